Source: an optimization exercise on an open RTL-to-GDS flow (aim: small area, a short achievable clock period and few clock cycles per item). Production flows keep margins and buffers that such runs may drop. The RTL was checked by simulation tests, not by an equivalence proof against the original design. Order is by start time. A run may have started before the one above it ended, and the first run may already hold edits. The series may have gaps, and a smaller design here may also do less where the tests do not look.

==> design.v <==
`default_nettype none
package nemd_pkg;
  localparam logic [1:0]  REG_ATTACK = 2'd0;
  localparam logic [1:0]  REG_RISE   = 2'd1;
  localparam logic [1:0]  REG_FALL   = 2'd2;
  localparam logic [15:0] ATTACK_RESET = 16'd5243;
  localparam logic [8:0]  RISE_RESET   = 9'd179;
  localparam logic [8:0]  FALL_RESET   = 9'd72;
  localparam logic        ACT_OFF = 1'b1;
  localparam logic [11:0] REST_BELOW = 12'd20;
  localparam logic [11:0] PITCH_LOW  = 12'd110;
  localparam logic [11:0] PITCH_HIGH = 12'd850;
  localparam logic [16:0] PITCH_SPAN = 17'd740;
  localparam logic [16:0] ONE_Q16    = 17'h10000;
  localparam logic [16:0] BASE_Q16   = 17'd42598;
  localparam logic [14:0] DEPTH_Q16  = 15'd22938;
  localparam logic [15:0] DUR_MAX    = 16'hFFFF;
  typedef struct packed {
    logic        start;
    logic [16:0] rem_init;
    logic [15:0] num_lo;
    logic [16:0] divisor;
  } div_req_t;
  typedef struct packed {
    logic        done;
    logic [15:0] quot;
  } div_rsp_t;
endpackage
`default_nettype wire
`default_nettype none
import nemd_pkg::*;
module nemd_div (
  input  logic               clk,
  input  logic               rst,
  input  nemd_pkg::div_req_t req,
  output nemd_pkg::div_rsp_t rsp
);
  logic        busy;
  logic        done;
  logic [3:0]  cnt;
  logic [16:0] rem;
  logic [15:0] num;
  logic [16:0] dvsr;
  logic [15:0] quot;
  logic [17:0] trial;
  logic [17:0] diff;
  logic        fits;
  always_comb begin
    trial = {rem, num[15]};
    diff  = trial - {1'b0, dvsr};
    fits  = (trial >= {1'b0, dvsr});
  end
  always_ff @(posedge clk) begin
    if (rst) begin
      busy <= 1'b0;
      done <= 1'b0;
      cnt  <= 4'd0;
    end else begin
      done <= 1'b0;
      if (req.start) begin
        busy <= 1'b1;
        cnt  <= 4'd15;
      end else if (busy) begin
        cnt <= cnt - 4'd1;
        if (cnt == 4'd0) begin
          busy <= 1'b0;
          done <= 1'b1;
        end
      end
    end
  end
  always_ff @(posedge clk) begin
    if (req.start) begin
      rem  <= req.rem_init;
      num  <= req.num_lo;
      dvsr <= req.divisor;
    end else if (busy) begin
      rem  <= fits ? diff[16:0] : trial[16:0];
      num  <= {num[14:0], 1'b0};
      quot <= {quot[14:0], fits};
    end
  end
  assign rsp.done = done;
  assign rsp.quot = quot;
endmodule
`default_nettype wire
`default_nettype none
import nemd_pkg::*;
module note_envelope_motor_drive (
  input  logic        clk,
  input  logic        rst,
  input  logic        s_tvalid,
  output logic        s_tready,
  input  logic [63:0] s_tdata,
  input  logic        s_tuser,
  output logic        m_tvalid,
  input  logic        m_tready,
  output logic [7:0]  m_tdata,
  input  logic        psel,
  input  logic        penable,
  input  logic        pwrite,
  input  logic [3:0]  paddr,
  input  logic [31:0] pwdata,
  output logic [31:0] prdata,
  output logic        pready
);
  typedef enum logic [11:0] {
    S_IDLE  = 12'b000000000001,
    S_DUR   = 12'b000000000010,
    S_PHASE = 12'b000000000100,
    S_ENV   = 12'b000000001000,
    S_EDIV  = 12'b000000010000,
    S_PITCH = 12'b000000100000,
    S_STREN = 12'b000001000000,
    S_PROD  = 12'b000010000000,
    S_TGT   = 12'b000100000000,
    S_DIFF  = 12'b001000000000,
    S_APPLY = 12'b010000000000,
    S_HOLD  = 12'b100000000000
  } state_t;
  state_t      state;
  logic        div_wait;
  logic        kill;
  logic        rise_dir;
  logic [15:0] attack_fraction;
  logic [8:0]  rise_gain;
  logic [8:0]  fall_gain;
  logic [15:0] level;
  logic [11:0] note_freq;
  logic [15:0] note_length;
  logic [15:0] elapsed_time;
  logic [11:0] tempo;
  logic [15:0] dur;
  logic [16:0] phase;
  logic [16:0] env;
  logic [16:0] pitch;
  logic [16:0] strength;
  logic [31:0] dmul;
  logic [33:0] prod;
  logic [15:0] target;
  logic [16:0] delta;
  nemd_pkg::div_req_t dreq;
  nemd_pkg::div_rsp_t drsp;
  logic        dur_sat;
  logic        phase_full;
  logic        in_attack;
  logic        pitch_low;
  logic        pitch_high;
  logic        out_free;
  logic        cfg_wr;
  logic [31:0] dmul_val;
  logic [31:0] pmul_val;
  logic [33:0] prod_val;
  logic [41:0] scaled;
  logic        rising;
  logic [15:0] mag;
  logic [8:0]  gain;
  logic [24:0] dprod;
  logic [17:0] sum;
  logic [15:0] lvl_raw;
  logic [15:0] lvl_next;
  nemd_div u_div (
    .clk (clk),
    .rst (rst),
    .req (dreq),
    .rsp (drsp)
  );
  assign s_tready = (state == S_IDLE);
  assign pready   = 1'b1;
  assign cfg_wr   = psel && penable && pwrite && pready;
  assign out_free = !m_tvalid || m_tready;
  always_comb begin
    case (paddr[3:2])
      REG_ATTACK: prdata = {16'd0, attack_fraction};
      REG_RISE:   prdata = {23'd0, rise_gain};
      REG_FALL:   prdata = {23'd0, fall_gain};
      default:    prdata = 32'd0;
    endcase
  end
  always_ff @(posedge clk) begin
    if (rst) begin
      attack_fraction <= ATTACK_RESET;
      rise_gain       <= RISE_RESET;
      fall_gain       <= FALL_RESET;
    end else if (cfg_wr) begin
      case (paddr[3:2])
        REG_ATTACK: attack_fraction <= pwdata[15:0];
        REG_RISE:   rise_gain       <= pwdata[8:0];
        REG_FALL:   fall_gain       <= pwdata[8:0];
        default:    ;
      endcase
    end
  end
  always_comb begin
    dur_sat    = (note_length[15:8] >= tempo);
    phase_full = (elapsed_time >= dur);
    in_attack  = (attack_fraction != 16'd0) && (phase < {1'b0, attack_fraction});
    pitch_low  = (note_freq <= PITCH_LOW);
    pitch_high = (note_freq >= PITCH_HIGH);
    dmul_val   = {15'd0, phase - {1'b0, attack_fraction}} * {17'd0, DEPTH_Q16};
    pmul_val   = {15'd0, pitch} * {17'd0, DEPTH_Q16};
    prod_val   = {17'd0, env} * {17'd0, strength};
    scaled     = {prod, 8'd0} - {8'd0, prod};
    rising     = (target > level);
    mag        = rising ? (target - level) : (level - target);
    gain       = rising ? rise_gain : fall_gain;
    dprod      = {9'd0, mag} * {16'd0, gain};
    sum        = {2'd0, level} + {1'b0, delta};
    if (kill) begin
      lvl_raw = 16'd0;
    end else if (rise_dir) begin
      lvl_raw = (sum > {2'd0, DUR_MAX}) ? DUR_MAX : sum[15:0];
    end else begin
      lvl_raw = (delta >= {1'b0, level}) ? 16'd0 : (level - delta[15:0]);
    end
    lvl_next = (lvl_raw[15:8] == 8'd0) ? 16'd0 : lvl_raw;
  end
  always_comb begin
    dreq = '0;
    case (state)
      S_DUR: begin
        dreq.start    = !div_wait && !dur_sat;
        dreq.rem_init = {9'd0, note_length[15:8]};
        dreq.num_lo   = {note_length[7:0], 8'd0};
        dreq.divisor  = {5'd0, tempo};
      end
      S_PHASE: begin
        dreq.start    = !div_wait && !phase_full;
        dreq.rem_init = {1'b0, elapsed_time};
        dreq.num_lo   = 16'd0;
        dreq.divisor  = {1'b0, dur};
      end
      S_ENV: begin
        dreq.start    = !div_wait && in_attack;
        dreq.rem_init = phase;
        dreq.num_lo   = 16'd0;
        dreq.divisor  = {1'b0, attack_fraction};
      end
      S_EDIV: begin
        dreq.start    = !div_wait;
        dreq.rem_init = {1'b0, dmul[31:16]};
        dreq.num_lo   = dmul[15:0];
        dreq.divisor  = ONE_Q16 - {1'b0, attack_fraction};
      end
      S_PITCH: begin
        dreq.start    = !div_wait && !pitch_low && !pitch_high;
        dreq.rem_init = {5'd0, note_freq - PITCH_LOW};
        dreq.num_lo   = 16'd0;
        dreq.divisor  = PITCH_SPAN;
      end
      default: dreq = '0;
    endcase
  end
  always_ff @(posedge clk) begin
    if (rst) begin
      state    <= S_IDLE;
      div_wait <= 1'b0;
      kill     <= 1'b0;
      level    <= 16'd0;
      m_tvalid <= 1'b0;
    end else begin
      if (state == S_HOLD && out_free) begin
        m_tvalid <= 1'b1;
      end else if (m_tready) begin
        m_tvalid <= 1'b0;
      end
      if (dreq.start) begin
        div_wait <= 1'b1;
      end else if (drsp.done) begin
        div_wait <= 1'b0;
      end
      case (state)
        S_IDLE: begin
          if (s_tvalid) begin
            if (s_tuser == ACT_OFF || !s_tdata[0]) begin
              kill  <= 1'b1;
              state <= S_APPLY;
            end else begin
              kill <= 1'b0;
              if (!s_tdata[1] || s_tdata[13:2] < REST_BELOW || s_tdata[57:46] == 12'd0) begin
                state <= S_DIFF;
              end else begin
                state <= S_DUR;
              end
            end
          end
        end
        S_DUR: begin
          if (!div_wait && dur_sat) begin
            state <= S_PHASE;
          end else if (drsp.done) begin
            state <= (drsp.quot == 16'd0) ? S_DIFF : S_PHASE;
          end
        end
        S_PHASE: begin
          if ((!div_wait && phase_full) || drsp.done) begin
            state <= S_ENV;
          end
        end
        S_ENV: begin
          if (!div_wait && !in_attack) begin
            state <= S_EDIV;
          end else if (drsp.done) begin
            state <= S_PITCH;
          end
        end
        S_EDIV: begin
          if (drsp.done) begin
            state <= S_PITCH;
          end
        end
        S_PITCH: begin
          if ((!div_wait && (pitch_low || pitch_high)) || drsp.done) begin
            state <= S_STREN;
          end
        end
        S_STREN: state <= S_PROD;
        S_PROD:  state <= S_TGT;
        S_TGT:   state <= S_DIFF;
        S_DIFF:  state <= S_APPLY;
        S_APPLY: state <= S_HOLD;
        S_HOLD: begin
          if (out_free) begin
            level <= lvl_next;
            state <= S_IDLE;
          end
        end
        default: state <= S_IDLE;
      endcase
    end
  end
  always_ff @(posedge clk) begin
    case (state)
      S_IDLE: begin
        note_freq    <= s_tdata[13:2];
        note_length  <= s_tdata[29:14];
        elapsed_time <= s_tdata[45:30];
        tempo        <= s_tdata[57:46];
        target       <= 16'd0;
      end
      S_DUR: begin
        if (!div_wait && dur_sat) begin
          dur <= DUR_MAX;
        end else if (drsp.done) begin
          dur <= drsp.quot;
        end
      end
      S_PHASE: begin
        if (!div_wait && phase_full) begin
          phase <= ONE_Q16;
        end else if (drsp.done) begin
          phase <= {1'b0, drsp.quot};
        end
      end
      S_ENV: begin
        if (!div_wait && !in_attack) begin
          dmul <= dmul_val;
        end else if (drsp.done) begin
          env <= {1'b0, drsp.quot};
        end
      end
      S_EDIV: begin
        if (drsp.done) begin
          env <= ONE_Q16 - {1'b0, drsp.quot};
        end
      end
      S_PITCH: begin
        if (!div_wait && pitch_low) begin
          pitch <= 17'd0;
        end else if (!div_wait && pitch_high) begin
          pitch <= ONE_Q16;
        end else if (drsp.done) begin
          pitch <= {1'b0, drsp.quot};
        end
      end
      S_STREN: strength <= BASE_Q16 + {1'b0, pmul_val[31:16]};
      S_PROD:  prod <= prod_val;
      S_TGT:   target <= scaled[39:24];
      S_DIFF: begin
        rise_dir <= rising;
        delta    <= dprod[24:8];
      end
      S_HOLD: begin
        if (out_free) begin
          m_tdata <= lvl_next[15:8];
        end
      end
      default: ;
    endcase
  end
endmodule
`default_nettype wire
==> run.sh <==
#!/bin/bash
# synth_recipe.tcl (not shown) runs the flow's synth.tcl, then flattens the netlist and writes it again
# the make line also repeats each setting of config.mk as NAME=value (left out here)
make -C /OpenROAD-flow-scripts/flow DESIGN_CONFIG=/design/flow/config.mk WORK_HOME=/design/flow/orfs CLKGATE_MAP_FILE= SYNTH_SCRIPT=/design/flow/synth_recipe.tcl finish
==> config.mk <==
export PLATFORM = sky130hd
export DESIGN_NAME = note_envelope_motor_drive
export DESIGN_NICKNAME = note_envelope_motor_drive
export VERILOG_FILES = /design/flow/design.v
export SDC_FILE = /design/flow/constraint.sdc
export NUM_CORES = 4
export LEC_CHECK = 0
export CAP_MARGIN = 20
export CORE_MARGIN = 2
export CORE_UTILIZATION = 40
export SLEW_MARGIN = 20
==> constraint.sdc <==
create_clock -name core_clock -period 10.0 [get_ports {clk}]
set_input_delay 2.0000 -clock core_clock [delete_from_list [all_inputs] [get_ports {clk}]]
set_output_delay 2.0000 -clock core_clock [all_outputs]
set_load 0.01 [all_outputs]
==> reports/results.ini, run 1 <==
[route]
wl_per_cell_um = 18.79
antenna_left = 0
drtPass1Iterations = 8
drt_iter0_drc = 2448
post-route-drc-count = 0
wirelength_um = 117900
vias = 32960
vias_per_cell = 5.252

[logic_synthesis]
synth_comb_area_leader = adder cells
synthFlopType = edfxtp_1
synthArstFlopShare = 0
ys_ff_latch = 383
synthAdderAreaFrac = 0.3701
syn_avg_cell_area_um2 = 9.574
synth-simple-area-share = 0.1353
synthesis.instances = 4697
synth.area.mux_share = 0.01686
yosysWarnings = 2
synth_area_um2 = 44970
ys_types = 112
synth_edf_count = 312
synth-xor-area-share = 0.03834
seq_area_frac_synth = 0.2400
synth_compound_area_frac = 0.1123

[min_path]
hp-class = reg -> reg
hold_depth = 2

[sta]
fmax_mhz = 111.9
maxSlewViolCount = 0
fin_crit_ns = 8.936
rsz0062_at_grt = false
worst_slew_pin_slew_ns = 1.038
hold_viol_final = 0
worst_slew_margin_rel = 0.2902
fin_crit_sh = 0.8936
setup_viol = 0
fin_tns_setup_ns = 0
finClkSkew_ns = 0.03945

[final_layout]
final_layout_size_suffix_gt1_frac = 0.04545
n_antenna_cell = 0
fin_nets = 5888
synthToLayoutAreaGrowth_pct = 9.218
nFillCells = 10930

[placement]
place_congestion = 0.9289
port_buffers = 109
dpl.hpwl_um = 95380

[global_routing]
grt.overflow.total = 0
grt_max_degree = 64
grt_pass1_wl_um = 186700
grt_usage = 0.2043
first_global_vias = 33350
antenna_found_initial = 2

[critical_path]
worst_setup_path_start_kind = flop
worst-path-stages = 33
required_ns = 10.36
critPathMaxStageDelay_ns = 0.64
cp.arrival_ns = 9.30
reg2reg_depth = 33
critical_path.top_delay_family = adder cells
path_max_fanout = 6
rrSetupSlack_ns = 1.06
critical_path.slowest_cell = nor4_1
crit_buf_inv = 6
worst_path_most_repeated_cell = inv_1
crit_path_end_kind = flop
criticalPathCategory = reg -> reg

[clock_tree]
clock-root-buffer = clkbuf_16
cts.repair.resized = 0
ctsHoldBuffers = 0
clock_path_buffers = 3
h-tree-depth = 2
cts_tree = built
path_clk_slew_ns = 0.06
clock_latency_ns = 0.61
cts_inserted_buffers = 46
post-cts-setup-buffer-count = 0
clock-sinks = 383

[run]
cap_violations = 0

[floorplan]
io_pins = 151
die_h_um = 339.3
start_util = 0.4014
die_area_um2 = 115100
die_x_um = 339.3
coreArea_um2 = 112000
rows = 123

[outcome]
status = complete, no violations

[synthesized netlist by cell type (all sizes together), types with 24 or more instances]
cell      n  area [um^2]
nand4    29        181.4
clkbuf  124        466.7
edfxtp  312         9369
xor2     54        473.0
dfxtp    71         1421
nor3     84        435.4
nand2   443         1665
nand3    66        335.3
a21o     61        457.9
nand2b   49        306.5
inv     844         3168
nor2    255        959.7
o31ai    25        187.7
buf      45        277.8
nor4     24        162.7
ha      562         7032
nor2b    51        319.1
and2    126        788.3
fa      480         9609
o21ai   156        788.3
or2      27        168.9
a21oi   182        929.7
xnor2   142         1251
a31oi    28        190.2
mux2i    57        574.3
[layout by cell type, fill, tap and decap left out, drive strengths merged, types with 18 or more instances in the layout]
master         Yosys  layout
inv              844     850
dfxtp             71      71
nand3             66      66
a311oi            19      19
edfxtp           312     312
or3               22      22
nand2b            49      49
nor2b             51      51
buf               45      39
a21oi            182     182
ha               562     562
a21boi            22      22
a222oi            22      22
and3              22      22
nor2             255     255
nand4             29      29
o21bai            23      23
xnor2            142     142
o211ai            18      18
o21a              21      21
or2               27      27
a211oi            23      23
nand2            443     443
a21o              61      61
mux2i             57      57
clkbuf           124      56
and2             126     126
o21ai            156     156
o31ai             25      25
nor4              24      24
nor3              84      84
clkdlybuf4s50      0     108
xor2              54      54
fa               480     480
a211o             22      22
a31oi             28      28
[final timing paths]
kind                       from            to
min reg2reg        fall_gain[5]  fall_gain[5]
min                fall_gain[5]  fall_gain[5]
max reg2reg  attack_fraction[1]      dmul[31]
max          attack_fraction[1]      dmul[31]
[worst register-to-register path: cells and delay by family (launching register included)]
family                   cells  cell delay [ns]
flip-flops                   1             0.45
XOR/XNOR                     2             0.45
buffers and inverters        6             0.69
adder cells (fa/ha/maj)      8             3.34
AND/OR/NAND/NOR              3             0.87
AO/OA/AOI/OAI               14             2.89
[state kept, by name (all words and copies together) (netlist names), 9 cells and up]
name	cells
strength	17
elapsed_time	16
state	12
rise_gain	9
u_div.dvsr	17
note_freq	12
prod	34
u_div.num	15
dmul	31
u_div.quot	16
env	17
attack_fraction	16
fall_gain	9
delta	17
note_length	16
level	16
dur	16
phase	17
target	16
pitch	17
u_div.rem	17
tempo	12
[metal layers]
| layer | GRT usage | routed length (um) | share of wire | vias to the layer above |
|---|---|---|---|---|
| met5 | 0 | 13 | 0.00011 | - |
| met4 | 0.06075 | 3552 | 0.030 | 2 |
| met3 | 0.02291 | 6240 | 0.053 | 158 |
| met2 | 0.3378 | 54880 | 0.47 | 884 |
| met1 | 0.2822 | 53230 | 0.45 | 16200 |
| li1 | - | - | - | 15710 |
[layout make-up]
| type | instances | area, um^2 | share of cell area |
|---|---|---|---|
| Inverter | 844 | 3168 | 0.06451 |
| Clock inverter | 29 | 297.8 | 0.006063 |
| Tap cell | 1500 | 1877 | 0.03821 |
| Multi-Input combinational cell | 3316 | 30370 | 0.6184 |
| Clock buffer | 56 | 1230 | 0.02504 |
| Sequential cell | 383 | 10790 | 0.2197 |
| Timing Repair Buffer | 147 | 1379 | 0.02807 |
[logic make-up after synthesis]
kind of cell | count (synthesis)
XOR/XNOR | 196
AND/OR/NAND/NOR | 1253
buffers and inverters | 1013
adder cells (fa/ha/maj) | 1042
flip-flops | 383
multiplexers | 73
AO/OA/AOI/OAI | 735
other | 2
[through the flow]
step / instances / hold slack, ns / worst slack, ns / cell area [um^2] / util
floorplan: 4712 / 0.4244 / 2.453 / 45020 / -
global placement: 6188 / 0.4582 / 1.137 / 47560 / 0.4245
detailed placement: 6189 / 0.4760 / 1.101 / 47580 / 0.4246
CTS: 6274 / 0.4854 / 1.064 / 49100 / 0.4383
global route: 6275 / 0.5112 / 0.4747 / 49110 / 0.4384
finish: 6275 / 0.4849 / 1.064 / 49110 / 0.4384
Testbench counts, summed over its fixed seeds: cycles 324,715, items 4,800.
Power of run 1 is not shown: default switching activity piles up to over one toggle a cycle in this logic, so the estimate is an artifact.
==> run 2, diff against run 1 <==
==> design.v (replaced) <==
`default_nettype none
package nemd_pkg;
  localparam logic [1:0]  REG_ATTACK = 2'd0;
  localparam logic [1:0]  REG_RISE   = 2'd1;
  localparam logic [1:0]  REG_FALL   = 2'd2;
  localparam logic [15:0] ATTACK_RESET = 16'd5243;
  localparam logic [8:0]  RISE_RESET   = 9'd179;
  localparam logic [8:0]  FALL_RESET   = 9'd72;
  localparam logic        ACT_OFF = 1'b1;
  localparam logic [11:0] REST_BELOW = 12'd20;
  localparam logic [11:0] PITCH_LOW  = 12'd110;
  localparam logic [11:0] PITCH_HIGH = 12'd850;
  localparam logic [16:0] PITCH_SPAN = 17'd740;
  localparam logic [16:0] ONE_Q16    = 17'h10000;
  localparam logic [16:0] BASE_Q16   = 17'd42598;
  localparam logic [14:0] DEPTH_Q16  = 15'd22938;
  localparam logic [15:0] DUR_MAX    = 16'hFFFF;
  typedef struct packed {
    logic        start;
    logic [16:0] rem_init;
    logic [15:0] num_lo;
    logic [16:0] divisor;
  } div_req_t;
  typedef struct packed {
    logic        done;
    logic [15:0] quot;
  } div_rsp_t;
endpackage
`default_nettype wire
`default_nettype none
import nemd_pkg::*;
module nemd_div (
  input  logic               clk,
  input  logic               rst,
  input  nemd_pkg::div_req_t req,
  output nemd_pkg::div_rsp_t rsp
);
  logic        busy;
  logic        done;
  logic [3:0]  cnt;
  logic [16:0] rem;
  logic [15:0] num;
  logic [16:0] dvsr;
  logic [15:0] quot;
  logic [17:0] trial;
  logic [17:0] diff;
  logic        fits;
  always_comb begin
    trial = {rem, num[15]};
    diff  = trial - {1'b0, dvsr};
    fits  = (trial >= {1'b0, dvsr});
  end
  always_ff @(posedge clk) begin
    if (rst) begin
      busy <= 1'b0;
      done <= 1'b0;
      cnt  <= 4'd0;
    end else begin
      done <= 1'b0;
      if (req.start) begin
        busy <= 1'b1;
        cnt  <= 4'd15;
      end else if (busy) begin
        cnt <= cnt - 4'd1;
        if (cnt == 4'd0) begin
          busy <= 1'b0;
          done <= 1'b1;
        end
      end
    end
  end
  always_ff @(posedge clk) begin
    if (req.start) begin
      rem  <= req.rem_init;
      num  <= req.num_lo;
      dvsr <= req.divisor;
    end else if (busy) begin
      rem  <= fits ? diff[16:0] : trial[16:0];
      num  <= {num[14:0], 1'b0};
      quot <= {quot[14:0], fits};
    end
  end
  assign rsp.done = done;
  assign rsp.quot = quot;
endmodule
`default_nettype wire
`default_nettype none
import nemd_pkg::*;
module note_envelope_motor_drive (
  input  logic        clk,
  input  logic        rst,
  input  logic        s_tvalid,
  output logic        s_tready,
  input  logic [63:0] s_tdata,
  input  logic        s_tuser,
  output logic        m_tvalid,
  input  logic        m_tready,
  output logic [7:0]  m_tdata,
  input  logic        psel,
  input  logic        penable,
  input  logic        pwrite,
  input  logic [3:0]  paddr,
  input  logic [31:0] pwdata,
  output logic [31:0] prdata,
  output logic        pready
);
  localparam int DEPTH = 31;
  logic [15:0] attack_fraction;
  logic [8:0]  rise_gain;
  logic [8:0]  fall_gain;
  logic [15:0] level;
  logic [16:0] att_dec;
  logic [4:0]  be_rn, be_ro, be_rt, be_fn, be_fo, be_ft;
  wire [9:0] wa = 10'd256 - {1'b0, pwdata[8:0]};
  wire [10:0] wx = {wa, 1'b0};
  wire [4:0] wa_n, wa_o, wa_t;
  for (genvar j = 0; j < 5; j++) begin : g_benc
    assign wa_n[j] = wx[2*j+2];
    assign wa_o[j] = wx[2*j+1] ^ wx[2*j];
    assign wa_t[j] = (wx[2*j+2] & ~wx[2*j+1] & ~wx[2*j]) | (~wx[2*j+2] & wx[2*j+1] & wx[2*j]);
  end
  logic        s_tready_q;
  logic [4:0] inflight;
  logic [4:0] fcount;
  logic [4:0] wptr, rptr;
  logic [7:0]  fmem [DEPTH];
  logic        p1_v;
  logic        p1_kill;
  logic        p1_tz;
  logic        p1_dsat;
  logic [9:0] p1_x;
  logic [15:0] p1_el;
  logic [11:0] p1_tempo;
  logic [11:0] p1_rem;
  logic [15:0] p1_nq;
  logic        p2_v;
  logic        p2_kill;
  logic        p2_tz;
  logic        p2_dsat;
  logic [9:0] p2_x;
  logic [15:0] p2_el;
  logic [11:0] p2_tempo;
  logic [11:0] p2_rem;
  logic [15:0] p2_nq;
  logic        p3_v;
  logic        p3_kill;
  logic        p3_tz;
  logic        p3_dsat;
  logic [9:0] p3_x;
  logic [15:0] p3_el;
  logic [11:0] p3_tempo;
  logic [11:0] p3_rem;
  logic [15:0] p3_nq;
  logic        p4_v;
  logic        p4_kill;
  logic        p4_tz;
  logic        p4_dsat;
  logic [9:0] p4_x;
  logic [15:0] p4_el;
  logic [11:0] p4_tempo;
  logic [11:0] p4_rem;
  logic [15:0] p4_nq;
  logic        p5_v;
  logic        p5_kill;
  logic        p5_tz;
  logic        p5_dsat;
  logic [9:0] p5_x;
  logic [15:0] p5_el;
  logic [11:0] p5_tempo;
  logic [11:0] p5_rem;
  logic [15:0] p5_nq;
  logic        p6_v;
  logic        p6_kill;
  logic        p6_tz;
  logic        p6_dsat;
  logic [9:0] p6_x;
  logic [15:0] p6_el;
  logic [11:0] p6_tempo;
  logic [11:0] p6_rem;
  logic [15:0] p6_nq;
  logic        p7_v;
  logic        p7_kill;
  logic        p7_tz;
  logic        p7_dsat;
  logic [9:0] p7_x;
  logic [15:0] p7_el;
  logic [11:0] p7_tempo;
  logic [11:0] p7_rem;
  logic [15:0] p7_nq;
  logic        p8_v;
  logic        p8_kill;
  logic        p8_tz;
  logic        p8_dsat;
  logic [9:0] p8_x;
  logic [15:0] p8_el;
  logic [11:0] p8_tempo;
  logic [11:0] p8_rem;
  logic [15:0] p8_nq;
  logic        p9_v;
  logic        p9_kill;
  logic        p9_tz;
  logic        p9_dsat;
  logic [9:0] p9_x;
  logic [15:0] p9_el;
  logic [11:0] p9_tempo;
  logic [11:0] p9_rem;
  logic [15:0] p9_nq;
  logic        p10_v;
  logic        p10_kill;
  logic        p10_tz;
  logic        p10_pfull;
  logic [9:0] p10_x;
  logic [15:0] p10_dur;
  logic [15:0] p10_rem;
  logic [15:0] p10_nq;
  logic        p11_v;
  logic        p11_kill;
  logic        p11_tz;
  logic        p11_pfull;
  logic [9:0] p11_x;
  logic [15:0] p11_dur;
  logic [15:0] p11_rem;
  logic [15:0] p11_nq;
  logic        p12_v;
  logic        p12_kill;
  logic        p12_tz;
  logic        p12_pfull;
  logic [9:0] p12_x;
  logic [15:0] p12_dur;
  logic [15:0] p12_rem;
  logic [15:0] p12_nq;
  logic        p13_v;
  logic        p13_kill;
  logic        p13_tz;
  logic        p13_pfull;
  logic [9:0] p13_x;
  logic [15:0] p13_dur;
  logic [15:0] p13_rem;
  logic [15:0] p13_nq;
  logic        p14_v;
  logic        p14_kill;
  logic        p14_tz;
  logic        p14_pfull;
  logic [9:0] p14_x;
  logic [15:0] p14_dur;
  logic [15:0] p14_rem;
  logic [15:0] p14_nq;
  logic        p15_v;
  logic        p15_kill;
  logic        p15_tz;
  logic        p15_pfull;
  logic [9:0] p15_x;
  logic [15:0] p15_dur;
  logic [15:0] p15_rem;
  logic [15:0] p15_nq;
  logic        p16_v;
  logic        p16_kill;
  logic        p16_tz;
  logic        p16_pfull;
  logic [9:0] p16_x;
  logic [15:0] p16_dur;
  logic [15:0] p16_rem;
  logic [15:0] p16_nq;
  logic        p17_v;
  logic        p17_kill;
  logic        p17_tz;
  logic        p17_pfull;
  logic [9:0] p17_x;
  logic [15:0] p17_dur;
  logic [15:0] p17_rem;
  logic [15:0] p17_nq;
  logic        p18_v;
  logic        p18_kill;
  logic        p18_tz;
  logic        p18_att;
  logic [9:0] p18_x;
  logic [16:0] p18_pd;
  logic        p19_v;
  logic        p19_kill;
  logic        p19_tz;
  logic        p19_att;
  logic [9:0] p19_x;
  logic [15:0] p19_rem;
  logic [15:0] p19_nq;
  logic        p20_v;
  logic        p20_kill;
  logic        p20_tz;
  logic        p20_att;
  logic [9:0] p20_x;
  logic [15:0] p20_rem;
  logic [15:0] p20_nq;
  logic        p21_v;
  logic        p21_kill;
  logic        p21_tz;
  logic        p21_att;
  logic [9:0] p21_x;
  logic [15:0] p21_rem;
  logic [15:0] p21_nq;
  logic        p22_v;
  logic        p22_kill;
  logic        p22_tz;
  logic        p22_att;
  logic [9:0] p22_x;
  logic [15:0] p22_rem;
  logic [15:0] p22_nq;
  logic        p23_v;
  logic        p23_kill;
  logic        p23_tz;
  logic        p23_att;
  logic [9:0] p23_x;
  logic [15:0] p23_rem;
  logic [15:0] p23_nq;
  logic        p24_v;
  logic        p24_kill;
  logic        p24_tz;
  logic        p24_att;
  logic [9:0] p24_x;
  logic [15:0] p24_rem;
  logic [15:0] p24_nq;
  logic        p25_v;
  logic        p25_kill;
  logic        p25_tz;
  logic        p25_att;
  logic [15:0] p25_rem;
  logic [15:0] p25_nq;
  logic [16:0] p25_pitch;
  logic        p26_v;
  logic        p26_kill;
  logic        p26_tz;
  logic        p26_att;
  logic [15:0] p26_rem;
  logic [15:0] p26_nq;
  logic [14:0] p26_sm;
  logic        p27_v;
  logic        p27_kill;
  logic        p27_tz;
  logic        p27_att;
  logic [15:0] p27_nq;
  logic [23:0] p27_s255;
  logic        p28_v;
  logic        p28_kill;
  logic [15:0] p28_tg;
  logic        p29_v;
  logic        p29_kill;
  logic [15:0] p29_tg;
  logic [26:0] p29_pr;
  logic [26:0] p29_pf;
  assign pready = 1'b1;
  always_comb begin
    case (paddr[3:2])
      REG_ATTACK: prdata = {16'd0, attack_fraction};
      REG_RISE:   prdata = {23'd0, rise_gain};
      REG_FALL:   prdata = {23'd0, fall_gain};
      default:    prdata = 32'd0;
    endcase
  end
  always_ff @(posedge clk) begin
    if (rst) begin
      attack_fraction <= ATTACK_RESET;
      rise_gain       <= RISE_RESET;
      fall_gain       <= FALL_RESET;
      att_dec         <= ONE_Q16 - {1'b0, ATTACK_RESET};
      be_rn <= 5'd2; be_ro <= 5'd15; be_rt <= 5'd0;
      be_fn <= 5'd14; be_fo <= 5'd24; be_ft <= 5'd2;
    end else if (psel && penable && pwrite) begin
      case (paddr[3:2])
        REG_ATTACK: begin attack_fraction <= pwdata[15:0]; att_dec <= ONE_Q16 - {1'b0, pwdata[15:0]}; end
        REG_RISE:   begin rise_gain <= pwdata[8:0]; be_rn <= wa_n; be_ro <= wa_o; be_rt <= wa_t; end
        REG_FALL:   begin fall_gain <= pwdata[8:0]; be_fn <= wa_n; be_fo <= wa_o; be_ft <= wa_t; end
        default:    ;
      endcase
    end
  end
  wire [11:0] i_freq  = s_tdata[13:2];
  wire [15:0] i_len   = s_tdata[29:14];
  wire [15:0] i_el    = s_tdata[45:30];
  wire [11:0] i_tempo = s_tdata[57:46];
  wire i_kill = (s_tuser == ACT_OFF) | ~s_tdata[0];
  wire i_tz = ~s_tdata[1] | (i_freq < REST_BELOW) | (i_tempo == 12'd0) |
              ((i_len[15:4] == 12'd0) && ({i_len[3:0], 8'd0} < i_tempo));
  wire i_dsat = ({4'd0, i_len[15:8]} >= i_tempo);
  wire [11:0] i_fm = i_freq - PITCH_LOW;
  wire [9:0] i_x = (i_freq <= PITCH_LOW) ? 10'd0 : (i_freq >= PITCH_HIGH) ? 10'd740 : i_fm[9:0];
  wire i_v = s_tvalid & s_tready_q;
  always_ff @(posedge clk) p1_v <= rst ? 1'b0 : i_v;
  always_ff @(posedge clk) p1_kill <= i_kill;
  always_ff @(posedge clk) p1_tz <= i_tz;
  always_ff @(posedge clk) p1_dsat <= i_dsat;
  always_ff @(posedge clk) p1_x <= i_x;
  always_ff @(posedge clk) p1_el <= i_el;
  always_ff @(posedge clk) p1_tempo <= i_tempo;
  always_ff @(posedge clk) p1_rem <= {4'd0, i_len[15:8]};
  always_ff @(posedge clk) p1_nq <= {i_len[7:0], 8'd0};
  wire [12:0] s1_t0 = {p1_rem, p1_nq[15]};
  wire [13:0] s1_d0 = {1'd0, s1_t0} - {2'd0, p1_tempo};
  wire s1_f0 = ~s1_d0[13];
  wire [11:0] s1_r0 = s1_f0 ? s1_d0[11:0] : s1_t0[11:0];
  wire [15:0] s1_n0 = {p1_nq[14:0], s1_f0};
  wire [12:0] s1_t1 = {s1_r0, s1_n0[15]};
  wire [13:0] s1_d1 = {1'd0, s1_t1} - {2'd0, p1_tempo};
  wire s1_f1 = ~s1_d1[13];
  wire [11:0] s1_r1 = s1_f1 ? s1_d1[11:0] : s1_t1[11:0];
  wire [15:0] s1_n1 = {s1_n0[14:0], s1_f1};
  always_ff @(posedge clk) p2_v <= rst ? 1'b0 : p1_v;
  always_ff @(posedge clk) p2_kill <= p1_kill;
  always_ff @(posedge clk) p2_tz <= p1_tz;
  always_ff @(posedge clk) p2_dsat <= p1_dsat;
  always_ff @(posedge clk) p2_x <= p1_x;
  always_ff @(posedge clk) p2_el <= p1_el;
  always_ff @(posedge clk) p2_tempo <= p1_tempo;
  always_ff @(posedge clk) p2_rem <= s1_r1;
  always_ff @(posedge clk) p2_nq <= s1_n1;
  wire [12:0] s2_t0 = {p2_rem, p2_nq[15]};
  wire [13:0] s2_d0 = {1'd0, s2_t0} - {2'd0, p2_tempo};
  wire s2_f0 = ~s2_d0[13];
  wire [11:0] s2_r0 = s2_f0 ? s2_d0[11:0] : s2_t0[11:0];
  wire [15:0] s2_n0 = {p2_nq[14:0], s2_f0};
  wire [12:0] s2_t1 = {s2_r0, s2_n0[15]};
  wire [13:0] s2_d1 = {1'd0, s2_t1} - {2'd0, p2_tempo};
  wire s2_f1 = ~s2_d1[13];
  wire [11:0] s2_r1 = s2_f1 ? s2_d1[11:0] : s2_t1[11:0];
  wire [15:0] s2_n1 = {s2_n0[14:0], s2_f1};
  always_ff @(posedge clk) p3_v <= rst ? 1'b0 : p2_v;
  always_ff @(posedge clk) p3_kill <= p2_kill;
  always_ff @(posedge clk) p3_tz <= p2_tz;
  always_ff @(posedge clk) p3_dsat <= p2_dsat;
  always_ff @(posedge clk) p3_x <= p2_x;
  always_ff @(posedge clk) p3_el <= p2_el;
  always_ff @(posedge clk) p3_tempo <= p2_tempo;
  always_ff @(posedge clk) p3_rem <= s2_r1;
  always_ff @(posedge clk) p3_nq <= s2_n1;
  wire [12:0] s3_t0 = {p3_rem, p3_nq[15]};
  wire [13:0] s3_d0 = {1'd0, s3_t0} - {2'd0, p3_tempo};
  wire s3_f0 = ~s3_d0[13];
  wire [11:0] s3_r0 = s3_f0 ? s3_d0[11:0] : s3_t0[11:0];
  wire [15:0] s3_n0 = {p3_nq[14:0], s3_f0};
  wire [12:0] s3_t1 = {s3_r0, s3_n0[15]};
  wire [13:0] s3_d1 = {1'd0, s3_t1} - {2'd0, p3_tempo};
  wire s3_f1 = ~s3_d1[13];
  wire [11:0] s3_r1 = s3_f1 ? s3_d1[11:0] : s3_t1[11:0];
  wire [15:0] s3_n1 = {s3_n0[14:0], s3_f1};
  always_ff @(posedge clk) p4_v <= rst ? 1'b0 : p3_v;
  always_ff @(posedge clk) p4_kill <= p3_kill;
  always_ff @(posedge clk) p4_tz <= p3_tz;
  always_ff @(posedge clk) p4_dsat <= p3_dsat;
  always_ff @(posedge clk) p4_x <= p3_x;
  always_ff @(posedge clk) p4_el <= p3_el;
  always_ff @(posedge clk) p4_tempo <= p3_tempo;
  always_ff @(posedge clk) p4_rem <= s3_r1;
  always_ff @(posedge clk) p4_nq <= s3_n1;
  wire [12:0] s4_t0 = {p4_rem, p4_nq[15]};
  wire [13:0] s4_d0 = {1'd0, s4_t0} - {2'd0, p4_tempo};
  wire s4_f0 = ~s4_d0[13];
  wire [11:0] s4_r0 = s4_f0 ? s4_d0[11:0] : s4_t0[11:0];
  wire [15:0] s4_n0 = {p4_nq[14:0], s4_f0};
  wire [12:0] s4_t1 = {s4_r0, s4_n0[15]};
  wire [13:0] s4_d1 = {1'd0, s4_t1} - {2'd0, p4_tempo};
  wire s4_f1 = ~s4_d1[13];
  wire [11:0] s4_r1 = s4_f1 ? s4_d1[11:0] : s4_t1[11:0];
  wire [15:0] s4_n1 = {s4_n0[14:0], s4_f1};
  always_ff @(posedge clk) p5_v <= rst ? 1'b0 : p4_v;
  always_ff @(posedge clk) p5_kill <= p4_kill;
  always_ff @(posedge clk) p5_tz <= p4_tz;
  always_ff @(posedge clk) p5_dsat <= p4_dsat;
  always_ff @(posedge clk) p5_x <= p4_x;
  always_ff @(posedge clk) p5_el <= p4_el;
  always_ff @(posedge clk) p5_tempo <= p4_tempo;
  always_ff @(posedge clk) p5_rem <= s4_r1;
  always_ff @(posedge clk) p5_nq <= s4_n1;
  wire [12:0] s5_t0 = {p5_rem, p5_nq[15]};
  wire [13:0] s5_d0 = {1'd0, s5_t0} - {2'd0, p5_tempo};
  wire s5_f0 = ~s5_d0[13];
  wire [11:0] s5_r0 = s5_f0 ? s5_d0[11:0] : s5_t0[11:0];
  wire [15:0] s5_n0 = {p5_nq[14:0], s5_f0};
  wire [12:0] s5_t1 = {s5_r0, s5_n0[15]};
  wire [13:0] s5_d1 = {1'd0, s5_t1} - {2'd0, p5_tempo};
  wire s5_f1 = ~s5_d1[13];
  wire [11:0] s5_r1 = s5_f1 ? s5_d1[11:0] : s5_t1[11:0];
  wire [15:0] s5_n1 = {s5_n0[14:0], s5_f1};
  always_ff @(posedge clk) p6_v <= rst ? 1'b0 : p5_v;
  always_ff @(posedge clk) p6_kill <= p5_kill;
  always_ff @(posedge clk) p6_tz <= p5_tz;
  always_ff @(posedge clk) p6_dsat <= p5_dsat;
  always_ff @(posedge clk) p6_x <= p5_x;
  always_ff @(posedge clk) p6_el <= p5_el;
  always_ff @(posedge clk) p6_tempo <= p5_tempo;
  always_ff @(posedge clk) p6_rem <= s5_r1;
  always_ff @(posedge clk) p6_nq <= s5_n1;
  wire [12:0] s6_t0 = {p6_rem, p6_nq[15]};
  wire [13:0] s6_d0 = {1'd0, s6_t0} - {2'd0, p6_tempo};
  wire s6_f0 = ~s6_d0[13];
  wire [11:0] s6_r0 = s6_f0 ? s6_d0[11:0] : s6_t0[11:0];
  wire [15:0] s6_n0 = {p6_nq[14:0], s6_f0};
  wire [12:0] s6_t1 = {s6_r0, s6_n0[15]};
  wire [13:0] s6_d1 = {1'd0, s6_t1} - {2'd0, p6_tempo};
  wire s6_f1 = ~s6_d1[13];
  wire [11:0] s6_r1 = s6_f1 ? s6_d1[11:0] : s6_t1[11:0];
  wire [15:0] s6_n1 = {s6_n0[14:0], s6_f1};
  always_ff @(posedge clk) p7_v <= rst ? 1'b0 : p6_v;
  always_ff @(posedge clk) p7_kill <= p6_kill;
  always_ff @(posedge clk) p7_tz <= p6_tz;
  always_ff @(posedge clk) p7_dsat <= p6_dsat;
  always_ff @(posedge clk) p7_x <= p6_x;
  always_ff @(posedge clk) p7_el <= p6_el;
  always_ff @(posedge clk) p7_tempo <= p6_tempo;
  always_ff @(posedge clk) p7_rem <= s6_r1;
  always_ff @(posedge clk) p7_nq <= s6_n1;
  wire [12:0] s7_t0 = {p7_rem, p7_nq[15]};
  wire [13:0] s7_d0 = {1'd0, s7_t0} - {2'd0, p7_tempo};
  wire s7_f0 = ~s7_d0[13];
  wire [11:0] s7_r0 = s7_f0 ? s7_d0[11:0] : s7_t0[11:0];
  wire [15:0] s7_n0 = {p7_nq[14:0], s7_f0};
  wire [12:0] s7_t1 = {s7_r0, s7_n0[15]};
  wire [13:0] s7_d1 = {1'd0, s7_t1} - {2'd0, p7_tempo};
  wire s7_f1 = ~s7_d1[13];
  wire [11:0] s7_r1 = s7_f1 ? s7_d1[11:0] : s7_t1[11:0];
  wire [15:0] s7_n1 = {s7_n0[14:0], s7_f1};
  always_ff @(posedge clk) p8_v <= rst ? 1'b0 : p7_v;
  always_ff @(posedge clk) p8_kill <= p7_kill;
  always_ff @(posedge clk) p8_tz <= p7_tz;
  always_ff @(posedge clk) p8_dsat <= p7_dsat;
  always_ff @(posedge clk) p8_x <= p7_x;
  always_ff @(posedge clk) p8_el <= p7_el;
  always_ff @(posedge clk) p8_tempo <= p7_tempo;
  always_ff @(posedge clk) p8_rem <= s7_r1;
  always_ff @(posedge clk) p8_nq <= s7_n1;
  wire [12:0] s8_t0 = {p8_rem, p8_nq[15]};
  wire [13:0] s8_d0 = {1'd0, s8_t0} - {2'd0, p8_tempo};
  wire s8_f0 = ~s8_d0[13];
  wire [11:0] s8_r0 = s8_f0 ? s8_d0[11:0] : s8_t0[11:0];
  wire [15:0] s8_n0 = {p8_nq[14:0], s8_f0};
  wire [12:0] s8_t1 = {s8_r0, s8_n0[15]};
  wire [13:0] s8_d1 = {1'd0, s8_t1} - {2'd0, p8_tempo};
  wire s8_f1 = ~s8_d1[13];
  wire [11:0] s8_r1 = s8_f1 ? s8_d1[11:0] : s8_t1[11:0];
  wire [15:0] s8_n1 = {s8_n0[14:0], s8_f1};
  always_ff @(posedge clk) p9_v <= rst ? 1'b0 : p8_v;
  always_ff @(posedge clk) p9_kill <= p8_kill;
  always_ff @(posedge clk) p9_tz <= p8_tz;
  always_ff @(posedge clk) p9_dsat <= p8_dsat;
  always_ff @(posedge clk) p9_x <= p8_x;
  always_ff @(posedge clk) p9_el <= p8_el;
  always_ff @(posedge clk) p9_tempo <= p8_tempo;
  always_ff @(posedge clk) p9_rem <= s8_r1;
  always_ff @(posedge clk) p9_nq <= s8_n1;
  wire [15:0] s9_dur = p9_dsat ? DUR_MAX : p9_nq;
  wire s9_pfull = (p9_el >= s9_dur);
  wire [15:0] s9_nqi = 16'd0;
  wire [16:0] s9_t0 = {p9_el, s9_nqi[15]};
  wire [17:0] s9_d0 = {1'd0, s9_t0} - {2'd0, s9_dur};
  wire s9_f0 = ~s9_d0[17];
  wire [15:0] s9_r0 = s9_f0 ? s9_d0[15:0] : s9_t0[15:0];
  wire [15:0] s9_n0 = {s9_nqi[14:0], s9_f0};
  wire [16:0] s9_t1 = {s9_r0, s9_n0[15]};
  wire [17:0] s9_d1 = {1'd0, s9_t1} - {2'd0, s9_dur};
  wire s9_f1 = ~s9_d1[17];
  wire [15:0] s9_r1 = s9_f1 ? s9_d1[15:0] : s9_t1[15:0];
  wire [15:0] s9_n1 = {s9_n0[14:0], s9_f1};
  always_ff @(posedge clk) p10_v <= rst ? 1'b0 : p9_v;
  always_ff @(posedge clk) p10_kill <= p9_kill;
  always_ff @(posedge clk) p10_tz <= p9_tz;
  always_ff @(posedge clk) p10_pfull <= s9_pfull;
  always_ff @(posedge clk) p10_x <= p9_x;
  always_ff @(posedge clk) p10_dur <= s9_dur;
  always_ff @(posedge clk) p10_rem <= s9_r1;
  always_ff @(posedge clk) p10_nq <= s9_n1;
  wire [16:0] s10_t0 = {p10_rem, p10_nq[15]};
  wire [17:0] s10_d0 = {1'd0, s10_t0} - {2'd0, p10_dur};
  wire s10_f0 = ~s10_d0[17];
  wire [15:0] s10_r0 = s10_f0 ? s10_d0[15:0] : s10_t0[15:0];
  wire [15:0] s10_n0 = {p10_nq[14:0], s10_f0};
  wire [16:0] s10_t1 = {s10_r0, s10_n0[15]};
  wire [17:0] s10_d1 = {1'd0, s10_t1} - {2'd0, p10_dur};
  wire s10_f1 = ~s10_d1[17];
  wire [15:0] s10_r1 = s10_f1 ? s10_d1[15:0] : s10_t1[15:0];
  wire [15:0] s10_n1 = {s10_n0[14:0], s10_f1};
  always_ff @(posedge clk) p11_v <= rst ? 1'b0 : p10_v;
  always_ff @(posedge clk) p11_kill <= p10_kill;
  always_ff @(posedge clk) p11_tz <= p10_tz;
  always_ff @(posedge clk) p11_pfull <= p10_pfull;
  always_ff @(posedge clk) p11_x <= p10_x;
  always_ff @(posedge clk) p11_dur <= p10_dur;
  always_ff @(posedge clk) p11_rem <= s10_r1;
  always_ff @(posedge clk) p11_nq <= s10_n1;
  wire [16:0] s11_t0 = {p11_rem, p11_nq[15]};
  wire [17:0] s11_d0 = {1'd0, s11_t0} - {2'd0, p11_dur};
  wire s11_f0 = ~s11_d0[17];
  wire [15:0] s11_r0 = s11_f0 ? s11_d0[15:0] : s11_t0[15:0];
  wire [15:0] s11_n0 = {p11_nq[14:0], s11_f0};
  wire [16:0] s11_t1 = {s11_r0, s11_n0[15]};
  wire [17:0] s11_d1 = {1'd0, s11_t1} - {2'd0, p11_dur};
  wire s11_f1 = ~s11_d1[17];
  wire [15:0] s11_r1 = s11_f1 ? s11_d1[15:0] : s11_t1[15:0];
  wire [15:0] s11_n1 = {s11_n0[14:0], s11_f1};
  always_ff @(posedge clk) p12_v <= rst ? 1'b0 : p11_v;
  always_ff @(posedge clk) p12_kill <= p11_kill;
  always_ff @(posedge clk) p12_tz <= p11_tz;
  always_ff @(posedge clk) p12_pfull <= p11_pfull;
  always_ff @(posedge clk) p12_x <= p11_x;
  always_ff @(posedge clk) p12_dur <= p11_dur;
  always_ff @(posedge clk) p12_rem <= s11_r1;
  always_ff @(posedge clk) p12_nq <= s11_n1;
  wire [16:0] s12_t0 = {p12_rem, p12_nq[15]};
  wire [17:0] s12_d0 = {1'd0, s12_t0} - {2'd0, p12_dur};
  wire s12_f0 = ~s12_d0[17];
  wire [15:0] s12_r0 = s12_f0 ? s12_d0[15:0] : s12_t0[15:0];
  wire [15:0] s12_n0 = {p12_nq[14:0], s12_f0};
  wire [16:0] s12_t1 = {s12_r0, s12_n0[15]};
  wire [17:0] s12_d1 = {1'd0, s12_t1} - {2'd0, p12_dur};
  wire s12_f1 = ~s12_d1[17];
  wire [15:0] s12_r1 = s12_f1 ? s12_d1[15:0] : s12_t1[15:0];
  wire [15:0] s12_n1 = {s12_n0[14:0], s12_f1};
  always_ff @(posedge clk) p13_v <= rst ? 1'b0 : p12_v;
  always_ff @(posedge clk) p13_kill <= p12_kill;
  always_ff @(posedge clk) p13_tz <= p12_tz;
  always_ff @(posedge clk) p13_pfull <= p12_pfull;
  always_ff @(posedge clk) p13_x <= p12_x;
  always_ff @(posedge clk) p13_dur <= p12_dur;
  always_ff @(posedge clk) p13_rem <= s12_r1;
  always_ff @(posedge clk) p13_nq <= s12_n1;
  wire [16:0] s13_t0 = {p13_rem, p13_nq[15]};
  wire [17:0] s13_d0 = {1'd0, s13_t0} - {2'd0, p13_dur};
  wire s13_f0 = ~s13_d0[17];
  wire [15:0] s13_r0 = s13_f0 ? s13_d0[15:0] : s13_t0[15:0];
  wire [15:0] s13_n0 = {p13_nq[14:0], s13_f0};
  wire [16:0] s13_t1 = {s13_r0, s13_n0[15]};
  wire [17:0] s13_d1 = {1'd0, s13_t1} - {2'd0, p13_dur};
  wire s13_f1 = ~s13_d1[17];
  wire [15:0] s13_r1 = s13_f1 ? s13_d1[15:0] : s13_t1[15:0];
  wire [15:0] s13_n1 = {s13_n0[14:0], s13_f1};
  always_ff @(posedge clk) p14_v <= rst ? 1'b0 : p13_v;
  always_ff @(posedge clk) p14_kill <= p13_kill;
  always_ff @(posedge clk) p14_tz <= p13_tz;
  always_ff @(posedge clk) p14_pfull <= p13_pfull;
  always_ff @(posedge clk) p14_x <= p13_x;
  always_ff @(posedge clk) p14_dur <= p13_dur;
  always_ff @(posedge clk) p14_rem <= s13_r1;
  always_ff @(posedge clk) p14_nq <= s13_n1;
  wire [16:0] s14_t0 = {p14_rem, p14_nq[15]};
  wire [17:0] s14_d0 = {1'd0, s14_t0} - {2'd0, p14_dur};
  wire s14_f0 = ~s14_d0[17];
  wire [15:0] s14_r0 = s14_f0 ? s14_d0[15:0] : s14_t0[15:0];
  wire [15:0] s14_n0 = {p14_nq[14:0], s14_f0};
  wire [16:0] s14_t1 = {s14_r0, s14_n0[15]};
  wire [17:0] s14_d1 = {1'd0, s14_t1} - {2'd0, p14_dur};
  wire s14_f1 = ~s14_d1[17];
  wire [15:0] s14_r1 = s14_f1 ? s14_d1[15:0] : s14_t1[15:0];
  wire [15:0] s14_n1 = {s14_n0[14:0], s14_f1};
  always_ff @(posedge clk) p15_v <= rst ? 1'b0 : p14_v;
  always_ff @(posedge clk) p15_kill <= p14_kill;
  always_ff @(posedge clk) p15_tz <= p14_tz;
  always_ff @(posedge clk) p15_pfull <= p14_pfull;
  always_ff @(posedge clk) p15_x <= p14_x;
  always_ff @(posedge clk) p15_dur <= p14_dur;
  always_ff @(posedge clk) p15_rem <= s14_r1;
  always_ff @(posedge clk) p15_nq <= s14_n1;
  wire [16:0] s15_t0 = {p15_rem, p15_nq[15]};
  wire [17:0] s15_d0 = {1'd0, s15_t0} - {2'd0, p15_dur};
  wire s15_f0 = ~s15_d0[17];
  wire [15:0] s15_r0 = s15_f0 ? s15_d0[15:0] : s15_t0[15:0];
  wire [15:0] s15_n0 = {p15_nq[14:0], s15_f0};
  wire [16:0] s15_t1 = {s15_r0, s15_n0[15]};
  wire [17:0] s15_d1 = {1'd0, s15_t1} - {2'd0, p15_dur};
  wire s15_f1 = ~s15_d1[17];
  wire [15:0] s15_r1 = s15_f1 ? s15_d1[15:0] : s15_t1[15:0];
  wire [15:0] s15_n1 = {s15_n0[14:0], s15_f1};
  always_ff @(posedge clk) p16_v <= rst ? 1'b0 : p15_v;
  always_ff @(posedge clk) p16_kill <= p15_kill;
  always_ff @(posedge clk) p16_tz <= p15_tz;
  always_ff @(posedge clk) p16_pfull <= p15_pfull;
  always_ff @(posedge clk) p16_x <= p15_x;
  always_ff @(posedge clk) p16_dur <= p15_dur;
  always_ff @(posedge clk) p16_rem <= s15_r1;
  always_ff @(posedge clk) p16_nq <= s15_n1;
  wire [16:0] s16_t0 = {p16_rem, p16_nq[15]};
  wire [17:0] s16_d0 = {1'd0, s16_t0} - {2'd0, p16_dur};
  wire s16_f0 = ~s16_d0[17];
  wire [15:0] s16_r0 = s16_f0 ? s16_d0[15:0] : s16_t0[15:0];
  wire [15:0] s16_n0 = {p16_nq[14:0], s16_f0};
  wire [16:0] s16_t1 = {s16_r0, s16_n0[15]};
  wire [17:0] s16_d1 = {1'd0, s16_t1} - {2'd0, p16_dur};
  wire s16_f1 = ~s16_d1[17];
  wire [15:0] s16_r1 = s16_f1 ? s16_d1[15:0] : s16_t1[15:0];
  wire [15:0] s16_n1 = {s16_n0[14:0], s16_f1};
  always_ff @(posedge clk) p17_v <= rst ? 1'b0 : p16_v;
  always_ff @(posedge clk) p17_kill <= p16_kill;
  always_ff @(posedge clk) p17_tz <= p16_tz;
  always_ff @(posedge clk) p17_pfull <= p16_pfull;
  always_ff @(posedge clk) p17_x <= p16_x;
  always_ff @(posedge clk) p17_dur <= p16_dur;
  always_ff @(posedge clk) p17_rem <= s16_r1;
  always_ff @(posedge clk) p17_nq <= s16_n1;
  wire [16:0] s17_phase = p17_pfull ? ONE_Q16 : {1'b0, p17_nq};
  wire s17_att = (attack_fraction != 16'd0) && (s17_phase < {1'b0, attack_fraction});
  wire [16:0] s17_dd = s17_phase - {1'b0, attack_fraction};
  wire [16:0] s17_r = s17_att ? s17_phase : s17_dd;
  always_ff @(posedge clk) p18_v <= rst ? 1'b0 : p17_v;
  always_ff @(posedge clk) p18_kill <= p17_kill;
  always_ff @(posedge clk) p18_tz <= p17_tz;
  always_ff @(posedge clk) p18_att <= s17_att;
  always_ff @(posedge clk) p18_x <= p17_x;
  always_ff @(posedge clk) p18_pd <= s17_r;
  wire [31:0] s18_num = {15'd0, p18_pd} * 32'd22938;
  wire [15:0] s18_rem = p18_att ? p18_pd[15:0] : s18_num[31:16];
  wire [15:0] s18_nq = p18_att ? 16'd0 : s18_num[15:0];
  wire [16:0] s18_div = p18_att ? div_att : div_dec;
  always_ff @(posedge clk) p19_v <= rst ? 1'b0 : p18_v;
  always_ff @(posedge clk) p19_kill <= p18_kill;
  always_ff @(posedge clk) p19_tz <= p18_tz;
  always_ff @(posedge clk) p19_att <= p18_att;
  always_ff @(posedge clk) p19_x <= p18_x;
  always_ff @(posedge clk) p19_rem <= s18_rem;
  always_ff @(posedge clk) p19_nq <= s18_nq;
  wire [16:0] div_att = {1'b0, attack_fraction};
  wire [16:0] div_dec = att_dec;
  wire [16:0] s19_div = p19_att ? div_att : div_dec;
  wire [16:0] s19_t0 = {p19_rem, p19_nq[15]};
  wire [17:0] s19_d0 = {1'd0, s19_t0} - {1'd0, s19_div};
  wire s19_f0 = ~s19_d0[17];
  wire [15:0] s19_r0 = s19_f0 ? s19_d0[15:0] : s19_t0[15:0];
  wire [15:0] s19_n0 = {p19_nq[14:0], s19_f0};
  wire [16:0] s19_t1 = {s19_r0, s19_n0[15]};
  wire [17:0] s19_d1 = {1'd0, s19_t1} - {1'd0, s19_div};
  wire s19_f1 = ~s19_d1[17];
  wire [15:0] s19_r1 = s19_f1 ? s19_d1[15:0] : s19_t1[15:0];
  wire [15:0] s19_n1 = {s19_n0[14:0], s19_f1};
  always_ff @(posedge clk) p20_v <= rst ? 1'b0 : p19_v;
  always_ff @(posedge clk) p20_kill <= p19_kill;
  always_ff @(posedge clk) p20_tz <= p19_tz;
  always_ff @(posedge clk) p20_att <= p19_att;
  always_ff @(posedge clk) p20_x <= p19_x;
  always_ff @(posedge clk) p20_rem <= s19_r1;
  always_ff @(posedge clk) p20_nq <= s19_n1;
  wire [16:0] s20_div = p20_att ? div_att : div_dec;
  wire [16:0] s20_t0 = {p20_rem, p20_nq[15]};
  wire [17:0] s20_d0 = {1'd0, s20_t0} - {1'd0, s20_div};
  wire s20_f0 = ~s20_d0[17];
  wire [15:0] s20_r0 = s20_f0 ? s20_d0[15:0] : s20_t0[15:0];
  wire [15:0] s20_n0 = {p20_nq[14:0], s20_f0};
  wire [16:0] s20_t1 = {s20_r0, s20_n0[15]};
  wire [17:0] s20_d1 = {1'd0, s20_t1} - {1'd0, s20_div};
  wire s20_f1 = ~s20_d1[17];
  wire [15:0] s20_r1 = s20_f1 ? s20_d1[15:0] : s20_t1[15:0];
  wire [15:0] s20_n1 = {s20_n0[14:0], s20_f1};
  always_ff @(posedge clk) p21_v <= rst ? 1'b0 : p20_v;
  always_ff @(posedge clk) p21_kill <= p20_kill;
  always_ff @(posedge clk) p21_tz <= p20_tz;
  always_ff @(posedge clk) p21_att <= p20_att;
  always_ff @(posedge clk) p21_x <= p20_x;
  always_ff @(posedge clk) p21_rem <= s20_r1;
  always_ff @(posedge clk) p21_nq <= s20_n1;
  wire [16:0] s21_div = p21_att ? div_att : div_dec;
  wire [16:0] s21_t0 = {p21_rem, p21_nq[15]};
  wire [17:0] s21_d0 = {1'd0, s21_t0} - {1'd0, s21_div};
  wire s21_f0 = ~s21_d0[17];
  wire [15:0] s21_r0 = s21_f0 ? s21_d0[15:0] : s21_t0[15:0];
  wire [15:0] s21_n0 = {p21_nq[14:0], s21_f0};
  wire [16:0] s21_t1 = {s21_r0, s21_n0[15]};
  wire [17:0] s21_d1 = {1'd0, s21_t1} - {1'd0, s21_div};
  wire s21_f1 = ~s21_d1[17];
  wire [15:0] s21_r1 = s21_f1 ? s21_d1[15:0] : s21_t1[15:0];
  wire [15:0] s21_n1 = {s21_n0[14:0], s21_f1};
  always_ff @(posedge clk) p22_v <= rst ? 1'b0 : p21_v;
  always_ff @(posedge clk) p22_kill <= p21_kill;
  always_ff @(posedge clk) p22_tz <= p21_tz;
  always_ff @(posedge clk) p22_att <= p21_att;
  always_ff @(posedge clk) p22_x <= p21_x;
  always_ff @(posedge clk) p22_rem <= s21_r1;
  always_ff @(posedge clk) p22_nq <= s21_n1;
  wire [16:0] s22_div = p22_att ? div_att : div_dec;
  wire [16:0] s22_t0 = {p22_rem, p22_nq[15]};
  wire [17:0] s22_d0 = {1'd0, s22_t0} - {1'd0, s22_div};
  wire s22_f0 = ~s22_d0[17];
  wire [15:0] s22_r0 = s22_f0 ? s22_d0[15:0] : s22_t0[15:0];
  wire [15:0] s22_n0 = {p22_nq[14:0], s22_f0};
  wire [16:0] s22_t1 = {s22_r0, s22_n0[15]};
  wire [17:0] s22_d1 = {1'd0, s22_t1} - {1'd0, s22_div};
  wire s22_f1 = ~s22_d1[17];
  wire [15:0] s22_r1 = s22_f1 ? s22_d1[15:0] : s22_t1[15:0];
  wire [15:0] s22_n1 = {s22_n0[14:0], s22_f1};
  always_ff @(posedge clk) p23_v <= rst ? 1'b0 : p22_v;
  always_ff @(posedge clk) p23_kill <= p22_kill;
  always_ff @(posedge clk) p23_tz <= p22_tz;
  always_ff @(posedge clk) p23_att <= p22_att;
  always_ff @(posedge clk) p23_x <= p22_x;
  always_ff @(posedge clk) p23_rem <= s22_r1;
  always_ff @(posedge clk) p23_nq <= s22_n1;
  wire [16:0] s23_div = p23_att ? div_att : div_dec;
  wire [16:0] s23_t0 = {p23_rem, p23_nq[15]};
  wire [17:0] s23_d0 = {1'd0, s23_t0} - {1'd0, s23_div};
  wire s23_f0 = ~s23_d0[17];
  wire [15:0] s23_r0 = s23_f0 ? s23_d0[15:0] : s23_t0[15:0];
  wire [15:0] s23_n0 = {p23_nq[14:0], s23_f0};
  wire [16:0] s23_t1 = {s23_r0, s23_n0[15]};
  wire [17:0] s23_d1 = {1'd0, s23_t1} - {1'd0, s23_div};
  wire s23_f1 = ~s23_d1[17];
  wire [15:0] s23_r1 = s23_f1 ? s23_d1[15:0] : s23_t1[15:0];
  wire [15:0] s23_n1 = {s23_n0[14:0], s23_f1};
  always_ff @(posedge clk) p24_v <= rst ? 1'b0 : p23_v;
  always_ff @(posedge clk) p24_kill <= p23_kill;
  always_ff @(posedge clk) p24_tz <= p23_tz;
  always_ff @(posedge clk) p24_att <= p23_att;
  always_ff @(posedge clk) p24_x <= p23_x;
  always_ff @(posedge clk) p24_rem <= s23_r1;
  always_ff @(posedge clk) p24_nq <= s23_n1;
  wire [16:0] s24_div = p24_att ? div_att : div_dec;
  wire [16:0] s24_t0 = {p24_rem, p24_nq[15]};
  wire [17:0] s24_d0 = {1'd0, s24_t0} - {1'd0, s24_div};
  wire s24_f0 = ~s24_d0[17];
  wire [15:0] s24_r0 = s24_f0 ? s24_d0[15:0] : s24_t0[15:0];
  wire [15:0] s24_n0 = {p24_nq[14:0], s24_f0};
  wire [16:0] s24_t1 = {s24_r0, s24_n0[15]};
  wire [17:0] s24_d1 = {1'd0, s24_t1} - {1'd0, s24_div};
  wire s24_f1 = ~s24_d1[17];
  wire [15:0] s24_r1 = s24_f1 ? s24_d1[15:0] : s24_t1[15:0];
  wire [15:0] s24_n1 = {s24_n0[14:0], s24_f1};
  wire [31:0] s24_pm = {22'd0, p24_x} * 32'd2902005;
  always_ff @(posedge clk) p25_v <= rst ? 1'b0 : p24_v;
  always_ff @(posedge clk) p25_kill <= p24_kill;
  always_ff @(posedge clk) p25_tz <= p24_tz;
  always_ff @(posedge clk) p25_att <= p24_att;
  always_ff @(posedge clk) p25_rem <= s24_r1;
  always_ff @(posedge clk) p25_nq <= s24_n1;
  always_ff @(posedge clk) p25_pitch <= s24_pm[31:15];
  wire [16:0] s25_div = p25_att ? div_att : div_dec;
  wire [16:0] s25_t0 = {p25_rem, p25_nq[15]};
  wire [17:0] s25_d0 = {1'd0, s25_t0} - {1'd0, s25_div};
  wire s25_f0 = ~s25_d0[17];
  wire [15:0] s25_r0 = s25_f0 ? s25_d0[15:0] : s25_t0[15:0];
  wire [15:0] s25_n0 = {p25_nq[14:0], s25_f0};
  wire [16:0] s25_t1 = {s25_r0, s25_n0[15]};
  wire [17:0] s25_d1 = {1'd0, s25_t1} - {1'd0, s25_div};
  wire s25_f1 = ~s25_d1[17];
  wire [15:0] s25_r1 = s25_f1 ? s25_d1[15:0] : s25_t1[15:0];
  wire [15:0] s25_n1 = {s25_n0[14:0], s25_f1};
  wire [31:0] s25_sm = {15'd0, p25_pitch} * 32'd22938;
  always_ff @(posedge clk) p26_v <= rst ? 1'b0 : p25_v;
  always_ff @(posedge clk) p26_kill <= p25_kill;
  always_ff @(posedge clk) p26_tz <= p25_tz;
  always_ff @(posedge clk) p26_att <= p25_att;
  always_ff @(posedge clk) p26_rem <= s25_r1;
  always_ff @(posedge clk) p26_nq <= s25_n1;
  always_ff @(posedge clk) p26_sm <= s25_sm[30:16];
  wire [16:0] s26_div = p26_att ? div_att : div_dec;
  wire [16:0] s26_t0 = {p26_rem, p26_nq[15]};
  wire [17:0] s26_d0 = {1'd0, s26_t0} - {1'd0, s26_div};
  wire s26_f0 = ~s26_d0[17];
  wire [15:0] s26_r0 = s26_f0 ? s26_d0[15:0] : s26_t0[15:0];
  wire [15:0] s26_n0 = {p26_nq[14:0], s26_f0};
  wire [16:0] s26_t1 = {s26_r0, s26_n0[15]};
  wire [17:0] s26_d1 = {1'd0, s26_t1} - {1'd0, s26_div};
  wire s26_f1 = ~s26_d1[17];
  wire [15:0] s26_r1 = s26_f1 ? s26_d1[15:0] : s26_t1[15:0];
  wire [15:0] s26_n1 = {s26_n0[14:0], s26_f1};
  wire [23:0] s26_s255 = 24'd10862490 + {1'b0, p26_sm, 8'd0} - {9'd0, p26_sm};
  always_ff @(posedge clk) p27_v <= rst ? 1'b0 : p26_v;
  always_ff @(posedge clk) p27_kill <= p26_kill;
  always_ff @(posedge clk) p27_tz <= p26_tz;
  always_ff @(posedge clk) p27_att <= p26_att;
  always_ff @(posedge clk) p27_nq <= s26_n1;
  always_ff @(posedge clk) p27_s255 <= s26_s255;
  wire [15:0] s27_op = p27_att ? p27_nq : ~p27_nq;
  wire [23:0] s27_ad = p27_att ? 24'd0 : p27_s255;
  wire [39:0] s27_sc = {24'd0, s27_op} * {16'd0, p27_s255} + {16'd0, s27_ad};
  wire [15:0] s27_tg = p27_tz ? 16'd0 : s27_sc[39:24];
  always_ff @(posedge clk) p28_v <= rst ? 1'b0 : p27_v;
  always_ff @(posedge clk) p28_kill <= p27_kill;
  always_ff @(posedge clk) p28_tg <= s27_tg;
  wire [26:0] grm0 = be_ro[0] ? {11'd0, p28_tg} : be_rt[0] ? {10'd0, p28_tg, 1'b0} : 27'd0;
  wire [26:0] grr0 = (~be_rn[0] ? ~grm0 : grm0) << 0;
  wire [26:0] grm1 = be_ro[1] ? {11'd0, p28_tg} : be_rt[1] ? {10'd0, p28_tg, 1'b0} : 27'd0;
  wire [26:0] grr1 = (~be_rn[1] ? ~grm1 : grm1) << 2;
  wire [26:0] grm2 = be_ro[2] ? {11'd0, p28_tg} : be_rt[2] ? {10'd0, p28_tg, 1'b0} : 27'd0;
  wire [26:0] grr2 = (~be_rn[2] ? ~grm2 : grm2) << 4;
  wire [26:0] grm3 = be_ro[3] ? {11'd0, p28_tg} : be_rt[3] ? {10'd0, p28_tg, 1'b0} : 27'd0;
  wire [26:0] grr3 = (~be_rn[3] ? ~grm3 : grm3) << 6;
  wire [26:0] grm4 = be_ro[4] ? {11'd0, p28_tg} : be_rt[4] ? {10'd0, p28_tg, 1'b0} : 27'd0;
  wire [26:0] grr4 = (~be_rn[4] ? ~grm4 : grm4) << 8;
  wire [26:0] s28_pr = {3'd0, p28_tg, 8'd0} + grr0 + grr1 + grr2 + grr3 + grr4 + 27'd341;
  wire [26:0] gfm0 = be_fo[0] ? {11'd0, p28_tg} : be_ft[0] ? {10'd0, p28_tg, 1'b0} : 27'd0;
  wire [26:0] gfr0 = (~be_fn[0] ? ~gfm0 : gfm0) << 0;
  wire [26:0] gfm1 = be_fo[1] ? {11'd0, p28_tg} : be_ft[1] ? {10'd0, p28_tg, 1'b0} : 27'd0;
  wire [26:0] gfr1 = (~be_fn[1] ? ~gfm1 : gfm1) << 2;
  wire [26:0] gfm2 = be_fo[2] ? {11'd0, p28_tg} : be_ft[2] ? {10'd0, p28_tg, 1'b0} : 27'd0;
  wire [26:0] gfr2 = (~be_fn[2] ? ~gfm2 : gfm2) << 4;
  wire [26:0] gfm3 = be_fo[3] ? {11'd0, p28_tg} : be_ft[3] ? {10'd0, p28_tg, 1'b0} : 27'd0;
  wire [26:0] gfr3 = (~be_fn[3] ? ~gfm3 : gfm3) << 6;
  wire [26:0] gfm4 = be_fo[4] ? {11'd0, p28_tg} : be_ft[4] ? {10'd0, p28_tg, 1'b0} : 27'd0;
  wire [26:0] gfr4 = (~be_fn[4] ? ~gfm4 : gfm4) << 8;
  wire [26:0] s28_pf = {3'd0, p28_tg, 8'd0} + gfr0 + gfr1 + gfr2 + gfr3 + gfr4 + 27'd596;
  always_ff @(posedge clk) p29_v <= rst ? 1'b0 : p28_v;
  always_ff @(posedge clk) p29_kill <= p28_kill;
  always_ff @(posedge clk) p29_tg <= p28_tg;
  always_ff @(posedge clk) p29_pr <= s28_pr;
  always_ff @(posedge clk) p29_pf <= s28_pf;
  wire rising = (p29_tg > level);
  wire [26:0] lrm0 = be_ro[0] ? {11'd0, level} : be_rt[0] ? {10'd0, level, 1'b0} : 27'd0;
  wire [26:0] lrr0 = (be_rn[0] ? ~lrm0 : lrm0) << 0;
  wire [26:0] lrm1 = be_ro[1] ? {11'd0, level} : be_rt[1] ? {10'd0, level, 1'b0} : 27'd0;
  wire [26:0] lrr1 = (be_rn[1] ? ~lrm1 : lrm1) << 2;
  wire [26:0] lrm2 = be_ro[2] ? {11'd0, level} : be_rt[2] ? {10'd0, level, 1'b0} : 27'd0;
  wire [26:0] lrr2 = (be_rn[2] ? ~lrm2 : lrm2) << 4;
  wire [26:0] lrm3 = be_ro[3] ? {11'd0, level} : be_rt[3] ? {10'd0, level, 1'b0} : 27'd0;
  wire [26:0] lrr3 = (be_rn[3] ? ~lrm3 : lrm3) << 6;
  wire [26:0] lrm4 = be_ro[4] ? {11'd0, level} : be_rt[4] ? {10'd0, level, 1'b0} : 27'd0;
  wire [26:0] lrr4 = (be_rn[4] ? ~lrm4 : lrm4) << 8;
  wire [26:0] s_r = lrr0 + lrr1 + lrr2 + lrr3 + lrr4 + p29_pr;
  wire [26:0] lfm0 = be_fo[0] ? {11'd0, level} : be_ft[0] ? {10'd0, level, 1'b0} : 27'd0;
  wire [26:0] lfr0 = (be_fn[0] ? ~lfm0 : lfm0) << 0;
  wire [26:0] lfm1 = be_fo[1] ? {11'd0, level} : be_ft[1] ? {10'd0, level, 1'b0} : 27'd0;
  wire [26:0] lfr1 = (be_fn[1] ? ~lfm1 : lfm1) << 2;
  wire [26:0] lfm2 = be_fo[2] ? {11'd0, level} : be_ft[2] ? {10'd0, level, 1'b0} : 27'd0;
  wire [26:0] lfr2 = (be_fn[2] ? ~lfm2 : lfm2) << 4;
  wire [26:0] lfm3 = be_fo[3] ? {11'd0, level} : be_ft[3] ? {10'd0, level, 1'b0} : 27'd0;
  wire [26:0] lfr3 = (be_fn[3] ? ~lfm3 : lfm3) << 6;
  wire [26:0] lfm4 = be_fo[4] ? {11'd0, level} : be_ft[4] ? {10'd0, level, 1'b0} : 27'd0;
  wire [26:0] lfr4 = (be_fn[4] ? ~lfm4 : lfm4) << 8;
  wire [26:0] s_f = lfr0 + lfr1 + lfr2 + lfr3 + lfr4 + p29_pf;
  wire [18:0] q_r = s_r[26:8];
  wire [18:0] q_f = s_f[26:8];
  wire [15:0] n_r = (q_r[17:8] == 10'd0) ? 16'd0 : (q_r[17:16] != 2'd0) ? 16'hFFFF : q_r[15:0];
  wire [15:0] n_f = (q_f[18] | (q_f[17:8] == 10'd0)) ? 16'd0 : q_f[15:0];
  wire [15:0] lvl_next = p29_kill ? 16'd0 : rising ? n_r : n_f;
  wire res_v = p29_v;
  always_ff @(posedge clk) begin
    if (rst) level <= 16'd0;
    else if (res_v) level <= lvl_next;
  end
  wire take = m_tvalid & m_tready;
  wire [4:0] inflight_next = inflight + {4'd0, i_v} - {4'd0, take};
  always_ff @(posedge clk) begin
    if (rst) begin
      inflight   <= 5'd0;
      s_tready_q <= 1'b1;
      fcount     <= 5'd0;
      wptr       <= 5'd0;
      rptr       <= 5'd0;
    end else begin
      inflight   <= inflight_next;
      s_tready_q <= (inflight_next < 5'd31);
      fcount     <= fcount + {4'd0, res_v} - {4'd0, take};
      if (res_v) wptr <= (wptr == 5'd30) ? 5'd0 : wptr + 5'd1;
      if (take) rptr <= (rptr == 5'd30) ? 5'd0 : rptr + 5'd1;
    end
  end
  always_ff @(posedge clk) begin
    if (res_v) fmem[wptr] <= lvl_next[15:8];
  end
  assign s_tready = s_tready_q;
  assign m_tvalid = (fcount != 5'd0);
  assign m_tdata  = fmem[rptr];
endmodule
`default_nettype wire
--- a/config.mk
+++ b/config.mk
@@ -5,7 +5,8 @@
 export SDC_FILE = /design/flow/constraint.sdc
 export NUM_CORES = 4
 export LEC_CHECK = 0
+export ABC_AREA = 1
 export CAP_MARGIN = 20
 export CORE_MARGIN = 2
-export CORE_UTILIZATION = 40
+export CORE_UTILIZATION = 55
 export SLEW_MARGIN = 20
==> run 2 against run 1 <==
Net effect: design area grew to 2.9 times the previous value; core utilization grew 16 points; still clean on timing, DRC and antenna; highest routed layer unchanged; count of clock-buffer cells in the layout rose by 180.
==> reports/results.ini, run 2 <==
[final_layout]
final_common_cell = nand2_1
nFillCells = 21320  ; +95%
reg_top3 = fmem x248, p29_pf x27, p29_pr x26
synthToLayoutAreaGrowth_pct = 8.183
fin_nets = 18060  ; +210%
largest-register = fmem
final_layout_size_suffix_gt1_frac = 0.04302  ; -0.002429
largest_reg_flops = 248  ; +630%
final_util = 0.5982  ; +0.1598
mostFrequentLayoutCells = nand2_1 (2,699), inv_1 (2,402), dfxtp_1 (1,604)

[route]
vias_per_cell = 5.463  ; +4.0%
drtPass1Iterations = 6  ; -2
antenna_left = 0  ; unchanged
drt_iter0_drc = 7568  ; +210%
wl_per_cell_um = 18.42  ; -2.0%
vias = 103700  ; +210%
wirelength_um = 349700  ; +200%
post-route-drc-count = 0  ; unchanged

[floorplan]
io_pins = 151  ; unchanged
die_area_um2 = 243000  ; +110%
die_h_um = 493  ; +45%
start_util = 0.5529  ; +0.1516
coreArea_um2 = 237900  ; +110%
die_x_um = 493  ; +45%
rows = 179  ; +46%

[outcome]
status = complete, no violations

[logic_synthesis]
ys_types = 87  ; -22%
synthArstFlopShare = 0  ; unchanged
synth_area_um2 = 131500  ; +190%
ys_ff_latch = 1862  ; +390%
synthesis.instances = 15710  ; +230%
synthFlopType = dfxtp_1
synth_edf_count = 248  ; -21%
yosysWarnings = 1  ; -1
syn_avg_cell_area_um2 = 8.373  ; -13%
synth_top_area_frac = 0.2457  ; +0.03198
ys_top_cells_by_area = dfxtp_1 (25%), ha_1 (14%), fa_1 (13%), nand2_1 (7.7%), inv_1 (6.9%)
seq_area_frac_synth = 0.3023  ; +0.06234
synth_common_cells = nand2_1 (2,699), inv_1 (2,406), dfxtp_1 (1,614)
yosysTopAreaCell = dfxtp_1
yosysMostFrequentCell = nand2_1

[clock_tree]
clock_latency_ns = 0.89  ; +0.28 ns
path_clk_slew_ns = 0.07  ; about the same
cts_inserted_buffers = 194  ; +320%
clock_path_buffers = 3  ; unchanged
cts.repair.resized = 0  ; unchanged
clock-root-buffer = clkbuf_16
ctsHoldBuffers = 0  ; unchanged
post-cts-setup-buffer-count = 0  ; unchanged
h-tree-depth = 4  ; +2
cts_tree = built
clock-sinks = 1862  ; +390%

[critical_path]
critPathMaxStageDelay_ns = 0.76  ; +0.12 ns
worst_setup_path_start_kind = flop
crit_path_end_kind = flop
worstReg2RegStart = p27_att
r2r-end = p28_tg[12]
critical_path.top_delay_family = adder cells
path_max_fanout = 28  ; +22
reg2reg_depth = 26  ; -21%
required_ns = 10.73  ; +0.37 ns
cp.arrival_ns = 8.48  ; -0.82 ns
criticalPathCategory = reg -> reg
rrSetupSlack_ns = 2.24  ; +1.18 ns
worst_path_most_repeated_cell = fa_1
crit_buf_inv = 7  ; +1
critical_path.slowest_cell = clkinv_1

[placement]
place_congestion = 0.9542  ; +2.7%
dpl.hpwl_um = 272400  ; +190%
port_buffers = 109  ; unchanged

[sta]
fin_tns_setup_ns = 0  ; unchanged
hold_viol_final = 0  ; unchanged
rsz0062_at_grt = false
setup_viol = 0  ; unchanged
fin_crit_sh = 0.7757  ; -0.1180
worst_slew_margin_rel = 0.2388  ; -0.05140
maxSlewViolCount = 0  ; unchanged
fin_crit_ns = 7.757  ; -1.180 ns
worst_slew_pin_slew_ns = 1.140  ; +0.1027 ns
fmax_mhz = 128.9  ; +15%
finClkSkew_ns = 0.07014  ; +0.03068 ns

[global_routing]
grt.overflow.total = 0  ; unchanged
first_global_vias = 106100  ; +220%
grt_pass1_wl_um = 560400  ; +200%
grt_max_degree = 113  ; +77%
grt_usage = 0.2861  ; +0.08181
antenna_found_initial = 13  ; +11

[min_path]
hold_depth = 0  ; -2
hp-class = reg -> reg
whs_endpoint = p20_nq[13]
hp-start = p19_nq[11]

[run]
cap_violations = 0  ; unchanged

[run 2: layer usage]
layer  track usage  vias to the layer above  wire length [um]
li1              -                    50950                 -
met1        0.3689                    49170            149900
met2        0.4911                     2956            166700
met3       0.03941                      666             20970
met4       0.09917                        4             12050
met5             0                        -                34
[run 2: logic make-up (layout without fill, tap and decap cells)]
group / Yosys count / in the layout / synth area share
AOI/OAI and AO/OA: 3011 / 3011 / 0.1299
xor gates and xnor gates: 1012 / 1012 / 0.06751
adders and majority gates: 2310 / 2310 / 0.2703
buffers and inverters: 2942 / 3027 / 0.08644
DFF: 1862 / 1862 / 0.3023
muxes: 3 / 3 / 0.0002473
other: 2 / 32 / 0.00005710
and+or+nand+nor: 4565 / 4565 / 0.1432
[run 2: cell type report]
| class | count | area (um^2) | area share |
|---|---|---|---|
| Antenna cell | 14 | 35.03 | 0.0002462 |
| Clock buffer | 236 | 5215 | 0.03665 |
| Clock inverter | 126 | 1740 | 0.01223 |
| Inverter | 2457 | 9234 | 0.06490 |
| Multi-Input combinational cell | 10920 | 80460 | 0.5655 |
| Sequential cell | 1862 | 39770 | 0.2795 |
| Tap cell | 3167 | 3963 | 0.02785 |
| Timing Repair Buffer | 208 | 1864 | 0.01310 |
[run 2: stage by stage]
step,instance area (um^2),hold slack [ns],setup slack (ns),std cells
after floorplan,131600,0.3096,3.920,15720
after global placement,135200,0.3095,2.421,18610
after detailed placement,135300,0.3121,2.366,18610
after CTS,142200,0.2713,2.344,18970
after global routing,142300,0.2668,1.806,18990
final,142300,0.2757,2.243,18990
[run 2: worst reg2reg max path, delay by kind of cell (launching register included)]
| kind | cells | cell delay [ns] |
|---|---|---|
| AO/OA/AOI/OAI | 3 | 0.53 |
| adder cells (fa/ha/maj) | 7 | 3.38 |
| buffers and inverters | 7 | 1.32 |
| flip-flops | 1 | 0.38 |
| AND/OR/NAND/NOR | 9 | 2.06 |
[run 2: worst max-delay path by stage]
stage / start / end / slack (ns) / depth (start not counted)
detailed placement: p27_att / p28_tg[12] / 2.37 / 26
CTS: p27_att / p28_tg[12] / 2.34 / 26
global placement: p27_att / p28_tg[12] / 2.42 / 26
finish: p27_att / p28_tg[12] / 2.24 / 26
global route: p27_att / p28_tg[12] / 1.81 / 26
floorplan: p27_att / p28_tg[12] / 3.92 / 29
Testbench counts for the RTL of run 2, summed over its fixed seeds: cycles 5,280, items 4,800.
Power of run 2 is left out for the same reason.
==> run 3, diff against run 2 <==
--- a/config.mk
+++ b/config.mk
@@ -9,4 +9,5 @@
 export CAP_MARGIN = 20
 export CORE_MARGIN = 2
 export CORE_UTILIZATION = 55
+export SETUP_SLACK_MARGIN = 4.5
 export SLEW_MARGIN = 20
==> run 3 against run 2 <==
Net effect: count of clock-buffer cells in the layout is 31 higher; synthesized cell count is the same; worst setup slack better by 1.7 ns; fmax is 27% higher; highest routed layer is now met4; largest cell class unchanged; global-route usage is 0.96 points higher; via count is 3.2% higher.
==> reports/results.ini, run 3 <==
[outcome]
status = complete, no violations

[final_layout]
final_common_cell = nand2_1
synthToLayoutAreaGrowth_pct = 13.65
multi_input_area_um2 = 83070  ; +3.2%
ff_latch_area_um2 = 39960  ; +0.47%
mostFrequentLayoutCells = nand2_1 (2,599), inv_1 (2,307), dfxtp_1 (1,514)
largest_reg_flops = 248  ; unchanged
nFillCells = 20440  ; -4.1%
final_layout_size_suffix_gt1_frac = 0.1004  ; +0.05742
largest-register = fmem
reg_top3 = fmem x248, p29_pf x27, p29_pr x26
fin_nets = 18440  ; +2.1%

[clock_tree]
cts_tree = built
clock_latency_ns = 0.90  ; about the same
path_clk_slew_ns = 0.06  ; about the same
clock_path_buffers = 3  ; unchanged
ctsHoldBuffers = 0  ; unchanged
clock-sinks = 1862  ; unchanged
clock-root-buffer = clkbuf_16
cts_inserted_buffers = 196  ; +1.0%
h-tree-depth = 4  ; unchanged

[critical_path]
rrSetupSlack_ns = 3.90  ; +1.66 ns
criticalPathCategory = reg -> reg
critPathMaxStageDelay_ns = 0.55  ; -0.21 ns
crit_path_end_kind = flop
worst_path_most_repeated_cell = fa_1
required_ns = 10.74  ; about the same
reg2reg_depth = 27  ; +3.8%
startpoint = p27_att
worst-path-stages = 27  ; +3.8%
cp.arrival_ns = 6.84  ; -1.64 ns
r2r-end = p28_tg[8]
crit_buf_inv = 8  ; +1
endpoint = p28_tg[8]
path_max_fanout = 8  ; -71%
worst_setup_path_start_kind = flop
critical_path.top_delay_family = adder cells
critical_path.slowest_cell = fa_1
worstReg2RegStart = p27_att

[route]
vias_per_cell = 5.532  ; +1.2%
wl_per_cell_um = 19.03  ; +3.3%
vias = 107100  ; +3.2%
antenna_left = 0  ; unchanged
wirelength_um = 368400  ; +5.3%
drtPass1Iterations = 16  ; +10
post-route-drc-count = 0  ; unchanged
drt_iter0_drc = 7725  ; +2.1%

[logic_synthesis]
yosysMostFrequentCell = nand2_1
synthArstFlopShare = 0  ; unchanged
seq_area_frac_synth = 0.3023  ; unchanged
syn_avg_cell_area_um2 = 8.373  ; unchanged
ys_types = 87  ; unchanged
synthFlopType = dfxtp_1
yosysTopAreaCell = dfxtp_1
synth_common_cells = nand2_1 (2,699), inv_1 (2,406), dfxtp_1 (1,614)
synth_top_area_frac = 0.2457  ; unchanged
yosysWarnings = 1  ; unchanged
synth_area_um2 = 131500  ; unchanged
synthesis.instances = 15710  ; unchanged
ys_ff_latch = 1862  ; unchanged
ys_top_cells_by_area = dfxtp_1 (25%), ha_1 (14%), fa_1 (13%), nand2_1 (7.7%), inv_1 (6.9%)
synth_edf_count = 248  ; unchanged

[sta]
rsz0062_at_grt = true
hold_viol_final = 0  ; unchanged
fin_hold_ws_ns = 0.2658  ; -0.009865 ns
fmax_mhz = 164.0  ; +27%
finClkSkew_ns = 0.09380  ; +0.02366 ns
worst_slew_margin_rel = 0.2727  ; +0.03387
worst_slew_pin_slew_ns = 1.090  ; -0.05075 ns
fin_crit_sh = 0.6098  ; -0.1659
fin_tns_setup_ns = 0  ; unchanged
fin_crit_ns = 6.098  ; -1.659 ns
setup_viol = 0  ; unchanged
maxSlewViolCount = 0  ; unchanged

[placement]
port_buffers = 109  ; unchanged
dpl.hpwl_um = 268600  ; -1.4%
place_congestion = 0.9480  ; -0.65%

[global_routing]
grt.overflow.total = 0  ; unchanged
first_global_vias = 106300  ; +0.24%
antenna_found_initial = 26  ; +13
grt_pass1_wl_um = 572900  ; +2.2%
grt_max_degree = 62  ; -45%
grt_usage = 0.2957  ; +0.009606

[floorplan]
io_pins = 151  ; unchanged
rows = 179  ; unchanged
coreArea_um2 = 237900  ; unchanged
start_util = 0.5529  ; unchanged
die_area_um2 = 243000  ; unchanged
die_x_um = 493  ; unchanged
die_h_um = 493  ; unchanged

[run]
cap_violations = 0  ; unchanged

[min_path]
hp-class = reg -> reg

## run 3: cells by family after synthesis
group,synth area share
adder cells (fa/ha/maj),0.2703
flip-flops,0.3023
buffers and inverters,0.08644
XOR/XNOR,0.06751
AND/OR/NAND/NOR,0.1432
other,0.00005710
multiplexers,0.0002473
AO/OA/AOI/OAI,0.1299
## run 3: how the worst min path moves through the flow
stage | endpoint | startpoint | cells past startpoint
after floorplan | p10_kill | p9_kill | 0
after global placement | p16_nq[9] | p15_nq[7] | 0
after detailed placement | p22_x[7] | p21_x[7] | 0
after CTS | p23_x[0] | p22_x[0] | 0
after global routing | p24_x[6] | p23_x[6] | 0
final | p18_kill | p17_kill | 0
## run 3: final cells by class
class | instances | area share
Clock inverter | 93 | 0.008940
Timing Repair Buffer | 528 | 0.03699
Tap cell | 3167 | 0.02651
Timing Repair inverter | 50 | 0.002545
Antenna cell | 14 | 0.0002344
Clock buffer | 267 | 0.03722
Inverter | 2457 | 0.06448
Multi-Input combinational cell | 10920 | 0.5557
Sequential cell | 1862 | 0.2673
## run 3: metrics by stage
step / util / area [um^2] / setup slack, ns / cells
floorplan: - / 132000 / 4.390 / 15720
global placement: 0.5700 / 135600 / 2.725 / 18620
detailed placement: 0.5702 / 135600 / 2.691 / 18620
CTS: 0.6152 / 146300 / 3.985 / 19220
global route: 0.6284 / 149500 / 3.705 / 19360
finish: 0.6284 / 149500 / 3.902 / 19360
## run 3: per-layer routing
metal / share of wire / global-route usage
met1: 0.42 / 0.3789
met2: 0.47 / 0.4949
met3: 0.072 / 0.04812
met4: 0.045 / 0.1244
met5: 0 / 0
## run 3: what timing repair did
| action | CTS | global route |
|---|---|---|
| resized for setup | 515 | 499 |
| setup endpoints to repair | 487 | 525 |
| pin swaps | 85 | 103 |
| gates cloned | 53 | 15 |
| setup buffers | 182 | 113 |
Power of run 3 is left out for the same reason.
==> run 4, diff against run 3 <==
--- a/design.v
+++ b/design.v
@@ -104,7 +104,7 @@
   output logic [31:0] prdata,
   output logic        pready
 );
-  localparam int DEPTH = 31;
+  localparam int DEPTH = 29;
   logic [15:0] attack_fraction;
   logic [8:0]  rise_gain;
   logic [8:0]  fall_gain;
@@ -181,29 +181,26 @@
   logic        p7_v;
   logic        p7_kill;
   logic        p7_tz;
-  logic        p7_dsat;
+  logic        p7_pfull;
   logic [9:0] p7_x;
-  logic [15:0] p7_el;
-  logic [11:0] p7_tempo;
-  logic [11:0] p7_rem;
+  logic [15:0] p7_dur;
+  logic [15:0] p7_rem;
   logic [15:0] p7_nq;
   logic        p8_v;
   logic        p8_kill;
   logic        p8_tz;
-  logic        p8_dsat;
+  logic        p8_pfull;
   logic [9:0] p8_x;
-  logic [15:0] p8_el;
-  logic [11:0] p8_tempo;
-  logic [11:0] p8_rem;
+  logic [15:0] p8_dur;
+  logic [15:0] p8_rem;
   logic [15:0] p8_nq;
   logic        p9_v;
   logic        p9_kill;
   logic        p9_tz;
-  logic        p9_dsat;
+  logic        p9_pfull;
   logic [9:0] p9_x;
-  logic [15:0] p9_el;
-  logic [11:0] p9_tempo;
-  logic [11:0] p9_rem;
+  logic [15:0] p9_dur;
+  logic [15:0] p9_rem;
   logic [15:0] p9_nq;
   logic        p10_v;
   logic        p10_kill;
@@ -248,25 +245,21 @@
   logic        p15_v;
   logic        p15_kill;
   logic        p15_tz;
-  logic        p15_pfull;
+  logic        p15_att;
   logic [9:0] p15_x;
-  logic [15:0] p15_dur;
-  logic [15:0] p15_rem;
-  logic [15:0] p15_nq;
+  logic [16:0] p15_pd;
   logic        p16_v;
   logic        p16_kill;
   logic        p16_tz;
-  logic        p16_pfull;
+  logic        p16_att;
   logic [9:0] p16_x;
-  logic [15:0] p16_dur;
   logic [15:0] p16_rem;
   logic [15:0] p16_nq;
   logic        p17_v;
   logic        p17_kill;
   logic        p17_tz;
-  logic        p17_pfull;
+  logic        p17_att;
   logic [9:0] p17_x;
-  logic [15:0] p17_dur;
   logic [15:0] p17_rem;
   logic [15:0] p17_nq;
   logic        p18_v;
@@ -274,7 +267,8 @@
   logic        p18_tz;
   logic        p18_att;
   logic [9:0] p18_x;
-  logic [16:0] p18_pd;
+  logic [15:0] p18_rem;
+  logic [15:0] p18_nq;
   logic        p19_v;
   logic        p19_kill;
   logic        p19_tz;
@@ -300,51 +294,36 @@
   logic        p22_kill;
   logic        p22_tz;
   logic        p22_att;
-  logic [9:0] p22_x;
   logic [15:0] p22_rem;
   logic [15:0] p22_nq;
+  logic [16:0] p22_pitch;
   logic        p23_v;
   logic        p23_kill;
   logic        p23_tz;
   logic        p23_att;
-  logic [9:0] p23_x;
   logic [15:0] p23_rem;
   logic [15:0] p23_nq;
+  logic [14:0] p23_sm;
   logic        p24_v;
   logic        p24_kill;
   logic        p24_tz;
   logic        p24_att;
-  logic [9:0] p24_x;
-  logic [15:0] p24_rem;
   logic [15:0] p24_nq;
+  logic [23:0] p24_s255;
   logic        p25_v;
   logic        p25_kill;
   logic        p25_tz;
-  logic        p25_att;
-  logic [15:0] p25_rem;
-  logic [15:0] p25_nq;
-  logic [16:0] p25_pitch;
+  logic [32:0] p25_x;
+  logic [7:0] p25_oh;
+  logic [23:0] p25_s255;
   logic        p26_v;
   logic        p26_kill;
-  logic        p26_tz;
-  logic        p26_att;
-  logic [15:0] p26_rem;
-  logic [15:0] p26_nq;
-  logic [14:0] p26_sm;
+  logic [15:0] p26_tg;
   logic        p27_v;
   logic        p27_kill;
-  logic        p27_tz;
-  logic        p27_att;
-  logic [15:0] p27_nq;
-  logic [23:0] p27_s255;
-  logic        p28_v;
-  logic        p28_kill;
-  logic [15:0] p28_tg;
-  logic        p29_v;
-  logic        p29_kill;
-  logic [15:0] p29_tg;
-  logic [26:0] p29_pr;
-  logic [26:0] p29_pf;
+  logic [15:0] p27_tg;
+  logic [26:0] p27_pr;
+  logic [26:0] p27_pf;
   assign pready = 1'b1;
   always_comb begin
     case (paddr[3:2])
@@ -382,6 +361,12 @@
   wire [11:0] i_fm = i_freq - PITCH_LOW;
   wire [9:0] i_x = (i_freq <= PITCH_LOW) ? 10'd0 : (i_freq >= PITCH_HIGH) ? 10'd740 : i_fm[9:0];
   wire i_v = s_tvalid & s_tready_q;
+  wire [15:0] ia_nqi = {i_len[7:0], 8'd0};
+  wire [12:0] ia_t0 = {{4'd0, i_len[15:8]}, ia_nqi[15]};
+  wire [13:0] ia_d0 = {1'd0, ia_t0} - {2'd0, i_tempo};
+  wire ia_f0 = ~ia_d0[13];
+  wire [11:0] ia_r0 = ia_f0 ? ia_d0[11:0] : ia_t0[11:0];
+  wire [15:0] ia_n0 = {ia_nqi[14:0], ia_f0};
   always_ff @(posedge clk) p1_v <= rst ? 1'b0 : i_v;
   always_ff @(posedge clk) p1_kill <= i_kill;
   always_ff @(posedge clk) p1_tz <= i_tz;
@@ -389,8 +374,8 @@
   always_ff @(posedge clk) p1_x <= i_x;
   always_ff @(posedge clk) p1_el <= i_el;
   always_ff @(posedge clk) p1_tempo <= i_tempo;
-  always_ff @(posedge clk) p1_rem <= {4'd0, i_len[15:8]};
-  always_ff @(posedge clk) p1_nq <= {i_len[7:0], 8'd0};
+  always_ff @(posedge clk) p1_rem <= ia_r0;
+  always_ff @(posedge clk) p1_nq <= ia_n0;
   wire [12:0] s1_t0 = {p1_rem, p1_nq[15]};
   wire [13:0] s1_d0 = {1'd0, s1_t0} - {2'd0, p1_tempo};
   wire s1_f0 = ~s1_d0[13];
@@ -401,6 +386,11 @@
   wire s1_f1 = ~s1_d1[13];
   wire [11:0] s1_r1 = s1_f1 ? s1_d1[11:0] : s1_t1[11:0];
   wire [15:0] s1_n1 = {s1_n0[14:0], s1_f1};
+  wire [12:0] s1_t2 = {s1_r1, s1_n1[15]};
+  wire [13:0] s1_d2 = {1'd0, s1_t2} - {2'd0, p1_tempo};
+  wire s1_f2 = ~s1_d2[13];
+  wire [11:0] s1_r2 = s1_f2 ? s1_d2[11:0] : s1_t2[11:0];
+  wire [15:0] s1_n2 = {s1_n1[14:0], s1_f2};
   always_ff @(posedge clk) p2_v <= rst ? 1'b0 : p1_v;
   always_ff @(posedge clk) p2_kill <= p1_kill;
   always_ff @(posedge clk) p2_tz <= p1_tz;
@@ -408,8 +398,8 @@
   always_ff @(posedge clk) p2_x <= p1_x;
   always_ff @(posedge clk) p2_el <= p1_el;
   always_ff @(posedge clk) p2_tempo <= p1_tempo;
-  always_ff @(posedge clk) p2_rem <= s1_r1;
-  always_ff @(posedge clk) p2_nq <= s1_n1;
+  always_ff @(posedge clk) p2_rem <= s1_r2;
+  always_ff @(posedge clk) p2_nq <= s1_n2;
   wire [12:0] s2_t0 = {p2_rem, p2_nq[15]};
   wire [13:0] s2_d0 = {1'd0, s2_t0} - {2'd0, p2_tempo};
   wire s2_f0 = ~s2_d0[13];
@@ -420,6 +410,11 @@
   wire s2_f1 = ~s2_d1[13];
   wire [11:0] s2_r1 = s2_f1 ? s2_d1[11:0] : s2_t1[11:0];
   wire [15:0] s2_n1 = {s2_n0[14:0], s2_f1};
+  wire [12:0] s2_t2 = {s2_r1, s2_n1[15]};
+  wire [13:0] s2_d2 = {1'd0, s2_t2} - {2'd0, p2_tempo};
+  wire s2_f2 = ~s2_d2[13];
+  wire [11:0] s2_r2 = s2_f2 ? s2_d2[11:0] : s2_t2[11:0];
+  wire [15:0] s2_n2 = {s2_n1[14:0], s2_f2};
   always_ff @(posedge clk) p3_v <= rst ? 1'b0 : p2_v;
   always_ff @(posedge clk) p3_kill <= p2_kill;
   always_ff @(posedge clk) p3_tz <= p2_tz;
@@ -427,8 +422,8 @@
   always_ff @(posedge clk) p3_x <= p2_x;
   always_ff @(posedge clk) p3_el <= p2_el;
   always_ff @(posedge clk) p3_tempo <= p2_tempo;
-  always_ff @(posedge clk) p3_rem <= s2_r1;
-  always_ff @(posedge clk) p3_nq <= s2_n1;
+  always_ff @(posedge clk) p3_rem <= s2_r2;
+  always_ff @(posedge clk) p3_nq <= s2_n2;
   wire [12:0] s3_t0 = {p3_rem, p3_nq[15]};
   wire [13:0] s3_d0 = {1'd0, s3_t0} - {2'd0, p3_tempo};
   wire s3_f0 = ~s3_d0[13];
@@ -439,6 +434,11 @@
   wire s3_f1 = ~s3_d1[13];
   wire [11:0] s3_r1 = s3_f1 ? s3_d1[11:0] : s3_t1[11:0];
   wire [15:0] s3_n1 = {s3_n0[14:0], s3_f1};
+  wire [12:0] s3_t2 = {s3_r1, s3_n1[15]};
+  wire [13:0] s3_d2 = {1'd0, s3_t2} - {2'd0, p3_tempo};
+  wire s3_f2 = ~s3_d2[13];
+  wire [11:0] s3_r2 = s3_f2 ? s3_d2[11:0] : s3_t2[11:0];
+  wire [15:0] s3_n2 = {s3_n1[14:0], s3_f2};
   always_ff @(posedge clk) p4_v <= rst ? 1'b0 : p3_v;
   always_ff @(posedge clk) p4_kill <= p3_kill;
   always_ff @(posedge clk) p4_tz <= p3_tz;
@@ -446,8 +446,8 @@
   always_ff @(posedge clk) p4_x <= p3_x;
   always_ff @(posedge clk) p4_el <= p3_el;
   always_ff @(posedge clk) p4_tempo <= p3_tempo;
-  always_ff @(posedge clk) p4_rem <= s3_r1;
-  always_ff @(posedge clk) p4_nq <= s3_n1;
+  always_ff @(posedge clk) p4_rem <= s3_r2;
+  always_ff @(posedge clk) p4_nq <= s3_n2;
   wire [12:0] s4_t0 = {p4_rem, p4_nq[15]};
   wire [13:0] s4_d0 = {1'd0, s4_t0} - {2'd0, p4_tempo};
   wire s4_f0 = ~s4_d0[13];
@@ -458,6 +458,11 @@
   wire s4_f1 = ~s4_d1[13];
   wire [11:0] s4_r1 = s4_f1 ? s4_d1[11:0] : s4_t1[11:0];
   wire [15:0] s4_n1 = {s4_n0[14:0], s4_f1};
+  wire [12:0] s4_t2 = {s4_r1, s4_n1[15]};
+  wire [13:0] s4_d2 = {1'd0, s4_t2} - {2'd0, p4_tempo};
+  wire s4_f2 = ~s4_d2[13];
+  wire [11:0] s4_r2 = s4_f2 ? s4_d2[11:0] : s4_t2[11:0];
+  wire [15:0] s4_n2 = {s4_n1[14:0], s4_f2};
   always_ff @(posedge clk) p5_v <= rst ? 1'b0 : p4_v;
   always_ff @(posedge clk) p5_kill <= p4_kill;
   always_ff @(posedge clk) p5_tz <= p4_tz;
@@ -465,8 +470,8 @@
   always_ff @(posedge clk) p5_x <= p4_x;
   always_ff @(posedge clk) p5_el <= p4_el;
   always_ff @(posedge clk) p5_tempo <= p4_tempo;
-  always_ff @(posedge clk) p5_rem <= s4_r1;
-  always_ff @(posedge clk) p5_nq <= s4_n1;
+  always_ff @(posedge clk) p5_rem <= s4_r2;
+  always_ff @(posedge clk) p5_nq <= s4_n2;
   wire [12:0] s5_t0 = {p5_rem, p5_nq[15]};
   wire [13:0] s5_d0 = {1'd0, s5_t0} - {2'd0, p5_tempo};
   wire s5_f0 = ~s5_d0[13];
@@ -477,6 +482,11 @@
   wire s5_f1 = ~s5_d1[13];
   wire [11:0] s5_r1 = s5_f1 ? s5_d1[11:0] : s5_t1[11:0];
   wire [15:0] s5_n1 = {s5_n0[14:0], s5_f1};
+  wire [12:0] s5_t2 = {s5_r1, s5_n1[15]};
+  wire [13:0] s5_d2 = {1'd0, s5_t2} - {2'd0, p5_tempo};
+  wire s5_f2 = ~s5_d2[13];
+  wire [11:0] s5_r2 = s5_f2 ? s5_d2[11:0] : s5_t2[11:0];
+  wire [15:0] s5_n2 = {s5_n1[14:0], s5_f2};
   always_ff @(posedge clk) p6_v <= rst ? 1'b0 : p5_v;
   always_ff @(posedge clk) p6_kill <= p5_kill;
   always_ff @(posedge clk) p6_tz <= p5_tz;
@@ -484,84 +494,81 @@
   always_ff @(posedge clk) p6_x <= p5_x;
   always_ff @(posedge clk) p6_el <= p5_el;
   always_ff @(posedge clk) p6_tempo <= p5_tempo;
-  always_ff @(posedge clk) p6_rem <= s5_r1;
-  always_ff @(posedge clk) p6_nq <= s5_n1;
-  wire [12:0] s6_t0 = {p6_rem, p6_nq[15]};
-  wire [13:0] s6_d0 = {1'd0, s6_t0} - {2'd0, p6_tempo};
-  wire s6_f0 = ~s6_d0[13];
-  wire [11:0] s6_r0 = s6_f0 ? s6_d0[11:0] : s6_t0[11:0];
-  wire [15:0] s6_n0 = {p6_nq[14:0], s6_f0};
-  wire [12:0] s6_t1 = {s6_r0, s6_n0[15]};
-  wire [13:0] s6_d1 = {1'd0, s6_t1} - {2'd0, p6_tempo};
-  wire s6_f1 = ~s6_d1[13];
-  wire [11:0] s6_r1 = s6_f1 ? s6_d1[11:0] : s6_t1[11:0];
+  always_ff @(posedge clk) p6_rem <= s5_r2;
+  always_ff @(posedge clk) p6_nq <= s5_n2;
+  wire [15:0] s6_dur = p6_dsat ? DUR_MAX : p6_nq;
+  wire s6_pfull = (p6_el >= s6_dur);
+  wire [15:0] s6_nqi = 16'd0;
+  wire [16:0] s6_t0 = {p6_el, s6_nqi[15]};
+  wire [17:0] s6_d0 = {1'd0, s6_t0} - {2'd0, s6_dur};
+  wire s6_f0 = ~s6_d0[17];
+  wire [15:0] s6_r0 = s6_f0 ? s6_d0[15:0] : s6_t0[15:0];
+  wire [15:0] s6_n0 = {s6_nqi[14:0], s6_f0};
+  wire [16:0] s6_t1 = {s6_r0, s6_n0[15]};
+  wire [17:0] s6_d1 = {1'd0, s6_t1} - {2'd0, s6_dur};
+  wire s6_f1 = ~s6_d1[17];
+  wire [15:0] s6_r1 = s6_f1 ? s6_d1[15:0] : s6_t1[15:0];
   wire [15:0] s6_n1 = {s6_n0[14:0], s6_f1};
   always_ff @(posedge clk) p7_v <= rst ? 1'b0 : p6_v;
   always_ff @(posedge clk) p7_kill <= p6_kill;
   always_ff @(posedge clk) p7_tz <= p6_tz;
-  always_ff @(posedge clk) p7_dsat <= p6_dsat;
+  always_ff @(posedge clk) p7_pfull <= s6_pfull;
   always_ff @(posedge clk) p7_x <= p6_x;
-  always_ff @(posedge clk) p7_el <= p6_el;
-  always_ff @(posedge clk) p7_tempo <= p6_tempo;
+  always_ff @(posedge clk) p7_dur <= s6_dur;
   always_ff @(posedge clk) p7_rem <= s6_r1;
   always_ff @(posedge clk) p7_nq <= s6_n1;
-  wire [12:0] s7_t0 = {p7_rem, p7_nq[15]};
-  wire [13:0] s7_d0 = {1'd0, s7_t0} - {2'd0, p7_tempo};
-  wire s7_f0 = ~s7_d0[13];
-  wire [11:0] s7_r0 = s7_f0 ? s7_d0[11:0] : s7_t0[11:0];
+  wire [16:0] s7_t0 = {p7_rem, p7_nq[15]};
+  wire [17:0] s7_d0 = {1'd0, s7_t0} - {2'd0, p7_dur};
+  wire s7_f0 = ~s7_d0[17];
+  wire [15:0] s7_r0 = s7_f0 ? s7_d0[15:0] : s7_t0[15:0];
   wire [15:0] s7_n0 = {p7_nq[14:0], s7_f0};
-  wire [12:0] s7_t1 = {s7_r0, s7_n0[15]};
-  wire [13:0] s7_d1 = {1'd0, s7_t1} - {2'd0, p7_tempo};
-  wire s7_f1 = ~s7_d1[13];
-  wire [11:0] s7_r1 = s7_f1 ? s7_d1[11:0] : s7_t1[11:0];
+  wire [16:0] s7_t1 = {s7_r0, s7_n0[15]};
+  wire [17:0] s7_d1 = {1'd0, s7_t1} - {2'd0, p7_dur};
+  wire s7_f1 = ~s7_d1[17];
+  wire [15:0] s7_r1 = s7_f1 ? s7_d1[15:0] : s7_t1[15:0];
   wire [15:0] s7_n1 = {s7_n0[14:0], s7_f1};
   always_ff @(posedge clk) p8_v <= rst ? 1'b0 : p7_v;
   always_ff @(posedge clk) p8_kill <= p7_kill;
   always_ff @(posedge clk) p8_tz <= p7_tz;
-  always_ff @(posedge clk) p8_dsat <= p7_dsat;
+  always_ff @(posedge clk) p8_pfull <= p7_pfull;
   always_ff @(posedge clk) p8_x <= p7_x;
-  always_ff @(posedge clk) p8_el <= p7_el;
-  always_ff @(posedge clk) p8_tempo <= p7_tempo;
+  always_ff @(posedge clk) p8_dur <= p7_dur;
   always_ff @(posedge clk) p8_rem <= s7_r1;
   always_ff @(posedge clk) p8_nq <= s7_n1;
-  wire [12:0] s8_t0 = {p8_rem, p8_nq[15]};
-  wire [13:0] s8_d0 = {1'd0, s8_t0} - {2'd0, p8_tempo};
-  wire s8_f0 = ~s8_d0[13];
-  wire [11:0] s8_r0 = s8_f0 ? s8_d0[11:0] : s8_t0[11:0];
+  wire [16:0] s8_t0 = {p8_rem, p8_nq[15]};
+  wire [17:0] s8_d0 = {1'd0, s8_t0} - {2'd0, p8_dur};
+  wire s8_f0 = ~s8_d0[17];
+  wire [15:0] s8_r0 = s8_f0 ? s8_d0[15:0] : s8_t0[15:0];
   wire [15:0] s8_n0 = {p8_nq[14:0], s8_f0};
-  wire [12:0] s8_t1 = {s8_r0, s8_n0[15]};
-  wire [13:0] s8_d1 = {1'd0, s8_t1} - {2'd0, p8_tempo};
-  wire s8_f1 = ~s8_d1[13];
-  wire [11:0] s8_r1 = s8_f1 ? s8_d1[11:0] : s8_t1[11:0];
+  wire [16:0] s8_t1 = {s8_r0, s8_n0[15]};
+  wire [17:0] s8_d1 = {1'd0, s8_t1} - {2'd0, p8_dur};
+  wire s8_f1 = ~s8_d1[17];
+  wire [15:0] s8_r1 = s8_f1 ? s8_d1[15:0] : s8_t1[15:0];
   wire [15:0] s8_n1 = {s8_n0[14:0], s8_f1};
   always_ff @(posedge clk) p9_v <= rst ? 1'b0 : p8_v;
   always_ff @(posedge clk) p9_kill <= p8_kill;
   always_ff @(posedge clk) p9_tz <= p8_tz;
-  always_ff @(posedge clk) p9_dsat <= p8_dsat;
+  always_ff @(posedge clk) p9_pfull <= p8_pfull;
   always_ff @(posedge clk) p9_x <= p8_x;
-  always_ff @(posedge clk) p9_el <= p8_el;
-  always_ff @(posedge clk) p9_tempo <= p8_tempo;
+  always_ff @(posedge clk) p9_dur <= p8_dur;
   always_ff @(posedge clk) p9_rem <= s8_r1;
   always_ff @(posedge clk) p9_nq <= s8_n1;
-  wire [15:0] s9_dur = p9_dsat ? DUR_MAX : p9_nq;
-  wire s9_pfull = (p9_el >= s9_dur);
-  wire [15:0] s9_nqi = 16'd0;
-  wire [16:0] s9_t0 = {p9_el, s9_nqi[15]};
-  wire [17:0] s9_d0 = {1'd0, s9_t0} - {2'd0, s9_dur};
+  wire [16:0] s9_t0 = {p9_rem, p9_nq[15]};
+  wire [17:0] s9_d0 = {1'd0, s9_t0} - {2'd0, p9_dur};
   wire s9_f0 = ~s9_d0[17];
   wire [15:0] s9_r0 = s9_f0 ? s9_d0[15:0] : s9_t0[15:0];
-  wire [15:0] s9_n0 = {s9_nqi[14:0], s9_f0};
+  wire [15:0] s9_n0 = {p9_nq[14:0], s9_f0};
   wire [16:0] s9_t1 = {s9_r0, s9_n0[15]};
-  wire [17:0] s9_d1 = {1'd0, s9_t1} - {2'd0, s9_dur};
+  wire [17:0] s9_d1 = {1'd0, s9_t1} - {2'd0, p9_dur};
   wire s9_f1 = ~s9_d1[17];
   wire [15:0] s9_r1 = s9_f1 ? s9_d1[15:0] : s9_t1[15:0];
   wire [15:0] s9_n1 = {s9_n0[14:0], s9_f1};
   always_ff @(posedge clk) p10_v <= rst ? 1'b0 : p9_v;
   always_ff @(posedge clk) p10_kill <= p9_kill;
   always_ff @(posedge clk) p10_tz <= p9_tz;
-  always_ff @(posedge clk) p10_pfull <= s9_pfull;
+  always_ff @(posedge clk) p10_pfull <= p9_pfull;
   always_ff @(posedge clk) p10_x <= p9_x;
-  always_ff @(posedge clk) p10_dur <= s9_dur;
+  always_ff @(posedge clk) p10_dur <= p9_dur;
   always_ff @(posedge clk) p10_rem <= s9_r1;
   always_ff @(posedge clk) p10_nq <= s9_n1;
   wire [16:0] s10_t0 = {p10_rem, p10_nq[15]};
@@ -636,83 +643,83 @@
   always_ff @(posedge clk) p14_dur <= p13_dur;
   always_ff @(posedge clk) p14_rem <= s13_r1;
   always_ff @(posedge clk) p14_nq <= s13_n1;
-  wire [16:0] s14_t0 = {p14_rem, p14_nq[15]};
-  wire [17:0] s14_d0 = {1'd0, s14_t0} - {2'd0, p14_dur};
-  wire s14_f0 = ~s14_d0[17];
-  wire [15:0] s14_r0 = s14_f0 ? s14_d0[15:0] : s14_t0[15:0];
-  wire [15:0] s14_n0 = {p14_nq[14:0], s14_f0};
-  wire [16:0] s14_t1 = {s14_r0, s14_n0[15]};
-  wire [17:0] s14_d1 = {1'd0, s14_t1} - {2'd0, p14_dur};
-  wire s14_f1 = ~s14_d1[17];
-  wire [15:0] s14_r1 = s14_f1 ? s14_d1[15:0] : s14_t1[15:0];
-  wire [15:0] s14_n1 = {s14_n0[14:0], s14_f1};
+  wire [16:0] s14_phase = p14_pfull ? ONE_Q16 : {1'b0, p14_nq};
+  wire s14_att = (attack_fraction != 16'd0) && (s14_phase < {1'b0, attack_fraction});
+  wire [16:0] s14_dd = s14_phase - {1'b0, attack_fraction};
+  wire [16:0] s14_r = s14_att ? s14_phase : s14_dd;
   always_ff @(posedge clk) p15_v <= rst ? 1'b0 : p14_v;
   always_ff @(posedge clk) p15_kill <= p14_kill;
   always_ff @(posedge clk) p15_tz <= p14_tz;
-  always_ff @(posedge clk) p15_pfull <= p14_pfull;
+  always_ff @(posedge clk) p15_att <= s14_att;
   always_ff @(posedge clk) p15_x <= p14_x;
-  always_ff @(posedge clk) p15_dur <= p14_dur;
-  always_ff @(posedge clk) p15_rem <= s14_r1;
-  always_ff @(posedge clk) p15_nq <= s14_n1;
-  wire [16:0] s15_t0 = {p15_rem, p15_nq[15]};
-  wire [17:0] s15_d0 = {1'd0, s15_t0} - {2'd0, p15_dur};
-  wire s15_f0 = ~s15_d0[17];
-  wire [15:0] s15_r0 = s15_f0 ? s15_d0[15:0] : s15_t0[15:0];
-  wire [15:0] s15_n0 = {p15_nq[14:0], s15_f0};
-  wire [16:0] s15_t1 = {s15_r0, s15_n0[15]};
-  wire [17:0] s15_d1 = {1'd0, s15_t1} - {2'd0, p15_dur};
-  wire s15_f1 = ~s15_d1[17];
-  wire [15:0] s15_r1 = s15_f1 ? s15_d1[15:0] : s15_t1[15:0];
-  wire [15:0] s15_n1 = {s15_n0[14:0], s15_f1};
+  always_ff @(posedge clk) p15_pd <= s14_r;
+  wire [31:0] s15_num = {15'd0, p15_pd} * 32'd22938;
+  wire [15:0] s15_rem = p15_att ? p15_pd[15:0] : s15_num[31:16];
+  wire [15:0] s15_nq = p15_att ? 16'd0 : s15_num[15:0];
+  wire [16:0] s15_div = p15_att ? div_att : div_dec;
   always_ff @(posedge clk) p16_v <= rst ? 1'b0 : p15_v;
   always_ff @(posedge clk) p16_kill <= p15_kill;
   always_ff @(posedge clk) p16_tz <= p15_tz;
-  always_ff @(posedge clk) p16_pfull <= p15_pfull;
+  always_ff @(posedge clk) p16_att <= p15_att;
   always_ff @(posedge clk) p16_x <= p15_x;
-  always_ff @(posedge clk) p16_dur <= p15_dur;
-  always_ff @(posedge clk) p16_rem <= s15_r1;
-  always_ff @(posedge clk) p16_nq <= s15_n1;
+  always_ff @(posedge clk) p16_rem <= s15_rem;
+  always_ff @(posedge clk) p16_nq <= s15_nq;
+  wire [16:0] div_att = {1'b0, attack_fraction};
+  wire [16:0] div_dec = att_dec;
+  wire [16:0] s16_div = p16_att ? div_att : div_dec;
   wire [16:0] s16_t0 = {p16_rem, p16_nq[15]};
-  wire [17:0] s16_d0 = {1'd0, s16_t0} - {2'd0, p16_dur};
+  wire [17:0] s16_d0 = {1'd0, s16_t0} - {1'd0, s16_div};
   wire s16_f0 = ~s16_d0[17];
   wire [15:0] s16_r0 = s16_f0 ? s16_d0[15:0] : s16_t0[15:0];
   wire [15:0] s16_n0 = {p16_nq[14:0], s16_f0};
   wire [16:0] s16_t1 = {s16_r0, s16_n0[15]};
-  wire [17:0] s16_d1 = {1'd0, s16_t1} - {2'd0, p16_dur};
+  wire [17:0] s16_d1 = {1'd0, s16_t1} - {1'd0, s16_div};
   wire s16_f1 = ~s16_d1[17];
   wire [15:0] s16_r1 = s16_f1 ? s16_d1[15:0] : s16_t1[15:0];
   wire [15:0] s16_n1 = {s16_n0[14:0], s16_f1};
   always_ff @(posedge clk) p17_v <= rst ? 1'b0 : p16_v;
   always_ff @(posedge clk) p17_kill <= p16_kill;
   always_ff @(posedge clk) p17_tz <= p16_tz;
-  always_ff @(posedge clk) p17_pfull <= p16_pfull;
+  always_ff @(posedge clk) p17_att <= p16_att;
   always_ff @(posedge clk) p17_x <= p16_x;
-  always_ff @(posedge clk) p17_dur <= p16_dur;
   always_ff @(posedge clk) p17_rem <= s16_r1;
   always_ff @(posedge clk) p17_nq <= s16_n1;
-  wire [16:0] s17_phase = p17_pfull ? ONE_Q16 : {1'b0, p17_nq};
-  wire s17_att = (attack_fraction != 16'd0) && (s17_phase < {1'b0, attack_fraction});
-  wire [16:0] s17_dd = s17_phase - {1'b0, attack_fraction};
-  wire [16:0] s17_r = s17_att ? s17_phase : s17_dd;
+  wire [16:0] s17_div = p17_att ? div_att : div_dec;
+  wire [16:0] s17_t0 = {p17_rem, p17_nq[15]};
+  wire [17:0] s17_d0 = {1'd0, s17_t0} - {1'd0, s17_div};
+  wire s17_f0 = ~s17_d0[17];
+  wire [15:0] s17_r0 = s17_f0 ? s17_d0[15:0] : s17_t0[15:0];
+  wire [15:0] s17_n0 = {p17_nq[14:0], s17_f0};
+  wire [16:0] s17_t1 = {s17_r0, s17_n0[15]};
+  wire [17:0] s17_d1 = {1'd0, s17_t1} - {1'd0, s17_div};
+  wire s17_f1 = ~s17_d1[17];
+  wire [15:0] s17_r1 = s17_f1 ? s17_d1[15:0] : s17_t1[15:0];
+  wire [15:0] s17_n1 = {s17_n0[14:0], s17_f1};
   always_ff @(posedge clk) p18_v <= rst ? 1'b0 : p17_v;
   always_ff @(posedge clk) p18_kill <= p17_kill;
   always_ff @(posedge clk) p18_tz <= p17_tz;
-  always_ff @(posedge clk) p18_att <= s17_att;
+  always_ff @(posedge clk) p18_att <= p17_att;
   always_ff @(posedge clk) p18_x <= p17_x;
-  always_ff @(posedge clk) p18_pd <= s17_r;
-  wire [31:0] s18_num = {15'd0, p18_pd} * 32'd22938;
-  wire [15:0] s18_rem = p18_att ? p18_pd[15:0] : s18_num[31:16];
-  wire [15:0] s18_nq = p18_att ? 16'd0 : s18_num[15:0];
+  always_ff @(posedge clk) p18_rem <= s17_r1;
+  always_ff @(posedge clk) p18_nq <= s17_n1;
   wire [16:0] s18_div = p18_att ? div_att : div_dec;
+  wire [16:0] s18_t0 = {p18_rem, p18_nq[15]};
+  wire [17:0] s18_d0 = {1'd0, s18_t0} - {1'd0, s18_div};
+  wire s18_f0 = ~s18_d0[17];
+  wire [15:0] s18_r0 = s18_f0 ? s18_d0[15:0] : s18_t0[15:0];
+  wire [15:0] s18_n0 = {p18_nq[14:0], s18_f0};
+  wire [16:0] s18_t1 = {s18_r0, s18_n0[15]};
+  wire [17:0] s18_d1 = {1'd0, s18_t1} - {1'd0, s18_div};
+  wire s18_f1 = ~s18_d1[17];
+  wire [15:0] s18_r1 = s18_f1 ? s18_d1[15:0] : s18_t1[15:0];
+  wire [15:0] s18_n1 = {s18_n0[14:0], s18_f1};
   always_ff @(posedge clk) p19_v <= rst ? 1'b0 : p18_v;
   always_ff @(posedge clk) p19_kill <= p18_kill;
   always_ff @(posedge clk) p19_tz <= p18_tz;
   always_ff @(posedge clk) p19_att <= p18_att;
   always_ff @(posedge clk) p19_x <= p18_x;
-  always_ff @(posedge clk) p19_rem <= s18_rem;
-  always_ff @(posedge clk) p19_nq <= s18_nq;
-  wire [16:0] div_att = {1'b0, attack_fraction};
-  wire [16:0] div_dec = att_dec;
+  always_ff @(posedge clk) p19_rem <= s18_r1;
+  always_ff @(posedge clk) p19_nq <= s18_n1;
   wire [16:0] s19_div = p19_att ? div_att : div_dec;
   wire [16:0] s19_t0 = {p19_rem, p19_nq[15]};
   wire [17:0] s19_d0 = {1'd0, s19_t0} - {1'd0, s19_div};
@@ -760,13 +767,14 @@
   wire s21_f1 = ~s21_d1[17];
   wire [15:0] s21_r1 = s21_f1 ? s21_d1[15:0] : s21_t1[15:0];
   wire [15:0] s21_n1 = {s21_n0[14:0], s21_f1};
+  wire [31:0] s21_pm = {22'd0, p21_x} * 32'd2902005;
   always_ff @(posedge clk) p22_v <= rst ? 1'b0 : p21_v;
   always_ff @(posedge clk) p22_kill <= p21_kill;
   always_ff @(posedge clk) p22_tz <= p21_tz;
   always_ff @(posedge clk) p22_att <= p21_att;
-  always_ff @(posedge clk) p22_x <= p21_x;
   always_ff @(posedge clk) p22_rem <= s21_r1;
   always_ff @(posedge clk) p22_nq <= s21_n1;
+  always_ff @(posedge clk) p22_pitch <= s21_pm[31:15];
   wire [16:0] s22_div = p22_att ? div_att : div_dec;
   wire [16:0] s22_t0 = {p22_rem, p22_nq[15]};
   wire [17:0] s22_d0 = {1'd0, s22_t0} - {1'd0, s22_div};
@@ -778,13 +786,14 @@
   wire s22_f1 = ~s22_d1[17];
   wire [15:0] s22_r1 = s22_f1 ? s22_d1[15:0] : s22_t1[15:0];
   wire [15:0] s22_n1 = {s22_n0[14:0], s22_f1};
+  wire [31:0] s22_sm = {15'd0, p22_pitch} * 32'd22938;
   always_ff @(posedge clk) p23_v <= rst ? 1'b0 : p22_v;
   always_ff @(posedge clk) p23_kill <= p22_kill;
   always_ff @(posedge clk) p23_tz <= p22_tz;
   always_ff @(posedge clk) p23_att <= p22_att;
-  always_ff @(posedge clk) p23_x <= p22_x;
   always_ff @(posedge clk) p23_rem <= s22_r1;
   always_ff @(posedge clk) p23_nq <= s22_n1;
+  always_ff @(posedge clk) p23_sm <= s22_sm[30:16];
   wire [16:0] s23_div = p23_att ? div_att : div_dec;
   wire [16:0] s23_t0 = {p23_rem, p23_nq[15]};
   wire [17:0] s23_d0 = {1'd0, s23_t0} - {1'd0, s23_div};
@@ -796,104 +805,57 @@
   wire s23_f1 = ~s23_d1[17];
   wire [15:0] s23_r1 = s23_f1 ? s23_d1[15:0] : s23_t1[15:0];
   wire [15:0] s23_n1 = {s23_n0[14:0], s23_f1};
+  wire [23:0] s23_s255 = 24'd10862490 + {1'b0, p23_sm, 8'd0} - {9'd0, p23_sm};
   always_ff @(posedge clk) p24_v <= rst ? 1'b0 : p23_v;
   always_ff @(posedge clk) p24_kill <= p23_kill;
   always_ff @(posedge clk) p24_tz <= p23_tz;
   always_ff @(posedge clk) p24_att <= p23_att;
-  always_ff @(posedge clk) p24_x <= p23_x;
-  always_ff @(posedge clk) p24_rem <= s23_r1;
   always_ff @(posedge clk) p24_nq <= s23_n1;
-  wire [16:0] s24_div = p24_att ? div_att : div_dec;
-  wire [16:0] s24_t0 = {p24_rem, p24_nq[15]};
-  wire [17:0] s24_d0 = {1'd0, s24_t0} - {1'd0, s24_div};
-  wire s24_f0 = ~s24_d0[17];
-  wire [15:0] s24_r0 = s24_f0 ? s24_d0[15:0] : s24_t0[15:0];
-  wire [15:0] s24_n0 = {p24_nq[14:0], s24_f0};
-  wire [16:0] s24_t1 = {s24_r0, s24_n0[15]};
-  wire [17:0] s24_d1 = {1'd0, s24_t1} - {1'd0, s24_div};
-  wire s24_f1 = ~s24_d1[17];
-  wire [15:0] s24_r1 = s24_f1 ? s24_d1[15:0] : s24_t1[15:0];
-  wire [15:0] s24_n1 = {s24_n0[14:0], s24_f1};
-  wire [31:0] s24_pm = {22'd0, p24_x} * 32'd2902005;
+  always_ff @(posedge clk) p24_s255 <= s23_s255;
+  wire [15:0] s24_op = p24_att ? p24_nq : ~p24_nq;
+  wire [23:0] s24_ad = p24_att ? 24'd0 : p24_s255;
+  wire [32:0] s24_x_ye = {9'd0, p24_s255};
+  wire [32:0] s24_x = ({33{s24_op[7:0][0]}} & (s24_x_ye << 0)) + ({33{s24_op[7:0][1]}} & (s24_x_ye << 1)) + ({33{s24_op[7:0][2]}} & (s24_x_ye << 2)) + ({33{s24_op[7:0][3]}} & (s24_x_ye << 3)) + ({33{s24_op[7:0][4]}} & (s24_x_ye << 4)) + ({33{s24_op[7:0][5]}} & (s24_x_ye << 5)) + ({33{s24_op[7:0][6]}} & (s24_x_ye << 6)) + ({33{s24_op[7:0][7]}} & (s24_x_ye << 7)) + {9'd0, s24_ad};
   always_ff @(posedge clk) p25_v <= rst ? 1'b0 : p24_v;
   always_ff @(posedge clk) p25_kill <= p24_kill;
   always_ff @(posedge clk) p25_tz <= p24_tz;
-  always_ff @(posedge clk) p25_att <= p24_att;
-  always_ff @(posedge clk) p25_rem <= s24_r1;
-  always_ff @(posedge clk) p25_nq <= s24_n1;
-  always_ff @(posedge clk) p25_pitch <= s24_pm[31:15];
-  wire [16:0] s25_div = p25_att ? div_att : div_dec;
-  wire [16:0] s25_t0 = {p25_rem, p25_nq[15]};
-  wire [17:0] s25_d0 = {1'd0, s25_t0} - {1'd0, s25_div};
-  wire s25_f0 = ~s25_d0[17];
-  wire [15:0] s25_r0 = s25_f0 ? s25_d0[15:0] : s25_t0[15:0];
-  wire [15:0] s25_n0 = {p25_nq[14:0], s25_f0};
-  wire [16:0] s25_t1 = {s25_r0, s25_n0[15]};
-  wire [17:0] s25_d1 = {1'd0, s25_t1} - {1'd0, s25_div};
-  wire s25_f1 = ~s25_d1[17];
-  wire [15:0] s25_r1 = s25_f1 ? s25_d1[15:0] : s25_t1[15:0];
-  wire [15:0] s25_n1 = {s25_n0[14:0], s25_f1};
-  wire [31:0] s25_sm = {15'd0, p25_pitch} * 32'd22938;
+  always_ff @(posedge clk) p25_x <= s24_x;
+  always_ff @(posedge clk) p25_oh <= s24_op[15:8];
+  always_ff @(posedge clk) p25_s255 <= p24_s255;
+  wire [39:0] s25_sc_ye = {16'd0, p25_s255};
+  wire [39:0] s25_sc = ({40{p25_oh[0]}} & (s25_sc_ye << 8)) + ({40{p25_oh[1]}} & (s25_sc_ye << 9)) + ({40{p25_oh[2]}} & (s25_sc_ye << 10)) + ({40{p25_oh[3]}} & (s25_sc_ye << 11)) + ({40{p25_oh[4]}} & (s25_sc_ye << 12)) + ({40{p25_oh[5]}} & (s25_sc_ye << 13)) + ({40{p25_oh[6]}} & (s25_sc_ye << 14)) + ({40{p25_oh[7]}} & (s25_sc_ye << 15)) + {7'd0, p25_x};
+  wire [15:0] s25_tg = p25_tz ? 16'd0 : s25_sc[39:24];
   always_ff @(posedge clk) p26_v <= rst ? 1'b0 : p25_v;
   always_ff @(posedge clk) p26_kill <= p25_kill;
-  always_ff @(posedge clk) p26_tz <= p25_tz;
-  always_ff @(posedge clk) p26_att <= p25_att;
-  always_ff @(posedge clk) p26_rem <= s25_r1;
-  always_ff @(posedge clk) p26_nq <= s25_n1;
-  always_ff @(posedge clk) p26_sm <= s25_sm[30:16];
-  wire [16:0] s26_div = p26_att ? div_att : div_dec;
-  wire [16:0] s26_t0 = {p26_rem, p26_nq[15]};
-  wire [17:0] s26_d0 = {1'd0, s26_t0} - {1'd0, s26_div};
-  wire s26_f0 = ~s26_d0[17];
-  wire [15:0] s26_r0 = s26_f0 ? s26_d0[15:0] : s26_t0[15:0];
-  wire [15:0] s26_n0 = {p26_nq[14:0], s26_f0};
-  wire [16:0] s26_t1 = {s26_r0, s26_n0[15]};
-  wire [17:0] s26_d1 = {1'd0, s26_t1} - {1'd0, s26_div};
-  wire s26_f1 = ~s26_d1[17];
-  wire [15:0] s26_r1 = s26_f1 ? s26_d1[15:0] : s26_t1[15:0];
-  wire [15:0] s26_n1 = {s26_n0[14:0], s26_f1};
-  wire [23:0] s26_s255 = 24'd10862490 + {1'b0, p26_sm, 8'd0} - {9'd0, p26_sm};
-  always_ff @(posedge clk) p27_v <= rst ? 1'b0 : p26_v;
-  always_ff @(posedge clk) p27_kill <= p26_kill;
-  always_ff @(posedge clk) p27_tz <= p26_tz;
-  always_ff @(posedge clk) p27_att <= p26_att;
-  always_ff @(posedge clk) p27_nq <= s26_n1;
-  always_ff @(posedge clk) p27_s255 <= s26_s255;
-  wire [15:0] s27_op = p27_att ? p27_nq : ~p27_nq;
-  wire [23:0] s27_ad = p27_att ? 24'd0 : p27_s255;
-  wire [39:0] s27_sc = {24'd0, s27_op} * {16'd0, p27_s255} + {16'd0, s27_ad};
-  wire [15:0] s27_tg = p27_tz ? 16'd0 : s27_sc[39:24];
-  always_ff @(posedge clk) p28_v <= rst ? 1'b0 : p27_v;
-  always_ff @(posedge clk) p28_kill <= p27_kill;
-  always_ff @(posedge clk) p28_tg <= s27_tg;
-  wire [26:0] grm0 = be_ro[0] ? {11'd0, p28_tg} : be_rt[0] ? {10'd0, p28_tg, 1'b0} : 27'd0;
+  always_ff @(posedge clk) p26_tg <= s25_tg;
+  wire [26:0] grm0 = be_ro[0] ? {11'd0, p26_tg} : be_rt[0] ? {10'd0, p26_tg, 1'b0} : 27'd0;
   wire [26:0] grr0 = (~be_rn[0] ? ~grm0 : grm0) << 0;
-  wire [26:0] grm1 = be_ro[1] ? {11'd0, p28_tg} : be_rt[1] ? {10'd0, p28_tg, 1'b0} : 27'd0;
+  wire [26:0] grm1 = be_ro[1] ? {11'd0, p26_tg} : be_rt[1] ? {10'd0, p26_tg, 1'b0} : 27'd0;
   wire [26:0] grr1 = (~be_rn[1] ? ~grm1 : grm1) << 2;
-  wire [26:0] grm2 = be_ro[2] ? {11'd0, p28_tg} : be_rt[2] ? {10'd0, p28_tg, 1'b0} : 27'd0;
+  wire [26:0] grm2 = be_ro[2] ? {11'd0, p26_tg} : be_rt[2] ? {10'd0, p26_tg, 1'b0} : 27'd0;
   wire [26:0] grr2 = (~be_rn[2] ? ~grm2 : grm2) << 4;
-  wire [26:0] grm3 = be_ro[3] ? {11'd0, p28_tg} : be_rt[3] ? {10'd0, p28_tg, 1'b0} : 27'd0;
+  wire [26:0] grm3 = be_ro[3] ? {11'd0, p26_tg} : be_rt[3] ? {10'd0, p26_tg, 1'b0} : 27'd0;
   wire [26:0] grr3 = (~be_rn[3] ? ~grm3 : grm3) << 6;
-  wire [26:0] grm4 = be_ro[4] ? {11'd0, p28_tg} : be_rt[4] ? {10'd0, p28_tg, 1'b0} : 27'd0;
+  wire [26:0] grm4 = be_ro[4] ? {11'd0, p26_tg} : be_rt[4] ? {10'd0, p26_tg, 1'b0} : 27'd0;
   wire [26:0] grr4 = (~be_rn[4] ? ~grm4 : grm4) << 8;
-  wire [26:0] s28_pr = {3'd0, p28_tg, 8'd0} + grr0 + grr1 + grr2 + grr3 + grr4 + 27'd341;
-  wire [26:0] gfm0 = be_fo[0] ? {11'd0, p28_tg} : be_ft[0] ? {10'd0, p28_tg, 1'b0} : 27'd0;
+  wire [26:0] s26_pr = {3'd0, p26_tg, 8'd0} + grr0 + grr1 + grr2 + grr3 + grr4 + 27'd341;
+  wire [26:0] gfm0 = be_fo[0] ? {11'd0, p26_tg} : be_ft[0] ? {10'd0, p26_tg, 1'b0} : 27'd0;
   wire [26:0] gfr0 = (~be_fn[0] ? ~gfm0 : gfm0) << 0;
-  wire [26:0] gfm1 = be_fo[1] ? {11'd0, p28_tg} : be_ft[1] ? {10'd0, p28_tg, 1'b0} : 27'd0;
+  wire [26:0] gfm1 = be_fo[1] ? {11'd0, p26_tg} : be_ft[1] ? {10'd0, p26_tg, 1'b0} : 27'd0;
   wire [26:0] gfr1 = (~be_fn[1] ? ~gfm1 : gfm1) << 2;
-  wire [26:0] gfm2 = be_fo[2] ? {11'd0, p28_tg} : be_ft[2] ? {10'd0, p28_tg, 1'b0} : 27'd0;
+  wire [26:0] gfm2 = be_fo[2] ? {11'd0, p26_tg} : be_ft[2] ? {10'd0, p26_tg, 1'b0} : 27'd0;
   wire [26:0] gfr2 = (~be_fn[2] ? ~gfm2 : gfm2) << 4;
-  wire [26:0] gfm3 = be_fo[3] ? {11'd0, p28_tg} : be_ft[3] ? {10'd0, p28_tg, 1'b0} : 27'd0;
+  wire [26:0] gfm3 = be_fo[3] ? {11'd0, p26_tg} : be_ft[3] ? {10'd0, p26_tg, 1'b0} : 27'd0;
   wire [26:0] gfr3 = (~be_fn[3] ? ~gfm3 : gfm3) << 6;
-  wire [26:0] gfm4 = be_fo[4] ? {11'd0, p28_tg} : be_ft[4] ? {10'd0, p28_tg, 1'b0} : 27'd0;
+  wire [26:0] gfm4 = be_fo[4] ? {11'd0, p26_tg} : be_ft[4] ? {10'd0, p26_tg, 1'b0} : 27'd0;
   wire [26:0] gfr4 = (~be_fn[4] ? ~gfm4 : gfm4) << 8;
-  wire [26:0] s28_pf = {3'd0, p28_tg, 8'd0} + gfr0 + gfr1 + gfr2 + gfr3 + gfr4 + 27'd596;
-  always_ff @(posedge clk) p29_v <= rst ? 1'b0 : p28_v;
-  always_ff @(posedge clk) p29_kill <= p28_kill;
-  always_ff @(posedge clk) p29_tg <= p28_tg;
-  always_ff @(posedge clk) p29_pr <= s28_pr;
-  always_ff @(posedge clk) p29_pf <= s28_pf;
-  wire rising = (p29_tg > level);
+  wire [26:0] s26_pf = {3'd0, p26_tg, 8'd0} + gfr0 + gfr1 + gfr2 + gfr3 + gfr4 + 27'd596;
+  always_ff @(posedge clk) p27_v <= rst ? 1'b0 : p26_v;
+  always_ff @(posedge clk) p27_kill <= p26_kill;
+  always_ff @(posedge clk) p27_tg <= p26_tg;
+  always_ff @(posedge clk) p27_pr <= s26_pr;
+  always_ff @(posedge clk) p27_pf <= s26_pf;
+  wire rising = (p27_tg > level);
   wire [26:0] lrm0 = be_ro[0] ? {11'd0, level} : be_rt[0] ? {10'd0, level, 1'b0} : 27'd0;
   wire [26:0] lrr0 = (be_rn[0] ? ~lrm0 : lrm0) << 0;
   wire [26:0] lrm1 = be_ro[1] ? {11'd0, level} : be_rt[1] ? {10'd0, level, 1'b0} : 27'd0;
@@ -904,7 +866,7 @@
   wire [26:0] lrr3 = (be_rn[3] ? ~lrm3 : lrm3) << 6;
   wire [26:0] lrm4 = be_ro[4] ? {11'd0, level} : be_rt[4] ? {10'd0, level, 1'b0} : 27'd0;
   wire [26:0] lrr4 = (be_rn[4] ? ~lrm4 : lrm4) << 8;
-  wire [26:0] s_r = lrr0 + lrr1 + lrr2 + lrr3 + lrr4 + p29_pr;
+  wire [26:0] s_r = lrr0 + lrr1 + lrr2 + lrr3 + lrr4 + p27_pr;
   wire [26:0] lfm0 = be_fo[0] ? {11'd0, level} : be_ft[0] ? {10'd0, level, 1'b0} : 27'd0;
   wire [26:0] lfr0 = (be_fn[0] ? ~lfm0 : lfm0) << 0;
   wire [26:0] lfm1 = be_fo[1] ? {11'd0, level} : be_ft[1] ? {10'd0, level, 1'b0} : 27'd0;
@@ -915,13 +877,13 @@
   wire [26:0] lfr3 = (be_fn[3] ? ~lfm3 : lfm3) << 6;
   wire [26:0] lfm4 = be_fo[4] ? {11'd0, level} : be_ft[4] ? {10'd0, level, 1'b0} : 27'd0;
   wire [26:0] lfr4 = (be_fn[4] ? ~lfm4 : lfm4) << 8;
-  wire [26:0] s_f = lfr0 + lfr1 + lfr2 + lfr3 + lfr4 + p29_pf;
+  wire [26:0] s_f = lfr0 + lfr1 + lfr2 + lfr3 + lfr4 + p27_pf;
   wire [18:0] q_r = s_r[26:8];
   wire [18:0] q_f = s_f[26:8];
   wire [15:0] n_r = (q_r[17:8] == 10'd0) ? 16'd0 : (q_r[17:16] != 2'd0) ? 16'hFFFF : q_r[15:0];
   wire [15:0] n_f = (q_f[18] | (q_f[17:8] == 10'd0)) ? 16'd0 : q_f[15:0];
-  wire [15:0] lvl_next = p29_kill ? 16'd0 : rising ? n_r : n_f;
-  wire res_v = p29_v;
+  wire [15:0] lvl_next = p27_kill ? 16'd0 : rising ? n_r : n_f;
+  wire res_v = p27_v;
   always_ff @(posedge clk) begin
     if (rst) level <= 16'd0;
     else if (res_v) level <= lvl_next;
@@ -937,10 +899,10 @@
       rptr       <= 5'd0;
     end else begin
       inflight   <= inflight_next;
-      s_tready_q <= (inflight_next < 5'd31);
+      s_tready_q <= (inflight_next < 5'd29);
       fcount     <= fcount + {4'd0, res_v} - {4'd0, take};
-      if (res_v) wptr <= (wptr == 5'd30) ? 5'd0 : wptr + 5'd1;
-      if (take) rptr <= (rptr == 5'd30) ? 5'd0 : rptr + 5'd1;
+      if (res_v) wptr <= (wptr == 5'd28) ? 5'd0 : wptr + 5'd1;
+      if (take) rptr <= (rptr == 5'd28) ? 5'd0 : rptr + 5'd1;
     end
   end
   always_ff @(posedge clk) begin
==> run 4 against run 3 <==
Net effect: still clean on timing, DRC and antenna; core utilization down 0.063 points; worst setup slack gained 0.59 ns; register-to-register slack improved by 0.70 ns; critical path depth fell by 22; first-iteration DRC count is 0.89% lower; sequential cell count is 143 lower; clock skew grew 0.0011 ns; routed wire length down 2.3%; synthesized cell count shrank 0.22%; via count shrank 0.85%; critical endpoint is now prdata[1]; highest routed layer is now met5.
==> reports/results.ini, run 4 <==
[global_routing]
first_global_vias = 106100  ; -0.18%
grt_usage = 0.2975  ; +0.001733
antenna_found_initial = 16  ; -38%
grt.overflow.total = 0  ; unchanged
grt_max_degree = 84  ; +35%
grt_pass1_wl_um = 566200  ; -1.2%

[logic_synthesis]
synthFlopType = dfxtp_1
ys_top_cells_by_area = dfxtp_1 (23%), ha_1 (14%), fa_1 (14%), nand2_1 (8.4%), inv_1 (7.1%)
syn_avg_cell_area_um2 = 8.200  ; -2.1%
ys_types = 82  ; -5.7%
synthArstFlopShare = 0  ; unchanged
synth_compound_area_frac = 0.1362  ; +0.006207
synth_area_um2 = 128500  ; -2.3%
synth_comb_area_leader = adder cells
seq_area_frac_synth = 0.2859  ; -0.01644
synthesis.instances = 15670  ; -0.22%
yosysMostFrequentCell = nand2_1
synth_top_area_frac = 0.2316  ; -0.01403
ys_ff_latch = 1719  ; -7.7%
yosysTopAreaCell = dfxtp_1
synth.area.mux_share = 0.0001753  ; -0.00007210
synth_edf_count = 232  ; -6.5%
synth-simple-area-share = 0.1457  ; +0.002516
synth-xor-area-share = 0.07108  ; +0.003567
yosysWarnings = 1  ; unchanged
synthAdderAreaFrac = 0.2719  ; +0.001636
synth_common_cells = nand2_1 (2,868), inv_1 (2,444), dfxtp_1 (1,487)

[floorplan]
die_h_um = 487.4  ; -1.1%
die_x_um = 487.4  ; -1.1%
io_pins = 151  ; unchanged
rows = 177  ; -1.1%
die_area_um2 = 237500  ; -2.3%
start_util = 0.5526  ; about the same
coreArea_um2 = 232500  ; -2.2%

[route]
drtPass1Iterations = 6  ; -10
wirelength_um = 360000  ; -2.3%
antenna_left = 0  ; unchanged
post-route-drc-count = 0  ; unchanged
drt_iter0_drc = 7656  ; -0.89%
vias = 106200  ; -0.85%
wl_per_cell_um = 18.79  ; -1.2%
vias_per_cell = 5.543  ; +0.21%

[critical_path]
crit_path_end_kind = output port
worstReg2RegStart = level[8]
criticalPathCategory = in -> out
path_max_fanout = 11  ; +3
required_ns = 8.00  ; -2.74 ns
worst_setup_path_start_kind = input port
cp.arrival_ns = 3.50  ; -3.34 ns
reg2reg_depth = 26  ; -3.7%
rrSetupSlack_ns = 4.60  ; +0.70 ns
r2r-end = fmem[2][3]

[sta]
worst_slew_pin_slew_ns = 1.028  ; -0.06165 ns
setup_viol = 0  ; unchanged
fin_crit_sh = 0.5504  ; -0.05937
hold_viol_final = 0  ; unchanged
rsz0062_at_grt = true
maxSlewViolCount = 0  ; unchanged
finClkSkew_ns = 0.09495  ; +0.001150 ns
worst_slew_margin_rel = 0.3137  ; +0.04096
fin_tns_setup_ns = 0  ; unchanged
fin_crit_ns = 5.504  ; -0.5937 ns
fmax_mhz = 181.7  ; +11%

[final_layout]
mostFrequentLayoutCells = nand2_1 (2,782), inv_1 (2,340), dfxtp_1 (1,374)
synthToLayoutAreaGrowth_pct = 13.60  ; about the same
largest_reg_flops = 232  ; -6.5%
fin_nets = 18320  ; -0.62%
largest-register = fmem
reg_top3 = fmem x232, p27_pf x27, p27_pr x26
final_common_cell = nand2_1
final_layout_size_suffix_gt1_frac = 0.09944  ; -0.0009978

[clock_tree]
clock_path_buffers = 3  ; unchanged
h-tree-depth = 4  ; unchanged
cts_tree = built
clock_latency_ns = 0.90  ; about the same
path_clk_slew_ns = 0.06  ; about the same
ctsHoldBuffers = 0  ; unchanged
clock-root-buffer = clkbuf_16
clock-sinks = 1719  ; -7.7%
cts_inserted_buffers = 183  ; -6.6%

[min_path]
whs_endpoint = p22_nq[3]
hp-start = p21_nq[1]
hold_depth = 0  ; unchanged
hp-class = reg -> reg

[placement]
dpl.hpwl_um = 265200  ; -1.2%
port_buffers = 109  ; unchanged
place_congestion = 0.9401  ; -0.83%

[outcome]
status = complete, no violations

[run]
cap_violations = 0  ; unchanged

-- run 4: timing repair --
item | in CTS | in global routing
setup buffers | 129 | 144
gates resized for setup | 468 | 638
gates cloned | 59 | 24
endpoints found under the setup margin | 520 | 569
hold endpoints to repair | 0 | 0
pin swaps | 48 | 135
-- run 4: critical path: stages --
cell	delay (ns)
dlygate4sd2_1	0.30
nor2_2	0.16
clkinv_4	0.14
o211ai_1	0.57
clkdlybuf4s15_2	0.32
-- run 4: kinds of logic after synthesis --
family | after synthesis
xor gates and xnor gates | 1042
adders and majority gates | 2272
other | 2
muxes | 2
AOI/OAI and AO/OA | 3083
DFF | 1719
and+or+nand+nor | 4586
buffers and inverters | 2966
-- run 4: cell type report --
type / count / area [um^2]
Fill cell: 20120 / 86550
Multi-Input combinational cell: 11010 / 83470
Sequential cell: 1719 / 36980
Inverter: 2483 / 9692
Timing Repair Buffer: 486 / 5015
Clock buffer: 231 / 4981
Tap cell: 3043 / 3807
Clock inverter: 114 / 1612
Timing Repair inverter: 57 / 397.9
Antenna cell: 13 / 32.53
-- run 4: through the flow --
step                      setup WS [ns]  cells  utilization  area [um^2]  hold WS [ns]
final                             4.496  19160       0.6278       146000        0.2881
after global routing              4.359  19150       0.6277       146000        0.2846
after CTS                         4.501  18980       0.6101       141900        0.2801
after detailed placement          2.815  18440       0.5678       132000        0.3121
after global placement            2.878  18440       0.5678       132000        0.3095
after floorplan                   4.516  15690            -       128600        0.3096
-- run 4: how the worst max path moves through the flow --
stage / cells after the start / start / to
2_1_floorplan: 42 / p1_tempo[1] / p2_rem[6]
3_3_place_gp: 19 / level[15] / fmem[24][1]
3_5_place_dp: 19 / level[15] / fmem[3][4]
4_1_cts: 27 / be_rt[2] / fmem[24][1]
5_1_grt: 32 / p4_tempo[2] / p5_rem[11]
6_report: 5 / paddr[3] / prdata[1]
-- run 4: layer usage --
layer	vias up	track usage	wire (um)
li1	51480	-	-
met1	50450	0.3775	152300
met2	3368	0.4999	168300
met3	883	0.04507	22000
met4	2	0.1339	17410
met5	-	0	13
Testbench counts for the RTL of run 4, summed over its fixed seeds: cycles 5,248, items 4,800.
Power of run 4 is left out for the same reason.
==> run 5, diff against run 4 <==
--- a/design.v
+++ b/design.v
@@ -237,17 +237,16 @@
   logic        p14_v;
   logic        p14_kill;
   logic        p14_tz;
-  logic        p14_pfull;
+  logic        p14_att;
   logic [9:0] p14_x;
-  logic [15:0] p14_dur;
-  logic [15:0] p14_rem;
-  logic [15:0] p14_nq;
+  logic [16:0] p14_pd;
   logic        p15_v;
   logic        p15_kill;
   logic        p15_tz;
   logic        p15_att;
   logic [9:0] p15_x;
-  logic [16:0] p15_pd;
+  logic [15:0] p15_rem;
+  logic [15:0] p15_nq;
   logic        p16_v;
   logic        p16_kill;
   logic        p16_tz;
@@ -287,43 +286,36 @@
   logic        p21_kill;
   logic        p21_tz;
   logic        p21_att;
-  logic [9:0] p21_x;
   logic [15:0] p21_rem;
   logic [15:0] p21_nq;
+  logic [16:0] p21_pitch;
   logic        p22_v;
   logic        p22_kill;
   logic        p22_tz;
   logic        p22_att;
   logic [15:0] p22_rem;
   logic [15:0] p22_nq;
-  logic [16:0] p22_pitch;
+  logic [14:0] p22_sm;
   logic        p23_v;
   logic        p23_kill;
   logic        p23_tz;
   logic        p23_att;
-  logic [15:0] p23_rem;
-  logic [15:0] p23_nq;
-  logic [14:0] p23_sm;
+  logic [23:0] p23_s255;
+  logic [15:0] p23_op;
   logic        p24_v;
   logic        p24_kill;
   logic        p24_tz;
-  logic        p24_att;
-  logic [15:0] p24_nq;
+  logic [32:0] p24_x;
+  logic [7:0] p24_oh;
   logic [23:0] p24_s255;
   logic        p25_v;
   logic        p25_kill;
-  logic        p25_tz;
-  logic [32:0] p25_x;
-  logic [7:0] p25_oh;
-  logic [23:0] p25_s255;
+  logic [15:0] p25_tg;
   logic        p26_v;
   logic        p26_kill;
   logic [15:0] p26_tg;
-  logic        p27_v;
-  logic        p27_kill;
-  logic [15:0] p27_tg;
-  logic [26:0] p27_pr;
-  logic [26:0] p27_pf;
+  logic [26:0] p26_pr;
+  logic [26:0] p26_pf;
   assign pready = 1'b1;
   always_comb begin
     case (paddr[3:2])
@@ -635,37 +627,47 @@
   wire s13_f1 = ~s13_d1[17];
   wire [15:0] s13_r1 = s13_f1 ? s13_d1[15:0] : s13_t1[15:0];
   wire [15:0] s13_n1 = {s13_n0[14:0], s13_f1};
+  wire [16:0] s13_phase = p13_pfull ? ONE_Q16 : {1'b0, s13_n1};
+  wire s13_att = (attack_fraction != 16'd0) && (s13_phase < {1'b0, attack_fraction});
+  wire [16:0] s13_dd = s13_phase - {1'b0, attack_fraction};
+  wire [16:0] s13_pdv = s13_att ? s13_phase : s13_dd;
   always_ff @(posedge clk) p14_v <= rst ? 1'b0 : p13_v;
   always_ff @(posedge clk) p14_kill <= p13_kill;
   always_ff @(posedge clk) p14_tz <= p13_tz;
-  always_ff @(posedge clk) p14_pfull <= p13_pfull;
+  always_ff @(posedge clk) p14_att <= s13_att;
   always_ff @(posedge clk) p14_x <= p13_x;
-  always_ff @(posedge clk) p14_dur <= p13_dur;
-  always_ff @(posedge clk) p14_rem <= s13_r1;
-  always_ff @(posedge clk) p14_nq <= s13_n1;
-  wire [16:0] s14_phase = p14_pfull ? ONE_Q16 : {1'b0, p14_nq};
-  wire s14_att = (attack_fraction != 16'd0) && (s14_phase < {1'b0, attack_fraction});
-  wire [16:0] s14_dd = s14_phase - {1'b0, attack_fraction};
-  wire [16:0] s14_r = s14_att ? s14_phase : s14_dd;
+  always_ff @(posedge clk) p14_pd <= s13_pdv;
+  wire [31:0] s14_num = {15'd0, p14_pd} * 32'd22938;
+  wire [15:0] s14_rem = p14_att ? p14_pd[15:0] : s14_num[31:16];
+  wire [15:0] s14_nq = p14_att ? 16'd0 : s14_num[15:0];
+  wire [16:0] s14_div = p14_att ? div_att : div_dec;
   always_ff @(posedge clk) p15_v <= rst ? 1'b0 : p14_v;
   always_ff @(posedge clk) p15_kill <= p14_kill;
   always_ff @(posedge clk) p15_tz <= p14_tz;
-  always_ff @(posedge clk) p15_att <= s14_att;
+  always_ff @(posedge clk) p15_att <= p14_att;
   always_ff @(posedge clk) p15_x <= p14_x;
-  always_ff @(posedge clk) p15_pd <= s14_r;
-  wire [31:0] s15_num = {15'd0, p15_pd} * 32'd22938;
-  wire [15:0] s15_rem = p15_att ? p15_pd[15:0] : s15_num[31:16];
-  wire [15:0] s15_nq = p15_att ? 16'd0 : s15_num[15:0];
+  always_ff @(posedge clk) p15_rem <= s14_rem;
+  always_ff @(posedge clk) p15_nq <= s14_nq;
+  wire [16:0] div_att = {1'b0, attack_fraction};
+  wire [16:0] div_dec = att_dec;
   wire [16:0] s15_div = p15_att ? div_att : div_dec;
+  wire [16:0] s15_t0 = {p15_rem, p15_nq[15]};
+  wire [17:0] s15_d0 = {1'd0, s15_t0} - {1'd0, s15_div};
+  wire s15_f0 = ~s15_d0[17];
+  wire [15:0] s15_r0 = s15_f0 ? s15_d0[15:0] : s15_t0[15:0];
+  wire [15:0] s15_n0 = {p15_nq[14:0], s15_f0};
+  wire [16:0] s15_t1 = {s15_r0, s15_n0[15]};
+  wire [17:0] s15_d1 = {1'd0, s15_t1} - {1'd0, s15_div};
+  wire s15_f1 = ~s15_d1[17];
+  wire [15:0] s15_r1 = s15_f1 ? s15_d1[15:0] : s15_t1[15:0];
+  wire [15:0] s15_n1 = {s15_n0[14:0], s15_f1};
   always_ff @(posedge clk) p16_v <= rst ? 1'b0 : p15_v;
   always_ff @(posedge clk) p16_kill <= p15_kill;
   always_ff @(posedge clk) p16_tz <= p15_tz;
   always_ff @(posedge clk) p16_att <= p15_att;
   always_ff @(posedge clk) p16_x <= p15_x;
-  always_ff @(posedge clk) p16_rem <= s15_rem;
-  always_ff @(posedge clk) p16_nq <= s15_nq;
-  wire [16:0] div_att = {1'b0, attack_fraction};
-  wire [16:0] div_dec = att_dec;
+  always_ff @(posedge clk) p16_rem <= s15_r1;
+  always_ff @(posedge clk) p16_nq <= s15_n1;
   wire [16:0] s16_div = p16_att ? div_att : div_dec;
   wire [16:0] s16_t0 = {p16_rem, p16_nq[15]};
   wire [17:0] s16_d0 = {1'd0, s16_t0} - {1'd0, s16_div};
@@ -749,13 +751,14 @@
   wire s20_f1 = ~s20_d1[17];
   wire [15:0] s20_r1 = s20_f1 ? s20_d1[15:0] : s20_t1[15:0];
   wire [15:0] s20_n1 = {s20_n0[14:0], s20_f1};
+  wire [31:0] s20_pm = {22'd0, p20_x} * 32'd2902005;
   always_ff @(posedge clk) p21_v <= rst ? 1'b0 : p20_v;
   always_ff @(posedge clk) p21_kill <= p20_kill;
   always_ff @(posedge clk) p21_tz <= p20_tz;
   always_ff @(posedge clk) p21_att <= p20_att;
-  always_ff @(posedge clk) p21_x <= p20_x;
   always_ff @(posedge clk) p21_rem <= s20_r1;
   always_ff @(posedge clk) p21_nq <= s20_n1;
+  always_ff @(posedge clk) p21_pitch <= s20_pm[31:15];
   wire [16:0] s21_div = p21_att ? div_att : div_dec;
   wire [16:0] s21_t0 = {p21_rem, p21_nq[15]};
   wire [17:0] s21_d0 = {1'd0, s21_t0} - {1'd0, s21_div};
@@ -767,14 +770,14 @@
   wire s21_f1 = ~s21_d1[17];
   wire [15:0] s21_r1 = s21_f1 ? s21_d1[15:0] : s21_t1[15:0];
   wire [15:0] s21_n1 = {s21_n0[14:0], s21_f1};
-  wire [31:0] s21_pm = {22'd0, p21_x} * 32'd2902005;
+  wire [31:0] s21_sm = {15'd0, p21_pitch} * 32'd22938;
   always_ff @(posedge clk) p22_v <= rst ? 1'b0 : p21_v;
   always_ff @(posedge clk) p22_kill <= p21_kill;
   always_ff @(posedge clk) p22_tz <= p21_tz;
   always_ff @(posedge clk) p22_att <= p21_att;
   always_ff @(posedge clk) p22_rem <= s21_r1;
   always_ff @(posedge clk) p22_nq <= s21_n1;
-  always_ff @(posedge clk) p22_pitch <= s21_pm[31:15];
+  always_ff @(posedge clk) p22_sm <= s21_sm[30:16];
   wire [16:0] s22_div = p22_att ? div_att : div_dec;
   wire [16:0] s22_t0 = {p22_rem, p22_nq[15]};
   wire [17:0] s22_d0 = {1'd0, s22_t0} - {1'd0, s22_div};
@@ -786,76 +789,58 @@
   wire s22_f1 = ~s22_d1[17];
   wire [15:0] s22_r1 = s22_f1 ? s22_d1[15:0] : s22_t1[15:0];
   wire [15:0] s22_n1 = {s22_n0[14:0], s22_f1};
-  wire [31:0] s22_sm = {15'd0, p22_pitch} * 32'd22938;
+  wire [23:0] s22_s255 = 24'd10862490 + {1'b0, p22_sm, 8'd0} - {9'd0, p22_sm};
+  wire [15:0] s22_op = p22_att ? s22_n1 : ~s22_n1;
   always_ff @(posedge clk) p23_v <= rst ? 1'b0 : p22_v;
   always_ff @(posedge clk) p23_kill <= p22_kill;
   always_ff @(posedge clk) p23_tz <= p22_tz;
   always_ff @(posedge clk) p23_att <= p22_att;
-  always_ff @(posedge clk) p23_rem <= s22_r1;
-  always_ff @(posedge clk) p23_nq <= s22_n1;
-  always_ff @(posedge clk) p23_sm <= s22_sm[30:16];
-  wire [16:0] s23_div = p23_att ? div_att : div_dec;
-  wire [16:0] s23_t0 = {p23_rem, p23_nq[15]};
-  wire [17:0] s23_d0 = {1'd0, s23_t0} - {1'd0, s23_div};
-  wire s23_f0 = ~s23_d0[17];
-  wire [15:0] s23_r0 = s23_f0 ? s23_d0[15:0] : s23_t0[15:0];
-  wire [15:0] s23_n0 = {p23_nq[14:0], s23_f0};
-  wire [16:0] s23_t1 = {s23_r0, s23_n0[15]};
-  wire [17:0] s23_d1 = {1'd0, s23_t1} - {1'd0, s23_div};
-  wire s23_f1 = ~s23_d1[17];
-  wire [15:0] s23_r1 = s23_f1 ? s23_d1[15:0] : s23_t1[15:0];
-  wire [15:0] s23_n1 = {s23_n0[14:0], s23_f1};
-  wire [23:0] s23_s255 = 24'd10862490 + {1'b0, p23_sm, 8'd0} - {9'd0, p23_sm};
+  always_ff @(posedge clk) p23_s255 <= s22_s255;
+  always_ff @(posedge clk) p23_op <= s22_op;
+  wire [15:0] s23_op = p23_op;
+  wire [23:0] s23_ad = p23_att ? 24'd0 : p23_s255;
+  wire [32:0] s23_x_ye = {9'd0, p23_s255};
+  wire [32:0] s23_x = ({33{s23_op[7:0][0]}} & (s23_x_ye << 0)) + ({33{s23_op[7:0][1]}} & (s23_x_ye << 1)) + ({33{s23_op[7:0][2]}} & (s23_x_ye << 2)) + ({33{s23_op[7:0][3]}} & (s23_x_ye << 3)) + ({33{s23_op[7:0][4]}} & (s23_x_ye << 4)) + ({33{s23_op[7:0][5]}} & (s23_x_ye << 5)) + ({33{s23_op[7:0][6]}} & (s23_x_ye << 6)) + ({33{s23_op[7:0][7]}} & (s23_x_ye << 7)) + {9'd0, s23_ad};
   always_ff @(posedge clk) p24_v <= rst ? 1'b0 : p23_v;
   always_ff @(posedge clk) p24_kill <= p23_kill;
   always_ff @(posedge clk) p24_tz <= p23_tz;
-  always_ff @(posedge clk) p24_att <= p23_att;
-  always_ff @(posedge clk) p24_nq <= s23_n1;
-  always_ff @(posedge clk) p24_s255 <= s23_s255;
-  wire [15:0] s24_op = p24_att ? p24_nq : ~p24_nq;
-  wire [23:0] s24_ad = p24_att ? 24'd0 : p24_s255;
-  wire [32:0] s24_x_ye = {9'd0, p24_s255};
-  wire [32:0] s24_x = ({33{s24_op[7:0][0]}} & (s24_x_ye << 0)) + ({33{s24_op[7:0][1]}} & (s24_x_ye << 1)) + ({33{s24_op[7:0][2]}} & (s24_x_ye << 2)) + ({33{s24_op[7:0][3]}} & (s24_x_ye << 3)) + ({33{s24_op[7:0][4]}} & (s24_x_ye << 4)) + ({33{s24_op[7:0][5]}} & (s24_x_ye << 5)) + ({33{s24_op[7:0][6]}} & (s24_x_ye << 6)) + ({33{s24_op[7:0][7]}} & (s24_x_ye << 7)) + {9'd0, s24_ad};
+  always_ff @(posedge clk) p24_x <= s23_x;
+  always_ff @(posedge clk) p24_oh <= s23_op[15:8];
+  always_ff @(posedge clk) p24_s255 <= p23_s255;
+  wire [39:0] s24_sc_ye = {16'd0, p24_s255};
+  wire [39:0] s24_sc = ({40{p24_oh[0]}} & (s24_sc_ye << 8)) + ({40{p24_oh[1]}} & (s24_sc_ye << 9)) + ({40{p24_oh[2]}} & (s24_sc_ye << 10)) + ({40{p24_oh[3]}} & (s24_sc_ye << 11)) + ({40{p24_oh[4]}} & (s24_sc_ye << 12)) + ({40{p24_oh[5]}} & (s24_sc_ye << 13)) + ({40{p24_oh[6]}} & (s24_sc_ye << 14)) + ({40{p24_oh[7]}} & (s24_sc_ye << 15)) + {7'd0, p24_x};
+  wire [15:0] s24_tg = p24_tz ? 16'd0 : s24_sc[39:24];
   always_ff @(posedge clk) p25_v <= rst ? 1'b0 : p24_v;
   always_ff @(posedge clk) p25_kill <= p24_kill;
-  always_ff @(posedge clk) p25_tz <= p24_tz;
-  always_ff @(posedge clk) p25_x <= s24_x;
-  always_ff @(posedge clk) p25_oh <= s24_op[15:8];
-  always_ff @(posedge clk) p25_s255 <= p24_s255;
-  wire [39:0] s25_sc_ye = {16'd0, p25_s255};
-  wire [39:0] s25_sc = ({40{p25_oh[0]}} & (s25_sc_ye << 8)) + ({40{p25_oh[1]}} & (s25_sc_ye << 9)) + ({40{p25_oh[2]}} & (s25_sc_ye << 10)) + ({40{p25_oh[3]}} & (s25_sc_ye << 11)) + ({40{p25_oh[4]}} & (s25_sc_ye << 12)) + ({40{p25_oh[5]}} & (s25_sc_ye << 13)) + ({40{p25_oh[6]}} & (s25_sc_ye << 14)) + ({40{p25_oh[7]}} & (s25_sc_ye << 15)) + {7'd0, p25_x};
-  wire [15:0] s25_tg = p25_tz ? 16'd0 : s25_sc[39:24];
-  always_ff @(posedge clk) p26_v <= rst ? 1'b0 : p25_v;
-  always_ff @(posedge clk) p26_kill <= p25_kill;
-  always_ff @(posedge clk) p26_tg <= s25_tg;
-  wire [26:0] grm0 = be_ro[0] ? {11'd0, p26_tg} : be_rt[0] ? {10'd0, p26_tg, 1'b0} : 27'd0;
+  always_ff @(posedge clk) p25_tg <= s24_tg;
+  wire [26:0] grm0 = be_ro[0] ? {11'd0, p25_tg} : be_rt[0] ? {10'd0, p25_tg, 1'b0} : 27'd0;
   wire [26:0] grr0 = (~be_rn[0] ? ~grm0 : grm0) << 0;
-  wire [26:0] grm1 = be_ro[1] ? {11'd0, p26_tg} : be_rt[1] ? {10'd0, p26_tg, 1'b0} : 27'd0;
+  wire [26:0] grm1 = be_ro[1] ? {11'd0, p25_tg} : be_rt[1] ? {10'd0, p25_tg, 1'b0} : 27'd0;
   wire [26:0] grr1 = (~be_rn[1] ? ~grm1 : grm1) << 2;
-  wire [26:0] grm2 = be_ro[2] ? {11'd0, p26_tg} : be_rt[2] ? {10'd0, p26_tg, 1'b0} : 27'd0;
+  wire [26:0] grm2 = be_ro[2] ? {11'd0, p25_tg} : be_rt[2] ? {10'd0, p25_tg, 1'b0} : 27'd0;
   wire [26:0] grr2 = (~be_rn[2] ? ~grm2 : grm2) << 4;
-  wire [26:0] grm3 = be_ro[3] ? {11'd0, p26_tg} : be_rt[3] ? {10'd0, p26_tg, 1'b0} : 27'd0;
+  wire [26:0] grm3 = be_ro[3] ? {11'd0, p25_tg} : be_rt[3] ? {10'd0, p25_tg, 1'b0} : 27'd0;
   wire [26:0] grr3 = (~be_rn[3] ? ~grm3 : grm3) << 6;
-  wire [26:0] grm4 = be_ro[4] ? {11'd0, p26_tg} : be_rt[4] ? {10'd0, p26_tg, 1'b0} : 27'd0;
+  wire [26:0] grm4 = be_ro[4] ? {11'd0, p25_tg} : be_rt[4] ? {10'd0, p25_tg, 1'b0} : 27'd0;
   wire [26:0] grr4 = (~be_rn[4] ? ~grm4 : grm4) << 8;
-  wire [26:0] s26_pr = {3'd0, p26_tg, 8'd0} + grr0 + grr1 + grr2 + grr3 + grr4 + 27'd341;
-  wire [26:0] gfm0 = be_fo[0] ? {11'd0, p26_tg} : be_ft[0] ? {10'd0, p26_tg, 1'b0} : 27'd0;
+  wire [26:0] s25_pr = {3'd0, p25_tg, 8'd0} + grr0 + grr1 + grr2 + grr3 + grr4 + 27'd341;
+  wire [26:0] gfm0 = be_fo[0] ? {11'd0, p25_tg} : be_ft[0] ? {10'd0, p25_tg, 1'b0} : 27'd0;
   wire [26:0] gfr0 = (~be_fn[0] ? ~gfm0 : gfm0) << 0;
-  wire [26:0] gfm1 = be_fo[1] ? {11'd0, p26_tg} : be_ft[1] ? {10'd0, p26_tg, 1'b0} : 27'd0;
+  wire [26:0] gfm1 = be_fo[1] ? {11'd0, p25_tg} : be_ft[1] ? {10'd0, p25_tg, 1'b0} : 27'd0;
   wire [26:0] gfr1 = (~be_fn[1] ? ~gfm1 : gfm1) << 2;
-  wire [26:0] gfm2 = be_fo[2] ? {11'd0, p26_tg} : be_ft[2] ? {10'd0, p26_tg, 1'b0} : 27'd0;
+  wire [26:0] gfm2 = be_fo[2] ? {11'd0, p25_tg} : be_ft[2] ? {10'd0, p25_tg, 1'b0} : 27'd0;
   wire [26:0] gfr2 = (~be_fn[2] ? ~gfm2 : gfm2) << 4;
-  wire [26:0] gfm3 = be_fo[3] ? {11'd0, p26_tg} : be_ft[3] ? {10'd0, p26_tg, 1'b0} : 27'd0;
+  wire [26:0] gfm3 = be_fo[3] ? {11'd0, p25_tg} : be_ft[3] ? {10'd0, p25_tg, 1'b0} : 27'd0;
   wire [26:0] gfr3 = (~be_fn[3] ? ~gfm3 : gfm3) << 6;
-  wire [26:0] gfm4 = be_fo[4] ? {11'd0, p26_tg} : be_ft[4] ? {10'd0, p26_tg, 1'b0} : 27'd0;
+  wire [26:0] gfm4 = be_fo[4] ? {11'd0, p25_tg} : be_ft[4] ? {10'd0, p25_tg, 1'b0} : 27'd0;
   wire [26:0] gfr4 = (~be_fn[4] ? ~gfm4 : gfm4) << 8;
-  wire [26:0] s26_pf = {3'd0, p26_tg, 8'd0} + gfr0 + gfr1 + gfr2 + gfr3 + gfr4 + 27'd596;
-  always_ff @(posedge clk) p27_v <= rst ? 1'b0 : p26_v;
-  always_ff @(posedge clk) p27_kill <= p26_kill;
-  always_ff @(posedge clk) p27_tg <= p26_tg;
-  always_ff @(posedge clk) p27_pr <= s26_pr;
-  always_ff @(posedge clk) p27_pf <= s26_pf;
-  wire rising = (p27_tg > level);
+  wire [26:0] s25_pf = {3'd0, p25_tg, 8'd0} + gfr0 + gfr1 + gfr2 + gfr3 + gfr4 + 27'd596;
+  always_ff @(posedge clk) p26_v <= rst ? 1'b0 : p25_v;
+  always_ff @(posedge clk) p26_kill <= p25_kill;
+  always_ff @(posedge clk) p26_tg <= p25_tg;
+  always_ff @(posedge clk) p26_pr <= s25_pr;
+  always_ff @(posedge clk) p26_pf <= s25_pf;
+  wire rising = (p26_tg > level);
   wire [26:0] lrm0 = be_ro[0] ? {11'd0, level} : be_rt[0] ? {10'd0, level, 1'b0} : 27'd0;
   wire [26:0] lrr0 = (be_rn[0] ? ~lrm0 : lrm0) << 0;
   wire [26:0] lrm1 = be_ro[1] ? {11'd0, level} : be_rt[1] ? {10'd0, level, 1'b0} : 27'd0;
@@ -866,7 +851,7 @@
   wire [26:0] lrr3 = (be_rn[3] ? ~lrm3 : lrm3) << 6;
   wire [26:0] lrm4 = be_ro[4] ? {11'd0, level} : be_rt[4] ? {10'd0, level, 1'b0} : 27'd0;
   wire [26:0] lrr4 = (be_rn[4] ? ~lrm4 : lrm4) << 8;
-  wire [26:0] s_r = lrr0 + lrr1 + lrr2 + lrr3 + lrr4 + p27_pr;
+  wire [26:0] s_r = lrr0 + lrr1 + lrr2 + lrr3 + lrr4 + p26_pr;
   wire [26:0] lfm0 = be_fo[0] ? {11'd0, level} : be_ft[0] ? {10'd0, level, 1'b0} : 27'd0;
   wire [26:0] lfr0 = (be_fn[0] ? ~lfm0 : lfm0) << 0;
   wire [26:0] lfm1 = be_fo[1] ? {11'd0, level} : be_ft[1] ? {10'd0, level, 1'b0} : 27'd0;
@@ -877,18 +862,21 @@
   wire [26:0] lfr3 = (be_fn[3] ? ~lfm3 : lfm3) << 6;
   wire [26:0] lfm4 = be_fo[4] ? {11'd0, level} : be_ft[4] ? {10'd0, level, 1'b0} : 27'd0;
   wire [26:0] lfr4 = (be_fn[4] ? ~lfm4 : lfm4) << 8;
-  wire [26:0] s_f = lfr0 + lfr1 + lfr2 + lfr3 + lfr4 + p27_pf;
+  wire [26:0] s_f = lfr0 + lfr1 + lfr2 + lfr3 + lfr4 + p26_pf;
   wire [18:0] q_r = s_r[26:8];
   wire [18:0] q_f = s_f[26:8];
   wire [15:0] n_r = (q_r[17:8] == 10'd0) ? 16'd0 : (q_r[17:16] != 2'd0) ? 16'hFFFF : q_r[15:0];
   wire [15:0] n_f = (q_f[18] | (q_f[17:8] == 10'd0)) ? 16'd0 : q_f[15:0];
-  wire [15:0] lvl_next = p27_kill ? 16'd0 : rising ? n_r : n_f;
-  wire res_v = p27_v;
+  wire [15:0] lvl_next = p26_kill ? 16'd0 : rising ? n_r : n_f;
+  wire res_v = p26_v;
   always_ff @(posedge clk) begin
     if (rst) level <= 16'd0;
     else if (res_v) level <= lvl_next;
   end
   wire take = m_tvalid & m_tready;
+  logic fifo_we;
+  always_ff @(posedge clk) fifo_we <= rst ? 1'b0 : res_v;
+  wire [7:0] fifo_wd = level[15:8];
   wire [4:0] inflight_next = inflight + {4'd0, i_v} - {4'd0, take};
   always_ff @(posedge clk) begin
     if (rst) begin
@@ -900,13 +888,13 @@
     end else begin
       inflight   <= inflight_next;
       s_tready_q <= (inflight_next < 5'd29);
-      fcount     <= fcount + {4'd0, res_v} - {4'd0, take};
-      if (res_v) wptr <= (wptr == 5'd28) ? 5'd0 : wptr + 5'd1;
+      fcount     <= fcount + {4'd0, fifo_we} - {4'd0, take};
+      if (fifo_we) wptr <= (wptr == 5'd28) ? 5'd0 : wptr + 5'd1;
       if (take) rptr <= (rptr == 5'd28) ? 5'd0 : rptr + 5'd1;
     end
   end
   always_ff @(posedge clk) begin
-    if (res_v) fmem[wptr] <= lvl_next[15:8];
+    if (fifo_we) fmem[wptr] <= fifo_wd;
   end
   assign s_tready = s_tready_q;
   assign m_tvalid = (fcount != 5'd0);
==> run 5 against run 4 <==
Net effect: still clean on timing, DRC and antenna; final cell count is 0.93% lower; worst setup slack better by 0.0099 ns; design area shrank 1.8%; critical path depth increased by 33; hold slack improved by 0.0095 ns; routed wire length shrank 3.3%; register-to-register slack got worse by 0.09 ns; synthesized area down 0.99%; core utilization decreased by 0.42 points; count of clock-buffer cells in the layout increased by 15; sequential share of layout area about the same; clock skew shrank 0.020 ns; highest routed layer is now met4.
==> reports/results.ini, run 5 <==
[clock_tree]
clock_latency_ns = 0.87  ; -0.03 ns
clock_path_buffers = 3  ; unchanged
clock-sinks = 1690  ; -1.7%
path_clk_slew_ns = 0.06  ; about the same
h-tree-depth = 4  ; unchanged
clock-root-buffer = clkbuf_16
cts_inserted_buffers = 181  ; -1.1%
ctsHoldBuffers = 0  ; unchanged
cts_tree = built

[global_routing]
use_met2 = 0.4784  ; -0.02141
first_global_vias = 104100  ; -1.9%
grt_pass1_wl_um = 544900  ; -3.8%
grt_usage = 0.2859  ; -0.01159
antenna_found_initial = 16  ; unchanged
grt_max_degree = 58  ; -31%
met3_usage = 0.03786  ; -0.007204
grt.overflow.total = 0  ; unchanged
grtUsageMet1 = 0.3797  ; +0.002269
grt-busiest-layer = met2

[sta]
maxSlewViolCount = 0  ; unchanged
worst_slew_pin_slew_ns = 1.174  ; +0.1461 ns
worst_slew_margin_rel = 0.2162  ; -0.09751
fin_crit_sh = 0.5494  ; -0.0009890
fmax_mhz = 182.0  ; +0.18%
setup_viol = 0  ; unchanged
fin_crit_ns = 5.494  ; -0.009890 ns
fin_tns_setup_ns = 0  ; unchanged
layout_setup_ws_ns = 4.506  ; +0.009890 ns
rsz0062_at_grt = true
hold_viol_final = 0  ; unchanged
finClkSkew_ns = 0.07539  ; -0.01956 ns

[logic_synthesis]
ys_ff_latch = 1690  ; -1.7%
ys_top_cells_by_area = dfxtp_1 (23%), ha_1 (14%), fa_1 (14%), nand2_1 (8.4%), inv_1 (7.2%)
seq_area_frac_synth = 0.2841  ; -0.001718
synth_common_cells = nand2_1 (2,859), inv_1 (2,431), dfxtp_1 (1,458)
synth_edf_count = 232  ; unchanged
synth_comb_area_leader = adder cells
synthFlopType = dfxtp_1
synth_top_area_frac = 0.2294  ; -0.002257
yosysMostFrequentCell = nand2_1
synth_area_um2 = 127200  ; -0.99%
synth-simple-area-share = 0.1425  ; -0.003211
yosysTopAreaCell = dfxtp_1
synth-xor-area-share = 0.07179  ; +0.0007171
yosysWarnings = 1  ; unchanged
synth.area.mux_share = 0.0001770  ; +0.000001744
ys_types = 78  ; -4.9%
synthArstFlopShare = 0  ; unchanged
synthAdderAreaFrac = 0.2750  ; +0.003060
syn_avg_cell_area_um2 = 8.213  ; +0.17%
synth_compound_area_frac = 0.1367  ; +0.0004994
synthesis.instances = 15490  ; -1.1%

[final_layout]
instances_no_fill = 18980  ; -0.93%
final_layout_size_suffix_gt1_frac = 0.09278  ; -0.006657
largest_reg_flops = 232  ; unchanged
reg_top3 = fmem x232, p26_pf x27, p26_pr x26
mostFrequentLayoutCells = nand2_1 (2,820), inv_1 (2,338), dfxtp_1 (1,364)
nFillCells = 19940  ; -0.90%
fin_nets = 18180  ; -0.75%
synthToLayoutAreaGrowth_pct = 12.68
largest-register = fmem
final_common_cell = nand2_1

[min_path]
hp-class = reg -> reg

[route]
post-route-drc-count = 0  ; unchanged
drtPass1Iterations = 8  ; +2
wirelength_um = 348100  ; -3.3%
drt_iter0_drc = 7122  ; -7.0%
wl_per_cell_um = 18.34  ; -2.4%
vias_per_cell = 5.509  ; -0.62%
vias = 104500  ; -1.5%
antenna_left = 0  ; unchanged

[critical_path]
required_ns = 10.75  ; +2.75 ns
critical_path.top_delay_family = buffers and inverters
worst_path_most_repeated_cell = buf_4
crit_path_end_kind = flop
criticalPathCategory = reg -> reg
worst_setup_path_start_kind = flop
cp.arrival_ns = 6.25  ; +2.75 ns
critical_path.slowest_cell = ha_1
path_max_fanout = 10  ; -1
crit_buf_inv = 19  ; +16
critPathMaxStageDelay_ns = 0.39  ; -0.18 ns

[run]
cap_violations = 0  ; unchanged

[floorplan]
die_area_um2 = 235200  ; -0.98%
coreArea_um2 = 229900  ; -1.1%
die_h_um = 485.0  ; -0.49%
io_pins = 151  ; unchanged
rows = 176  ; -0.56%
die_x_um = 485.0  ; -0.49%
start_util = 0.5535  ; +0.0008265

[placement]
port_buffers = 109  ; unchanged
place_congestion = 0.9458  ; +0.61%
preCtsSetupSlack_ns = 2.862  ; +0.04648 ns
dpl.hpwl_um = 256500  ; -3.3%
placed_cells = 18250  ; -1.1%

[outcome]
status = complete, no violations

-- run 5: area by class of cell --
cell class | count | area, um^2 | share of cell area
Antenna cell | 1 | 2.502 | 0.00001745
Clock buffer | 246 | 5075 | 0.03540
Clock inverter | 89 | 1324 | 0.009233
Inverter | 2472 | 9609 | 0.06702
Multi-Input combinational cell | 10860 | 82070 | 0.5725
Sequential cell | 1690 | 36320 | 0.2533
Tap cell | 3026 | 3786 | 0.02641
Timing Repair Buffer | 549 | 4857 | 0.03388
Timing Repair inverter | 46 | 324.1 | 0.002260
-- run 5: cells by family (layout without fill, tap and decap cells) --
| kind of cell | Yosys count | count (layout) |
|---|---|---|
| xor gates and xnor gates | 1043 | 1043 |
| and+or+nand+nor | 4449 | 4454 |
| other | 2 | 19 |
| muxes | 2 | 2 |
| buffers and inverters | 2966 | 3402 |
| AOI/OAI and AO/OA | 3065 | 3067 |
| DFF | 1690 | 1690 |
| adders and majority gates | 2275 | 2275 |
-- run 5: routing by layer --
layer,share of wire,up-vias
met3,0.065,663
met4,0.036,0
met1,0.43,49780
met2,0.46,3145
li1,-,50960
met5,0,-
-- run 5: through the flow --
step	util	cell area (um^2)	hold slack, ns
finish	0.6236	143400	0.2976
global route	0.6236	143400	0.3048
CTS	0.6074	139700	0.2980
floorplan	-	127300	0.3096
global placement	0.5690	130800	0.3096
detailed placement	0.5690	130800	0.3121
-- run 5: worst register-to-register path, delay by kind of cell (launching register included) --
kind,cells,cell delay [ns]
buffers and inverters,19,2.34
AND/OR/NAND/NOR,10,1.14
AO/OA/AOI/OAI,7,0.90
adder cells (fa/ha/maj),2,0.66
flip-flops,1,0.38
-- run 5: timing repair --
action	4_1_cts	5_1_grt
pin swaps	39	126
resized for setup	352	506
cloned	30	30
setup buffers	129	203
setup endpoints to repair	303	345
-- run 5: worst paths after layout --
path,cells after the start,slack (ns),to,startpoint
max reg2reg,38,4.51,p3_rem[3],p2_tempo[2]
min reg2reg,0,0.30,p16_nq[14],p15_nq[12]
max,38,4.51,p3_rem[3],p2_tempo[2]
min,0,0.30,p16_nq[14],p15_nq[12]
Testbench counts for the RTL of run 5, summed over its fixed seeds: cycles 5,248, items 4,800.
Power of run 5 is left out for the same reason.
==> run 6, diff against run 5 <==
--- a/design.v
+++ b/design.v
@@ -111,11 +111,12 @@
   logic [15:0] level;
   logic [16:0] att_dec;
   logic [4:0]  be_rn, be_ro, be_rt, be_fn, be_fo, be_ft;
+  logic [4:0]  bh_rp1, bh_rp2, bh_rm1, bh_rm2, bh_fp1, bh_fp2, bh_fm1, bh_fm2;
   wire [9:0] wa = 10'd256 - {1'b0, pwdata[8:0]};
   wire [10:0] wx = {wa, 1'b0};
   wire [4:0] wa_n, wa_o, wa_t;
   for (genvar j = 0; j < 5; j++) begin : g_benc
-    assign wa_n[j] = wx[2*j+2];
+    assign wa_n[j] = wx[2*j+2] & (wa_o[j] | wa_t[j]);
     assign wa_o[j] = wx[2*j+1] ^ wx[2*j];
     assign wa_t[j] = (wx[2*j+2] & ~wx[2*j+1] & ~wx[2*j]) | (~wx[2*j+2] & wx[2*j+1] & wx[2*j]);
   end
@@ -317,27 +318,31 @@
   logic [26:0] p26_pr;
   logic [26:0] p26_pf;
   assign pready = 1'b1;
-  always_comb begin
+  logic [31:0] prdata_q;
+  always_ff @(posedge clk) begin
     case (paddr[3:2])
-      REG_ATTACK: prdata = {16'd0, attack_fraction};
-      REG_RISE:   prdata = {23'd0, rise_gain};
-      REG_FALL:   prdata = {23'd0, fall_gain};
-      default:    prdata = 32'd0;
+      REG_ATTACK: prdata_q <= {16'd0, attack_fraction};
+      REG_RISE:   prdata_q <= {23'd0, rise_gain};
+      REG_FALL:   prdata_q <= {23'd0, fall_gain};
+      default:    prdata_q <= 32'd0;
     endcase
   end
+  assign prdata = prdata_q;
   always_ff @(posedge clk) begin
     if (rst) begin
       attack_fraction <= ATTACK_RESET;
       rise_gain       <= RISE_RESET;
       fall_gain       <= FALL_RESET;
       att_dec         <= ONE_Q16 - {1'b0, ATTACK_RESET};
+      bh_rp1 <= 5'd13; bh_rp2 <= 5'd0; bh_rm1 <= 5'd2; bh_rm2 <= 5'd0;
+      bh_fp1 <= 5'd16; bh_fp2 <= 5'd0; bh_fm1 <= 5'd8; bh_fm2 <= 5'd2;
       be_rn <= 5'd2; be_ro <= 5'd15; be_rt <= 5'd0;
-      be_fn <= 5'd14; be_fo <= 5'd24; be_ft <= 5'd2;
+      be_fn <= 5'd10; be_fo <= 5'd24; be_ft <= 5'd2;
     end else if (psel && penable && pwrite) begin
       case (paddr[3:2])
         REG_ATTACK: begin attack_fraction <= pwdata[15:0]; att_dec <= ONE_Q16 - {1'b0, pwdata[15:0]}; end
-        REG_RISE:   begin rise_gain <= pwdata[8:0]; be_rn <= wa_n; be_ro <= wa_o; be_rt <= wa_t; end
-        REG_FALL:   begin fall_gain <= pwdata[8:0]; be_fn <= wa_n; be_fo <= wa_o; be_ft <= wa_t; end
+        REG_RISE:   begin rise_gain <= pwdata[8:0]; be_rn <= wa_n; be_ro <= wa_o; be_rt <= wa_t; bh_rp1 <= wa_o & ~wa_n; bh_rp2 <= wa_t & ~wa_n; bh_rm1 <= wa_o & wa_n; bh_rm2 <= wa_t & wa_n; end
+        REG_FALL:   begin fall_gain <= pwdata[8:0]; be_fn <= wa_n; be_fo <= wa_o; be_ft <= wa_t; bh_fp1 <= wa_o & ~wa_n; bh_fp2 <= wa_t & ~wa_n; bh_fm1 <= wa_o & wa_n; bh_fm2 <= wa_t & wa_n; end
         default:    ;
       endcase
     end
@@ -841,27 +846,37 @@
   always_ff @(posedge clk) p26_pr <= s25_pr;
   always_ff @(posedge clk) p26_pf <= s25_pf;
   wire rising = (p26_tg > level);
-  wire [26:0] lrm0 = be_ro[0] ? {11'd0, level} : be_rt[0] ? {10'd0, level, 1'b0} : 27'd0;
-  wire [26:0] lrr0 = (be_rn[0] ? ~lrm0 : lrm0) << 0;
-  wire [26:0] lrm1 = be_ro[1] ? {11'd0, level} : be_rt[1] ? {10'd0, level, 1'b0} : 27'd0;
-  wire [26:0] lrr1 = (be_rn[1] ? ~lrm1 : lrm1) << 2;
-  wire [26:0] lrm2 = be_ro[2] ? {11'd0, level} : be_rt[2] ? {10'd0, level, 1'b0} : 27'd0;
-  wire [26:0] lrr2 = (be_rn[2] ? ~lrm2 : lrm2) << 4;
-  wire [26:0] lrm3 = be_ro[3] ? {11'd0, level} : be_rt[3] ? {10'd0, level, 1'b0} : 27'd0;
-  wire [26:0] lrr3 = (be_rn[3] ? ~lrm3 : lrm3) << 6;
-  wire [26:0] lrm4 = be_ro[4] ? {11'd0, level} : be_rt[4] ? {10'd0, level, 1'b0} : 27'd0;
-  wire [26:0] lrr4 = (be_rn[4] ? ~lrm4 : lrm4) << 8;
+  wire [16:0] lrf0 = ({17{bh_rp1[0]}} & {1'b0, level}) | ({17{bh_rp2[0]}} & {level, 1'b0}) |
+                      ({17{bh_rm1[0]}} & ~{1'b0, level}) | ({17{bh_rm2[0]}} & ~{level, 1'b0});
+  wire [26:0] lrr0 = {{10{bh_rm1[0] | bh_rm2[0]}}, lrf0} << 0;
+  wire [16:0] lrf1 = ({17{bh_rp1[1]}} & {1'b0, level}) | ({17{bh_rp2[1]}} & {level, 1'b0}) |
+                      ({17{bh_rm1[1]}} & ~{1'b0, level}) | ({17{bh_rm2[1]}} & ~{level, 1'b0});
+  wire [26:0] lrr1 = {{10{bh_rm1[1] | bh_rm2[1]}}, lrf1} << 2;
+  wire [16:0] lrf2 = ({17{bh_rp1[2]}} & {1'b0, level}) | ({17{bh_rp2[2]}} & {level, 1'b0}) |
+                      ({17{bh_rm1[2]}} & ~{1'b0, level}) | ({17{bh_rm2[2]}} & ~{level, 1'b0});
+  wire [26:0] lrr2 = {{10{bh_rm1[2] | bh_rm2[2]}}, lrf2} << 4;
+  wire [16:0] lrf3 = ({17{bh_rp1[3]}} & {1'b0, level}) | ({17{bh_rp2[3]}} & {level, 1'b0}) |
+                      ({17{bh_rm1[3]}} & ~{1'b0, level}) | ({17{bh_rm2[3]}} & ~{level, 1'b0});
+  wire [26:0] lrr3 = {{10{bh_rm1[3] | bh_rm2[3]}}, lrf3} << 6;
+  wire [16:0] lrf4 = ({17{bh_rp1[4]}} & {1'b0, level}) | ({17{bh_rp2[4]}} & {level, 1'b0}) |
+                      ({17{bh_rm1[4]}} & ~{1'b0, level}) | ({17{bh_rm2[4]}} & ~{level, 1'b0});
+  wire [26:0] lrr4 = {{10{bh_rm1[4] | bh_rm2[4]}}, lrf4} << 8;
   wire [26:0] s_r = lrr0 + lrr1 + lrr2 + lrr3 + lrr4 + p26_pr;
-  wire [26:0] lfm0 = be_fo[0] ? {11'd0, level} : be_ft[0] ? {10'd0, level, 1'b0} : 27'd0;
-  wire [26:0] lfr0 = (be_fn[0] ? ~lfm0 : lfm0) << 0;
-  wire [26:0] lfm1 = be_fo[1] ? {11'd0, level} : be_ft[1] ? {10'd0, level, 1'b0} : 27'd0;
-  wire [26:0] lfr1 = (be_fn[1] ? ~lfm1 : lfm1) << 2;
-  wire [26:0] lfm2 = be_fo[2] ? {11'd0, level} : be_ft[2] ? {10'd0, level, 1'b0} : 27'd0;
-  wire [26:0] lfr2 = (be_fn[2] ? ~lfm2 : lfm2) << 4;
-  wire [26:0] lfm3 = be_fo[3] ? {11'd0, level} : be_ft[3] ? {10'd0, level, 1'b0} : 27'd0;
-  wire [26:0] lfr3 = (be_fn[3] ? ~lfm3 : lfm3) << 6;
-  wire [26:0] lfm4 = be_fo[4] ? {11'd0, level} : be_ft[4] ? {10'd0, level, 1'b0} : 27'd0;
-  wire [26:0] lfr4 = (be_fn[4] ? ~lfm4 : lfm4) << 8;
+  wire [16:0] lff0 = ({17{bh_fp1[0]}} & {1'b0, level}) | ({17{bh_fp2[0]}} & {level, 1'b0}) |
+                      ({17{bh_fm1[0]}} & ~{1'b0, level}) | ({17{bh_fm2[0]}} & ~{level, 1'b0});
+  wire [26:0] lfr0 = {{10{bh_fm1[0] | bh_fm2[0]}}, lff0} << 0;
+  wire [16:0] lff1 = ({17{bh_fp1[1]}} & {1'b0, level}) | ({17{bh_fp2[1]}} & {level, 1'b0}) |
+                      ({17{bh_fm1[1]}} & ~{1'b0, level}) | ({17{bh_fm2[1]}} & ~{level, 1'b0});
+  wire [26:0] lfr1 = {{10{bh_fm1[1] | bh_fm2[1]}}, lff1} << 2;
+  wire [16:0] lff2 = ({17{bh_fp1[2]}} & {1'b0, level}) | ({17{bh_fp2[2]}} & {level, 1'b0}) |
+                      ({17{bh_fm1[2]}} & ~{1'b0, level}) | ({17{bh_fm2[2]}} & ~{level, 1'b0});
+  wire [26:0] lfr2 = {{10{bh_fm1[2] | bh_fm2[2]}}, lff2} << 4;
+  wire [16:0] lff3 = ({17{bh_fp1[3]}} & {1'b0, level}) | ({17{bh_fp2[3]}} & {level, 1'b0}) |
+                      ({17{bh_fm1[3]}} & ~{1'b0, level}) | ({17{bh_fm2[3]}} & ~{level, 1'b0});
+  wire [26:0] lfr3 = {{10{bh_fm1[3] | bh_fm2[3]}}, lff3} << 6;
+  wire [16:0] lff4 = ({17{bh_fp1[4]}} & {1'b0, level}) | ({17{bh_fp2[4]}} & {level, 1'b0}) |
+                      ({17{bh_fm1[4]}} & ~{1'b0, level}) | ({17{bh_fm2[4]}} & ~{level, 1'b0});
+  wire [26:0] lfr4 = {{10{bh_fm1[4] | bh_fm2[4]}}, lff4} << 8;
   wire [26:0] s_f = lfr0 + lfr1 + lfr2 + lfr3 + lfr4 + p26_pf;
   wire [18:0] q_r = s_r[26:8];
   wire [18:0] q_f = s_f[26:8];
@@ -897,7 +912,15 @@
     if (fifo_we) fmem[wptr] <= fifo_wd;
   end
   assign s_tready = s_tready_q;
-  assign m_tvalid = (fcount != 5'd0);
-  assign m_tdata  = fmem[rptr];
+  logic        m_tvalid_q;
+  logic [7:0]  m_tdata_q;
+  wire [4:0] fcount_next = fcount + {4'd0, fifo_we} - {4'd0, take};
+  wire [4:0] rptr_next = take ? ((rptr == 5'd28) ? 5'd0 : rptr + 5'd1) : rptr;
+  always_ff @(posedge clk) begin
+    m_tvalid_q <= rst ? 1'b0 : (fcount_next != 5'd0);
+    m_tdata_q  <= (fifo_we && (rptr_next == wptr)) ? fifo_wd : fmem[rptr_next];
+  end
+  assign m_tvalid = m_tvalid_q;
+  assign m_tdata  = m_tdata_q;
 endmodule
 `default_nettype wire
--- a/config.mk
+++ b/config.mk
@@ -9,5 +9,5 @@
 export CAP_MARGIN = 20
 export CORE_MARGIN = 2
 export CORE_UTILIZATION = 55
-export SETUP_SLACK_MARGIN = 4.5
+export SETUP_SLACK_MARGIN = 5
 export SLEW_MARGIN = 20
==> run 6 against run 5 <==
Net effect: still clean; die area is 2.1% higher; critical path depth is 2 lower; clock skew grew 0.025 ns; core utilization grew 3.4 points; count of clock-buffer cells in the layout down 29; global-route usage is 1.9 points higher.
==> reports/results.ini, run 6 <==
[critical_path]
worst_path_most_repeated_cell = nand2_4
critPathMaxStageDelay_ns = 0.36  ; -0.03 ns
crit_path_end_kind = flop
critical_path.slowest_cell = dfxtp_2
rrSetupSlack_ns = 4.59  ; +0.09 ns
criticalPathCategory = reg -> reg
worstReg2RegStart = p3_tempo[2]
startpoint = p3_tempo[2]
path_max_fanout = 8  ; -2
cp.arrival_ns = 6.13  ; -0.12 ns
required_ns = 10.72  ; -0.03 ns
worst_setup_path_start_kind = flop
crit_buf_inv = 6  ; -13
critical_path.top_delay_family = simple AND/OR/NAND/NOR gates

[placement]
dpl.hpwl_um = 276200  ; +7.7%
port_buffers = 109  ; unchanged
placed_cells = 18850  ; +3.3%
preCtsSetupSlack_ns = 3.127  ; +0.2649 ns
place_congestion = 0.9369  ; -0.94%

[sta]
rsz0062_at_grt = true
finClkSkew_ns = 0.1005  ; +0.02513 ns
fin_hold_ws_ns = 0.2611  ; -0.03651 ns
fin_crit_sh = 0.5408  ; -0.008628
fin_tns_setup_ns = 0  ; unchanged
hold_viol_final = 0  ; unchanged
fin_crit_ns = 5.408  ; -0.08628 ns
fmax_mhz = 184.9  ; +1.6%
maxSlewViolCount = 0  ; unchanged
setup_viol = 0  ; unchanged
layout_setup_ws_ns = 4.592  ; +0.08628 ns
worst_slew_pin_slew_ns = 1.319  ; +0.1451 ns
worst_slew_margin_rel = 0.1173  ; -0.09889

[logic_synthesis]
ys_types = 87  ; +12%
synth_top_area_frac = 0.2330  ; +0.003633
yosysTopAreaCell = dfxtp_1
yosysMostFrequentCell = nand2_1
ys_top_cells_by_area = dfxtp_1 (23%), ha_1 (14%), fa_1 (13%), nand2_1 (8.3%), inv_1 (7.3%)
ys_ff_latch = 1745  ; +3.3%
synthesis.instances = 16030  ; +3.4%
seq_area_frac_synth = 0.2866  ; +0.002478
synth_edf_count = 232  ; unchanged
synth_area_um2 = 130000  ; +2.2%
synth_common_cells = nand2_1 (2,871), inv_1 (2,534), dfxtp_1 (1,513)
synthFlopType = dfxtp_1
synthArstFlopShare = 0  ; unchanged
syn_avg_cell_area_um2 = 8.111  ; -1.2%
yosysWarnings = 1  ; unchanged

[global_routing]
met3_usage = 0.04145  ; +0.003587
grt.overflow.total = 0  ; unchanged
first_global_vias = 109800  ; +5.4%
antenna_found_initial = 16  ; unchanged
grt_usage = 0.3048  ; +0.01892
grt_max_degree = 81  ; +40%
grt_pass1_wl_um = 589300  ; +8.1%
grtUsageMet1 = 0.4022  ; +0.02243
grt-busiest-layer = met2
use_met2 = 0.4961  ; +0.01768

[clock_tree]
clock-sinks = 1745  ; +3.3%
ctsHoldBuffers = 0  ; unchanged
clock-root-buffer = clkbuf_16
cts_inserted_buffers = 188  ; +3.9%
h-tree-depth = 4  ; unchanged
cts_tree = built
clock_path_buffers = 3  ; unchanged
path_clk_slew_ns = 0.06  ; about the same
clock_latency_ns = 0.90  ; +0.03 ns

[floorplan]
io_pins = 151  ; unchanged
die_area_um2 = 240200  ; +2.1%
coreArea_um2 = 235200  ; +2.3%
rows = 178  ; +1.1%
die_x_um = 490.1  ; +1.1%
die_h_um = 490.1  ; +1.1%
start_util = 0.5527  ; -0.0007812

[route]
antenna_left = 0  ; unchanged
drt_iter0_drc = 8571  ; +20%
vias = 111900  ; +7.1%
post-route-drc-count = 0  ; unchanged
drtPass1Iterations = 9  ; +1
vias_per_cell = 5.607  ; +1.8%
wl_per_cell_um = 19.38  ; +5.6%
wirelength_um = 386800  ; +11%

[final_layout]
final_common_cell = nand2_1
final_layout_size_suffix_gt1_frac = 0.1618  ; +0.06905
largest_reg_flops = 232  ; unchanged
synthToLayoutAreaGrowth_pct = 18.93
mostFrequentLayoutCells = nand2_1 (2,665), inv_1 (2,363), dfxtp_1 (1,308)
largest-register = fmem
fin_nets = 19020  ; +4.6%
nFillCells = 19500  ; -2.2%
instances_no_fill = 19960  ; +5.2%
reg_top3 = fmem x232, p26_pf x27, p26_pr x26

[run]
cap_violations = 0  ; unchanged

[outcome]
status = complete, no violations

[min_path]
hp-start = p23_op[11]
hp-class = reg -> reg

## run 6: cell types whose count changed after synthesis, moves of 55 or more
cell      delta
o21ai_1     +65
inv_1      +103
o21ai_0     +91
clkbuf_1    +60
xor2_1     -163
a21oi_1    +144
dfxtp_1     +55
## run 6: repair_timing
| item | 4_1_cts | 5_1_grt |
|---|---|---|
| resized for setup | 1034 | 1201 |
| gates cloned | 76 | 23 |
| pin swaps | 153 | 404 |
| endpoints found under the setup margin | 375 | 396 |
| setup buffers | 304 | 341 |
## run 6: routing by layer
metal  vias to the layer above  wire length (um)
met5                         -                18
li1                      53620                 -
met1                     53210            163800
met4                         2             19320
met3                      1054             26070
met2                      4055            177600
## run 6: worst reg2reg max path, delay by kind of cell (launching register included)
| family | cells | cell delay (ns) |
|---|---|---|
| and+or+nand+nor | 17 | 1.99 |
| adders and majority gates | 3 | 0.82 |
| buffers and inverters | 6 | 0.62 |
| AOI/OAI and AO/OA | 10 | 1.43 |
| DFF | 1 | 0.36 |
## run 6: worst paths after layout
check                             endpoint  cells past startpoint
worst min register to register   p24_oh[3]                      0
worst max-delay path            p4_rem[10]                     36
worst min-delay path             p24_oh[3]                      0
worst max register to register  p4_rem[10]                     36
## run 6: logic make-up after synthesis
group / count (synthesis) / synth area share
compound gates: 3423 / 0.1486
xor+xnor: 861 / 0.05801
fa+ha+maj: 2273 / 0.2689
buf+inv: 3134 / 0.09293
flops: 1745 / 0.2866
mux: 3 / 0.0002406
other cells: 2 / 0.00005778
simple gates: 4585 / 0.1446
## run 6: final cells by class
type                       count  area (um^2)  area share
antenna                       12        30.03   0.0001942
sequential                  1745        37750      0.2442
clock buffer                 217         5005     0.03237
timing repair buffer         861         8059     0.05213
inverter                    2600        10430     0.06745
multi-input combinational  11170        87050      0.5631
timing repair inverter        71        538.0    0.003480
tap                         3150         3941     0.02549
clock inverter               139         1793     0.01160
## run 6: through the flow
stage,area [um^2],utilization
global route,154600,0.6573
finish,154600,0.6573
global placement,133400,0.5673
CTS,147200,0.6259
floorplan,130100,-
detailed placement,133400,0.5673
Testbench counts for the RTL of run 6, summed over its fixed seeds: cycles 5,248, items 4,800.
Power of run 6 is left out for the same reason.
==> run 7, diff against run 6 <==
--- a/design.v
+++ b/design.v
@@ -124,10 +124,8 @@
   logic [4:0] inflight;
   logic [4:0] fcount;
   logic [4:0] wptr, rptr;
-  logic [7:0]  fmem [DEPTH];
+  logic [8*DEPTH-1:0] fmem;
   logic        p1_v;
-  logic        p1_kill;
-  logic        p1_tz;
   logic        p1_dsat;
   logic [9:0] p1_x;
   logic [15:0] p1_el;
@@ -135,8 +133,6 @@
   logic [11:0] p1_rem;
   logic [15:0] p1_nq;
   logic        p2_v;
-  logic        p2_kill;
-  logic        p2_tz;
   logic        p2_dsat;
   logic [9:0] p2_x;
   logic [15:0] p2_el;
@@ -144,8 +140,6 @@
   logic [11:0] p2_rem;
   logic [15:0] p2_nq;
   logic        p3_v;
-  logic        p3_kill;
-  logic        p3_tz;
   logic        p3_dsat;
   logic [9:0] p3_x;
   logic [15:0] p3_el;
@@ -153,8 +147,6 @@
   logic [11:0] p3_rem;
   logic [15:0] p3_nq;
   logic        p4_v;
-  logic        p4_kill;
-  logic        p4_tz;
   logic        p4_dsat;
   logic [9:0] p4_x;
   logic [15:0] p4_el;
@@ -162,8 +154,6 @@
   logic [11:0] p4_rem;
   logic [15:0] p4_nq;
   logic        p5_v;
-  logic        p5_kill;
-  logic        p5_tz;
   logic        p5_dsat;
   logic [9:0] p5_x;
   logic [15:0] p5_el;
@@ -171,8 +161,6 @@
   logic [11:0] p5_rem;
   logic [15:0] p5_nq;
   logic        p6_v;
-  logic        p6_kill;
-  logic        p6_tz;
   logic        p6_dsat;
   logic [9:0] p6_x;
   logic [15:0] p6_el;
@@ -180,127 +168,99 @@
   logic [11:0] p6_rem;
   logic [15:0] p6_nq;
   logic        p7_v;
-  logic        p7_kill;
-  logic        p7_tz;
   logic        p7_pfull;
   logic [9:0] p7_x;
   logic [15:0] p7_dur;
   logic [15:0] p7_rem;
   logic [15:0] p7_nq;
   logic        p8_v;
-  logic        p8_kill;
-  logic        p8_tz;
   logic        p8_pfull;
   logic [9:0] p8_x;
   logic [15:0] p8_dur;
   logic [15:0] p8_rem;
   logic [15:0] p8_nq;
   logic        p9_v;
-  logic        p9_kill;
-  logic        p9_tz;
   logic        p9_pfull;
   logic [9:0] p9_x;
   logic [15:0] p9_dur;
   logic [15:0] p9_rem;
   logic [15:0] p9_nq;
   logic        p10_v;
-  logic        p10_kill;
-  logic        p10_tz;
   logic        p10_pfull;
   logic [9:0] p10_x;
   logic [15:0] p10_dur;
   logic [15:0] p10_rem;
   logic [15:0] p10_nq;
   logic        p11_v;
-  logic        p11_kill;
-  logic        p11_tz;
   logic        p11_pfull;
   logic [9:0] p11_x;
   logic [15:0] p11_dur;
   logic [15:0] p11_rem;
   logic [15:0] p11_nq;
   logic        p12_v;
-  logic        p12_kill;
-  logic        p12_tz;
   logic        p12_pfull;
   logic [9:0] p12_x;
   logic [15:0] p12_dur;
   logic [15:0] p12_rem;
   logic [15:0] p12_nq;
   logic        p13_v;
-  logic        p13_kill;
-  logic        p13_tz;
   logic        p13_pfull;
   logic [9:0] p13_x;
   logic [15:0] p13_dur;
   logic [15:0] p13_rem;
   logic [15:0] p13_nq;
   logic        p14_v;
-  logic        p14_kill;
-  logic        p14_tz;
   logic        p14_att;
   logic [9:0] p14_x;
   logic [16:0] p14_pd;
   logic        p15_v;
-  logic        p15_kill;
-  logic        p15_tz;
   logic        p15_att;
   logic [9:0] p15_x;
   logic [15:0] p15_rem;
   logic [15:0] p15_nq;
   logic        p16_v;
-  logic        p16_kill;
-  logic        p16_tz;
   logic        p16_att;
   logic [9:0] p16_x;
   logic [15:0] p16_rem;
   logic [15:0] p16_nq;
   logic        p17_v;
-  logic        p17_kill;
-  logic        p17_tz;
   logic        p17_att;
   logic [9:0] p17_x;
   logic [15:0] p17_rem;
   logic [15:0] p17_nq;
   logic        p18_v;
-  logic        p18_kill;
-  logic        p18_tz;
   logic        p18_att;
   logic [9:0] p18_x;
   logic [15:0] p18_rem;
   logic [15:0] p18_nq;
   logic        p19_v;
-  logic        p19_kill;
-  logic        p19_tz;
   logic        p19_att;
   logic [9:0] p19_x;
   logic [15:0] p19_rem;
   logic [15:0] p19_nq;
   logic        p20_v;
-  logic        p20_kill;
-  logic        p20_tz;
   logic        p20_att;
   logic [9:0] p20_x;
   logic [15:0] p20_rem;
   logic [15:0] p20_nq;
   logic        p21_v;
-  logic        p21_kill;
-  logic        p21_tz;
   logic        p21_att;
   logic [15:0] p21_rem;
   logic [15:0] p21_nq;
+  logic        p21_kill;
+  logic        p21_tz;
   logic [16:0] p21_pitch;
   logic        p22_v;
-  logic        p22_kill;
-  logic        p22_tz;
   logic        p22_att;
   logic [15:0] p22_rem;
   logic [15:0] p22_nq;
+  logic        p22_kill;
+  logic        p22_tz;
   logic [14:0] p22_sm;
   logic        p23_v;
+  logic        p23_att;
   logic        p23_kill;
   logic        p23_tz;
-  logic        p23_att;
   logic [23:0] p23_s255;
   logic [15:0] p23_op;
   logic        p24_v;
@@ -364,11 +324,10 @@
   wire ia_f0 = ~ia_d0[13];
   wire [11:0] ia_r0 = ia_f0 ? ia_d0[11:0] : ia_t0[11:0];
   wire [15:0] ia_n0 = {ia_nqi[14:0], ia_f0};
+  wire [9:0] i_xf = i_kill ? 10'd1023 : i_tz ? 10'd1022 : i_x;
   always_ff @(posedge clk) p1_v <= rst ? 1'b0 : i_v;
-  always_ff @(posedge clk) p1_kill <= i_kill;
-  always_ff @(posedge clk) p1_tz <= i_tz;
   always_ff @(posedge clk) p1_dsat <= i_dsat;
-  always_ff @(posedge clk) p1_x <= i_x;
+  always_ff @(posedge clk) p1_x <= i_xf;
   always_ff @(posedge clk) p1_el <= i_el;
   always_ff @(posedge clk) p1_tempo <= i_tempo;
   always_ff @(posedge clk) p1_rem <= ia_r0;
@@ -389,8 +348,6 @@
   wire [11:0] s1_r2 = s1_f2 ? s1_d2[11:0] : s1_t2[11:0];
   wire [15:0] s1_n2 = {s1_n1[14:0], s1_f2};
   always_ff @(posedge clk) p2_v <= rst ? 1'b0 : p1_v;
-  always_ff @(posedge clk) p2_kill <= p1_kill;
-  always_ff @(posedge clk) p2_tz <= p1_tz;
   always_ff @(posedge clk) p2_dsat <= p1_dsat;
   always_ff @(posedge clk) p2_x <= p1_x;
   always_ff @(posedge clk) p2_el <= p1_el;
@@ -413,8 +370,6 @@
   wire [11:0] s2_r2 = s2_f2 ? s2_d2[11:0] : s2_t2[11:0];
   wire [15:0] s2_n2 = {s2_n1[14:0], s2_f2};
   always_ff @(posedge clk) p3_v <= rst ? 1'b0 : p2_v;
-  always_ff @(posedge clk) p3_kill <= p2_kill;
-  always_ff @(posedge clk) p3_tz <= p2_tz;
   always_ff @(posedge clk) p3_dsat <= p2_dsat;
   always_ff @(posedge clk) p3_x <= p2_x;
   always_ff @(posedge clk) p3_el <= p2_el;
@@ -437,8 +392,6 @@
   wire [11:0] s3_r2 = s3_f2 ? s3_d2[11:0] : s3_t2[11:0];
   wire [15:0] s3_n2 = {s3_n1[14:0], s3_f2};
   always_ff @(posedge clk) p4_v <= rst ? 1'b0 : p3_v;
-  always_ff @(posedge clk) p4_kill <= p3_kill;
-  always_ff @(posedge clk) p4_tz <= p3_tz;
   always_ff @(posedge clk) p4_dsat <= p3_dsat;
   always_ff @(posedge clk) p4_x <= p3_x;
   always_ff @(posedge clk) p4_el <= p3_el;
@@ -461,8 +414,6 @@
   wire [11:0] s4_r2 = s4_f2 ? s4_d2[11:0] : s4_t2[11:0];
   wire [15:0] s4_n2 = {s4_n1[14:0], s4_f2};
   always_ff @(posedge clk) p5_v <= rst ? 1'b0 : p4_v;
-  always_ff @(posedge clk) p5_kill <= p4_kill;
-  always_ff @(posedge clk) p5_tz <= p4_tz;
   always_ff @(posedge clk) p5_dsat <= p4_dsat;
   always_ff @(posedge clk) p5_x <= p4_x;
   always_ff @(posedge clk) p5_el <= p4_el;
@@ -485,8 +436,6 @@
   wire [11:0] s5_r2 = s5_f2 ? s5_d2[11:0] : s5_t2[11:0];
   wire [15:0] s5_n2 = {s5_n1[14:0], s5_f2};
   always_ff @(posedge clk) p6_v <= rst ? 1'b0 : p5_v;
-  always_ff @(posedge clk) p6_kill <= p5_kill;
-  always_ff @(posedge clk) p6_tz <= p5_tz;
   always_ff @(posedge clk) p6_dsat <= p5_dsat;
   always_ff @(posedge clk) p6_x <= p5_x;
   always_ff @(posedge clk) p6_el <= p5_el;
@@ -507,8 +456,6 @@
   wire [15:0] s6_r1 = s6_f1 ? s6_d1[15:0] : s6_t1[15:0];
   wire [15:0] s6_n1 = {s6_n0[14:0], s6_f1};
   always_ff @(posedge clk) p7_v <= rst ? 1'b0 : p6_v;
-  always_ff @(posedge clk) p7_kill <= p6_kill;
-  always_ff @(posedge clk) p7_tz <= p6_tz;
   always_ff @(posedge clk) p7_pfull <= s6_pfull;
   always_ff @(posedge clk) p7_x <= p6_x;
   always_ff @(posedge clk) p7_dur <= s6_dur;
@@ -525,8 +472,6 @@
   wire [15:0] s7_r1 = s7_f1 ? s7_d1[15:0] : s7_t1[15:0];
   wire [15:0] s7_n1 = {s7_n0[14:0], s7_f1};
   always_ff @(posedge clk) p8_v <= rst ? 1'b0 : p7_v;
-  always_ff @(posedge clk) p8_kill <= p7_kill;
-  always_ff @(posedge clk) p8_tz <= p7_tz;
   always_ff @(posedge clk) p8_pfull <= p7_pfull;
   always_ff @(posedge clk) p8_x <= p7_x;
   always_ff @(posedge clk) p8_dur <= p7_dur;
@@ -543,8 +488,6 @@
   wire [15:0] s8_r1 = s8_f1 ? s8_d1[15:0] : s8_t1[15:0];
   wire [15:0] s8_n1 = {s8_n0[14:0], s8_f1};
   always_ff @(posedge clk) p9_v <= rst ? 1'b0 : p8_v;
-  always_ff @(posedge clk) p9_kill <= p8_kill;
-  always_ff @(posedge clk) p9_tz <= p8_tz;
   always_ff @(posedge clk) p9_pfull <= p8_pfull;
   always_ff @(posedge clk) p9_x <= p8_x;
   always_ff @(posedge clk) p9_dur <= p8_dur;
@@ -561,8 +504,6 @@
   wire [15:0] s9_r1 = s9_f1 ? s9_d1[15:0] : s9_t1[15:0];
   wire [15:0] s9_n1 = {s9_n0[14:0], s9_f1};
   always_ff @(posedge clk) p10_v <= rst ? 1'b0 : p9_v;
-  always_ff @(posedge clk) p10_kill <= p9_kill;
-  always_ff @(posedge clk) p10_tz <= p9_tz;
   always_ff @(posedge clk) p10_pfull <= p9_pfull;
   always_ff @(posedge clk) p10_x <= p9_x;
   always_ff @(posedge clk) p10_dur <= p9_dur;
@@ -579,8 +520,6 @@
   wire [15:0] s10_r1 = s10_f1 ? s10_d1[15:0] : s10_t1[15:0];
   wire [15:0] s10_n1 = {s10_n0[14:0], s10_f1};
   always_ff @(posedge clk) p11_v <= rst ? 1'b0 : p10_v;
-  always_ff @(posedge clk) p11_kill <= p10_kill;
-  always_ff @(posedge clk) p11_tz <= p10_tz;
   always_ff @(posedge clk) p11_pfull <= p10_pfull;
   always_ff @(posedge clk) p11_x <= p10_x;
   always_ff @(posedge clk) p11_dur <= p10_dur;
@@ -597,8 +536,6 @@
   wire [15:0] s11_r1 = s11_f1 ? s11_d1[15:0] : s11_t1[15:0];
   wire [15:0] s11_n1 = {s11_n0[14:0], s11_f1};
   always_ff @(posedge clk) p12_v <= rst ? 1'b0 : p11_v;
-  always_ff @(posedge clk) p12_kill <= p11_kill;
-  always_ff @(posedge clk) p12_tz <= p11_tz;
   always_ff @(posedge clk) p12_pfull <= p11_pfull;
   always_ff @(posedge clk) p12_x <= p11_x;
   always_ff @(posedge clk) p12_dur <= p11_dur;
@@ -615,8 +552,6 @@
   wire [15:0] s12_r1 = s12_f1 ? s12_d1[15:0] : s12_t1[15:0];
   wire [15:0] s12_n1 = {s12_n0[14:0], s12_f1};
   always_ff @(posedge clk) p13_v <= rst ? 1'b0 : p12_v;
-  always_ff @(posedge clk) p13_kill <= p12_kill;
-  always_ff @(posedge clk) p13_tz <= p12_tz;
   always_ff @(posedge clk) p13_pfull <= p12_pfull;
   always_ff @(posedge clk) p13_x <= p12_x;
   always_ff @(posedge clk) p13_dur <= p12_dur;
@@ -637,8 +572,6 @@
   wire [16:0] s13_dd = s13_phase - {1'b0, attack_fraction};
   wire [16:0] s13_pdv = s13_att ? s13_phase : s13_dd;
   always_ff @(posedge clk) p14_v <= rst ? 1'b0 : p13_v;
-  always_ff @(posedge clk) p14_kill <= p13_kill;
-  always_ff @(posedge clk) p14_tz <= p13_tz;
   always_ff @(posedge clk) p14_att <= s13_att;
   always_ff @(posedge clk) p14_x <= p13_x;
   always_ff @(posedge clk) p14_pd <= s13_pdv;
@@ -647,8 +580,6 @@
   wire [15:0] s14_nq = p14_att ? 16'd0 : s14_num[15:0];
   wire [16:0] s14_div = p14_att ? div_att : div_dec;
   always_ff @(posedge clk) p15_v <= rst ? 1'b0 : p14_v;
-  always_ff @(posedge clk) p15_kill <= p14_kill;
-  always_ff @(posedge clk) p15_tz <= p14_tz;
   always_ff @(posedge clk) p15_att <= p14_att;
   always_ff @(posedge clk) p15_x <= p14_x;
   always_ff @(posedge clk) p15_rem <= s14_rem;
@@ -667,8 +598,6 @@
   wire [15:0] s15_r1 = s15_f1 ? s15_d1[15:0] : s15_t1[15:0];
   wire [15:0] s15_n1 = {s15_n0[14:0], s15_f1};
   always_ff @(posedge clk) p16_v <= rst ? 1'b0 : p15_v;
-  always_ff @(posedge clk) p16_kill <= p15_kill;
-  always_ff @(posedge clk) p16_tz <= p15_tz;
   always_ff @(posedge clk) p16_att <= p15_att;
   always_ff @(posedge clk) p16_x <= p15_x;
   always_ff @(posedge clk) p16_rem <= s15_r1;
@@ -685,8 +614,6 @@
   wire [15:0] s16_r1 = s16_f1 ? s16_d1[15:0] : s16_t1[15:0];
   wire [15:0] s16_n1 = {s16_n0[14:0], s16_f1};
   always_ff @(posedge clk) p17_v <= rst ? 1'b0 : p16_v;
-  always_ff @(posedge clk) p17_kill <= p16_kill;
-  always_ff @(posedge clk) p17_tz <= p16_tz;
   always_ff @(posedge clk) p17_att <= p16_att;
   always_ff @(posedge clk) p17_x <= p16_x;
   always_ff @(posedge clk) p17_rem <= s16_r1;
@@ -703,8 +630,6 @@
   wire [15:0] s17_r1 = s17_f1 ? s17_d1[15:0] : s17_t1[15:0];
   wire [15:0] s17_n1 = {s17_n0[14:0], s17_f1};
   always_ff @(posedge clk) p18_v <= rst ? 1'b0 : p17_v;
-  always_ff @(posedge clk) p18_kill <= p17_kill;
-  always_ff @(posedge clk) p18_tz <= p17_tz;
   always_ff @(posedge clk) p18_att <= p17_att;
   always_ff @(posedge clk) p18_x <= p17_x;
   always_ff @(posedge clk) p18_rem <= s17_r1;
@@ -721,8 +646,6 @@
   wire [15:0] s18_r1 = s18_f1 ? s18_d1[15:0] : s18_t1[15:0];
   wire [15:0] s18_n1 = {s18_n0[14:0], s18_f1};
   always_ff @(posedge clk) p19_v <= rst ? 1'b0 : p18_v;
-  always_ff @(posedge clk) p19_kill <= p18_kill;
-  always_ff @(posedge clk) p19_tz <= p18_tz;
   always_ff @(posedge clk) p19_att <= p18_att;
   always_ff @(posedge clk) p19_x <= p18_x;
   always_ff @(posedge clk) p19_rem <= s18_r1;
@@ -739,8 +662,6 @@
   wire [15:0] s19_r1 = s19_f1 ? s19_d1[15:0] : s19_t1[15:0];
   wire [15:0] s19_n1 = {s19_n0[14:0], s19_f1};
   always_ff @(posedge clk) p20_v <= rst ? 1'b0 : p19_v;
-  always_ff @(posedge clk) p20_kill <= p19_kill;
-  always_ff @(posedge clk) p20_tz <= p19_tz;
   always_ff @(posedge clk) p20_att <= p19_att;
   always_ff @(posedge clk) p20_x <= p19_x;
   always_ff @(posedge clk) p20_rem <= s19_r1;
@@ -756,13 +677,15 @@
   wire s20_f1 = ~s20_d1[17];
   wire [15:0] s20_r1 = s20_f1 ? s20_d1[15:0] : s20_t1[15:0];
   wire [15:0] s20_n1 = {s20_n0[14:0], s20_f1};
+  wire s20_kill = (p20_x == 10'd1023);
+  wire s20_tz = (p20_x[9:1] == 9'h1FF);
   wire [31:0] s20_pm = {22'd0, p20_x} * 32'd2902005;
   always_ff @(posedge clk) p21_v <= rst ? 1'b0 : p20_v;
-  always_ff @(posedge clk) p21_kill <= p20_kill;
-  always_ff @(posedge clk) p21_tz <= p20_tz;
   always_ff @(posedge clk) p21_att <= p20_att;
   always_ff @(posedge clk) p21_rem <= s20_r1;
   always_ff @(posedge clk) p21_nq <= s20_n1;
+  always_ff @(posedge clk) p21_kill <= s20_kill;
+  always_ff @(posedge clk) p21_tz <= s20_tz;
   always_ff @(posedge clk) p21_pitch <= s20_pm[31:15];
   wire [16:0] s21_div = p21_att ? div_att : div_dec;
   wire [16:0] s21_t0 = {p21_rem, p21_nq[15]};
@@ -777,11 +700,11 @@
   wire [15:0] s21_n1 = {s21_n0[14:0], s21_f1};
   wire [31:0] s21_sm = {15'd0, p21_pitch} * 32'd22938;
   always_ff @(posedge clk) p22_v <= rst ? 1'b0 : p21_v;
-  always_ff @(posedge clk) p22_kill <= p21_kill;
-  always_ff @(posedge clk) p22_tz <= p21_tz;
   always_ff @(posedge clk) p22_att <= p21_att;
   always_ff @(posedge clk) p22_rem <= s21_r1;
   always_ff @(posedge clk) p22_nq <= s21_n1;
+  always_ff @(posedge clk) p22_kill <= p21_kill;
+  always_ff @(posedge clk) p22_tz <= p21_tz;
   always_ff @(posedge clk) p22_sm <= s21_sm[30:16];
   wire [16:0] s22_div = p22_att ? div_att : div_dec;
   wire [16:0] s22_t0 = {p22_rem, p22_nq[15]};
@@ -797,9 +720,9 @@
   wire [23:0] s22_s255 = 24'd10862490 + {1'b0, p22_sm, 8'd0} - {9'd0, p22_sm};
   wire [15:0] s22_op = p22_att ? s22_n1 : ~s22_n1;
   always_ff @(posedge clk) p23_v <= rst ? 1'b0 : p22_v;
+  always_ff @(posedge clk) p23_att <= p22_att;
   always_ff @(posedge clk) p23_kill <= p22_kill;
   always_ff @(posedge clk) p23_tz <= p22_tz;
-  always_ff @(posedge clk) p23_att <= p22_att;
   always_ff @(posedge clk) p23_s255 <= s22_s255;
   always_ff @(posedge clk) p23_op <= s22_op;
   wire [15:0] s23_op = p23_op;
@@ -908,8 +831,8 @@
       if (take) rptr <= (rptr == 5'd28) ? 5'd0 : rptr + 5'd1;
     end
   end
-  always_ff @(posedge clk) begin
-    if (fifo_we) fmem[wptr] <= fifo_wd;
+  for (genvar e = 0; e < DEPTH; e++) begin : g_fifo
+    always_ff @(posedge clk) if (fifo_we && (wptr == 5'(e))) fmem[8*e +: 8] <= fifo_wd;
   end
   assign s_tready = s_tready_q;
   logic        m_tvalid_q;
@@ -918,7 +841,7 @@
   wire [4:0] rptr_next = take ? ((rptr == 5'd28) ? 5'd0 : rptr + 5'd1) : rptr;
   always_ff @(posedge clk) begin
     m_tvalid_q <= rst ? 1'b0 : (fcount_next != 5'd0);
-    m_tdata_q  <= (fifo_we && (rptr_next == wptr)) ? fifo_wd : fmem[rptr_next];
+    m_tdata_q  <= (fifo_we && (rptr_next == wptr)) ? fifo_wd : fmem[8*rptr_next +: 8];
   end
   assign m_tvalid = m_tvalid_q;
   assign m_tdata  = m_tdata_q;
--- a/config.mk
+++ b/config.mk
@@ -9,5 +9,7 @@
 export CAP_MARGIN = 20
 export CORE_MARGIN = 2
 export CORE_UTILIZATION = 55
-export SETUP_SLACK_MARGIN = 5
+export CTS_CLUSTER_DIAMETER = 100
+export CTS_CLUSTER_SIZE = 20
+export SETUP_SLACK_MARGIN = 4.5
 export SLEW_MARGIN = 20
==> run 7 against run 6 <==
Net effect: hold slack better by 0.030 ns; first-iteration DRC count down 5.4%; global-route usage down 0.89 points; register-to-register slack worse by 0.10 ns; clock skew down 0.020 ns; final cell count down 4.0%; count of clock-buffer cells in the layout down 95; routed wire length down 5.9%; design area down 8.2%; synthesized cell count down 1.3%; sequential share of layout area up 1.5 points; critical endpoint is now p2_rem[4].
==> reports/results.ini, run 7 <==
[critical_path]
criticalPathCategory = reg -> reg
worst_path_most_repeated_cell = nand2_2
rrSetupSlack_ns = 4.49  ; -0.10 ns
critPathMaxStageDelay_ns = 0.37  ; about the same
path_max_fanout = 8  ; unchanged
crit_buf_inv = 10  ; +4
critical_path.slowest_cell = dfxtp_2
worst_setup_path_start_kind = flop
required_ns = 10.71  ; about the same
crit_path_end_kind = flop
critical_path.top_delay_family = simple AND/OR/NAND/NOR gates
cp.arrival_ns = 6.22  ; +0.09 ns

[sta]
finClkSkew_ns = 0.08052  ; -0.02000 ns
fin_crit_ns = 5.511  ; +0.1032 ns
maxSlewViolCount = 0  ; unchanged
worst_slew_pin_slew_ns = 1.102  ; -0.2175 ns
fmax_mhz = 181.4  ; -1.9%
hold_viol_final = 0  ; unchanged
fin_crit_sh = 0.5511  ; +0.01032
setup_viol = 0  ; unchanged
fin_tns_setup_ns = 0  ; unchanged
worst_slew_margin_rel = 0.2615  ; +0.1442
rsz0062_at_grt = true

[logic_synthesis]
yosysMostFrequentCell = nand2_1
synthesis.instances = 15820  ; -1.3%
yosysTopAreaCell = dfxtp_1
yosysWarnings = 1  ; unchanged
seq_area_frac_synth = 0.2837  ; -0.002927
ys_types = 86  ; -1.1%
synth_edf_count = 232  ; unchanged
ys_top_cells_by_area = dfxtp_1 (23%), ha_1 (14%), fa_1 (13%), nand2_1 (8.3%), inv_1 (7.2%)
syn_avg_cell_area_um2 = 8.135  ; +0.29%
synthArstFlopShare = 0  ; unchanged
synth_common_cells = nand2_1 (2,835), inv_1 (2,476), dfxtp_1 (1,476)
synthFlopType = dfxtp_1
ys_ff_latch = 1708  ; -2.1%
synth_top_area_frac = 0.2296  ; -0.003456
synth_area_um2 = 128700  ; -0.98%

[clock_tree]
path_clk_slew_ns = 0.08  ; +0.02 ns
ctsHoldBuffers = 0  ; unchanged
cts_inserted_buffers = 105  ; -44%
h-tree-depth = 3  ; -1
clock-sinks = 1708  ; -2.1%
clock-root-buffer = clkbuf_16
clock_path_buffers = 3  ; unchanged
clock_latency_ns = 0.85  ; -0.05 ns
cts_tree = built

[final_layout]
mostFrequentLayoutCells = nand2_1 (2,750), inv_1 (2,361), dfxtp_1 (1,360)
largest_reg_flops = 232  ; unchanged
largest-register = fmem
final_common_cell = nand2_1
final_layout_size_suffix_gt1_frac = 0.09107  ; -0.07077
fin_nets = 18370  ; -3.4%
reg_top3 = fmem x232, p26_pf x27, p26_pr x26
fin_area_um2 = 141900  ; -8.2%
synthToLayoutAreaGrowth_pct = 10.23

[outcome]
status = complete, no violations

[route]
wl_per_cell_um = 18.99  ; -2.0%
antenna_left = 0  ; unchanged
vias_per_cell = 5.584  ; -0.42%
wirelength_um = 364200  ; -5.9%
drtPass1Iterations = 7  ; -2
drt_iter0_drc = 8105  ; -5.4%
vias = 107100  ; -4.4%
post-route-drc-count = 0  ; unchanged

[run]
cap_violations = 0  ; unchanged

[floorplan]
coreArea_um2 = 232800  ; -1.0%
io_pins = 151  ; unchanged
die_h_um = 487.8  ; -0.49%
die_x_um = 487.8  ; -0.49%
rows = 177  ; -0.56%
start_util = 0.5530  ; about the same
die_area_um2 = 237900  ; -0.97%

[global_routing]
grt.overflow.total = 0  ; unchanged
grt_usage = 0.2959  ; -0.008893
grt_pass1_wl_um = 563500  ; -4.4%
grt_max_degree = 68  ; -16%
antenna_found_initial = 21  ; +5
first_global_vias = 104400  ; -4.9%

[min_path]
hp-class = reg -> reg

[placement]
dpl.hpwl_um = 273100  ; -1.1%
place_congestion = 0.9436  ; +0.72%
dpl-instance-area_um2 = 132100  ; -0.99%
port_buffers = 109  ; unchanged

==> run 7: logic make-up (layout without fill, tap and decap cells) <==
kind of cell,Yosys count,count (layout),synth area share
flip-flops,1708,1708,0.2837
other,2,26,0.00005835
AO/OA/AOI/OAI,3350,3350,0.1473
adder cells (fa/ha/maj),2273,2273,0.2715
AND/OR/NAND/NOR,4531,4542,0.1449
multiplexers,2,2,0.0001750
buffers and inverters,3069,3251,0.09189
XOR/XNOR,888,888,0.06048
==> run 7: layer usage <==
metal / vias up / GRT usage / part of all wire
li1: 51900 / - / -
met1: 50940 / 0.3937 / 0.43
met2: 3463 / 0.4896 / 0.46
met3: 748 / 0.03881 / 0.069
met4: 4 / 0.1127 / 0.042
met5: - / 0 / 0.000099
==> run 7: final timing paths <==
check,startpoint,endpoint,cells after the start
max,p1_tempo[2],p2_rem[4],45
min,p10_nq[0],p11_nq[2],0
max reg2reg,p1_tempo[2],p2_rem[4],45
min reg2reg,p10_nq[0],p11_nq[2],0
==> run 7: worst register-to-register path, delay by kind of cell, from the launching register on <==
kind                     cells  cell delay, ns
buffers and inverters       10            0.74
flip-flops                   1            0.37
AO/OA/AOI/OAI                6            0.89
AND/OR/NAND/NOR             26            2.71
adder cells (fa/ha/maj)      3            0.77
==> run 7: cell type report <==
| type | count | area (um^2) |
|---|---|---|
| multi-input combinational | 11070 | 83210 |
| clock buffer | 122 | 2713 |
| timing repair buffer | 524 | 4612 |
| inverter | 2531 | 9937 |
| timing repair inverter | 42 | 300.3 |
| antenna | 8 | 20.02 |
| sequential | 1708 | 36740 |
| clock inverter | 32 | 435.4 |
| tap | 3132 | 3919 |
| fill | 20670 | 90870 |
==> run 7: through the flow <==
step                cells  hold WS, ns  setup slack [ns]    util
floorplan           15840       0.3096             4.587       -
global placement    18620       0.3100             2.627  0.5675
detailed placement  18620       0.3121             2.388  0.5676
CTS                 18880       0.3102             4.464  0.5890
global route        19170       0.3098             4.239  0.6096
finish              19170       0.2915             4.489  0.6096
==> run 7: timing repair <==
action,4_1_cts,5_1_grt
setup buffers,66,262
endpoints found under the setup margin,234,329
pin swaps,23,160
gates cloned,35,22
resized for setup,301,671
Testbench counts for the RTL of run 7, summed over its fixed seeds: cycles 5,248, items 4,800.
Power of run 7 is left out for the same reason.
==> run 8, diff against run 7 <==
--- a/design.v
+++ b/design.v
@@ -104,7 +104,7 @@
   output logic [31:0] prdata,
   output logic        pready
 );
-  localparam int DEPTH = 29;
+  localparam int DEPTH = 33;
   logic [15:0] attack_fraction;
   logic [8:0]  rise_gain;
   logic [8:0]  fall_gain;
@@ -121,9 +121,9 @@
     assign wa_t[j] = (wx[2*j+2] & ~wx[2*j+1] & ~wx[2*j]) | (~wx[2*j+2] & wx[2*j+1] & wx[2*j]);
   end
   logic        s_tready_q;
-  logic [4:0] inflight;
-  logic [4:0] fcount;
-  logic [4:0] wptr, rptr;
+  logic [5:0] inflight;
+  logic [5:0] fcount;
+  logic [5:0] wptr, rptr;
   logic [8*DEPTH-1:0] fmem;
   logic        p1_v;
   logic        p1_dsat;
@@ -168,22 +168,25 @@
   logic [11:0] p6_rem;
   logic [15:0] p6_nq;
   logic        p7_v;
-  logic        p7_pfull;
+  logic        p7_dsat;
   logic [9:0] p7_x;
-  logic [15:0] p7_dur;
-  logic [15:0] p7_rem;
+  logic [15:0] p7_el;
+  logic [11:0] p7_tempo;
+  logic [11:0] p7_rem;
   logic [15:0] p7_nq;
   logic        p8_v;
-  logic        p8_pfull;
+  logic        p8_dsat;
   logic [9:0] p8_x;
-  logic [15:0] p8_dur;
-  logic [15:0] p8_rem;
+  logic [15:0] p8_el;
+  logic [11:0] p8_tempo;
+  logic [11:0] p8_rem;
   logic [15:0] p8_nq;
   logic        p9_v;
-  logic        p9_pfull;
+  logic        p9_dsat;
   logic [9:0] p9_x;
-  logic [15:0] p9_dur;
-  logic [15:0] p9_rem;
+  logic [15:0] p9_el;
+  logic [11:0] p9_tempo;
+  logic [11:0] p9_rem;
   logic [15:0] p9_nq;
   logic        p10_v;
   logic        p10_pfull;
@@ -210,29 +213,33 @@
   logic [15:0] p13_rem;
   logic [15:0] p13_nq;
   logic        p14_v;
-  logic        p14_att;
+  logic        p14_pfull;
   logic [9:0] p14_x;
-  logic [16:0] p14_pd;
+  logic [15:0] p14_dur;
+  logic [15:0] p14_rem;
+  logic [15:0] p14_nq;
   logic        p15_v;
-  logic        p15_att;
+  logic        p15_pfull;
   logic [9:0] p15_x;
+  logic [15:0] p15_dur;
   logic [15:0] p15_rem;
   logic [15:0] p15_nq;
   logic        p16_v;
-  logic        p16_att;
+  logic        p16_pfull;
   logic [9:0] p16_x;
+  logic [15:0] p16_dur;
   logic [15:0] p16_rem;
   logic [15:0] p16_nq;
   logic        p17_v;
-  logic        p17_att;
+  logic        p17_pfull;
   logic [9:0] p17_x;
+  logic [15:0] p17_dur;
   logic [15:0] p17_rem;
   logic [15:0] p17_nq;
   logic        p18_v;
   logic        p18_att;
   logic [9:0] p18_x;
-  logic [15:0] p18_rem;
-  logic [15:0] p18_nq;
+  logic [16:0] p18_pd;
   logic        p19_v;
   logic        p19_att;
   logic [9:0] p19_x;
@@ -245,38 +252,58 @@
   logic [15:0] p20_nq;
   logic        p21_v;
   logic        p21_att;
+  logic [9:0] p21_x;
   logic [15:0] p21_rem;
   logic [15:0] p21_nq;
-  logic        p21_kill;
-  logic        p21_tz;
-  logic [16:0] p21_pitch;
   logic        p22_v;
   logic        p22_att;
+  logic [9:0] p22_x;
   logic [15:0] p22_rem;
   logic [15:0] p22_nq;
-  logic        p22_kill;
-  logic        p22_tz;
-  logic [14:0] p22_sm;
   logic        p23_v;
   logic        p23_att;
-  logic        p23_kill;
-  logic        p23_tz;
-  logic [23:0] p23_s255;
-  logic [15:0] p23_op;
+  logic [9:0] p23_x;
+  logic [15:0] p23_rem;
+  logic [15:0] p23_nq;
   logic        p24_v;
-  logic        p24_kill;
-  logic        p24_tz;
-  logic [32:0] p24_x;
-  logic [7:0] p24_oh;
-  logic [23:0] p24_s255;
+  logic        p24_att;
+  logic [9:0] p24_x;
+  logic [15:0] p24_rem;
+  logic [15:0] p24_nq;
   logic        p25_v;
+  logic        p25_att;
+  logic [15:0] p25_rem;
+  logic [15:0] p25_nq;
   logic        p25_kill;
-  logic [15:0] p25_tg;
+  logic        p25_tz;
+  logic [16:0] p25_pitch;
   logic        p26_v;
+  logic        p26_att;
+  logic [15:0] p26_rem;
+  logic [15:0] p26_nq;
   logic        p26_kill;
-  logic [15:0] p26_tg;
-  logic [26:0] p26_pr;
-  logic [26:0] p26_pf;
+  logic        p26_tz;
+  logic [14:0] p26_sm;
+  logic        p27_v;
+  logic        p27_att;
+  logic        p27_kill;
+  logic        p27_tz;
+  logic [23:0] p27_s255;
+  logic [15:0] p27_op;
+  logic        p28_v;
+  logic        p28_kill;
+  logic        p28_tz;
+  logic [32:0] p28_x;
+  logic [7:0] p28_oh;
+  logic [23:0] p28_s255;
+  logic        p29_v;
+  logic        p29_kill;
+  logic [15:0] p29_tg;
+  logic        p30_v;
+  logic        p30_kill;
+  logic [15:0] p30_tg;
+  logic [26:0] p30_pr;
+  logic [26:0] p30_pf;
   assign pready = 1'b1;
   logic [31:0] prdata_q;
   always_ff @(posedge clk) begin
@@ -342,18 +369,13 @@
   wire s1_f1 = ~s1_d1[13];
   wire [11:0] s1_r1 = s1_f1 ? s1_d1[11:0] : s1_t1[11:0];
   wire [15:0] s1_n1 = {s1_n0[14:0], s1_f1};
-  wire [12:0] s1_t2 = {s1_r1, s1_n1[15]};
-  wire [13:0] s1_d2 = {1'd0, s1_t2} - {2'd0, p1_tempo};
-  wire s1_f2 = ~s1_d2[13];
-  wire [11:0] s1_r2 = s1_f2 ? s1_d2[11:0] : s1_t2[11:0];
-  wire [15:0] s1_n2 = {s1_n1[14:0], s1_f2};
   always_ff @(posedge clk) p2_v <= rst ? 1'b0 : p1_v;
   always_ff @(posedge clk) p2_dsat <= p1_dsat;
   always_ff @(posedge clk) p2_x <= p1_x;
   always_ff @(posedge clk) p2_el <= p1_el;
   always_ff @(posedge clk) p2_tempo <= p1_tempo;
-  always_ff @(posedge clk) p2_rem <= s1_r2;
-  always_ff @(posedge clk) p2_nq <= s1_n2;
+  always_ff @(posedge clk) p2_rem <= s1_r1;
+  always_ff @(posedge clk) p2_nq <= s1_n1;
   wire [12:0] s2_t0 = {p2_rem, p2_nq[15]};
   wire [13:0] s2_d0 = {1'd0, s2_t0} - {2'd0, p2_tempo};
   wire s2_f0 = ~s2_d0[13];
@@ -364,18 +386,13 @@
   wire s2_f1 = ~s2_d1[13];
   wire [11:0] s2_r1 = s2_f1 ? s2_d1[11:0] : s2_t1[11:0];
   wire [15:0] s2_n1 = {s2_n0[14:0], s2_f1};
-  wire [12:0] s2_t2 = {s2_r1, s2_n1[15]};
-  wire [13:0] s2_d2 = {1'd0, s2_t2} - {2'd0, p2_tempo};
-  wire s2_f2 = ~s2_d2[13];
-  wire [11:0] s2_r2 = s2_f2 ? s2_d2[11:0] : s2_t2[11:0];
-  wire [15:0] s2_n2 = {s2_n1[14:0], s2_f2};
   always_ff @(posedge clk) p3_v <= rst ? 1'b0 : p2_v;
   always_ff @(posedge clk) p3_dsat <= p2_dsat;
   always_ff @(posedge clk) p3_x <= p2_x;
   always_ff @(posedge clk) p3_el <= p2_el;
   always_ff @(posedge clk) p3_tempo <= p2_tempo;
-  always_ff @(posedge clk) p3_rem <= s2_r2;
-  always_ff @(posedge clk) p3_nq <= s2_n2;
+  always_ff @(posedge clk) p3_rem <= s2_r1;
+  always_ff @(posedge clk) p3_nq <= s2_n1;
   wire [12:0] s3_t0 = {p3_rem, p3_nq[15]};
   wire [13:0] s3_d0 = {1'd0, s3_t0} - {2'd0, p3_tempo};
   wire s3_f0 = ~s3_d0[13];
@@ -386,18 +403,13 @@
   wire s3_f1 = ~s3_d1[13];
   wire [11:0] s3_r1 = s3_f1 ? s3_d1[11:0] : s3_t1[11:0];
   wire [15:0] s3_n1 = {s3_n0[14:0], s3_f1};
-  wire [12:0] s3_t2 = {s3_r1, s3_n1[15]};
-  wire [13:0] s3_d2 = {1'd0, s3_t2} - {2'd0, p3_tempo};
-  wire s3_f2 = ~s3_d2[13];
-  wire [11:0] s3_r2 = s3_f2 ? s3_d2[11:0] : s3_t2[11:0];
-  wire [15:0] s3_n2 = {s3_n1[14:0], s3_f2};
   always_ff @(posedge clk) p4_v <= rst ? 1'b0 : p3_v;
   always_ff @(posedge clk) p4_dsat <= p3_dsat;
   always_ff @(posedge clk) p4_x <= p3_x;
   always_ff @(posedge clk) p4_el <= p3_el;
   always_ff @(posedge clk) p4_tempo <= p3_tempo;
-  always_ff @(posedge clk) p4_rem <= s3_r2;
-  always_ff @(posedge clk) p4_nq <= s3_n2;
+  always_ff @(posedge clk) p4_rem <= s3_r1;
+  always_ff @(posedge clk) p4_nq <= s3_n1;
   wire [12:0] s4_t0 = {p4_rem, p4_nq[15]};
   wire [13:0] s4_d0 = {1'd0, s4_t0} - {2'd0, p4_tempo};
   wire s4_f0 = ~s4_d0[13];
@@ -408,18 +420,13 @@
   wire s4_f1 = ~s4_d1[13];
   wire [11:0] s4_r1 = s4_f1 ? s4_d1[11:0] : s4_t1[11:0];
   wire [15:0] s4_n1 = {s4_n0[14:0], s4_f1};
-  wire [12:0] s4_t2 = {s4_r1, s4_n1[15]};
-  wire [13:0] s4_d2 = {1'd0, s4_t2} - {2'd0, p4_tempo};
-  wire s4_f2 = ~s4_d2[13];
-  wire [11:0] s4_r2 = s4_f2 ? s4_d2[11:0] : s4_t2[11:0];
-  wire [15:0] s4_n2 = {s4_n1[14:0], s4_f2};
   always_ff @(posedge clk) p5_v <= rst ? 1'b0 : p4_v;
   always_ff @(posedge clk) p5_dsat <= p4_dsat;
   always_ff @(posedge clk) p5_x <= p4_x;
   always_ff @(posedge clk) p5_el <= p4_el;
   always_ff @(posedge clk) p5_tempo <= p4_tempo;
-  always_ff @(posedge clk) p5_rem <= s4_r2;
-  always_ff @(posedge clk) p5_nq <= s4_n2;
+  always_ff @(posedge clk) p5_rem <= s4_r1;
+  always_ff @(posedge clk) p5_nq <= s4_n1;
   wire [12:0] s5_t0 = {p5_rem, p5_nq[15]};
   wire [13:0] s5_d0 = {1'd0, s5_t0} - {2'd0, p5_tempo};
   wire s5_f0 = ~s5_d0[13];
@@ -430,83 +437,76 @@
   wire s5_f1 = ~s5_d1[13];
   wire [11:0] s5_r1 = s5_f1 ? s5_d1[11:0] : s5_t1[11:0];
   wire [15:0] s5_n1 = {s5_n0[14:0], s5_f1};
-  wire [12:0] s5_t2 = {s5_r1, s5_n1[15]};
-  wire [13:0] s5_d2 = {1'd0, s5_t2} - {2'd0, p5_tempo};
-  wire s5_f2 = ~s5_d2[13];
-  wire [11:0] s5_r2 = s5_f2 ? s5_d2[11:0] : s5_t2[11:0];
-  wire [15:0] s5_n2 = {s5_n1[14:0], s5_f2};
   always_ff @(posedge clk) p6_v <= rst ? 1'b0 : p5_v;
   always_ff @(posedge clk) p6_dsat <= p5_dsat;
   always_ff @(posedge clk) p6_x <= p5_x;
   always_ff @(posedge clk) p6_el <= p5_el;
   always_ff @(posedge clk) p6_tempo <= p5_tempo;
-  always_ff @(posedge clk) p6_rem <= s5_r2;
-  always_ff @(posedge clk) p6_nq <= s5_n2;
-  wire [15:0] s6_dur = p6_dsat ? DUR_MAX : p6_nq;
-  wire s6_pfull = (p6_el >= s6_dur);
-  wire [15:0] s6_nqi = 16'd0;
-  wire [16:0] s6_t0 = {p6_el, s6_nqi[15]};
-  wire [17:0] s6_d0 = {1'd0, s6_t0} - {2'd0, s6_dur};
-  wire s6_f0 = ~s6_d0[17];
-  wire [15:0] s6_r0 = s6_f0 ? s6_d0[15:0] : s6_t0[15:0];
-  wire [15:0] s6_n0 = {s6_nqi[14:0], s6_f0};
-  wire [16:0] s6_t1 = {s6_r0, s6_n0[15]};
-  wire [17:0] s6_d1 = {1'd0, s6_t1} - {2'd0, s6_dur};
-  wire s6_f1 = ~s6_d1[17];
-  wire [15:0] s6_r1 = s6_f1 ? s6_d1[15:0] : s6_t1[15:0];
+  always_ff @(posedge clk) p6_rem <= s5_r1;
+  always_ff @(posedge clk) p6_nq <= s5_n1;
+  wire [12:0] s6_t0 = {p6_rem, p6_nq[15]};
+  wire [13:0] s6_d0 = {1'd0, s6_t0} - {2'd0, p6_tempo};
+  wire s6_f0 = ~s6_d0[13];
+  wire [11:0] s6_r0 = s6_f0 ? s6_d0[11:0] : s6_t0[11:0];
+  wire [15:0] s6_n0 = {p6_nq[14:0], s6_f0};
+  wire [12:0] s6_t1 = {s6_r0, s6_n0[15]};
+  wire [13:0] s6_d1 = {1'd0, s6_t1} - {2'd0, p6_tempo};
+  wire s6_f1 = ~s6_d1[13];
+  wire [11:0] s6_r1 = s6_f1 ? s6_d1[11:0] : s6_t1[11:0];
   wire [15:0] s6_n1 = {s6_n0[14:0], s6_f1};
   always_ff @(posedge clk) p7_v <= rst ? 1'b0 : p6_v;
-  always_ff @(posedge clk) p7_pfull <= s6_pfull;
+  always_ff @(posedge clk) p7_dsat <= p6_dsat;
   always_ff @(posedge clk) p7_x <= p6_x;
-  always_ff @(posedge clk) p7_dur <= s6_dur;
+  always_ff @(posedge clk) p7_el <= p6_el;
+  always_ff @(posedge clk) p7_tempo <= p6_tempo;
   always_ff @(posedge clk) p7_rem <= s6_r1;
   always_ff @(posedge clk) p7_nq <= s6_n1;
-  wire [16:0] s7_t0 = {p7_rem, p7_nq[15]};
-  wire [17:0] s7_d0 = {1'd0, s7_t0} - {2'd0, p7_dur};
-  wire s7_f0 = ~s7_d0[17];
-  wire [15:0] s7_r0 = s7_f0 ? s7_d0[15:0] : s7_t0[15:0];
+  wire [12:0] s7_t0 = {p7_rem, p7_nq[15]};
+  wire [13:0] s7_d0 = {1'd0, s7_t0} - {2'd0, p7_tempo};
+  wire s7_f0 = ~s7_d0[13];
+  wire [11:0] s7_r0 = s7_f0 ? s7_d0[11:0] : s7_t0[11:0];
   wire [15:0] s7_n0 = {p7_nq[14:0], s7_f0};
-  wire [16:0] s7_t1 = {s7_r0, s7_n0[15]};
-  wire [17:0] s7_d1 = {1'd0, s7_t1} - {2'd0, p7_dur};
-  wire s7_f1 = ~s7_d1[17];
-  wire [15:0] s7_r1 = s7_f1 ? s7_d1[15:0] : s7_t1[15:0];
+  wire [12:0] s7_t1 = {s7_r0, s7_n0[15]};
+  wire [13:0] s7_d1 = {1'd0, s7_t1} - {2'd0, p7_tempo};
+  wire s7_f1 = ~s7_d1[13];
+  wire [11:0] s7_r1 = s7_f1 ? s7_d1[11:0] : s7_t1[11:0];
   wire [15:0] s7_n1 = {s7_n0[14:0], s7_f1};
   always_ff @(posedge clk) p8_v <= rst ? 1'b0 : p7_v;
-  always_ff @(posedge clk) p8_pfull <= p7_pfull;
+  always_ff @(posedge clk) p8_dsat <= p7_dsat;
   always_ff @(posedge clk) p8_x <= p7_x;
-  always_ff @(posedge clk) p8_dur <= p7_dur;
+  always_ff @(posedge clk) p8_el <= p7_el;
+  always_ff @(posedge clk) p8_tempo <= p7_tempo;
   always_ff @(posedge clk) p8_rem <= s7_r1;
   always_ff @(posedge clk) p8_nq <= s7_n1;
-  wire [16:0] s8_t0 = {p8_rem, p8_nq[15]};
-  wire [17:0] s8_d0 = {1'd0, s8_t0} - {2'd0, p8_dur};
-  wire s8_f0 = ~s8_d0[17];
-  wire [15:0] s8_r0 = s8_f0 ? s8_d0[15:0] : s8_t0[15:0];
+  wire [12:0] s8_t0 = {p8_rem, p8_nq[15]};
+  wire [13:0] s8_d0 = {1'd0, s8_t0} - {2'd0, p8_tempo};
+  wire s8_f0 = ~s8_d0[13];
+  wire [11:0] s8_r0 = s8_f0 ? s8_d0[11:0] : s8_t0[11:0];
   wire [15:0] s8_n0 = {p8_nq[14:0], s8_f0};
-  wire [16:0] s8_t1 = {s8_r0, s8_n0[15]};
-  wire [17:0] s8_d1 = {1'd0, s8_t1} - {2'd0, p8_dur};
-  wire s8_f1 = ~s8_d1[17];
-  wire [15:0] s8_r1 = s8_f1 ? s8_d1[15:0] : s8_t1[15:0];
-  wire [15:0] s8_n1 = {s8_n0[14:0], s8_f1};
   always_ff @(posedge clk) p9_v <= rst ? 1'b0 : p8_v;
-  always_ff @(posedge clk) p9_pfull <= p8_pfull;
+  always_ff @(posedge clk) p9_dsat <= p8_dsat;
   always_ff @(posedge clk) p9_x <= p8_x;
-  always_ff @(posedge clk) p9_dur <= p8_dur;
-  always_ff @(posedge clk) p9_rem <= s8_r1;
-  always_ff @(posedge clk) p9_nq <= s8_n1;
-  wire [16:0] s9_t0 = {p9_rem, p9_nq[15]};
-  wire [17:0] s9_d0 = {1'd0, s9_t0} - {2'd0, p9_dur};
+  always_ff @(posedge clk) p9_el <= p8_el;
+  always_ff @(posedge clk) p9_tempo <= p8_tempo;
+  always_ff @(posedge clk) p9_rem <= s8_r0;
+  always_ff @(posedge clk) p9_nq <= s8_n0;
+  wire [15:0] s9_dur = p9_dsat ? DUR_MAX : p9_nq;
+  wire s9_pfull = (p9_el >= s9_dur);
+  wire [15:0] s9_nqi = 16'd0;
+  wire [16:0] s9_t0 = {p9_el, s9_nqi[15]};
+  wire [17:0] s9_d0 = {1'd0, s9_t0} - {2'd0, s9_dur};
   wire s9_f0 = ~s9_d0[17];
   wire [15:0] s9_r0 = s9_f0 ? s9_d0[15:0] : s9_t0[15:0];
-  wire [15:0] s9_n0 = {p9_nq[14:0], s9_f0};
+  wire [15:0] s9_n0 = {s9_nqi[14:0], s9_f0};
   wire [16:0] s9_t1 = {s9_r0, s9_n0[15]};
-  wire [17:0] s9_d1 = {1'd0, s9_t1} - {2'd0, p9_dur};
+  wire [17:0] s9_d1 = {1'd0, s9_t1} - {2'd0, s9_dur};
   wire s9_f1 = ~s9_d1[17];
   wire [15:0] s9_r1 = s9_f1 ? s9_d1[15:0] : s9_t1[15:0];
   wire [15:0] s9_n1 = {s9_n0[14:0], s9_f1};
   always_ff @(posedge clk) p10_v <= rst ? 1'b0 : p9_v;
-  always_ff @(posedge clk) p10_pfull <= p9_pfull;
+  always_ff @(posedge clk) p10_pfull <= s9_pfull;
   always_ff @(posedge clk) p10_x <= p9_x;
-  always_ff @(posedge clk) p10_dur <= p9_dur;
+  always_ff @(posedge clk) p10_dur <= s9_dur;
   always_ff @(posedge clk) p10_rem <= s9_r1;
   always_ff @(posedge clk) p10_nq <= s9_n1;
   wire [16:0] s10_t0 = {p10_rem, p10_nq[15]};
@@ -567,89 +567,79 @@
   wire s13_f1 = ~s13_d1[17];
   wire [15:0] s13_r1 = s13_f1 ? s13_d1[15:0] : s13_t1[15:0];
   wire [15:0] s13_n1 = {s13_n0[14:0], s13_f1};
-  wire [16:0] s13_phase = p13_pfull ? ONE_Q16 : {1'b0, s13_n1};
-  wire s13_att = (attack_fraction != 16'd0) && (s13_phase < {1'b0, attack_fraction});
-  wire [16:0] s13_dd = s13_phase - {1'b0, attack_fraction};
-  wire [16:0] s13_pdv = s13_att ? s13_phase : s13_dd;
   always_ff @(posedge clk) p14_v <= rst ? 1'b0 : p13_v;
-  always_ff @(posedge clk) p14_att <= s13_att;
+  always_ff @(posedge clk) p14_pfull <= p13_pfull;
   always_ff @(posedge clk) p14_x <= p13_x;
-  always_ff @(posedge clk) p14_pd <= s13_pdv;
-  wire [31:0] s14_num = {15'd0, p14_pd} * 32'd22938;
-  wire [15:0] s14_rem = p14_att ? p14_pd[15:0] : s14_num[31:16];
-  wire [15:0] s14_nq = p14_att ? 16'd0 : s14_num[15:0];
-  wire [16:0] s14_div = p14_att ? div_att : div_dec;
+  always_ff @(posedge clk) p14_dur <= p13_dur;
+  always_ff @(posedge clk) p14_rem <= s13_r1;
+  always_ff @(posedge clk) p14_nq <= s13_n1;
+  wire [16:0] s14_t0 = {p14_rem, p14_nq[15]};
+  wire [17:0] s14_d0 = {1'd0, s14_t0} - {2'd0, p14_dur};
+  wire s14_f0 = ~s14_d0[17];
+  wire [15:0] s14_r0 = s14_f0 ? s14_d0[15:0] : s14_t0[15:0];
+  wire [15:0] s14_n0 = {p14_nq[14:0], s14_f0};
+  wire [16:0] s14_t1 = {s14_r0, s14_n0[15]};
+  wire [17:0] s14_d1 = {1'd0, s14_t1} - {2'd0, p14_dur};
+  wire s14_f1 = ~s14_d1[17];
+  wire [15:0] s14_r1 = s14_f1 ? s14_d1[15:0] : s14_t1[15:0];
+  wire [15:0] s14_n1 = {s14_n0[14:0], s14_f1};
   always_ff @(posedge clk) p15_v <= rst ? 1'b0 : p14_v;
-  always_ff @(posedge clk) p15_att <= p14_att;
+  always_ff @(posedge clk) p15_pfull <= p14_pfull;
   always_ff @(posedge clk) p15_x <= p14_x;
-  always_ff @(posedge clk) p15_rem <= s14_rem;
-  always_ff @(posedge clk) p15_nq <= s14_nq;
-  wire [16:0] div_att = {1'b0, attack_fraction};
-  wire [16:0] div_dec = att_dec;
-  wire [16:0] s15_div = p15_att ? div_att : div_dec;
+  always_ff @(posedge clk) p15_dur <= p14_dur;
+  always_ff @(posedge clk) p15_rem <= s14_r1;
+  always_ff @(posedge clk) p15_nq <= s14_n1;
   wire [16:0] s15_t0 = {p15_rem, p15_nq[15]};
-  wire [17:0] s15_d0 = {1'd0, s15_t0} - {1'd0, s15_div};
+  wire [17:0] s15_d0 = {1'd0, s15_t0} - {2'd0, p15_dur};
   wire s15_f0 = ~s15_d0[17];
   wire [15:0] s15_r0 = s15_f0 ? s15_d0[15:0] : s15_t0[15:0];
   wire [15:0] s15_n0 = {p15_nq[14:0], s15_f0};
   wire [16:0] s15_t1 = {s15_r0, s15_n0[15]};
-  wire [17:0] s15_d1 = {1'd0, s15_t1} - {1'd0, s15_div};
+  wire [17:0] s15_d1 = {1'd0, s15_t1} - {2'd0, p15_dur};
   wire s15_f1 = ~s15_d1[17];
   wire [15:0] s15_r1 = s15_f1 ? s15_d1[15:0] : s15_t1[15:0];
   wire [15:0] s15_n1 = {s15_n0[14:0], s15_f1};
   always_ff @(posedge clk) p16_v <= rst ? 1'b0 : p15_v;
-  always_ff @(posedge clk) p16_att <= p15_att;
+  always_ff @(posedge clk) p16_pfull <= p15_pfull;
   always_ff @(posedge clk) p16_x <= p15_x;
+  always_ff @(posedge clk) p16_dur <= p15_dur;
   always_ff @(posedge clk) p16_rem <= s15_r1;
   always_ff @(posedge clk) p16_nq <= s15_n1;
-  wire [16:0] s16_div = p16_att ? div_att : div_dec;
   wire [16:0] s16_t0 = {p16_rem, p16_nq[15]};
-  wire [17:0] s16_d0 = {1'd0, s16_t0} - {1'd0, s16_div};
+  wire [17:0] s16_d0 = {1'd0, s16_t0} - {2'd0, p16_dur};
   wire s16_f0 = ~s16_d0[17];
   wire [15:0] s16_r0 = s16_f0 ? s16_d0[15:0] : s16_t0[15:0];
   wire [15:0] s16_n0 = {p16_nq[14:0], s16_f0};
   wire [16:0] s16_t1 = {s16_r0, s16_n0[15]};
-  wire [17:0] s16_d1 = {1'd0, s16_t1} - {1'd0, s16_div};
+  wire [17:0] s16_d1 = {1'd0, s16_t1} - {2'd0, p16_dur};
   wire s16_f1 = ~s16_d1[17];
   wire [15:0] s16_r1 = s16_f1 ? s16_d1[15:0] : s16_t1[15:0];
   wire [15:0] s16_n1 = {s16_n0[14:0], s16_f1};
   always_ff @(posedge clk) p17_v <= rst ? 1'b0 : p16_v;
-  always_ff @(posedge clk) p17_att <= p16_att;
+  always_ff @(posedge clk) p17_pfull <= p16_pfull;
   always_ff @(posedge clk) p17_x <= p16_x;
+  always_ff @(posedge clk) p17_dur <= p16_dur;
   always_ff @(posedge clk) p17_rem <= s16_r1;
   always_ff @(posedge clk) p17_nq <= s16_n1;
-  wire [16:0] s17_div = p17_att ? div_att : div_dec;
-  wire [16:0] s17_t0 = {p17_rem, p17_nq[15]};
-  wire [17:0] s17_d0 = {1'd0, s17_t0} - {1'd0, s17_div};
-  wire s17_f0 = ~s17_d0[17];
-  wire [15:0] s17_r0 = s17_f0 ? s17_d0[15:0] : s17_t0[15:0];
-  wire [15:0] s17_n0 = {p17_nq[14:0], s17_f0};
-  wire [16:0] s17_t1 = {s17_r0, s17_n0[15]};
-  wire [17:0] s17_d1 = {1'd0, s17_t1} - {1'd0, s17_div};
-  wire s17_f1 = ~s17_d1[17];
-  wire [15:0] s17_r1 = s17_f1 ? s17_d1[15:0] : s17_t1[15:0];
-  wire [15:0] s17_n1 = {s17_n0[14:0], s17_f1};
+  wire [16:0] s17_phase = p17_pfull ? ONE_Q16 : {1'b0, p17_nq};
+  wire s17_att = (attack_fraction != 16'd0) && (s17_phase < {1'b0, attack_fraction});
+  wire [16:0] s17_dd = s17_phase - {1'b0, attack_fraction};
+  wire [16:0] s17_pdv = s17_att ? s17_phase : s17_dd;
   always_ff @(posedge clk) p18_v <= rst ? 1'b0 : p17_v;
-  always_ff @(posedge clk) p18_att <= p17_att;
+  always_ff @(posedge clk) p18_att <= s17_att;
   always_ff @(posedge clk) p18_x <= p17_x;
-  always_ff @(posedge clk) p18_rem <= s17_r1;
-  always_ff @(posedge clk) p18_nq <= s17_n1;
+  always_ff @(posedge clk) p18_pd <= s17_pdv;
+  wire [31:0] s18_num = {15'd0, p18_pd} * 32'd22938;
+  wire [15:0] s18_rem = p18_att ? p18_pd[15:0] : s18_num[31:16];
+  wire [15:0] s18_nq = p18_att ? 16'd0 : s18_num[15:0];
   wire [16:0] s18_div = p18_att ? div_att : div_dec;
-  wire [16:0] s18_t0 = {p18_rem, p18_nq[15]};
-  wire [17:0] s18_d0 = {1'd0, s18_t0} - {1'd0, s18_div};
-  wire s18_f0 = ~s18_d0[17];
-  wire [15:0] s18_r0 = s18_f0 ? s18_d0[15:0] : s18_t0[15:0];
-  wire [15:0] s18_n0 = {p18_nq[14:0], s18_f0};
-  wire [16:0] s18_t1 = {s18_r0, s18_n0[15]};
-  wire [17:0] s18_d1 = {1'd0, s18_t1} - {1'd0, s18_div};
-  wire s18_f1 = ~s18_d1[17];
-  wire [15:0] s18_r1 = s18_f1 ? s18_d1[15:0] : s18_t1[15:0];
-  wire [15:0] s18_n1 = {s18_n0[14:0], s18_f1};
   always_ff @(posedge clk) p19_v <= rst ? 1'b0 : p18_v;
   always_ff @(posedge clk) p19_att <= p18_att;
   always_ff @(posedge clk) p19_x <= p18_x;
-  always_ff @(posedge clk) p19_rem <= s18_r1;
-  always_ff @(posedge clk) p19_nq <= s18_n1;
+  always_ff @(posedge clk) p19_rem <= s18_rem;
+  always_ff @(posedge clk) p19_nq <= s18_nq;
+  wire [16:0] div_att = {1'b0, attack_fraction};
+  wire [16:0] div_dec = att_dec;
   wire [16:0] s19_div = p19_att ? div_att : div_dec;
   wire [16:0] s19_t0 = {p19_rem, p19_nq[15]};
   wire [17:0] s19_d0 = {1'd0, s19_t0} - {1'd0, s19_div};
@@ -677,16 +667,11 @@
   wire s20_f1 = ~s20_d1[17];
   wire [15:0] s20_r1 = s20_f1 ? s20_d1[15:0] : s20_t1[15:0];
   wire [15:0] s20_n1 = {s20_n0[14:0], s20_f1};
-  wire s20_kill = (p20_x == 10'd1023);
-  wire s20_tz = (p20_x[9:1] == 9'h1FF);
-  wire [31:0] s20_pm = {22'd0, p20_x} * 32'd2902005;
   always_ff @(posedge clk) p21_v <= rst ? 1'b0 : p20_v;
   always_ff @(posedge clk) p21_att <= p20_att;
+  always_ff @(posedge clk) p21_x <= p20_x;
   always_ff @(posedge clk) p21_rem <= s20_r1;
   always_ff @(posedge clk) p21_nq <= s20_n1;
-  always_ff @(posedge clk) p21_kill <= s20_kill;
-  always_ff @(posedge clk) p21_tz <= s20_tz;
-  always_ff @(posedge clk) p21_pitch <= s20_pm[31:15];
   wire [16:0] s21_div = p21_att ? div_att : div_dec;
   wire [16:0] s21_t0 = {p21_rem, p21_nq[15]};
   wire [17:0] s21_d0 = {1'd0, s21_t0} - {1'd0, s21_div};
@@ -698,14 +683,11 @@
   wire s21_f1 = ~s21_d1[17];
   wire [15:0] s21_r1 = s21_f1 ? s21_d1[15:0] : s21_t1[15:0];
   wire [15:0] s21_n1 = {s21_n0[14:0], s21_f1};
-  wire [31:0] s21_sm = {15'd0, p21_pitch} * 32'd22938;
   always_ff @(posedge clk) p22_v <= rst ? 1'b0 : p21_v;
   always_ff @(posedge clk) p22_att <= p21_att;
+  always_ff @(posedge clk) p22_x <= p21_x;
   always_ff @(posedge clk) p22_rem <= s21_r1;
   always_ff @(posedge clk) p22_nq <= s21_n1;
-  always_ff @(posedge clk) p22_kill <= p21_kill;
-  always_ff @(posedge clk) p22_tz <= p21_tz;
-  always_ff @(posedge clk) p22_sm <= s21_sm[30:16];
   wire [16:0] s22_div = p22_att ? div_att : div_dec;
   wire [16:0] s22_t0 = {p22_rem, p22_nq[15]};
   wire [17:0] s22_d0 = {1'd0, s22_t0} - {1'd0, s22_div};
@@ -717,58 +699,130 @@
   wire s22_f1 = ~s22_d1[17];
   wire [15:0] s22_r1 = s22_f1 ? s22_d1[15:0] : s22_t1[15:0];
   wire [15:0] s22_n1 = {s22_n0[14:0], s22_f1};
-  wire [23:0] s22_s255 = 24'd10862490 + {1'b0, p22_sm, 8'd0} - {9'd0, p22_sm};
-  wire [15:0] s22_op = p22_att ? s22_n1 : ~s22_n1;
   always_ff @(posedge clk) p23_v <= rst ? 1'b0 : p22_v;
   always_ff @(posedge clk) p23_att <= p22_att;
-  always_ff @(posedge clk) p23_kill <= p22_kill;
-  always_ff @(posedge clk) p23_tz <= p22_tz;
-  always_ff @(posedge clk) p23_s255 <= s22_s255;
-  always_ff @(posedge clk) p23_op <= s22_op;
-  wire [15:0] s23_op = p23_op;
-  wire [23:0] s23_ad = p23_att ? 24'd0 : p23_s255;
-  wire [32:0] s23_x_ye = {9'd0, p23_s255};
-  wire [32:0] s23_x = ({33{s23_op[7:0][0]}} & (s23_x_ye << 0)) + ({33{s23_op[7:0][1]}} & (s23_x_ye << 1)) + ({33{s23_op[7:0][2]}} & (s23_x_ye << 2)) + ({33{s23_op[7:0][3]}} & (s23_x_ye << 3)) + ({33{s23_op[7:0][4]}} & (s23_x_ye << 4)) + ({33{s23_op[7:0][5]}} & (s23_x_ye << 5)) + ({33{s23_op[7:0][6]}} & (s23_x_ye << 6)) + ({33{s23_op[7:0][7]}} & (s23_x_ye << 7)) + {9'd0, s23_ad};
+  always_ff @(posedge clk) p23_x <= p22_x;
+  always_ff @(posedge clk) p23_rem <= s22_r1;
+  always_ff @(posedge clk) p23_nq <= s22_n1;
+  wire [16:0] s23_div = p23_att ? div_att : div_dec;
+  wire [16:0] s23_t0 = {p23_rem, p23_nq[15]};
+  wire [17:0] s23_d0 = {1'd0, s23_t0} - {1'd0, s23_div};
+  wire s23_f0 = ~s23_d0[17];
+  wire [15:0] s23_r0 = s23_f0 ? s23_d0[15:0] : s23_t0[15:0];
+  wire [15:0] s23_n0 = {p23_nq[14:0], s23_f0};
+  wire [16:0] s23_t1 = {s23_r0, s23_n0[15]};
+  wire [17:0] s23_d1 = {1'd0, s23_t1} - {1'd0, s23_div};
+  wire s23_f1 = ~s23_d1[17];
+  wire [15:0] s23_r1 = s23_f1 ? s23_d1[15:0] : s23_t1[15:0];
+  wire [15:0] s23_n1 = {s23_n0[14:0], s23_f1};
   always_ff @(posedge clk) p24_v <= rst ? 1'b0 : p23_v;
-  always_ff @(posedge clk) p24_kill <= p23_kill;
-  always_ff @(posedge clk) p24_tz <= p23_tz;
-  always_ff @(posedge clk) p24_x <= s23_x;
-  always_ff @(posedge clk) p24_oh <= s23_op[15:8];
-  always_ff @(posedge clk) p24_s255 <= p23_s255;
-  wire [39:0] s24_sc_ye = {16'd0, p24_s255};
-  wire [39:0] s24_sc = ({40{p24_oh[0]}} & (s24_sc_ye << 8)) + ({40{p24_oh[1]}} & (s24_sc_ye << 9)) + ({40{p24_oh[2]}} & (s24_sc_ye << 10)) + ({40{p24_oh[3]}} & (s24_sc_ye << 11)) + ({40{p24_oh[4]}} & (s24_sc_ye << 12)) + ({40{p24_oh[5]}} & (s24_sc_ye << 13)) + ({40{p24_oh[6]}} & (s24_sc_ye << 14)) + ({40{p24_oh[7]}} & (s24_sc_ye << 15)) + {7'd0, p24_x};
-  wire [15:0] s24_tg = p24_tz ? 16'd0 : s24_sc[39:24];
+  always_ff @(posedge clk) p24_att <= p23_att;
+  always_ff @(posedge clk) p24_x <= p23_x;
+  always_ff @(posedge clk) p24_rem <= s23_r1;
+  always_ff @(posedge clk) p24_nq <= s23_n1;
+  wire [16:0] s24_div = p24_att ? div_att : div_dec;
+  wire [16:0] s24_t0 = {p24_rem, p24_nq[15]};
+  wire [17:0] s24_d0 = {1'd0, s24_t0} - {1'd0, s24_div};
+  wire s24_f0 = ~s24_d0[17];
+  wire [15:0] s24_r0 = s24_f0 ? s24_d0[15:0] : s24_t0[15:0];
+  wire [15:0] s24_n0 = {p24_nq[14:0], s24_f0};
+  wire [16:0] s24_t1 = {s24_r0, s24_n0[15]};
+  wire [17:0] s24_d1 = {1'd0, s24_t1} - {1'd0, s24_div};
+  wire s24_f1 = ~s24_d1[17];
+  wire [15:0] s24_r1 = s24_f1 ? s24_d1[15:0] : s24_t1[15:0];
+  wire [15:0] s24_n1 = {s24_n0[14:0], s24_f1};
+  wire s24_kill = (p24_x == 10'd1023);
+  wire s24_tz = (p24_x[9:1] == 9'h1FF);
+  wire [31:0] s24_pm = {22'd0, p24_x} * 32'd2902005;
   always_ff @(posedge clk) p25_v <= rst ? 1'b0 : p24_v;
-  always_ff @(posedge clk) p25_kill <= p24_kill;
-  always_ff @(posedge clk) p25_tg <= s24_tg;
-  wire [26:0] grm0 = be_ro[0] ? {11'd0, p25_tg} : be_rt[0] ? {10'd0, p25_tg, 1'b0} : 27'd0;
+  always_ff @(posedge clk) p25_att <= p24_att;
+  always_ff @(posedge clk) p25_rem <= s24_r1;
+  always_ff @(posedge clk) p25_nq <= s24_n1;
+  always_ff @(posedge clk) p25_kill <= s24_kill;
+  always_ff @(posedge clk) p25_tz <= s24_tz;
+  always_ff @(posedge clk) p25_pitch <= s24_pm[31:15];
+  wire [16:0] s25_div = p25_att ? div_att : div_dec;
+  wire [16:0] s25_t0 = {p25_rem, p25_nq[15]};
+  wire [17:0] s25_d0 = {1'd0, s25_t0} - {1'd0, s25_div};
+  wire s25_f0 = ~s25_d0[17];
+  wire [15:0] s25_r0 = s25_f0 ? s25_d0[15:0] : s25_t0[15:0];
+  wire [15:0] s25_n0 = {p25_nq[14:0], s25_f0};
+  wire [16:0] s25_t1 = {s25_r0, s25_n0[15]};
+  wire [17:0] s25_d1 = {1'd0, s25_t1} - {1'd0, s25_div};
+  wire s25_f1 = ~s25_d1[17];
+  wire [15:0] s25_r1 = s25_f1 ? s25_d1[15:0] : s25_t1[15:0];
+  wire [15:0] s25_n1 = {s25_n0[14:0], s25_f1};
+  wire [31:0] s25_sm = {15'd0, p25_pitch} * 32'd22938;
+  always_ff @(posedge clk) p26_v <= rst ? 1'b0 : p25_v;
+  always_ff @(posedge clk) p26_att <= p25_att;
+  always_ff @(posedge clk) p26_rem <= s25_r1;
+  always_ff @(posedge clk) p26_nq <= s25_n1;
+  always_ff @(posedge clk) p26_kill <= p25_kill;
+  always_ff @(posedge clk) p26_tz <= p25_tz;
+  always_ff @(posedge clk) p26_sm <= s25_sm[30:16];
+  wire [16:0] s26_div = p26_att ? div_att : div_dec;
+  wire [16:0] s26_t0 = {p26_rem, p26_nq[15]};
+  wire [17:0] s26_d0 = {1'd0, s26_t0} - {1'd0, s26_div};
+  wire s26_f0 = ~s26_d0[17];
+  wire [15:0] s26_r0 = s26_f0 ? s26_d0[15:0] : s26_t0[15:0];
+  wire [15:0] s26_n0 = {p26_nq[14:0], s26_f0};
+  wire [16:0] s26_t1 = {s26_r0, s26_n0[15]};
+  wire [17:0] s26_d1 = {1'd0, s26_t1} - {1'd0, s26_div};
+  wire s26_f1 = ~s26_d1[17];
+  wire [15:0] s26_r1 = s26_f1 ? s26_d1[15:0] : s26_t1[15:0];
+  wire [15:0] s26_n1 = {s26_n0[14:0], s26_f1};
+  wire [23:0] s26_s255 = 24'd10862490 + {1'b0, p26_sm, 8'd0} - {9'd0, p26_sm};
+  wire [15:0] s26_op = p26_att ? s26_n1 : ~s26_n1;
+  always_ff @(posedge clk) p27_v <= rst ? 1'b0 : p26_v;
+  always_ff @(posedge clk) p27_att <= p26_att;
+  always_ff @(posedge clk) p27_kill <= p26_kill;
+  always_ff @(posedge clk) p27_tz <= p26_tz;
+  always_ff @(posedge clk) p27_s255 <= s26_s255;
+  always_ff @(posedge clk) p27_op <= s26_op;
+  wire [15:0] s27_op = p27_op;
+  wire [23:0] s27_ad = p27_att ? 24'd0 : p27_s255;
+  wire [32:0] s27_x_ye = {9'd0, p27_s255};
+  wire [32:0] s27_x = ({33{s27_op[7:0][0]}} & (s27_x_ye << 0)) + ({33{s27_op[7:0][1]}} & (s27_x_ye << 1)) + ({33{s27_op[7:0][2]}} & (s27_x_ye << 2)) + ({33{s27_op[7:0][3]}} & (s27_x_ye << 3)) + ({33{s27_op[7:0][4]}} & (s27_x_ye << 4)) + ({33{s27_op[7:0][5]}} & (s27_x_ye << 5)) + ({33{s27_op[7:0][6]}} & (s27_x_ye << 6)) + ({33{s27_op[7:0][7]}} & (s27_x_ye << 7)) + {9'd0, s27_ad};
+  always_ff @(posedge clk) p28_v <= rst ? 1'b0 : p27_v;
+  always_ff @(posedge clk) p28_kill <= p27_kill;
+  always_ff @(posedge clk) p28_tz <= p27_tz;
+  always_ff @(posedge clk) p28_x <= s27_x;
+  always_ff @(posedge clk) p28_oh <= s27_op[15:8];
+  always_ff @(posedge clk) p28_s255 <= p27_s255;
+  wire [39:0] s28_sc_ye = {16'd0, p28_s255};
+  wire [39:0] s28_sc = ({40{p28_oh[0]}} & (s28_sc_ye << 8)) + ({40{p28_oh[1]}} & (s28_sc_ye << 9)) + ({40{p28_oh[2]}} & (s28_sc_ye << 10)) + ({40{p28_oh[3]}} & (s28_sc_ye << 11)) + ({40{p28_oh[4]}} & (s28_sc_ye << 12)) + ({40{p28_oh[5]}} & (s28_sc_ye << 13)) + ({40{p28_oh[6]}} & (s28_sc_ye << 14)) + ({40{p28_oh[7]}} & (s28_sc_ye << 15)) + {7'd0, p28_x};
+  wire [15:0] s28_tg = p28_tz ? 16'd0 : s28_sc[39:24];
+  always_ff @(posedge clk) p29_v <= rst ? 1'b0 : p28_v;
+  always_ff @(posedge clk) p29_kill <= p28_kill;
+  always_ff @(posedge clk) p29_tg <= s28_tg;
+  wire [26:0] grm0 = be_ro[0] ? {11'd0, p29_tg} : be_rt[0] ? {10'd0, p29_tg, 1'b0} : 27'd0;
   wire [26:0] grr0 = (~be_rn[0] ? ~grm0 : grm0) << 0;
-  wire [26:0] grm1 = be_ro[1] ? {11'd0, p25_tg} : be_rt[1] ? {10'd0, p25_tg, 1'b0} : 27'd0;
+  wire [26:0] grm1 = be_ro[1] ? {11'd0, p29_tg} : be_rt[1] ? {10'd0, p29_tg, 1'b0} : 27'd0;
   wire [26:0] grr1 = (~be_rn[1] ? ~grm1 : grm1) << 2;
-  wire [26:0] grm2 = be_ro[2] ? {11'd0, p25_tg} : be_rt[2] ? {10'd0, p25_tg, 1'b0} : 27'd0;
+  wire [26:0] grm2 = be_ro[2] ? {11'd0, p29_tg} : be_rt[2] ? {10'd0, p29_tg, 1'b0} : 27'd0;
   wire [26:0] grr2 = (~be_rn[2] ? ~grm2 : grm2) << 4;
-  wire [26:0] grm3 = be_ro[3] ? {11'd0, p25_tg} : be_rt[3] ? {10'd0, p25_tg, 1'b0} : 27'd0;
+  wire [26:0] grm3 = be_ro[3] ? {11'd0, p29_tg} : be_rt[3] ? {10'd0, p29_tg, 1'b0} : 27'd0;
   wire [26:0] grr3 = (~be_rn[3] ? ~grm3 : grm3) << 6;
-  wire [26:0] grm4 = be_ro[4] ? {11'd0, p25_tg} : be_rt[4] ? {10'd0, p25_tg, 1'b0} : 27'd0;
+  wire [26:0] grm4 = be_ro[4] ? {11'd0, p29_tg} : be_rt[4] ? {10'd0, p29_tg, 1'b0} : 27'd0;
   wire [26:0] grr4 = (~be_rn[4] ? ~grm4 : grm4) << 8;
-  wire [26:0] s25_pr = {3'd0, p25_tg, 8'd0} + grr0 + grr1 + grr2 + grr3 + grr4 + 27'd341;
-  wire [26:0] gfm0 = be_fo[0] ? {11'd0, p25_tg} : be_ft[0] ? {10'd0, p25_tg, 1'b0} : 27'd0;
+  wire [26:0] s29_pr = {3'd0, p29_tg, 8'd0} + grr0 + grr1 + grr2 + grr3 + grr4 + 27'd341;
+  wire [26:0] gfm0 = be_fo[0] ? {11'd0, p29_tg} : be_ft[0] ? {10'd0, p29_tg, 1'b0} : 27'd0;
   wire [26:0] gfr0 = (~be_fn[0] ? ~gfm0 : gfm0) << 0;
-  wire [26:0] gfm1 = be_fo[1] ? {11'd0, p25_tg} : be_ft[1] ? {10'd0, p25_tg, 1'b0} : 27'd0;
+  wire [26:0] gfm1 = be_fo[1] ? {11'd0, p29_tg} : be_ft[1] ? {10'd0, p29_tg, 1'b0} : 27'd0;
   wire [26:0] gfr1 = (~be_fn[1] ? ~gfm1 : gfm1) << 2;
-  wire [26:0] gfm2 = be_fo[2] ? {11'd0, p25_tg} : be_ft[2] ? {10'd0, p25_tg, 1'b0} : 27'd0;
+  wire [26:0] gfm2 = be_fo[2] ? {11'd0, p29_tg} : be_ft[2] ? {10'd0, p29_tg, 1'b0} : 27'd0;
   wire [26:0] gfr2 = (~be_fn[2] ? ~gfm2 : gfm2) << 4;
-  wire [26:0] gfm3 = be_fo[3] ? {11'd0, p25_tg} : be_ft[3] ? {10'd0, p25_tg, 1'b0} : 27'd0;
+  wire [26:0] gfm3 = be_fo[3] ? {11'd0, p29_tg} : be_ft[3] ? {10'd0, p29_tg, 1'b0} : 27'd0;
   wire [26:0] gfr3 = (~be_fn[3] ? ~gfm3 : gfm3) << 6;
-  wire [26:0] gfm4 = be_fo[4] ? {11'd0, p25_tg} : be_ft[4] ? {10'd0, p25_tg, 1'b0} : 27'd0;
+  wire [26:0] gfm4 = be_fo[4] ? {11'd0, p29_tg} : be_ft[4] ? {10'd0, p29_tg, 1'b0} : 27'd0;
   wire [26:0] gfr4 = (~be_fn[4] ? ~gfm4 : gfm4) << 8;
-  wire [26:0] s25_pf = {3'd0, p25_tg, 8'd0} + gfr0 + gfr1 + gfr2 + gfr3 + gfr4 + 27'd596;
-  always_ff @(posedge clk) p26_v <= rst ? 1'b0 : p25_v;
-  always_ff @(posedge clk) p26_kill <= p25_kill;
-  always_ff @(posedge clk) p26_tg <= p25_tg;
-  always_ff @(posedge clk) p26_pr <= s25_pr;
-  always_ff @(posedge clk) p26_pf <= s25_pf;
-  wire rising = (p26_tg > level);
+  wire [26:0] s29_pf = {3'd0, p29_tg, 8'd0} + gfr0 + gfr1 + gfr2 + gfr3 + gfr4 + 27'd596;
+  always_ff @(posedge clk) p30_v <= rst ? 1'b0 : p29_v;
+  always_ff @(posedge clk) p30_kill <= p29_kill;
+  always_ff @(posedge clk) p30_tg <= p29_tg;
+  always_ff @(posedge clk) p30_pr <= s29_pr;
+  always_ff @(posedge clk) p30_pf <= s29_pf;
+  wire rising = (p30_tg > level);
   wire [16:0] lrf0 = ({17{bh_rp1[0]}} & {1'b0, level}) | ({17{bh_rp2[0]}} & {level, 1'b0}) |
                       ({17{bh_rm1[0]}} & ~{1'b0, level}) | ({17{bh_rm2[0]}} & ~{level, 1'b0});
   wire [26:0] lrr0 = {{10{bh_rm1[0] | bh_rm2[0]}}, lrf0} << 0;
@@ -784,7 +838,7 @@
   wire [16:0] lrf4 = ({17{bh_rp1[4]}} & {1'b0, level}) | ({17{bh_rp2[4]}} & {level, 1'b0}) |
                       ({17{bh_rm1[4]}} & ~{1'b0, level}) | ({17{bh_rm2[4]}} & ~{level, 1'b0});
   wire [26:0] lrr4 = {{10{bh_rm1[4] | bh_rm2[4]}}, lrf4} << 8;
-  wire [26:0] s_r = lrr0 + lrr1 + lrr2 + lrr3 + lrr4 + p26_pr;
+  wire [26:0] s_r = lrr0 + lrr1 + lrr2 + lrr3 + lrr4 + p30_pr;
   wire [16:0] lff0 = ({17{bh_fp1[0]}} & {1'b0, level}) | ({17{bh_fp2[0]}} & {level, 1'b0}) |
                       ({17{bh_fm1[0]}} & ~{1'b0, level}) | ({17{bh_fm2[0]}} & ~{level, 1'b0});
   wire [26:0] lfr0 = {{10{bh_fm1[0] | bh_fm2[0]}}, lff0} << 0;
@@ -800,13 +854,13 @@
   wire [16:0] lff4 = ({17{bh_fp1[4]}} & {1'b0, level}) | ({17{bh_fp2[4]}} & {level, 1'b0}) |
                       ({17{bh_fm1[4]}} & ~{1'b0, level}) | ({17{bh_fm2[4]}} & ~{level, 1'b0});
   wire [26:0] lfr4 = {{10{bh_fm1[4] | bh_fm2[4]}}, lff4} << 8;
-  wire [26:0] s_f = lfr0 + lfr1 + lfr2 + lfr3 + lfr4 + p26_pf;
+  wire [26:0] s_f = lfr0 + lfr1 + lfr2 + lfr3 + lfr4 + p30_pf;
   wire [18:0] q_r = s_r[26:8];
   wire [18:0] q_f = s_f[26:8];
   wire [15:0] n_r = (q_r[17:8] == 10'd0) ? 16'd0 : (q_r[17:16] != 2'd0) ? 16'hFFFF : q_r[15:0];
   wire [15:0] n_f = (q_f[18] | (q_f[17:8] == 10'd0)) ? 16'd0 : q_f[15:0];
-  wire [15:0] lvl_next = p26_kill ? 16'd0 : rising ? n_r : n_f;
-  wire res_v = p26_v;
+  wire [15:0] lvl_next = p30_kill ? 16'd0 : rising ? n_r : n_f;
+  wire res_v = p30_v;
   always_ff @(posedge clk) begin
     if (rst) level <= 16'd0;
     else if (res_v) level <= lvl_next;
@@ -815,32 +869,32 @@
   logic fifo_we;
   always_ff @(posedge clk) fifo_we <= rst ? 1'b0 : res_v;
   wire [7:0] fifo_wd = level[15:8];
-  wire [4:0] inflight_next = inflight + {4'd0, i_v} - {4'd0, take};
+  wire [5:0] inflight_next = inflight + {5'd0, i_v} - {5'd0, take};
   always_ff @(posedge clk) begin
     if (rst) begin
-      inflight   <= 5'd0;
+      inflight   <= 6'd0;
       s_tready_q <= 1'b1;
-      fcount     <= 5'd0;
-      wptr       <= 5'd0;
-      rptr       <= 5'd0;
+      fcount     <= 6'd0;
+      wptr       <= 6'd0;
+      rptr       <= 6'd0;
     end else begin
       inflight   <= inflight_next;
-      s_tready_q <= (inflight_next < 5'd29);
-      fcount     <= fcount + {4'd0, fifo_we} - {4'd0, take};
-      if (fifo_we) wptr <= (wptr == 5'd28) ? 5'd0 : wptr + 5'd1;
-      if (take) rptr <= (rptr == 5'd28) ? 5'd0 : rptr + 5'd1;
+      s_tready_q <= (inflight_next < 6'd33);
+      fcount     <= fcount + {5'd0, fifo_we} - {5'd0, take};
+      if (fifo_we) wptr <= (wptr == 6'd32) ? 6'd0 : wptr + 6'd1;
+      if (take) rptr <= (rptr == 6'd32) ? 6'd0 : rptr + 6'd1;
     end
   end
   for (genvar e = 0; e < DEPTH; e++) begin : g_fifo
-    always_ff @(posedge clk) if (fifo_we && (wptr == 5'(e))) fmem[8*e +: 8] <= fifo_wd;
+    always_ff @(posedge clk) if (fifo_we && (wptr == 6'(e))) fmem[8*e +: 8] <= fifo_wd;
   end
   assign s_tready = s_tready_q;
   logic        m_tvalid_q;
   logic [7:0]  m_tdata_q;
-  wire [4:0] fcount_next = fcount + {4'd0, fifo_we} - {4'd0, take};
-  wire [4:0] rptr_next = take ? ((rptr == 5'd28) ? 5'd0 : rptr + 5'd1) : rptr;
+  wire [5:0] fcount_next = fcount + {5'd0, fifo_we} - {5'd0, take};
+  wire [5:0] rptr_next = take ? ((rptr == 6'd32) ? 6'd0 : rptr + 6'd1) : rptr;
   always_ff @(posedge clk) begin
-    m_tvalid_q <= rst ? 1'b0 : (fcount_next != 5'd0);
+    m_tvalid_q <= rst ? 1'b0 : (fcount_next != 6'd0);
     m_tdata_q  <= (fifo_we && (rptr_next == wptr)) ? fifo_wd : fmem[8*rptr_next +: 8];
   end
   assign m_tvalid = m_tvalid_q;
--- a/config.mk
+++ b/config.mk
@@ -9,7 +9,5 @@
 export CAP_MARGIN = 20
 export CORE_MARGIN = 2
 export CORE_UTILIZATION = 55
-export CTS_CLUSTER_DIAMETER = 100
-export CTS_CLUSTER_SIZE = 20
 export SETUP_SLACK_MARGIN = 4.5
 export SLEW_MARGIN = 20
==> run 8 against run 7 <==
Net effect: sequential cell count grew 253; design area is 4.1% higher; first-iteration DRC count decreased by 2.3%; fmax grew 1.1%; non-clock buffer count is 185 lower; synthesized cell count up 1.2%; synthesized area rose by 3.9%; register-to-register slack better by 0.06 ns; critical path depth down 24; final cell count rose by 1.5%; global-route usage fell by 1.1 points.
==> reports/results.ini, run 8 <==
[floorplan]
die_x_um = 497.2  ; +1.9%
die_area_um2 = 247200  ; +3.9%
die_h_um = 497.2  ; +1.9%
coreArea_um2 = 242500  ; +4.2%
rows = 181  ; +2.3%
start_util = 0.5516  ; -0.001432
io_pins = 151  ; unchanged

[sta]
worst_slew_margin_rel = 0.2892  ; +0.02767
fin_crit_sh = 0.5450  ; -0.006109
maxSlewViolCount = 0  ; unchanged
fin_crit_ns = 5.450  ; -0.06109 ns
hold_viol_final = 0  ; unchanged
fin_tns_setup_ns = 0  ; unchanged
finClkSkew_ns = 0.08163  ; +0.001113 ns
rsz0062_at_grt = true
worst_slew_pin_slew_ns = 1.059  ; -0.04261 ns
fmax_mhz = 183.5  ; +1.1%
setup_viol = 0  ; unchanged

[critical_path]
criticalPathCategory = reg -> reg
required_ns = 10.75  ; +0.04 ns
crit_buf_inv = 4  ; -6
critical_path.slowest_cell = fa_1
path_max_fanout = 7  ; -1
critPathMaxStageDelay_ns = 0.58  ; +0.21 ns
worst_setup_path_start_kind = flop
cp.arrival_ns = 6.20  ; -0.02 ns
crit_path_end_kind = flop
cp_cell_sequence = clkinvlp_4 -> buf_12 -> o22ai_1 -> xor2_1 -> fa_1 -> inv_1 -> fa_1 -> inv_1 -> fa_1 -> ha_1 -> ha_1 -> nand2_1 -> nor2_1 -> nand4_1 -> o21bai_2 -> a21oi_1 -> o21ai_0 -> a21oi_1 -> nor2_1 -> nor2_1 -> xor2_1
critical_path.top_delay_family = adder cells

[global_routing]
grt_max_degree = 89  ; +31%
first_global_vias = 108100  ; +3.6%
grt_usage = 0.2847  ; -0.01124
grt_pass1_wl_um = 570900  ; +1.3%
antenna_found_initial = 8  ; -62%
grt.overflow.total = 0  ; unchanged

[clock_tree]
clock-sinks = 1961  ; +15%
cts_tree = built
h-tree-depth = 4  ; +1
path_clk_slew_ns = 0.07  ; about the same
cts_inserted_buffers = 206  ; +96%
clock_path_buffers = 3  ; unchanged
ctsHoldBuffers = 0  ; unchanged
clock-root-buffer = clkbuf_16
clock_latency_ns = 0.90  ; +0.05 ns

[logic_synthesis]
synthFlopType = dfxtp_1
synthArstFlopShare = 0  ; unchanged
synth_edf_count = 264  ; +14%
synthesis.instances = 16020  ; +1.2%
ys_types = 75  ; -13%
yosysMostFrequentCell = nand2_1
synth_area_um2 = 133800  ; +3.9%
seq_area_frac_synth = 0.3132  ; +0.02951
syn_avg_cell_area_um2 = 8.353  ; +2.7%
synth_common_cells = nand2_1 (2,695), inv_1 (2,449), dfxtp_1 (1,697)
yosysTopAreaCell = dfxtp_1
ys_ff_latch = 1961  ; +15%
ys_top_cells_by_area = dfxtp_1 (25%), ha_1 (13%), fa_1 (13%), nand2_1 (7.6%), inv_1 (6.9%)
synth_top_area_frac = 0.2539  ; +0.02438
yosysWarnings = 1  ; unchanged

[placement]
dpl.hpwl_um = 271800  ; -0.50%
port_buffers = 109  ; unchanged
place_congestion = 0.9680  ; +2.6%
dpl-instance-area_um2 = 137300  ; +3.9%

[final_layout]
nFillCells = 21310  ; +3.1%
reg_top3 = fmem x264, p30_pf x27, p30_pr x26
multi_input_area_um2 = 81010  ; -2.6%
largest_reg_flops = 264  ; +14%
final_layout_size_suffix_gt1_frac = 0.06606  ; -0.02501
final_common_cell = nand2_1
fin_area_um2 = 147700  ; +4.1%
ff_latch_area_um2 = 42060  ; +15%
largest-register = fmem
mostFrequentLayoutCells = nand2_1 (2,670), inv_1 (2,387), dfxtp_1 (1,617)
fin_nets = 18460  ; +0.52%
synthToLayoutAreaGrowth_pct = 10.39

[route]
post-route-drc-count = 0  ; unchanged
antenna_left = 0  ; unchanged
wl_per_cell_um = 18.52  ; -2.5%
vias_per_cell = 5.528  ; -1.0%
drtPass1Iterations = 8  ; +1
drt_iter0_drc = 7921  ; -2.3%
vias = 107600  ; +0.52%
wirelength_um = 360400  ; -1.0%

[run]
cap_violations = 0  ; unchanged

[outcome]
status = complete, no violations

[min_path]
hp-class = reg -> reg

run 8: changes by cell type after synthesis, moves of 38 or more:
| cell | change |
|---|---|
| dfxtp_1 | +221 |
| a21oi_1 | +43 |
| nor2_1 | +101 |
| nand3_1 | -60 |
| nand2_1 | -140 |
| o221ai_1 | +38 |
| o21ai_0 | +112 |
run 8: area by class of cell:
class	instances	area share
repair buffers	339	0.02222
flip-flops and latches	1961	0.2848
diodes	5	0.00008473
inverters	2500	0.06578
clock inverters	119	0.01025
multi-input cells	11030	0.5486
clock buffers	269	0.03921
well taps	3202	0.02713
repair inverters	41	0.001898
run 8: timing repair:
action / in CTS / in global routing
pin swaps: 1 / 20
setup buffers: 61 / 71
cloned: 31 / 23
resized for setup: 202 / 245
endpoints found under the setup margin: 254 / 312
run 8: worst reg2reg max path: stages (launching register included):
cell and delay, ns:
dfxtp_2 0.55, clkinvlp_4 0.26, buf_12 0.19, o22ai_1 0.17, xor2_1 0.12, fa_1 0.58, inv_1 0.07, fa_1 0.53
inv_1 0.05, fa_1 0.47, ha_1 0.32, ha_1 0.36, nand2_1 0.08, nor2_1 0.16, nand4_1 0.13, o21bai_2 0.31
a21oi_1 0.16, o21ai_0 0.31, a21oi_1 0.11, nor2_1 0.10, nor2_1 0.06, xor2_1 0.29
run 8: worst paths after layout:
check	startpoint	to	slack (ns)	depth (start not counted)
max reg2reg	p29_tg[7]	p30_pr[25]	4.55	21
min reg2reg	p7_nq[11]	p8_nq[13]	0.31	0
min	p7_nq[11]	p8_nq[13]	0.31	0
max	p29_tg[7]	p30_pr[25]	4.55	21
run 8: metal layers:
metal	GRT usage	vias to the layer above	routed length [um]
met5	0	-	92
met4	0.1085	8	15450
met3	0.03911	864	20420
met2	0.5013	3296	174500
met1	0.3524	50890	149900
li1	-	52550	-
run 8: cells by family after synthesis:
family,Yosys count,share of synthesized area
flip-flops,1961,0.3132
AND/OR/NAND/NOR,4370,0.1328
XOR/XNOR,893,0.05846
multiplexers,1,0.00008417
AO/OA/AOI/OAI,3471,0.1464
adder cells (fa/ha/maj),2275,0.2615
other,2,0.00005614
buffers and inverters,3042,0.08749
run 8: stage by stage:
stage	util	hold slack, ns	cells	setup WS [ns]
floorplan	-	0.3096	16030	4.665
global placement	0.5661	0.3096	18890	3.323
detailed placement	0.5661	0.3121	18890	3.283
CTS	0.6018	0.3071	19370	4.478
global route	0.6088	0.3153	19460	4.237
finish	0.6089	0.3088	19470	4.550
Testbench counts for the RTL of run 8, summed over its fixed seeds: cycles 5,312, items 4,800.
Power of run 8 is left out for the same reason.
==> run 9, diff against run 8 <==
==> design.v: back to that of run 7 <==
--- a/config.mk
+++ b/config.mk
@@ -9,5 +9,8 @@
 export CAP_MARGIN = 20
 export CORE_MARGIN = 2
 export CORE_UTILIZATION = 55
+export CTS_CLUSTER_DIAMETER = 100
+export CTS_CLUSTER_SIZE = 20
+export PLACE_DENSITY = 0.7
 export SETUP_SLACK_MARGIN = 4.5
 export SLEW_MARGIN = 20
==> run 9 against run 8 <==
Net effect: still clean on timing, DRC and antenna; synthesized area shrank 3.8%; synthesized cell count shrank 1.2%; global-route usage shrank 1.2 points; routed wire length shrank 6.3%; final cell count shrank 2.0%; register-to-register slack lost 0.12 ns; critical path depth grew 21; sequential share of layout area shrank 2.4 points; sequential cell count shrank 253; first-iteration DRC count grew 14%; via count shrank 2.5%.
==> reports/results.ini, run 9 <==
[sta]
finClkSkew_ns = 0.04051  ; -0.04113 ns
setup_viol = 0  ; unchanged
worst_slew_pin_slew_ns = 1.390  ; +0.3311 ns
rsz0062_at_grt = true
fin_crit_ns = 5.575  ; +0.1244 ns
maxSlewViolCount = 0  ; unchanged
fin_crit_sh = 0.5575  ; +0.01244
hold_viol_final = 0  ; unchanged
fin_tns_setup_ns = 0  ; unchanged
fmax_mhz = 179.4  ; -2.2%
worst_slew_margin_rel = 0.06697  ; -0.2222

[logic_synthesis]
synth_area_um2 = 128700  ; -3.8%
seq_area_frac_synth = 0.2837  ; -0.02951
synthesis.instances = 15820  ; -1.2%
synth_common_cells = nand2_1 (2,835), inv_1 (2,476), dfxtp_1 (1,476)
yosysTopAreaCell = dfxtp_1
ys_top_cells_by_area = dfxtp_1 (23%), ha_1 (14%), fa_1 (13%), nand2_1 (8.3%), inv_1 (7.2%)
synth_edf_count = 232  ; -12%
synthArstFlopShare = 0  ; unchanged
ys_ff_latch = 1708  ; -13%
synth_top_area_frac = 0.2296  ; -0.02438
synthFlopType = dfxtp_1
yosysWarnings = 1  ; unchanged
ys_types = 86  ; +15%
yosysMostFrequentCell = nand2_1
syn_avg_cell_area_um2 = 8.135  ; -2.6%

[clock_tree]
cts_inserted_buffers = 103  ; -50%
h-tree-depth = 3  ; -1
clock_latency_ns = 0.81  ; -0.09 ns
clock-sinks = 1708  ; -13%
cts_tree = built
clock_path_buffers = 3  ; unchanged
ctsHoldBuffers = 0  ; unchanged
path_clk_slew_ns = 0.08  ; about the same
clock-root-buffer = clkbuf_16

[final_layout]
synthToLayoutAreaGrowth_pct = 9.353
mostFrequentLayoutCells = nand2_1 (2,756), inv_1 (2,385), dfxtp_1 (1,376)
fin_nets = 18270  ; -1.0%
ff_latch_area_um2 = 36700  ; -13%
final_layout_size_suffix_gt1_frac = 0.07947  ; +0.01342
largest-register = fmem
nFillCells = 20340  ; -4.6%
final_common_cell = nand2_1
multi_input_area_um2 = 82840  ; +2.3%
reg_top3 = fmem x232, p26_pf x27, p26_pr x26
largest_reg_flops = 232  ; -12%

[route]
vias_per_cell = 5.504  ; -0.44%
post-route-drc-count = 0  ; unchanged
vias = 104900  ; -2.5%
wl_per_cell_um = 17.70  ; -4.4%
drtPass1Iterations = 9  ; +1
drt_iter0_drc = 9023  ; +14%
wirelength_um = 337600  ; -6.3%
antenna_left = 0  ; unchanged

[placement]
place_congestion = 0.9515  ; -1.7%
dpl.hpwl_um = 251400  ; -7.5%
port_buffers = 109  ; unchanged

[global_routing]
first_global_vias = 99470  ; -8.0%
use_met2 = 0.4472  ; -0.05409
grt_usage = 0.2727  ; -0.01194
grt.overflow.total = 0  ; unchanged
grtUsageMet1 = 0.3696  ; +0.01717
met3_usage = 0.03711  ; -0.002002
grt_pass1_wl_um = 525200  ; -8.0%
grt-busiest-layer = met2
grt_max_degree = 88  ; -1.1%
antenna_found_initial = 10  ; +2

[floorplan]
rows = 177  ; -2.2%
coreArea_um2 = 232800  ; -4.0%
io_pins = 151  ; unchanged
die_h_um = 487.8  ; -1.9%
die_area_um2 = 237900  ; -3.8%
start_util = 0.5530  ; +0.001432
die_x_um = 487.8  ; -1.9%

[critical_path]
critPathMaxStageDelay_ns = 0.38  ; -0.20 ns
critical_path.slowest_cell = dfxtp_4
worst_setup_path_start_kind = flop
required_ns = 10.74  ; about the same
cp.arrival_ns = 6.31  ; +0.11 ns
criticalPathCategory = reg -> reg
path_max_fanout = 6  ; -1
crit_path_end_kind = flop

[min_path]
hp-class = reg -> reg

[run]
cap_violations = 0  ; unchanged

[outcome]
status = complete, no violations

==> run 9: changes by cell type in the layout (fill, tap and decap cells not counted), sizes merged, moves of 43 or more <==
cell    previous run  this run
a21oi           1268      1225
clkinv            81        34
o21ai           1333      1227
nand3            419       488
clkbuf           278       128
buf              220       310
dfxtp           1697      1476
nor2             935       837
nand2           2701      2870
==> run 9: path summary, 6_finish.rpt <==
kind / start / endpoint / slack, ns / cells after the start
worst max register to register: p1_tempo[4] / p2_rem[1] / 4.43 / 42
worst min-delay path: p20_nq[13] / p21_nq[15] / 0.29 / 0
worst min register to register: p20_nq[13] / p21_nq[15] / 0.29 / 0
worst max-delay path: p1_tempo[4] / p2_rem[1] / 4.43 / 42
==> run 9: repair_timing <==
item | 4_1_cts | 5_1_grt
setup buffers | 55 | 176
pin swaps | 15 | 142
endpoints found under the setup margin | 259 | 332
gates cloned | 32 | 35
gates resized for setup | 255 | 579
==> run 9: kinds of logic (layout without fill, tap and decap cells) <==
kind of cell | Yosys count | count (layout) | synth area share
buffers and inverters | 3069 | 3150 | 0.09189
flip-flops | 1708 | 1708 | 0.2837
adder cells (fa/ha/maj) | 2273 | 2273 | 0.2715
other | 2 | 24 | 0.00005835
multiplexers | 2 | 2 | 0.0001750
AO/OA/AOI/OAI | 3350 | 3350 | 0.1473
AND/OR/NAND/NOR | 4531 | 4541 | 0.1449
XOR/XNOR | 888 | 888 | 0.06048
==> run 9: through the flow <==
step	hold slack [ns]	setup slack (ns)	std cells	instance area [um^2]	util
floorplan	0.3096	4.587	15840	128800	-
global placement	0.3102	3.022	18620	132100	0.5674
detailed placement	0.3121	2.969	18620	132100	0.5674
CTS	0.2833	4.483	18850	136700	0.5875
global route	0.2977	4.166	19070	140800	0.6047
finish	0.2935	4.425	19070	140800	0.6047
==> run 9: metal layers <==
metal / vias up / wire (um)
met3: 726 / 23830
met5: - / 0
met2: 3495 / 154300
met1: 49020 / 146000
met4: 0 / 13380
li1: 51700 / -
==> run 9: worst max-delay path, delay by kind of cell, from the launching register on <==
kind            cells  cell delay (ns)
simple gates       23             2.39
fa+ha+maj           3             0.78
flops               1             0.38
buf+inv             9             0.76
compound gates      7             1.18
==> run 9: layout make-up <==
cell class                 instances  area share
inverter                        2531     0.07000
tap                             3132     0.02784
clock buffer                     118     0.01893
antenna                            6   0.0001067
sequential                      1708      0.2607
multi-input combinational      11070      0.5886
timing repair inverter            45    0.002160
clock inverter                    28    0.003076
timing repair buffer             428     0.02857
Testbench counts for the RTL of run 9, summed over its fixed seeds: cycles 5,248, items 4,800.
Power of run 9 is left out for the same reason.
==> run 10, diff against run 9 <==
--- a/config.mk
+++ b/config.mk
@@ -9,8 +9,7 @@
 export CAP_MARGIN = 20
 export CORE_MARGIN = 2
 export CORE_UTILIZATION = 55
-export CTS_CLUSTER_DIAMETER = 100
-export CTS_CLUSTER_SIZE = 20
-export PLACE_DENSITY = 0.7
+export CTS_CLUSTER_DIAMETER = 110
+export CTS_CLUSTER_SIZE = 22
 export SETUP_SLACK_MARGIN = 4.5
 export SLEW_MARGIN = 20
==> run 10 against run 9 <==
Net effect: still clean; register-to-register slack better by 0.09 ns; global-route usage is 2.3 points higher; worst setup slack better by 0.094 ns; clock skew is 0.015 ns higher; final cell count is 0.40% higher; sequential share of layout area is 0.16 points lower; fmax is 1.7% higher; die area stayed put; first-iteration DRC count is 9.5% lower; design area is 0.77% higher; count of clock-buffer cells in the layout is 8 lower; critical endpoint is now p5_rem[8]; largest cell class unchanged.
==> reports/results.ini, run 10 <==
[logic_synthesis]
ys_types = 86  ; unchanged
syn_avg_cell_area_um2 = 8.135  ; unchanged
seq_area_frac_synth = 0.2837  ; unchanged
synth_area_um2 = 128700  ; unchanged
synthFlopType = dfxtp_1
ys_ff_latch = 1708  ; unchanged
synth_top_area_frac = 0.2296  ; unchanged
synthesis.instances = 15820  ; unchanged
synth_common_cells = nand2_1 (2,835), inv_1 (2,476), dfxtp_1 (1,476)
yosysWarnings = 1  ; unchanged
ys_top_cells_by_area = dfxtp_1 (23%), ha_1 (14%), fa_1 (13%), nand2_1 (8.3%), inv_1 (7.2%)
synth_edf_count = 232  ; unchanged
yosysTopAreaCell = dfxtp_1
yosysMostFrequentCell = nand2_1
synthArstFlopShare = 0  ; unchanged

[global_routing]
grt_pass1_wl_um = 563300  ; +7.3%
antenna_found_initial = 18  ; +8
first_global_vias = 104300  ; +4.8%
grt.overflow.total = 0  ; unchanged
grt_max_degree = 68  ; -23%
grt_usage = 0.2960  ; +0.02324

[critical_path]
cp.arrival_ns = 6.19  ; -0.12 ns
worstReg2RegStart = p4_tempo[5]
critPathMaxStageDelay_ns = 0.36  ; -0.02 ns
criticalPathCategory = reg -> reg
required_ns = 10.71  ; -0.03 ns
path_max_fanout = 6  ; unchanged
critical_path.slowest_cell = dfxtp_2
worst_setup_path_start_kind = flop
worst_path_most_repeated_cell = nand2_4
crit_path_end_kind = flop
rrSetupSlack_ns = 4.52  ; +0.09 ns
r2r-end = p5_rem[8]
reg2reg_depth = 36  ; -14%

[min_path]
whs_endpoint = p16_x[0]
hp-start = p15_x[0]
hp-class = reg -> reg
hold_depth = 0  ; unchanged

[route]
drtPass1Iterations = 6  ; -3
wl_per_cell_um = 19.00  ; +7.3%
drt_iter0_drc = 8166  ; -9.5%
vias_per_cell = 5.583  ; +1.4%
vias = 106900  ; +1.8%
post-route-drc-count = 0  ; unchanged
antenna_left = 0  ; unchanged
wirelength_um = 363700  ; +7.7%

[run]
cap_violations = 0  ; unchanged

[sta]
worst_slew_pin_slew_ns = 1.058  ; -0.3324 ns
worst_slew_margin_rel = 0.2922  ; +0.2252
maxSlewViolCount = 0  ; unchanged
fin_crit_sh = 0.5481  ; -0.009377
finClkSkew_ns = 0.05518  ; +0.01468 ns
fin_crit_ns = 5.481  ; -0.09377 ns
setup_viol = 0  ; unchanged
fin_hold_ws_ns = 0.3120  ; +0.01846 ns
layout_setup_ws_ns = 4.519  ; +0.09377 ns
fin_tns_setup_ns = 0  ; unchanged
hold_viol_final = 0  ; unchanged
fmax_mhz = 182.5  ; +1.7%
rsz0062_at_grt = true

[clock_tree]
clock-sinks = 1708  ; unchanged
cts_tree = built
clock_latency_ns = 0.83  ; +0.02 ns
h-tree-depth = 3  ; unchanged
clock-root-buffer = clkbuf_16
ctsHoldBuffers = 0  ; unchanged
path_clk_slew_ns = 0.09  ; about the same
clock_path_buffers = 3  ; unchanged
cts_inserted_buffers = 93  ; -9.7%

[final_layout]
fin_nets = 18350  ; +0.42%
largest_reg_flops = 232  ; unchanged
mostFrequentLayoutCells = nand2_1 (2,743), inv_1 (2,357), dfxtp_1 (1,357)
final_common_cell = nand2_1
synthToLayoutAreaGrowth_pct = 10.19
instances_no_fill = 19140  ; +0.40%
reg_top3 = fmem x232, p26_pf x27, p26_pr x26
final_layout_size_suffix_gt1_frac = 0.09235  ; +0.01287
largest-register = fmem
nFillCells = 20670  ; +1.7%

[floorplan]
start_util = 0.5530  ; unchanged
rows = 177  ; unchanged
io_pins = 151  ; unchanged
die_h_um = 487.8  ; unchanged
coreArea_um2 = 232800  ; unchanged
die_x_um = 487.8  ; unchanged
die_area_um2 = 237900  ; unchanged

[placement]
dpl.hpwl_um = 273100  ; +8.6%
place_congestion = 0.9436  ; -0.83%
placed_cells = 18620  ; +0.032%
preCtsSetupSlack_ns = 2.388  ; -0.5806 ns
port_buffers = 109  ; unchanged

[outcome]
status = complete, no violations

run 10: worst max-delay path by stage:
stage,from,end,cells past startpoint,slack [ns]
after floorplan,p1_tempo[1],p2_rem[6],47,4.59
after global routing,p5_tempo[2],p6_nq[0],35,4.26
after CTS,bh_rm2[0],level[0],22,4.47
after global placement,p13_dur[10],p14_pd[7],30,2.63
final,p4_tempo[5],p5_rem[8],36,4.52
after detailed placement,p13_dur[10],p14_pd[7],30,2.39
run 10: final cells by class:
| class | instances | area, um^2 | share of cell area |
|---|---|---|---|
| tap | 3132 | 3919 | 0.02763 |
| timing repair buffer | 517 | 4606 | 0.03247 |
| inverter | 2531 | 9938 | 0.07007 |
| timing repair inverter | 43 | 302.8 | 0.002135 |
| clock inverter | 24 | 407.9 | 0.002876 |
| sequential | 1708 | 36750 | 0.2591 |
| clock buffer | 110 | 2421 | 0.01707 |
| antenna | 7 | 17.52 | 0.0001235 |
| multi-input combinational | 11070 | 83470 | 0.5885 |
run 10: cells by family after synthesis:
kind of cell             synth area share
AND/OR/NAND/NOR                    0.1449
AO/OA/AOI/OAI                      0.1473
buffers and inverters             0.09189
adder cells (fa/ha/maj)            0.2715
flip-flops                         0.2837
XOR/XNOR                          0.06048
other                          0.00005835
multiplexers                    0.0001750
run 10: routing by layer:
| layer | global-route usage | vias up | routed length (um) |
|---|---|---|---|
| met3 | 0.04139 | 764 | 23600 |
| met1 | 0.3933 | 50870 | 156500 |
| met2 | 0.4885 | 3392 | 167600 |
| met5 | 0 | - | 87 |
| li1 | - | 51850 | - |
| met4 | 0.1125 | 6 | 15990 |
run 10: repair_timing:
item,4_1_cts,5_1_grt
cloned,36,23
pin swaps,26,185
gates resized for setup,317,713
setup buffers,69,250
setup endpoints to repair,233,329
run 10: stage by stage:
step / area (um^2) / utilization
floorplan: 128800 / -
global route: 141800 / 0.6093
finish: 141800 / 0.6094
detailed placement: 132100 / 0.5676
CTS: 136800 / 0.5879
global placement: 132100 / 0.5675
run 10: worst max-delay path: cells and delay by family (launching register included):
| family | cells | cell delay (ns) |
|---|---|---|
| adders and majority gates | 3 | 0.76 |
| AOI/OAI and AO/OA | 11 | 1.91 |
| buffers and inverters | 6 | 0.76 |
| and+or+nand+nor | 16 | 1.55 |
| DFF | 1 | 0.36 |
Power of run 10 is left out for the same reason.
==> run 11, diff against run 10 <==
--- a/config.mk
+++ b/config.mk
@@ -9,7 +9,7 @@
 export CAP_MARGIN = 20
 export CORE_MARGIN = 2
 export CORE_UTILIZATION = 55
-export CTS_CLUSTER_DIAMETER = 110
-export CTS_CLUSTER_SIZE = 22
+export CTS_CLUSTER_DIAMETER = 120
+export CTS_CLUSTER_SIZE = 24
 export SETUP_SLACK_MARGIN = 4.5
 export SLEW_MARGIN = 20
==> run 11 against run 10 <==
Net effect: still clean; non-clock buffer count is 8 higher; count of clock-buffer cells in the layout fell by 8; sequential cell count is the same; global-route usage about the same; fmax decreased by 1.5%; register-to-register slack got worse by 0.09 ns; die area unchanged; hold slack better by 0.0015 ns; critical path type unchanged; largest cell class unchanged.
==> reports/results.ini, run 11 <==
[sta]
fmax_mhz = 179.7  ; -1.5%
maxSlewViolCount = 0  ; unchanged
setup_viol = 0  ; unchanged
finClkSkew_ns = 0.03763  ; -0.01756 ns
worst_slew_margin_rel = 0.1065  ; -0.1857
worst_slew_pin_slew_ns = 1.330  ; +0.2722 ns
fin_crit_sh = 0.5566  ; +0.008509
hold_viol_final = 0  ; unchanged
rsz0062_at_grt = true
fin_tns_setup_ns = 0  ; unchanged
fin_crit_ns = 5.566  ; +0.08509 ns

[logic_synthesis]
ys_types = 86  ; unchanged
ys_top_cells_by_area = dfxtp_1 (23%), ha_1 (14%), fa_1 (13%), nand2_1 (8.3%), inv_1 (7.2%)
seq_area_frac_synth = 0.2837  ; unchanged
syn_avg_cell_area_um2 = 8.135  ; unchanged
synthArstFlopShare = 0  ; unchanged
ys_ff_latch = 1708  ; unchanged
synth_top_area_frac = 0.2296  ; unchanged
yosysTopAreaCell = dfxtp_1
synth_area_um2 = 128700  ; unchanged
yosysMostFrequentCell = nand2_1
synthesis.instances = 15820  ; unchanged
synthFlopType = dfxtp_1
synth_edf_count = 232  ; unchanged
synth_common_cells = nand2_1 (2,835), inv_1 (2,476), dfxtp_1 (1,476)
yosysWarnings = 1  ; unchanged

[route]
drt_iter0_drc = 7842  ; -4.0%
post-route-drc-count = 0  ; unchanged
wl_per_cell_um = 19.08  ; +0.42%
vias = 107000  ; +0.10%
wirelength_um = 365100  ; +0.39%
drtPass1Iterations = 8  ; +2
antenna_left = 0  ; unchanged
vias_per_cell = 5.590  ; +0.13%

[critical_path]
required_ns = 10.66  ; -0.05 ns
path_max_fanout = 8  ; +2
crit_path_end_kind = flop
criticalPathCategory = reg -> reg
worst_path_most_repeated_cell = nand2_2
critical_path.slowest_cell = dfxtp_2
worst_setup_path_start_kind = flop
cp.arrival_ns = 6.23  ; +0.04 ns
critPathMaxStageDelay_ns = 0.37  ; about the same

[global_routing]
grt_pass1_wl_um = 563100  ; about the same
first_global_vias = 104200  ; -0.061%
antenna_found_initial = 19  ; +1
grt_max_degree = 68  ; unchanged
grt_usage = 0.2958  ; about the same
grt.overflow.total = 0  ; unchanged

[floorplan]
coreArea_um2 = 232800  ; unchanged
start_util = 0.5530  ; unchanged
die_h_um = 487.8  ; unchanged
io_pins = 151  ; unchanged
die_area_um2 = 237900  ; unchanged
die_x_um = 487.8  ; unchanged
rows = 177  ; unchanged

[clock_tree]
ctsHoldBuffers = 0  ; unchanged
clock_latency_ns = 0.78  ; -0.05 ns
clock-sinks = 1708  ; unchanged
path_clk_slew_ns = 0.09  ; about the same
cts_tree = built
cts_inserted_buffers = 85  ; -8.6%
h-tree-depth = 3  ; unchanged
clock_path_buffers = 3  ; unchanged
clock-root-buffer = clkbuf_16

[placement]
dpl.hpwl_um = 273100  ; unchanged
port_buffers = 109  ; unchanged
place_congestion = 0.9436  ; unchanged

[final_layout]
final_common_cell = nand2_1
ff_latch_area_um2 = 36740  ; about the same
fin_nets = 18350  ; +0.0055%
mostFrequentLayoutCells = nand2_1 (2,748), inv_1 (2,358), dfxtp_1 (1,358)
final_layout_size_suffix_gt1_frac = 0.09169  ; -0.0006586
nFillCells = 20730  ; +0.29%
largest_reg_flops = 232  ; unchanged
multi_input_area_um2 = 83390  ; -0.10%
largest-register = fmem
synthToLayoutAreaGrowth_pct = 9.939
reg_top3 = fmem x232, p26_pf x27, p26_pr x26

[run]
cap_violations = 0  ; unchanged

[outcome]
status = complete, no violations

[min_path]
hp-class = reg -> reg

[run 11: routing by layer]
layer / track usage / vias up / wire [um]
met5: 0 / - / 59
met4: 0.1112 / 8 / 16300
met3: 0.04076 / 788 / 23970
met2: 0.4890 / 3420 / 168500
met1: 0.3933 / 50920 / 156300
li1: - / 51860 / -
[run 11: worst max-delay path, delay by kind of cell, from the launching register on]
kind	cells	cell delay, ns
AND/OR/NAND/NOR	27	2.78
adder cells (fa/ha/maj)	3	0.78
flip-flops	1	0.37
buffers and inverters	9	0.63
AO/OA/AOI/OAI	6	0.88
[run 11: cell type report]
cell class	instances	share of cell area
inverter	2531	0.07024
multi-input combinational	11070	0.5893
tap	3132	0.02769
timing repair buffer	525	0.03323
antenna	7	0.0001238
clock inverter	18	0.001671
timing repair inverter	43	0.002175
sequential	1708	0.2596
clock buffer	102	0.01592
[run 11: stage by stage]
step / instance area, um^2 / utilization / cells / hold WS, ns / worst slack [ns]
2_1_floorplan: 128800 / - / 15840 / 0.3096 / 4.587
3_3_place_gp: 132100 / 0.5675 / 18620 / 0.3100 / 2.627
3_5_place_dp: 132100 / 0.5676 / 18620 / 0.3121 / 2.388
4_1_cts: 136500 / 0.5865 / 18850 / 0.3153 / 4.479
5_1_grt: 141500 / 0.6079 / 19140 / 0.3176 / 4.202
6_report: 141500 / 0.6080 / 19140 / 0.3135 / 4.434
[run 11: path summary, 6_finish.rpt]
path	startpoint	endpoint	slack, ns	cells after the start
hold reg to reg	p15_x[9]	p16_x[9]	0.31	0
setup / recovery	p1_tempo[2]	p2_rem[2]	4.43	45
setup reg to reg	p1_tempo[2]	p2_rem[2]	4.43	45
hold / removal	p15_x[9]	p16_x[9]	0.31	0
[run 11: repair_timing]
item	in CTS	in global routing
setup buffers	69	257
gates cloned	36	25
pin swaps	28	175
endpoints found under the setup margin	235	325
gates resized for setup	316	711
endpoints found under the hold margin	0	0
[run 11: kinds of logic after synthesis]
| kind of cell | synth area share |
|---|---|
| simple gates | 0.1449 |
| compound gates | 0.1473 |
| buf+inv | 0.09189 |
| fa+ha+maj | 0.2715 |
| flops | 0.2837 |
| xor+xnor | 0.06048 |
| other cells | 0.00005835 |
| mux | 0.0001750 |
Power of run 11 is left out for the same reason.

==> static timing again, ports no longer ideal <==
The flow's constraints put no driver on any port. The routed layouts listed below were extracted and timed again, unchanged, in two steps. Step 1: set_driving_cell puts a clkbuf_16 on clk and a buf_2 on each other input, an assumption about the parent block. Step 2 also shifts input and output timing later by t, the mid clock arrival at the registers, as if the neighbouring blocks saw the same clock. a / b / c = ideal ports / drivers / drivers and shift; a / b = the first two.
run	shift t [ns]	setup slack, ns	worst setup path after step 2	worst slew at a driven data input, ns	cell pins on the clock port's net
run 1	0.651	1.064 / 1.064 / 1.064	register to register	0.11	1
run 2	0.940	2.243 / 2.243 / 2.243	register to register	0.35	1
run 3	0.947	3.902 / 3.902 / 3.902	register to register	0.28	1
run 4	0.940	4.496 / 4.467 / 4.467	input to output	0.22	1
run 5	0.929	4.506 / 4.506 / 4.506	register to register	0.09	1
run 6	0.947	4.592 / 4.592 / 4.101	input to register	0.20	1
run 7	0.900	4.489 / 4.489 / 3.905	input to register	0.19	1
run 8	0.956	4.550 / 4.550 / 3.873	input to register	0.05	1
run 9	0.865	4.425 / 4.425 / 4.135	input to register	0.17	1
run 10	0.887	4.519 / 4.519 / 3.850	input to register	0.21	1
run 11	0.863	4.434 / 4.434 / 3.918	input to register	0.18	1
After both steps every run listed still meets setup and hold. For run 8, which loses most, drivers alone change the setup slack by 0.000 ns; drivers and shift together by -0.677 ns.
